From an optimization exercise on the open Yosys and OpenROAD flow, aimed at small area, a short achievable clock period and few clock cycles per item; shortcuts taken in it are not production practice. RTL that was checked went through simulation tests only; none was proved equivalent to the original. Order is by start time. A run may have started before the one above it ended, and the first run may already hold edits. The series may have gaps, and a smaller design here may also do less where the tests do not look. Function not checked in runs 3 to 6, 24, 26, 27, 30 and 36: the RTL went through the layout flow alone.

## flow/config.mk

```make
export PLATFORM = sky130hd
export DESIGN_NAME = sha256_stream_core
export DESIGN_NICKNAME = sha256_stream_core
export VERILOG_FILES = /design/flow/design.v
export SDC_FILE = /design/flow/constraint.sdc
export NUM_CORES = 4
export LEC_CHECK = 0
export CAP_MARGIN = 20
export CORE_MARGIN = 2
export CORE_UTILIZATION = 40
export SLEW_MARGIN = 20
```

## flow/design.v

```verilog
module sha256_stream_core #(
    parameter int ROUNDS_PER_CYCLE = 1
) (
    input  logic         clk,
    input  logic         rst,
    input  logic         valid_in,
    output logic         ready_in,
    input  logic         first_in,
    input  logic         last_in,
    input  logic [511:0] data_in,
    output logic [255:0] data_out,
    output logic         valid_out,
    output logic         busy
);
    localparam int R = ROUNDS_PER_CYCLE;
    if (!(R == 1 || R == 2 || R == 4)) begin : g_bad_rounds
        $error("sha256_stream_core: ROUNDS_PER_CYCLE must be 1, 2 or 4");
    end
    localparam logic [255:0] IV256 =
        256'h6a09e667_bb67ae85_3c6ef372_a54ff53a_510e527f_9b05688c_1f83d9ab_5be0cd19;
    function automatic logic [31:0] k_rom(input logic [5:0] idx);
        case (idx)
            6'd0: k_rom = 32'h428a2f98;
            6'd1: k_rom = 32'h71374491;
            6'd2: k_rom = 32'hb5c0fbcf;
            6'd3: k_rom = 32'he9b5dba5;
            6'd4: k_rom = 32'h3956c25b;
            6'd5: k_rom = 32'h59f111f1;
            6'd6: k_rom = 32'h923f82a4;
            6'd7: k_rom = 32'hab1c5ed5;
            6'd8: k_rom = 32'hd807aa98;
            6'd9: k_rom = 32'h12835b01;
            6'd10: k_rom = 32'h243185be;
            6'd11: k_rom = 32'h550c7dc3;
            6'd12: k_rom = 32'h72be5d74;
            6'd13: k_rom = 32'h80deb1fe;
            6'd14: k_rom = 32'h9bdc06a7;
            6'd15: k_rom = 32'hc19bf174;
            6'd16: k_rom = 32'he49b69c1;
            6'd17: k_rom = 32'hefbe4786;
            6'd18: k_rom = 32'h0fc19dc6;
            6'd19: k_rom = 32'h240ca1cc;
            6'd20: k_rom = 32'h2de92c6f;
            6'd21: k_rom = 32'h4a7484aa;
            6'd22: k_rom = 32'h5cb0a9dc;
            6'd23: k_rom = 32'h76f988da;
            6'd24: k_rom = 32'h983e5152;
            6'd25: k_rom = 32'ha831c66d;
            6'd26: k_rom = 32'hb00327c8;
            6'd27: k_rom = 32'hbf597fc7;
            6'd28: k_rom = 32'hc6e00bf3;
            6'd29: k_rom = 32'hd5a79147;
            6'd30: k_rom = 32'h06ca6351;
            6'd31: k_rom = 32'h14292967;
            6'd32: k_rom = 32'h27b70a85;
            6'd33: k_rom = 32'h2e1b2138;
            6'd34: k_rom = 32'h4d2c6dfc;
            6'd35: k_rom = 32'h53380d13;
            6'd36: k_rom = 32'h650a7354;
            6'd37: k_rom = 32'h766a0abb;
            6'd38: k_rom = 32'h81c2c92e;
            6'd39: k_rom = 32'h92722c85;
            6'd40: k_rom = 32'ha2bfe8a1;
            6'd41: k_rom = 32'ha81a664b;
            6'd42: k_rom = 32'hc24b8b70;
            6'd43: k_rom = 32'hc76c51a3;
            6'd44: k_rom = 32'hd192e819;
            6'd45: k_rom = 32'hd6990624;
            6'd46: k_rom = 32'hf40e3585;
            6'd47: k_rom = 32'h106aa070;
            6'd48: k_rom = 32'h19a4c116;
            6'd49: k_rom = 32'h1e376c08;
            6'd50: k_rom = 32'h2748774c;
            6'd51: k_rom = 32'h34b0bcb5;
            6'd52: k_rom = 32'h391c0cb3;
            6'd53: k_rom = 32'h4ed8aa4a;
            6'd54: k_rom = 32'h5b9cca4f;
            6'd55: k_rom = 32'h682e6ff3;
            6'd56: k_rom = 32'h748f82ee;
            6'd57: k_rom = 32'h78a5636f;
            6'd58: k_rom = 32'h84c87814;
            6'd59: k_rom = 32'h8cc70208;
            6'd60: k_rom = 32'h90befffa;
            6'd61: k_rom = 32'ha4506ceb;
            6'd62: k_rom = 32'hbef9a3f7;
            6'd63: k_rom = 32'hc67178f2;
            default: k_rom = 32'h0;
        endcase
    endfunction
    typedef enum logic [1:0] {IDLE, ROUND, UPDATE} state_t;
    function automatic logic [31:0] rotr(input logic [31:0] x, input int n);
        rotr = (x >> n) | (x << (32 - n));
    endfunction
    function automatic logic [31:0] bsig0(input logic [31:0] x);
        bsig0 = rotr(x, 2) ^ rotr(x, 13) ^ rotr(x, 22);
    endfunction
    function automatic logic [31:0] bsig1(input logic [31:0] x);
        bsig1 = rotr(x, 6) ^ rotr(x, 11) ^ rotr(x, 25);
    endfunction
    function automatic logic [31:0] ssig0(input logic [31:0] x);
        ssig0 = rotr(x, 7) ^ rotr(x, 18) ^ (x >> 3);
    endfunction
    function automatic logic [31:0] ssig1(input logic [31:0] x);
        ssig1 = rotr(x, 17) ^ rotr(x, 19) ^ (x >> 10);
    endfunction
    function automatic logic [255:0] round_fn(input logic [255:0] s,
                                              input logic [31:0]  k,
                                              input logic [31:0]  w);
        logic [31:0] a, b, c, d, e, f, g, h, t1, t2;
        {a, b, c, d, e, f, g, h} = s;
        t1 = h + bsig1(e) + ((e & f) ^ (~e & g)) + k + w;
        t2 = bsig0(a) + ((a & b) ^ (a & c) ^ (b & c));
        round_fn = {t1 + t2, a, b, c, d + t1, e, f, g};
    endfunction
    state_t       state;
    logic [6:0]   cnt_q;
    logic         first_q;
    logic         last_q;
    logic         ready_q;
    logic         busy_q;
    logic         valid_q;
    logic [255:0] dout_q;
    logic [255:0] h_q;
    logic [255:0] work_q;
    logic [31:0]  win_q [16];
    logic         accept;
    logic [31:0]  ext [20];
    logic [31:0]  win_next [16];
    logic [255:0] work_next;
    logic [255:0] base;
    logic [255:0] h_new;
    logic [255:0] iv_acc;
    logic [255:0] iv_msg;
    logic [255:0] digest;
    assign iv_acc = IV256;
    assign iv_msg = IV256;
    assign digest = h_new;
    assign accept        = (state == IDLE) && valid_in;
    assign ready_in  = ready_q;
    assign busy      = busy_q;
    assign valid_out = valid_q;
    assign data_out  = dout_q;
    always_comb begin
        for (int i = 0; i < 16; i++) ext[i] = win_q[i];
        for (int i = 16; i < 20; i++) ext[i] = 32'h0;
        for (int j = 0; j < R; j++) begin
            ext[16 + j] = ssig1(ext[14 + j]) + ext[9 + j] + ssig0(ext[1 + j]) + ext[j];
        end
        for (int i = 0; i < 16; i++) win_next[i] = ext[i + R];
        work_next = work_q;
        for (int j = 0; j < R; j++) begin
            work_next = round_fn(work_next, k_rom(cnt_q[5:0] + 6'(j)), ext[j]);
        end
    end
    always_comb begin
        base  = first_q ? iv_msg : h_q;
        h_new = '0;
        for (int i = 0; i < 8; i++) begin
            h_new[255 - 32*i -: 32] = base[255 - 32*i -: 32] + work_q[255 - 32*i -: 32];
        end
    end
    always_ff @(posedge clk) begin
        if (accept) begin
            for (int i = 0; i < 16; i++) win_q[i] <= data_in[511 - 32*i -: 32];
            work_q <= first_in ? iv_acc : h_q;
        end else if (state == ROUND) begin
            for (int i = 0; i < 16; i++) win_q[i] <= win_next[i];
            work_q <= work_next;
        end
    end
    always_ff @(posedge clk) begin
        if (rst) begin
            state   <= IDLE;
            cnt_q   <= '0;
            first_q <= 1'b0;
            last_q  <= 1'b0;
            ready_q <= 1'b1;
            busy_q  <= 1'b0;
            valid_q <= 1'b0;
            dout_q  <= '0;
            h_q     <= IV256;
        end else begin
            valid_q <= 1'b0;
            case (state)
                IDLE: begin
                    if (valid_in) begin
                        first_q <= first_in;
                        last_q  <= last_in;
                        cnt_q   <= '0;
                        ready_q <= 1'b0;
                        busy_q  <= 1'b1;
                        state   <= ROUND;
                    end
                end
                ROUND: begin
                    cnt_q <= cnt_q + 7'(R);
                    if (cnt_q == 7'(64 - R)) state <= UPDATE;
                end
                UPDATE: begin
                    h_q     <= h_new;
                    ready_q <= 1'b1;
                    busy_q  <= 1'b0;
                    state   <= IDLE;
                    if (last_q) begin
                        dout_q  <= digest;
                        valid_q <= 1'b1;
                    end
                end
                default: begin
                    state   <= IDLE;
                    ready_q <= 1'b1;
                    busy_q  <= 1'b0;
                end
            endcase
        end
    end
endmodule
```

## flow/run.sh

```bash
#!/bin/bash
# synth_recipe.tcl (not shown) runs the flow's synth.tcl, then flattens the netlist and writes it again
# the make line also repeats each setting of config.mk as NAME=value (left out here)
make -C /OpenROAD-flow-scripts/flow DESIGN_CONFIG=/design/flow/config.mk WORK_HOME=/design/flow/orfs CLKGATE_MAP_FILE= SYNTH_SCRIPT=/design/flow/synth_recipe.tcl finish
```

## flow/constraint.sdc

```tcl
create_clock -name core_clock -period 8.0 [get_ports {clk}]
set_input_delay 1.6000 -clock core_clock [delete_from_list [all_inputs] [get_ports {clk}]]
set_output_delay 1.6000 -clock core_clock [all_outputs]
set_load 0.01 [all_outputs]
```

==> impl_metrics.csv, run 1 <==
group,metric,value,unit
die,die-height,456,um
placement,post-dp-hpwl,255000,um
route,route.detailed.drc,0,
clocking,cts.sinks,1326,
hold_path,hold_class,"register to register",
finish,drive_gt1_frac,0.0580,
clocking,ctsHoldBuffers,0,
synth,syn_inst,9502,
placement,numPortBuffers,775,
die,rows,165,
critical_path,start_kind,"register",
synth,synthArstFlopShare,0,
global_routing,grt-ovfl-total,0,
clocking,clock-root-buffer,"clkbuf_16",
placement,placed_cells,12514,
timing,fin_crit,7.54,ns
finish,final_area,97000,sq um
finish,final_common_cell,"nand2_1",
synth,synth_ff_type,"edfxtp_1",
synth,yosys_warnings,4,
route,met2WireLength,152000,um
route,routed_wl,337000,um
timing,fin_crit_sh,0.943,
timing,hold_ws,0.452,ns
timing,fmax,133,MHz
timing,skew,0.0494,ns
critical_path,crit_path_end_kind,"register",
finish,multi_input_area,43700,sq um
die,dieArea,208000,sq um
critical_path,required,8.57,ns
global_routing,grt_max_degree,206,
finish,nets,11101,
route,wl_per_cell,26.3,um
finish,final_cells,12827,
route,dr_total_vias,71672,
synth,synth_area_leaders,"edfxtp_1 28%, dfxtp_1 14%, nand2_1 12%",
synth,ys_ff_latch,1326,
placement,placedInstanceArea,91700,sq um
timing,slew_headroom,0.223,
timing,worst_pin_slew,1.16,ns
critical_path,critPathArrivalTime,8.11,ns
critical_path,crit_type,"register to register",
timing,finalHoldViolCount,0,
route,avgViaCountPerCell,5.59,
clocking,cts_buffer_depth,3,
clocking,clk_latency,0.85,ns
die,io_pins,776,
die,core_area,203000,sq um
clocking,h-tree-depth,4,
global_routing,antenna_found_initial,42,
clocking,cts_tree,"built",
route,dr.pass1.iters,6,
die,initial_core_util,0.403,
route,top_layer,"met5",
route,dr.first_iter.drc_count,7532,
route,drtAntennaViolNets,0,
finish,area_growth_syn_to_layout,18.9,%
critical_path,path_max_fanout,6,
global_routing,grt_util_all_layers,0.314,
synth,synth_top_area_share,0.283,
clocking,numCtsBuffers,155,
synth,syn_avg_cell_area,8.58,sq um
placement,place.gp.congestion,0.998,
synth,yosysTopAreaCell,"edfxtp_1",
synth,ys_seq_area_frac,0.420,
timing,drv_slew,0,
finish,seqCellArea,34200,sq um
die,die_w,456,um
clocking,path_clk_slew,0.06,ns
finish,fillerInstances,19593,
timing,final-setup-viol-count,0,
route,wl_met3,25400,um
synth,synth_fp_nets,10603,
synth,synthesis.area,81600,sq um
route,wl_met1,147000,um
global_routing,grt_pass1_vias,68286,
run,cap_violations,0,
status,status,"complete, no violations",
synth,synth_edf_count,768,
finish,final_util,0.479,
global_routing,grt_pass1_wl,481000,um
finish,final_cell_mix,"2496 x nand2_1, 773 x clkdlybuf4s50_1, 768 x edfxtp_1",
synth,yosysUniqueCellTypes,89,
-- layout make-up --
type	instances	area share
Clock inverter	73	0.00814
Inverter	437	0.0170
Sequential cell	1326	0.353
Clock buffer	213	0.0458
Timing Repair Buffer	900	0.0909
Antenna cell	26	0.000671
Tap cell	2672	0.0345
Multi-Input combinational cell	7180	0.450
-- worst max-delay path: stages (launching register included) --
cell,delay [ns]
edfxtp_1,0.35
inv_1,0.18
fa_1,0.44
inv_1,0.09
fa_1,0.43
fa_1,0.48
ha_1,0.28
a21o_1,0.17
a21oi_1,0.31
o21ai_0,0.18
a31oi_2,0.34
o211ai_1,0.18
a21o_1,0.25
a22o_1,0.23
o31a_1,0.26
mux2_2,0.24
nand4_1,0.24
fa_1,0.57
inv_1,0.04
ha_1,0.36
nand3_1,0.14
o21ai_0,0.18
or3_1,0.36
a21oi_2,0.16
o21ai_0,0.14
a31oi_1,0.25
mux2i_1,0.10
a311o_1,0.31
-- flip-flops by register name, summed over array words and instances, names as in the netlist, named ones only --
signal and cells:
cnt_q 7, h_q 256, state 2, first_q 1
work_q 256, busy_q 1, win_q 512, dout_q 256
ready_q 1, last_q 1, valid_q 1
-- cell families after synthesis --
kind of cell	after synthesis	synth area share
xor+xnor	576	0.0618
compound gates	2146	0.161
fa+ha+maj	586	0.108
buf+inv	996	0.0460
mux	45	0.00606
flops	1326	0.420
simple gates	3827	0.197
-- metrics by stage --
step | setup WS (ns) | TNS [ns]
after floorplan | -5.72 | -4392.10
after global placement | 0.381 | 0
after detailed placement | 0.362 | 0
after CTS | 0.301 | 0
after global routing | -0.00112 | -0.00112
final | 0.459 | 0
-- final timing paths --
path                                           endpoint  slack, ns  cells past startpoint                     from
worst max-delay path              work_q[253]$_DFFE_PP_       0.46                     27    win_q[0][2]$_DFFE_PP_
worst min-delay path            dout_q[19]$_SDFFE_PP0P_       0.45                      2  dout_q[19]$_SDFFE_PP0P_
worst max register to register    work_q[253]$_DFFE_PP_       0.46                     27    win_q[0][2]$_DFFE_PP_
worst min register to register  dout_q[19]$_SDFFE_PP0P_       0.45                      2  dout_q[19]$_SDFFE_PP0P_
-- routing by layer --
metal,up-vias,GRT usage
li1,33381,-
met5,-,0
met2,2775,0.489
met3,454,0.0583
met1,35052,0.434
met4,10,0.112
-- repair_timing --
item,4_1_cts,5_1_grt
hold endpoints to repair,0,0
resized for setup,0,6
setup buffers,0,1
endpoints found under the setup margin,0,8
-- cells in the mapped netlist (24+ instances only) --
| cell type | n |
|---|---|
| edfxtp_1 | 768 |
| dfxtp_1 | 558 |
| a31oi_1 | 63 |
| ha_1 | 389 |
| o31ai_1 | 35 |
| fa_1 | 195 |
| nand3_1 | 139 |
| xnor2_1 | 342 |
| a21oi_1 | 693 |
| mux2_2 | 25 |
| or3_1 | 24 |
| xor2_1 | 234 |
| and3_1 | 35 |
| a21o_1 | 182 |
| inv_1 | 434 |
| o21ai_0 | 584 |
| a211oi_1 | 85 |
| buf_1 | 27 |
| nand2b_1 | 40 |
| or2_2 | 145 |
| clkbuf_1 | 523 |
| nor2_1 | 544 |
| nor3_1 | 125 |
| o21bai_1 | 55 |
| nor2b_1 | 151 |
| nand2_1 | 2500 |
| o21a_1 | 69 |
| o211ai_1 | 141 |
| and2_1 | 41 |
Testbench counts, summed over its fixed seeds: cycles 16,706, blocks 253.
Power of run 1 is not shown: default switching activity piles up to over one toggle a cycle in this logic, so the estimate is an artifact.
==> run 2: changes to the inputs <==
==> flow/design.v (replaced) <==
module sha256_stream_core (
    input  logic         clk,
    input  logic         rst,
    input  logic         valid_in,
    output logic         ready_in,
    input  logic         first_in,
    input  logic         last_in,
    input  logic [511:0] data_in,
    output logic [255:0] data_out,
    output logic         valid_out,
    output logic         busy
);
    localparam logic [31:0] IV0 = 32'h6a09e667;
    localparam logic [31:0] IV1 = 32'hbb67ae85;
    localparam logic [31:0] IV2 = 32'h3c6ef372;
    localparam logic [31:0] IV3 = 32'ha54ff53a;
    localparam logic [31:0] IV4 = 32'h510e527f;
    localparam logic [31:0] IV5 = 32'h9b05688c;
    localparam logic [31:0] IV6 = 32'h1f83d9ab;
    localparam logic [31:0] IV7 = 32'h5be0cd19;
    localparam logic [31:0] K0  = 32'h428a2f98;
    localparam logic [31:0] Y_IV = IV7 + K0;         
    localparam logic [31:0] Z_IV = IV3 + IV7 + K0;   
    function automatic logic [31:0] k_next(input logic [5:0] idx);
        case (idx)
            6'd0: k_next = 32'h71374491;
            6'd1: k_next = 32'hb5c0fbcf;
            6'd2: k_next = 32'he9b5dba5;
            6'd3: k_next = 32'h3956c25b;
            6'd4: k_next = 32'h59f111f1;
            6'd5: k_next = 32'h923f82a4;
            6'd6: k_next = 32'hab1c5ed5;
            6'd7: k_next = 32'hd807aa98;
            6'd8: k_next = 32'h12835b01;
            6'd9: k_next = 32'h243185be;
            6'd10: k_next = 32'h550c7dc3;
            6'd11: k_next = 32'h72be5d74;
            6'd12: k_next = 32'h80deb1fe;
            6'd13: k_next = 32'h9bdc06a7;
            6'd14: k_next = 32'hc19bf174;
            6'd15: k_next = 32'he49b69c1;
            6'd16: k_next = 32'hefbe4786;
            6'd17: k_next = 32'h0fc19dc6;
            6'd18: k_next = 32'h240ca1cc;
            6'd19: k_next = 32'h2de92c6f;
            6'd20: k_next = 32'h4a7484aa;
            6'd21: k_next = 32'h5cb0a9dc;
            6'd22: k_next = 32'h76f988da;
            6'd23: k_next = 32'h983e5152;
            6'd24: k_next = 32'ha831c66d;
            6'd25: k_next = 32'hb00327c8;
            6'd26: k_next = 32'hbf597fc7;
            6'd27: k_next = 32'hc6e00bf3;
            6'd28: k_next = 32'hd5a79147;
            6'd29: k_next = 32'h06ca6351;
            6'd30: k_next = 32'h14292967;
            6'd31: k_next = 32'h27b70a85;
            6'd32: k_next = 32'h2e1b2138;
            6'd33: k_next = 32'h4d2c6dfc;
            6'd34: k_next = 32'h53380d13;
            6'd35: k_next = 32'h650a7354;
            6'd36: k_next = 32'h766a0abb;
            6'd37: k_next = 32'h81c2c92e;
            6'd38: k_next = 32'h92722c85;
            6'd39: k_next = 32'ha2bfe8a1;
            6'd40: k_next = 32'ha81a664b;
            6'd41: k_next = 32'hc24b8b70;
            6'd42: k_next = 32'hc76c51a3;
            6'd43: k_next = 32'hd192e819;
            6'd44: k_next = 32'hd6990624;
            6'd45: k_next = 32'hf40e3585;
            6'd46: k_next = 32'h106aa070;
            6'd47: k_next = 32'h19a4c116;
            6'd48: k_next = 32'h1e376c08;
            6'd49: k_next = 32'h2748774c;
            6'd50: k_next = 32'h34b0bcb5;
            6'd51: k_next = 32'h391c0cb3;
            6'd52: k_next = 32'h4ed8aa4a;
            6'd53: k_next = 32'h5b9cca4f;
            6'd54: k_next = 32'h682e6ff3;
            6'd55: k_next = 32'h748f82ee;
            6'd56: k_next = 32'h78a5636f;
            6'd57: k_next = 32'h84c87814;
            6'd58: k_next = 32'h8cc70208;
            6'd59: k_next = 32'h90befffa;
            6'd60: k_next = 32'ha4506ceb;
            6'd61: k_next = 32'hbef9a3f7;
            6'd62: k_next = 32'hc67178f2;
            6'd63: k_next = 32'h428a2f98;
            default: k_next = 32'h0;
        endcase
    endfunction
    function automatic logic [31:0] bsig0(input logic [31:0] x);
        bsig0 = {x[1:0], x[31:2]} ^ {x[12:0], x[31:13]} ^ {x[21:0], x[31:22]};
    endfunction
    function automatic logic [31:0] bsig1(input logic [31:0] x);
        bsig1 = {x[5:0], x[31:6]} ^ {x[10:0], x[31:11]} ^ {x[24:0], x[31:25]};
    endfunction
    function automatic logic [31:0] ssig0(input logic [31:0] x);
        ssig0 = {x[6:0], x[31:7]} ^ {x[17:0], x[31:18]} ^ {3'b0, x[31:3]};
    endfunction
    function automatic logic [31:0] ssig1(input logic [31:0] x);
        ssig1 = {x[16:0], x[31:17]} ^ {x[18:0], x[31:19]} ^ {10'b0, x[31:10]};
    endfunction
    function automatic logic [31:0] maj(input logic [31:0] x, input logic [31:0] y,
                                        input logic [31:0] z);
        maj = (x & y) | (x & z) | (y & z);
    endfunction
    function automatic logic [63:0] csa(input logic [31:0] x, input logic [31:0] y,
                                        input logic [31:0] z);
        logic [31:0] s, c, m;
        s = x ^ y ^ z;
        m = maj(x, y, z);
        c = {m[30:0], 1'b0};
        csa = {c, s};
    endfunction
    logic [5:0]   cnt_q;        
    logic         run_q;        
    logic         ready_q;      
    logic         busy_q;
    logic         last_q;
    logic         valid_q;
    logic [255:0] dout_q;
    logic [31:0]  a_q, b_q, c_q, d_q, e_q, f_q, g_q, h_q;
    logic [31:0]  y_q;          
    logic [31:0]  z_q;          
    logic [31:0]  w_q [16];     
    logic [31:0]  ha_q [4];     
    logic [31:0]  he_q [4];     
    logic accept;
    logic load;                 
    logic [5:0] cnt_d;
    assign accept    = ready_q & valid_in & ~rst;
    assign load      = ready_q;
    assign ready_in  = ready_q;
    assign busy      = busy_q;
    assign valid_out = valid_q;
    assign data_out  = dout_q;
    logic [31:0] s1, ch, s0, mj, wt;
    logic [63:0] t1c, t2c, l2, l3, e2;
    logic [31:0] a_new, e_new;
    always_comb begin
        wt  = w_q[0];
        s1  = bsig1(e_q);
        ch  = (e_q & f_q) ^ (~e_q & g_q);
        s0  = bsig0(a_q);
        mj  = maj(a_q, b_q, c_q);
        t1c = csa(wt, s1, ch);
        t2c = csa(y_q, s0, mj);
        l2  = csa(t1c[31:0], t1c[63:32], t2c[31:0]);
        l3  = csa(l2[31:0], l2[63:32], t2c[63:32]);
        a_new = l3[31:0] + l3[63:32];
        e2  = csa(t1c[31:0], t1c[63:32], z_q);
        e_new = e2[31:0] + e2[63:32];
    end
    logic [63:0] m1, m2;
    logic [31:0] w_new;
    always_comb begin
        m1 = csa(w_q[0], w_q[9], ssig0(w_q[1]));
        m2 = csa(m1[31:0], m1[63:32], ssig1(w_q[14]));
        w_new = m2[31:0] + m2[63:32];
    end
    logic        fold;
    logic [31:0] op_g, op_c, kn;
    logic [63:0] p1, p2, p3;
    logic [31:0] y_calc, z_calc;
    always_comb begin
        fold = run_q & (cnt_q == 6'd62);
        op_g = load ? he_q[3] : g_q;
        op_c = load ? ha_q[3] : c_q;
        kn   = k_next(cnt_q);
        p1   = csa(op_g, kn, fold ? ha_q[0] : 32'h0);
        y_calc = p1[31:0] + p1[63:32];
        p2   = csa(op_g, kn, op_c);
        p3   = csa(p2[31:0], p2[63:32], fold ? he_q[0] : 32'h0);
        z_calc = p3[31:0] + p3[63:32];
    end
    logic [31:0] ff_a, ff_e;
    always_comb begin
        logic [31:0] sa, se, xa, xe;
        if (cnt_q == 6'd61) begin
            sa = ha_q[3]; se = he_q[3];
        end else if (cnt_q == 6'd62) begin
            sa = ha_q[2]; se = he_q[2];
        end else begin
            sa = ha_q[1]; se = he_q[1];
        end
        xa = run_q ? a_q : 32'h0;
        xe = run_q ? e_q : 32'h0;
        ff_a = sa + xa;
        ff_e = se + xe;
    end
    logic done;    
    assign done = run_q & ready_q;
    always_ff @(posedge clk) begin
        if (load) begin
            for (int i = 0; i < 16; i++) w_q[i] <= data_in[511 - 32*i -: 32];
        end else begin
            for (int i = 0; i < 15; i++) w_q[i] <= w_q[i + 1];
            w_q[15] <= w_new;
        end
        if (load && first_in) begin
            a_q <= IV0; b_q <= IV1; c_q <= IV2; d_q <= IV3;
            e_q <= IV4; f_q <= IV5; g_q <= IV6; h_q <= IV7;
            y_q <= Y_IV;
            z_q <= Z_IV;
        end else begin
            y_q <= y_calc;
            z_q <= z_calc;
            if (load) begin
                a_q <= run_q ? a_new : ha_q[0];
                b_q <= ff_a;
                c_q <= ha_q[2];
                d_q <= ha_q[3];
                e_q <= run_q ? e_new : he_q[0];
                f_q <= ff_e;
                g_q <= he_q[2];
                h_q <= he_q[3];
            end else begin
                a_q <= a_new; b_q <= a_q; c_q <= b_q; d_q <= c_q;
                e_q <= e_new; f_q <= e_q; g_q <= f_q; h_q <= g_q;
            end
        end
    end
    always_comb begin
        if (rst) cnt_d = 6'd63;
        else if (accept) cnt_d = 6'd0;
        else if (ready_q) cnt_d = 6'd63;
        else cnt_d = cnt_q + 6'd1;
    end
    always_ff @(posedge clk) begin
        cnt_q   <= cnt_d;
        ready_q <= (cnt_d == 6'd63);
        busy_q  <= (cnt_d != 6'd63);
        if (rst) begin
            run_q   <= 1'b0;
            valid_q <= 1'b0;
            dout_q  <= '0;
        end else begin
            valid_q <= done & last_q;
            if (done & last_q)
                dout_q <= {a_new, ff_a, ha_q[2], ha_q[3], e_new, ff_e, he_q[2], he_q[3]};
            if (accept) begin
                run_q  <= 1'b1;
                last_q <= last_in;
            end else if (ready_q) begin
                run_q  <= 1'b0;
            end
        end
        if (rst || (accept && first_in)) begin
            ha_q[0] <= IV0; ha_q[1] <= IV1; ha_q[2] <= IV2; ha_q[3] <= IV3;
            he_q[0] <= IV4; he_q[1] <= IV5; he_q[2] <= IV6; he_q[3] <= IV7;
        end else if (run_q) begin
            if (cnt_q == 6'd61) begin
                ha_q[3] <= ff_a; he_q[3] <= ff_e;
            end
            if (cnt_q == 6'd62) begin
                ha_q[2] <= ff_a; he_q[2] <= ff_e;
            end
            if (cnt_q == 6'd63) begin
                ha_q[1] <= ff_a; he_q[1] <= ff_e;
                ha_q[0] <= a_new; he_q[0] <= e_new;
            end
        end
    end
endmodule
==> impl_metrics.csv, run 2 <==
group,metric,value,unit
timing,drv_slew,0,
global_routing,grt_max_degree,211,
run,cap_violations,0,
critical_path,max_stage_delay,0.63,ns
finish,multi_input_area,39500,sq um
timing,fmax,158,MHz
die,io_pins,776,
synth,ys_seq_area_frac,0.384,
placement,place_ws,1.29,ns
synth,yosys-top-cells-count,"1322 x dfxtp_1, 1125 x nand2_1, 676 x a21oi_1, 483 x mux2_2, 437 x clkbuf_1",
synth,synth.most_common_cell,"dfxtp_1",
timing,rsz0062_at_grt,"false",
synth,syn_inst,7538,
critical_path,required,8.64,ns
synth,synth_area_leaders,"dfxtp_1 38%, fa_1 8.2%, mux2_2 7.9%",
synth,synthArstFlopShare,0,
synth,synth_ff_type,"dfxtp_1",
timing,fin_crit,6.34,ns
route,avgViaCountPerCell,5.67,
timing,worst_pin_slew,1.16,ns
clocking,h-tree-depth,4,
global_routing,grt-ovfl-total,0,
global_routing,grt_pass1_wl,443000,um
clocking,cts_resized,0,
global_routing,antenna_found_initial,58,
global_routing,met2_usage,0.567,
timing,slew_headroom,0.206,
route,route.detailed.drc,0,
finish,top_regs,"w_q (512), dout_q (256)",
critical_path,path_common_cell,"xnor2_1",
route,wl_per_cell,30.6,um
finish,final_util,0.490,
placement,post-dp-hpwl,257000,um
finish,final_common_cell,"dfxtp_1",
timing,fin_ws,1.66,ns
finish,nets,9103,
synth,synth_top_area_share,0.384,
status,status,"complete, no violations",
hold_path,hold_class,"register to register",
finish,final_cell_mix,"1320 x dfxtp_1, 1118 x nand2_1, 773 x clkdlybuf4s50_1",
die,rows,152,
synth,yosysTopAreaCell,"dfxtp_1",
synth,synthesis.area,68900,sq um
clocking,numCtsBuffers,152,
die,dieArea,176000,sq um
clocking,clock-root-buffer,"clkbuf_16",
global_routing,grt_pass1_vias,57083,
finish,area_growth_syn_to_layout,21.9,%
finish,seqCellArea,26500,sq um
synth,synth_edf_count,1,
clocking,path_clk_slew,0.06,ns
die,die_w,419,um
clocking,ctsHoldBuffers,0,
clocking,cts_tree,"built",
placement,placed_cells,10219,
global_routing,grt_util_all_layers,0.358,
global_routing,busiest_layer,"met2",
finish,max_flop_register,"w_q",
route,dr_total_vias,59672,
placement,numPortBuffers,775,
critical_path,crit_path_end_kind,"register",
critical_path,path_max_fanout,6,
timing,finalHoldViolCount,0,
finish,final_cells,10517,
timing,final-setup-viol-count,0,
route,drtAntennaViolNets,0,
placement,place.gp.congestion,1.04,
finish,drive_gt1_frac,0.108,
timing,skew,0.0480,ns
die,die-height,419,um
critical_path,cp_cell_sequence,"xor2_1 -> xnor2_1 -> fa_1 -> xnor2_1 -> xnor2_1 -> ha_1 -> fa_1 -> a211oi_1 -> nor2_1 -> o31ai_1 -> a21oi_1 -> o21ai_1 -> o21ai_0 -> o41ai_2 -> nor2_1 -> a211oi_1 -> o21ai_0",
critical_path,crit_type,"register to register",
timing,fin_crit_sh,0.792,
synth,syn_avg_cell_area,9.15,sq um
critical_path,start_kind,"register",
route,routed_wl,322000,um
global_routing,grtUsageMet1,0.460,
synth,synth_fp_nets,8577,
clocking,clk_latency,0.84,ns
finish,largest_reg_flops,512,
die,initial_core_util,0.402,
clocking,cts.sinks,1323,
clocking,cts_buffer_depth,3,
synth,yosysUniqueCellTypes,86,
route,dr.first_iter.drc_count,6378,
global_routing,use_met3,0.0841,
die,core_area,171000,sq um
timing,setup_tns,0,ns
finish,fillerInstances,16138,
critical_path,cp_slowest_cell,"a211oi_1",
critical_path,critPathArrivalTime,6.98,ns
synth,yosys_warnings,4,
clocking,post_cts_buffers,0,
synth,ys_ff_latch,1323,
route,dr.pass1.iters,6,
==> run 2: through the flow <==
step,hold WS (ns),cell area [sq um]
after floorplan,0.431,68900
after global placement,0.435,78600
after detailed placement,0.440,78600
after CTS,0.436,83900
after global routing,0.454,84000
final,0.434,84000
==> run 2: worst max-delay path, delay by kind of cell, from the launching register on <==
family	cells	cell delay, ns
compound gates	8	3.02
xor+xnor	4	0.92
fa+ha+maj	3	1.29
flops	1	0.59
simple gates	2	0.31
==> run 2: worst paths after layout <==
path                                          from  depth (start not counted)  slack [ns]                 end
worst min register to register   w_q[5][3]$_DFF_P_                          1        0.43   w_q[4][3]$_DFF_P_
worst min-delay path             w_q[5][3]$_DFF_P_                          1        0.43   w_q[4][3]$_DFF_P_
worst max register to register  e_q[26]$_SDFF_PP0_                         17        1.66  e_q[31]$_SDFF_PP0_
worst max-delay path            e_q[26]$_SDFF_PP0_                         17        1.66  e_q[31]$_SDFF_PP0_
==> run 2: final cells by class <==
type,instances,area share
clock inverter,62,0.0112
tap,2310,0.0344
inverter,312,0.0139
sequential,1323,0.315
multi-input combinational,5409,0.471
clock buffer,213,0.0528
antenna,22,0.000655
timing repair buffer,866,0.101
==> run 2: cell families (layout without fill, tap and decap cells) <==
kind of cell,Yosys count,count (layout),synth area share
compound gates,1615,1615,0.143
xor+xnor,483,483,0.0614
fa+ha+maj,579,579,0.134
buf+inv,806,1453,0.0441
flops,1323,1323,0.384
mux,649,649,0.103
other cells,0,22,0
simple gates,2083,2083,0.130
==> run 2: per-layer routing <==
layer / share of wire / vias to the layer above
met5: 0.00082 / -
met4: 0.052 / 40
met3: 0.088 / 599
met2: 0.45 / 2830
met1: 0.41 / 29447
li1: - / 26756
Testbench counts for the RTL of run 2, summed over its fixed seeds: cycles 16,208, blocks 253.
Power of run 2 is left out for the same reason.
==> run 3: changes to the inputs <==
--- a/flow/design.v
+++ b/flow/design.v
@@ -22,3 +22,2 @@
     localparam logic [31:0] Y_IV = IV7 + K0;         
-    localparam logic [31:0] Z_IV = IV3 + IV7 + K0;   
     function automatic logic [31:0] k_next(input logic [5:0] idx);
@@ -122,2 +121,4 @@
     logic         valid_q;
+    logic         chain_iv_q;   
+    logic         base_iv_q;    
     logic [255:0] dout_q;
@@ -125,3 +126,3 @@
     logic [31:0]  y_q;          
-    logic [31:0]  z_q;          
+    logic [31:0]  dlt_q;        
     logic [31:0]  w_q [16];     
@@ -130,6 +131,8 @@
     logic accept;
-    logic load;                 
+    logic done;                 
+    logic ivsel;                
     logic [5:0] cnt_d;
     assign accept    = ready_q & valid_in & ~rst;
-    assign load      = ready_q;
+    assign done      = run_q & ready_q;
+    assign ivsel     = first_in | (chain_iv_q & ~run_q);
     assign ready_in  = ready_q;
@@ -138,4 +141,7 @@
     assign data_out  = dout_q;
-    logic [31:0] s1, ch, s0, mj, wt;
-    logic [63:0] t1c, t2c, l2, l3, e2;
+    logic [31:0] base0, base4;
+    assign base0 = base_iv_q ? IV0 : ha_q[0];
+    assign base4 = base_iv_q ? IV4 : he_q[0];
+    logic [31:0] s1, ch, s0, mj, wt, m4;
+    logic [63:0] p, r, l2, l3, q, m2, m3;
     logic [31:0] a_new, e_new;
@@ -147,31 +153,29 @@
         mj  = maj(a_q, b_q, c_q);
-        t1c = csa(wt, s1, ch);
-        t2c = csa(y_q, s0, mj);
-        l2  = csa(t1c[31:0], t1c[63:32], t2c[31:0]);
-        l3  = csa(l2[31:0], l2[63:32], t2c[63:32]);
+        m4  = done ? dlt_q : 32'h0;
+        p   = csa(y_q, wt, ch);
+        r   = csa(s1, s0, mj);
+        l2  = csa(p[31:0], p[63:32], r[31:0]);
+        l3  = csa(l2[31:0], l2[63:32], r[63:32]);
         a_new = l3[31:0] + l3[63:32];
-        e2  = csa(t1c[31:0], t1c[63:32], z_q);
-        e_new = e2[31:0] + e2[63:32];
-    end
-    logic [63:0] m1, m2;
+        q   = csa(d_q, m4, s1);
+        m2  = csa(p[31:0], p[63:32], q[31:0]);
+        m3  = csa(m2[31:0], m2[63:32], q[63:32]);
+        e_new = m3[31:0] + m3[63:32];
+    end
+    logic [63:0] w1, w2;
     logic [31:0] w_new;
     always_comb begin
-        m1 = csa(w_q[0], w_q[9], ssig0(w_q[1]));
-        m2 = csa(m1[31:0], m1[63:32], ssig1(w_q[14]));
-        w_new = m2[31:0] + m2[63:32];
-    end
-    logic        fold;
-    logic [31:0] op_g, op_c, kn;
-    logic [63:0] p1, p2, p3;
-    logic [31:0] y_calc, z_calc;
-    always_comb begin
-        fold = run_q & (cnt_q == 6'd62);
-        op_g = load ? he_q[3] : g_q;
-        op_c = load ? ha_q[3] : c_q;
+        w1 = csa(w_q[0], w_q[9], ssig0(w_q[1]));
+        w2 = csa(w1[31:0], w1[63:32], ssig1(w_q[14]));
+        w_new = w2[31:0] + w2[63:32];
+    end
+    logic [31:0] op_g, kn, m0;
+    logic [63:0] p1;
+    logic [31:0] y_calc;
+    always_comb begin
+        op_g = (cnt_q == 6'd63) ? he_q[3] : g_q;    
         kn   = k_next(cnt_q);
-        p1   = csa(op_g, kn, fold ? ha_q[0] : 32'h0);
+        m0   = (run_q && cnt_q == 6'd62) ? base0 : 32'h0;
+        p1   = csa(op_g, kn, m0);
         y_calc = p1[31:0] + p1[63:32];
-        p2   = csa(op_g, kn, op_c);
-        p3   = csa(p2[31:0], p2[63:32], fold ? he_q[0] : 32'h0);
-        z_calc = p3[31:0] + p3[63:32];
     end
@@ -181,10 +185,16 @@
         if (cnt_q == 6'd61) begin
-            sa = ha_q[3]; se = he_q[3];
+            sa = base_iv_q ? IV3 : ha_q[3];
+            se = base_iv_q ? IV7 : he_q[3];
         end else if (cnt_q == 6'd62) begin
-            sa = ha_q[2]; se = he_q[2];
-        end else begin
-            sa = ha_q[1]; se = he_q[1];
+            sa = base_iv_q ? IV2 : ha_q[2];
+            se = base_iv_q ? IV6 : he_q[2];
+        end else if (cnt_q == 6'd0) begin
+            sa = base_iv_q ? IV1 : ha_q[1];
+            se = ~base4;
+        end else begin
+            sa = base_iv_q ? IV1 : ha_q[1];
+            se = base_iv_q ? IV5 : he_q[1];
         end
         xa = run_q ? a_q : 32'h0;
-        xe = run_q ? e_q : 32'h0;
+        xe = (cnt_q == 6'd0) ? base0 : (run_q ? e_q : 32'h0);
         ff_a = sa + xa;
@@ -192,6 +202,4 @@
     end
-    logic done;    
-    assign done = run_q & ready_q;
     always_ff @(posedge clk) begin
-        if (load) begin
+        if (ready_q) begin
             for (int i = 0; i < 16; i++) w_q[i] <= data_in[511 - 32*i -: 32];
@@ -201,3 +209,3 @@
         end
-        if (load && first_in) begin
+        if (ready_q && ivsel) begin
             a_q <= IV0; b_q <= IV1; c_q <= IV2; d_q <= IV3;
@@ -205,7 +213,5 @@
             y_q <= Y_IV;
-            z_q <= Z_IV;
         end else begin
             y_q <= y_calc;
-            z_q <= z_calc;
-            if (load) begin
+            if (ready_q) begin
                 a_q <= run_q ? a_new : ha_q[0];
@@ -223,2 +229,15 @@
         end
+        if (run_q && cnt_q == 6'd0) dlt_q <= ~ff_e;
+        if (run_q) begin
+            if (cnt_q == 6'd61) begin
+                ha_q[3] <= ff_a; he_q[3] <= ff_e;
+            end
+            if (cnt_q == 6'd62) begin
+                ha_q[2] <= ff_a; he_q[2] <= ff_e;
+            end
+            if (cnt_q == 6'd63) begin
+                ha_q[1] <= ff_a; he_q[1] <= ff_e;
+                ha_q[0] <= a_new; he_q[0] <= e_new;
+            end
+        end
     end
@@ -235,5 +254,7 @@
         if (rst) begin
-            run_q   <= 1'b0;
-            valid_q <= 1'b0;
-            dout_q  <= '0;
+            run_q      <= 1'b0;
+            valid_q    <= 1'b0;
+            dout_q     <= '0;
+            chain_iv_q <= 1'b1;
+            base_iv_q  <= 1'b0;
         end else begin
@@ -242,22 +263,11 @@
                 dout_q <= {a_new, ff_a, ha_q[2], ha_q[3], e_new, ff_e, he_q[2], he_q[3]};
+            if (done)
+                chain_iv_q <= 1'b0;
             if (accept) begin
-                run_q  <= 1'b1;
-                last_q <= last_in;
+                run_q     <= 1'b1;
+                last_q    <= last_in;
+                base_iv_q <= ivsel;
             end else if (ready_q) begin
-                run_q  <= 1'b0;
-            end
-        end
-        if (rst || (accept && first_in)) begin
-            ha_q[0] <= IV0; ha_q[1] <= IV1; ha_q[2] <= IV2; ha_q[3] <= IV3;
-            he_q[0] <= IV4; he_q[1] <= IV5; he_q[2] <= IV6; he_q[3] <= IV7;
-        end else if (run_q) begin
-            if (cnt_q == 6'd61) begin
-                ha_q[3] <= ff_a; he_q[3] <= ff_e;
-            end
-            if (cnt_q == 6'd62) begin
-                ha_q[2] <= ff_a; he_q[2] <= ff_e;
-            end
-            if (cnt_q == 6'd63) begin
-                ha_q[1] <= ff_a; he_q[1] <= ff_e;
-                ha_q[0] <= a_new; he_q[0] <= e_new;
+                run_q     <= 1'b0;
+                base_iv_q <= 1'b0;
             end
--- a/flow/config.mk
+++ b/flow/config.mk
@@ -10,2 +10,3 @@
 export CORE_UTILIZATION = 40
+export SETUP_SLACK_MARGIN = 4.5
 export SLEW_MARGIN = 20
==> impl_metrics.csv, run 3 <==
group,metric,value,unit
timing,worst_pin_slew,1.33,ns
synth,synth_fp_nets,7944,
critical_path,crit_type,"register to register",
critical_path,rr_endpoint,"ha_q[0][31]$_DFFE_PP_",
route,routed_wl,312000,um
finish,final_common_cell,"dfxtp_1",
timing,final-setup-viol-count,0,
finish,seqCellArea,30400,sq um
route,dr.pass1.iters,6,
timing,fin_crit,5.13,ns
critical_path,required,8.57,ns
timing,rsz0062_at_grt,"true",
critical_path,r2r_slack,2.87,ns
synth,synth.most_common_cell,"dfxtp_1",
synth,yosysUniqueCellTypes,75,
critical_path,startpoint,"a_q[6]$_SDFF_PP1_",
critical_path,reg2reg_from,"a_q[6]$_SDFF_PP1_",
clocking,clk_latency,0.85,ns
status,status,"complete, no violations",
synth,yosysTopAreaCell,"dfxtp_1",
timing,fin_crit_sh,0.641,
synth,ys_seq_area_frac,0.441,
finish,max_flop_register,"w_q",
die,dieArea,174000,sq um
placement,numPortBuffers,775,
clocking,cts_tree,"built",
die,die_w,417,um
die,initial_core_util,0.402,
die,rows,151,
synth,synthesis.area,68100,sq um
global_routing,grt_pass1_wl,426000,um
timing,drv_slew,0,
critical_path,start_kind,"register",
synth,syn_avg_cell_area,9.86,sq um
finish,multi_input_area,41500,sq um
synth,yosys-top-cells-count,"1068 x dfxtp_1, 858 x nand2_1, 604 x a21oi_1, 504 x mux2_2, 494 x inv_1",
route,wl_per_cell,30.0,um
clocking,path_clk_slew,0.07,ns
clocking,h-tree-depth,4,
synth,synth_ff_type,"dfxtp_1",
critical_path,crit_path_end,"ha_q[0][31]$_DFFE_PP_",
timing,skew,0.0391,ns
placement,post-dp-hpwl,229000,um
die,core_area,169000,sq um
finish,fillerInstances,14360,
finish,final_cell_mix,"948 x dfxtp_1, 773 x nand2_1, 760 x clkdlybuf4s50_1",
timing,fmax,195,MHz
synth,synth_top_area_share,0.314,
finish,nets,9082,
synth,synth_area_leaders,"dfxtp_1 31%, edfxtp_1 13%, fa_1 9.0%",
clocking,cts_buffer_depth,3,
global_routing,grt_pass1_vias,56584,
critical_path,rr_worst_depth,17,
synth,syn_inst,6909,
timing,finalHoldViolCount,0,
die,io_pins,776,
critical_path,crit_path_end_kind,"register",
synth,synth_edf_count,289,
hold_path,hold_class,"register to register",
timing,slew_headroom,0.114,
route,route.detailed.drc,0,
clocking,cts.sinks,1357,
synth,synthArstFlopShare,0,
finish,area_growth_syn_to_layout,41.0,%
clocking,clock-root-buffer,"clkbuf_16",
route,dr.first_iter.drc_count,7015,
finish,drive_gt1_frac,0.298,
timing,setup_tns,0,ns
clocking,numCtsBuffers,154,
run,cap_violations,0,
global_routing,grt_util_all_layers,0.345,
route,avgViaCountPerCell,5.70,
global_routing,grt-ovfl-total,0,
placement,place.gp.congestion,1.03,
finish,top_regs,"w_q (512), dout_q (256)",
synth,yosys_warnings,4,
critical_path,path_max_fanout,5,
route,drtAntennaViolNets,0,
synth,ys_ff_latch,1357,
die,die-height,417,um
global_routing,grt_max_degree,196,
route,dr_total_vias,59347,
global_routing,antenna_found_initial,33,
critical_path,critPathArrivalTime,5.69,ns
finish,largest_reg_flops,512,
## run 3: changes by cell type in the layout (fill, tap and decap cells not counted), moves of 107 or more
cell	before	now
a21oi_1	673	456
a21oi_2	5	112
buf_4	88	321
nand2_1	1118	773
buf_6	0	220
xnor2_1	357	181
inv_1	307	418
edfxtp_1	1	289
dfxtp_1	1320	948
ha_1	238	130
mux2i_1	161	22
## run 3: per-layer routing
metal  share of wire  GRT usage
met5         0.00033          0
met4           0.057      0.159
met3            0.10     0.0836
met2            0.43      0.513
met1            0.41      0.473
## run 3: worst min-delay path by stage
stage	start	end	slack, ns	depth (start not counted)
floorplan	f_q[10]$_SDFF_PP0_	g_q[10]$_SDFF_PP0_	0.43	2
global placement	w_q[11][1]$_DFF_P_	w_q[10][1]$_DFF_P_	0.44	1
detailed placement	w_q[13][15]$_DFF_P_	w_q[12][15]$_DFF_P_	0.44	1
CTS	dout_q[22]$_SDFFE_PP0P_	dout_q[22]$_SDFFE_PP0P_	0.45	2
global route	w_q[6][22]$_DFF_P_	w_q[5][22]$_DFF_P_	0.46	1
finish	w_q[3][16]$_DFF_P_	w_q[2][16]$_DFF_P_	0.44	1
## run 3: cell families (layout without fill, tap and decap cells)
logic type / Yosys count / count (layout) / synth area share
and+or+nand+nor: 1653 / 1658 / 0.103
muxes: 561 / 561 / 0.0919
buffers and inverters: 904 / 2168 / 0.0498
adders and majority gates: 522 / 522 / 0.130
xor gates and xnor gates: 422 / 422 / 0.0545
DFF: 1357 / 1357 / 0.441
other: 0 / 15 / 0
AOI/OAI and AO/OA: 1490 / 1490 / 0.130
## run 3: worst max-delay path, stage by stage (launching register included)
cell	delay, ns
dfxtp_1	0.32
clkinv_1	0.11
buf_4	0.20
xnor2_1	0.42
fa_1	0.53
fa_1	0.56
inv_1	0.05
fa_1	0.45
ha_1	0.44
a21oi_1	0.20
o22ai_1	0.09
o21a_1	0.21
a311oi_4	0.42
o21ai_4	0.12
a41oi_2	0.28
a21oi_2	0.11
mux2i_2	0.25
nand2_1	0.08
## run 3: final cells by class
cell class,instances,area share
inverters,500,0.0206
repair buffers,1380,0.146
repair inverters,1,0.0000782
diodes,15,0.000391
well taps,2218,0.0289
flip-flops and latches,1357,0.316
clock inverters,56,0.00670
multi-input cells,4653,0.432
clock buffers,231,0.0484
## run 3: what timing repair did
action,CTS,global route
hold buffers,0,0
setup buffers,370,144
gates resized for setup,1168,469
hold endpoints to repair,0,0
pin swaps,407,328
endpoints found under the setup margin,741,811
cloned,14,3
## run 3: through the flow
| step | instance area [sq um] | utilization | instances | hold WS [ns] | setup WS, ns |
|---|---|---|---|---|---|
| 2_1_floorplan | 69400 | - | 6909 | 0.430 | 3.17 |
| 3_3_place_gp | 78800 | 0.466 | 9578 | 0.436 | 2.05 |
| 3_5_place_dp | 78800 | 0.466 | 9578 | 0.440 | 2.00 |
| 4_1_cts | 92700 | 0.547 | 10249 | 0.453 | 2.79 |
| 5_1_grt | 96000 | 0.567 | 10403 | 0.461 | 2.71 |
| 6_report | 96000 | 0.567 | 10411 | 0.445 | 2.87 |
Power of run 3 is left out for the same reason.
==> run 4: changes to the inputs <==
--- a/flow/design.v
+++ b/flow/design.v
@@ -121,2 +121,7 @@
     logic         valid_q;
+    logic         gsel_q;       
+    logic         c0_q;         
+    logic         c61_q;        
+    logic         c62_q;        
+    logic         c63_q;        
     logic         chain_iv_q;   
@@ -134,4 +139,5 @@
     logic [5:0] cnt_d;
+    logic       run_d;
     assign accept    = ready_q & valid_in & ~rst;
-    assign done      = run_q & ready_q;
+    assign done      = c63_q;
     assign ivsel     = first_in | (chain_iv_q & ~run_q);
@@ -153,3 +159,3 @@
         mj  = maj(a_q, b_q, c_q);
-        m4  = done ? dlt_q : 32'h0;
+        m4  = c63_q ? dlt_q : 32'h0;
         p   = csa(y_q, wt, ch);
@@ -175,5 +181,5 @@
     always_comb begin
-        op_g = (cnt_q == 6'd63) ? he_q[3] : g_q;    
+        op_g = gsel_q ? he_q[3] : g_q;
         kn   = k_next(cnt_q);
-        m0   = (run_q && cnt_q == 6'd62) ? base0 : 32'h0;
+        m0   = c62_q ? base0 : 32'h0;
         p1   = csa(op_g, kn, m0);
@@ -184,9 +190,9 @@
         logic [31:0] sa, se, xa, xe;
-        if (cnt_q == 6'd61) begin
+        if (c61_q) begin
             sa = base_iv_q ? IV3 : ha_q[3];
             se = base_iv_q ? IV7 : he_q[3];
-        end else if (cnt_q == 6'd62) begin
+        end else if (c62_q) begin
             sa = base_iv_q ? IV2 : ha_q[2];
             se = base_iv_q ? IV6 : he_q[2];
-        end else if (cnt_q == 6'd0) begin
+        end else if (c0_q) begin
             sa = base_iv_q ? IV1 : ha_q[1];
@@ -198,3 +204,3 @@
         xa = run_q ? a_q : 32'h0;
-        xe = (cnt_q == 6'd0) ? base0 : (run_q ? e_q : 32'h0);
+        xe = c0_q ? base0 : (run_q ? e_q : 32'h0);
         ff_a = sa + xa;
@@ -209,5 +215,7 @@
         end
+        a_q <= (ready_q && (ivsel || !run_q)) ? (ivsel ? IV0 : ha_q[0]) : a_new;
+        e_q <= (ready_q && (ivsel || !run_q)) ? (ivsel ? IV4 : he_q[0]) : e_new;
         if (ready_q && ivsel) begin
-            a_q <= IV0; b_q <= IV1; c_q <= IV2; d_q <= IV3;
-            e_q <= IV4; f_q <= IV5; g_q <= IV6; h_q <= IV7;
+            b_q <= IV1; c_q <= IV2; d_q <= IV3;
+            f_q <= IV5; g_q <= IV6; h_q <= IV7;
             y_q <= Y_IV;
@@ -216,3 +224,2 @@
             if (ready_q) begin
-                a_q <= run_q ? a_new : ha_q[0];
                 b_q <= ff_a;
@@ -220,3 +227,2 @@
                 d_q <= ha_q[3];
-                e_q <= run_q ? e_new : he_q[0];
                 f_q <= ff_e;
@@ -225,18 +231,16 @@
             end else begin
-                a_q <= a_new; b_q <= a_q; c_q <= b_q; d_q <= c_q;
-                e_q <= e_new; f_q <= e_q; g_q <= f_q; h_q <= g_q;
+                b_q <= a_q; c_q <= b_q; d_q <= c_q;
+                f_q <= e_q; g_q <= f_q; h_q <= g_q;
             end
         end
-        if (run_q && cnt_q == 6'd0) dlt_q <= ~ff_e;
-        if (run_q) begin
-            if (cnt_q == 6'd61) begin
-                ha_q[3] <= ff_a; he_q[3] <= ff_e;
-            end
-            if (cnt_q == 6'd62) begin
-                ha_q[2] <= ff_a; he_q[2] <= ff_e;
-            end
-            if (cnt_q == 6'd63) begin
-                ha_q[1] <= ff_a; he_q[1] <= ff_e;
-                ha_q[0] <= a_new; he_q[0] <= e_new;
-            end
+        if (c0_q) dlt_q <= ~ff_e;
+        if (c61_q) begin
+            ha_q[3] <= ff_a; he_q[3] <= ff_e;
+        end
+        if (c62_q) begin
+            ha_q[2] <= ff_a; he_q[2] <= ff_e;
+        end
+        if (c63_q) begin
+            ha_q[1] <= ff_a; he_q[1] <= ff_e;
+            ha_q[0] <= a_new; he_q[0] <= e_new;
         end
@@ -248,2 +252,6 @@
         else cnt_d = cnt_q + 6'd1;
+        if (rst) run_d = 1'b0;
+        else if (accept) run_d = 1'b1;
+        else if (ready_q) run_d = 1'b0;
+        else run_d = run_q;
     end
@@ -253,4 +261,9 @@
         busy_q  <= (cnt_d != 6'd63);
+        gsel_q  <= (cnt_d == 6'd63);
+        run_q   <= run_d;
+        c0_q    <= run_d && cnt_d == 6'd0;
+        c61_q   <= run_d && cnt_d == 6'd61;
+        c62_q   <= run_d && cnt_d == 6'd62;
+        c63_q   <= run_d && cnt_d == 6'd63;
         if (rst) begin
-            run_q      <= 1'b0;
             valid_q    <= 1'b0;
@@ -266,3 +279,2 @@
             if (accept) begin
-                run_q     <= 1'b1;
                 last_q    <= last_in;
@@ -270,3 +282,2 @@
             end else if (ready_q) begin
-                run_q     <= 1'b0;
                 base_iv_q <= 1'b0;
--- a/flow/config.mk
+++ b/flow/config.mk
@@ -9,3 +9,3 @@
 export CORE_MARGIN = 2
-export CORE_UTILIZATION = 40
+export CORE_UTILIZATION = 55
 export SETUP_SLACK_MARGIN = 4.5
==> impl_metrics.csv, run 4 <==
group,metric,value,unit
clocking,clock-root-buffer,"clkbuf_16",
finish,max_flop_register,"w_q",
timing,rsz0062_at_grt,"true",
route,avgViaCountPerCell,6.27,
global_routing,grt_pass1_wl,391000,um
synth,ys_ff_latch,1361,
critical_path,crit_buf_inv,3,
timing,skew,0.0413,ns
hold_path,hold_class,"register to register",
critical_path,critPathArrivalTime,5.77,ns
timing,fmax,198,MHz
synth,synthXorXnorAreaFrac,0.0527,
route,drtAntennaViolNets,0,
route,dr.first_iter.drc_count,8147,
die,die-height,357,um
synth,yosysTopAreaCell,"dfxtp_1",
critical_path,cp_slowest_cell,"fa_2",
synth,synthesis.area,68700,sq um
placement,placedInstanceArea,78500,sq um
synth,muxShareOfSynthArea,0.109,
finish,final_area,93800,sq um
critical_path,start_kind,"register",
synth,syn_inst,6730,
synth,synth_fp_nets,7761,
global_routing,antenna_found_initial,35,
finish,nets,8847,
synth,synth_top_area_share,0.312,
timing,drv_slew,0,
synth,synth_ff_type,"dfxtp_1",
die,die_w,357,um
critical_path,required,8.73,ns
finish,area_growth_syn_to_layout,36.5,%
critical_path,crit_path_end_kind,"register",
critical_path,max_stage_delay,0.59,ns
timing,finalHoldViolCount,0,
critical_path,crit_type,"register to register",
synth,yosys-top-cells-count,"1072 x dfxtp_1, 799 x nand2_1, 514 x mux2_2, 484 x a21oi_1, 391 x inv_1",
die,io_pins,776,
finish,top_regs,"w_q (512), dout_q (256)",
clocking,h-tree-depth,4,
clocking,ctsHoldBuffers,0,
route,wl_per_cell,30.0,um
status,status,"complete, no violations",
clocking,cts.sinks,1361,
critical_path,cp_cell_sequence,"buf_4 -> mux2i_2 -> fa_2 -> fa_1 -> inv_1 -> fa_1 -> ha_1 -> o21a_1 -> o21ai_2 -> nor3_4 -> o21bai_4 -> a21oi_4 -> buf_6 -> nor2_4 -> o31ai_4 -> a311o_1 -> a21oi_1",
timing,final-setup-viol-count,0,
clocking,numCtsBuffers,146,
route,route.detailed.drc,0,
placement,numPortBuffers,775,
route,dr.pass1.iters,10,
finish,final_cell_mix,"983 x dfxtp_1, 772 x clkdlybuf4s50_1, 734 x nand2_1",
route,dr_total_vias,60073,
timing,worst_pin_slew,1.15,ns
global_routing,grt_pass1_vias,55637,
synth,synth_comb_area_leader,"compound AO/OA/AOI/OAI gates",
die,initial_core_util,0.555,
synth,synthSimpleGateAreaFrac,0.0933,
synth,synth-compound-area-share,0.135,
clocking,cts_tree,"built",
critical_path,path_max_fanout,4,
synth,syn_avg_cell_area,10.2,sq um
clocking,clk_latency,0.82,ns
finish,drive_gt1_frac,0.282,
die,core_area,124000,sq um
synth,yosys_warnings,4,
clocking,cts_buffer_depth,3,
synth,synth_area_leaders,"dfxtp_1 31%, edfxtp_1 13%, fa_1 8.9%",
finish,largest_reg_flops,512,
synth,yosysUniqueCellTypes,93,
route,routed_wl,288000,um
finish,final_common_cell,"dfxtp_1",
placement,place.gp.congestion,1.04,
global_routing,grt_max_degree,179,
timing,slew_headroom,0.235,
timing,fin_crit,5.05,ns
timing,fin_crit_sh,0.631,
placement,post-dp-hpwl,198000,um
synth,synth_fa_ha_area_frac,0.128,
global_routing,grt-ovfl-total,0,
synth,synthArstFlopShare,0,
global_routing,grt_util_all_layers,0.425,
run,cap_violations,0,
synth,ys_seq_area_frac,0.439,
clocking,path_clk_slew,0.06,ns
synth,synth_edf_count,289,
critical_path,cp_top_family,"adder cells",
timing,setup_tns,0,ns
die,dieArea,128000,sq um
die,rows,129,
synth,synth.most_common_cell,"dfxtp_1",
critical_path,path_common_cell,"fa_1",
## run 4: final timing paths
kind | start | endpoint | slack (ns) | cells past startpoint
setup / recovery | e_q[6]$_DFF_P_ | dout_q[125]$_SDFFE_PP0P_ | 2.95 | 17
setup reg to reg | e_q[6]$_DFF_P_ | dout_q[125]$_SDFFE_PP0P_ | 2.95 | 17
hold / removal | w_q[7][28]$_DFF_P_ | w_q[6][28]$_DFF_P_ | 0.45 | 1
hold reg to reg | w_q[7][28]$_DFF_P_ | w_q[6][28]$_DFF_P_ | 0.45 | 1
## run 4: cell type report
type / instances / area, sq um
multi-input cells: 4568 / 41400
flip-flops and latches: 1361 / 30400
fillers: 8274 / 30000
repair buffers: 1339 / 13600
clock buffers: 200 / 4130
well taps: 1637 / 2050
inverters: 399 / 1570
clock inverters: 62 / 556
diodes: 20 / 50.0
repair inverters: 1 / 6.26
## run 4: repair_timing
item / CTS / global route
gates resized for setup: 876 / 421
setup buffers: 324 / 165
pin swaps: 322 / 269
endpoints found under the setup margin: 858 / 479
gates cloned: 11 / 2
## run 4: stage by stage
step | std cells | hold WS (ns) | utilization | worst slack, ns
floorplan | 6730 | 0.433 | - | 2.53
global placement | 8802 | 0.436 | 0.634 | 2.44
detailed placement | 8802 | 0.441 | 0.634 | 2.34
CTS | 9399 | 0.453 | 0.731 | 3.17
global route | 9578 | 0.460 | 0.757 | 2.85
finish | 9587 | 0.451 | 0.757 | 2.95
## run 4: worst reg2reg max path, stage by stage, from the launching register on
cell and delay [ns]:
dfxtp_4 0.45, buf_4 0.17, mux2i_2 0.32, fa_2 0.59, fa_1 0.54, inv_1 0.07, fa_1 0.46, ha_1 0.43
o21a_1 0.23, o21ai_2 0.32, nor3_4 0.08, o21bai_4 0.27, a21oi_4 0.13, buf_6 0.17, nor2_4 0.17, o31ai_4 0.11
a311o_1 0.33, a21oi_1 0.11
## run 4: logic make-up (layout without fill, tap and decap cells)
kind of cell | Yosys count | count (layout)
simple gates | 1496 | 1497
compound gates | 1457 | 1457
flops | 1361 | 1361
buf+inv | 802 | 2001
mux | 685 | 685
fa+ha+maj | 517 | 517
xor+xnor | 412 | 412
other cells | 0 | 20
## run 4: layer usage
metal / global-route usage / vias up / routed length (um)
met5: 0 / - / 299
met4: 0.200 / 28 / 17900
met3: 0.143 / 1047 / 40800
met2: 0.601 / 4530 / 119000
met1: 0.586 / 29037 / 110000
li1: - / 25431 / -
Power of run 4 is left out for the same reason.
==> run 5: changes to the inputs <==
--- a/flow/design.v
+++ b/flow/design.v
@@ -21,3 +21,2 @@
     localparam logic [31:0] K0  = 32'h428a2f98;
-    localparam logic [31:0] Y_IV = IV7 + K0;         
     function automatic logic [31:0] k_next(input logic [5:0] idx);
@@ -130,3 +129,3 @@
     logic [31:0]  a_q, b_q, c_q, d_q, e_q, f_q, g_q, h_q;
-    logic [31:0]  y_q;          
+    logic [31:0]  dw_q;         
     logic [31:0]  dlt_q;        
@@ -150,7 +149,6 @@
     assign base4 = base_iv_q ? IV4 : he_q[0];
-    logic [31:0] s1, ch, s0, mj, wt, m4;
-    logic [63:0] p, r, l2, l3, q, m2, m3;
+    logic [31:0] s1, ch, s0, mj, m4;
+    logic [63:0] p, l2, l3, q, q2, q3;
     logic [31:0] a_new, e_new;
     always_comb begin
-        wt  = w_q[0];
         s1  = bsig1(e_q);
@@ -160,11 +158,10 @@
         m4  = c63_q ? dlt_q : 32'h0;
-        p   = csa(y_q, wt, ch);
-        r   = csa(s1, s0, mj);
-        l2  = csa(p[31:0], p[63:32], r[31:0]);
-        l3  = csa(l2[31:0], l2[63:32], r[63:32]);
+        p   = csa(dw_q, ch, mj);
+        l2  = csa(p[31:0], p[63:32], s1);
+        l3  = csa(l2[31:0], l2[63:32], s0);
         a_new = l3[31:0] + l3[63:32];
-        q   = csa(d_q, m4, s1);
-        m2  = csa(p[31:0], p[63:32], q[31:0]);
-        m3  = csa(m2[31:0], m2[63:32], q[63:32]);
-        e_new = m3[31:0] + m3[63:32];
+        q   = csa(dw_q, ch, d_q);
+        q2  = csa(q[31:0], q[63:32], s1);
+        q3  = csa(q2[31:0], q2[63:32], m4);
+        e_new = q3[31:0] + q3[63:32];
     end
@@ -177,11 +174,13 @@
     end
-    logic [31:0] op_g, kn, m0;
-    logic [63:0] p1;
-    logic [31:0] y_calc;
-    always_comb begin
-        op_g = gsel_q ? he_q[3] : g_q;
+    logic [31:0] op_g, op_w, kn, m0;
+    logic [63:0] p1, p2;
+    logic [31:0] dw_calc;
+    always_comb begin
+        op_g = gsel_q ? (ivsel ? IV7 : he_q[3]) : g_q;
+        op_w = gsel_q ? data_in[511:480] : w_q[1];
         kn   = k_next(cnt_q);
         m0   = c62_q ? base0 : 32'h0;
-        p1   = csa(op_g, kn, m0);
-        y_calc = p1[31:0] + p1[63:32];
+        p1   = csa(op_g, kn, op_w);
+        p2   = csa(p1[31:0], p1[63:32], m0);
+        dw_calc = p2[31:0] + p2[63:32];
     end
@@ -220,5 +219,3 @@
             f_q <= IV5; g_q <= IV6; h_q <= IV7;
-            y_q <= Y_IV;
-        end else begin
-            y_q <= y_calc;
+        end else begin
             if (ready_q) begin
@@ -235,2 +232,3 @@
         end
+        dw_q <= dw_calc;
         if (c0_q) dlt_q <= ~ff_e;
==> impl_metrics.csv, run 5 <==
group,metric,value,unit
synth,ys_ff_latch,1361,
timing,final-setup-viol-count,0,
route,dr_total_vias,63984,
synth,synth_fa_ha_area_frac,0.129,
global_routing,grt_util_all_layers,0.476,
critical_path,rr_endpoint,"dout_q[108]$_SDFFE_PP0P_",
global_routing,antenna_found_initial,64,
hold_path,min_from,"w_q[5][4]$_DFF_P_",
die,die_w,357,um
synth,synth-compound-area-share,0.146,
timing,rsz0062_at_grt,"true",
route,avgViaCountPerCell,6.52,
placement,post-dp-hpwl,217000,um
timing,slew_headroom,0.106,
synth,synth_comb_area_leader,"compound AO/OA/AOI/OAI gates",
critical_path,r2r_slack,2.28,ns
finish,final_cell_mix,"978 x dfxtp_1, 753 x clkdlybuf4s50_1, 727 x nand2_1",
finish,fillerInstances,7421,
synth,synth_top_area_share,0.313,
critical_path,required,8.77,ns
route,routed_wl,328000,um
hold_path,min_to,"w_q[4][4]$_DFF_P_",
critical_path,start_kind,"register",
placement,place.gp.congestion,1.04,
synth,synthXorXnorAreaFrac,0.0540,
die,die-height,357,um
finish,largest_reg_flops,512,
run,cap_violations,0,
route,route.detailed.drc,0,
critical_path,path_max_fanout,5,
synth,yosysUniqueCellTypes,86,
global_routing,grt-ovfl-total,0,
status,status,"complete, no violations",
clocking,path_clk_slew,0.08,ns
synth,synth_edf_count,289,
critical_path,crit_path_end_kind,"register",
clocking,cts.sinks,1361,
synth,yosys-top-cells-count,"1072 x dfxtp_1, 805 x nand2_1, 591 x a21oi_1, 486 x mux2_2, 466 x inv_1",
die,io_pins,776,
route,wl_per_cell,33.5,um
synth,yosys_warnings,4,
critical_path,reg2reg_from,"e_q[3]$_DFF_P_",
placement,numPortBuffers,775,
clocking,clock-root-buffer,"clkbuf_16",
synth,synth.most_common_cell,"dfxtp_1",
finish,nets,9035,
critical_path,critPathArrivalTime,6.49,ns
timing,skew,0.0484,ns
die,dieArea,127000,sq um
synth,synth_area_leaders,"dfxtp_1 31%, edfxtp_1 13%, fa_1 9.1%",
clocking,ctsHoldBuffers,0,
hold_path,hold_class,"register to register",
route,drtAntennaViolNets,0,
synth,yosysTopAreaCell,"dfxtp_1",
timing,fin_crit_sh,0.715,
clocking,cts_buffer_depth,3,
global_routing,grt_pass1_vias,60394,
clocking,h-tree-depth,4,
synth,muxShareOfSynthArea,0.0872,
synth,synthesis.area,68500,sq um
synth,ys_seq_area_frac,0.440,
finish,max_flop_register,"w_q",
finish,final_common_cell,"dfxtp_1",
timing,finalHoldViolCount,0,
global_routing,grt_max_degree,122,
finish,top_regs,"w_q (512), dout_q (256)",
global_routing,grt_pass1_wl,432000,um
synth,synthArstFlopShare,0,
finish,area_growth_syn_to_layout,41.5,%
die,rows,129,
synth,synth_fp_nets,7871,
route,dr.first_iter.drc_count,9778,
hold_path,hold_depth,1,
synth,synth_ff_type,"dfxtp_1",
clocking,cts_tree,"built",
critical_path,rr_worst_depth,18,
die,core_area,124000,sq um
synth,synthSimpleGateAreaFrac,0.0950,
timing,setup_tns,0,ns
finish,drive_gt1_frac,0.303,
timing,fin_crit,5.72,ns
synth,syn_avg_cell_area,10.0,sq um
critical_path,crit_type,"register to register",
timing,worst_pin_slew,1.34,ns
clocking,clk_latency,0.85,ns
timing,fmax,175,MHz
route,dr.pass1.iters,13,
timing,drv_slew,0,
synth,syn_inst,6836,
clocking,numCtsBuffers,143,
die,initial_core_util,0.554,
run 5: cell families after synthesis:
group                    Yosys count
AO/OA/AOI/OAI                   1586
XOR/XNOR                         422
adder cells (fa/ha/maj)          519
buffers and inverters            882
flip-flops                      1361
multiplexers                     536
AND/OR/NAND/NOR                 1530
run 5: layout make-up:
cell class	instances	area, sq um	area share
diodes	55	138	0.00142
inverters	468	1810	0.0186
multi-input cells	4594	42700	0.441
flip-flops and latches	1361	30400	0.314
well taps	1637	2050	0.0211
repair buffers	1432	14900	0.154
clock inverters	66	843	0.00870
clock buffers	195	4030	0.0416
run 5: critical path, cell delays in order, from the launching register on:
cell and delay, ns:
dfxtp_4 0.51, mux2i_4 0.37, fa_1 0.51, fa_1 0.52
fa_1 0.62, inv_2 0.06, ha_4 0.31, o21ai_2 0.10
o21ai_1 0.67, or3b_4 0.56, buf_6 0.15, buf_6 0.10
buf_6 0.12, nand2_8 0.07, a21o_1 0.17, a21oi_4 0.10
xnor2_4 0.41, nand2_1 0.13, a21oi_1 0.13
run 5: per-layer routing:
metal,track usage,vias to the layer above,share of wire
met3,0.174,1773,0.14
met1,0.560,30809,0.33
met2,0.707,5492,0.42
met5,0.0104,-,0.0021
met4,0.364,45,0.10
li1,-,25865,-
run 5: worst max-delay path by stage:
stage | startpoint | endpoint | slack, ns | cells past startpoint
2_1_floorplan | first_in | dw_q[29]$_DFF_P_ | 2.86 | 22
3_3_place_gp | first_in | dw_q[29]$_DFF_P_ | 1.56 | 18
3_5_place_dp | first_in | dw_q[29]$_DFF_P_ | 1.45 | 18
4_1_cts | e_q[21]$_DFF_P_ | dout_q[255]$_SDFFE_PP0P_ | 3.19 | 15
5_1_grt | e_q[3]$_DFF_P_ | dout_q[108]$_SDFFE_PP0P_ | 2.42 | 18
6_report | e_q[3]$_DFF_P_ | dout_q[108]$_SDFFE_PP0P_ | 2.28 | 18
run 5: repair_timing:
action                                  4_1_cts  5_1_grt
gates resized for setup                    1075      517
gates cloned                                 18        5
endpoints found under the setup margin      603      568
pin swaps                                   371      345
setup buffers                               381      186
run 5: stage by stage:
stage	instance area, sq um	instances	setup WS [ns]	hold slack (ns)	utilization
finish	96900	9808	2.28	0.446	0.784
global route	96800	9787	2.42	0.460	0.783
detailed placement	79000	8902	1.45	0.440	0.639
CTS	92700	9562	3.19	0.446	0.750
floorplan	70600	6836	2.86	0.431	-
global placement	79000	8902	1.56	0.436	0.639
Power of run 5 is left out for the same reason.
==> run 6: changes to the inputs <==
--- a/flow/design.v
+++ b/flow/design.v
@@ -108,7 +108,29 @@
                                         input logic [31:0] z);
-        logic [31:0] s, c, m;
-        s = x ^ y ^ z;
-        m = maj(x, y, z);
+        logic [31:0] s, c, m, t;
+        t = x ^ y;
+        s = t ^ z;
+        for (int i = 0; i < 32; i++) m[i] = t[i] ? z[i] : x[i];    
         c = {m[30:0], 1'b0};
         csa = {c, s};
+    endfunction
+    function automatic logic [31:0] add32(input logic [31:0] x, input logic [31:0] y);
+        logic [31:0] p, g, gg, pp, gn, pn;
+        p = x ^ y;
+        for (int i = 0; i < 32; i++) g[i] = p[i] ? 1'b0 : x[i];    
+        gg = g;
+        pp = p;
+        for (int d = 1; d < 32; d = d * 2) begin
+            for (int i = 0; i < 32; i++) begin
+                if (i >= d) begin
+                    gn[i] = pp[i] ? gg[i - d] : gg[i];
+                    pn[i] = pp[i] & pp[i - d];
+                end else begin
+                    gn[i] = gg[i];
+                    pn[i] = pp[i];
+                end
+            end
+            gg = gn;
+            pp = pn;
+        end
+        add32 = p ^ {gg[30:0], 1'b0};
     endfunction
@@ -161,3 +183,3 @@
         l3  = csa(l2[31:0], l2[63:32], s0);
-        a_new = l3[31:0] + l3[63:32];
+        a_new = add32(l3[31:0], l3[63:32]);
         q   = csa(dw_q, ch, d_q);
@@ -165,3 +187,3 @@
         q3  = csa(q2[31:0], q2[63:32], m4);
-        e_new = q3[31:0] + q3[63:32];
+        e_new = add32(q3[31:0], q3[63:32]);
     end
--- a/flow/config.mk
+++ b/flow/config.mk
@@ -9,3 +9,3 @@
 export CORE_MARGIN = 2
-export CORE_UTILIZATION = 55
+export CORE_UTILIZATION = 40
 export SETUP_SLACK_MARGIN = 4.5
==> impl_metrics.csv, run 6 <==
group,metric,value,unit
status,status,"complete, no violations",
die,dieArea,184000,sq um
finish,nets,9363,
synth,synth_edf_count,289,
clocking,path_clk_slew,0.06,ns
global_routing,grt_max_degree,184,
route,drtAntennaViolNets,0,
die,die-height,429,um
timing,final-setup-viol-count,0,
synth,synth_area_leaders,"dfxtp_1 30%, edfxtp_1 12%, mux2_2 8.2%",
timing,fin_crit_sh,0.611,
clocking,clk_latency,0.84,ns
synth,synthesis.area,72300,sq um
synth,yosysTopAreaCell,"dfxtp_1",
critical_path,start_kind,"register",
finish,top_regs,"w_q (512), dout_q (256)",
die,io_pins,776,
synth,ys_seq_area_frac,0.417,
critical_path,r2r_slack,3.11,ns
timing,worst_pin_slew,1.19,ns
timing,rsz0062_at_grt,"true",
synth,synth.most_common_cell,"dfxtp_1",
synth,yosys_warnings,4,
die,rows,156,
critical_path,rr_endpoint,"ha_q[0][26]$_DFFE_PP_",
critical_path,startpoint,"a_q[1]$_DFF_P_",
synth,yosys-top-cells-count,"1072 x dfxtp_1, 838 x nand2_1, 589 x nor2_1, 581 x a21oi_1, 581 x xnor2_1",
clocking,cts_buffer_depth,3,
route,dr.first_iter.drc_count,6858,
clocking,clock-root-buffer,"clkbuf_16",
global_routing,grt-ovfl-total,0,
synth,ys_ff_latch,1361,
route,route.detailed.drc,0,
finish,largest_reg_flops,512,
placement,place.gp.congestion,1.01,
placement,post-dp-hpwl,253000,um
synth,synth_ff_type,"dfxtp_1",
route,wl_per_cell,31.4,um
clocking,cts.sinks,1361,
global_routing,antenna_found_initial,37,
clocking,numCtsBuffers,155,
critical_path,required,8.58,ns
hold_path,hold_class,"register to register",
critical_path,rr_worst_depth,18,
global_routing,grt_pass1_vias,61733,
timing,fmax,205,MHz
finish,fillerInstances,15542,
finish,drive_gt1_frac,0.295,
route,dr_total_vias,64621,
synth,synthArstFlopShare,0,
synth,syn_avg_cell_area,9.67,sq um
synth,synth_top_area_share,0.297,
route,routed_wl,350000,um
timing,drv_slew,0,
die,core_area,180000,sq um
finish,max_flop_register,"w_q",
global_routing,grt_util_all_layers,0.362,
synth,yosysUniqueCellTypes,86,
placement,numPortBuffers,775,
critical_path,crit_type,"register to register",
global_routing,grt_pass1_wl,474000,um
critical_path,reg2reg_from,"a_q[1]$_DFF_P_",
route,avgViaCountPerCell,5.80,
route,dr.pass1.iters,8,
timing,finalHoldViolCount,0,
critical_path,critPathArrivalTime,5.47,ns
timing,fin_crit,4.89,ns
critical_path,crit_path_end,"ha_q[0][26]$_DFFE_PP_",
timing,setup_tns,0,ns
finish,area_growth_syn_to_layout,39.6,%
die,initial_core_util,0.401,
finish,final_util,0.560,
critical_path,crit_path_end_kind,"register",
timing,slew_headroom,0.201,
finish,final_common_cell,"dfxtp_1",
die,die_w,429,um
clocking,cts_tree,"built",
timing,skew,0.0329,ns
synth,syn_inst,7479,
critical_path,path_max_fanout,6,
clocking,h-tree-depth,4,
synth,synth_fp_nets,8207,
finish,final_cell_mix,"971 x dfxtp_1, 789 x nand2_1, 756 x clkdlybuf4s50_1",
run,cap_violations,0,
run 6: changes by cell type after synthesis, moves of 43 or more:
cell and change:
fa_1 -306, inv_1 -260, xnor3_1 +76, maj3_1 +228, xnor2_1 +238, nor2_1 +188, xor3_1 +43, xor2_1 +156
run 6: worst min-delay path by stage:
stage                              startpoint                   to  slack, ns  cells past startpoint
final                      w_q[4][14]$_DFF_P_   w_q[3][14]$_DFF_P_       0.44                      1
after global routing       w_q[4][14]$_DFF_P_   w_q[3][14]$_DFF_P_       0.46                      1
after CTS                  w_q[4][14]$_DFF_P_   w_q[3][14]$_DFF_P_       0.44                      1
after detailed placement   w_q[13][2]$_DFF_P_   w_q[12][2]$_DFF_P_       0.44                      1
after global placement    w_q[11][31]$_DFF_P_  w_q[10][31]$_DFF_P_       0.44                      1
after floorplan            f_q[19]$_SDFF_PP0_   g_q[19]$_SDFF_PP0_       0.43                      1
run 6: timing repair:
item	4_1_cts	5_1_grt
endpoints found under the setup margin	713	504
pin swaps	356	341
hold buffers	0	0
gates resized for setup	1019	554
hold endpoints to repair	0	0
setup buffers	378	188
cloned	13	0
run 6: critical path: stages (launching register included):
cell and delay (ns):
dfxtp_2 0.53, maj3_2 0.37, xor2_2 0.25, mux2i_1 0.22, and4_4 0.27, xnor2_4 0.13, inv_2 0.06, ha_4 0.27
mux2_4 0.30, and3_4 0.17, a221o_1 0.28, a222oi_1 0.43, o21ai_2 0.25, buf_4 0.20, nand3_4 0.09, nor3_4 0.06
o41a_1 0.39, xnor2_4 0.27, inv_1 0.07
run 6: logic make-up after synthesis:
logic type,after synthesis,share of synthesized area
muxes,575,0.0888
buffers and inverters,662,0.0349
DFF,1361,0.417
adders and majority gates,445,0.0694
xor gates and xnor gates,936,0.137
and+or+nand+nor,1836,0.108
AOI/OAI and AO/OA,1664,0.145
run 6: per-layer routing:
metal	share of wire	GRT usage
met5	0.00025	0
met4	0.075	0.216
met3	0.092	0.0810
met2	0.44	0.563
met1	0.39	0.458
run 6: final cells by class:
| cell class | count | area, sq um | area share |
|---|---|---|---|
| Tap cell | 2370 | 2970 | 0.0294 |
| Multi-Input combinational cell | 5457 | 46700 | 0.463 |
| Timing Repair inverter | 2 | 13.8 | 0.000136 |
| Antenna cell | 14 | 35.0 | 0.000347 |
| Clock buffer | 225 | 4440 | 0.0440 |
| Clock inverter | 64 | 774 | 0.00767 |
| Timing Repair Buffer | 1448 | 14700 | 0.146 |
| Sequential cell | 1361 | 30400 | 0.301 |
| Inverter | 210 | 871 | 0.00863 |
run 6: metrics by stage:
step	cells	setup slack, ns	area (sq um)	hold slack (ns)
after floorplan	7479	3.20	73900	0.425
after global placement	10268	1.77	83300	0.437
after detailed placement	10268	1.77	83300	0.440
after CTS	10948	3.07	96800	0.437
after global routing	11143	3.01	101000	0.457
final	11151	3.11	101000	0.436
Power of run 6 is left out for the same reason.
==> run 7: changes to the inputs <==
==> flow/design.v: back to that of run 2 <==
==> impl_metrics.csv, run 7 <==
group,metric,value,unit
status,status,"complete, no violations",
critical_path,startpoint,"a_q[8]$_SDFF_PP0_",
die,dieArea,176000,sq um
finish,final_common_cell,"dfxtp_1",
hold_path,hold_depth,1,
synth,synth.most_common_cell,"dfxtp_1",
global_routing,antenna_found_initial,39,
finish,seqCellArea,26700,sq um
clocking,clock-root-buffer,"clkbuf_16",
route,dr.first_iter.drc_count,6855,
critical_path,crit_type,"register to register",
clocking,clk_latency,0.84,ns
die,core_area,171000,sq um
synth,synth_top_area_share,0.384,
timing,fin_crit,4.76,ns
finish,max_flop_register,"w_q",
synth,synth_ff_type,"dfxtp_1",
global_routing,grt_pass1_vias,62399,
critical_path,cp_cell_sequence,"maj3_1 -> fa_1 -> maj3_2 -> fa_2 -> ha_2 -> inv_1 -> a21oi_1 -> nor2_2 -> a211oi_4 -> buf_4 -> o21ai_4 -> a21oi_4 -> a211oi_2 -> xor2_1 -> buf_4 -> o21a_1 -> nor2_1",
timing,hold_ws,0.442,ns
synth,yosysTopAreaCell,"dfxtp_1",
synth,yosysUniqueCellTypes,86,
placement,post-dp-hpwl,249000,um
synth,ys_ff_latch,1323,
critical_path,cp_slowest_cell,"fa_1",
timing,fin_crit_sh,0.595,
synth,synthArstFlopShare,0,
finish,fillerInstances,14604,
timing,slew_headroom,0.276,
clocking,ctsHoldBuffers,0,
synth,synth_area_leaders,"dfxtp_1 38%, fa_1 8.2%, mux2_2 7.9%",
global_routing,grt-ovfl-total,0,
critical_path,rr_worst_depth,17,
placement,numPortBuffers,775,
synth,yosys_warnings,4,
die,die_w,419,um
finish,final_cell_mix,"1222 x dfxtp_1, 1047 x nand2_1, 767 x clkdlybuf4s50_1",
critical_path,path_common_cell,"buf_4",
die,initial_core_util,0.402,
die,die-height,419,um
timing,skew,0.0283,ns
finish,drive_gt1_frac,0.298,
placement,placed_cells,10216,
finish,multi_input_area,47600,sq um
synth,synth_fp_nets,8577,
timing,drv_slew,0,
placement,place.gp.congestion,1.05,
route,routed_wl,341000,um
synth,synthesis.area,68900,sq um
finish,nets,9685,
clocking,cts.sinks,1323,
global_routing,grt_util_all_layers,0.374,
die,rows,152,
critical_path,required,8.69,ns
timing,worst_pin_slew,1.09,ns
synth,ys_seq_area_frac,0.384,
critical_path,path_max_fanout,6,
die,io_pins,776,
route,dr_total_vias,64068,
global_routing,grt_pass1_wl,467000,um
synth,yosys-top-cells-count,"1322 x dfxtp_1, 1125 x nand2_1, 676 x a21oi_1, 483 x mux2_2, 437 x clkbuf_1",
synth,syn_avg_cell_area,9.15,sq um
timing,rsz0062_at_grt,"true",
finish,top_regs,"w_q (512), dout_q (256)",
finish,final_cells,11089,
clocking,path_clk_slew,0.06,ns
clocking,h-tree-depth,4,
timing,final-setup-viol-count,0,
synth,syn_inst,7538,
hold_path,hold_class,"register to register",
run,cap_violations,0,
critical_path,crit_buf_inv,3,
finish,largest_reg_flops,512,
clocking,cts_tree,"built",
route,drtAntennaViolNets,0,
critical_path,cp_top_family,"adder cells",
hold_path,min_from,"w_q[4][29]$_DFF_P_",
clocking,cts_buffer_depth,3,
route,wl_per_cell,30.8,um
timing,finalHoldViolCount,0,
route,dr.pass1.iters,6,
critical_path,cp.depth,17,
critical_path,start_kind,"register",
route,avgViaCountPerCell,5.78,
synth,synth_edf_count,1,
route,route.detailed.drc,0,
critical_path,critPathArrivalTime,5.44,ns
clocking,numCtsBuffers,150,
timing,setup_tns,0,ns
finish,area_growth_syn_to_layout,43.0,%
critical_path,crit_path_end_kind,"register",
global_routing,grt_max_degree,142,
timing,fmax,210,MHz
critical_path,max_stage_delay,0.64,ns
critical_path,reg2reg_from,"a_q[8]$_SDFF_PP0_",
## run 7: worst register-to-register path, stage by stage, from the launching register on
cell      delay [ns]
dfxtp_2         0.39
maj3_1          0.44
fa_1            0.64
maj3_2          0.41
fa_2            0.55
ha_2            0.27
inv_1           0.23
a21oi_1         0.12
nor2_2          0.21
a211oi_4        0.07
buf_4           0.17
o21ai_4         0.24
a21oi_4         0.13
a211oi_2        0.26
xor2_1          0.20
buf_4           0.14
o21a_1          0.10
nor2_1          0.04
## run 7: area by class of cell
type | instances | share of cell area
tap | 2310 | 0.0293
inverter | 312 | 0.0124
sequential | 1323 | 0.271
timing repair buffer | 1446 | 0.153
clock inverter | 49 | 0.00632
clock buffer | 225 | 0.0448
multi-input combinational | 5413 | 0.483
antenna | 11 | 0.000279
## run 7: timing repair
item                       in CTS  in global routing
pin swaps                     470                365
setup endpoints to repair     937                610
gates cloned                   19                  2
resized for setup            1257                521
setup buffers                 395                172
## run 7: logic make-up after synthesis
logic type / count (synthesis) / share of synthesized area
AND/OR/NAND/NOR: 2083 / 0.130
adder cells (fa/ha/maj): 579 / 0.134
XOR/XNOR: 483 / 0.0614
AO/OA/AOI/OAI: 1615 / 0.143
flip-flops: 1323 / 0.384
buffers and inverters: 806 / 0.0441
multiplexers: 649 / 0.103
## run 7: path summary, 6_finish.rpt
check	end	slack, ns
max	dout_q[252]$_SDFFE_PP0P_	3.24
max reg2reg	dout_q[252]$_SDFFE_PP0P_	3.24
min reg2reg	w_q[3][29]$_DFF_P_	0.44
min	w_q[3][29]$_DFF_P_	0.44
## run 7: metal layers
| layer | routed length, um | vias up | track usage | part of all wire |
|---|---|---|---|---|
| met3 | 32500 | 1119 | 0.0951 | 0.095 |
| met1 | 123000 | 31266 | 0.433 | 0.36 |
| met4 | 27700 | 24 | 0.245 | 0.081 |
| met2 | 158000 | 3731 | 0.613 | 0.46 |
| li1 | - | 27928 | - | - |
| met5 | 152 | - | 0 | 0.00045 |
## run 7: stage by stage
stage	setup WS (ns)	util	instance area, sq um
global route	3.16	0.575	98600
global placement	2.19	0.466	79800
floorplan	3.64	-	70700
detailed placement	2.23	0.466	79800
finish	3.24	0.575	98600
CTS	3.32	0.553	94700
Testbench counts for the RTL of run 7, summed over its fixed seeds: cycles 16,208, blocks 253.
Power of run 7 is left out for the same reason.
==> run 8: changes to the inputs <==
==> flow/flow/run.sh (new file) <==
#!/bin/bash
set -o pipefail
export BUFFER_PORTS_ARGS="-buffer_cell sky130_fd_sc_hd__buf_1"
bash standard.sh > standard_flow.log 2>&1
==> flow/standard.sh (new file) <==
#!/bin/bash
# synth_recipe.tcl (not shown) runs the flow's synth.tcl, then flattens the netlist and writes it again
# the make line also repeats each setting of config.mk as NAME=value (left out here)
make -C /OpenROAD-flow-scripts/flow DESIGN_CONFIG=/design/flow/config.mk WORK_HOME=/design/flow/orfs CLKGATE_MAP_FILE= SYNTH_SCRIPT=/design/flow/synth_recipe.tcl "${@:-finish}"
removed: flow/run.sh
==> impl_metrics.csv, run 8 <==
group,metric,value,unit
timing,fin_crit,4.78,ns
synth,synth.most_common_cell,"dfxtp_1",
finish,largest_reg_flops,512,
critical_path,crit_path_end,"a_q[27]$_SDFF_PP1_",
die,core_area,171000,sq um
global_routing,grt_util_all_layers,0.371,
synth,synth_top_area_share,0.384,
timing,worst_pin_slew,1.21,ns
synth,syn_inst,7538,
critical_path,max_stage_delay,0.49,ns
die,die_w,419,um
clocking,ctsHoldBuffers,0,
synth,ys_ff_latch,1323,
timing,slew_headroom,0.191,
synth,synth_fp_nets,8577,
global_routing,grt_pass1_wl,463000,um
finish,nets,9696,
route,avgViaCountPerCell,5.77,
critical_path,r2r_slack,3.22,ns
synth,synth_area_leaders,"dfxtp_1 38%, fa_1 8.2%, mux2_2 7.9%",
critical_path,path_max_fanout,5,
clocking,numCtsBuffers,149,
placement,numPortBuffers,775,
die,rows,152,
finish,fillerInstances,15243,
route,routed_wl,340000,um
finish,drive_gt1_frac,0.303,
hold_path,hold_class,"register to register",
finish,top_regs,"w_q (512), dout_q (256)",
synth,synthesis.area,68900,sq um
global_routing,grt_pass1_vias,61566,
critical_path,start_kind,"register",
timing,rsz0062_at_grt,"true",
timing,fin_crit_sh,0.598,
critical_path,critPathArrivalTime,5.48,ns
placement,placed_cells,10211,
finish,final_cells,11103,
global_routing,grt_max_degree,198,
die,io_pins,776,
die,dieArea,176000,sq um
timing,skew,0.0623,ns
timing,fin_ws,3.22,ns
synth,yosysUniqueCellTypes,86,
synth,synth_ff_type,"dfxtp_1",
synth,yosysTopAreaCell,"dfxtp_1",
timing,fmax,209,MHz
route,wl_per_cell,30.6,um
clocking,cts_tree,"built",
critical_path,crit_path_end_kind,"register",
critical_path,crit_buf_inv,0,
die,die-height,419,um
critical_path,cp_slowest_cell,"fa_1",
critical_path,cp.depth,17,
finish,final_common_cell,"dfxtp_1",
synth,yosys-top-cells-count,"1322 x dfxtp_1, 1125 x nand2_1, 676 x a21oi_1, 483 x mux2_2, 437 x clkbuf_1",
critical_path,cp_cell_sequence,"xor2_2 -> xnor2_2 -> fa_1 -> xnor2_2 -> xnor2_1 -> fa_1 -> ha_4 -> a21oi_4 -> nor3b_4 -> o21ai_2 -> a21oi_2 -> and3b_2 -> o21ai_4 -> a31oi_4 -> mux2i_2 -> a2111oi_4 -> o21ai_1",
synth,syn_avg_cell_area,9.15,sq um
critical_path,rr_endpoint,"a_q[27]$_SDFF_PP1_",
route,dr.first_iter.drc_count,6486,
route,dr_total_vias,64066,
clocking,path_clk_slew,0.06,ns
clocking,cts_buffer_depth,3,
die,initial_core_util,0.402,
critical_path,reg2reg_from,"e_q[19]$_SDFF_PP1_",
global_routing,antenna_found_initial,31,
finish,final_util,0.546,
run,cap_violations,0,
clocking,clock-root-buffer,"clkbuf_16",
timing,setup_tns,0,ns
clocking,h-tree-depth,4,
synth,synth_edf_count,1,
finish,final_cell_mix,"1230 x dfxtp_1, 1043 x nand2_1, 771 x buf_1",
critical_path,cp_top_family,"compound AO/OA/AOI/OAI gates",
critical_path,crit_type,"register to register",
synth,synthArstFlopShare,0,
placement,post-dp-hpwl,250000,um
timing,finalHoldViolCount,0,
finish,max_flop_register,"w_q",
synth,ys_seq_area_frac,0.384,
critical_path,startpoint,"e_q[19]$_SDFF_PP1_",
status,status,"complete, no violations",
critical_path,required,8.70,ns
route,dr.pass1.iters,6,
timing,drv_slew,0,
clocking,clk_latency,0.86,ns
timing,final-setup-viol-count,0,
global_routing,grt-ovfl-total,0,
clocking,cts.sinks,1323,
synth,yosys_warnings,4,
route,drtAntennaViolNets,0,
placement,place_ws,2.36,ns
critical_path,rr_worst_depth,17,
finish,area_growth_syn_to_layout,35.7,%
route,route.detailed.drc,0,
placement,place.gp.congestion,1.06,
==> run 8: changes by cell type in the layout (fill, tap and decap cells not counted), moves of 17 or more <==
cell / delta
buf_1: +771
buf_4: +30
clkdlybuf4s50_1: -767
o21ai_2: +17
o21ai_4: -17
xnor2_1: -17
xnor2_2: +18
==> run 8: logic make-up (layout without fill, tap and decap cells) <==
logic type | after synthesis | in the layout | synth area share
AND/OR/NAND/NOR | 2083 | 2086 | 0.130
AO/OA/AOI/OAI | 1615 | 1616 | 0.143
flip-flops | 1323 | 1323 | 0.384
buffers and inverters | 806 | 2039 | 0.0441
multiplexers | 649 | 649 | 0.103
adder cells (fa/ha/maj) | 579 | 579 | 0.134
XOR/XNOR | 483 | 483 | 0.0614
other | 0 | 18 | 0
==> run 8: cell type report <==
type | instances | area [sq um] | share of cell area
Clock inverter | 47 | 689 | 0.00737
Tap cell | 2310 | 2890 | 0.0309
Inverter | 312 | 1210 | 0.0129
Multi-Input combinational cell | 5413 | 47500 | 0.508
Timing Repair Buffer | 1458 | 10100 | 0.108
Clock buffer | 222 | 4390 | 0.0469
Sequential cell | 1323 | 26700 | 0.286
Antenna cell | 18 | 45.0 | 0.000482
==> run 8: worst register-to-register path: stages (launching register included) <==
cell and delay (ns):
dfxtp_4 0.39, xor2_2 0.20, xnor2_2 0.25, fa_1 0.49, xnor2_2 0.32, xnor2_1 0.19
fa_1 0.48, ha_4 0.26, a21oi_4 0.19, nor3b_4 0.23, o21ai_2 0.10, a21oi_2 0.17
and3b_2 0.28, o21ai_4 0.22, a31oi_4 0.15, mux2i_2 0.19, a2111oi_4 0.41, o21ai_1 0.11
==> run 8: worst min path at each step <==
stage | endpoint | cells after the start | from
finish | g_q[19]$_SDFF_PP0_ | 1 | f_q[19]$_SDFF_PP0_
global route | g_q[19]$_SDFF_PP0_ | 1 | f_q[19]$_SDFF_PP0_
CTS | g_q[19]$_SDFF_PP0_ | 1 | f_q[19]$_SDFF_PP0_
detailed placement | w_q[10][5]$_DFF_P_ | 1 | w_q[11][5]$_DFF_P_
global placement | w_q[5][23]$_DFF_P_ | 1 | w_q[6][23]$_DFF_P_
floorplan | g_q[10]$_SDFF_PP0_ | 1 | f_q[10]$_SDFF_PP0_
==> run 8: routing by layer <==
layer / global-route usage / vias up / share of wire
li1: - / 27958 / -
met4: 0.243 / 16 / 0.078
met3: 0.0870 / 924 / 0.089
met1: 0.443 / 31625 / 0.37
met2: 0.596 / 3543 / 0.46
met5: 0 / - / 0.00032
==> run 8: repair_timing <==
action / 4_1_cts / 5_1_grt
endpoints found under the setup margin: 998 / 548
cloned: 15 / 2
setup buffers: 402 / 186
pin swaps: 446 / 429
resized for setup: 1183 / 564
==> run 8: through the flow <==
| step | cell area [sq um] | hold WS, ns |
|---|---|---|
| after CTS | 89400 | 0.443 |
| final | 93500 | 0.448 |
| after global routing | 93500 | 0.455 |
| after floorplan | 70700 | 0.431 |
| after global placement | 74900 | 0.437 |
| after detailed placement | 74900 | 0.441 |
Power of run 8 is left out for the same reason.
==> run 9: changes to the inputs <==
--- a/flow/design.v
+++ b/flow/design.v
@@ -122,2 +122,8 @@
     logic         valid_q;
+    logic         gsel_q;       
+    logic         c61_q;        
+    logic         c62_q;        
+    logic         c63_q;        
+    logic         chain_iv_q;   
+    logic         base_iv_q;    
     logic [255:0] dout_q;
@@ -130,6 +136,9 @@
     logic accept;
-    logic load;                 
+    logic done;                 
+    logic ivsel;                
     logic [5:0] cnt_d;
+    logic       run_d;
     assign accept    = ready_q & valid_in & ~rst;
-    assign load      = ready_q;
+    assign done      = c63_q;
+    assign ivsel     = first_in | (chain_iv_q & ~run_q);
     assign ready_in  = ready_q;
@@ -138,2 +147,5 @@
     assign data_out  = dout_q;
+    logic [31:0] base0, base4;
+    assign base0 = base_iv_q ? IV0 : ha_q[0];
+    assign base4 = base_iv_q ? IV4 : he_q[0];
     logic [31:0] s1, ch, s0, mj, wt;
@@ -155,23 +167,23 @@
     end
-    logic [63:0] m1, m2;
+    logic [63:0] w1, w2;
     logic [31:0] w_new;
     always_comb begin
-        m1 = csa(w_q[0], w_q[9], ssig0(w_q[1]));
-        m2 = csa(m1[31:0], m1[63:32], ssig1(w_q[14]));
-        w_new = m2[31:0] + m2[63:32];
-    end
-    logic        fold;
-    logic [31:0] op_g, op_c, kn;
-    logic [63:0] p1, p2, p3;
+        w1 = csa(w_q[0], w_q[9], ssig0(w_q[1]));
+        w2 = csa(w1[31:0], w1[63:32], ssig1(w_q[14]));
+        w_new = w2[31:0] + w2[63:32];
+    end
+    logic [31:0] op_g, op_c, kn, m0, m4;
+    logic [63:0] y2, z2, z3;
     logic [31:0] y_calc, z_calc;
     always_comb begin
-        fold = run_q & (cnt_q == 6'd62);
-        op_g = load ? he_q[3] : g_q;
-        op_c = load ? ha_q[3] : c_q;
+        op_g = gsel_q ? he_q[3] : g_q;
+        op_c = gsel_q ? ha_q[3] : c_q;
         kn   = k_next(cnt_q);
-        p1   = csa(op_g, kn, fold ? ha_q[0] : 32'h0);
-        y_calc = p1[31:0] + p1[63:32];
-        p2   = csa(op_g, kn, op_c);
-        p3   = csa(p2[31:0], p2[63:32], fold ? he_q[0] : 32'h0);
-        z_calc = p3[31:0] + p3[63:32];
+        m0   = c62_q ? base0 : 32'h0;
+        m4   = c62_q ? base4 : 32'h0;
+        y2   = csa(op_g, kn, m0);
+        y_calc = y2[31:0] + y2[63:32];
+        z2   = csa(op_g, kn, op_c);
+        z3   = csa(z2[31:0], z2[63:32], m4);
+        z_calc = z3[31:0] + z3[63:32];
     end
@@ -180,8 +192,11 @@
         logic [31:0] sa, se, xa, xe;
-        if (cnt_q == 6'd61) begin
-            sa = ha_q[3]; se = he_q[3];
-        end else if (cnt_q == 6'd62) begin
-            sa = ha_q[2]; se = he_q[2];
-        end else begin
-            sa = ha_q[1]; se = he_q[1];
+        if (c61_q) begin
+            sa = base_iv_q ? IV3 : ha_q[3];
+            se = base_iv_q ? IV7 : he_q[3];
+        end else if (c62_q) begin
+            sa = base_iv_q ? IV2 : ha_q[2];
+            se = base_iv_q ? IV6 : he_q[2];
+        end else begin
+            sa = base_iv_q ? IV1 : ha_q[1];
+            se = base_iv_q ? IV5 : he_q[1];
         end
@@ -192,6 +207,4 @@
     end
-    logic done;    
-    assign done = run_q & ready_q;
     always_ff @(posedge clk) begin
-        if (load) begin
+        if (ready_q) begin
             for (int i = 0; i < 16; i++) w_q[i] <= data_in[511 - 32*i -: 32];
@@ -201,12 +214,9 @@
         end
-        if (load && first_in) begin
-            a_q <= IV0; b_q <= IV1; c_q <= IV2; d_q <= IV3;
-            e_q <= IV4; f_q <= IV5; g_q <= IV6; h_q <= IV7;
-            y_q <= Y_IV;
-            z_q <= Z_IV;
-        end else begin
-            y_q <= y_calc;
-            z_q <= z_calc;
-            if (load) begin
-                a_q <= run_q ? a_new : ha_q[0];
+        a_q <= (ready_q && (ivsel || !run_q)) ? (ivsel ? IV0 : ha_q[0]) : a_new;
+        e_q <= (ready_q && (ivsel || !run_q)) ? (ivsel ? IV4 : he_q[0]) : e_new;
+        if (ready_q && ivsel) begin
+            b_q <= IV1; c_q <= IV2; d_q <= IV3;
+            f_q <= IV5; g_q <= IV6; h_q <= IV7;
+        end else begin
+            if (ready_q) begin
                 b_q <= ff_a;
@@ -214,3 +224,2 @@
                 d_q <= ha_q[3];
-                e_q <= run_q ? e_new : he_q[0];
                 f_q <= ff_e;
@@ -219,5 +228,17 @@
             end else begin
-                a_q <= a_new; b_q <= a_q; c_q <= b_q; d_q <= c_q;
-                e_q <= e_new; f_q <= e_q; g_q <= f_q; h_q <= g_q;
+                b_q <= a_q; c_q <= b_q; d_q <= c_q;
+                f_q <= e_q; g_q <= f_q; h_q <= g_q;
             end
+        end
+        y_q <= (ready_q && ivsel) ? Y_IV : y_calc;
+        z_q <= (ready_q && ivsel) ? Z_IV : z_calc;
+        if (c61_q) begin
+            ha_q[3] <= ff_a; he_q[3] <= ff_e;
+        end
+        if (c62_q) begin
+            ha_q[2] <= ff_a; he_q[2] <= ff_e;
+        end
+        if (c63_q) begin
+            ha_q[1] <= ff_a; he_q[1] <= ff_e;
+            ha_q[0] <= a_new; he_q[0] <= e_new;
         end
@@ -229,2 +250,6 @@
         else cnt_d = cnt_q + 6'd1;
+        if (rst) run_d = 1'b0;
+        else if (accept) run_d = 1'b1;
+        else if (ready_q) run_d = 1'b0;
+        else run_d = run_q;
     end
@@ -234,6 +259,12 @@
         busy_q  <= (cnt_d != 6'd63);
+        gsel_q  <= (cnt_d == 6'd63);
+        run_q   <= run_d;
+        c61_q   <= run_d && cnt_d == 6'd61;
+        c62_q   <= run_d && cnt_d == 6'd62;
+        c63_q   <= run_d && cnt_d == 6'd63;
         if (rst) begin
-            run_q   <= 1'b0;
-            valid_q <= 1'b0;
-            dout_q  <= '0;
+            valid_q    <= 1'b0;
+            dout_q     <= '0;
+            chain_iv_q <= 1'b1;
+            base_iv_q  <= 1'b0;
         end else begin
@@ -242,24 +273,11 @@
                 dout_q <= {a_new, ff_a, ha_q[2], ha_q[3], e_new, ff_e, he_q[2], he_q[3]};
+            if (done)
+                chain_iv_q <= 1'b0;
             if (accept) begin
-                run_q  <= 1'b1;
-                last_q <= last_in;
+                last_q    <= last_in;
+                base_iv_q <= ivsel;
             end else if (ready_q) begin
-                run_q  <= 1'b0;
+                base_iv_q <= 1'b0;
             end
         end
-        if (rst || (accept && first_in)) begin
-            ha_q[0] <= IV0; ha_q[1] <= IV1; ha_q[2] <= IV2; ha_q[3] <= IV3;
-            he_q[0] <= IV4; he_q[1] <= IV5; he_q[2] <= IV6; he_q[3] <= IV7;
-        end else if (run_q) begin
-            if (cnt_q == 6'd61) begin
-                ha_q[3] <= ff_a; he_q[3] <= ff_e;
-            end
-            if (cnt_q == 6'd62) begin
-                ha_q[2] <= ff_a; he_q[2] <= ff_e;
-            end
-            if (cnt_q == 6'd63) begin
-                ha_q[1] <= ff_a; he_q[1] <= ff_e;
-                ha_q[0] <= a_new; he_q[0] <= e_new;
-            end
-        end
     end
==> flow/run.sh (new file) <==
#!/bin/bash
# synth_recipe.tcl (not shown) runs the flow's synth.tcl, then flattens the netlist and writes it again
# the make line also repeats each setting of config.mk as NAME=value (left out here)
make -C /OpenROAD-flow-scripts/flow DESIGN_CONFIG=/design/flow/config.mk WORK_HOME=/design/flow/orfs CLKGATE_MAP_FILE= SYNTH_SCRIPT=/design/flow/synth_recipe.tcl finish
removed: flow/flow/run.sh
removed: flow/standard.sh
==> impl_metrics.csv, run 9 <==
group,metric,value,unit
placement,place.gp.congestion,1.03,
die,dieArea,176000,sq um
synth,syn_avg_cell_area,10.1,sq um
synth,ys_seq_area_frac,0.423,
clocking,ctsHoldBuffers,0,
timing,skew,0.0484,ns
global_routing,busiest_layer,"met2",
timing,setup_tns,0,ns
synth,synth_ff_type,"dfxtp_1",
critical_path,max_stage_delay,0.49,ns
timing,final-setup-viol-count,0,
critical_path,cp_top_family,"adder cells",
clocking,cts.sinks,1328,
global_routing,grt_pass1_vias,57047,
synth,ys_ff_latch,1328,
finish,top_regs,"w_q (512), dout_q (256)",
synth,yosysTopAreaCell,"dfxtp_1",
die,die-height,419,um
global_routing,grt_util_all_layers,0.354,
placement,numPortBuffers,775,
global_routing,antenna_found_initial,67,
synth,synth_fp_nets,7837,
critical_path,cp.depth,19,
synth,synth_top_area_share,0.311,
synth,yosys_warnings,4,
timing,fin_crit,4.82,ns
synth,yosysUniqueCellTypes,98,
timing,fmax,208,MHz
placement,post-dp-hpwl,237000,um
critical_path,rr_worst_depth,19,
timing,worst_pin_slew,1.04,ns
finish,seqCellArea,29400,sq um
finish,fillerInstances,14498,
clocking,clk_latency,0.84,ns
global_routing,grt_max_degree,142,
die,core_area,171000,sq um
clocking,numCtsBuffers,152,
global_routing,met2_usage,0.554,
synth,synthesis.area,68900,sq um
finish,area_growth_syn_to_layout,40.3,%
critical_path,crit_type,"register to register",
finish,final_common_cell,"dfxtp_1",
synth,synth_comb_area_leader,"adder cells",
route,drtAntennaViolNets,0,
die,initial_core_util,0.402,
critical_path,crit_path_end_kind,"register",
clocking,path_clk_slew,0.06,ns
clocking,cts_buffer_depth,3,
clocking,cts_tree,"built",
hold_path,hold_class,"register to register",
finish,max_flop_register,"w_q",
route,dr.first_iter.drc_count,6001,
timing,rsz0062_at_grt,"true",
finish,drive_gt1_frac,0.292,
critical_path,start_kind,"register",
die,rows,152,
global_routing,grt-ovfl-total,0,
run,cap_violations,0,
synth,synth-compound-area-share,0.126,
critical_path,required,8.71,ns
route,avgViaCountPerCell,5.70,
timing,fin_crit_sh,0.602,
global_routing,grtUsageMet1,0.465,
route,routed_wl,323000,um
critical_path,path_max_fanout,4,
critical_path,crit_buf_inv,3,
finish,final_cell_mix,"973 x dfxtp_1, 760 x clkdlybuf4s50_1, 685 x nand2_1",
synth,synthSimpleGateAreaFrac,0.103,
global_routing,grt_pass1_wl,439000,um
timing,drv_slew,0,
clocking,clock-root-buffer,"clkbuf_16",
synth,yosys-top-cells-count,"1071 x dfxtp_1, 739 x nand2_1, 515 x a21oi_1, 496 x mux2_2, 372 x xnor2_1",
timing,slew_headroom,0.303,
route,route.detailed.drc,0,
route,wl_per_cell,31.2,um
die,io_pins,776,
synth,synthArstFlopShare,0,
route,dr.pass1.iters,6,
synth,muxShareOfSynthArea,0.113,
synth,synthXorXnorAreaFrac,0.0600,
status,status,"complete, no violations",
synth,syn_inst,6801,
timing,fin_ws,3.18,ns
synth,synth.most_common_cell,"dfxtp_1",
clocking,h-tree-depth,4,
critical_path,cp_cell_sequence,"xor2_4 -> xnor2_4 -> fa_2 -> maj3_2 -> fa_1 -> inv_2 -> ha_4 -> inv_2 -> fa_2 -> nor2b_4 -> o31a_1 -> o211ai_1 -> a21oi_2 -> a21oi_4 -> o211a_1 -> nor3b_4 -> buf_4 -> and3_1 -> nor3_1",
timing,finalHoldViolCount,0,
synth,synth_fa_ha_area_frac,0.133,
placement,place_ws,2.22,ns
hold_path,hold_depth,1,
critical_path,critPathArrivalTime,5.53,ns
global_routing,use_met3,0.0661,
synth,synth_edf_count,257,
die,die_w,419,um
finish,nets,8927,
finish,multi_input_area,43800,sq um
finish,largest_reg_flops,512,
synth,synth_area_leaders,"dfxtp_1 31%, edfxtp_1 11%, fa_1 8.3%",
timing,hold_ws,0.445,ns
critical_path,cp_slowest_cell,"fa_1",
route,dr_total_vias,59036,
-- run 9: cell types whose count changed in the layout (fill, tap and decap cells not counted), sizes merged, moves of 88 or more --
cell,delta
buf,-913
clkdlybuf4s50,+760
nand2,-386
edfxtp,+256
dfxtp,-251
a21oi,-160
nor2,-88
-- run 9: cells by family (layout without fill, tap and decap cells) --
family / Yosys count / after routing
multiplexers: 713 / 713
XOR/XNOR: 471 / 471
other: 0 / 30
AO/OA/AOI/OAI: 1371 / 1371
AND/OR/NAND/NOR: 1595 / 1595
adder cells (fa/ha/maj): 576 / 576
buffers and inverters: 747 / 1964
flip-flops: 1328 / 1328
-- run 9: layout make-up --
type / instances / share of cell area
Inverter: 360 / 0.0142
Tap cell: 2310 / 0.0299
Multi-Input combinational cell: 4726 / 0.453
Antenna cell: 30 / 0.000777
Timing Repair Buffer: 1323 / 0.143
Sequential cell: 1328 / 0.304
Clock inverter: 59 / 0.00795
Clock buffer: 222 / 0.0464
-- run 9: what timing repair did --
action	CTS	global route
endpoints found under the setup margin	834	570
resized for setup	1052	447
gates cloned	17	3
setup buffers	310	148
pin swaps	346	316
-- run 9: worst paths after layout --
| path | from | slack [ns] | end |
|---|---|---|---|
| worst max register to register | e_q[12]$_DFF_P_ | 3.18 | a_q[30]$_DFF_P_ |
| worst min-delay path | w_q[5][5]$_DFF_P_ | 0.44 | w_q[4][5]$_DFF_P_ |
| worst max-delay path | e_q[12]$_DFF_P_ | 3.18 | a_q[30]$_DFF_P_ |
| worst min register to register | w_q[5][5]$_DFF_P_ | 0.44 | w_q[4][5]$_DFF_P_ |
-- run 9: metrics by stage --
stage	util	cell area, sq um	std cells
floorplan	-	70200	6801
global placement	0.465	79700	9569
detailed placement	0.465	79700	9569
CTS	0.544	93100	10177
global route	0.564	96600	10345
finish	0.564	96600	10358
-- run 9: metal layers --
| metal | wire length (um) | vias to the layer above |
|---|---|---|
| met2 | 145000 | 2958 |
| met4 | 20100 | 34 |
| met3 | 27800 | 717 |
| met5 | 218 | - |
| met1 | 130000 | 29582 |
| li1 | - | 25745 |
Testbench counts for the RTL of run 9, summed over its fixed seeds: cycles 16,208, blocks 253.
Power of run 9 is left out for the same reason.
==> run 10: changes to the inputs <==
==> flow/design.v: back to that of run 2 <==
==> flow/flow/run.sh (new file) <==
#!/bin/bash
set -o pipefail
export BUFFER_PORTS_ARGS="-buffer_cell sky130_fd_sc_hd__buf_1"
bash standard.sh > standard_flow.log 2>&1
==> flow/standard.sh (new file) <==
#!/bin/bash
# synth_recipe.tcl (not shown) runs the flow's synth.tcl, then flattens the netlist and writes it again
# the make line also repeats each setting of config.mk as NAME=value (left out here)
make -C /OpenROAD-flow-scripts/flow DESIGN_CONFIG=/design/flow/config.mk WORK_HOME=/design/flow/orfs CLKGATE_MAP_FILE= SYNTH_SCRIPT=/design/flow/synth_recipe.tcl "${@:-finish}"
--- a/flow/config.mk
+++ b/flow/config.mk
@@ -10,3 +10,3 @@
 export CORE_UTILIZATION = 40
-export SETUP_SLACK_MARGIN = 4.5
+export SETUP_SLACK_MARGIN = 3.5
 export SLEW_MARGIN = 20
removed: flow/run.sh
==> impl_metrics.csv, run 10 <==
group,metric,value,unit
timing,setup_tns,0,ns
synth,syn_avg_cell_area,9.15,sq um
global_routing,grt-ovfl-total,0,
finish,nets,9343,
finish,final_util,0.502,
route,dr.pass1.iters,8,
clocking,h-tree-depth,4,
synth,muxShareOfSynthArea,0.103,
timing,fin_crit,4.92,ns
route,drtAntennaViolNets,0,
die,rows,152,
synth,synth_ff_type,"dfxtp_1",
critical_path,crit_type,"register to register",
critical_path,critPathArrivalTime,5.61,ns
timing,skew,0.0581,ns
finish,top_regs,"w_q (512), dout_q (256)",
critical_path,r2r_slack,3.08,ns
clocking,path_clk_slew,0.06,ns
synth,synth_edf_count,1,
synth,synth_area_leaders,"dfxtp_1 38%, fa_1 8.2%, mux2_2 7.9%",
placement,post-dp-hpwl,240000,um
route,routed_wl,319000,um
route,route.detailed.drc,0,
placement,place.gp.congestion,1.07,
finish,largest_reg_flops,512,
hold_path,hold_class,"register to register",
clocking,clock-root-buffer,"clkbuf_16",
status,status,"complete, no violations",
critical_path,start_kind,"register",
clocking,numCtsBuffers,151,
synth,synthesis.area,68900,sq um
clocking,cts.sinks,1323,
critical_path,path_max_fanout,4,
timing,slew_headroom,0.224,
global_routing,grt_pass1_wl,440000,um
global_routing,antenna_found_initial,49,
synth,synth.most_common_cell,"dfxtp_1",
route,dr.first_iter.drc_count,6365,
finish,fillerInstances,15894,
synth,synth_fa_ha_area_frac,0.134,
timing,fin_crit_sh,0.615,
route,wl_per_cell,29.7,um
global_routing,grt_max_degree,148,
clocking,ctsHoldBuffers,0,
run,cap_violations,0,
synth,synth_fp_nets,8577,
die,die-height,419,um
timing,finalHoldViolCount,0,
timing,final-setup-viol-count,0,
finish,max_flop_register,"w_q",
finish,final_common_cell,"dfxtp_1",
clocking,cts_buffer_depth,3,
timing,rsz0062_at_grt,"true",
clocking,clk_latency,0.87,ns
finish,final_cell_mix,"1229 x dfxtp_1, 1113 x nand2_1, 773 x buf_1",
timing,drv_slew,0,
synth,ys_seq_area_frac,0.384,
synth,synth-compound-area-share,0.143,
die,initial_core_util,0.402,
die,die_w,419,um
synth,yosysUniqueCellTypes,86,
global_routing,grt_pass1_vias,59353,
timing,worst_pin_slew,1.15,ns
synth,yosys_warnings,4,
route,dr_total_vias,61683,
die,core_area,171000,sq um
synth,synth_top_area_share,0.384,
global_routing,grt_util_all_layers,0.351,
placement,numPortBuffers,775,
synth,synthXorXnorAreaFrac,0.0614,
synth,synthArstFlopShare,0,
finish,area_growth_syn_to_layout,24.9,%
die,dieArea,176000,sq um
synth,yosysTopAreaCell,"dfxtp_1",
critical_path,required,8.69,ns
synth,yosys-top-cells-count,"1322 x dfxtp_1, 1125 x nand2_1, 676 x a21oi_1, 483 x mux2_2, 437 x clkbuf_1",
placement,placedInstanceArea,74000,sq um
synth,ys_ff_latch,1323,
finish,final_area,86100,sq um
synth,syn_inst,7538,
critical_path,crit_path_end_kind,"register",
clocking,cts_tree,"built",
die,io_pins,776,
finish,drive_gt1_frac,0.208,
synth,synth_comb_area_leader,"compound AO/OA/AOI/OAI gates",
timing,fmax,203,MHz
synth,synthSimpleGateAreaFrac,0.130,
route,avgViaCountPerCell,5.74,
-- run 10: changes by cell type in the layout (fill, tap and decap cells not counted), sizes merged, moves of 47 or more --
cell,change
o211ai,+87
edfxtp,-256
o21ai,+55
dfxtp,+251
nand3,+56
nand2,+386
inv,-47
clkdlybuf4s50,-760
buf,+560
nor2,+87
mux2i,-51
a21oi,+160
-- run 10: layer usage --
layer  vias up  GRT usage  wire, um
met4        36      0.213     23200
li1      27253          -         -
met1     30329      0.437    125000
met2      3187      0.546    141000
met3       878     0.0880     30500
met5         -          0       299
-- run 10: logic make-up after synthesis --
group	after synthesis
simple gates	2083
fa+ha+maj	579
mux	649
buf+inv	806
flops	1323
xor+xnor	483
compound gates	1615
-- run 10: path summary, 6_finish.rpt --
check / cells after the start / from / end
setup / recovery: 20 / e_q[18]$_SDFF_PP1_ / dout_q[251]$_SDFFE_PP0P_
hold / removal: 1 / w_q[2][26]$_DFF_P_ / w_q[1][26]$_DFF_P_
setup reg to reg: 20 / e_q[18]$_SDFF_PP1_ / dout_q[251]$_SDFFE_PP0P_
hold reg to reg: 1 / w_q[2][26]$_DFF_P_ / w_q[1][26]$_DFF_P_
-- run 10: cell type report --
| cell class | instances | area, sq um | area share |
|---|---|---|---|
| diodes | 27 | 67.6 | 0.000785 |
| flip-flops and latches | 1323 | 26700 | 0.311 |
| clock inverters | 63 | 1010 | 0.0118 |
| repair buffers | 1102 | 6090 | 0.0707 |
| multi-input cells | 5414 | 43800 | 0.509 |
| clock buffers | 204 | 4260 | 0.0495 |
| well taps | 2310 | 2890 | 0.0336 |
| inverters | 312 | 1180 | 0.0137 |
-- run 10: worst max-delay path, stage by stage (launching register included) --
cell and delay [ns]:
dfxtp_2 0.32, buf_8 0.13, xor2_4 0.19, xnor2_4 0.17, fa_2 0.63, inv_2 0.06
maj3_2 0.31, fa_1 0.60, ha_4 0.23, a21oi_4 0.16, nor3b_4 0.25, o21ai_4 0.10
a21oi_2 0.20, and3b_2 0.28, o21ai_4 0.21, a31oi_4 0.14, buf_6 0.15, mux2i_1 0.12
a2111oi_2 0.26, buf_4 0.20, o21ai_1 0.06
-- run 10: per-stage QoR --
stage / setup slack, ns / instances / hold slack, ns
after detailed placement: 1.52 / 10228 / 0.440
after global routing: 3.04 / 10739 / 0.438
after floorplan: 3.48 / 7538 / 0.431
after CTS: 3.24 / 10608 / 0.421
after global placement: 1.57 / 10228 / 0.437
final: 3.08 / 10755 / 0.424
-- run 10: timing repair --
action	CTS	global route
resized for setup	573	396
pin swaps	138	222
setup endpoints to repair	580	321
gates cloned	11	4
setup buffers	102	116
Testbench counts for the RTL of run 10, summed over its fixed seeds: cycles 16,208, blocks 253.
Power of run 10 is left out for the same reason.
==> run 11: changes to the inputs <==
--- a/flow/design.v
+++ b/flow/design.v
@@ -122,2 +122,9 @@
     logic         valid_q;
+    logic         gsel_q;       
+    logic         c61_q;        
+    logic         c62_q;        
+    logic         c63_q;        
+    logic         ffs_q;        
+    logic         chain_iv_q;   
+    logic         base_iv_q;    
     logic [255:0] dout_q;
@@ -130,6 +137,9 @@
     logic accept;
-    logic load;                 
+    logic done;                 
+    logic ivsel;                
     logic [5:0] cnt_d;
+    logic       run_d;
     assign accept    = ready_q & valid_in & ~rst;
-    assign load      = ready_q;
+    assign done      = c63_q;
+    assign ivsel     = first_in | (chain_iv_q & ~run_q);
     assign ready_in  = ready_q;
@@ -138,2 +148,5 @@
     assign data_out  = dout_q;
+    logic [31:0] base0, base4;
+    assign base0 = base_iv_q ? IV0 : ha_q[0];
+    assign base4 = base_iv_q ? IV4 : he_q[0];
     logic [31:0] s1, ch, s0, mj, wt;
@@ -155,33 +168,31 @@
     end
-    logic [63:0] m1, m2;
-    logic [31:0] w_new;
-    always_comb begin
-        m1 = csa(w_q[0], w_q[9], ssig0(w_q[1]));
-        m2 = csa(m1[31:0], m1[63:32], ssig1(w_q[14]));
-        w_new = m2[31:0] + m2[63:32];
-    end
-    logic        fold;
-    logic [31:0] op_g, op_c, kn;
-    logic [63:0] p1, p2, p3;
+    logic [31:0] op_g, op_c, kn, m0, m4;
+    logic [63:0] y2, z2, z3;
     logic [31:0] y_calc, z_calc;
     always_comb begin
-        fold = run_q & (cnt_q == 6'd62);
-        op_g = load ? he_q[3] : g_q;
-        op_c = load ? ha_q[3] : c_q;
+        op_g = gsel_q ? he_q[3] : g_q;
+        op_c = gsel_q ? ha_q[3] : c_q;
         kn   = k_next(cnt_q);
-        p1   = csa(op_g, kn, fold ? ha_q[0] : 32'h0);
-        y_calc = p1[31:0] + p1[63:32];
-        p2   = csa(op_g, kn, op_c);
-        p3   = csa(p2[31:0], p2[63:32], fold ? he_q[0] : 32'h0);
-        z_calc = p3[31:0] + p3[63:32];
-    end
-    logic [31:0] ff_a, ff_e;
+        m0   = c62_q ? base0 : 32'h0;
+        m4   = c62_q ? base4 : 32'h0;
+        y2   = csa(op_g, kn, m0);
+        y_calc = y2[31:0] + y2[63:32];
+        z2   = csa(op_g, kn, op_c);
+        z3   = csa(z2[31:0], z2[63:32], m4);
+        z_calc = z3[31:0] + z3[63:32];
+    end
+    logic [63:0] w1, w2;
+    logic [31:0] w_new, ff_a, ff_e;
+    logic        ff_sel;
     always_comb begin
         logic [31:0] sa, se, xa, xe;
-        if (cnt_q == 6'd61) begin
-            sa = ha_q[3]; se = he_q[3];
-        end else if (cnt_q == 6'd62) begin
-            sa = ha_q[2]; se = he_q[2];
-        end else begin
-            sa = ha_q[1]; se = he_q[1];
+        if (c61_q) begin
+            sa = base_iv_q ? IV3 : ha_q[3];
+            se = base_iv_q ? IV7 : he_q[3];
+        end else if (c62_q) begin
+            sa = base_iv_q ? IV2 : ha_q[2];
+            se = base_iv_q ? IV6 : he_q[2];
+        end else begin
+            sa = base_iv_q ? IV1 : ha_q[1];
+            se = base_iv_q ? IV5 : he_q[1];
         end
@@ -189,9 +200,11 @@
         xe = run_q ? e_q : 32'h0;
-        ff_a = sa + xa;
+        ff_sel = ffs_q;
+        w1 = csa(w_q[0], w_q[9], ssig0(w_q[1]));
+        w2 = csa(w1[31:0], w1[63:32], ssig1(w_q[14]));
+        w_new = (ff_sel ? sa : w2[31:0]) + (ff_sel ? xa : w2[63:32]);
+        ff_a = w_new;
         ff_e = se + xe;
     end
-    logic done;    
-    assign done = run_q & ready_q;
     always_ff @(posedge clk) begin
-        if (load) begin
+        if (ready_q) begin
             for (int i = 0; i < 16; i++) w_q[i] <= data_in[511 - 32*i -: 32];
@@ -201,12 +214,9 @@
         end
-        if (load && first_in) begin
-            a_q <= IV0; b_q <= IV1; c_q <= IV2; d_q <= IV3;
-            e_q <= IV4; f_q <= IV5; g_q <= IV6; h_q <= IV7;
-            y_q <= Y_IV;
-            z_q <= Z_IV;
-        end else begin
-            y_q <= y_calc;
-            z_q <= z_calc;
-            if (load) begin
-                a_q <= run_q ? a_new : ha_q[0];
+        a_q <= (ready_q && (ivsel || !run_q)) ? (ivsel ? IV0 : ha_q[0]) : a_new;
+        e_q <= (ready_q && (ivsel || !run_q)) ? (ivsel ? IV4 : he_q[0]) : e_new;
+        if (ready_q && ivsel) begin
+            b_q <= IV1; c_q <= IV2; d_q <= IV3;
+            f_q <= IV5; g_q <= IV6; h_q <= IV7;
+        end else begin
+            if (ready_q) begin
                 b_q <= ff_a;
@@ -214,3 +224,2 @@
                 d_q <= ha_q[3];
-                e_q <= run_q ? e_new : he_q[0];
                 f_q <= ff_e;
@@ -219,5 +228,17 @@
             end else begin
-                a_q <= a_new; b_q <= a_q; c_q <= b_q; d_q <= c_q;
-                e_q <= e_new; f_q <= e_q; g_q <= f_q; h_q <= g_q;
+                b_q <= a_q; c_q <= b_q; d_q <= c_q;
+                f_q <= e_q; g_q <= f_q; h_q <= g_q;
             end
+        end
+        y_q <= (ready_q && ivsel) ? Y_IV : y_calc;
+        z_q <= (ready_q && ivsel) ? Z_IV : z_calc;
+        if (c61_q) begin
+            ha_q[3] <= ff_a; he_q[3] <= ff_e;
+        end
+        if (c62_q) begin
+            ha_q[2] <= ff_a; he_q[2] <= ff_e;
+        end
+        if (c63_q) begin
+            ha_q[1] <= ff_a; he_q[1] <= ff_e;
+            ha_q[0] <= a_new; he_q[0] <= e_new;
         end
@@ -229,2 +250,6 @@
         else cnt_d = cnt_q + 6'd1;
+        if (rst) run_d = 1'b0;
+        else if (accept) run_d = 1'b1;
+        else if (ready_q) run_d = 1'b0;
+        else run_d = run_q;
     end
@@ -234,6 +259,13 @@
         busy_q  <= (cnt_d != 6'd63);
+        gsel_q  <= (cnt_d == 6'd63);
+        run_q   <= run_d;
+        c61_q   <= run_d && cnt_d == 6'd61;
+        c62_q   <= run_d && cnt_d == 6'd62;
+        c63_q   <= run_d && cnt_d == 6'd63;
+        ffs_q   <= cnt_d >= 6'd61;
         if (rst) begin
-            run_q   <= 1'b0;
-            valid_q <= 1'b0;
-            dout_q  <= '0;
+            valid_q    <= 1'b0;
+            dout_q     <= '0;
+            chain_iv_q <= 1'b1;
+            base_iv_q  <= 1'b0;
         end else begin
@@ -242,24 +274,11 @@
                 dout_q <= {a_new, ff_a, ha_q[2], ha_q[3], e_new, ff_e, he_q[2], he_q[3]};
+            if (done)
+                chain_iv_q <= 1'b0;
             if (accept) begin
-                run_q  <= 1'b1;
-                last_q <= last_in;
+                last_q    <= last_in;
+                base_iv_q <= ivsel;
             end else if (ready_q) begin
-                run_q  <= 1'b0;
+                base_iv_q <= 1'b0;
             end
         end
-        if (rst || (accept && first_in)) begin
-            ha_q[0] <= IV0; ha_q[1] <= IV1; ha_q[2] <= IV2; ha_q[3] <= IV3;
-            he_q[0] <= IV4; he_q[1] <= IV5; he_q[2] <= IV6; he_q[3] <= IV7;
-        end else if (run_q) begin
-            if (cnt_q == 6'd61) begin
-                ha_q[3] <= ff_a; he_q[3] <= ff_e;
-            end
-            if (cnt_q == 6'd62) begin
-                ha_q[2] <= ff_a; he_q[2] <= ff_e;
-            end
-            if (cnt_q == 6'd63) begin
-                ha_q[1] <= ff_a; he_q[1] <= ff_e;
-                ha_q[0] <= a_new; he_q[0] <= e_new;
-            end
-        end
     end
--- a/flow/config.mk
+++ b/flow/config.mk
@@ -10,3 +10,3 @@
 export CORE_UTILIZATION = 40
-export SETUP_SLACK_MARGIN = 3.5
+export SETUP_SLACK_MARGIN = 4.5
 export SLEW_MARGIN = 20
==> impl_metrics.csv, run 11 <==
group,metric,value,unit
synth,synth_fp_nets,7568,
timing,final-setup-viol-count,0,
critical_path,crit_path_end_kind,"register",
finish,final_cells,10058,
clocking,ctsHoldBuffers,0,
timing,skew,0.0602,ns
finish,drive_gt1_frac,0.304,
route,routed_wl,315000,um
global_routing,grt_util_all_layers,0.355,
timing,worst_pin_slew,1.13,ns
synth,ys_seq_area_frac,0.437,
placement,post-dp-hpwl,233000,um
critical_path,critPathArrivalTime,5.58,ns
global_routing,grt_max_degree,173,
critical_path,start_kind,"register",
clocking,numCtsBuffers,152,
synth,synth_area_leaders,"dfxtp_1 32%, edfxtp_1 12%, fa_1 8.5%",
finish,max_flop_register,"w_q",
synth,synth_edf_count,257,
route,drtAntennaViolNets,0,
die,die_w,413,um
synth,syn_inst,6563,
clocking,clk_latency,0.83,ns
route,dr.pass1.iters,6,
route,route.detailed.drc,0,
finish,seqCellArea,29400,sq um
run,cap_violations,0,
die,io_pins,776,
route,dr_total_vias,57490,
synth,synth_top_area_share,0.321,
synth,synthesis.area,66800,sq um
synth,syn_avg_cell_area,10.2,sq um
timing,fmax,199,MHz
synth,synthArstFlopShare,0,
global_routing,grt_pass1_vias,54609,
timing,drv_slew,0,
timing,slew_headroom,0.227,
global_routing,met2_usage,0.505,
timing,hold_ws,0.436,ns
finish,multi_input_area,41800,sq um
synth,synth.most_common_cell,"dfxtp_1",
timing,finalHoldViolCount,0,
finish,area_growth_syn_to_layout,35.1,%
finish,final_common_cell,"dfxtp_1",
finish,final_cell_mix,"982 x dfxtp_1, 773 x buf_1, 749 x nand2_1",
global_routing,busiest_layer,"met2",
hold_path,hold_class,"register to register",
global_routing,use_met3,0.0995,
die,initial_core_util,0.404,
placement,place_ws,1.94,ns
finish,fillerInstances,14331,
timing,fin_crit_sh,0.628,
synth,synth_ff_type,"dfxtp_1",
die,core_area,165000,sq um
critical_path,crit_type,"register to register",
clocking,cts_tree,"built",
synth,yosys_warnings,4,
synth,yosysUniqueCellTypes,95,
clocking,cts_buffer_depth,3,
die,die-height,413,um
clocking,clock-root-buffer,"clkbuf_16",
finish,top_regs,"w_q (512), dout_q (256)",
global_routing,grtUsageMet1,0.491,
timing,setup_tns,0,ns
route,wl_per_cell,31.3,um
timing,fin_crit,5.02,ns
critical_path,r2r_slack,2.98,ns
placement,numPortBuffers,775,
global_routing,grt-ovfl-total,0,
die,dieArea,170000,sq um
timing,rsz0062_at_grt,"true",
synth,yosys-top-cells-count,"1072 x dfxtp_1, 822 x nand2_1, 473 x a21oi_1, 465 x mux2_2, 369 x inv_1",
critical_path,required,8.56,ns
clocking,path_clk_slew,0.06,ns
status,status,"complete, no violations",
synth,yosysTopAreaCell,"dfxtp_1",
finish,nets,8729,
critical_path,path_max_fanout,4,
synth,ys_ff_latch,1329,
finish,largest_reg_flops,512,
route,dr.first_iter.drc_count,6862,
placement,placed_cells,9212,
global_routing,antenna_found_initial,33,
die,rows,149,
clocking,h-tree-depth,4,
global_routing,grt_pass1_wl,424000,um
timing,fin_ws,2.98,ns
clocking,cts.sinks,1329,
route,avgViaCountPerCell,5.72,
placement,place.gp.congestion,1.06,
-- run 11: kinds of logic (layout without fill, tap and decap cells) --
group                      count (synthesis)  in the layout  synth area share
muxes                                    674            674             0.110
buffers and inverters                    760           2049            0.0430
adders and majority gates                545            545             0.132
AOI/OAI and AO/OA                       1331           1331             0.124
and+or+nand+nor                         1455           1455            0.0933
other                                      0             17                 0
xor gates and xnor gates                 469            469            0.0616
DFF                                     1329           1329             0.437
-- run 11: per-stage QoR --
step	utilization	area (sq um)
global placement	0.439	72600
CTS	0.524	86600
finish	0.546	90300
floorplan	-	68200
detailed placement	0.439	72600
global route	0.546	90200
-- run 11: final cells by class --
cell class | instances | share of cell area
multi-input cells | 4474 | 0.463
flip-flops and latches | 1329 | 0.326
repair buffers | 1393 | 0.106
clock buffers | 209 | 0.0486
well taps | 2189 | 0.0303
inverters | 373 | 0.0162
clock inverters | 73 | 0.00908
diodes | 17 | 0.000471
repair inverters | 1 | 0.0000970
-- run 11: routing by layer --
layer / up-vias / part of all wire
met5: - / 0.00029
met4: 14 / 0.057
met3: 674 / 0.11
met2: 3330 / 0.42
met1: 28618 / 0.42
li1: 24854 / -
-- run 11: worst paths after layout --
kind / startpoint / to / depth (start not counted)
setup / recovery: a_q[5]$_DFF_P_ / ha_q[0][16]$_DFFE_PP_ / 21
hold reg to reg: w_q[12][0]$_DFF_P_ / w_q[11][0]$_DFF_P_ / 1
hold / removal: w_q[12][0]$_DFF_P_ / w_q[11][0]$_DFF_P_ / 1
setup reg to reg: a_q[5]$_DFF_P_ / ha_q[0][16]$_DFFE_PP_ / 21
-- run 11: worst max-delay path, cell delays in order, from the launching register on --
cell and delay (ns):
dfxtp_2 0.32, buf_6 0.11, buf_4 0.14, xnor2_2 0.14, xnor2_2 0.27, fa_2 0.56
o21a_1 0.21, a21oi_2 0.14, fa_1 0.42, inv_2 0.08, ha_4 0.24, nor2b_2 0.17
o21ai_2 0.18, a21oi_2 0.11, o41ai_4 0.35, o21bai_2 0.16, a2111oi_2 0.39, nor3_1 0.09
buf_4 0.15, a31o_4 0.23, xnor2_4 0.22, inv_1 0.06
-- run 11: what timing repair did --
action                     in CTS  in global routing
setup endpoints to repair     743                631
pin swaps                     365                312
resized for setup            1067                469
gates cloned                   11                  1
setup buffers                 357                178
Testbench counts for the RTL of run 11, summed over its fixed seeds: cycles 16,208, blocks 253.
Power of run 11 is left out for the same reason.
==> run 12: changes to the inputs <==
==> flow/design.v: back to that of run 2 <==
--- a/flow/config.mk
+++ b/flow/config.mk
@@ -10,3 +10,3 @@
 export CORE_UTILIZATION = 40
-export SETUP_SLACK_MARGIN = 4.5
+export SETUP_SLACK_MARGIN = 5
 export SLEW_MARGIN = 20
==> impl_metrics.csv, run 12 <==
group,metric,value,unit
finish,fillerInstances,14895,
clocking,clk_latency,0.85,ns
synth,synthXorXnorAreaFrac,0.0614,
finish,multi_input_area,48600,sq um
clocking,ctsHoldBuffers,0,
critical_path,crit_path_end,"dout_q[254]$_SDFFE_PP0P_",
clocking,h-tree-depth,4,
synth,yosysTopAreaCell,"dfxtp_1",
synth,syn_inst,7538,
critical_path,path_max_fanout,3,
route,wl_per_cell,30.4,um
critical_path,reg2reg_from,"a_q[1]$_SDFF_PP1_",
timing,finalHoldViolCount,0,
route,avgViaCountPerCell,5.74,
route,dr.pass1.iters,6,
clocking,cts_buffer_depth,3,
critical_path,crit_type,"register to register",
route,routed_wl,342000,um
global_routing,antenna_found_initial,29,
synth,synthArstFlopShare,0,
die,rows,152,
global_routing,grt-ovfl-total,0,
synth,yosys-top-cells-count,"1322 x dfxtp_1, 1125 x nand2_1, 676 x a21oi_1, 483 x mux2_2, 437 x clkbuf_1",
finish,max_flop_register,"w_q",
clocking,clock-root-buffer,"clkbuf_16",
route,drtAntennaViolNets,0,
synth,yosysUniqueCellTypes,86,
global_routing,grt_pass1_vias,62090,
clocking,cts_tree,"built",
route,met2WireLength,157000,um
placement,post-dp-hpwl,246000,um
die,die-height,419,um
die,die_w,419,um
synth,synth_comb_area_leader,"compound AO/OA/AOI/OAI gates",
timing,slew_headroom,0.271,
die,dieArea,176000,sq um
synth,ys_ff_latch,1323,
run,cap_violations,0,
synth,yosys_warnings,4,
critical_path,rr_worst_depth,20,
synth,synth_fa_ha_area_frac,0.134,
die,core_area,171000,sq um
die,io_pins,776,
timing,fin_crit_sh,0.604,
route,route.detailed.drc,0,
clocking,path_clk_slew,0.06,ns
die,initial_core_util,0.402,
route,top_layer,"met5",
timing,skew,0.0604,ns
placement,place.gp.congestion,1.00,
placement,numPortBuffers,775,
finish,top_regs,"w_q (512), dout_q (256)",
finish,final_area,97300,sq um
finish,area_growth_syn_to_layout,41.2,%
synth,synth_area_leaders,"dfxtp_1 38%, fa_1 8.2%, mux2_2 7.9%",
synth,synthesis.area,68900,sq um
synth,synth-compound-area-share,0.143,
synth,ys_seq_area_frac,0.384,
finish,final_cells,11264,
critical_path,r2r_slack,3.16,ns
critical_path,required,8.69,ns
critical_path,start_kind,"register",
synth,synth_fp_nets,8577,
placement,placed_cells,10210,
route,dr_total_vias,64627,
timing,worst_pin_slew,1.09,ns
critical_path,rr_endpoint,"dout_q[254]$_SDFFE_PP0P_",
global_routing,grt_util_all_layers,0.372,
route,wl_met1,125000,um
timing,setup_tns,0,ns
status,status,"complete, no violations",
hold_path,hold_class,"register to register",
finish,drive_gt1_frac,0.348,
synth,syn_avg_cell_area,9.15,sq um
timing,final-setup-viol-count,0,
global_routing,grt_max_degree,188,
finish,final_common_cell,"dfxtp_1",
synth,synth.most_common_cell,"dfxtp_1",
finish,final_cell_mix,"1201 x dfxtp_1, 1023 x nand2_1, 659 x buf_1",
synth,synthSimpleGateAreaFrac,0.130,
timing,drv_slew,0,
timing,fin_crit,4.84,ns
synth,synth_edf_count,1,
critical_path,startpoint,"a_q[1]$_SDFF_PP1_",
placement,placedInstanceArea,75700,sq um
finish,largest_reg_flops,512,
route,wl_met3,31500,um
timing,fmax,207,MHz
synth,synth_ff_type,"dfxtp_1",
synth,muxShareOfSynthArea,0.103,
synth,synth_top_area_share,0.384,
clocking,cts.sinks,1323,
route,dr.first_iter.drc_count,6466,
global_routing,grt_pass1_wl,465000,um
finish,seqCellArea,26800,sq um
critical_path,critPathArrivalTime,5.53,ns
timing,rsz0062_at_grt,"true",
finish,nets,9864,
clocking,numCtsBuffers,148,
finish,final_util,0.568,
critical_path,crit_path_end_kind,"register",
-- run 12: stage by stage --
stage	setup slack (ns)	hold slack, ns
global placement	2.29	0.437
finish	3.16	0.439
detailed placement	2.31	0.442
global route	3.08	0.434
CTS	3.26	0.431
floorplan	3.64	0.431
-- run 12: kinds of logic after synthesis --
| logic type | Yosys count |
|---|---|
| flops | 1323 |
| mux | 649 |
| simple gates | 2083 |
| compound gates | 1615 |
| xor+xnor | 483 |
| fa+ha+maj | 579 |
| buf+inv | 806 |
-- run 12: final cells by class --
type	instances	share of cell area
Sequential cell	1323	0.275
Antenna cell	13	0.000334
Timing Repair inverter	1	0.000167
Clock buffer	201	0.0425
Timing Repair Buffer	1626	0.130
Clock inverter	65	0.00910
Inverter	312	0.0131
Tap cell	2310	0.0297
Multi-Input combinational cell	5413	0.500
-- run 12: worst min-delay path by stage --
stage                        startpoint             endpoint  slack, ns  cells past startpoint
floorplan            f_q[10]$_SDFF_PP0_   g_q[10]$_SDFF_PP0_       0.43                      1
global placement    w_q[13][31]$_DFF_P_  w_q[12][31]$_DFF_P_       0.44                      1
detailed placement   w_q[12][6]$_DFF_P_   w_q[11][6]$_DFF_P_       0.44                      1
CTS                 w_q[10][24]$_DFF_P_   w_q[9][24]$_DFF_P_       0.43                      1
global route        w_q[10][24]$_DFF_P_   w_q[9][24]$_DFF_P_       0.43                      1
finish              w_q[10][24]$_DFF_P_   w_q[9][24]$_DFF_P_       0.44                      1
-- run 12: repair_timing --
action                                  CTS  global route
setup buffers                           505           244
gates cloned                             22             4
resized for setup                      1443           696
endpoints found under the hold margin     0             0
setup endpoints to repair              1167           800
pin swaps                               435           465
-- run 12: worst max-delay path: stages, from the launching register on --
cell and delay, ns:
dfxtp_4 0.37, maj3_2 0.39, fa_1 0.61, inv_1 0.05, maj3_2 0.31, fa_1 0.50, inv_1 0.06, ha_4 0.16
fa_2 0.36, a21o_1 0.18, a21oi_2 0.15, nand2b_4 0.18, a211oi_4 0.09, o21ai_2 0.27, a21oi_2 0.10, buf_6 0.14
buf_4 0.13, a211oi_2 0.19, xor2_1 0.21, o21a_1 0.16, nor2_1 0.05
-- run 12: routing by layer --
metal	up-vias	track usage
li1	28290	-
met1	31671	0.436
met3	1045	0.0928
met4	22	0.258
met2	3599	0.599
met5	-	0
Testbench counts for the RTL of run 12, summed over its fixed seeds: cycles 16,208, blocks 253.
Power of run 12 is left out for the same reason.
==> run 13: changes to the inputs <==
==> flow/design.v: back to that of run 9 <==
--- a/flow/config.mk
+++ b/flow/config.mk
@@ -10,3 +10,6 @@
 export CORE_UTILIZATION = 40
-export SETUP_SLACK_MARGIN = 5
+export CTS_BUF_LIST = sky130_fd_sc_hd__clkbuf_8
+export CTS_CLUSTER_DIAMETER = 60
+export CTS_CLUSTER_SIZE = 12
+export SETUP_SLACK_MARGIN = 3.5
 export SLEW_MARGIN = 20
==> impl_metrics.csv, run 13 <==
group,metric,value,unit
timing,setup_tns,0,ns
clocking,cts_buffer_depth,3,
synth,synth_fp_nets,7837,
hold_path,min_from,"w_q[6][28]$_DFF_P_",
die,rows,152,
finish,final_cell_mix,"996 x dfxtp_1, 774 x buf_1, 724 x nand2_1",
clocking,ctsHoldBuffers,0,
timing,final-setup-viol-count,0,
synth,synth_top_area_share,0.311,
synth,synth_ff_type,"dfxtp_1",
timing,fmax,211,MHz
route,route.detailed.drc,0,
finish,top_regs,"w_q (512), dout_q (256)",
finish,largest_reg_flops,512,
global_routing,antenna_found_initial,60,
synth,syn_avg_cell_area,10.1,sq um
clocking,cts_tree,"built",
route,dr_total_vias,57059,
clocking,cts.sinks,1328,
timing,rsz0062_at_grt,"true",
global_routing,grt_pass1_wl,416000,um
route,routed_wl,306000,um
finish,nets,8636,
timing,skew,0.0922,ns
global_routing,grt_util_all_layers,0.336,
synth,synth_edf_count,257,
timing,fin_crit,4.75,ns
critical_path,path_max_fanout,6,
hold_path,min_to,"w_q[5][28]$_DFF_P_",
synth,synth.most_common_cell,"dfxtp_1",
route,dr.pass1.iters,6,
die,dieArea,176000,sq um
hold_path,hold_class,"register to register",
critical_path,crit_path_end_kind,"register",
timing,slew_headroom,0.258,
synth,syn_inst,6801,
synth,ys_seq_area_frac,0.423,
synth,yosysUniqueCellTypes,98,
clocking,clock-root-buffer,"clkbuf_8",
timing,finalHoldViolCount,0,
clocking,clk_latency,0.99,ns
synth,yosysTopAreaCell,"dfxtp_1",
critical_path,crit_buf_inv,7,
route,wl_per_cell,30.4,um
placement,place_ws,1.56,ns
placement,place.gp.congestion,1.03,
run,cap_violations,0,
global_routing,grt-ovfl-total,0,
placement,numPortBuffers,775,
clocking,numCtsBuffers,152,
synth,synthesis.area,68900,sq um
die,io_pins,776,
clocking,h-tree-depth,4,
timing,fin_crit_sh,0.593,
critical_path,start_kind,"register",
timing,hold_ws,0.446,ns
placement,post-dp-hpwl,236000,um
critical_path,rr_worst_depth,20,
critical_path,max_stage_delay,0.50,ns
route,drtAntennaViolNets,0,
die,core_area,171000,sq um
critical_path,rr_endpoint,"z_q[25]$_SDFF_PP1_",
route,avgViaCountPerCell,5.68,
timing,worst_pin_slew,1.11,ns
status,status,"complete, no violations",
finish,drive_gt1_frac,0.197,
critical_path,cp_slowest_cell,"fa_1",
timing,fin_ws,3.25,ns
finish,max_flop_register,"w_q",
finish,area_growth_syn_to_layout,19.8,%
global_routing,grt_pass1_vias,54493,
critical_path,r2r_slack,3.25,ns
clocking,path_clk_slew,0.09,ns
synth,yosys-top-cells-count,"1071 x dfxtp_1, 739 x nand2_1, 515 x a21oi_1, 496 x mux2_2, 372 x xnor2_1",
die,die-height,419,um
critical_path,cp_top_family,"compound AO/OA/AOI/OAI gates",
critical_path,crit_type,"register to register",
critical_path,required,8.81,ns
synth,synth_area_leaders,"dfxtp_1 31%, edfxtp_1 11%, fa_1 8.3%",
critical_path,critPathArrivalTime,5.55,ns
die,die_w,419,um
timing,drv_slew,0,
synth,ys_ff_latch,1328,
synth,yosys_warnings,4,
die,initial_core_util,0.402,
hold_path,hold_depth,1,
critical_path,cp_cell_sequence,"buf_12 -> buf_16 -> buf_16 -> mux2i_4 -> fa_1 -> fa_1 -> inv_1 -> ha_2 -> a21o_1 -> a21oi_1 -> nor2b_1 -> o41ai_4 -> buf_4 -> a22oi_2 -> a221o_1 -> buf_4 -> buf_6 -> a21oi_4 -> xor2_1 -> nand2_1",
critical_path,reg2reg_from,"gsel_q$_DFF_P_",
finish,final_common_cell,"dfxtp_1",
route,dr.first_iter.drc_count,5940,
synth,synthArstFlopShare,0,
critical_path,cp.depth,20,
global_routing,grt_max_degree,173,
[run 13: layer usage]
layer / vias up / share of wire / GRT usage
li1: 25111 / - / -
met1: 28536 / 0.41 / 0.450
met2: 2840 / 0.45 / 0.522
met3: 540 / 0.089 / 0.0684
met4: 32 / 0.052 / 0.154
met5: - / 0.0012 / 0
[run 13: what timing repair did]
item	in CTS	in global routing
setup buffers	86	83
pin swaps	114	124
endpoints found under the setup margin	431	265
gates resized for setup	417	271
cloned	6	5
[run 13: per-stage QoR]
step	utilization	cell area [sq um]	cells
4_1_cts	0.468	80200	9924
3_3_place_gp	0.432	74000	9575
5_1_grt	0.481	82500	10030
2_1_floorplan	-	69100	6801
6_report	0.482	82500	10043
3_5_place_dp	0.432	74000	9576
[run 13: worst max path at each step]
stage / slack [ns] / startpoint / to
after CTS: 3.23 / gsel_q$_DFF_P_ / z_q[27]$_SDFF_PP0_
after global routing: 3.16 / e_q[27]$_DFF_P_ / a_q[28]$_DFF_P_
final: 3.25 / gsel_q$_DFF_P_ / z_q[25]$_SDFF_PP1_
after global placement: 1.55 / rst / kn[13]$_DFF_P_
after detailed placement: 1.56 / rst / kn[13]$_DFF_P_
after floorplan: 3.48 / c62_q$_DFF_P_ / z_q[27]$_SDFF_PP0_
[run 13: cell families (layout without fill, tap and decap cells)]
kind of cell | Yosys count | after routing | share of synthesized area
and+or+nand+nor | 1595 | 1595 | 0.103
AOI/OAI and AO/OA | 1371 | 1371 | 0.126
muxes | 713 | 713 | 0.113
DFF | 1328 | 1328 | 0.423
xor gates and xnor gates | 471 | 471 | 0.0600
buffers and inverters | 747 | 1648 | 0.0408
adders and majority gates | 576 | 576 | 0.133
other | 0 | 31 | 0
[run 13: final cells by class]
class	count	area (sq um)
fill	16177	88800
multi-input combinational	4726	40000
sequential	1328	29300
timing repair buffer	1032	5740
tap	2310	2890
clock buffer	159	2190
inverter	360	1370
clock inverter	97	956
antenna	31	77.6
Testbench counts for the RTL of run 13, summed over its fixed seeds: cycles 16,208, blocks 253.
Power of run 13 is left out for the same reason.
==> run 14: changes to the inputs <==
--- a/flow/config.mk
+++ b/flow/config.mk
@@ -10,6 +10,4 @@
 export CORE_UTILIZATION = 40
-export CTS_BUF_LIST = sky130_fd_sc_hd__clkbuf_8
-export CTS_CLUSTER_DIAMETER = 60
-export CTS_CLUSTER_SIZE = 12
 export SETUP_SLACK_MARGIN = 3.5
 export SLEW_MARGIN = 20
+export TNS_END_PERCENT = 5
==> impl_metrics.csv, run 14 <==
group,metric,value,unit
placement,post-dp-hpwl,234000,um
critical_path,crit_type,"register to register",
timing,final-setup-viol-count,0,
die,rows,152,
clocking,cts_tree,"built",
finish,final_area,81900,sq um
placement,numPortBuffers,775,
global_routing,antenna_found_initial,61,
route,drtAntennaViolNets,0,
route,avgViaCountPerCell,5.66,
run,cap_violations,0,
route,dr.pass1.iters,8,
route,dr_total_vias,56440,
timing,worst_pin_slew,1.22,ns
synth,yosysTopAreaCell,"dfxtp_1",
finish,fillerInstances,16268,
timing,setup_tns,0,ns
finish,final_common_cell,"dfxtp_1",
synth,yosys_warnings,4,
synth,yosys-top-cells-count,"1071 x dfxtp_1, 739 x nand2_1, 515 x a21oi_1, 496 x mux2_2, 372 x xnor2_1",
clocking,ctsHoldBuffers,0,
timing,skew,0.0547,ns
global_routing,grt_util_all_layers,0.331,
clocking,numCtsBuffers,151,
finish,max_flop_register,"w_q",
timing,fmax,211,MHz
finish,nets,8548,
critical_path,required,8.73,ns
finish,largest_reg_flops,512,
finish,final_cell_mix,"998 x dfxtp_1, 774 x buf_1, 736 x nand2_1",
timing,rsz0062_at_grt,"true",
die,dieArea,176000,sq um
route,dr.first_iter.drc_count,5921,
clocking,cts_buffer_depth,3,
finish,top_regs,"w_q (512), dout_q (256)",
global_routing,grt_max_degree,158,
clocking,h-tree-depth,4,
critical_path,start_kind,"register",
synth,synth_ff_type,"dfxtp_1",
timing,drv_slew,0,
synth,synthesis.area,68900,sq um
clocking,cts.sinks,1328,
synth,synth.most_common_cell,"dfxtp_1",
route,wl_per_cell,30.1,um
placement,place.gp.congestion,1.03,
hold_path,hold_class,"register to register",
finish,area_growth_syn_to_layout,18.9,%
clocking,clk_latency,0.87,ns
synth,synth_fp_nets,7837,
die,io_pins,776,
synth,synthArstFlopShare,0,
synth,synth_area_leaders,"dfxtp_1 31%, edfxtp_1 11%, fa_1 8.3%",
synth,syn_inst,6801,
timing,fin_crit,4.75,ns
critical_path,path_max_fanout,5,
synth,synth_edf_count,257,
synth,ys_seq_area_frac,0.423,
placement,placedInstanceArea,74000,sq um
finish,final_util,0.478,
synth,syn_avg_cell_area,10.1,sq um
die,die_w,419,um
timing,finalHoldViolCount,0,
critical_path,critPathArrivalTime,5.48,ns
critical_path,crit_path_end_kind,"register",
route,routed_wl,300000,um
route,route.detailed.drc,0,
timing,slew_headroom,0.162,
synth,ys_ff_latch,1328,
die,core_area,171000,sq um
finish,drive_gt1_frac,0.166,
timing,fin_crit_sh,0.594,
global_routing,grt_pass1_vias,53929,
global_routing,grt_pass1_wl,411000,um
clocking,path_clk_slew,0.06,ns
global_routing,grt-ovfl-total,0,
die,die-height,419,um
clocking,clock-root-buffer,"clkbuf_16",
status,status,"complete, no violations",
die,initial_core_util,0.402,
synth,yosysUniqueCellTypes,98,
synth,synth_top_area_share,0.311,
-- run 14: cell counts after synthesis --
Identical to the previous run, type by type.
-- run 14: logic make-up after synthesis --
family / synth area share
adders and majority gates: 0.133
buffers and inverters: 0.0408
xor gates and xnor gates: 0.0600
DFF: 0.423
muxes: 0.113
AOI/OAI and AO/OA: 0.126
and+or+nand+nor: 0.103
-- run 14: worst paths after layout --
kind | startpoint | endpoint | slack [ns] | depth (start not counted)
min | w_q[3][9]$_DFF_P_ | w_q[2][9]$_DFF_P_ | 0.45 | 1
max reg2reg | e_q[13]$_DFF_P_ | a_q[30]$_DFF_P_ | 3.25 | 20
max | e_q[13]$_DFF_P_ | a_q[30]$_DFF_P_ | 3.25 | 20
min reg2reg | w_q[3][9]$_DFF_P_ | w_q[2][9]$_DFF_P_ | 0.45 | 1
-- run 14: layer usage --
layer,routed length (um),track usage,vias to the layer above,share of wire
li1,-,-,24989,-
met3,25300,0.0687,578,0.084
met2,133000,0.509,2792,0.44
met1,125000,0.446,28055,0.42
met5,167,0,-,0.00056
met4,16000,0.151,26,0.054
-- run 14: what timing repair did --
item	4_1_cts	5_1_grt
endpoints found under the setup margin	410	297
pin swaps	74	28
resized for setup	299	106
setup buffers	58	26
hold endpoints to repair	0	0
gates cloned	3	3
-- run 14: final cells by class --
| type | count | area, sq um | area share |
|---|---|---|---|
| Clock inverter | 59 | 734 | 0.00896 |
| Sequential cell | 1328 | 29300 | 0.358 |
| Clock buffer | 221 | 4390 | 0.0535 |
| Multi-Input combinational cell | 4726 | 38500 | 0.470 |
| Antenna cell | 25 | 62.6 | 0.000763 |
| Timing Repair Buffer | 945 | 4630 | 0.0565 |
| Tap cell | 2310 | 2890 | 0.0353 |
| Inverter | 360 | 1360 | 0.0166 |
-- run 14: through the flow --
step | hold slack (ns) | instances | setup slack (ns)
after floorplan | 0.434 | 6801 | 3.28
after global placement | 0.437 | 9577 | 2.19
after detailed placement | 0.441 | 9579 | 2.09
after CTS | 0.440 | 9920 | 3.23
after global routing | 0.453 | 9964 | 3.19
final | 0.446 | 9974 | 3.25
-- run 14: critical path, cell delays in order (launching register included) --
cell      delay, ns
dfxtp_4        0.39
xor2_4         0.21
xnor2_4        0.25
fa_2           0.53
xor2_2         0.25
xnor2_2        0.14
fa_1           0.42
inv_1          0.07
ha_2           0.19
inv_2          0.04
fa_2           0.36
nor2b_2        0.13
o31a_1         0.25
o211ai_1       0.19
a21oi_2        0.23
a21oi_2        0.12
o211a_1        0.25
nor3b_4        0.23
buf_4          0.16
and3_4         0.18
nor3_2         0.04
Power of run 14 is left out for the same reason.
==> run 15: changes to the inputs <==
--- a/flow/design.v
+++ b/flow/design.v
@@ -126,2 +126,3 @@
     logic         c63_q;        
+    logic         ffs_q;        
     logic         chain_iv_q;   
@@ -167,9 +168,2 @@
     end
-    logic [63:0] w1, w2;
-    logic [31:0] w_new;
-    always_comb begin
-        w1 = csa(w_q[0], w_q[9], ssig0(w_q[1]));
-        w2 = csa(w1[31:0], w1[63:32], ssig1(w_q[14]));
-        w_new = w2[31:0] + w2[63:32];
-    end
     logic [31:0] op_g, op_c, kn, m0, m4;
@@ -189,3 +183,5 @@
     end
-    logic [31:0] ff_a, ff_e;
+    logic [63:0] w1, w2;
+    logic [31:0] w_new, ff_a, ff_e;
+    logic        ff_sel;
     always_comb begin
@@ -204,3 +200,7 @@
         xe = run_q ? e_q : 32'h0;
-        ff_a = sa + xa;
+        ff_sel = ffs_q;
+        w1 = csa(w_q[0], w_q[9], ssig0(w_q[1]));
+        w2 = csa(w1[31:0], w1[63:32], ssig1(w_q[14]));
+        w_new = (ff_sel ? sa : w2[31:0]) + (ff_sel ? xa : w2[63:32]);
+        ff_a = w_new;
         ff_e = se + xe;
@@ -264,2 +264,3 @@
         c63_q   <= run_d && cnt_d == 6'd63;
+        ffs_q   <= cnt_d >= 6'd61;
         if (rst) begin
--- a/flow/config.mk
+++ b/flow/config.mk
@@ -10,4 +10,3 @@
 export CORE_UTILIZATION = 40
-export SETUP_SLACK_MARGIN = 3.5
+export SETUP_SLACK_MARGIN = 2.5
 export SLEW_MARGIN = 20
-export TNS_END_PERCENT = 5
==> impl_metrics.csv, run 15 <==
group,metric,value,unit
finish,area_growth_syn_to_layout,15.8,%
finish,top_regs,"w_q (512), dout_q (256)",
critical_path,cp_slowest_cell,"dfxtp_1",
global_routing,grt_util_all_layers,0.329,
finish,nets,8204,
synth,yosys-top-cells-count,"1072 x dfxtp_1, 822 x nand2_1, 473 x a21oi_1, 465 x mux2_2, 369 x inv_1",
timing,drv_slew,0,
critical_path,required,8.72,ns
die,dieArea,170000,sq um
hold_path,hold_depth,1,
synth,synth_ff_type,"dfxtp_1",
route,avgViaCountPerCell,5.62,
synth,synthesis.area,66800,sq um
timing,finalHoldViolCount,0,
synth,yosysTopAreaCell,"dfxtp_1",
synth,synth.most_common_cell,"dfxtp_1",
die,io_pins,776,
synth,synth_area_leaders,"dfxtp_1 32%, edfxtp_1 12%, fa_1 8.5%",
critical_path,critPathArrivalTime,6.12,ns
global_routing,grt-ovfl-total,0,
clocking,path_clk_slew,0.06,ns
critical_path,rr_endpoint,"dout_q[249]$_SDFFE_PP0P_",
finish,final_common_cell,"dfxtp_1",
global_routing,grt_pass1_wl,394000,um
die,core_area,165000,sq um
global_routing,grt_max_degree,181,
finish,largest_reg_flops,512,
synth,ys_seq_area_frac,0.437,
synth,yosys_warnings,4,
synth,yosysUniqueCellTypes,95,
timing,slew_headroom,0.177,
synth,synth_top_area_share,0.321,
placement,post-dp-hpwl,228000,um
status,status,"complete, no violations",
clocking,numCtsBuffers,147,
critical_path,crit_buf_inv,0,
route,dr.pass1.iters,7,
timing,skew,0.0529,ns
route,dr.first_iter.drc_count,7090,
critical_path,path_common_cell,"xnor2_1",
route,wl_per_cell,30.5,um
synth,syn_avg_cell_area,10.2,sq um
timing,worst_pin_slew,1.20,ns
critical_path,path_max_fanout,6,
critical_path,max_stage_delay,0.77,ns
critical_path,start_kind,"register",
placement,place.gp.congestion,1.05,
synth,syn_inst,6563,
timing,fmax,185,MHz
finish,fillerInstances,15706,
critical_path,startpoint,"a_q[0]$_DFF_P_",
clocking,cts_buffer_depth,3,
timing,rsz0062_at_grt,"true",
route,dr_total_vias,53562,
synth,synthArstFlopShare,0,
timing,fin_crit,5.39,ns
finish,drive_gt1_frac,0.128,
timing,setup_tns,0,ns
clocking,h-tree-depth,4,
placement,numPortBuffers,775,
timing,fin_crit_sh,0.674,
global_routing,grt_pass1_vias,50878,
timing,final-setup-viol-count,0,
critical_path,rr_worst_depth,16,
critical_path,cp_cell_sequence,"xnor2_1 -> xnor2_1 -> fa_1 -> maj3_1 -> fa_1 -> ha_1 -> nand2_1 -> nor2_1 -> a41oi_2 -> o31a_1 -> o21ai_2 -> a41o_1 -> a31oi_1 -> xnor2_1 -> nand2_1 -> a21oi_1",
die,die_w,413,um
route,routed_wl,290000,um
hold_path,min_to,"w_q[11][0]$_DFF_P_",
critical_path,cp_top_family,"adder cells",
critical_path,r2r_slack,2.61,ns
synth,ys_ff_latch,1329,
clocking,clk_latency,0.84,ns
hold_path,hold_class,"register to register",
clocking,cts.sinks,1329,
route,route.detailed.drc,0,
global_routing,antenna_found_initial,24,
route,drtAntennaViolNets,0,
hold_path,min_from,"w_q[12][0]$_DFF_P_",
die,rows,149,
critical_path,reg2reg_from,"a_q[0]$_DFF_P_",
clocking,cts_tree,"built",
critical_path,crit_path_end_kind,"register",
die,die-height,413,um
finish,final_cell_mix,"1034 x dfxtp_1, 818 x nand2_1, 774 x buf_1",
synth,synth_edf_count,257,
clocking,clock-root-buffer,"clkbuf_16",
finish,max_flop_register,"w_q",
run,cap_violations,0,
synth,synth_fp_nets,7568,
die,initial_core_util,0.404,
critical_path,crit_type,"register to register",
[run 15: final cells by class]
type	instances	area [sq um]	area share
diodes	15	37.5	0.000485
clock inverters	59	756	0.00977
well taps	2189	2740	0.0354
multi-input cells	4474	35200	0.455
clock buffers	211	4200	0.0543
repair buffers	874	3810	0.0493
flip-flops and latches	1329	29200	0.378
inverters	373	1400	0.0181
[run 15: logic make-up (layout without fill, tap and decap cells)]
kind of cell | Yosys count | after routing | synth area share
xor gates and xnor gates | 469 | 469 | 0.0616
muxes | 674 | 674 | 0.110
adders and majority gates | 545 | 545 | 0.132
DFF | 1329 | 1329 | 0.437
AOI/OAI and AO/OA | 1331 | 1331 | 0.124
buffers and inverters | 760 | 1517 | 0.0430
and+or+nand+nor | 1455 | 1455 | 0.0933
other | 0 | 15 | 0
[run 15: per-layer routing]
| metal | GRT usage | part of all wire | vias up |
|---|---|---|---|
| met5 | 0 | 0.00028 | - |
| met2 | 0.465 | 0.41 | 2885 |
| li1 | - | - | 23789 |
| met4 | 0.138 | 0.044 | 12 |
| met1 | 0.470 | 0.44 | 26396 |
| met3 | 0.0886 | 0.10 | 480 |
[run 15: metrics by stage]
step / setup slack, ns / cells / instance area (sq um) / hold slack [ns] / utilization
4_1_cts: 2.49 / 9494 / 77000 / 0.437 / 0.465
5_1_grt: 2.40 / 9513 / 77300 / 0.452 / 0.468
3_3_place_gp: 1.98 / 9215 / 71700 / 0.436 / 0.434
3_5_place_dp: 2.07 / 9217 / 71800 / 0.440 / 0.434
2_1_floorplan: 2.52 / 6563 / 66800 / 0.434 / -
6_report: 2.61 / 9524 / 77400 / 0.439 / 0.468
[run 15: how the worst max path moves through the flow]
| stage | to | slack (ns) | cells after the start |
|---|---|---|---|
| floorplan | z_q[31]$_SDFF_PP0_ | 2.52 | 22 |
| global placement | ha_q[3][28]$_DFFE_PP_ | 1.98 | 13 |
| detailed placement | ha_q[3][28]$_DFFE_PP_ | 2.07 | 13 |
| CTS | a_q[16]$_DFF_P_ | 2.49 | 18 |
| global route | a_q[16]$_DFF_P_ | 2.40 | 19 |
| finish | dout_q[249]$_SDFFE_PP0P_ | 2.61 | 16 |
[run 15: timing repair]
item	CTS	global route
hold buffers	0	0
pin swaps	1	6
endpoints found under the setup margin	61	105
setup buffers	7	15
gates resized for setup	29	67
Testbench counts for the RTL of run 15, summed over its fixed seeds: cycles 16,208, blocks 253.
Power of run 15 is left out for the same reason.
==> run 16: changes to the inputs <==
--- a/flow/config.mk
+++ b/flow/config.mk
@@ -10,3 +10,3 @@
 export CORE_UTILIZATION = 40
-export SETUP_SLACK_MARGIN = 2.5
+export SETUP_SLACK_MARGIN = 2.0
 export SLEW_MARGIN = 20
==> impl_metrics.csv, run 16 <==
group,metric,value,unit
synth,synth_area_leaders,"dfxtp_1 32%, edfxtp_1 12%, fa_1 8.5%",
critical_path,path_max_fanout,47,
synth,muxShareOfSynthArea,0.110,
clocking,h-tree-depth,4,
route,route.detailed.drc,0,
critical_path,start_kind,"register",
finish,seqCellArea,29200,sq um
timing,slew_headroom,0.198,
die,io_pins,776,
run,cap_violations,0,
clocking,numCtsBuffers,150,
finish,area_growth_syn_to_layout,15.6,%
synth,yosys-top-cells-count,"1072 x dfxtp_1, 822 x nand2_1, 473 x a21oi_1, 465 x mux2_2, 369 x inv_1",
global_routing,grt_pass1_wl,410000,um
global_routing,busiest_layer,"met2",
die,dieArea,170000,sq um
global_routing,grt-ovfl-total,0,
die,core_area,165000,sq um
timing,finalHoldViolCount,0,
critical_path,cp_slowest_cell,"buf_4",
critical_path,max_stage_delay,0.67,ns
synth,yosys_warnings,4,
global_routing,grtUsageMet1,0.488,
clocking,cts_buffer_depth,3,
critical_path,required,8.73,ns
placement,post-dp-hpwl,239000,um
timing,fmax,171,MHz
global_routing,use_met3,0.0939,
route,avgViaCountPerCell,5.68,
finish,final_common_cell,"dfxtp_1",
synth,synth-compound-area-share,0.124,
placement,place.gp.congestion,1.05,
route,drtAntennaViolNets,0,
finish,drive_gt1_frac,0.120,
synth,syn_avg_cell_area,10.2,sq um
finish,largest_reg_flops,512,
die,die_w,413,um
synth,synth_top_area_share,0.321,
global_routing,grt_pass1_vias,51530,
clocking,cts_tree,"built",
route,dr_total_vias,54084,
global_routing,grt_max_degree,208,
finish,final_util,0.467,
placement,numPortBuffers,775,
synth,synth_ff_type,"dfxtp_1",
timing,drv_slew,0,
timing,fin_crit,5.83,ns
critical_path,crit_path_end_kind,"register",
critical_path,cp_cell_sequence,"buf_4 -> buf_4 -> nor2_1 -> nand2_1 -> o21ai_0 -> ha_1 -> and4_1 -> and3_1 -> nand3_1 -> o31ai_1 -> o21ai_0 -> a21oi_1 -> a21oi_1 -> xnor2_1 -> nand2_1 -> a21oi_1",
synth,synthesis.area,66800,sq um
timing,rsz0062_at_grt,"false",
synth,syn_inst,6563,
finish,max_flop_register,"w_q",
route,wl_per_cell,31.8,um
global_routing,met2_usage,0.498,
timing,fin_crit_sh,0.729,
route,routed_wl,303000,um
timing,fin_ws,2.17,ns
clocking,clk_latency,0.86,ns
finish,fillerInstances,15727,
hold_path,hold_class,"register to register",
synth,yosysTopAreaCell,"dfxtp_1",
synth,synthArstFlopShare,0,
synth,synthXorXnorAreaFrac,0.0616,
synth,synth_comb_area_leader,"adder cells",
synth,synth_edf_count,257,
synth,synthSimpleGateAreaFrac,0.0933,
synth,synth.most_common_cell,"dfxtp_1",
critical_path,path_common_cell,"a21oi_1",
clocking,clock-root-buffer,"clkbuf_16",
finish,final_cell_mix,"1066 x dfxtp_1, 819 x nand2_1, 774 x buf_1",
clocking,path_clk_slew,0.06,ns
finish,nets,8197,
timing,setup_tns,0,ns
synth,ys_ff_latch,1329,
finish,multi_input_area,34900,sq um
synth,synth_fa_ha_area_frac,0.132,
clocking,cts.sinks,1329,
critical_path,critPathArrivalTime,6.57,ns
timing,worst_pin_slew,1.17,ns
critical_path,crit_type,"register to register",
die,die-height,413,um
synth,yosysUniqueCellTypes,95,
status,status,"complete, no violations",
route,dr.pass1.iters,5,
global_routing,grt_util_all_layers,0.344,
die,rows,149,
route,dr.first_iter.drc_count,6843,
finish,top_regs,"w_q (512), dout_q (256)",
timing,skew,0.0661,ns
global_routing,antenna_found_initial,36,
die,initial_core_util,0.404,
synth,synth_fp_nets,7568,
timing,final-setup-viol-count,0,
placement,place_ws,2.12,ns
synth,ys_seq_area_frac,0.437,
-- run 16: layout make-up --
cell class,count,area share
Timing Repair Buffer,864,0.0475
Inverter,373,0.0181
Clock buffer,216,0.0572
Multi-Input combinational cell,4474,0.452
Sequential cell,1329,0.378
Clock inverter,60,0.0109
Tap cell,2189,0.0355
Antenna cell,11,0.000356
-- run 16: final timing paths --
check | from | cells past startpoint | to | slack, ns
max reg2reg | base_iv_q$_SDFFE_PP0P_ | 16 | dout_q[93]$_SDFFE_PP0P_ | 2.17
min | w_q[13][24]$_DFF_P_ | 1 | w_q[12][24]$_DFF_P_ | 0.41
max | base_iv_q$_SDFFE_PP0P_ | 16 | dout_q[93]$_SDFFE_PP0P_ | 2.17
min reg2reg | w_q[13][24]$_DFF_P_ | 1 | w_q[12][24]$_DFF_P_ | 0.41
-- run 16: timing repair --
action / 4_1_cts / 5_1_grt
endpoints found under the setup margin: 0 / 15
gates resized for setup: 0 / 7
hold buffers: 0 / 0
endpoints found under the hold margin: 0 / 0
setup buffers: 0 / 1
-- run 16: logic make-up (layout without fill, tap and decap cells) --
logic type,count (synthesis),after routing
simple gates,1455,1455
compound gates,1331,1331
fa+ha+maj,545,545
mux,674,674
xor+xnor,469,469
buf+inv,760,1513
other cells,0,11
flops,1329,1329
-- run 16: per-stage QoR --
| step | hold slack, ns | cell area [sq um] | cells |
|---|---|---|---|
| after global placement | 0.436 | 71800 | 9228 |
| after CTS | 0.401 | 77100 | 9504 |
| final | 0.411 | 77200 | 9516 |
| after global routing | 0.426 | 77200 | 9506 |
| after floorplan | 0.434 | 66800 | 6563 |
| after detailed placement | 0.440 | 71900 | 9228 |
-- run 16: critical path: cells and delay by family, from the launching register on --
kind	cells	cell delay [ns]
AOI/OAI and AO/OA	6	1.70
xor gates and xnor gates	1	0.51
adders and majority gates	1	0.43
buffers and inverters	2	1.02
DFF	1	0.33
and+or+nand+nor	6	1.67
-- run 16: per-layer routing --
layer	wire [um]	share of wire	up-vias
met5	151	0.00050	-
met2	129000	0.42	2921
li1	-	-	23760
met3	30600	0.10	453
met1	132000	0.44	26924
met4	11500	0.038	26
Power of run 16 is left out for the same reason.
==> run 17: changes to the inputs <==
--- a/flow/config.mk
+++ b/flow/config.mk
@@ -10,3 +10,3 @@
 export CORE_UTILIZATION = 40
-export SETUP_SLACK_MARGIN = 2.0
+export SETUP_SLACK_MARGIN = 3.0
 export SLEW_MARGIN = 20
==> impl_metrics.csv, run 17 <==
group,metric,value,unit
route,dr.pass1.iters,6,
route,dr.first_iter.drc_count,6843,
critical_path,crit_buf_inv,3,
synth,synth.most_common_cell,"dfxtp_1",
clocking,clk_latency,0.82,ns
route,avgViaCountPerCell,5.71,
timing,fin_ws,2.84,ns
clocking,numCtsBuffers,149,
critical_path,r2r_slack,2.84,ns
route,routed_wl,300000,um
global_routing,grt_pass1_vias,52010,
finish,nets,8267,
synth,synth_ff_type,"dfxtp_1",
route,drtAntennaViolNets,0,
timing,hold_ws,0.448,ns
synth,syn_inst,6563,
critical_path,cp_cell_sequence,"maj3_1 -> fa_1 -> maj3_1 -> fa_1 -> ha_4 -> and3_4 -> a221o_1 -> buf_6 -> a2111oi_4 -> buf_4 -> a31o_4 -> o211ai_4 -> o41ai_4 -> xnor2_2 -> buf_4 -> a22o_1",
global_routing,grt_pass1_wl,404000,um
finish,largest_reg_flops,512,
timing,drv_slew,0,
finish,fillerInstances,15552,
synth,synthesis.area,66800,sq um
global_routing,grt_max_degree,174,
critical_path,cp_slowest_cell,"fa_1",
finish,max_flop_register,"w_q",
timing,skew,0.0480,ns
critical_path,max_stage_delay,0.57,ns
timing,fin_crit,5.16,ns
finish,top_regs,"w_q (512), dout_q (256)",
synth,ys_ff_latch,1329,
hold_path,hold_class,"register to register",
critical_path,crit_type,"register to register",
die,dieArea,170000,sq um
global_routing,busiest_layer,"met1",
global_routing,grtUsageMet1,0.479,
synth,synth_top_area_share,0.321,
clocking,cts_buffer_depth,3,
finish,seqCellArea,29400,sq um
synth,synthArstFlopShare,0,
timing,fmax,194,MHz
global_routing,antenna_found_initial,39,
global_routing,grt-ovfl-total,0,
clocking,cts.sinks,1329,
critical_path,required,8.68,ns
die,core_area,165000,sq um
status,status,"complete, no violations",
global_routing,met2_usage,0.478,
finish,final_common_cell,"dfxtp_1",
clocking,path_clk_slew,0.07,ns
finish,drive_gt1_frac,0.162,
timing,finalHoldViolCount,0,
global_routing,grt_util_all_layers,0.338,
die,io_pins,776,
global_routing,use_met3,0.0992,
timing,fin_crit_sh,0.645,
synth,yosysTopAreaCell,"dfxtp_1",
placement,place.gp.congestion,1.08,
synth,synth_edf_count,257,
synth,ys_seq_area_frac,0.437,
run,cap_violations,0,
synth,synth_fp_nets,7568,
synth,yosysUniqueCellTypes,95,
die,die-height,413,um
clocking,cts_tree,"built",
die,rows,149,
finish,final_cell_mix,"991 x dfxtp_1, 819 x nand2_1, 774 x buf_1",
route,route.detailed.drc,0,
placement,placedInstanceArea,71800,sq um
clocking,ctsHoldBuffers,0,
finish,multi_input_area,36100,sq um
timing,worst_pin_slew,1.22,ns
timing,rsz0062_at_grt,"true",
placement,post-dp-hpwl,232000,um
critical_path,critPathArrivalTime,5.84,ns
timing,setup_tns,0,ns
clocking,h-tree-depth,4,
die,die_w,413,um
critical_path,start_kind,"register",
critical_path,crit_path_end_kind,"register",
timing,slew_headroom,0.186,
synth,yosys-top-cells-count,"1072 x dfxtp_1, 822 x nand2_1, 473 x a21oi_1, 465 x mux2_2, 369 x inv_1",
route,wl_per_cell,31.3,um
synth,syn_avg_cell_area,10.2,sq um
route,dr_total_vias,54734,
finish,final_area,79200,sq um
clocking,clock-root-buffer,"clkbuf_16",
timing,final-setup-viol-count,0,
critical_path,path_max_fanout,6,
critical_path,cp_top_family,"adder cells",
placement,numPortBuffers,775,
finish,area_growth_syn_to_layout,18.5,%
synth,synth_area_leaders,"dfxtp_1 32%, edfxtp_1 12%, fa_1 8.5%",
synth,yosys_warnings,4,
placement,place_ws,2.26,ns
die,initial_core_util,0.404,
[run 17: cell counts after synthesis]
Identical to the previous run, type by type.
[run 17: area by class of cell]
| type | instances | share of cell area |
|---|---|---|
| flip-flops and latches | 1329 | 0.371 |
| diodes | 13 | 0.000411 |
| inverters | 373 | 0.0178 |
| clock buffers | 221 | 0.0558 |
| repair buffers | 935 | 0.0560 |
| multi-input cells | 4474 | 0.456 |
| clock inverters | 55 | 0.00824 |
| well taps | 2189 | 0.0346 |
[run 17: per-layer routing]
metal | vias up | routed length [um]
li1 | 23894 | -
met1 | 27126 | 129000
met2 | 3081 | 124000
met3 | 603 | 33000
met4 | 30 | 13700
met5 | - | 200
[run 17: repair_timing]
item,in CTS,in global routing
resized for setup,202,159
cloned,2,1
setup buffers,29,48
endpoints found under the setup margin,196,171
pin swaps,25,61
[run 17: worst paths after layout]
path	from	endpoint	cells after the start
worst max-delay path	a_q[14]$_DFF_P_	a_q[28]$_DFF_P_	16
worst min-delay path	w_q[15][18]$_DFF_P_	w_q[14][18]$_DFF_P_	1
worst max register to register	a_q[14]$_DFF_P_	a_q[28]$_DFF_P_	16
worst min register to register	w_q[15][18]$_DFF_P_	w_q[14][18]$_DFF_P_	1
[run 17: cells by family after synthesis]
| logic type | count (synthesis) | share of synthesized area |
|---|---|---|
| AO/OA/AOI/OAI | 1331 | 0.124 |
| XOR/XNOR | 469 | 0.0616 |
| adder cells (fa/ha/maj) | 545 | 0.132 |
| buffers and inverters | 760 | 0.0430 |
| flip-flops | 1329 | 0.437 |
| multiplexers | 674 | 0.110 |
| AND/OR/NAND/NOR | 1455 | 0.0933 |
[run 17: per-stage QoR]
| stage | utilization | instances |
|---|---|---|
| floorplan | - | 6563 |
| global placement | 0.434 | 9220 |
| detailed placement | 0.434 | 9220 |
| CTS | 0.471 | 9527 |
| global route | 0.479 | 9582 |
| finish | 0.479 | 9589 |
Power of run 17 is left out for the same reason.
==> run 18: changes to the inputs <==
--- a/flow/design.v
+++ b/flow/design.v
@@ -126,3 +126,2 @@
     logic         c63_q;        
-    logic         ffs_q;        
     logic         chain_iv_q;   
@@ -168,2 +167,9 @@
     end
+    logic [63:0] w1, w2;
+    logic [31:0] w_new;
+    always_comb begin
+        w1 = csa(w_q[0], w_q[9], ssig0(w_q[1]));
+        w2 = csa(w1[31:0], w1[63:32], ssig1(w_q[14]));
+        w_new = w2[31:0] + w2[63:32];
+    end
     logic [31:0] op_g, op_c, kn, m0, m4;
@@ -183,5 +189,3 @@
     end
-    logic [63:0] w1, w2;
-    logic [31:0] w_new, ff_a, ff_e;
-    logic        ff_sel;
+    logic [31:0] ff_a, ff_e;
     always_comb begin
@@ -200,7 +204,3 @@
         xe = run_q ? e_q : 32'h0;
-        ff_sel = ffs_q;
-        w1 = csa(w_q[0], w_q[9], ssig0(w_q[1]));
-        w2 = csa(w1[31:0], w1[63:32], ssig1(w_q[14]));
-        w_new = (ff_sel ? sa : w2[31:0]) + (ff_sel ? xa : w2[63:32]);
-        ff_a = w_new;
+        ff_a = sa + xa;
         ff_e = se + xe;
@@ -264,3 +264,2 @@
         c63_q   <= run_d && cnt_d == 6'd63;
-        ffs_q   <= cnt_d >= 6'd61;
         if (rst) begin
--- a/flow/config.mk
+++ b/flow/config.mk
@@ -10,3 +10,7 @@
 export CORE_UTILIZATION = 40
-export SETUP_SLACK_MARGIN = 3.0
+export CTS_BUF_LIST = sky130_fd_sc_hd__clkbuf_8
+export CTS_CLUSTER_DIAMETER = 60
+export CTS_CLUSTER_SIZE = 12
+export SETUP_SLACK_MARGIN = 3.5
 export SLEW_MARGIN = 20
+export TNS_END_PERCENT = 5
==> impl_metrics.csv, run 18 <==
group,metric,value,unit
status,status,"complete, no violations",
clocking,clk_latency,1.02,ns
synth,synthesis.area,68900,sq um
finish,drive_gt1_frac,0.171,
synth,ys_seq_area_frac,0.423,
clocking,numCtsBuffers,152,
clocking,cts_buffer_depth,3,
die,rows,152,
synth,yosys_warnings,4,
run,cap_violations,0,
critical_path,start_kind,"register",
global_routing,antenna_found_initial,53,
die,core_area,171000,sq um
die,io_pins,776,
placement,numPortBuffers,775,
synth,ys_ff_latch,1328,
placement,post-dp-hpwl,234000,um
critical_path,r2r_slack,3.25,ns
finish,final_common_cell,"dfxtp_1",
route,route.detailed.drc,0,
finish,final_cell_mix,"997 x dfxtp_1, 774 x buf_1, 736 x nand2_1",
route,drtAntennaViolNets,0,
route,routed_wl,300000,um
die,dieArea,176000,sq um
critical_path,rr_worst_depth,14,
die,initial_core_util,0.402,
clocking,h-tree-depth,4,
clocking,path_clk_slew,0.08,ns
timing,fmax,211,MHz
synth,synthArstFlopShare,0,
synth,synth_ff_type,"dfxtp_1",
critical_path,required,8.90,ns
timing,finalHoldViolCount,0,
critical_path,startpoint,"e_q[17]$_DFF_P_",
synth,synth_fp_nets,7837,
critical_path,critPathArrivalTime,5.65,ns
finish,top_regs,"w_q (512), dout_q (256)",
finish,nets,8578,
route,dr.pass1.iters,6,
critical_path,max_stage_delay,0.49,ns
critical_path,cp_slowest_cell,"fa_1",
synth,synth_edf_count,257,
timing,rsz0062_at_grt,"true",
clocking,ctsHoldBuffers,0,
placement,place.gp.congestion,1.03,
critical_path,crit_type,"register to register",
critical_path,path_common_cell,"fa_1",
global_routing,grt_pass1_vias,53766,
global_routing,grt_pass1_wl,410000,um
synth,yosysUniqueCellTypes,98,
finish,area_growth_syn_to_layout,16.8,%
synth,synth_area_leaders,"dfxtp_1 31%, edfxtp_1 11%, fa_1 8.3%",
global_routing,grt-ovfl-total,0,
synth,synth_top_area_share,0.311,
hold_path,hold_class,"register to register",
die,die_w,419,um
clocking,clock-root-buffer,"clkbuf_8",
finish,largest_reg_flops,512,
timing,slew_headroom,0.231,
route,dr.first_iter.drc_count,6318,
finish,max_flop_register,"w_q",
critical_path,rr_endpoint,"dout_q[255]$_SDFFE_PP0P_",
clocking,cts_tree,"built",
timing,fin_crit,4.75,ns
critical_path,path_max_fanout,7,
global_routing,grt_util_all_layers,0.331,
synth,syn_inst,6801,
timing,fin_crit_sh,0.594,
critical_path,cp_cell_sequence,"mux2i_2 -> fa_1 -> inv_1 -> fa_1 -> fa_1 -> ha_2 -> a21oi_1 -> o21ai_4 -> or3_1 -> a21oi_2 -> o21ai_2 -> o41ai_2 -> xnor2_1 -> o211a_1",
critical_path,reg2reg_from,"e_q[17]$_DFF_P_",
route,avgViaCountPerCell,5.64,
synth,synth.most_common_cell,"dfxtp_1",
timing,worst_pin_slew,1.12,ns
global_routing,grt_max_degree,158,
die,die-height,419,um
synth,syn_avg_cell_area,10.1,sq um
hold_path,min_from,"w_q[5][15]$_DFF_P_",
clocking,cts.sinks,1328,
synth,yosys-top-cells-count,"1071 x dfxtp_1, 739 x nand2_1, 515 x a21oi_1, 496 x mux2_2, 372 x xnor2_1",
critical_path,crit_path_end_kind,"register",
route,dr_total_vias,56362,
timing,setup_tns,0,ns
critical_path,crit_path_end,"dout_q[255]$_SDFFE_PP0P_",
timing,skew,0.0585,ns
timing,drv_slew,0,
synth,yosysTopAreaCell,"dfxtp_1",
route,wl_per_cell,30.0,um
timing,final-setup-viol-count,0,
run 18: metal layers:
metal,GRT usage,up-vias,routed length [um]
met5,0,-,139
met3,0.0668,519,25700
met4,0.148,22,15200
met1,0.447,28085,126000
li1,-,24995,-
met2,0.510,2741,133000
run 18: metrics by stage:
stage               setup slack (ns)  cells  utilization  cell area (sq um)  hold WS, ns
floorplan                       3.28   6801            -              69100        0.434
global placement                2.19   9577        0.432              74000        0.437
detailed placement              2.09   9579        0.432              74000        0.441
CTS                             3.29   9912        0.463              79300        0.450
global route                    3.19   9975        0.469              80400        0.452
finish                          3.25   9986        0.470              80500        0.454
run 18: worst min-delay path by stage:
stage / slack [ns] / depth (start not counted) / endpoint
2_1_floorplan: 0.43 / 1 / w_q[1][31]$_DFF_P_
3_3_place_gp: 0.44 / 1 / w_q[4][31]$_DFF_P_
3_5_place_dp: 0.44 / 1 / w_q[1][3]$_DFF_P_
4_1_cts: 0.45 / 1 / w_q[10][0]$_DFF_P_
5_1_grt: 0.45 / 1 / w_q[14][8]$_DFF_P_
6_report: 0.45 / 1 / w_q[4][15]$_DFF_P_
run 18: logic make-up (layout without fill, tap and decap cells):
| family | count (synthesis) | after routing | share of synthesized area |
|---|---|---|---|
| buffers and inverters | 747 | 1590 | 0.0408 |
| AOI/OAI and AO/OA | 1371 | 1371 | 0.126 |
| adders and majority gates | 576 | 576 | 0.133 |
| muxes | 713 | 713 | 0.113 |
| DFF | 1328 | 1328 | 0.423 |
| xor gates and xnor gates | 471 | 471 | 0.0600 |
| other | 0 | 32 | 0 |
| and+or+nand+nor | 1595 | 1595 | 0.103 |
run 18: cell type report:
type / count / area [sq um]
fillers: 16416 / 90900
multi-input cells: 4726 / 38800
flip-flops and latches: 1328 / 29300
repair buffers: 974 / 4900
well taps: 2310 / 2890
clock buffers: 162 / 2230
inverters: 360 / 1360
clock inverters: 94 / 822
diodes: 32 / 80.1
run 18: worst max-delay path: cells and delay by family (launching register included):
kind / cells / cell delay, ns
AO/OA/AOI/OAI: 6 / 1.17
XOR/XNOR: 1 / 0.20
adder cells (fa/ha/maj): 4 / 1.72
buffers and inverters: 1 / 0.27
flip-flops: 1 / 0.47
multiplexers: 1 / 0.42
AND/OR/NAND/NOR: 1 / 0.42
run 18: timing repair:
item | in CTS | in global routing
resized for setup | 331 | 127
pin swaps | 83 | 51
setup buffers | 73 | 38
gates cloned | 4 | 4
endpoints found under the setup margin | 413 | 285
Testbench counts for the RTL of run 18, summed over its fixed seeds: cycles 16,208, blocks 253.
Power of run 18 is left out for the same reason.
==> run 19: changes to the inputs <==
--- a/flow/config.mk
+++ b/flow/config.mk
@@ -13,3 +13,3 @@
 export CTS_CLUSTER_SIZE = 12
-export SETUP_SLACK_MARGIN = 3.5
+export SETUP_SLACK_MARGIN = 4.0
 export SLEW_MARGIN = 20
==> impl_metrics.csv, run 19 <==
group,metric,value,unit
status,status,"complete, no violations",
synth,yosysUniqueCellTypes,98,
critical_path,critPathArrivalTime,5.63,ns
route,drtAntennaViolNets,0,
synth,synth_edf_count,257,
route,dr_total_vias,56458,
clocking,h-tree-depth,4,
global_routing,grt_util_all_layers,0.339,
placement,post-dp-hpwl,237000,um
synth,synthArstFlopShare,0,
critical_path,max_stage_delay,0.96,ns
synth,synth_top_area_share,0.311,
die,die_w,419,um
clocking,cts_tree,"built",
route,wl_per_cell,30.6,um
timing,finalHoldViolCount,0,
placement,placed_cells,9578,
finish,multi_input_area,39500,sq um
die,io_pins,776,
critical_path,crit_type,"register to register",
global_routing,grt_max_degree,176,
timing,rsz0062_at_grt,"true",
clocking,numCtsBuffers,160,
synth,yosys-top-cells-count,"1071 x dfxtp_1, 739 x nand2_1, 515 x a21oi_1, 496 x mux2_2, 372 x xnor2_1",
synth,syn_avg_cell_area,10.1,sq um
synth,synth_fp_nets,7837,
finish,final_common_cell,"dfxtp_1",
die,core_area,171000,sq um
timing,final-setup-viol-count,0,
critical_path,cp_cell_sequence,"buf_4 -> nor2b_2 -> and2_1 -> fa_1 -> ha_1 -> nand3_1 -> a2111o_1 -> a31oi_4 -> a211oi_2 -> or3_1 -> xor2_1 -> nand2_1",
finish,top_regs,"w_q (512), dout_q (256)",
synth,yosysTopAreaCell,"dfxtp_1",
synth,syn_inst,6801,
synth,ys_seq_area_frac,0.423,
timing,fin_ws,3.23,ns
synth,synth.most_common_cell,"dfxtp_1",
finish,largest_reg_flops,512,
timing,slew_headroom,0.215,
synth,synth_area_leaders,"dfxtp_1 31%, edfxtp_1 11%, fa_1 8.3%",
global_routing,grt-ovfl-total,0,
clocking,cts.sinks,1328,
route,dr.pass1.iters,6,
hold_path,hold_class,"register to register",
timing,skew,0.0649,ns
clocking,clock-root-buffer,"clkbuf_8",
global_routing,grt_pass1_vias,55375,
critical_path,start_kind,"register",
finish,final_cell_mix,"998 x dfxtp_1, 774 x buf_1, 732 x nand2_1",
critical_path,path_max_fanout,11,
clocking,clk_latency,1.00,ns
route,route.detailed.drc,0,
timing,fin_crit,4.77,ns
timing,fin_crit_sh,0.596,
finish,drive_gt1_frac,0.192,
global_routing,antenna_found_initial,23,
timing,hold_ws,0.431,ns
die,rows,152,
clocking,path_clk_slew,0.09,ns
timing,drv_slew,0,
die,die-height,419,um
critical_path,required,8.86,ns
finish,final_cells,10023,
timing,fmax,210,MHz
placement,place.gp.congestion,1.04,
finish,nets,8629,
timing,setup_tns,0,ns
finish,max_flop_register,"w_q",
run,cap_violations,0,
route,routed_wl,307000,um
finish,seqCellArea,29300,sq um
synth,synthesis.area,68900,sq um
route,dr.first_iter.drc_count,5129,
route,avgViaCountPerCell,5.63,
die,initial_core_util,0.402,
placement,place_ws,2.15,ns
global_routing,grt_pass1_wl,419000,um
critical_path,crit_path_end_kind,"register",
timing,worst_pin_slew,1.17,ns
clocking,cts_buffer_depth,3,
finish,fillerInstances,16247,
critical_path,cp_slowest_cell,"nor2b_2",
placement,numPortBuffers,775,
synth,yosys_warnings,4,
synth,ys_ff_latch,1328,
finish,area_growth_syn_to_layout,18.6,%
synth,synth_ff_type,"dfxtp_1",
die,dieArea,176000,sq um
run 19: stage by stage:
step | util | instance area, sq um
after floorplan | - | 69300
after global placement | 0.433 | 74200
after detailed placement | 0.433 | 74200
after CTS | 0.468 | 80100
after global routing | 0.477 | 81700
final | 0.477 | 81700
run 19: area by class of cell:
class | instances | share of cell area
Inverter | 360 | 0.0166
Tap cell | 2310 | 0.0354
Multi-Input combinational cell | 4727 | 0.484
Clock inverter | 105 | 0.0100
Antenna cell | 9 | 0.000276
Clock buffer | 168 | 0.0283
Sequential cell | 1328 | 0.359
Timing Repair Buffer | 1016 | 0.0665
run 19: cell families after synthesis:
kind of cell	synth area share
mux	0.113
flops	0.423
compound gates	0.126
fa+ha+maj	0.133
simple gates	0.103
xor+xnor	0.0600
buf+inv	0.0408
run 19: worst paths after layout:
path	start	to	slack, ns	cells past startpoint
min	w_q[4][31]$_DFF_P_	w_q[3][31]$_DFF_P_	0.43	1
max	c62_q$_DFF_P_	y_q[21]$_SDFF_PP1_	3.23	12
min reg2reg	w_q[4][31]$_DFF_P_	w_q[3][31]$_DFF_P_	0.43	1
max reg2reg	c62_q$_DFF_P_	y_q[21]$_SDFF_PP1_	3.23	12
run 19: metal layers:
layer,track usage,vias up,part of all wire
met2,0.571,2804,0.48
met5,0,-,0.00022
li1,-,25086,-
met3,0.0717,728,0.076
met1,0.387,27830,0.37
met4,0.226,10,0.079
run 19: repair_timing:
item                       CTS  global route
setup buffers               91            58
pin swaps                  105            76
hold buffers                 0             0
cloned                       9             5
gates resized for setup    408           212
setup endpoints to repair  507           538
run 19: worst max-delay path, delay by kind of cell, from the launching register on:
family	cells	cell delay (ns)
buffers and inverters	1	0.24
xor gates and xnor gates	1	0.19
and+or+nand+nor	5	1.93
AOI/OAI and AO/OA	3	0.97
DFF	1	0.47
adders and majority gates	2	0.82
Power of run 19 is left out for the same reason.
==> run 20: changes to the inputs <==
--- a/flow/design.v
+++ b/flow/design.v
@@ -126,2 +126,3 @@
     logic         c63_q;        
+    logic         ffs_q;        
     logic         chain_iv_q;   
@@ -167,9 +168,2 @@
     end
-    logic [63:0] w1, w2;
-    logic [31:0] w_new;
-    always_comb begin
-        w1 = csa(w_q[0], w_q[9], ssig0(w_q[1]));
-        w2 = csa(w1[31:0], w1[63:32], ssig1(w_q[14]));
-        w_new = w2[31:0] + w2[63:32];
-    end
     logic [31:0] op_g, op_c, kn, m0, m4;
@@ -189,3 +183,5 @@
     end
-    logic [31:0] ff_a, ff_e;
+    logic [63:0] w1, w2;
+    logic [31:0] w_new, ff_a, ff_e;
+    logic        ff_sel;
     always_comb begin
@@ -204,3 +200,7 @@
         xe = run_q ? e_q : 32'h0;
-        ff_a = sa + xa;
+        ff_sel = ffs_q;
+        w1 = csa(w_q[0], w_q[9], ssig0(w_q[1]));
+        w2 = csa(w1[31:0], w1[63:32], ssig1(w_q[14]));
+        w_new = (ff_sel ? sa : w2[31:0]) + (ff_sel ? xa : w2[63:32]);
+        ff_a = w_new;
         ff_e = se + xe;
@@ -264,2 +264,3 @@
         c63_q   <= run_d && cnt_d == 6'd63;
+        ffs_q   <= cnt_d >= 6'd61;
         if (rst) begin
--- a/flow/config.mk
+++ b/flow/config.mk
@@ -13,3 +13,3 @@
 export CTS_CLUSTER_SIZE = 12
-export SETUP_SLACK_MARGIN = 4.0
+export SETUP_SLACK_MARGIN = 3.5
 export SLEW_MARGIN = 20
==> impl_metrics.csv, run 20 <==
group,metric,value,unit
status,status,"complete, no violations",
synth,yosys-top-cells-count,"1072 x dfxtp_1, 822 x nand2_1, 473 x a21oi_1, 465 x mux2_2, 369 x inv_1",
timing,fin_crit,4.99,ns
timing,drv_slew,0,
synth,yosysUniqueCellTypes,95,
clocking,clock-root-buffer,"clkbuf_8",
clocking,cts_buffer_depth,3,
clocking,path_clk_slew,0.10,ns
critical_path,crit_type,"register to register",
route,dr.pass1.iters,8,
finish,drive_gt1_frac,0.177,
placement,post-dp-hpwl,231000,um
critical_path,crit_path_end_kind,"register",
run,cap_violations,0,
synth,synthSimpleGateAreaFrac,0.0933,
synth,synth.most_common_cell,"dfxtp_1",
timing,fin_crit_sh,0.624,
synth,muxShareOfSynthArea,0.110,
timing,setup_tns,0,ns
synth,synth_fp_nets,7568,
global_routing,grt-ovfl-total,0,
finish,final_common_cell,"dfxtp_1",
global_routing,grt_pass1_vias,51733,
critical_path,start_kind,"register",
global_routing,antenna_found_initial,26,
synth,yosys_warnings,4,
finish,largest_reg_flops,512,
timing,worst_pin_slew,1.25,ns
die,core_area,165000,sq um
synth,synth_fa_ha_area_frac,0.132,
timing,fmax,200,MHz
route,drtAntennaViolNets,0,
timing,slew_headroom,0.140,
finish,fillerInstances,15675,
timing,rsz0062_at_grt,"true",
finish,final_cell_mix,"979 x dfxtp_1, 815 x nand2_1, 774 x buf_1",
global_routing,grt_util_all_layers,0.336,
route,dr.first_iter.drc_count,7158,
finish,area_growth_syn_to_layout,17.2,%
placement,place.gp.congestion,1.05,
finish,nets,8315,
timing,final-setup-viol-count,0,
synth,synth_area_leaders,"dfxtp_1 32%, edfxtp_1 12%, fa_1 8.5%",
synth,syn_inst,6563,
critical_path,path_max_fanout,3,
finish,top_regs,"w_q (512), dout_q (256)",
clocking,h-tree-depth,4,
synth,syn_avg_cell_area,10.2,sq um
synth,yosysTopAreaCell,"dfxtp_1",
clocking,numCtsBuffers,151,
clocking,cts_tree,"built",
finish,max_flop_register,"w_q",
synth,synth_ff_type,"dfxtp_1",
synth,synth_comb_area_leader,"adder cells",
synth,synth_edf_count,257,
finish,seqCellArea,29400,sq um
die,io_pins,776,
die,die_w,413,um
clocking,clk_latency,1.00,ns
route,avgViaCountPerCell,5.69,
synth,synth_top_area_share,0.321,
die,dieArea,170000,sq um
clocking,cts.sinks,1329,
route,dr_total_vias,54723,
synth,synthXorXnorAreaFrac,0.0616,
synth,synthesis.area,66800,sq um
critical_path,critPathArrivalTime,5.84,ns
global_routing,grt_max_degree,101,
route,routed_wl,299000,um
placement,numPortBuffers,775,
synth,synthArstFlopShare,0,
hold_path,hold_class,"register to register",
die,initial_core_util,0.404,
critical_path,required,8.85,ns
die,die-height,413,um
timing,finalHoldViolCount,0,
timing,skew,0.0676,ns
global_routing,grt_pass1_wl,402000,um
finish,multi_input_area,36800,sq um
synth,synth-compound-area-share,0.124,
synth,ys_seq_area_frac,0.437,
die,rows,149,
route,route.detailed.drc,0,
synth,ys_ff_latch,1329,
route,wl_per_cell,31.2,um
## run 20: cell types whose count changed in the layout (fill, tap and decap cells not counted), moves of 38 or more
cell / before / now
nand2_1: 732 / 815
o21ai_0: 228 / 299
nand2b_1: 67 / 18
xor2_1: 78 / 127
xnor2_1: 312 / 265
nor2_1: 334 / 292
and2_1: 91 / 53
## run 20: path summary, 6_finish.rpt
check                           slack, ns               to            startpoint  cells past startpoint
worst max-delay path                 3.01  a_q[27]$_DFF_P_    c_q[15]$_SDFF_PP1_                     16
worst min-delay path                 0.44   a_q[2]$_DFF_P_  ha_q[0][2]$_DFFE_PP_                      1
worst max register to register       3.01  a_q[27]$_DFF_P_    c_q[15]$_SDFF_PP1_                     16
worst min register to register       0.44   a_q[2]$_DFF_P_  ha_q[0][2]$_DFFE_PP_                      1
## run 20: repair_timing
action | CTS | global route
hold buffers | 0 | 0
cloned | 5 | 3
pin swaps | 46 | 61
endpoints found under the setup margin | 692 | 443
resized for setup | 349 | 151
setup buffers | 70 | 48
## run 20: cell type report
class,instances,area share
Antenna cell,22,0.000703
Multi-Input combinational cell,4474,0.470
Clock buffer,156,0.0274
Clock inverter,90,0.0103
Timing Repair Buffer,981,0.0631
Inverter,373,0.0179
Tap cell,2189,0.0350
Sequential cell,1329,0.376
## run 20: stage by stage
step / cells / utilization / setup slack (ns) / cell area, sq um / hold WS [ns]
3_3_place_gp: 9219 / 0.435 / 2.02 / 71900 / 0.436
2_1_floorplan: 6563 / - / 3.41 / 67200 / 0.434
4_1_cts: 9541 / 0.466 / 3.11 / 77000 / 0.440
6_report: 9614 / 0.474 / 3.01 / 78300 / 0.445
3_5_place_dp: 9220 / 0.435 / 1.96 / 71900 / 0.440
5_1_grt: 9600 / 0.473 / 2.93 / 78300 / 0.450
## run 20: worst max-delay path, cell delays in order, from the launching register on
cell and delay [ns]:
dfxtp_1 0.41, maj3_2 0.44, fa_1 0.55, fa_1 0.52, fa_1 0.59, ha_4 0.23
and3_4 0.18, a221o_1 0.35, a21oi_2 0.11, o31a_1 0.21, o21ai_2 0.08, a41o_1 0.23
a221oi_4 0.30, buf_6 0.15, and2b_2 0.19, xnor2_4 0.09, o22a_1 0.22
## run 20: cell families after synthesis
group | after synthesis
AO/OA/AOI/OAI | 1331
XOR/XNOR | 469
adder cells (fa/ha/maj) | 545
buffers and inverters | 760
flip-flops | 1329
multiplexers | 674
AND/OR/NAND/NOR | 1455
## run 20: metal layers
| metal | GRT usage | up-vias | part of all wire |
|---|---|---|---|
| met1 | 0.478 | 27053 | 0.43 |
| met4 | 0.140 | 6 | 0.046 |
| met3 | 0.0879 | 492 | 0.11 |
| met2 | 0.481 | 3224 | 0.42 |
| li1 | - | 23948 | - |
| met5 | 0 | - | 0.00013 |
Testbench counts for the RTL of run 20, summed over its fixed seeds: cycles 16,208, blocks 253.
Power of run 20 is left out for the same reason.
==> run 21: changes to the inputs <==
--- a/flow/design.v
+++ b/flow/design.v
@@ -126,3 +126,2 @@
     logic         c63_q;        
-    logic         ffs_q;        
     logic         chain_iv_q;   
@@ -168,2 +167,9 @@
     end
+    logic [63:0] w1, w2;
+    logic [31:0] w_new;
+    always_comb begin
+        w1 = csa(w_q[0], w_q[9], ssig0(w_q[1]));
+        w2 = csa(w1[31:0], w1[63:32], ssig1(w_q[14]));
+        w_new = w2[31:0] + w2[63:32];
+    end
     logic [31:0] op_g, op_c, kn, m0, m4;
@@ -183,5 +189,3 @@
     end
-    logic [63:0] w1, w2;
-    logic [31:0] w_new, ff_a, ff_e;
-    logic        ff_sel;
+    logic [31:0] ff_a, ff_e;
     always_comb begin
@@ -200,7 +204,3 @@
         xe = run_q ? e_q : 32'h0;
-        ff_sel = ffs_q;
-        w1 = csa(w_q[0], w_q[9], ssig0(w_q[1]));
-        w2 = csa(w1[31:0], w1[63:32], ssig1(w_q[14]));
-        w_new = (ff_sel ? sa : w2[31:0]) + (ff_sel ? xa : w2[63:32]);
-        ff_a = w_new;
+        ff_a = sa + xa;
         ff_e = se + xe;
@@ -264,3 +264,2 @@
         c63_q   <= run_d && cnt_d == 6'd63;
-        ffs_q   <= cnt_d >= 6'd61;
         if (rst) begin
--- a/flow/config.mk
+++ b/flow/config.mk
@@ -13,3 +13,3 @@
 export CTS_CLUSTER_SIZE = 12
-export SETUP_SLACK_MARGIN = 3.5
+export SETUP_SLACK_MARGIN = 3.0
 export SLEW_MARGIN = 20
==> impl_metrics.csv, run 21 <==
group,metric,value,unit
global_routing,antenna_found_initial,43,
clocking,clk_latency,0.98,ns
synth,synth.most_common_cell,"dfxtp_1",
clocking,cts.sinks,1328,
critical_path,path_max_fanout,6,
die,initial_core_util,0.402,
clocking,numCtsBuffers,154,
clocking,ctsHoldBuffers,0,
route,drtAntennaViolNets,0,
synth,syn_avg_cell_area,10.1,sq um
global_routing,grt_pass1_wl,409000,um
critical_path,crit_path_end_kind,"register",
synth,synth_comb_area_leader,"adder cells",
synth,synthXorXnorAreaFrac,0.0600,
timing,worst_pin_slew,1.21,ns
timing,fin_crit,5.20,ns
die,io_pins,776,
finish,largest_reg_flops,512,
finish,top_regs,"w_q (512), dout_q (256)",
critical_path,crit_type,"register to register",
synth,synthArstFlopShare,0,
global_routing,grt-ovfl-total,0,
timing,finalHoldViolCount,0,
route,dr.first_iter.drc_count,6416,
synth,yosysUniqueCellTypes,98,
route,dr_total_vias,55878,
timing,setup_tns,0,ns
finish,nets,8495,
synth,synthSimpleGateAreaFrac,0.103,
timing,slew_headroom,0.173,
die,die_w,419,um
timing,skew,0.0528,ns
critical_path,start_kind,"register",
synth,syn_inst,6801,
timing,final-setup-viol-count,0,
synth,yosysTopAreaCell,"dfxtp_1",
timing,fin_crit_sh,0.649,
finish,final_cell_mix,"1024 x dfxtp_1, 774 x buf_1, 737 x nand2_1",
clocking,h-tree-depth,4,
route,dr.pass1.iters,8,
synth,synth_top_area_share,0.311,
finish,drive_gt1_frac,0.137,
synth,muxShareOfSynthArea,0.113,
route,avgViaCountPerCell,5.65,
global_routing,grt_max_degree,147,
route,routed_wl,298000,um
placement,post-dp-hpwl,234000,um
critical_path,critPathArrivalTime,6.08,ns
synth,synth_edf_count,257,
placement,place.gp.congestion,1.03,
synth,synth_area_leaders,"dfxtp_1 31%, edfxtp_1 11%, fa_1 8.3%",
timing,drv_slew,0,
route,route.detailed.drc,0,
synth,synth-compound-area-share,0.126,
global_routing,grt_pass1_vias,53203,
clocking,cts_buffer_depth,3,
synth,synthesis.area,68900,sq um
finish,final_common_cell,"dfxtp_1",
finish,area_growth_syn_to_layout,13.8,%
synth,synth_ff_type,"dfxtp_1",
timing,rsz0062_at_grt,"true",
hold_path,hold_class,"register to register",
synth,synth_fa_ha_area_frac,0.133,
die,die-height,419,um
status,status,"complete, no violations",
finish,max_flop_register,"w_q",
die,core_area,171000,sq um
clocking,cts_tree,"built",
clocking,clock-root-buffer,"clkbuf_8",
synth,ys_ff_latch,1328,
die,rows,152,
critical_path,required,8.88,ns
clocking,path_clk_slew,0.09,ns
timing,fmax,192,MHz
global_routing,grt_util_all_layers,0.331,
synth,ys_seq_area_frac,0.423,
placement,numPortBuffers,775,
die,dieArea,176000,sq um
synth,synth_fp_nets,7837,
run,cap_violations,0,
synth,yosys-top-cells-count,"1071 x dfxtp_1, 739 x nand2_1, 515 x a21oi_1, 496 x mux2_2, 372 x xnor2_1",
route,wl_per_cell,30.1,um
synth,yosys_warnings,4,
-- run 21: changes by cell type in the layout (fill, tap and decap cells not counted), sizes merged, moves of 46 or more --
| cell | delta |
|---|---|
| xnor2 | +48 |
| o21ai | -60 |
| nand2b | +49 |
| xor2 | -46 |
| nand2 | -83 |
| nor2 | +46 |
| buf | -90 |
-- run 21: per-layer routing --
metal / track usage / share of wire / wire length, um / vias to the layer above
met4: 0.160 / 0.055 / 16300 / 22
met1: 0.452 / 0.42 / 125000 / 27800
met5: 0 / 0.0011 / 333 / -
li1: - / - / - / 24789
met2: 0.502 / 0.44 / 131000 / 2770
met3: 0.0624 / 0.087 / 25800 / 497
-- run 21: cells by family after synthesis --
group	Yosys count
flops	1328
simple gates	1595
fa+ha+maj	576
compound gates	1371
buf+inv	747
mux	713
xor+xnor	471
-- run 21: cell type report --
| cell class | instances | area [sq um] |
|---|---|---|
| Inverter | 360 | 1360 |
| Timing Repair Buffer | 889 | 4040 |
| Clock buffer | 168 | 2310 |
| Multi-Input combinational cell | 4726 | 37600 |
| Tap cell | 2310 | 2890 |
| Clock inverter | 93 | 853 |
| Antenna cell | 23 | 57.6 |
| Fill cell | 16522 | 93000 |
| Sequential cell | 1328 | 29300 |
-- run 21: metrics by stage --
| step | instance area (sq um) | worst slack, ns | cells | hold slack, ns | util |
|---|---|---|---|---|---|
| after floorplan | 68900 | 2.99 | 6801 | 0.434 | - |
| after global placement | 73900 | 2.12 | 9577 | 0.435 | 0.431 |
| after detailed placement | 73900 | 2.08 | 9577 | 0.440 | 0.431 |
| after CTS | 77600 | 2.84 | 9855 | 0.436 | 0.453 |
| after global routing | 78300 | 2.85 | 9887 | 0.445 | 0.457 |
| final | 78400 | 2.80 | 9897 | 0.440 | 0.457 |
-- run 21: what timing repair did --
item	4_1_cts	5_1_grt
resized for setup	81	111
pin swaps	12	21
setup buffers	16	17
endpoints found under the setup margin	270	235
gates cloned	1	2
-- run 21: critical path: stages, from the launching register on --
cell and delay, ns:
dfxtp_2 0.63, mux2i_1 0.64, fa_1 0.53, inv_1 0.23
fa_1 0.48, fa_1 0.44, ha_1 0.43, o21ai_0 0.12
a21oi_1 0.21, o2111a_1 0.20, o21ai_0 0.08, o21ai_1 0.30
nor2_1 0.09, xnor2_1 0.41, o22a_1 0.31
-- run 21: path summary, 6_finish.rpt --
path / startpoint / end / slack, ns / cells after the start
max: e_q[23]$_DFF_P_ / a_q[29]$_DFF_P_ / 2.80 / 14
min: w_q[13][31]$_DFF_P_ / w_q[12][31]$_DFF_P_ / 0.44 / 1
max reg2reg: e_q[23]$_DFF_P_ / a_q[29]$_DFF_P_ / 2.80 / 14
min reg2reg: w_q[13][31]$_DFF_P_ / w_q[12][31]$_DFF_P_ / 0.44 / 1
Testbench counts for the RTL of run 21, summed over its fixed seeds: cycles 16,208, blocks 253.
Power of run 21 is left out for the same reason.
==> run 22: changes to the inputs <==
--- a/flow/config.mk
+++ b/flow/config.mk
@@ -13,3 +13,4 @@
 export CTS_CLUSTER_SIZE = 12
-export SETUP_SLACK_MARGIN = 3.0
+export PLACE_DENSITY = 0.75
+export SETUP_SLACK_MARGIN = 3.5
 export SLEW_MARGIN = 20
==> impl_metrics.csv, run 22 <==
group,metric,value,unit
status,status,"complete, no violations",
global_routing,grt_max_degree,205,
timing,final-setup-viol-count,0,
synth,ys_seq_area_frac,0.423,
finish,area_growth_syn_to_layout,14.8,%
critical_path,max_stage_delay,0.60,ns
timing,fin_crit,4.99,ns
clocking,cts_buffer_depth,3,
critical_path,required,8.65,ns
route,avgViaCountPerCell,5.68,
route,dr_total_vias,56352,
timing,skew,0.0784,ns
die,core_area,171000,sq um
global_routing,grt-ovfl-total,0,
synth,synth_fp_nets,7837,
critical_path,crit_type,"register to register",
die,io_pins,776,
global_routing,grt_pass1_vias,53991,
route,route.detailed.drc,0,
finish,max_flop_register,"w_q",
clocking,clock-root-buffer,"clkbuf_8",
timing,drv_slew,0,
die,die_w,419,um
die,rows,152,
hold_path,hold_class,"register to register",
route,dr.first_iter.drc_count,6221,
placement,numPortBuffers,775,
critical_path,crit_path_end_kind,"register",
finish,final_cell_mix,"1018 x dfxtp_1, 774 x buf_1, 736 x nand2_1",
route,wl_per_cell,29.1,um
synth,synth_top_area_share,0.311,
critical_path,path_max_fanout,6,
die,die-height,419,um
synth,yosys-top-cells-count,"1071 x dfxtp_1, 739 x nand2_1, 515 x a21oi_1, 496 x mux2_2, 372 x xnor2_1",
clocking,clk_latency,0.97,ns
finish,largest_reg_flops,512,
route,dr.pass1.iters,7,
route,drtAntennaViolNets,0,
die,initial_core_util,0.402,
critical_path,startpoint,"a_q[15]$_DFF_P_",
synth,synth_ff_type,"dfxtp_1",
clocking,h-tree-depth,4,
hold_path,min_from,"w_q[6][14]$_DFF_P_",
timing,worst_pin_slew,1.12,ns
global_routing,grt_pass1_wl,399000,um
critical_path,reg2reg_from,"a_q[15]$_DFF_P_",
finish,nets,8522,
timing,setup_tns,0,ns
placement,place.gp.congestion,1.05,
synth,synth.most_common_cell,"dfxtp_1",
critical_path,start_kind,"register",
clocking,cts.sinks,1328,
synth,synthesis.area,68900,sq um
timing,fmax,201,MHz
timing,rsz0062_at_grt,"true",
die,dieArea,176000,sq um
synth,yosysUniqueCellTypes,98,
synth,syn_avg_cell_area,10.1,sq um
finish,drive_gt1_frac,0.151,
run,cap_violations,0,
critical_path,cp_slowest_cell,"fa_2",
clocking,cts_tree,"built",
synth,synth_edf_count,257,
timing,fin_crit_sh,0.623,
timing,finalHoldViolCount,0,
global_routing,antenna_found_initial,37,
finish,top_regs,"w_q (512), dout_q (256)",
clocking,numCtsBuffers,148,
synth,ys_ff_latch,1328,
global_routing,grt_util_all_layers,0.319,
finish,final_common_cell,"dfxtp_1",
synth,synth_area_leaders,"dfxtp_1 31%, edfxtp_1 11%, fa_1 8.3%",
placement,post-dp-hpwl,224000,um
synth,synthArstFlopShare,0,
synth,yosysTopAreaCell,"dfxtp_1",
timing,slew_headroom,0.246,
clocking,path_clk_slew,0.09,ns
critical_path,cp_cell_sequence,"xnor2_2 -> xnor2_2 -> fa_2 -> maj3_2 -> fa_1 -> inv_1 -> fa_2 -> nor2b_2 -> o31a_1 -> o211ai_1 -> a21oi_2 -> a21oi_4 -> o211a_1 -> nor3b_4 -> nor2_1 -> xnor2_1",
route,routed_wl,288000,um
synth,yosys_warnings,4,
synth,syn_inst,6801,
critical_path,critPathArrivalTime,5.63,ns
==> run 22: cell counts after synthesis <==
Identical to the previous run, type by type.
==> run 22: routing by layer <==
layer / track usage / wire length [um] / part of all wire / vias to the layer above
li1: - / - / - / 24877
met1: 0.408 / 113000 / 0.39 / 27651
met2: 0.489 / 127000 / 0.44 / 3206
met3: 0.0705 / 28000 / 0.097 / 614
met4: 0.196 / 19800 / 0.069 / 4
met5: 0 / 27 / 0.000094 / -
==> run 22: worst max-delay path, delay by kind of cell, from the launching register on <==
| kind | cells | cell delay (ns) |
|---|---|---|
| AO/OA/AOI/OAI | 5 | 1.05 |
| AND/OR/NAND/NOR | 3 | 0.48 |
| buffers and inverters | 1 | 0.07 |
| XOR/XNOR | 3 | 0.63 |
| flip-flops | 1 | 0.39 |
| adder cells (fa/ha/maj) | 4 | 2.03 |
==> run 22: worst paths after layout <==
path,slack [ns],cells after the start,end
worst max-delay path,3.01,16,ha_q[0][30]$_DFFE_PP_
worst min-delay path,0.42,1,w_q[5][14]$_DFF_P_
worst max register to register,3.01,16,ha_q[0][30]$_DFFE_PP_
worst min register to register,0.42,1,w_q[5][14]$_DFF_P_
==> run 22: cells by family (layout without fill, tap and decap cells) <==
family	Yosys count	after routing	share of synthesized area
AOI/OAI and AO/OA	1371	1371	0.126
xor gates and xnor gates	471	471	0.0600
adders and majority gates	576	576	0.133
buffers and inverters	747	1526	0.0408
DFF	1328	1328	0.423
muxes	713	713	0.113
other	0	34	0
and+or+nand+nor	1595	1595	0.103
==> run 22: metrics by stage <==
step | instance area, sq um | setup slack, ns | hold WS, ns | std cells | utilization
after global routing | 79000 | 2.98 | 0.429 | 9911 | 0.461
after CTS | 78300 | 3.10 | 0.415 | 9864 | 0.457
after detailed placement | 73900 | 1.71 | 0.440 | 9568 | 0.431
after global placement | 73900 | 1.72 | 0.437 | 9568 | 0.431
after floorplan | 69100 | 3.28 | 0.434 | 6801 | -
final | 79100 | 3.01 | 0.417 | 9924 | 0.461
==> run 22: cell type report <==
class | count | area, sq um
Timing Repair Buffer | 922 | 4420
Clock buffer | 151 | 2080
Clock inverter | 93 | 756
Tap cell | 2310 | 2890
Inverter | 360 | 1360
Antenna cell | 34 | 85.1
Multi-Input combinational cell | 4726 | 38200
Fill cell | 16051 | 92300
Sequential cell | 1328 | 29300
==> run 22: timing repair <==
| item | in CTS | in global routing |
|---|---|---|
| setup buffers | 47 | 26 |
| hold buffers | 0 | 0 |
| gates resized for setup | 234 | 100 |
| hold endpoints to repair | 0 | 0 |
| pin swaps | 67 | 34 |
| cloned | 5 | 0 |
| setup endpoints to repair | 468 | 338 |
Power of run 22 is left out for the same reason.
==> run 23: changes to the inputs <==
--- a/flow/config.mk
+++ b/flow/config.mk
@@ -7,3 +7,3 @@
 export LEC_CHECK = 0
-export CAP_MARGIN = 20
+export CAP_MARGIN = 10
 export CORE_MARGIN = 2
@@ -13,5 +13,4 @@
 export CTS_CLUSTER_SIZE = 12
-export PLACE_DENSITY = 0.75
 export SETUP_SLACK_MARGIN = 3.5
-export SLEW_MARGIN = 20
+export SLEW_MARGIN = 10
 export TNS_END_PERCENT = 5
==> impl_metrics.csv, run 23 <==
group,metric,value,unit
status,status,"complete, no violations",
finish,top_regs,"w_q (512), dout_q (256)",
die,io_pins,776,
critical_path,rr_worst_depth,16,
clocking,cts_buffer_depth,3,
finish,max_flop_register,"w_q",
finish,seqCellArea,29300,sq um
finish,multi_input_area,38700,sq um
die,rows,152,
synth,synth_top_area_share,0.311,
clocking,ctsHoldBuffers,0,
timing,finalHoldViolCount,0,
synth,syn_inst,6801,
critical_path,rr_endpoint,"ha_q[0][30]$_DFFE_PP_",
critical_path,reg2reg_from,"a_q[1]$_DFF_P_",
clocking,h-tree-depth,4,
global_routing,grt_pass1_wl,409000,um
synth,synth_edf_count,257,
synth,synth_ff_type,"dfxtp_1",
placement,place.gp.congestion,1.03,
clocking,clk_latency,1.03,ns
timing,fin_crit_sh,0.593,
hold_path,min_to,"dout_q[75]$_SDFFE_PP0P_",
synth,synthesis.area,68900,sq um
global_routing,grt-ovfl-total,0,
die,core_area,171000,sq um
timing,drv_slew,0,
clocking,numCtsBuffers,151,
finish,nets,8563,
timing,fin_crit,4.74,ns
placement,post-dp-hpwl,233000,um
clocking,path_clk_slew,0.09,ns
critical_path,critPathArrivalTime,5.51,ns
finish,final_common_cell,"dfxtp_1",
synth,yosys-top-cells-count,"1071 x dfxtp_1, 739 x nand2_1, 515 x a21oi_1, 496 x mux2_2, 372 x xnor2_1",
clocking,cts_tree,"built",
global_routing,antenna_found_initial,59,
synth,yosysTopAreaCell,"dfxtp_1",
timing,rsz0062_at_grt,"true",
synth,synth_fp_nets,7837,
timing,worst_pin_slew,1.26,ns
critical_path,path_max_fanout,6,
timing,final-setup-viol-count,0,
placement,numPortBuffers,775,
run,cap_violations,0,
clocking,cts.sinks,1328,
synth,synth_area_leaders,"dfxtp_1 31%, edfxtp_1 11%, fa_1 8.3%",
route,avgViaCountPerCell,5.64,
timing,slew_headroom,0.133,
timing,fmax,211,MHz
hold_path,hold_class,"register to register",
critical_path,start_kind,"register",
synth,synth.most_common_cell,"dfxtp_1",
global_routing,grt_pass1_vias,53636,
route,route.detailed.drc,0,
hold_path,hold_depth,2,
die,die-height,419,um
die,initial_core_util,0.402,
synth,syn_avg_cell_area,10.1,sq um
synth,synthArstFlopShare,0,
finish,largest_reg_flops,512,
route,dr.pass1.iters,6,
hold_path,min_from,"dout_q[75]$_SDFFE_PP0P_",
critical_path,required,8.77,ns
synth,ys_ff_latch,1328,
finish,drive_gt1_frac,0.167,
critical_path,r2r_slack,3.26,ns
route,routed_wl,298000,um
route,drtAntennaViolNets,0,
clocking,clock-root-buffer,"clkbuf_8",
global_routing,grt_max_degree,158,
synth,ys_seq_area_frac,0.423,
critical_path,crit_type,"register to register",
finish,final_cell_mix,"997 x dfxtp_1, 774 x buf_1, 736 x nand2_1",
critical_path,crit_path_end_kind,"register",
route,dr_total_vias,56253,
synth,yosysUniqueCellTypes,98,
route,wl_per_cell,29.9,um
die,dieArea,176000,sq um
timing,skew,0.0580,ns
finish,fillerInstances,16434,
synth,yosys_warnings,4,
global_routing,grt_util_all_layers,0.330,
timing,setup_tns,0,ns
finish,area_growth_syn_to_layout,16.2,%
route,dr.first_iter.drc_count,5625,
die,die_w,419,um
run 23: timing repair:
action / in CTS / in global routing
setup buffers: 68 / 32
pin swaps: 67 / 37
endpoints found under the hold margin: 0 / 0
cloned: 3 / 2
endpoints found under the setup margin: 419 / 307
resized for setup: 313 / 110
run 23: worst max-delay path by stage:
stage	cells after the start	endpoint	slack (ns)	start
after floorplan	4	dout_q[124]$_SDFFE_PP0P_	3.28	c63_q$_DFF_P_
after global placement	11	kn[5]$_DFF_P_	2.19	rst
after detailed placement	11	kn[5]$_DFF_P_	2.08	rst
after CTS	17	z_q[29]$_SDFF_PP0_	3.31	gsel_q$_DFF_P_
after global routing	19	ha_q[0][30]$_DFFE_PP_	3.17	a_q[3]$_DFF_P_
final	16	ha_q[0][30]$_DFFE_PP_	3.26	a_q[1]$_DFF_P_
run 23: kinds of logic after synthesis:
logic type,after synthesis,share of synthesized area
xor gates and xnor gates,471,0.0600
buffers and inverters,747,0.0408
muxes,713,0.113
and+or+nand+nor,1595,0.103
AOI/OAI and AO/OA,1371,0.126
DFF,1328,0.423
adders and majority gates,576,0.133
run 23: metrics by stage:
step           hold WS, ns  instances   util  setup slack [ns]  cell area, sq um
2_1_floorplan        0.434       6801      -              3.28             69100
3_3_place_gp         0.437       9577  0.432              2.19             74000
3_5_place_dp         0.440       9578  0.432              2.08             74000
4_1_cts              0.447       9902  0.461              3.31             79000
5_1_grt              0.458       9952  0.467              3.17             80000
6_report             0.455       9968  0.467              3.26             80000
run 23: metal layers:
layer	wire length, um	share of wire	GRT usage	up-vias
met1	125000	0.42	0.443	27958
met4	16700	0.056	0.155	22
li1	-	-	-	24956
met3	25400	0.085	0.0672	597
met5	136	0.00046	0	-
met2	131000	0.44	0.508	2720
run 23: layout make-up:
cell class / instances / area share
diodes: 31 / 0.000969
clock buffers: 160 / 0.0275
clock inverters: 93 / 0.00951
inverters: 360 / 0.0170
multi-input cells: 4726 / 0.483
flip-flops and latches: 1328 / 0.366
well taps: 2310 / 0.0361
repair buffers: 960 / 0.0593
run 23: worst max-delay path, cell delays in order, from the launching register on:
cell      delay (ns)
dfxtp_4         0.39
buf_4           0.14
xnor2_1         0.13
xnor2_1         0.32
fa_1            0.59
maj3_1          0.48
fa_1            0.49
ha_1            0.37
nand2_1         0.12
nor2_1          0.18
o211ai_1        0.18
a21oi_2         0.22
a21oi_2         0.10
o211a_1         0.25
nor3b_4         0.33
nor2_2          0.09
xnor2_1         0.13
Power of run 23 is left out for the same reason.
==> run 24: changes to the inputs <==
--- a/flow/design.v
+++ b/flow/design.v
@@ -185,4 +185,4 @@
         y_calc = y2[31:0] + y2[63:32];
-        z2   = csa(op_g, kn, op_c);
-        z3   = csa(z2[31:0], z2[63:32], m4);
+        z2   = csa(op_g, op_c, m4);
+        z3   = csa(z2[31:0], z2[63:32], kn);
         z_calc = z3[31:0] + z3[63:32];
--- a/flow/config.mk
+++ b/flow/config.mk
@@ -7,3 +7,3 @@
 export LEC_CHECK = 0
-export CAP_MARGIN = 10
+export CAP_MARGIN = 20
 export CORE_MARGIN = 2
@@ -14,3 +14,3 @@
 export SETUP_SLACK_MARGIN = 3.5
-export SLEW_MARGIN = 10
+export SLEW_MARGIN = 20
 export TNS_END_PERCENT = 5
==> impl_metrics.csv, run 24 <==
group,metric,value,unit
status,status,"complete, no violations",
global_routing,grt_util_all_layers,0.329,
clocking,numCtsBuffers,159,
synth,yosys-top-cells-count,"1071 x dfxtp_1, 744 x nand2_1, 501 x a21oi_1, 496 x mux2_2, 362 x xnor2_1",
die,die_w,417,um
synth,synthSimpleGateAreaFrac,0.0979,
placement,post-dp-hpwl,229000,um
clocking,ctsHoldBuffers,0,
finish,largest_reg_flops,512,
critical_path,cp_top_family,"adder cells",
hold_path,hold_depth,1,
finish,nets,8486,
die,rows,151,
critical_path,crit_type,"register to register",
timing,fin_crit_sh,0.607,
finish,area_growth_syn_to_layout,17.1,%
clocking,cts_buffer_depth,3,
die,initial_core_util,0.403,
finish,top_regs,"w_q (512), dout_q (256)",
synth,synth_comb_area_leader,"adder cells",
timing,fmax,206,MHz
synth,synthXorXnorAreaFrac,0.0621,
finish,drive_gt1_frac,0.175,
global_routing,antenna_found_initial,26,
clocking,clock-root-buffer,"clkbuf_8",
synth,synth_top_area_share,0.314,
synth,synth_fa_ha_area_frac,0.135,
critical_path,start_kind,"register",
timing,final-setup-viol-count,0,
critical_path,critPathArrivalTime,5.70,ns
critical_path,rr_worst_depth,14,
placement,place.gp.congestion,1.02,
synth,syn_inst,6708,
route,dr.first_iter.drc_count,4421,
critical_path,cp_cell_sequence,"mux2i_2 -> fa_1 -> inv_1 -> fa_1 -> ha_1 -> and3_1 -> or4b_2 -> a21oi_1 -> or2_1 -> a21oi_2 -> o21ai_1 -> xnor2_2 -> buf_4 -> o21ai_0",
synth,synthArstFlopShare,0,
clocking,cts_tree,"built",
hold_path,hold_class,"register to register",
finish,max_flop_register,"w_q",
finish,final_cell_mix,"1000 x dfxtp_1, 774 x buf_1, 740 x nand2_1",
timing,slew_headroom,0.174,
global_routing,grt_max_degree,168,
critical_path,crit_buf_inv,2,
synth,synth.most_common_cell,"dfxtp_1",
timing,fin_crit,4.86,ns
timing,skew,0.0951,ns
timing,drv_slew,0,
run,cap_violations,0,
synth,synth_fp_nets,7744,
critical_path,max_stage_delay,0.60,ns
die,io_pins,776,
timing,rsz0062_at_grt,"true",
timing,worst_pin_slew,1.24,ns
clocking,path_clk_slew,0.09,ns
global_routing,grt-ovfl-total,0,
route,routed_wl,295000,um
synth,synth_area_leaders,"dfxtp_1 31%, edfxtp_1 11%, fa_1 8.3%",
synth,ys_seq_area_frac,0.427,
global_routing,grt_pass1_vias,54272,
synth,yosysUniqueCellTypes,91,
route,dr_total_vias,54869,
timing,setup_tns,0,ns
die,dieArea,174000,sq um
finish,final_common_cell,"dfxtp_1",
clocking,cts.sinks,1328,
synth,synth_edf_count,257,
critical_path,cp_slowest_cell,"or4b_2",
route,dr.pass1.iters,6,
timing,finalHoldViolCount,0,
synth,synth-compound-area-share,0.124,
die,core_area,169000,sq um
synth,yosysTopAreaCell,"dfxtp_1",
critical_path,path_common_cell,"fa_1",
synth,muxShareOfSynthArea,0.114,
route,drtAntennaViolNets,0,
critical_path,path_max_fanout,6,
die,die-height,417,um
critical_path,required,8.84,ns
synth,ys_ff_latch,1328,
route,avgViaCountPerCell,5.61,
clocking,h-tree-depth,4,
synth,synthesis.area,68300,sq um
route,route.detailed.drc,0,
critical_path,crit_path_end_kind,"register",
placement,numPortBuffers,775,
synth,synth_ff_type,"dfxtp_1",
critical_path,cp.depth,14,
route,wl_per_cell,30.2,um
synth,syn_avg_cell_area,10.2,sq um
global_routing,grt_pass1_wl,406000,um
clocking,clk_latency,1.00,ns
synth,yosys_warnings,4,
## run 24: logic make-up after synthesis
logic type	count (synthesis)
DFF	1328
adders and majority gates	576
AOI/OAI and AO/OA	1367
and+or+nand+nor	1513
xor gates and xnor gates	484
muxes	714
buffers and inverters	726
## run 24: final cells by class
cell class                      instances  area [sq um]
Antenna cell                           13          32.5
Clock inverter                        104           840
Inverter                              331          1250
Fill cell                           16166         89500
Timing Repair Buffer                  974          5110
Multi-Input combinational cell       4656         38400
Sequential cell                      1328         29300
Clock buffer                          165          2270
Tap cell                             2218          2780
## run 24: final timing paths
check / start / end / slack (ns)
min reg2reg: w_q[3][15]$_DFF_P_ / w_q[2][15]$_DFF_P_ / 0.45
min: w_q[3][15]$_DFF_P_ / w_q[2][15]$_DFF_P_ / 0.45
max: e_q[17]$_DFF_P_ / dout_q[119]$_SDFFE_PP0P_ / 3.14
max reg2reg: e_q[17]$_DFF_P_ / dout_q[119]$_SDFFE_PP0P_ / 3.14
## run 24: per-stage QoR
step                      area [sq um]  setup WS (ns)  utilization  hold slack (ns)  instances
after global routing             79900           3.02        0.472            0.457       9785
after CTS                        78700           3.24        0.465            0.454       9724
after detailed placement         73200           2.23        0.432            0.442       9382
final                            79900           3.14        0.472            0.450       9789
after global placement           73200           2.19        0.432            0.437       9382
after floorplan                  68400           3.18            -            0.434       6708
## run 24: per-layer routing
layer  track usage  wire length (um)  up-vias
li1              -                 -    24535
met2         0.566            145000     2492
met4         0.212             22100        4
met1         0.372            107000    27213
met3        0.0667             21600      625
met5             0                31        -
## run 24: worst reg2reg max path, delay by kind of cell, from the launching register on
kind	cells	cell delay, ns
compound gates	4	0.70
xor+xnor	1	0.17
fa+ha+maj	3	1.39
buf+inv	2	0.41
flops	1	0.43
mux	1	0.55
simple gates	3	1.08
## run 24: timing repair
| action | 4_1_cts | 5_1_grt |
|---|---|---|
| gates resized for setup | 352 | 119 |
| endpoints found under the setup margin | 323 | 304 |
| pin swaps | 75 | 62 |
| setup buffers | 63 | 48 |
| cloned | 10 | 4 |
Power of run 24 is left out for the same reason.
==> run 25: changes to the inputs <==
--- a/flow/design.v
+++ b/flow/design.v
@@ -185,4 +185,4 @@
         y_calc = y2[31:0] + y2[63:32];
-        z2   = csa(op_g, op_c, m4);
-        z3   = csa(z2[31:0], z2[63:32], kn);
+        z2   = csa(op_g, kn, op_c);
+        z3   = csa(z2[31:0], z2[63:32], m4);
         z_calc = z3[31:0] + z3[63:32];
--- a/flow/config.mk
+++ b/flow/config.mk
@@ -15,2 +15,2 @@
 export SLEW_MARGIN = 20
-export TNS_END_PERCENT = 5
+export TNS_END_PERCENT = 1
==> impl_metrics.csv, run 25 <==
group,metric,value,unit
synth,syn_inst,6801,
clocking,clock-root-buffer,"clkbuf_8",
global_routing,antenna_found_initial,59,
global_routing,grt-ovfl-total,0,
route,dr.pass1.iters,6,
synth,synthArstFlopShare,0,
global_routing,grt_max_degree,158,
finish,largest_reg_flops,512,
synth,synthesis.area,68900,sq um
synth,yosys-top-cells-count,"1071 x dfxtp_1, 739 x nand2_1, 515 x a21oi_1, 496 x mux2_2, 372 x xnor2_1",
clocking,cts_tree,"built",
critical_path,path_max_fanout,4,
global_routing,grt_pass1_vias,53714,
run,cap_violations,0,
synth,yosysUniqueCellTypes,98,
finish,area_growth_syn_to_layout,15.8,%
timing,final-setup-viol-count,0,
placement,post-dp-hpwl,234000,um
timing,rsz0062_at_grt,"true",
timing,skew,0.0538,ns
critical_path,crit_type,"register to register",
hold_path,hold_class,"register to register",
hold_path,hold_depth,1,
route,wl_per_cell,30.1,um
timing,finalHoldViolCount,0,
critical_path,startpoint,"e_q[29]$_DFF_P_",
hold_path,min_from,"w_q[3][26]$_DFF_P_",
synth,yosysTopAreaCell,"dfxtp_1",
critical_path,reg2reg_from,"e_q[29]$_DFF_P_",
synth,ys_seq_area_frac,0.423,
die,io_pins,776,
clocking,numCtsBuffers,152,
die,die-height,419,um
timing,fin_crit,4.74,ns
die,die_w,419,um
die,rows,152,
route,routed_wl,299000,um
finish,top_regs,"w_q (512), dout_q (256)",
synth,synth_edf_count,257,
critical_path,start_kind,"register",
timing,slew_headroom,0.203,
synth,syn_avg_cell_area,10.1,sq um
synth,synth.most_common_cell,"dfxtp_1",
clocking,path_clk_slew,0.09,ns
critical_path,required,8.90,ns
timing,worst_pin_slew,1.16,ns
clocking,cts.sinks,1328,
synth,synth_ff_type,"dfxtp_1",
timing,fin_crit_sh,0.593,
route,avgViaCountPerCell,5.66,
placement,numPortBuffers,775,
synth,synth_fp_nets,7837,
clocking,clk_latency,1.00,ns
finish,final_common_cell,"dfxtp_1",
route,route.detailed.drc,0,
finish,max_flop_register,"w_q",
finish,final_cell_mix,"1001 x dfxtp_1, 774 x buf_1, 737 x nand2_1",
synth,yosys_warnings,4,
die,core_area,171000,sq um
clocking,h-tree-depth,4,
timing,setup_tns,0,ns
die,initial_core_util,0.402,
critical_path,max_stage_delay,0.56,ns
global_routing,grt_pass1_wl,410000,um
clocking,cts_buffer_depth,3,
critical_path,cp_cell_sequence,"clkinvlp_4 -> xnor2_4 -> fa_2 -> xnor2_4 -> xnor2_2 -> fa_1 -> inv_2 -> ha_4 -> nor2b_2 -> o31a_1 -> buf_4 -> o21ai_4 -> o211ai_1 -> buf_4 -> a31o_4 -> a21oi_2 -> a21oi_2 -> xor2_1 -> a22o_1",
synth,synth_top_area_share,0.311,
synth,ys_ff_latch,1328,
timing,fmax,211,MHz
finish,nets,8542,
status,status,"complete, no violations",
route,dr.first_iter.drc_count,5951,
critical_path,crit_path_end_kind,"register",
global_routing,grt_util_all_layers,0.330,
critical_path,rr_worst_depth,19,
route,drtAntennaViolNets,0,
route,dr_total_vias,56338,
finish,drive_gt1_frac,0.161,
critical_path,cp_slowest_cell,"fa_2",
timing,drv_slew,0,
clocking,ctsHoldBuffers,0,
critical_path,critPathArrivalTime,5.64,ns
synth,synth_area_leaders,"dfxtp_1 31%, edfxtp_1 11%, fa_1 8.3%",
die,dieArea,176000,sq um
placement,place.gp.congestion,1.03,
==> run 25: final timing paths <==
check	to	slack [ns]
max reg2reg	a_q[28]$_DFF_P_	3.26
max	a_q[28]$_DFF_P_	3.26
min reg2reg	w_q[2][26]$_DFF_P_	0.45
min	w_q[2][26]$_DFF_P_	0.45
==> run 25: logic make-up (layout without fill, tap and decap cells) <==
group | count (synthesis) | after routing | synth area share
multiplexers | 713 | 713 | 0.113
other | 0 | 35 | 0
flip-flops | 1328 | 1328 | 0.423
XOR/XNOR | 471 | 471 | 0.0600
AO/OA/AOI/OAI | 1371 | 1371 | 0.126
adder cells (fa/ha/maj) | 576 | 576 | 0.133
buffers and inverters | 747 | 1554 | 0.0408
AND/OR/NAND/NOR | 1595 | 1595 | 0.103
==> run 25: layer usage <==
metal	GRT usage	wire [um]
met5	0	132
met4	0.149	14400
met3	0.0689	25500
met2	0.509	134000
met1	0.445	125000
==> run 25: final cells by class <==
class,count,area [sq um]
tap,2310,2890
multi-input combinational,4726,38500
inverter,360,1360
fill,16484,91600
sequential,1328,29300
clock buffer,162,2230
clock inverter,94,822
timing repair buffer,938,4540
antenna,35,87.6
==> run 25: timing repair <==
| item | CTS | global route |
|---|---|---|
| setup buffers | 48 | 29 |
| pin swaps | 55 | 40 |
| endpoints found under the setup margin | 413 | 284 |
| gates resized for setup | 267 | 113 |
| gates cloned | 4 | 2 |
==> run 25: through the flow <==
step	hold slack (ns)	util	std cells	setup WS (ns)	area, sq um
finish	0.452	0.465	9953	3.26	79800
CTS	0.450	0.460	9887	3.29	78800
global route	0.453	0.465	9938	3.18	79700
global placement	0.437	0.432	9577	2.19	74000
floorplan	0.434	-	6801	3.28	69100
detailed placement	0.441	0.432	9579	2.09	74000
==> run 25: critical path: cells and delay by family (launching register included) <==
family	cells	cell delay, ns
simple gates	1	0.15
compound gates	7	1.27
xor+xnor	4	0.89
buf+inv	4	0.65
fa+ha+maj	3	1.31
flops	1	0.37
Testbench counts for the RTL of run 25, summed over its fixed seeds: cycles 16,208, blocks 253.
Power of run 25 is left out for the same reason.
==> run 26: changes to the inputs <==
--- a/flow/design.v
+++ b/flow/design.v
@@ -116,2 +116,11 @@
     endfunction
+    function automatic logic [63:0] csam(input logic [31:0] x, input logic [31:0] y,
+                                         input logic [31:0] z);
+        logic [31:0] s, c, m, t;
+        t = x ^ y;
+        s = t ^ z;
+        for (int i = 0; i < 32; i++) m[i] = t[i] ? z[i] : x[i];
+        c = {m[30:0], 1'b0};
+        csam = {c, s};
+    endfunction
     logic [5:0]   cnt_q;        
@@ -159,8 +168,8 @@
         mj  = maj(a_q, b_q, c_q);
-        t1c = csa(wt, s1, ch);
-        t2c = csa(y_q, s0, mj);
-        l2  = csa(t1c[31:0], t1c[63:32], t2c[31:0]);
-        l3  = csa(l2[31:0], l2[63:32], t2c[63:32]);
+        t1c = csam(wt, s1, ch);
+        t2c = csam(y_q, s0, mj);
+        l2  = csam(t1c[31:0], t1c[63:32], t2c[31:0]);
+        l3  = csam(l2[31:0], l2[63:32], t2c[63:32]);
         a_new = l3[31:0] + l3[63:32];
-        e2  = csa(t1c[31:0], t1c[63:32], z_q);
+        e2  = csam(t1c[31:0], t1c[63:32], z_q);
         e_new = e2[31:0] + e2[63:32];
==> impl_metrics.csv, run 26 <==
group,metric,value,unit
status,status,"complete, no violations",
finish,largest_reg_flops,512,
hold_path,min_to,"w_q[14][7]$_DFF_P_",
die,initial_core_util,0.401,
synth,syn_inst,7061,
critical_path,rr_endpoint,"z_q[29]$_SDFF_PP0_",
critical_path,cp_slowest_cell,"mux2i_2",
route,route.detailed.drc,0,
finish,max_flop_register,"w_q",
route,avgViaCountPerCell,5.52,
synth,ys_seq_area_frac,0.419,
placement,numPortBuffers,775,
timing,worst_pin_slew,1.13,ns
global_routing,grt_max_degree,186,
die,core_area,173000,sq um
clocking,clk_latency,0.99,ns
finish,area_growth_syn_to_layout,14.4,%
clocking,numCtsBuffers,154,
synth,ys_ff_latch,1328,
hold_path,hold_depth,1,
synth,synth_edf_count,257,
synth,synth_area_leaders,"dfxtp_1 31%, edfxtp_1 11%, mux2_2 8.4%",
clocking,cts_buffer_depth,3,
die,io_pins,776,
route,wl_per_cell,27.4,um
timing,drv_slew,0,
die,dieArea,177000,sq um
global_routing,met2_usage,0.528,
timing,fin_crit_sh,0.598,
route,dr.first_iter.drc_count,4666,
run,cap_violations,0,
critical_path,max_stage_delay,0.62,ns
synth,synth.most_common_cell,"dfxtp_1",
synth,yosys-top-cells-count,"1071 x dfxtp_1, 834 x nand2_1, 564 x a21oi_1, 519 x xnor2_1, 516 x mux2_2",
critical_path,required,8.90,ns
finish,multi_input_area,39200,sq um
finish,seqCellArea,29200,sq um
finish,nets,8634,
global_routing,antenna_found_initial,25,
critical_path,crit_type,"register to register",
synth,yosysUniqueCellTypes,99,
critical_path,crit_path_end_kind,"register",
finish,final_common_cell,"dfxtp_1",
finish,final_cell_mix,"1024 x dfxtp_1, 830 x nand2_1, 774 x buf_1",
synth,synthArstFlopShare,0,
die,rows,153,
critical_path,critPathArrivalTime,5.68,ns
synth,synthesis.area,69500,sq um
critical_path,r2r_slack,3.22,ns
synth,yosysTopAreaCell,"dfxtp_1",
die,die-height,421,um
hold_path,min_from,"w_q[15][7]$_DFF_P_",
timing,final-setup-viol-count,0,
die,die_w,421,um
finish,drive_gt1_frac,0.148,
hold_path,hold_class,"register to register",
timing,fin_ws,3.22,ns
route,drtAntennaViolNets,0,
timing,skew,0.0790,ns
global_routing,use_met3,0.0663,
timing,rsz0062_at_grt,"true",
critical_path,cp_top_family,"adder cells",
route,routed_wl,279000,um
synth,synth_fp_nets,7972,
timing,fin_crit,4.78,ns
synth,syn_avg_cell_area,9.85,sq um
global_routing,grt_pass1_wl,391000,um
route,dr_total_vias,56139,
timing,setup_tns,0,ns
global_routing,grt_util_all_layers,0.304,
clocking,clock-root-buffer,"clkbuf_8",
clocking,h-tree-depth,4,
clocking,cts.sinks,1328,
finish,final_util,0.459,
critical_path,reg2reg_from,"gsel_q$_DFF_P_",
global_routing,grt-ovfl-total,0,
clocking,cts_tree,"built",
critical_path,path_max_fanout,33,
placement,post-dp-hpwl,216000,um
synth,synth_ff_type,"dfxtp_1",
critical_path,rr_worst_depth,16,
critical_path,cp_cell_sequence,"buf_12 -> buf_12 -> mux2i_2 -> fa_1 -> fa_1 -> inv_1 -> ha_1 -> nand2_1 -> nor2_1 -> and4_1 -> inv_1 -> a211o_1 -> o21ai_0 -> nor4b_2 -> or3_1 -> a21oi_1",
placement,place.gp.congestion,1.04,
route,dr.pass1.iters,5,
finish,top_regs,"w_q (512), dout_q (256)",
global_routing,busiest_layer,"met2",
global_routing,grtUsageMet1,0.344,
timing,fmax,209,MHz
critical_path,start_kind,"register",
placement,place_ws,2.31,ns
global_routing,grt_pass1_vias,55145,
synth,yosys_warnings,4,
critical_path,crit_buf_inv,4,
timing,slew_headroom,0.227,
synth,synth_top_area_share,0.308,
clocking,ctsHoldBuffers,0,
timing,finalHoldViolCount,0,
finish,fillerInstances,16840,
clocking,path_clk_slew,0.09,ns
==> run 26: cell families (layout without fill, tap and decap cells) <==
family                     Yosys count  after routing  synth area share
and+or+nand+nor                   1645           1645             0.104
buffers and inverters              685           1452            0.0372
DFF                               1328           1328             0.419
AOI/OAI and AO/OA                 1468           1468             0.132
xor gates and xnor gates           698            698            0.0888
muxes                              730            730             0.115
adders and majority gates          507            507             0.105
other                                0             17                 0
==> run 26: timing repair <==
item	CTS	global route
pin swaps	31	42
cloned	1	1
setup buffers	33	13
resized for setup	175	112
endpoints found under the setup margin	341	317
==> run 26: worst max-delay path by stage <==
stage | startpoint | to | slack, ns | cells past startpoint
2_1_floorplan | gsel_q$_DFF_P_ | z_q[23]$_SDFF_PP1_ | 3.34 | 20
3_3_place_gp | e_q[11]$_DFF_P_ | ha_q[0][30]$_DFFE_PP_ | 2.20 | 22
3_5_place_dp | e_q[11]$_DFF_P_ | ha_q[0][30]$_DFFE_PP_ | 2.31 | 22
4_1_cts | w_q[1][4]$_DFF_P_ | w_q[15][31]$_DFF_P_ | 3.30 | 17
5_1_grt | gsel_q$_DFF_P_ | z_q[30]$_SDFF_PP1_ | 3.10 | 17
6_report | gsel_q$_DFF_P_ | z_q[29]$_SDFF_PP0_ | 3.22 | 16
==> run 26: through the flow <==
step / hold slack, ns / instance area (sq um) / instances
floorplan: 0.434 / 69700 / 7061
CTS: 0.427 / 78800 / 10138
detailed placement: 0.440 / 74700 / 9843
global route: 0.438 / 79600 / 10168
global placement: 0.436 / 74600 / 9842
finish: 0.425 / 79600 / 10170
==> run 26: metal layers <==
layer,part of all wire,vias to the layer above
li1,-,25752
met1,0.37,27460
met2,0.49,2330
met3,0.073,585
met4,0.065,12
met5,0.00030,-
==> run 26: layout make-up <==
type | count | area share
multi-input cells | 5048 | 0.492
flip-flops and latches | 1328 | 0.367
repair buffers | 903 | 0.0526
well taps | 2325 | 0.0366
clock buffers | 163 | 0.0282
inverters | 288 | 0.0136
clock inverters | 98 | 0.00888
diodes | 17 | 0.000535
==> run 26: worst reg2reg max path: stages (launching register included) <==
cell	delay, ns
dfxtp_4	0.44
buf_12	0.14
buf_12	0.23
mux2i_2	0.70
fa_1	0.58
fa_1	0.51
inv_1	0.04
ha_1	0.36
nand2_1	0.08
nor2_1	0.26
and4_1	0.31
inv_1	0.06
a211o_1	0.32
o21ai_0	0.14
nor4b_2	0.10
or3_1	0.35
a21oi_1	0.12
Power of run 26 is left out for the same reason.
==> run 27: changes to the inputs <==
--- a/flow/design.v
+++ b/flow/design.v
@@ -116,10 +116,22 @@
     endfunction
-    function automatic logic [63:0] csam(input logic [31:0] x, input logic [31:0] y,
-                                         input logic [31:0] z);
-        logic [31:0] s, c, m, t;
-        t = x ^ y;
-        s = t ^ z;
-        for (int i = 0; i < 32; i++) m[i] = t[i] ? z[i] : x[i];
-        c = {m[30:0], 1'b0};
-        csam = {c, s};
+    function automatic logic [31:0] add32(input logic [31:0] x, input logic [31:0] y);
+        logic [31:0] p, g, gg, pp, gn, pn;
+        p = x ^ y;
+        for (int i = 0; i < 32; i++) g[i] = p[i] ? 1'b0 : x[i];    
+        gg = g;
+        pp = p;
+        for (int d = 1; d < 32; d = d * 2) begin
+            for (int i = 0; i < 32; i++) begin
+                if (i >= d) begin
+                    gn[i] = pp[i] ? gg[i - d] : gg[i];
+                    pn[i] = pp[i] & pp[i - d];
+                end else begin
+                    gn[i] = gg[i];
+                    pn[i] = pp[i];
+                end
+            end
+            gg = gn;
+            pp = pn;
+        end
+        add32 = p ^ {gg[30:0], 1'b0};
     endfunction
@@ -168,9 +180,9 @@
         mj  = maj(a_q, b_q, c_q);
-        t1c = csam(wt, s1, ch);
-        t2c = csam(y_q, s0, mj);
-        l2  = csam(t1c[31:0], t1c[63:32], t2c[31:0]);
-        l3  = csam(l2[31:0], l2[63:32], t2c[63:32]);
-        a_new = l3[31:0] + l3[63:32];
-        e2  = csam(t1c[31:0], t1c[63:32], z_q);
-        e_new = e2[31:0] + e2[63:32];
+        t1c = csa(wt, s1, ch);
+        t2c = csa(y_q, s0, mj);
+        l2  = csa(t1c[31:0], t1c[63:32], t2c[31:0]);
+        l3  = csa(l2[31:0], l2[63:32], t2c[63:32]);
+        a_new = add32(l3[31:0], l3[63:32]);
+        e2  = csa(t1c[31:0], t1c[63:32], z_q);
+        e_new = add32(e2[31:0], e2[63:32]);
     end
==> impl_metrics.csv, run 27 <==
group,metric,value,unit
status,status,"complete, no violations",
route,wl_per_cell,30.9,um
route,routed_wl,310000,um
timing,rsz0062_at_grt,"true",
critical_path,crit_path_end_kind,"register",
die,io_pins,776,
route,dr.pass1.iters,6,
global_routing,use_met3,0.0842,
global_routing,grt_util_all_layers,0.344,
synth,synth.most_common_cell,"dfxtp_1",
placement,placedInstanceArea,74300,sq um
clocking,h-tree-depth,4,
synth,synth_comb_area_leader,"adder cells",
finish,final_cells,10014,
synth,synth-compound-area-share,0.119,
hold_path,min_from,"w_q[2][6]$_DFF_P_",
synth,synth_area_leaders,"dfxtp_1 31%, edfxtp_1 11%, fa_1 8.7%",
finish,final_common_cell,"dfxtp_1",
finish,final_area,79800,sq um
finish,nets,8625,
run,cap_violations,0,
route,avgViaCountPerCell,5.69,
placement,place.gp.congestion,1.06,
synth,yosys_warnings,4,
synth,synth_top_area_share,0.310,
timing,setup_tns,0,ns
placement,place_ws,1.75,ns
finish,largest_reg_flops,512,
placement,placed_cells,9645,
synth,syn_inst,6898,
critical_path,rr_endpoint,"ha_q[0][31]$_DFFE_PP_",
finish,drive_gt1_frac,0.158,
synth,syn_avg_cell_area,10.0,sq um
synth,synthSimpleGateAreaFrac,0.103,
synth,yosys-top-cells-count,"1071 x dfxtp_1, 749 x nand2_1, 502 x mux2_2, 489 x a21oi_1, 431 x inv_1",
timing,fin_crit_sh,0.659,
critical_path,critPathArrivalTime,6.04,ns
timing,slew_headroom,0.178,
die,core_area,172000,sq um
route,dr.first_iter.drc_count,6242,
synth,synth_edf_count,257,
clocking,path_clk_slew,0.09,ns
global_routing,grt_pass1_wl,425000,um
global_routing,grt-ovfl-total,0,
hold_path,hold_depth,1,
route,drtAntennaViolNets,0,
synth,ys_ff_latch,1328,
placement,numPortBuffers,775,
critical_path,required,8.77,ns
timing,skew,0.0944,ns
route,dr_total_vias,56985,
synth,synthXorXnorAreaFrac,0.0608,
critical_path,reg2reg_from,"e_q[19]$_DFF_P_",
die,initial_core_util,0.403,
clocking,cts_tree,"built",
die,dieArea,176000,sq um
clocking,clk_latency,1.05,ns
synth,ys_seq_area_frac,0.421,
timing,fin_ws,2.73,ns
clocking,numCtsBuffers,155,
critical_path,crit_type,"register to register",
clocking,clock-root-buffer,"clkbuf_8",
synth,yosysTopAreaCell,"dfxtp_1",
synth,synthArstFlopShare,0,
synth,muxShareOfSynthArea,0.113,
route,route.detailed.drc,0,
die,die-height,420,um
hold_path,min_to,"w_q[1][6]$_DFF_P_",
synth,synth_fp_nets,7951,
finish,fillerInstances,16529,
timing,drv_slew,0,
clocking,cts.sinks,1328,
clocking,ctsHoldBuffers,0,
synth,yosysUniqueCellTypes,95,
global_routing,grtUsageMet1,0.441,
timing,finalHoldViolCount,0,
die,rows,152,
synth,synth_fa_ha_area_frac,0.135,
timing,fin_crit,5.27,ns
die,die_w,420,um
global_routing,grt_pass1_vias,55239,
finish,top_regs,"w_q (512), dout_q (256)",
synth,synth_ff_type,"dfxtp_1",
timing,fmax,190,MHz
finish,final_cell_mix,"1007 x dfxtp_1, 774 x buf_1, 747 x nand2_1",
global_routing,antenna_found_initial,48,
synth,synthesis.area,69200,sq um
hold_path,hold_class,"register to register",
global_routing,met2_usage,0.541,
critical_path,r2r_slack,2.73,ns
timing,final-setup-viol-count,0,
critical_path,path_max_fanout,9,
critical_path,rr_worst_depth,16,
clocking,cts_buffer_depth,3,
placement,post-dp-hpwl,243000,um
finish,max_flop_register,"w_q",
critical_path,start_kind,"register",
global_routing,busiest_layer,"met2",
finish,area_growth_syn_to_layout,15.3,%
timing,worst_pin_slew,1.22,ns
global_routing,grt_max_degree,185,
## run 27: worst max path at each step
stage                               start                       end  depth (start not counted)
after floorplan           a_q[22]$_DFF_P_     ha_q[0][31]$_DFFE_PP_                         18
after global placement                rst            kn[26]$_DFF_P_                         14
after detailed placement              rst            kn[26]$_DFF_P_                         14
after CTS                 e_q[10]$_DFF_P_     ha_q[0][31]$_DFFE_PP_                         17
after global routing       e_q[2]$_DFF_P_  dout_q[253]$_SDFFE_PP0P_                         20
final                     e_q[19]$_DFF_P_     ha_q[0][31]$_DFFE_PP_                         16
## run 27: stage by stage
| stage | util | hold slack (ns) |
|---|---|---|
| 4_1_cts | 0.462 | 0.432 |
| 5_1_grt | 0.465 | 0.452 |
| 6_report | 0.465 | 0.426 |
| 3_5_place_dp | 0.433 | 0.440 |
| 3_3_place_gp | 0.433 | 0.436 |
| 2_1_floorplan | - | 0.434 |
## run 27: kinds of logic after synthesis
logic type | after synthesis
simple gates | 1616
xor+xnor | 475
flops | 1328
mux | 720
fa+ha+maj | 576
buf+inv | 848
compound gates | 1335
## run 27: critical path: stages (launching register included)
cell and delay [ns]:
dfxtp_1 0.32, buf_4 0.21, mux2i_4 0.41, fa_1 0.47, inv_1 0.21, fa_1 0.47
fa_1 0.44, ha_4 0.36, and3_4 0.21, nand2_1 0.06, or4b_4 0.54, o21ai_2 0.21
o21ai_2 0.11, a221oi_4 0.43, maj3_2 0.29, xor2_2 0.20, inv_1 0.06
## run 27: repair_timing
| action | 4_1_cts | 5_1_grt |
|---|---|---|
| setup buffers | 57 | 15 |
| resized for setup | 291 | 54 |
| gates cloned | 8 | 0 |
| endpoints found under the setup margin | 400 | 378 |
| endpoints found under the hold margin | 0 | 0 |
| pin swaps | 48 | 27 |
## run 27: metal layers
metal	wire (um)	vias to the layer above	part of all wire
met4	17900	26	0.058
met1	124000	28418	0.40
li1	-	24927	-
met5	166	-	0.00054
met2	140000	2945	0.45
met3	28000	669	0.090
## run 27: layout make-up
class,count,area (sq um),share of cell area
clock buffer,160,2200,0.0276
timing repair buffer,932,4540,0.0569
tap,2310,2890,0.0362
multi-input combinational,4722,38300,0.480
inverter,433,1630,0.0205
sequential,1328,29300,0.367
clock inverter,103,888,0.0111
antenna,26,65.1,0.000815
Power of run 27 is left out for the same reason.
==> run 28: changes to the inputs <==
--- a/flow/design.v
+++ b/flow/design.v
@@ -116,23 +116,2 @@
     endfunction
-    function automatic logic [31:0] add32(input logic [31:0] x, input logic [31:0] y);
-        logic [31:0] p, g, gg, pp, gn, pn;
-        p = x ^ y;
-        for (int i = 0; i < 32; i++) g[i] = p[i] ? 1'b0 : x[i];    
-        gg = g;
-        pp = p;
-        for (int d = 1; d < 32; d = d * 2) begin
-            for (int i = 0; i < 32; i++) begin
-                if (i >= d) begin
-                    gn[i] = pp[i] ? gg[i - d] : gg[i];
-                    pn[i] = pp[i] & pp[i - d];
-                end else begin
-                    gn[i] = gg[i];
-                    pn[i] = pp[i];
-                end
-            end
-            gg = gn;
-            pp = pn;
-        end
-        add32 = p ^ {gg[30:0], 1'b0};
-    endfunction
     logic [5:0]   cnt_q;        
@@ -184,5 +163,5 @@
         l3  = csa(l2[31:0], l2[63:32], t2c[63:32]);
-        a_new = add32(l3[31:0], l3[63:32]);
+        a_new = l3[31:0] + l3[63:32];
         e2  = csa(t1c[31:0], t1c[63:32], z_q);
-        e_new = add32(e2[31:0], e2[63:32]);
+        e_new = e2[31:0] + e2[63:32];
     end
--- a/flow/config.mk
+++ b/flow/config.mk
@@ -7,5 +7,5 @@
 export LEC_CHECK = 0
-export CAP_MARGIN = 20
+export CAP_MARGIN = 10
 export CORE_MARGIN = 2
-export CORE_UTILIZATION = 40
+export CORE_UTILIZATION = 47
 export CTS_BUF_LIST = sky130_fd_sc_hd__clkbuf_8
@@ -14,3 +14,3 @@
 export SETUP_SLACK_MARGIN = 3.5
-export SLEW_MARGIN = 20
+export SLEW_MARGIN = 10
 export TNS_END_PERCENT = 1
==> impl_metrics.csv, run 28 <==
group,metric,value,unit
status,status,"complete, no violations",
timing,fin_crit_sh,0.611,
route,route.detailed.drc,0,
critical_path,crit_type,"register to register",
timing,fmax,204,MHz
critical_path,required,8.78,ns
synth,synth_fp_nets,7837,
placement,numPortBuffers,775,
clocking,cts_tree,"built",
critical_path,cp_cell_sequence,"xnor2_1 -> xnor2_2 -> fa_1 -> fa_1 -> ha_1 -> and2_1 -> a221o_1 -> a21o_1 -> a311oi_2 -> nor3_1 -> o311ai_2 -> a21oi_1 -> o21a_1 -> o31ai_2",
finish,top_regs,"w_q (512), dout_q (256)",
die,dieArea,150000,sq um
synth,syn_inst,6801,
placement,place.gp.congestion,1.05,
finish,max_flop_register,"w_q",
critical_path,r2r_slack,3.11,ns
finish,nets,8496,
die,io_pins,776,
finish,drive_gt1_frac,0.141,
timing,final-setup-viol-count,0,
synth,synthArstFlopShare,0,
clocking,clock-root-buffer,"clkbuf_8",
synth,synth.most_common_cell,"dfxtp_1",
critical_path,start_kind,"register",
route,dr.pass1.iters,6,
global_routing,grt_util_all_layers,0.395,
synth,ys_ff_latch,1328,
finish,final_cell_mix,"1012 x dfxtp_1, 774 x buf_1, 737 x nand2_1",
synth,syn_avg_cell_area,10.1,sq um
synth,synth_top_area_share,0.311,
synth,synth_edf_count,257,
timing,drv_slew,0,
route,avgViaCountPerCell,5.93,
global_routing,antenna_found_initial,68,
clocking,path_clk_slew,0.08,ns
timing,skew,0.0462,ns
route,routed_wl,304000,um
finish,fillerInstances,13547,
timing,slew_headroom,0.230,
finish,largest_reg_flops,512,
route,drtAntennaViolNets,0,
clocking,cts_buffer_depth,3,
synth,yosysTopAreaCell,"dfxtp_1",
synth,yosysUniqueCellTypes,98,
finish,area_growth_syn_to_layout,13.3,%
critical_path,max_stage_delay,0.55,ns
clocking,clk_latency,0.93,ns
critical_path,path_common_cell,"fa_1",
synth,ys_seq_area_frac,0.423,
synth,yosys_warnings,4,
critical_path,crit_path_end_kind,"register",
critical_path,critPathArrivalTime,5.67,ns
finish,final_common_cell,"dfxtp_1",
die,initial_core_util,0.473,
global_routing,grt_pass1_vias,54319,
synth,synth_area_leaders,"dfxtp_1 31%, edfxtp_1 11%, fa_1 8.3%",
synth,synthesis.area,68900,sq um
clocking,cts.sinks,1328,
critical_path,path_max_fanout,4,
timing,setup_tns,0,ns
die,die-height,387,um
placement,post-dp-hpwl,239000,um
run,cap_violations,0,
synth,synth_ff_type,"dfxtp_1",
die,die_w,387,um
route,dr_total_vias,56427,
timing,finalHoldViolCount,0,
route,wl_per_cell,31.9,um
timing,fin_crit,4.89,ns
synth,yosys-top-cells-count,"1071 x dfxtp_1, 739 x nand2_1, 515 x a21oi_1, 496 x mux2_2, 372 x xnor2_1",
clocking,numCtsBuffers,151,
route,dr.first_iter.drc_count,6149,
timing,rsz0062_at_grt,"true",
critical_path,cp_slowest_cell,"dfxtp_1",
timing,worst_pin_slew,1.14,ns
die,core_area,146000,sq um
hold_path,hold_class,"register to register",
clocking,h-tree-depth,4,
global_routing,grt-ovfl-total,0,
global_routing,grt_max_degree,196,
global_routing,grt_pass1_wl,420000,um
die,rows,140,
## run 28: worst paths after layout
path,from,end,depth (start not counted)
worst max-delay path,w_q[1][17]$_DFF_P_,w_q[15][31]$_DFF_P_,14
worst min-delay path,w_q[4][0]$_DFF_P_,w_q[3][0]$_DFF_P_,1
worst max register to register,w_q[1][17]$_DFF_P_,w_q[15][31]$_DFF_P_,14
worst min register to register,w_q[4][0]$_DFF_P_,w_q[3][0]$_DFF_P_,1
## run 28: per-stage QoR
| step | utilization | setup WS [ns] | hold slack [ns] | std cells | cell area (sq um) |
|---|---|---|---|---|---|
| floorplan | - | 3.28 | 0.434 | 6801 | 69100 |
| global placement | 0.505 | 2.11 | 0.435 | 9178 | 73500 |
| detailed placement | 0.505 | 2.25 | 0.440 | 9178 | 73500 |
| CTS | 0.534 | 3.20 | 0.439 | 9463 | 77700 |
| global route | 0.536 | 3.03 | 0.458 | 9494 | 78000 |
| finish | 0.536 | 3.11 | 0.444 | 9518 | 78100 |
## run 28: final cells by class
type / instances / area [sq um] / share of cell area
sequential: 1328 / 29300 / 0.375
clock buffer: 160 / 2200 / 0.0282
antenna: 43 / 108 / 0.00138
clock inverter: 91 / 802 / 0.0103
inverter: 360 / 1350 / 0.0173
multi-input combinational: 4726 / 37700 / 0.483
tap: 1917 / 2400 / 0.0307
timing repair buffer: 893 / 4210 / 0.0539
## run 28: kinds of logic after synthesis
| logic type | share of synthesized area |
|---|---|
| flops | 0.423 |
| xor+xnor | 0.0600 |
| fa+ha+maj | 0.133 |
| mux | 0.113 |
| simple gates | 0.103 |
| buf+inv | 0.0408 |
| compound gates | 0.126 |
## run 28: worst max-delay path: cells and delay by family (launching register included)
kind | cells | cell delay (ns)
fa+ha+maj | 3 | 1.37
simple gates | 2 | 0.32
flops | 1 | 0.55
xor+xnor | 2 | 0.48
compound gates | 7 | 2.05
## run 28: routing by layer
metal	global-route usage	part of all wire	wire, um
met5	0	0.00093	283
met2	0.621	0.45	137000
met3	0.0889	0.088	26600
met1	0.518	0.41	125000
met4	0.177	0.051	15400
## run 28: what timing repair did
action                                  4_1_cts  5_1_grt
endpoints found under the hold margin         0        0
setup buffers                                31       12
pin swaps                                    38        9
gates resized for setup                     205       30
endpoints found under the setup margin      379      334
hold buffers                                  0        0
gates cloned                                  3        0
Testbench counts for the RTL of run 28, summed over its fixed seeds: cycles 16,208, blocks 253.
Power of run 28 is left out for the same reason.
==> run 29: changes to the inputs <==
--- a/flow/config.mk
+++ b/flow/config.mk
@@ -9,3 +9,3 @@
 export CORE_MARGIN = 2
-export CORE_UTILIZATION = 47
+export CORE_UTILIZATION = 40
 export CTS_BUF_LIST = sky130_fd_sc_hd__clkbuf_8
@@ -13,3 +13,3 @@
 export CTS_CLUSTER_SIZE = 12
-export SETUP_SLACK_MARGIN = 3.5
+export SETUP_SLACK_MARGIN = 3.75
 export SLEW_MARGIN = 10
==> impl_metrics.csv, run 29 <==
group,metric,value,unit
timing,fin_crit_sh,0.613,
finish,seqCellArea,29300,sq um
placement,placed_cells,9576,
synth,yosys_warnings,4,
clocking,clock-root-buffer,"clkbuf_8",
hold_path,hold_class,"register to register",
finish,final_cell_mix,"1012 x dfxtp_1, 774 x buf_1, 737 x nand2_1",
timing,slew_headroom,0.208,
global_routing,grt_util_all_layers,0.349,
critical_path,crit_type,"register to register",
timing,rsz0062_at_grt,"true",
die,rows,152,
finish,top_regs,"w_q (512), dout_q (256)",
finish,nets,8521,
synth,syn_inst,6801,
synth,yosysUniqueCellTypes,98,
timing,final-setup-viol-count,0,
clocking,clk_latency,1.01,ns
global_routing,grt_max_degree,187,
critical_path,path_max_fanout,28,
route,route.detailed.drc,0,
run,cap_violations,0,
global_routing,grt_pass1_vias,55236,
die,io_pins,776,
finish,drive_gt1_frac,0.149,
finish,largest_reg_flops,512,
die,die-height,419,um
route,avgViaCountPerCell,5.65,
synth,synth_top_area_share,0.311,
finish,area_growth_syn_to_layout,14.8,%
timing,drv_slew,0,
die,initial_core_util,0.402,
timing,finalHoldViolCount,0,
synth,ys_seq_area_frac,0.423,
critical_path,crit_path_end_kind,"register",
synth,synthesis.area,68900,sq um
clocking,h-tree-depth,4,
placement,place.gp.congestion,0.993,
synth,yosysTopAreaCell,"dfxtp_1",
timing,skew,0.0715,ns
clocking,ctsHoldBuffers,0,
synth,ys_ff_latch,1328,
timing,setup_tns,0,ns
synth,synth_fp_nets,7837,
finish,fillerInstances,16625,
clocking,numCtsBuffers,152,
die,dieArea,176000,sq um
finish,max_flop_register,"w_q",
timing,fmax,204,MHz
global_routing,antenna_found_initial,31,
route,drtAntennaViolNets,0,
placement,post-dp-hpwl,246000,um
critical_path,required,8.86,ns
critical_path,start_kind,"register",
finish,multi_input_area,38100,sq um
die,die_w,419,um
route,routed_wl,313000,um
finish,final_util,0.461,
synth,synth_ff_type,"dfxtp_1",
global_routing,grt_pass1_wl,428000,um
synth,synth.most_common_cell,"dfxtp_1",
clocking,path_clk_slew,0.08,ns
synth,yosys-top-cells-count,"1071 x dfxtp_1, 739 x nand2_1, 515 x a21oi_1, 496 x mux2_2, 372 x xnor2_1",
route,dr.pass1.iters,6,
clocking,cts_buffer_depth,3,
synth,synth_edf_count,257,
synth,syn_avg_cell_area,10.1,sq um
critical_path,critPathArrivalTime,5.76,ns
placement,numPortBuffers,775,
route,dr.first_iter.drc_count,5323,
clocking,cts.sinks,1328,
synth,synth_area_leaders,"dfxtp_1 31%, edfxtp_1 11%, fa_1 8.3%",
clocking,cts_tree,"built",
finish,final_common_cell,"dfxtp_1",
status,status,"complete, no violations",
die,core_area,171000,sq um
route,wl_per_cell,31.6,um
route,dr_total_vias,55928,
timing,worst_pin_slew,1.18,ns
synth,synthArstFlopShare,0,
global_routing,grt-ovfl-total,0,
timing,fin_crit,4.91,ns
finish,final_cells,9903,
==> run 29: changes by cell type in the layout (fill, tap and decap cells not counted), moves of 7 or more <==
cell      previous run  this run
inv_6                6        15
buf_4               85       106
mux2i_1            187       177
mux2i_4              9        22
clkinv_4             7         0
diode_2             43         7
==> run 29: final cells by class <==
| type | count | share of cell area |
|---|---|---|
| flip-flops and latches | 1328 | 0.370 |
| clock buffers | 158 | 0.0275 |
| clock inverters | 97 | 0.00975 |
| inverters | 360 | 0.0171 |
| multi-input cells | 4727 | 0.482 |
| repair buffers | 916 | 0.0567 |
| diodes | 7 | 0.000222 |
| well taps | 2310 | 0.0366 |
==> run 29: stage by stage <==
stage          hold WS [ns]  worst slack [ns]  area (sq um)
6_report              0.436              3.09         79100
5_1_grt               0.453              3.04         79100
4_1_cts               0.429              3.21         78700
3_5_place_dp          0.440              2.08         74100
3_3_place_gp          0.437              2.12         74100
2_1_floorplan         0.434              3.37         69100
==> run 29: repair_timing <==
item | in CTS | in global routing
pin swaps | 35 | 22
gates cloned | 7 | 0
gates resized for setup | 226 | 55
setup buffers | 44 | 14
setup endpoints to repair | 480 | 429
==> run 29: worst paths after layout <==
kind | from | end | slack, ns | cells past startpoint
min | w_q[15][5]$_DFF_P_ | w_q[14][5]$_DFF_P_ | 0.44 | 1
min reg2reg | w_q[15][5]$_DFF_P_ | w_q[14][5]$_DFF_P_ | 0.44 | 1
max | gsel_q$_DFF_P_ | z_q[31]$_SDFF_PP0_ | 3.09 | 17
max reg2reg | gsel_q$_DFF_P_ | z_q[31]$_SDFF_PP0_ | 3.09 | 17
==> run 29: kinds of logic after synthesis <==
family	synth area share
compound gates	0.126
xor+xnor	0.0600
fa+ha+maj	0.133
buf+inv	0.0408
flops	0.423
mux	0.113
simple gates	0.103
==> run 29: routing by layer <==
layer | track usage | routed length (um)
met3 | 0.0666 | 21800
met4 | 0.202 | 21100
met5 | 0 | 126
met1 | 0.418 | 121000
met2 | 0.583 | 149000
==> run 29: critical path, stage by stage, from the launching register on <==
cell	delay, ns
dfxtp_4	0.36
buf_12	0.14
buf_16	0.16
buf_12	0.13
buf_4	0.37
mux2i_1	0.68
fa_1	0.57
fa_1	0.51
inv_1	0.05
ha_1	0.24
a21o_1	0.26
a21oi_1	0.30
inv_1	0.07
a221oi_1	0.39
nand2_1	0.09
o21ai_1	0.21
xnor2_1	0.15
nor2_1	0.05
Power of run 29 is left out for the same reason.
==> run 30: changes to the inputs <==
--- a/flow/design.v
+++ b/flow/design.v
@@ -116,2 +116,11 @@
     endfunction
+    function automatic logic [31:0] add_cs(input logic [31:0] x, input logic [31:0] y);
+        logic [16:0] lo;
+        logic [15:0] hi0;
+        logic [16:0] hi1;
+        lo  = {1'b0, x[15:0]} + {1'b0, y[15:0]};
+        hi0 = x[31:16] + y[31:16];
+        hi1 = {x[31:16], 1'b1} + {y[31:16], 1'b1};           
+        add_cs = {lo[16] ? hi1[16:1] : hi0, lo[15:0]};
+    endfunction
     logic [5:0]   cnt_q;        
@@ -163,5 +172,5 @@
         l3  = csa(l2[31:0], l2[63:32], t2c[63:32]);
-        a_new = l3[31:0] + l3[63:32];
+        a_new = add_cs(l3[31:0], l3[63:32]);
         e2  = csa(t1c[31:0], t1c[63:32], z_q);
-        e_new = e2[31:0] + e2[63:32];
+        e_new = add_cs(e2[31:0], e2[63:32]);
     end
--- a/flow/config.mk
+++ b/flow/config.mk
@@ -13,3 +13,3 @@
 export CTS_CLUSTER_SIZE = 12
-export SETUP_SLACK_MARGIN = 3.75
+export SETUP_SLACK_MARGIN = 3.5
 export SLEW_MARGIN = 10
==> impl_metrics.csv, run 30 <==
group,metric,value,unit
status,status,"complete, no violations",
synth,ys_ff_latch,1328,
synth,synthesis.area,68500,sq um
finish,max_flop_register,"w_q",
placement,placed_cells,9399,
run,cap_violations,0,
critical_path,path_max_fanout,7,
timing,finalHoldViolCount,0,
placement,post-dp-hpwl,219000,um
critical_path,cp_cell_sequence,"mux2_2 -> fa_1 -> inv_1 -> fa_1 -> inv_1 -> ha_1 -> and4_1 -> and3_1 -> nand4_1 -> and3_1 -> o41a_1 -> nor2_1 -> nor2_2 -> o21ai_2 -> xor2_2 -> a22o_1",
route,drtAntennaViolNets,0,
critical_path,max_stage_delay,0.55,ns
synth,muxShareOfSynthArea,0.114,
finish,largest_reg_flops,512,
timing,final-setup-viol-count,0,
synth,synth_fp_nets,7796,
synth,synth_fa_ha_area_frac,0.138,
synth,yosysTopAreaCell,"dfxtp_1",
critical_path,cp_slowest_cell,"fa_1",
placement,numPortBuffers,775,
finish,nets,8470,
critical_path,crit_path_end_kind,"register",
timing,slew_headroom,0.277,
global_routing,antenna_found_initial,20,
clocking,cts.sinks,1328,
synth,yosys-top-cells-count,"1071 x dfxtp_1, 743 x nand2_1, 509 x mux2_2, 495 x a21oi_1, 431 x inv_1",
clocking,ctsHoldBuffers,0,
global_routing,grt_util_all_layers,0.311,
synth,yosys_warnings,4,
route,wl_per_cell,28.8,um
die,io_pins,776,
finish,area_growth_syn_to_layout,13.9,%
synth,syn_avg_cell_area,10.2,sq um
synth,synthArstFlopShare,0,
timing,drv_slew,0,
placement,place.gp.congestion,0.982,
die,die-height,418,um
route,avgViaCountPerCell,5.56,
route,route.detailed.drc,0,
synth,synth_ff_type,"dfxtp_1",
critical_path,critPathArrivalTime,5.97,ns
timing,fin_crit,5.09,ns
global_routing,grt_pass1_wl,388000,um
clocking,cts_tree,"built",
synth,ys_seq_area_frac,0.425,
clocking,numCtsBuffers,154,
timing,worst_pin_slew,1.08,ns
finish,top_regs,"w_q (512), dout_q (256)",
clocking,clk_latency,0.97,ns
synth,synth_top_area_share,0.313,
timing,setup_tns,0,ns
synth,syn_inst,6738,
route,dr_total_vias,54130,
critical_path,start_kind,"register",
die,dieArea,175000,sq um
clocking,cts_buffer_depth,3,
synth,synth.most_common_cell,"dfxtp_1",
finish,final_common_cell,"dfxtp_1",
global_routing,grt_max_degree,173,
synth,synthXorXnorAreaFrac,0.0597,
synth,synth_comb_area_leader,"adder cells",
route,dr.first_iter.drc_count,5098,
route,routed_wl,281000,um
finish,final_cells,9742,
timing,rsz0062_at_grt,"true",
critical_path,required,8.88,ns
critical_path,crit_type,"register to register",
die,initial_core_util,0.403,
synth,synth-compound-area-share,0.124,
synth,synthSimpleGateAreaFrac,0.0938,
die,core_area,170000,sq um
finish,drive_gt1_frac,0.143,
clocking,h-tree-depth,4,
hold_path,hold_class,"register to register",
synth,yosysUniqueCellTypes,91,
timing,fin_crit_sh,0.636,
die,die_w,418,um
finish,fillerInstances,16279,
global_routing,grt-ovfl-total,0,
clocking,path_clk_slew,0.08,ns
clocking,clock-root-buffer,"clkbuf_8",
critical_path,r2r_slack,2.91,ns
route,dr.pass1.iters,6,
synth,synth_edf_count,257,
timing,fmax,196,MHz
synth,synth_area_leaders,"dfxtp_1 31%, edfxtp_1 11%, fa_1 8.9%",
finish,final_cell_mix,"1010 x dfxtp_1, 774 x buf_1, 740 x nand2_1",
timing,skew,0.0587,ns
global_routing,grt_pass1_vias,52405,
die,rows,151,
-- run 30: what timing repair did --
item / 4_1_cts / 5_1_grt
cloned: 4 / 2
pin swaps: 25 / 33
resized for setup: 153 / 72
setup endpoints to repair: 368 / 369
setup buffers: 39 / 30
-- run 30: cell families (layout without fill, tap and decap cells) --
group	after synthesis	after routing
adder cells (fa/ha/maj)	583	583
AND/OR/NAND/NOR	1475	1475
AO/OA/AOI/OAI	1344	1344
flip-flops	1328	1328
XOR/XNOR	466	466
multiplexers	714	714
buffers and inverters	828	1601
other	0	13
-- run 30: path summary, 6_finish.rpt --
| kind | start | to | cells after the start |
|---|---|---|---|
| hold / removal | w_q[11][31]$_DFF_P_ | w_q[10][31]$_DFF_P_ | 1 |
| setup reg to reg | e_q[11]$_DFF_P_ | e_q[27]$_DFF_P_ | 16 |
| hold reg to reg | w_q[11][31]$_DFF_P_ | w_q[10][31]$_DFF_P_ | 1 |
| setup / recovery | e_q[11]$_DFF_P_ | e_q[27]$_DFF_P_ | 16 |
-- run 30: critical path: cells and delay by family, from the launching register on --
kind	cells	cell delay [ns]
AOI/OAI and AO/OA	3	0.92
xor gates and xnor gates	1	0.34
adders and majority gates	3	1.44
buffers and inverters	2	0.16
DFF	1	0.42
muxes	1	0.38
and+or+nand+nor	6	1.35
-- run 30: metrics by stage --
| step | util | worst slack, ns | hold WS [ns] | area (sq um) |
|---|---|---|---|---|
| after global routing | 0.460 | 2.78 | 0.453 | 78100 |
| after CTS | 0.456 | 2.91 | 0.435 | 77500 |
| after global placement | 0.432 | 2.24 | 0.436 | 73400 |
| after detailed placement | 0.432 | 2.28 | 0.442 | 73400 |
| after floorplan | - | 3.28 | 0.434 | 68600 |
| final | 0.460 | 2.91 | 0.440 | 78100 |
-- run 30: area by class of cell --
class                   instances  area [sq um]  area share
diodes                         13          32.5    0.000417
well taps                    2218          2780      0.0355
repair buffers                913          4380      0.0561
clock inverters                96           754     0.00966
flip-flops and latches       1328         29300       0.375
clock buffers                 159          2190      0.0280
inverters                     433          1630      0.0208
multi-input cells            4582         37000       0.474
-- run 30: metal layers --
layer / vias up / GRT usage / wire, um / share of wire
li1: 24349 / - / - / -
met1: 26727 / 0.376 / 107000 / 0.38
met2: 2517 / 0.527 / 135000 / 0.48
met3: 535 / 0.0609 / 21800 / 0.077
met4: 2 / 0.153 / 16700 / 0.060
met5: - / 0 / 58 / 0.00021
Power of run 30 is left out for the same reason.
==> run 31: changes to the inputs <==
--- a/flow/design.v
+++ b/flow/design.v
@@ -116,11 +116,2 @@
     endfunction
-    function automatic logic [31:0] add_cs(input logic [31:0] x, input logic [31:0] y);
-        logic [16:0] lo;
-        logic [15:0] hi0;
-        logic [16:0] hi1;
-        lo  = {1'b0, x[15:0]} + {1'b0, y[15:0]};
-        hi0 = x[31:16] + y[31:16];
-        hi1 = {x[31:16], 1'b1} + {y[31:16], 1'b1};           
-        add_cs = {lo[16] ? hi1[16:1] : hi0, lo[15:0]};
-    endfunction
     logic [5:0]   cnt_q;        
@@ -172,5 +163,5 @@
         l3  = csa(l2[31:0], l2[63:32], t2c[63:32]);
-        a_new = add_cs(l3[31:0], l3[63:32]);
+        a_new = l3[31:0] + l3[63:32];
         e2  = csa(t1c[31:0], t1c[63:32], z_q);
-        e_new = add_cs(e2[31:0], e2[63:32]);
+        e_new = e2[31:0] + e2[63:32];
     end
==> impl_metrics.csv, run 31 <==
group,metric,value,unit
status,status,"complete, no violations",
critical_path,cp_slowest_cell,"fa_2",
global_routing,busiest_layer,"met2",
timing,final-setup-viol-count,0,
placement,place.gp.congestion,1.03,
die,initial_core_util,0.402,
critical_path,crit_type,"register to register",
synth,ys_ff_latch,1328,
route,drtAntennaViolNets,0,
timing,skew,0.0603,ns
critical_path,max_stage_delay,0.56,ns
route,route.detailed.drc,0,
hold_path,hold_class,"register to register",
timing,worst_pin_slew,1.29,ns
die,core_area,171000,sq um
clocking,cts_tree,"built",
clocking,clock-root-buffer,"clkbuf_8",
critical_path,cp_cell_sequence,"clkinvlp_4 -> xnor2_4 -> fa_2 -> xnor2_4 -> xnor2_2 -> fa_1 -> inv_2 -> ha_4 -> nor2b_2 -> o31a_1 -> buf_4 -> o21ai_4 -> o211ai_1 -> buf_4 -> a31o_4 -> a21oi_2 -> a21oi_2 -> xor2_2 -> a22o_1",
global_routing,met2_usage,0.508,
synth,yosys-top-cells-count,"1071 x dfxtp_1, 739 x nand2_1, 515 x a21oi_1, 496 x mux2_2, 372 x xnor2_1",
timing,fin_crit_sh,0.596,
hold_path,hold_depth,2,
timing,fin_crit,4.77,ns
finish,area_growth_syn_to_layout,15.7,%
timing,fmax,210,MHz
global_routing,grt-ovfl-total,0,
synth,yosysUniqueCellTypes,98,
critical_path,rr_endpoint,"a_q[28]$_DFF_P_",
critical_path,start_kind,"register",
clocking,numCtsBuffers,151,
critical_path,r2r_slack,3.23,ns
finish,max_flop_register,"w_q",
critical_path,rr_worst_depth,19,
clocking,ctsHoldBuffers,0,
finish,nets,8549,
synth,yosys_warnings,4,
synth,syn_inst,6801,
clocking,cts_buffer_depth,3,
critical_path,crit_buf_inv,4,
synth,synthArstFlopShare,0,
clocking,clk_latency,0.99,ns
route,routed_wl,298000,um
synth,synth.most_common_cell,"dfxtp_1",
die,die_w,419,um
critical_path,required,8.87,ns
synth,synth_area_leaders,"dfxtp_1 31%, edfxtp_1 11%, fa_1 8.3%",
die,die-height,419,um
critical_path,reg2reg_from,"e_q[29]$_DFF_P_",
clocking,path_clk_slew,0.09,ns
die,dieArea,176000,sq um
finish,final_cells,9948,
timing,finalHoldViolCount,0,
die,rows,152,
global_routing,grt_util_all_layers,0.329,
critical_path,crit_path_end_kind,"register",
synth,synthesis.area,68900,sq um
synth,synth_edf_count,257,
finish,top_regs,"w_q (512), dout_q (256)",
critical_path,cp_top_family,"compound AO/OA/AOI/OAI gates",
critical_path,path_max_fanout,4,
route,dr.pass1.iters,8,
global_routing,grtUsageMet1,0.442,
hold_path,min_to,"dout_q[75]$_SDFFE_PP0P_",
synth,synth_top_area_share,0.311,
synth,synth_fp_nets,7837,
route,wl_per_cell,29.9,um
route,dr.first_iter.drc_count,5785,
global_routing,grt_max_degree,158,
die,io_pins,776,
route,avgViaCountPerCell,5.64,
critical_path,critPathArrivalTime,5.65,ns
finish,drive_gt1_frac,0.162,
global_routing,antenna_found_initial,57,
synth,yosysTopAreaCell,"dfxtp_1",
global_routing,grt_pass1_wl,409000,um
timing,slew_headroom,0.118,
placement,placed_cells,9578,
finish,final_common_cell,"dfxtp_1",
timing,setup_tns,0,ns
route,dr_total_vias,56143,
finish,final_cell_mix,"999 x dfxtp_1, 774 x buf_1, 737 x nand2_1",
timing,rsz0062_at_grt,"true",
clocking,cts.sinks,1328,
placement,numPortBuffers,775,
clocking,h-tree-depth,4,
synth,ys_seq_area_frac,0.423,
finish,fillerInstances,16485,
finish,largest_reg_flops,512,
placement,post-dp-hpwl,233000,um
synth,syn_avg_cell_area,10.1,sq um
run,cap_violations,0,
synth,synth_ff_type,"dfxtp_1",
global_routing,use_met3,0.0687,
global_routing,grt_pass1_vias,53525,
hold_path,min_from,"dout_q[75]$_SDFFE_PP0P_",
timing,drv_slew,0,
run 31: metrics by stage:
step / area [sq um] / hold WS, ns / utilization / worst slack (ns)
2_1_floorplan: 69100 / 0.434 / - / 3.28
3_3_place_gp: 74000 / 0.437 / 0.432 / 2.19
3_5_place_dp: 74000 / 0.440 / 0.432 / 2.08
4_1_cts: 78700 / 0.447 / 0.460 / 3.31
5_1_grt: 79700 / 0.461 / 0.465 / 3.20
6_report: 79700 / 0.454 / 0.465 / 3.23
run 31: how the worst max path moves through the flow:
stage               startpoint                       end  slack, ns  depth (start not counted)
5_1_grt        e_q[29]$_DFF_P_           a_q[28]$_DFF_P_       3.20                         19
4_1_cts         gsel_q$_DFF_P_        z_q[29]$_SDFF_PP0_       3.31                         17
6_report       e_q[29]$_DFF_P_           a_q[28]$_DFF_P_       3.23                         19
3_3_place_gp               rst             kn[5]$_DFF_P_       2.19                         11
2_1_floorplan    c63_q$_DFF_P_  dout_q[124]$_SDFFE_PP0P_       3.28                          4
3_5_place_dp               rst             kn[5]$_DFF_P_       2.08                         11
run 31: kinds of logic (layout without fill, tap and decap cells):
group           Yosys count  count (layout)  synth area share
fa+ha+maj               576             576             0.133
compound gates         1371            1371             0.126
other cells               0              25                 0
simple gates           1595            1595             0.103
flops                  1328            1328             0.423
xor+xnor                471             471            0.0600
buf+inv                 747            1559            0.0408
mux                     713             713             0.113
run 31: timing repair:
item,4_1_cts,5_1_grt
pin swaps,54,45
cloned,3,1
endpoints found under the setup margin,419,315
setup buffers,55,32
endpoints found under the hold margin,0,0
resized for setup,270,117
run 31: worst reg2reg max path: cells and delay by family (launching register included):
family          cells  cell delay, ns
compound gates      7            1.31
fa+ha+maj           3            1.30
xor+xnor            4            0.88
buf+inv             4            0.65
flops               1            0.37
simple gates        1            0.16
run 31: area by class of cell:
type                    count  area (sq um)  share of cell area
diodes                     25          62.6            0.000785
clock buffers             160          2200              0.0276
clock inverters            93           761             0.00954
inverters                 360          1360              0.0171
multi-input cells        4726         38500               0.483
flip-flops and latches   1328         29300               0.368
well taps                2310          2890              0.0363
repair buffers            946          4580              0.0574
run 31: metal layers:
metal / vias to the layer above / routed length [um]
met5: - / 135
met1: 27906 / 125000
met2: 2766 / 132000
met4: 22 / 15700
met3: 541 / 25500
li1: 24908 / -
Testbench counts for the RTL of run 31, summed over its fixed seeds: cycles 16,208, blocks 253.
Power of run 31 is left out for the same reason.
==> run 32: changes to the inputs <==
--- a/flow/config.mk
+++ b/flow/config.mk
@@ -13,2 +13,3 @@
 export CTS_CLUSTER_SIZE = 12
+export GPL_ROUTABILITY_DRIVEN = 0
 export SETUP_SLACK_MARGIN = 3.5
==> impl_metrics.csv, run 32 <==
group,metric,value,unit
synth,synth_fp_nets,7837,
synth,synth_area_leaders,"dfxtp_1 31%, edfxtp_1 11%, fa_1 8.3%",
clocking,clock-root-buffer,"clkbuf_8",
synth,yosys-top-cells-count,"1071 x dfxtp_1, 739 x nand2_1, 515 x a21oi_1, 496 x mux2_2, 372 x xnor2_1",
finish,nets,8521,
route,drtAntennaViolNets,0,
timing,skew,0.0932,ns
route,dr.pass1.iters,8,
finish,largest_reg_flops,512,
die,die-height,419,um
synth,synth_ff_type,"dfxtp_1",
critical_path,start_kind,"register",
global_routing,grt_max_degree,191,
timing,fin_crit,4.76,ns
finish,final_cell_mix,"1006 x dfxtp_1, 774 x buf_1, 737 x nand2_1",
clocking,path_clk_slew,0.08,ns
die,dieArea,176000,sq um
status,status,"complete, no violations",
timing,fin_crit_sh,0.595,
timing,fmax,210,MHz
route,routed_wl,284000,um
hold_path,min_to,"w_q[10][24]$_DFF_P_",
critical_path,required,8.87,ns
finish,area_growth_syn_to_layout,15.2,%
critical_path,critPathArrivalTime,5.63,ns
critical_path,cp_cell_sequence,"mux2i_1 -> fa_1 -> xnor2_1 -> xnor2_1 -> fa_1 -> ha_1 -> a21o_1 -> or3_1 -> o21ai_2 -> o211ai_1 -> a31o_2 -> a211oi_2 -> xnor2_1 -> buf_4 -> nand2_1 -> a21oi_1",
synth,synth.most_common_cell,"dfxtp_1",
timing,final-setup-viol-count,0,
route,dr.first_iter.drc_count,7093,
critical_path,cp_slowest_cell,"dfxtp_2",
critical_path,max_stage_delay,0.50,ns
die,core_area,171000,sq um
critical_path,crit_type,"register to register",
finish,multi_input_area,38400,sq um
global_routing,antenna_found_initial,63,
synth,synthArstFlopShare,0,
critical_path,crit_path_end_kind,"register",
hold_path,min_from,"w_q[11][24]$_DFF_P_",
timing,finalHoldViolCount,0,
finish,max_flop_register,"w_q",
hold_path,hold_class,"register to register",
global_routing,grt_util_all_layers,0.314,
critical_path,rr_worst_depth,16,
synth,syn_avg_cell_area,10.1,sq um
global_routing,grt_pass1_wl,394000,um
synth,synthesis.area,68900,sq um
synth,ys_ff_latch,1328,
route,dr_total_vias,57083,
timing,worst_pin_slew,1.21,ns
hold_path,hold_depth,1,
die,rows,152,
clocking,cts_tree,"built",
clocking,cts.sinks,1328,
route,wl_per_cell,28.7,um
finish,final_area,79400,sq um
route,route.detailed.drc,0,
synth,syn_inst,6801,
finish,drive_gt1_frac,0.156,
finish,top_regs,"w_q (512), dout_q (256)",
timing,rsz0062_at_grt,"true",
finish,final_common_cell,"dfxtp_1",
die,io_pins,776,
synth,ys_seq_area_frac,0.423,
placement,numPortBuffers,775,
critical_path,path_common_cell,"xnor2_1",
clocking,numCtsBuffers,149,
finish,fillerInstances,16369,
critical_path,rr_endpoint,"dout_q[250]$_SDFFE_PP0P_",
synth,yosys_warnings,4,
placement,placedInstanceArea,73800,sq um
global_routing,grt_pass1_vias,54090,
clocking,clk_latency,1.00,ns
synth,synth_top_area_share,0.311,
timing,slew_headroom,0.192,
run,cap_violations,0,
clocking,cts_buffer_depth,3,
critical_path,reg2reg_from,"e_q[8]$_DFF_P_",
die,initial_core_util,0.402,
synth,yosysTopAreaCell,"dfxtp_1",
synth,synth_edf_count,257,
route,avgViaCountPerCell,5.75,
placement,post-dp-hpwl,220000,um
die,die_w,419,um
global_routing,grt-ovfl-total,0,
synth,yosysUniqueCellTypes,98,
timing,setup_tns,0,ns
finish,seqCellArea,29300,sq um
timing,drv_slew,0,
critical_path,r2r_slack,3.24,ns
critical_path,path_max_fanout,6,
clocking,h-tree-depth,4,
## run 32: cell counts after synthesis
No cell type changed its count.
## run 32: cell families after synthesis
| group | count (synthesis) | synth area share |
|---|---|---|
| AOI/OAI and AO/OA | 1371 | 0.126 |
| xor gates and xnor gates | 471 | 0.0600 |
| adders and majority gates | 576 | 0.133 |
| buffers and inverters | 747 | 0.0408 |
| DFF | 1328 | 0.423 |
| muxes | 713 | 0.113 |
| and+or+nand+nor | 1595 | 0.103 |
## run 32: timing repair
| action | in CTS | in global routing |
|---|---|---|
| cloned | 3 | 1 |
| setup endpoints to repair | 412 | 310 |
| pin swaps | 59 | 46 |
| setup buffers | 60 | 26 |
| resized for setup | 210 | 146 |
| hold buffers | 0 | 0 |
## run 32: worst max-delay path by stage
| stage | to | depth (start not counted) | start |
|---|---|---|---|
| floorplan | dout_q[124]$_SDFFE_PP0P_ | 4 | c63_q$_DFF_P_ |
| global placement | z_q[28]$_SDFF_PP0_ | 15 | gsel_q$_DFF_P_ |
| detailed placement | z_q[28]$_SDFF_PP0_ | 15 | gsel_q$_DFF_P_ |
| CTS | dout_q[239]$_SDFFE_PP0P_ | 16 | e_q[16]$_DFF_P_ |
| global route | dout_q[244]$_SDFFE_PP0P_ | 17 | e_q[11]$_DFF_P_ |
| finish | dout_q[250]$_SDFFE_PP0P_ | 16 | e_q[8]$_DFF_P_ |
## run 32: per-layer routing
| metal | part of all wire | vias to the layer above | GRT usage |
|---|---|---|---|
| met4 | 0.073 | 28 | 0.188 |
| li1 | - | 24851 | - |
| met5 | 0.00062 | - | 0 |
| met3 | 0.11 | 867 | 0.0897 |
| met2 | 0.42 | 3502 | 0.460 |
| met1 | 0.40 | 27835 | 0.409 |
## run 32: stage by stage
step,instances,util,hold slack (ns),setup slack [ns]
4_1_cts,9866,0.457,0.425,3.30
3_3_place_gp,9554,0.431,0.436,2.26
3_5_place_dp,9554,0.431,0.441,2.29
2_1_floorplan,6801,-,0.434,3.28
6_report,9920,0.463,0.430,3.24
5_1_grt,9908,0.463,0.457,3.18
## run 32: critical path: cells and delay by family, from the launching register on
family                     cells  cell delay (ns)
xor gates and xnor gates       3             0.70
AOI/OAI and AO/OA              6             1.35
DFF                            1             0.50
and+or+nand+nor                2             0.40
muxes                          1             0.32
adders and majority gates      3             1.22
buffers and inverters          1             0.15
## run 32: cell type report
cell class / instances / area share
antenna: 27 / 0.000851
clock buffer: 154 / 0.0267
tap: 2310 / 0.0364
clock inverter: 95 / 0.0105
sequential: 1328 / 0.369
multi-input combinational: 4726 / 0.483
timing repair buffer: 920 / 0.0560
inverter: 360 / 0.0171
Power of run 32 is left out for the same reason.
==> run 33: changes to the inputs <==
--- a/flow/config.mk
+++ b/flow/config.mk
@@ -13,4 +13,3 @@
 export CTS_CLUSTER_SIZE = 12
-export GPL_ROUTABILITY_DRIVEN = 0
-export SETUP_SLACK_MARGIN = 3.5
+export SETUP_SLACK_MARGIN = 3.25
 export SLEW_MARGIN = 10
==> impl_metrics.csv, run 33 <==
group,metric,value,unit
die,die_w,419,um
placement,placedInstanceArea,73900,sq um
timing,final-setup-viol-count,0,
die,dieArea,176000,sq um
timing,fin_crit,4.95,ns
critical_path,r2r_slack,3.05,ns
timing,worst_pin_slew,1.21,ns
route,dr.pass1.iters,6,
die,core_area,171000,sq um
timing,skew,0.0597,ns
timing,rsz0062_at_grt,"true",
synth,yosys_warnings,4,
run,cap_violations,0,
synth,syn_avg_cell_area,10.1,sq um
timing,drv_slew,0,
finish,final_common_cell,"dfxtp_1",
clocking,cts_buffer_depth,3,
timing,setup_tns,0,ns
clocking,h-tree-depth,4,
die,initial_core_util,0.402,
finish,fillerInstances,16629,
synth,syn_inst,6801,
route,routed_wl,306000,um
finish,drive_gt1_frac,0.137,
timing,finalHoldViolCount,0,
route,avgViaCountPerCell,5.68,
die,rows,152,
global_routing,grt_util_all_layers,0.341,
placement,place.gp.congestion,1.05,
finish,max_flop_register,"w_q",
critical_path,crit_path_end_kind,"register",
synth,yosysUniqueCellTypes,98,
critical_path,rr_worst_depth,13,
global_routing,grt-ovfl-total,0,
placement,numPortBuffers,775,
route,dr.first_iter.drc_count,6088,
finish,final_cell_mix,"1020 x dfxtp_1, 774 x buf_1, 737 x nand2_1",
clocking,path_clk_slew,0.09,ns
clocking,ctsHoldBuffers,0,
route,wl_per_cell,31.0,um
clocking,clk_latency,1.01,ns
global_routing,grt_pass1_vias,54075,
timing,fin_crit_sh,0.618,
synth,yosysTopAreaCell,"dfxtp_1",
critical_path,crit_type,"register to register",
synth,synth_top_area_share,0.311,
finish,final_area,78300,sq um
finish,top_regs,"w_q (512), dout_q (256)",
placement,post-dp-hpwl,241000,um
critical_path,start_kind,"register",
finish,largest_reg_flops,512,
global_routing,grt_max_degree,183,
critical_path,path_max_fanout,24,
clocking,numCtsBuffers,148,
timing,fmax,202,MHz
route,dr_total_vias,56213,
clocking,cts_tree,"built",
synth,synthesis.area,68900,sq um
critical_path,crit_path_end,"z_q[27]$_SDFF_PP0_",
critical_path,reg2reg_from,"gsel_q$_DFF_P_",
hold_path,hold_class,"register to register",
synth,ys_seq_area_frac,0.423,
clocking,clock-root-buffer,"clkbuf_8",
global_routing,antenna_found_initial,50,
critical_path,critPathArrivalTime,5.83,ns
synth,synth_area_leaders,"dfxtp_1 31%, edfxtp_1 11%, fa_1 8.3%",
status,status,"complete, no violations",
route,drtAntennaViolNets,0,
synth,synth_fp_nets,7837,
route,route.detailed.drc,0,
clocking,cts.sinks,1328,
synth,synth_ff_type,"dfxtp_1",
critical_path,rr_endpoint,"z_q[27]$_SDFF_PP0_",
die,io_pins,776,
die,die-height,419,um
finish,nets,8489,
synth,synthArstFlopShare,0,
finish,area_growth_syn_to_layout,13.6,%
synth,yosys-top-cells-count,"1071 x dfxtp_1, 739 x nand2_1, 515 x a21oi_1, 496 x mux2_2, 372 x xnor2_1",
timing,slew_headroom,0.194,
critical_path,required,8.88,ns
synth,ys_ff_latch,1328,
synth,synth.most_common_cell,"dfxtp_1",
synth,synth_edf_count,257,
critical_path,startpoint,"gsel_q$_DFF_P_",
global_routing,grt_pass1_wl,420000,um
[run 33: cell counts after synthesis]
Identical to the previous run, type by type.
[run 33: what timing repair did]
action	4_1_cts	5_1_grt
setup buffers	26	16
gates cloned	2	0
pin swaps	19	14
setup endpoints to repair	293	207
resized for setup	143	46
[run 33: worst max-delay path: stages, from the launching register on]
cell and delay, ns:
dfxtp_4 0.43, buf_12 0.17, buf_4 0.37, mux2i_1 0.95
fa_1 0.59, fa_1 0.50, inv_1 0.04, ha_1 0.35
a21o_1 0.18, a21o_1 0.18, a221o_1 0.42, o311a_4 0.35
o21ai_0 0.18, o31ai_1 0.09
[run 33: per-layer routing]
metal  vias up  share of wire  global-route usage  wire (um)
li1      24801              -                   -          -
met1     28216           0.43               0.471     131000
met5         -        0.00035                   0        108
met2      2684           0.43               0.512     133000
met4        16          0.053               0.160      16300
met3       496          0.086              0.0679      26400
[run 33: kinds of logic after synthesis]
group           Yosys count  synth area share
fa+ha+maj               576             0.133
simple gates           1595             0.103
compound gates         1371             0.126
xor+xnor                471            0.0600
flops                  1328             0.423
buf+inv                 747            0.0408
mux                     713             0.113
[run 33: layout make-up]
cell class	instances	area (sq um)	area share
well taps	2310	2890	0.0369
clock inverters	92	843	0.0108
diodes	30	75.1	0.000959
multi-input cells	4726	37700	0.481
flip-flops and latches	1328	29300	0.374
inverters	360	1360	0.0173
repair buffers	889	4040	0.0517
clock buffers	153	2110	0.0269
[run 33: metrics by stage]
| stage | std cells | hold slack (ns) | utilization | worst slack, ns |
|---|---|---|---|---|
| 4_1_cts | 9842 | 0.448 | 0.454 | 3.17 |
| 2_1_floorplan | 6801 | 0.434 | - | 3.24 |
| 3_5_place_dp | 9569 | 0.440 | 0.431 | 2.03 |
| 3_3_place_gp | 9569 | 0.437 | 0.431 | 2.10 |
| 6_report | 9888 | 0.453 | 0.457 | 3.05 |
| 5_1_grt | 9875 | 0.470 | 0.456 | 2.99 |
[run 33: worst min path at each step]
stage	startpoint	end	cells past startpoint
floorplan	w_q[2][31]$_DFF_P_	w_q[1][31]$_DFF_P_	1
global placement	w_q[4][2]$_DFF_P_	w_q[3][2]$_DFF_P_	1
detailed placement	w_q[15][13]$_DFF_P_	w_q[14][13]$_DFF_P_	1
CTS	w_q[10][1]$_DFF_P_	w_q[9][1]$_DFF_P_	1
global route	w_q[5][0]$_DFF_P_	w_q[4][0]$_DFF_P_	1
finish	w_q[7][21]$_DFF_P_	w_q[6][21]$_DFF_P_	1
Power of run 33 is left out for the same reason.
==> run 34: changes to the inputs <==
==> flow/flow/run.sh (replaced) <==
#!/bin/bash
set -o pipefail
export BUFFER_PORTS_ARGS="-buffer_cell sky130_fd_sc_hd__buf_1"
export CTS_ARGS="-sink_clustering_enable -repair_clock_nets -sink_clustering_size 12 -sink_clustering_max_diameter 60 -buf_list sky130_fd_sc_hd__clkbuf_8 -dont_use_dummy_load"
bash standard.sh > standard_flow.log 2>&1
--- a/flow/config.mk
+++ b/flow/config.mk
@@ -13,3 +13,3 @@
 export CTS_CLUSTER_SIZE = 12
-export SETUP_SLACK_MARGIN = 3.25
+export SETUP_SLACK_MARGIN = 3.5
 export SLEW_MARGIN = 10
==> impl_metrics.csv, run 34 <==
group,metric,value,unit
run,cap_violations,0,
route,routed_wl,297000,um
critical_path,cp_cell_sequence,"buf_12 -> buf_16 -> mux2i_4 -> fa_1 -> fa_1 -> inv_1 -> ha_1 -> and3_1 -> and3_1 -> o41ai_4 -> a22oi_2 -> a221o_1 -> o311a_1 -> mux2i_1 -> nand2_1",
finish,largest_reg_flops,512,
synth,syn_avg_cell_area,10.1,sq um
global_routing,grt_max_degree,158,
route,avgViaCountPerCell,5.66,
placement,place.gp.congestion,1.03,
clocking,cts_tree,"built",
route,dr_total_vias,55650,
synth,ys_ff_latch,1328,
critical_path,cp_slowest_cell,"fa_1",
die,die-height,419,um
synth,synth_ff_type,"dfxtp_1",
finish,final_cell_mix,"1010 x dfxtp_1, 774 x buf_1, 737 x nand2_1",
timing,skew,0.0942,ns
critical_path,required,8.79,ns
finish,nets,8538,
clocking,h-tree-depth,4,
clocking,path_clk_slew,0.08,ns
die,rows,152,
synth,yosysUniqueCellTypes,98,
timing,fin_crit_sh,0.602,
route,wl_per_cell,30.2,um
global_routing,grt-ovfl-total,0,
finish,final_util,0.457,
synth,yosys-top-cells-count,"1071 x dfxtp_1, 739 x nand2_1, 515 x a21oi_1, 496 x mux2_2, 372 x xnor2_1",
die,initial_core_util,0.402,
clocking,cts.sinks,1328,
die,core_area,171000,sq um
clocking,ctsHoldBuffers,0,
critical_path,path_max_fanout,7,
critical_path,reg2reg_from,"gsel_q$_DFF_P_",
die,io_pins,776,
critical_path,crit_type,"register to register",
timing,setup_tns,0,ns
timing,drv_slew,0,
finish,area_growth_syn_to_layout,13.7,%
clocking,cts_buffer_depth,3,
synth,synth_fp_nets,7837,
route,dr.pass1.iters,6,
timing,finalHoldViolCount,0,
synth,synthArstFlopShare,0,
placement,post-dp-hpwl,233000,um
timing,final-setup-viol-count,0,
timing,slew_headroom,0.152,
synth,synthesis.area,68900,sq um
synth,synth.most_common_cell,"dfxtp_1",
route,route.detailed.drc,0,
critical_path,cp_top_family,"compound AO/OA/AOI/OAI gates",
critical_path,crit_path_end_kind,"register",
finish,max_flop_register,"w_q",
route,dr.first_iter.drc_count,5757,
synth,yosysTopAreaCell,"dfxtp_1",
clocking,clock-root-buffer,"clkbuf_8",
synth,synth_top_area_share,0.311,
hold_path,min_from,"w_q[12][0]$_DFF_P_",
finish,final_cells,9840,
timing,rsz0062_at_grt,"true",
finish,fillerInstances,16526,
timing,fin_crit,4.82,ns
critical_path,max_stage_delay,0.50,ns
global_routing,grt_pass1_wl,407000,um
synth,yosys_warnings,4,
hold_path,hold_class,"register to register",
clocking,clk_latency,0.99,ns
finish,top_regs,"w_q (512), dout_q (256)",
synth,syn_inst,6801,
global_routing,grt_util_all_layers,0.329,
synth,synth_edf_count,257,
synth,ys_seq_area_frac,0.423,
synth,synth_area_leaders,"dfxtp_1 31%, edfxtp_1 11%, fa_1 8.3%",
route,drtAntennaViolNets,0,
finish,final_common_cell,"dfxtp_1",
global_routing,antenna_found_initial,53,
critical_path,crit_buf_inv,3,
timing,fmax,208,MHz
critical_path,startpoint,"gsel_q$_DFF_P_",
timing,worst_pin_slew,1.27,ns
die,dieArea,176000,sq um
status,status,"complete, no violations",
critical_path,start_kind,"register",
die,die_w,419,um
clocking,numCtsBuffers,151,
global_routing,grt_pass1_vias,53271,
finish,drive_gt1_frac,0.146,
placement,placed_cells,9578,
placement,numPortBuffers,775,
critical_path,critPathArrivalTime,5.61,ns
[run 34: cell count changes in the layout (fill, tap and decap cells not counted), sizes merged]
cell	change
clkinvlp	-3
clkinv	-18
bufbuf	+2
clkbuf	-1
buf	+43
inv	-62
bufinv	-9
[run 34: final timing paths]
path                            slack [ns]  cells after the start            endpoint
worst max-delay path                  3.18                     15  z_q[29]$_SDFF_PP0_
worst min register to register        0.44                      1  w_q[11][0]$_DFF_P_
worst min-delay path                  0.44                      1  w_q[11][0]$_DFF_P_
worst max register to register        3.18                     15  z_q[29]$_SDFF_PP0_
[run 34: routing by layer]
layer | up-vias | wire (um) | global-route usage
li1 | 24790 | - | -
met1 | 27682 | 125000 | 0.441
met2 | 2625 | 131000 | 0.510
met3 | 537 | 24700 | 0.0669
met4 | 16 | 15700 | 0.149
met5 | - | 113 | 0
[run 34: worst reg2reg max path, stage by stage, from the launching register on]
cell and delay, ns:
dfxtp_4 0.40, buf_12 0.17, buf_16 0.17, mux2i_4 0.38, fa_1 0.48, fa_1 0.50
inv_1 0.05, ha_1 0.33, and3_1 0.25, and3_1 0.25, o41ai_4 0.43, a22oi_2 0.17
a221o_1 0.42, o311a_1 0.42, mux2i_1 0.18, nand2_1 0.07
[run 34: layout make-up]
cell class                      instances  area, sq um  share of cell area
Antenna cell                           30         75.1            0.000958
Tap cell                             2310         2890              0.0369
Timing Repair Buffer                  935         4510              0.0576
Sequential cell                      1328        29300               0.374
Inverter                              360         1360              0.0173
Clock buffer                          151         2080              0.0265
Multi-Input combinational cell       4726        38100               0.487
[run 34: logic make-up (layout without fill, tap and decap cells)]
logic type	Yosys count	count (layout)	share of synthesized area
compound gates	1371	1371	0.126
xor+xnor	471	471	0.0600
fa+ha+maj	576	576	0.133
buf+inv	747	1446	0.0408
flops	1328	1328	0.423
mux	713	713	0.113
other cells	0	30	0
simple gates	1595	1595	0.103
[run 34: metrics by stage]
step,setup slack [ns],hold WS [ns],cell area (sq um)
2_1_floorplan,3.28,0.434,69100
3_3_place_gp,2.19,0.437,74000
3_5_place_dp,2.08,0.440,74000
4_1_cts,3.28,0.427,77800
5_1_grt,3.11,0.434,78300
6_report,3.18,0.439,78300
[run 34: repair_timing]
action                     in CTS  in global routing
pin swaps                      48                 24
setup endpoints to repair     411                312
gates resized for setup       248                 45
setup buffers                  57                 18
gates cloned                    4                  1
Power of run 34 is left out for the same reason.
==> run 35: changes to the inputs <==
==> flow/run.sh (new file) <==
#!/bin/bash
# synth_recipe.tcl (not shown) runs the flow's synth.tcl, then flattens the netlist and writes it again
# the make line also repeats each setting of config.mk as NAME=value (left out here)
make -C /OpenROAD-flow-scripts/flow DESIGN_CONFIG=/design/flow/config.mk WORK_HOME=/design/flow/orfs CLKGATE_MAP_FILE= SYNTH_SCRIPT=/design/flow/synth_recipe.tcl finish
removed: flow/flow/run.sh
removed: flow/standard.sh
==> impl_metrics.csv, run 35 <==
group,metric,value,unit
synth,yosys-top-cells-count,"1071 x dfxtp_1, 739 x nand2_1, 515 x a21oi_1, 496 x mux2_2, 372 x xnor2_1",
die,dieArea,176000,sq um
timing,fin_crit_sh,0.606,
route,dr.pass1.iters,6,
critical_path,critPathArrivalTime,5.56,ns
clocking,numCtsBuffers,151,
critical_path,crit_buf_inv,2,
status,status,"complete, no violations",
synth,syn_inst,6801,
critical_path,max_stage_delay,0.52,ns
synth,yosysTopAreaCell,"dfxtp_1",
placement,place.gp.congestion,1.05,
route,wl_per_cell,30.2,um
route,drtAntennaViolNets,0,
global_routing,grt_util_all_layers,0.330,
global_routing,grt_pass1_wl,409000,um
clocking,clock-root-buffer,"clkbuf_8",
synth,synth_fp_nets,7837,
timing,slew_headroom,0.0612,
die,initial_core_util,0.402,
route,route.detailed.drc,0,
run,cap_violations,0,
timing,setup_tns,0,ns
finish,largest_reg_flops,512,
timing,skew,0.0640,ns
synth,yosys_warnings,4,
synth,synth.most_common_cell,"dfxtp_1",
route,dr_total_vias,55838,
route,dr.first_iter.drc_count,6065,
clocking,cts.sinks,1328,
timing,worst_pin_slew,1.41,ns
critical_path,cp_slowest_cell,"fa_1",
global_routing,antenna_found_initial,60,
clocking,cts_tree,"built",
global_routing,grt-ovfl-total,0,
global_routing,grt_max_degree,219,
placement,numPortBuffers,775,
synth,synthesis.area,68900,sq um
critical_path,cp.depth,18,
placement,post-dp-hpwl,234000,um
timing,rsz0062_at_grt,"true",
finish,nets,8509,
die,rows,152,
route,avgViaCountPerCell,5.64,
die,die_w,419,um
critical_path,start_kind,"register",
finish,area_growth_syn_to_layout,22.3,%
synth,synth_area_leaders,"dfxtp_1 31%, edfxtp_1 11%, fa_1 8.3%",
timing,final-setup-viol-count,0,
finish,max_flop_register,"w_q",
critical_path,path_max_fanout,6,
synth,syn_avg_cell_area,10.1,sq um
clocking,ctsHoldBuffers,0,
critical_path,crit_type,"register to register",
global_routing,grt_pass1_vias,52916,
timing,finalHoldViolCount,0,
critical_path,cp_top_family,"adder cells",
clocking,h-tree-depth,4,
critical_path,crit_path_end_kind,"register",
clocking,clk_latency,0.99,ns
critical_path,cp_cell_sequence,"xor2_1 -> xnor2_1 -> fa_1 -> maj3_2 -> fa_1 -> inv_2 -> ha_4 -> inv_2 -> fa_2 -> nor2b_2 -> o31a_1 -> o211ai_1 -> a21oi_2 -> a21oi_2 -> o211a_1 -> nor3b_4 -> nor2_1 -> xnor2_1",
clocking,cts_buffer_depth,3,
route,routed_wl,299000,um
finish,fillerInstances,15876,
finish,drive_gt1_frac,0.156,
critical_path,required,8.71,ns
synth,synthArstFlopShare,0,
synth,yosysUniqueCellTypes,98,
synth,synth_top_area_share,0.311,
finish,top_regs,"w_q (512), dout_q (256)",
finish,final_common_cell,"dfxtp_1",
synth,synth_ff_type,"dfxtp_1",
die,io_pins,776,
die,core_area,171000,sq um
hold_path,hold_depth,1,
synth,ys_ff_latch,1328,
finish,final_cell_mix,"1010 x dfxtp_1, 774 x clkdlybuf4s50_1, 737 x nand2_1",
timing,fmax,206,MHz
die,die-height,419,um
timing,drv_slew,0,
synth,ys_seq_area_frac,0.423,
timing,fin_crit,4.85,ns
synth,synth_edf_count,257,
clocking,path_clk_slew,0.09,ns
critical_path,rr_worst_depth,18,
timing,hold_ws,0.442,ns
hold_path,hold_class,"register to register",
run 35: cell counts after synthesis:
No cell type changed its count.
run 35: final cells by class:
class	instances	area (sq um)	area share
Antenna cell	25	62.6	0.000743
Clock buffer	162	2230	0.0265
Clock inverter	90	891	0.0106
Inverter	360	1360	0.0161
Multi-Input combinational cell	4726	38400	0.456
Sequential cell	1328	29300	0.348
Tap cell	2310	2890	0.0343
Timing Repair Buffer	906	9120	0.108
run 35: logic make-up after synthesis:
| group | synth area share |
|---|---|
| XOR/XNOR | 0.0600 |
| flip-flops | 0.423 |
| adder cells (fa/ha/maj) | 0.133 |
| buffers and inverters | 0.0408 |
| AND/OR/NAND/NOR | 0.103 |
| AO/OA/AOI/OAI | 0.126 |
| multiplexers | 0.113 |
run 35: through the flow:
step / instances / utilization / cell area, sq um / setup slack (ns)
final: 9907 / 0.492 / 84300 / 3.15
after global routing: 9895 / 0.492 / 84200 / 3.11
after CTS: 9855 / 0.486 / 83200 / 3.22
after detailed placement: 9570 / 0.460 / 78800 / 1.91
after global placement: 9570 / 0.460 / 78800 / 1.99
after floorplan: 6801 / - / 69100 / 3.28
run 35: worst register-to-register path, stage by stage, from the launching register on:
cell	delay [ns]
dfxtp_2	0.44
xor2_1	0.21
xnor2_1	0.22
fa_1	0.53
maj3_2	0.36
fa_1	0.47
inv_2	0.08
ha_4	0.15
inv_2	0.04
fa_2	0.37
nor2b_2	0.15
o31a_1	0.25
o211ai_1	0.20
a21oi_2	0.21
a21oi_2	0.10
o211a_1	0.26
nor3b_4	0.32
nor2_1	0.09
xnor2_1	0.13
run 35: worst paths after layout:
| path | start | to | slack [ns] |
|---|---|---|---|
| worst max-delay path | e_q[11]$_DFF_P_ | ha_q[0][30]$_DFFE_PP_ | 3.15 |
| worst min-delay path | w_q[12][29]$_DFF_P_ | w_q[11][29]$_DFF_P_ | 0.44 |
| worst max register to register | e_q[11]$_DFF_P_ | ha_q[0][30]$_DFFE_PP_ | 3.15 |
| worst min register to register | w_q[12][29]$_DFF_P_ | w_q[11][29]$_DFF_P_ | 0.44 |
run 35: per-layer routing:
layer / GRT usage / vias up / part of all wire
li1: - / 24856 / -
met3: 0.0667 / 520 / 0.085
met2: 0.515 / 2660 / 0.45
met1: 0.448 / 27772 / 0.42
met4: 0.131 / 30 / 0.045
met5: 0 / - / 0.00064
run 35: repair_timing:
| item | CTS | global route |
|---|---|---|
| resized for setup | 218 | 158 |
| endpoints found under the setup margin | 372 | 353 |
| pin swaps | 36 | 54 |
| setup buffers | 31 | 24 |
| cloned | 2 | 3 |
| hold endpoints to repair | 0 | 0 |
Power of run 35 is left out for the same reason.
==> run 36: changes to the inputs <==
==> flow/design.v: back to that of run 4 <==
==> flow/flow/run.sh (new file) <==
#!/bin/bash
set -o pipefail
export BUFFER_PORTS_ARGS="-buffer_cell sky130_fd_sc_hd__buf_1"
bash standard.sh > standard_flow.log 2>&1
==> flow/standard.sh (new file) <==
#!/bin/bash
# synth_recipe.tcl (not shown) runs the flow's synth.tcl, then flattens the netlist and writes it again
# the make line also repeats each setting of config.mk as NAME=value (left out here)
make -C /OpenROAD-flow-scripts/flow DESIGN_CONFIG=/design/flow/config.mk WORK_HOME=/design/flow/orfs CLKGATE_MAP_FILE= SYNTH_SCRIPT=/design/flow/synth_recipe.tcl "${@:-finish}"
removed: flow/run.sh
==> impl_metrics.csv, run 36 <==
group,metric,value,unit
critical_path,start_kind,"register",
global_routing,grt_max_degree,183,
timing,fin_crit,5.08,ns
finish,max_flop_register,"w_q",
synth,yosysTopAreaCell,"dfxtp_1",
synth,syn_inst,6730,
critical_path,crit_type,"register to register",
clocking,cts_tree,"built",
synth,synth_edf_count,289,
finish,drive_gt1_frac,0.155,
route,dr.pass1.iters,7,
timing,fmax,197,MHz
finish,area_growth_syn_to_layout,14.3,%
synth,synth_top_area_share,0.312,
route,routed_wl,288000,um
timing,rsz0062_at_grt,"true",
finish,nets,8435,
critical_path,crit_path_end,"dout_q[118]$_SDFFE_PP0P_",
timing,finalHoldViolCount,0,
route,wl_met3,28200,um
global_routing,grt_pass1_vias,52289,
synth,syn_avg_cell_area,10.2,sq um
clocking,clock-root-buffer,"clkbuf_8",
clocking,ctsHoldBuffers,0,
die,initial_core_util,0.401,
critical_path,r2r_slack,2.92,ns
synth,yosys-top-cells-count,"1072 x dfxtp_1, 799 x nand2_1, 514 x mux2_2, 484 x a21oi_1, 391 x inv_1",
finish,final_common_cell,"dfxtp_1",
timing,final-setup-viol-count,0,
route,dr.first_iter.drc_count,6643,
critical_path,crit_path_end_kind,"register",
synth,ys_seq_area_frac,0.439,
synth,yosysUniqueCellTypes,93,
critical_path,rr_worst_depth,19,
route,wl_met1,128000,um
hold_path,hold_class,"register to register",
placement,place.gp.congestion,1.01,
critical_path,reg2reg_from,"e_q[28]$_DFF_P_",
clocking,cts.sinks,1361,
die,io_pins,776,
die,core_area,171000,sq um
synth,synth_fp_nets,7761,
critical_path,critPathArrivalTime,5.98,ns
route,route.detailed.drc,0,
synth,synthesis.area,68700,sq um
synth,synth_ff_type,"dfxtp_1",
global_routing,grt_util_all_layers,0.319,
die,rows,152,
critical_path,rr_endpoint,"dout_q[118]$_SDFFE_PP0P_",
route,top_layer,"met5",
timing,setup_tns,0,ns
route,dr_total_vias,55099,
critical_path,startpoint,"e_q[28]$_DFF_P_",
route,wl_per_cell,29.6,um
timing,drv_slew,0,
timing,worst_pin_slew,1.38,ns
clocking,clk_latency,1.01,ns
global_routing,grt_pass1_wl,397000,um
placement,post-dp-hpwl,222000,um
synth,synth.most_common_cell,"dfxtp_1",
route,avgViaCountPerCell,5.65,
finish,top_regs,"w_q (512), dout_q (256)",
die,dieArea,175000,sq um
clocking,numCtsBuffers,151,
run,cap_violations,0,
synth,synth_area_leaders,"dfxtp_1 31%, edfxtp_1 13%, fa_1 8.9%",
placement,numPortBuffers,775,
synth,ys_ff_latch,1361,
synth,synthArstFlopShare,0,
finish,final_cell_mix,"1007 x dfxtp_1, 790 x nand2_1, 774 x buf_1",
clocking,cts_buffer_depth,3,
critical_path,path_max_fanout,4,
critical_path,required,8.91,ns
die,die-height,418,um
clocking,h-tree-depth,4,
global_routing,grt-ovfl-total,0,
die,die_w,418,um
status,status,"complete, no violations",
timing,skew,0.0726,ns
timing,slew_headroom,0.0763,
timing,fin_crit_sh,0.634,
global_routing,antenna_found_initial,19,
route,drtAntennaViolNets,0,
finish,largest_reg_flops,512,
route,met2WireLength,119000,um
clocking,path_clk_slew,0.09,ns
synth,yosys_warnings,4,
## run 36: changes by cell type after synthesis, moves of 37 or more
cell      before  now
xnor2_1      372  281
nand2_1      739  799
maj3_1        57    3
nand2b_1      68   21
mux2i_1      217  171
and2_1        92   48
o21ai_0      262  300
a21o_1        89  126
## run 36: critical path, cell delays in order (launching register included)
cell and delay [ns]:
dfxtp_4 0.44, xor2_4 0.23, xnor2_2 0.15, buf_6 0.14, fa_1 0.43, fa_1 0.49, inv_1 0.05, fa_1 0.57
inv_1 0.08, fa_1 0.44, nor2b_1 0.13, o21a_1 0.14, o21ai_1 0.13, a311oi_4 0.44, buf_4 0.19, o21ai_4 0.10
nand3b_1 0.21, xor2_1 0.38, nand2_1 0.09, a21oi_1 0.13
## run 36: area by class of cell
cell class | count | area [sq um]
antenna | 11 | 27.5
clock buffer | 157 | 2160
clock inverter | 95 | 678
fill | 16467 | 92600
inverter | 399 | 1510
multi-input combinational | 4567 | 36800
sequential | 1361 | 30300
tap | 2233 | 2790
timing repair buffer | 924 | 4230
## run 36: how the worst min path moves through the flow
stage | from | end | cells past startpoint
2_1_floorplan | w_q[2][31]$_DFF_P_ | w_q[1][31]$_DFF_P_ | 1
5_1_grt | w_q[10][22]$_DFF_P_ | w_q[9][22]$_DFF_P_ | 1
4_1_cts | w_q[6][22]$_DFF_P_ | w_q[5][22]$_DFF_P_ | 1
3_3_place_gp | w_q[13][1]$_DFF_P_ | w_q[12][1]$_DFF_P_ | 1
6_report | w_q[6][22]$_DFF_P_ | w_q[5][22]$_DFF_P_ | 1
3_5_place_dp | w_q[10][5]$_DFF_P_ | w_q[9][5]$_DFF_P_ | 1
## run 36: timing repair
| item | 4_1_cts | 5_1_grt |
|---|---|---|
| resized for setup | 255 | 53 |
| endpoints found under the setup margin | 473 | 392 |
| hold endpoints to repair | 0 | 0 |
| setup buffers | 53 | 20 |
| pin swaps | 61 | 29 |
## run 36: cell families after synthesis
logic type | count (synthesis) | synth area share
muxes | 685 | 0.109
xor gates and xnor gates | 412 | 0.0527
buffers and inverters | 802 | 0.0438
adders and majority gates | 517 | 0.128
and+or+nand+nor | 1496 | 0.0933
DFF | 1361 | 0.439
AOI/OAI and AO/OA | 1457 | 0.135
## run 36: metrics by stage
stage	cells	utilization	cell area (sq um)	setup slack [ns]	hold WS, ns
2_1_floorplan	6730	-	68800	2.52	0.434
4_1_cts	9716	0.456	78100	3.06	0.440
3_5_place_dp	9411	0.430	73600	2.12	0.440
6_report	9747	0.459	78600	2.92	0.441
5_1_grt	9738	0.459	78500	2.84	0.455
3_3_place_gp	9411	0.430	73600	2.08	0.435
## run 36: metal layers
| metal | GRT usage | vias to the layer above |
|---|---|---|
| met4 | 0.127 | 12 |
| li1 | - | 24530 |
| met3 | 0.0793 | 448 |
| met5 | 0 | - |
| met2 | 0.448 | 2765 |
| met1 | 0.466 | 27344 |
Power of run 36 is left out for the same reason.

re-timing with driven ports:
In the flow no input, the clock included, has a driving cell. The finished layouts below were timed again as built, in two steps.
Step 1, drivers: a clkbuf_16 drives clk and a buf_2 each remaining input, both assumed.
Step 2 times the ports against the registers' clock, not the clock port: input delays grow and output delays shrink by t, the midpoint of the rising clock arrivals with the driver on.
Slacks: ideal ports / drivers / drivers and shift; pairs: ideal ports / drivers.
| run | t, ns | slack for setup (ns) | worst setup path at the end | latest minus earliest clock arrival (ns) | worst register clock-pin slew, ns |
|---|---|---|---|---|---|
| run 1 | 0.913 | 0.459 / 0.459 / 0.459 | register to register | 0.058 / 0.058 | 0.07 / 0.07 |
| run 2 | 0.907 | 1.665 / 1.665 / 1.156 | input to register | 0.050 / 0.050 | 0.07 / 0.07 |
| run 3 | 0.913 | 2.875 / 2.875 / 2.875 | register to register | 0.039 / 0.039 | 0.07 / 0.07 |
| run 4 | 0.883 | 2.954 / 2.954 / 2.954 | register to register | 0.042 / 0.042 | 0.07 / 0.07 |
| run 5 | 0.911 | 2.278 / 2.278 / 2.278 | register to register | 0.049 / 0.048 | 0.08 / 0.08 |
| run 6 | 0.916 | 3.111 / 3.111 / 2.632 | input to register | 0.044 / 0.044 | 0.07 / 0.07 |
| run 7 | 0.926 | 3.243 / 3.243 / 3.184 | input to register | 0.029 / 0.028 | 0.07 / 0.07 |
| run 8 | 0.937 | 3.218 / 3.218 / 3.218 | register to register | 0.065 / 0.066 | 0.07 / 0.07 |
| run 9 | 0.881 | 3.182 / 3.182 / 3.182 | register to register | 0.048 / 0.048 | 0.07 / 0.07 |
| run 10 | 0.921 | 3.078 / 3.078 / 2.883 | input to register | 0.061 / 0.060 | 0.07 / 0.07 |
| run 11 | 0.881 | 2.979 / 2.979 / 2.979 | register to register | 0.061 / 0.060 | 0.07 / 0.07 |
| run 12 | 0.925 | 3.165 / 3.165 / 3.165 | register to register | 0.060 / 0.060 | 0.07 / 0.07 |
| run 13 | 1.038 | 3.255 / 3.255 / 2.611 | input to register | 0.093 / 0.093 | 0.10 / 0.10 |
| run 14 | 0.930 | 3.252 / 3.252 / 2.562 | input to register | 0.060 / 0.060 | 0.07 / 0.07 |
| run 15 | 0.895 | 2.607 / 2.607 / 2.499 | input to register | 0.053 / 0.053 | 0.07 / 0.07 |
| run 16 | 0.903 | 2.168 / 2.168 / 1.958 | input to register | 0.066 / 0.067 | 0.07 / 0.07 |
| run 17 | 0.870 | 2.837 / 2.837 / 2.380 | input to register | 0.049 / 0.048 | 0.07 / 0.07 |
| run 18 | 1.070 | 3.251 / 3.251 / 2.727 | input to register | 0.058 / 0.058 | 0.10 / 0.10 |
| run 19 | 1.062 | 3.232 / 3.232 / 2.487 | input to register | 0.065 / 0.065 | 0.09 / 0.09 |
| run 20 | 1.040 | 3.007 / 3.007 / 2.488 | input to register | 0.067 / 0.068 | 0.10 / 0.10 |
| run 21 | 1.054 | 2.804 / 2.804 / 2.124 | input to register | 0.057 / 0.057 | 0.09 / 0.09 |
| run 22 | 1.014 | 3.014 / 3.014 / 2.583 | input to register | 0.079 / 0.080 | 0.10 / 0.10 |
| run 23 | 1.086 | 3.258 / 3.258 / 2.558 | input to register | 0.058 / 0.058 | 0.10 / 0.10 |
| run 24 | 1.047 | 3.141 / 3.141 / 2.477 | input to register | 0.095 / 0.095 | 0.10 / 0.10 |
| run 25 | 1.070 | 3.257 / 3.257 / 2.655 | input to register | 0.054 / 0.054 | 0.10 / 0.10 |
| run 26 | 1.045 | 3.216 / 3.216 / 2.419 | input to register | 0.079 / 0.080 | 0.10 / 0.10 |
| run 27 | 1.096 | 2.728 / 2.728 / 1.936 | input to register | 0.095 / 0.095 | 0.10 / 0.10 |
| run 28 | 0.993 | 3.108 / 3.108 / 2.263 | input to register | 0.063 / 0.062 | 0.09 / 0.09 |
| run 29 | 1.068 | 3.093 / 3.093 / 2.224 | input to register | 0.072 / 0.072 | 0.10 / 0.10 |
| run 30 | 1.027 | 2.910 / 2.910 / 2.085 | input to register | 0.064 / 0.064 | 0.10 / 0.10 |
| run 31 | 1.041 | 3.228 / 3.228 / 2.764 | input to register | 0.060 / 0.060 | 0.10 / 0.10 |
| run 32 | 1.032 | 3.242 / 3.242 / 2.549 | input to register | 0.093 / 0.093 | 0.10 / 0.10 |
| run 33 | 1.069 | 3.053 / 3.053 / 2.371 | input to register | 0.062 / 0.062 | 0.10 / 0.10 |
| run 34 | 1.032 | 3.181 / 3.181 / 2.668 | input to register | 0.102 / 0.101 | 0.10 / 0.10 |
| run 35 | 1.039 | 3.149 / 3.149 / 2.349 | input to register | 0.068 / 0.068 | 0.10 / 0.10 |
| run 36 | 1.063 | 2.924 / 2.924 / 2.396 | input to register | 0.073 / 0.073 | 0.10 / 0.10 |
After both steps every run listed still meets setup and hold. For run 29, which loses most, drivers alone change the setup slack by 0.000 ns; drivers and shift together by -0.869 ns.
